This is an optimization exercise on Yosys and OpenROAD, whose aim is small area, a short achievable clock period and few clock cycles per item, not a production implementation. Where RTL was checked, it was by simulation tests only, not by an equivalence proof against the original. The runs stand in the order in which they began. Some may have run side by side, so a run need not build on the results above it, and the first need not be the original design. Not every run is shown, and edits may drop behaviour that the tests do not exercise. Only the layout flow was run in runs 3 to 8, 10, 11, 19 to 21, 23 to 25, 42, 44 and 45; the RTL was not checked for function there. Power is estimated from default activity; no workload was simulated.

==> flow/config.mk <==
export PLATFORM = sky130hd
export DESIGN_NAME = mul_axil
export DESIGN_NICKNAME = mul_axil
export VERILOG_FILES = /design/flow/design.v
export SDC_FILE = /design/flow/constraint.sdc
export NUM_CORES = 4
export LEC_CHECK = 0
export CAP_MARGIN = 20
export CORE_MARGIN = 2
export CORE_UTILIZATION = 40
export SLEW_MARGIN = 20
==> flow/constraint.sdc <==
create_clock -name core_clock -period 3.2 [get_ports {Clk}]
set_input_delay 0.6400 -clock core_clock [delete_from_list [all_inputs] [get_ports {Clk}]]
set_output_delay 0.6400 -clock core_clock [all_outputs]
set_load 0.01 [all_outputs]
==> flow/design.v <==
package wallace_pkg;
  localparam int OPERAND_W   = 16;
  localparam int PRODUCT_W   = 2 * OPERAND_W;
  localparam int TREE_LEVELS = 6;
  localparam int PIPE_DEPTH  = 4;
  localparam int ADDR_W = 8;
  localparam int DATA_W = 32;
  localparam int STRB_W = DATA_W / 8;
  localparam logic [ADDR_W-1:0] ADDR_MULTIPLIER   = 8'h00;
  localparam logic [ADDR_W-1:0] ADDR_MULTIPLICAND = 8'h04;
  localparam logic [ADDR_W-1:0] ADDR_CTRL         = 8'h08;
  localparam logic [ADDR_W-1:0] ADDR_STATUS       = 8'h0C;
  localparam logic [ADDR_W-1:0] ADDR_RESULT       = 8'h10;
  localparam logic [1:0] RESP_OKAY   = 2'b00;
  localparam logic [1:0] RESP_SLVERR = 2'b10;
  typedef struct packed {
    logic              awvalid;
    logic [ADDR_W-1:0] awaddr;
    logic              wvalid;
    logic [DATA_W-1:0] wdata;
    logic [STRB_W-1:0] wstrb;
    logic              bready;
    logic              arvalid;
    logic [ADDR_W-1:0] araddr;
    logic              rready;
  } axil_req_t;
  typedef struct packed {
    logic              awready;
    logic              wready;
    logic              bvalid;
    logic [1:0]        bresp;
    logic              arready;
    logic              rvalid;
    logic [DATA_W-1:0] rdata;
    logic [1:0]        rresp;
  } axil_rsp_t;
  function automatic int tree_rows(int rows, int levels);
    int n;
    n = rows;
    for (int l = 0; l < levels; l++) begin
      n = 2 * (n / 3) + n % 3;
    end
    tree_rows = n;
  endfunction
endpackage
module partial_products #(
  parameter int WIDTH = 16
) (
  input  logic                           Clk,
  input  logic                           arst_n,
  input  logic [WIDTH-1:0]               multiplier,
  input  logic [WIDTH-1:0]               multiplicand,
  output logic [WIDTH-1:0][2*WIDTH-1:0] rows
);
  localparam int ROW_W = 2 * WIDTH;
  logic [WIDTH-1:0][ROW_W-1:0] rows_d;
  always_comb begin
    for (int i = 0; i < WIDTH; i++) begin
      rows_d[i] = {{WIDTH{1'b0}}, multiplicand & {WIDTH{multiplier[i]}}} << i;
    end
  end
  always_ff @(posedge Clk or negedge arst_n) begin
    if (!arst_n) begin
      rows <= '0;
    end else begin
      rows <= rows_d;
    end
  end
endmodule
module wallace_stage #(
  parameter int WIDTH   = 16,
  parameter int ROWS_IN = 16,
  localparam int ROWS_OUT = wallace_pkg::tree_rows(ROWS_IN, 1)
) (
  input  logic [ROWS_IN-1:0][2*WIDTH-1:0]  rows_in,
  output logic [ROWS_OUT-1:0][2*WIDTH-1:0] rows_out
);
  localparam int ROW_W  = 2 * WIDTH;
  localparam int GROUPS = ROWS_IN / 3;
  localparam int LEFT   = ROWS_IN % 3;
  for (genvar g = 0; g < GROUPS; g++) begin : g_csa
    logic [ROW_W-1:0] a;
    logic [ROW_W-1:0] b;
    logic [ROW_W-1:0] c;
    logic [ROW_W-1:0] sum;
    logic [ROW_W-2:0] cy;
    assign a = rows_in[3*g];
    assign b = rows_in[3*g+1];
    assign c = rows_in[3*g+2];
    assign sum = a ^ b ^ c;
    assign cy = (a[ROW_W-2:0] & b[ROW_W-2:0])
              | (a[ROW_W-2:0] & c[ROW_W-2:0])
              | (b[ROW_W-2:0] & c[ROW_W-2:0]);
    assign rows_out[2*g]   = sum;
    assign rows_out[2*g+1] = {cy, 1'b0};
  end
  for (genvar p = 0; p < LEFT; p++) begin : g_pass
    assign rows_out[2*GROUPS+p] = rows_in[3*GROUPS+p];
  end
endmodule
module wallace_mult #(
  parameter int WIDTH = 16
) (
  input  logic                 Clk,
  input  logic                 arst_n,
  input  logic                 start,
  input  logic [WIDTH-1:0]     multiplier,
  input  logic [WIDTH-1:0]     multiplicand,
  output logic [2*WIDTH-1:0]   product,
  output logic                 product_valid
);
  localparam int ROW_W = 2 * WIDTH;
  localparam int DEPTH = wallace_pkg::PIPE_DEPTH;
  localparam int R0 = WIDTH;
  localparam int R1 = wallace_pkg::tree_rows(WIDTH, 1);
  localparam int R2 = wallace_pkg::tree_rows(WIDTH, 2);
  localparam int R3 = wallace_pkg::tree_rows(WIDTH, 3);
  localparam int R4 = wallace_pkg::tree_rows(WIDTH, 4);
  localparam int R5 = wallace_pkg::tree_rows(WIDTH, 5);
  localparam int R6 = wallace_pkg::tree_rows(WIDTH, wallace_pkg::TREE_LEVELS);
  logic [R0-1:0][ROW_W-1:0] pp_rows;
  logic [R1-1:0][ROW_W-1:0] l1_rows;
  logic [R2-1:0][ROW_W-1:0] l2_rows;
  logic [R3-1:0][ROW_W-1:0] l3_rows;
  logic [R3-1:0][ROW_W-1:0] l3_q;
  logic [R4-1:0][ROW_W-1:0] l4_rows;
  logic [R5-1:0][ROW_W-1:0] l5_rows;
  logic [R6-1:0][ROW_W-1:0] l6_rows;
  logic [R6-1:0][ROW_W-1:0] l6_q;
  logic [DEPTH-1:0]         valid_sr;
  partial_products #(.WIDTH(WIDTH)) u_pp (
    .Clk          (Clk),
    .arst_n       (arst_n),
    .multiplier   (multiplier),
    .multiplicand (multiplicand),
    .rows         (pp_rows)
  );
  wallace_stage #(.WIDTH(WIDTH), .ROWS_IN(R0)) u_lvl1 (.rows_in(pp_rows), .rows_out(l1_rows));
  wallace_stage #(.WIDTH(WIDTH), .ROWS_IN(R1)) u_lvl2 (.rows_in(l1_rows), .rows_out(l2_rows));
  wallace_stage #(.WIDTH(WIDTH), .ROWS_IN(R2)) u_lvl3 (.rows_in(l2_rows), .rows_out(l3_rows));
  always_ff @(posedge Clk) begin
    l3_q <= l3_rows;
  end
  wallace_stage #(.WIDTH(WIDTH), .ROWS_IN(R3)) u_lvl4 (.rows_in(l3_q), .rows_out(l4_rows));
  wallace_stage #(.WIDTH(WIDTH), .ROWS_IN(R4)) u_lvl5 (.rows_in(l4_rows), .rows_out(l5_rows));
  wallace_stage #(.WIDTH(WIDTH), .ROWS_IN(R5)) u_lvl6 (.rows_in(l5_rows), .rows_out(l6_rows));
  always_ff @(posedge Clk) begin
    l6_q    <= l6_rows;
    product <= l6_q[0] + l6_q[1];
  end
  always_ff @(posedge Clk or negedge arst_n) begin
    if (!arst_n) begin
      valid_sr <= '0;
    end else begin
      valid_sr <= {valid_sr[DEPTH-2:0], start};
    end
  end
  assign product_valid = valid_sr[DEPTH-1];
endmodule
module mul_regs (
  input  logic                              Clk,
  input  logic                              arst_n,
  input  wallace_pkg::axil_req_t            axil_req,
  output wallace_pkg::axil_rsp_t            axil_rsp,
  output logic                              start,
  output logic [wallace_pkg::OPERAND_W-1:0] multiplier,
  output logic [wallace_pkg::OPERAND_W-1:0] multiplicand,
  input  logic [wallace_pkg::PRODUCT_W-1:0] product,
  input  logic                              product_valid
);
  localparam int DATA_W    = wallace_pkg::DATA_W;
  localparam int OPERAND_W = wallace_pkg::OPERAND_W;
  logic                              bvalid;
  logic [1:0]                        bresp;
  logic                              rvalid;
  logic [DATA_W-1:0]                 rdata;
  logic [1:0]                        rresp;
  logic                              done;
  logic [wallace_pkg::PRODUCT_W-1:0] result;
  logic              wr_fire;
  logic              rd_fire;
  logic              wr_ok;
  logic              ctrl_go;
  logic [DATA_W-1:0] rd_data_nxt;
  logic [1:0]        rd_resp_nxt;
  assign wr_fire = axil_req.awvalid & axil_req.wvalid & ~bvalid;
  assign rd_fire = axil_req.arvalid & ~rvalid;
  assign ctrl_go = wr_fire & (axil_req.awaddr == wallace_pkg::ADDR_CTRL)
                 & axil_req.wstrb[0] & axil_req.wdata[0];
  always_comb begin
    case (axil_req.awaddr)
      wallace_pkg::ADDR_MULTIPLIER,
      wallace_pkg::ADDR_MULTIPLICAND,
      wallace_pkg::ADDR_CTRL: wr_ok = 1'b1;
      default:                wr_ok = 1'b0;
    endcase
  end
  always_comb begin
    rd_data_nxt = '0;
    rd_resp_nxt = wallace_pkg::RESP_OKAY;
    case (axil_req.araddr)
      wallace_pkg::ADDR_MULTIPLIER:   rd_data_nxt = {{(DATA_W-OPERAND_W){1'b0}}, multiplier};
      wallace_pkg::ADDR_MULTIPLICAND: rd_data_nxt = {{(DATA_W-OPERAND_W){1'b0}}, multiplicand};
      wallace_pkg::ADDR_CTRL:         rd_data_nxt = '0;
      wallace_pkg::ADDR_STATUS:       rd_data_nxt = {{(DATA_W-1){1'b0}}, done};
      wallace_pkg::ADDR_RESULT:       rd_data_nxt = result;
      default:                        rd_resp_nxt = wallace_pkg::RESP_SLVERR;
    endcase
  end
  always_ff @(posedge Clk or negedge arst_n) begin
    if (!arst_n) begin
      multiplier   <= '0;
      multiplicand <= '0;
    end else if (wr_fire) begin
      for (int b = 0; b < OPERAND_W / 8; b++) begin
        if (axil_req.wstrb[b]) begin
          if (axil_req.awaddr == wallace_pkg::ADDR_MULTIPLIER) begin
            multiplier[8*b +: 8] <= axil_req.wdata[8*b +: 8];
          end
          if (axil_req.awaddr == wallace_pkg::ADDR_MULTIPLICAND) begin
            multiplicand[8*b +: 8] <= axil_req.wdata[8*b +: 8];
          end
        end
      end
    end
  end
  always_ff @(posedge Clk or negedge arst_n) begin
    if (!arst_n) begin
      bvalid <= 1'b0;
      rvalid <= 1'b0;
      start  <= 1'b0;
      done   <= 1'b0;
      result <= '0;
    end else begin
      start <= ctrl_go;
      if (wr_fire) begin
        bvalid <= 1'b1;
      end else if (axil_req.bready) begin
        bvalid <= 1'b0;
      end
      if (rd_fire) begin
        rvalid <= 1'b1;
      end else if (axil_req.rready) begin
        rvalid <= 1'b0;
      end
      if (ctrl_go) begin
        done <= 1'b0;
      end else if (product_valid) begin
        done <= 1'b1;
      end
      if (product_valid) begin
        result <= product;
      end
    end
  end
  always_ff @(posedge Clk) begin
    if (wr_fire) begin
      bresp <= wr_ok ? wallace_pkg::RESP_OKAY : wallace_pkg::RESP_SLVERR;
    end
    if (rd_fire) begin
      rdata <= rd_data_nxt;
      rresp <= rd_resp_nxt;
    end
  end
  always_comb begin
    axil_rsp.awready = ~bvalid;
    axil_rsp.wready  = ~bvalid;
    axil_rsp.bvalid  = bvalid;
    axil_rsp.bresp   = bresp;
    axil_rsp.arready = ~rvalid;
    axil_rsp.rvalid  = rvalid;
    axil_rsp.rdata   = rdata;
    axil_rsp.rresp   = rresp;
  end
endmodule
module mul_top (
  input  logic                   Clk,
  input  logic                   arst_n,
  input  wallace_pkg::axil_req_t axil_req,
  output wallace_pkg::axil_rsp_t axil_rsp
);
  localparam int WIDTH = wallace_pkg::OPERAND_W;
  logic                 start;
  logic [WIDTH-1:0]     multiplier;
  logic [WIDTH-1:0]     multiplicand;
  logic [2*WIDTH-1:0]   product;
  logic                 product_valid;
  mul_regs u_regs (
    .Clk           (Clk),
    .arst_n        (arst_n),
    .axil_req      (axil_req),
    .axil_rsp      (axil_rsp),
    .start         (start),
    .multiplier    (multiplier),
    .multiplicand  (multiplicand),
    .product       (product),
    .product_valid (product_valid)
  );
  wallace_mult #(
    .WIDTH (WIDTH)
  ) u_mult (
    .Clk           (Clk),
    .arst_n        (arst_n),
    .start         (start),
    .multiplier    (multiplier),
    .multiplicand  (multiplicand),
    .product       (product),
    .product_valid (product_valid)
  );
endmodule
module mul_axil (
  input  logic        Clk,
  input  logic        arst_n,
  input  logic        s_awvalid,
  output logic        s_awready,
  input  logic [7:0]  s_awaddr,
  input  logic        s_wvalid,
  output logic        s_wready,
  input  logic [31:0] s_wdata,
  input  logic [3:0]  s_wstrb,
  output logic        s_bvalid,
  input  logic        s_bready,
  output logic [1:0]  s_bresp,
  input  logic        s_arvalid,
  output logic        s_arready,
  input  logic [7:0]  s_araddr,
  output logic        s_rvalid,
  input  logic        s_rready,
  output logic [31:0] s_rdata,
  output logic [1:0]  s_rresp
);
  wallace_pkg::axil_req_t req;
  wallace_pkg::axil_rsp_t rsp;
  always_comb begin
    req.awvalid = s_awvalid;
    req.awaddr  = s_awaddr;
    req.wvalid  = s_wvalid;
    req.wdata   = s_wdata;
    req.wstrb   = s_wstrb;
    req.bready  = s_bready;
    req.arvalid = s_arvalid;
    req.araddr  = s_araddr;
    req.rready  = s_rready;
  end
  mul_top u_top (
    .Clk      (Clk),
    .arst_n   (arst_n),
    .axil_req (req),
    .axil_rsp (rsp)
  );
  assign s_awready = rsp.awready;
  assign s_wready  = rsp.wready;
  assign s_bvalid  = rsp.bvalid;
  assign s_bresp   = rsp.bresp;
  assign s_arready = rsp.arready;
  assign s_rvalid  = rsp.rvalid;
  assign s_rdata   = rsp.rdata;
  assign s_rresp   = rsp.rresp;
endmodule
==> flow/run.sh <==
#!/bin/bash
# synth_recipe.tcl (not shown) runs the flow's synth.tcl, then flattens the netlist and writes it again
# the make line also repeats each setting of config.mk as NAME=value (left out here)
make -C /OpenROAD-flow-scripts/flow DESIGN_CONFIG=/design/flow/config.mk WORK_HOME=/design/flow/orfs CLKGATE_MAP_FILE= SYNTH_SCRIPT=/design/flow/synth_recipe.tcl finish
==> results of run 1 <==
==> how the worst max path moves through the flow <==
| stage | end | slack (ns) | cells after the start |
|---|---|---|---|
| 2_1_floorplan | u_top.u_regs.rdata[0] | 0.62 | 1 |
| 3_3_place_gp | u_top.u_regs.multiplicand[3] | 0.44 | 7 |
| 3_5_place_dp | u_top.u_regs.multiplicand[2] | 0.36 | 7 |
| 4_1_cts | u_top.u_mult.product[25] | 0.54 | 9 |
| 5_1_grt | u_top.u_mult.product[25] | 0.37 | 9 |
| 6_report | u_top.u_mult.product[25] | 0.52 | 9 |
==> cells in the final DEF, fill, tap and decap left out, drive strengths merged, types with 18 or more instances in the layout <==
| master | count |
|---|---|
| dfrtp | 328 |
| inv | 286 |
| and2 | 256 |
| dfxtp | 204 |
| fa | 201 |
| clkbuf | 83 |
| clkdlybuf4s50 | 78 |
| ha | 77 |
| mux2 | 64 |
| nand2 | 39 |
| edfxtp | 34 |
| o21ai | 29 |
| a21oi | 26 |
| buf | 21 |
| nor2 | 20 |
| and3 | 18 |
==> worst reg2reg max path, stage by stage, from the launching register on <==
cell      delay, ns
dfxtp_1        0.30
ha_1           0.22
fa_1           0.44
a211oi_1       0.42
o21ai_2        0.15
a41oi_2        0.30
o221ai_2       0.18
a21bo_1        0.24
a31oi_1        0.19
xnor2_1        0.14
==> flip-flops by register name, summed over array words and instances, names as in the netlist <==
register and count:
u_top.u_mult.u_pp.rows 256, u_top.u_mult.l3_q 116, u_top.u_mult.l6_q 56, u_top.u_mult.product 32, u_top.u_regs.rdata 32, u_top.u_regs.result 32, u_top.u_regs.multiplicand 16, u_top.u_regs.multiplier 16
u_top.u_mult.valid_sr 4, u_top.u_regs.bresp 1, u_top.u_regs.bvalid 1, u_top.u_regs.done 1, u_top.u_regs.rresp 1, u_top.u_regs.rvalid 1, u_top.u_regs.start 1
==> report_power, final <==
part           leakage, nW  switching (mW)  internal [mW]  total, mW
registers             6.55          0.0451           7.22       7.26
logic                 5.92           0.164          0.128      0.292
clock network        0.990            2.68           4.32       7.00
==> stage by stage <==
step           power (mW)  worst slack (ns)  cell area [sq um]  hold slack, ns
6_report             14.6             0.524              27100          0.0327
3_3_place_gp         7.70             0.441              25000           0.310
2_1_floorplan        7.45             0.620              23300           0.310
3_5_place_dp         7.71             0.362              25000           0.312
4_1_cts              14.7             0.537              27100          0.0440
5_1_grt              15.0             0.367              27100          0.0577
==> area by class of cell <==
cell class	count	area, sq um	share of cell area, %
Timing Repair Buffer	99	996	3.68
Clock inverter	23	350	1.29
Sequential cell	566	13300	49.2
Multi-Input combinational cell	824	8710	32.2
Tap cell	765	957	3.54
Inverter	284	1070	3.94
Antenna cell	2	5.00	0.0185
Clock buffer	83	1660	6.15
==> logic make-up (layout without fill, tap and decap cells) <==
family	Yosys count	after routing
compound gates	82	82
xor+xnor	22	22
simple gates	360	360
other cells	1	4
fa+ha+maj	278	278
buf+inv	336	489
mux	80	80
flops	566	566
==> layer usage <==
metal	wire length, microns	vias up
li1	-	5496
met1	21900	6174
met2	21000	187
met3	1760	82
met4	1060	0
met5	0	-
==> results.json, run 1 <==
{
  "postSynthCellCount": 1725,
  "via_per_inst": 4.51,
  "synthesis.area_sq_um": 23300,
  "dp_cells": 2538,
  "routed_wl_microns": 45700,
  "setup_tns_ns": 0,
  "cts_tree": "done",
  "slowest_stage": "fa_1",
  "final_util_pct": 47.0,
  "r2r_end": "u_top.u_mult.product[25]",
  "fmax_mhz": 374,
  "antenna_found_initial": 1,
  "ys_ff_latch": 566,
  "yosysSeqAreaShare_pct": 57.2,
  "synth_comb_area_leader": "adder cells",
  "clockBufferDepth": 3,
  "drt_iter0_drc": 482,
  "cp_top_family": "compound AO/OA/AOI/OAI gates",
  "synth.avg_cell_area_sq_um": 13.5,
  "ctsResizeCount": 0,
  "htree_levels": 2,
  "grt_busiest_layer": "met2",
  "start_util_pct": 40.4,
  "synth_top_area_cell": "dfrtp_1",
  "min_period_over_period_pct": 83.6,
  "core_area_sq_um": 57600,
  "fin_nets": 2168,
  "drc": 0,
  "setup_viol": 0,
  "ir_drop_v": 0.000364,
  "gp_congestion": 0.762,
  "ios": 100,
  "io_buffers": 79,
  "die-area_sq_um": 60200,
  "cts_hold_buf": 0,
  "grt_pass1_wl_microns": 73800,
  "path_cells": "ha_1 > fa_1 > a211oi_1 > o21ai_2 > a41oi_2 > o221ai_2 > a21bo_1 > a31oi_1 > xnor2_1",
  "synth-adder-area-share_pct": 21.4,
  "synthArstFlopShare_pct": 58.0,
  "start_kind": "register",
  "ys_top_cells_by_count": "328 x dfrtp_1, 284 x inv_1, 256 x and2_1, 204 x dfxtp_1, 201 x fa_1",
  "synth-warning-count": 4,
  "cts.clk_slew.worst_paths_ns": 0.06,
  "static-leakage-power_nw": 13.5,
  "period_needed_ns": 2.68,
  "fin_skew_ns": 0.0264,
  "grt_overflow_total": 0,
  "required_ns": 3.71,
  "synthFlopType": "dfrtp_1",
  "hold_viol_final": 0,
  "dr_total_vias": 11900,
  "clock_sinks": 566,
  "ant_nets": 0,
  "final_max_slew_viol_count": 0,
  "slew_headroom_pct": 23.3,
  "synth_area_leaders": "dfrtp_1 35%, dfxtp_1 18%, fa_1 17%, and2_1 6.9%, inv_1 4.6%",
  "first_global_vias": 13200,
  "crit_path_max_incr_delay_ns": 0.44,
  "area_growth_pct": 16.2,
  "grt_setup_unrepaired": "no",
  "r2r-start": "u_top.u_mult.l6_q[7]",
  "grt_use_met2_pct": 25.8,
  "cp-startpoint": "u_top.u_mult.l6_q[7]",
  "die_x_microns": 245,
  "grt_max_degree": 77,
  "reg2reg_depth": 9,
  "cts-buffers-inserted": 56,
  "worst_slew_pin_slew_ns": 1.15,
  "synth.distinct_cells": 48,
  "end_kind": "register",
  "synth_compound_area_share_pct": 2.29,
  "synth-edff-count": 34,
  "stdcell_count": 2646,
  "synth_mux_area_share_pct": 3.78,
  "wl_per_cell_microns": 17.3,
  "grt_use_total_pct": 16.1,
  "yosys.area_share.xor_xnor_pct": 0.827,
  "grt_use_met3_pct": 2.84,
  "worstPathArrival_ns": 3.18,
  "cts_root_buf": "clkbuf_16",
  "firstDrtPassIters": 4,
  "die_y_microns": 245,
  "post_cts_buffers": 0,
  "p_per_area_nw_per_um2": 538,
  "post-synth-top-count-cell": "dfrtp_1",
  "rrSetupSlack_ns": 0.52,
  "fillers": 5012,
  "path_max_fanout": 3,
  "insertion_delay_ns": 0.60,
  "crit_type": "register to register",
  "path_buf_inv": 0,
  "status": "finished clean",
  "hp-class": "primary input to async pin",
  "use_met1_pct": 22.7,
  "synth_simple_gate_area_share_pct": 9.03,
  "cap_violations": 0,
  "synth_top_area_share_pct": 35.2,
  "final_layout_size_suffix_gt1_share_pct": 9.74,
  "rows": 88,
  "dpl.hpwl_microns": 31200
}
Testbench counts, summed over its fixed seeds: cycles 7,168, items 512.
==> run 2, diff against run 1 <==
==> flow/design.v (replaced) <==
module mul_axil (
  input  logic        Clk,
  input  logic        arst_n,
  input  logic        s_awvalid,
  output logic        s_awready,
  input  logic [7:0]  s_awaddr,
  input  logic        s_wvalid,
  output logic        s_wready,
  input  logic [31:0] s_wdata,
  input  logic [3:0]  s_wstrb,
  output logic        s_bvalid,
  input  logic        s_bready,
  output logic [1:0]  s_bresp,
  input  logic        s_arvalid,
  output logic        s_arready,
  input  logic [7:0]  s_araddr,
  output logic        s_rvalid,
  input  logic        s_rready,
  output logic [31:0] s_rdata,
  output logic [1:0]  s_rresp
);
  logic        bvalid, rvalid;
  logic        bresp_err, rresp_err;
  logic [31:0] rdata;
  logic [15:0] opa, opb;
  logic [31:0] acc;
  logic [1:0]  cnt;
  logic        busy, done;
  logic wr_fire, rd_fire, ctrl_go;
  logic aw_a, aw_b, aw_c;
  assign wr_fire = s_awvalid & s_wvalid & ~bvalid;
  assign rd_fire = s_arvalid & ~rvalid;
  assign aw_a = (s_awaddr == 8'h00);
  assign aw_b = (s_awaddr == 8'h04);
  assign aw_c = (s_awaddr == 8'h08);
  assign ctrl_go = wr_fire & aw_c & s_wstrb[0] & s_wdata[0];
  always_ff @(posedge Clk or negedge arst_n) begin
    if (!arst_n) begin
      opa <= '0;
      opb <= '0;
    end else begin
      if (wr_fire & aw_a & s_wstrb[0]) opa[7:0]  <= s_wdata[7:0];
      if (wr_fire & aw_a & s_wstrb[1]) opa[15:8] <= s_wdata[15:8];
      if (wr_fire & aw_b & s_wstrb[0]) opb[7:0]  <= s_wdata[7:0];
      if (wr_fire & aw_b & s_wstrb[1]) opb[15:8] <= s_wdata[15:8];
    end
  end
  logic [3:0]  digit;
  logic [15:0] hi_in;
  logic [19:0] sum;
  logic [31:0] acc_nxt;
  assign digit   = opa[4*cnt +: 4];
  assign hi_in   = busy ? acc[31:16] : 16'h0;
  assign sum     = {4'h0, hi_in} + opb * digit;
  assign acc_nxt = {sum, busy ? acc[15:4] : 12'h0};
  always_ff @(posedge Clk or negedge arst_n) begin
    if (!arst_n) begin
      acc  <= '0;
      cnt  <= '0;
      busy <= 1'b0;
      done <= 1'b0;
    end else begin
      if (ctrl_go | busy) begin
        acc <= acc_nxt;
        cnt <= cnt + 2'd1;
      end
      if (ctrl_go) begin
        busy <= 1'b1;
      end else if (cnt == 2'd3) begin
        busy <= 1'b0;
      end
      if (ctrl_go) begin
        done <= 1'b0;
      end else if (busy & (cnt == 2'd1)) begin
        done <= 1'b1;
      end
    end
  end
  logic [31:0] rd_nxt;
  logic        rd_err;
  always_comb begin
    rd_nxt = '0;
    rd_err = 1'b0;
    case (s_araddr)
      8'h00:   rd_nxt = {16'h0, opa};
      8'h04:   rd_nxt = {16'h0, opb};
      8'h08:   rd_nxt = '0;
      8'h0C:   rd_nxt = {31'h0, done};
      8'h10:   rd_nxt = acc;
      default: rd_err = 1'b1;
    endcase
  end
  always_ff @(posedge Clk or negedge arst_n) begin
    if (!arst_n) begin
      bvalid <= 1'b0;
      rvalid <= 1'b0;
    end else begin
      if (wr_fire)       bvalid <= 1'b1;
      else if (s_bready) bvalid <= 1'b0;
      if (rd_fire)       rvalid <= 1'b1;
      else if (s_rready) rvalid <= 1'b0;
    end
  end
  always_ff @(posedge Clk) begin
    if (wr_fire) bresp_err <= ~(aw_a | aw_b | aw_c);
    if (rd_fire) begin
      rdata     <= rd_nxt;
      rresp_err <= rd_err;
    end
  end
  assign s_awready = ~bvalid;
  assign s_wready  = ~bvalid;
  assign s_bvalid  = bvalid;
  assign s_bresp   = {bresp_err, 1'b0};
  assign s_arready = ~rvalid;
  assign s_rvalid  = rvalid;
  assign s_rdata   = rdata;
  assign s_rresp   = {rresp_err, 1'b0};
endmodule
==> run 2 against run 1 <==
  * Now fails the layout checks on negative setup slack
  * Global-route usage increased by 6.4 points
  * Die area decreased by 69%
  * Total power is 79% lower
  * Worst hold slack better by 0.25 ns
  * Non-clock buffer count increased by 97
  * Sequential cell count decreased by 462
  * Combinational power up 35%
  * Cell count down 59%
  * Routed wire length decreased by 57%
  * Critical endpoint is now acc[27]
  * Largest power group unchanged
  * Highest routed layer unchanged
==> results.json, run 2 <==
{
  "post-synth-top-count-cell": "nand2_1",
  "grt_setup_unrepaired": "yes",
  "synth_simple_gate_area_share_pct": 17.4,
  "antenna_found_initial": 0,
  "start_util_pct": 40.5,
  "first_global_vias": 5885,
  "setup_tns_ns": -16.67,
  "status": "finished with violations",
  "io_buffers": 79,
  "cts.clk_slew.worst_paths_ns": 0.08,
  "worst_slew_pin_slew_ns": 0.678,
  "slowest_stage": "mux4_2",
  "p_sw_share_pct": 27.5,
  "cts_tree": "done",
  "insertion_delay_ns": 0.37,
  "synth_area_leaders": "dfrtp_1 25%, edfxtp_1 15%, fa_1 12%, and2_1 6.6%, nand2_1 6.0%",
  "synth-edff-count": 34,
  "top_regs": "acc x32, rdata x32",
  "path_buf_inv": 3,
  "fmax_mhz": 226,
  "cts-buffers-inserted": 9,
  "die_x_microns": 136,
  "grt_max_degree": 71,
  "cap_violations": 0,
  "required_ns": 3.42,
  "rows": 48,
  "path_max_fanout": 7,
  "final_layout_size_suffix_gt1_share_pct": 33.0,
  "so.violations": "negative setup slack",
  "synthFlopType": "dfrtp_1",
  "grt_overflow_total": 0,
  "postSynthCellCount": 678,
  "area_growth_pct": 39.3,
  "synth_top_area_share_pct": 25.3,
  "place_area_sq_um": 8840,
  "hold_viol_final": 0,
  "ys_top_cells_by_count": "111 x nand2_1, 73 x and2_1, 71 x inv_1, 70 x dfrtp_1, 43 x fa_1",
  "final_max_slew_viol_count": 0,
  "p_seq_mw": 1.62,
  "grt_use_total_pct": 22.6,
  "htree_levels": 3,
  "layout_setup_ws_ns": -1.22,
  "wl_per_cell_microns": 18.0,
  "clock_sinks": 104,
  "crit_path_max_incr_delay_ns": 0.63,
  "pwr-share-comb_pct": 12.7,
  "synth_mux_area_share_pct": 6.64,
  "firstDrtPassIters": 4,
  "routed_wl_microns": 19400,
  "ir_drop_v": 0.000244,
  "cp_top_family": "adder cells",
  "slew_headroom_pct": 54.7,
  "end_kind": "register",
  "static-leakage-power_nw": 4.46,
  "yosysSeqAreaShare_pct": 40.0,
  "start_kind": "register",
  "drc": 0,
  "final_util_pct": 56.4,
  "synth-warning-count": 1,
  "diodes": 0,
  "core_area_sq_um": 17100,
  "die_y_microns": 136,
  "seqPwrFrac_pct": 52.2,
  "synth_comb_area_leader": "adder cells",
  "comb-power_mw": 0.394,
  "hp-class": "primary input to async pin",
  "ys_ff_latch": 104,
  "dpl.hpwl_microns": 14200,
  "synth_top_area_cell": "dfrtp_1",
  "setup_viol": 17,
  "path_cells": "mux4_2 > buf_6 > and2_4 > fa_2 > fa_1 > inv_1 > fa_1 > inv_2 > ha_4 > a21o_1 > a221oi_4 > o211ai_1 > a21oi_1 > xor2_1 > a21oi_1"
}
-- run 2: through the flow --
step / total power [mW] / std cells / hold slack [ns]
floorplan: 1.78 / 679 / 0.344
global placement: 2.01 / 1050 / 0.497
detailed placement: 2.02 / 1050 / 0.497
CTS: 3.12 / 1078 / 0.303
global route: 3.22 / 1082 / 0.305
finish: 3.10 / 1082 / 0.282
-- run 2: path summary, 6_finish.rpt --
path | startpoint | cells after the start | slack, ns | endpoint
setup / recovery | cnt[1] | 15 | -1.22 | acc[27]
hold / removal | arst_n | 2 | 0.28 | bvalid
setup reg to reg | cnt[1] | 15 | -1.22 | acc[27]
hold reg to reg | done | 2 | 0.52 | done
max in group asynchronous | arst_n | 2 | 2.58 | cnt[0]
min in group core_clock | done | 2 | 0.52 | done
-- run 2: area by class of cell --
| cell class | instances | area, sq um | area share (%) |
|---|---|---|---|
| timing repair buffer | 196 | 1760 | 18.3 |
| clock inverter | 6 | 43.8 | 0.453 |
| clock buffer | 10 | 229 | 2.37 |
| tap | 225 | 282 | 2.91 |
| multi-input combinational | 470 | 4300 | 44.5 |
| inverter | 71 | 267 | 2.76 |
| sequential | 104 | 2780 | 28.7 |
-- run 2: routing by layer --
layer,routed length [microns],GRT usage [%],up-vias
li1,-,-,2599
met1,8830,31.1,2803
met2,9460,36.8,123
met3,708,3.11,33
met4,443,7.64,0
met5,0,0,-
-- run 2: what timing repair did --
action / 4_1_cts / 5_1_grt
endpoints found under the setup margin: 18 / 18
setup buffers: 12 / 6
gates resized for setup: 81 / 18
gates cloned: 1 / 0
hold buffers: 0 / 0
pin swaps: 56 / 26
Testbench counts for the RTL of run 2, summed over its fixed seeds: cycles 5,120, items 512.
==> run 3, diff against run 2 <==
--- a/flow/design.v
+++ b/flow/design.v
@@ -23,9 +23,6 @@
   logic        bresp_err, rresp_err;
   logic [31:0] rdata;
   logic [15:0] opa, opb;
-  logic [31:0] acc;
-  logic [1:0]  cnt;
-  logic        busy, done;
   logic wr_fire, rd_fire, ctrl_go;
   logic aw_a, aw_b, aw_c;
   assign wr_fire = s_awvalid & s_wvalid & ~bvalid;
@@ -45,24 +42,54 @@
       if (wr_fire & aw_b & s_wstrb[1]) opb[15:8] <= s_wdata[15:8];
     end
   end
-  logic [3:0]  digit;
-  logic [15:0] hi_in;
-  logic [19:0] sum;
-  logic [31:0] acc_nxt;
-  assign digit   = opa[4*cnt +: 4];
-  assign hi_in   = busy ? acc[31:16] : 16'h0;
-  assign sum     = {4'h0, hi_in} + opb * digit;
-  assign acc_nxt = {sum, busy ? acc[15:4] : 12'h0};
+  logic        busy;           
+  logic [1:0]  cnt;            
+  logic [3:0]  dig;            
+  logic [15:0] hs, hc;
+  logic [3:0]  ps, pc;
+  logic [11:0] lo;
+  logic        done;
+  function automatic logic [39:0] csa(input logic [19:0] x, input logic [19:0] y,
+                                      input logic [19:0] z);
+    logic [19:0] s, c;
+    s = x ^ y ^ z;
+    c = ((x & y) | (x & z) | (y & z)) << 1;
+    csa = {s, c};
+  endfunction
+  logic [4:0]  pr;
+  logic [19:0] r0, r1, r2, r3, r4, r5;
+  logic [19:0] s1, c1, s2, c2, s3, c3, sn, cn;
+  assign pr = {1'b0, ps & {4{busy}}} + {1'b0, pc & {4{busy}}};
+  assign r0 = {4'h0, hs & {16{busy}}};
+  assign r1 = {4'h0, hc & {16{busy}}};
+  assign r2 = {4'h0, opb & {16{dig[0]}}};
+  assign r3 = {3'h0, opb & {16{dig[1]}}, pr[4]};
+  assign r4 = {2'h0, opb & {16{dig[2]}}, 2'h0};
+  assign r5 = {1'h0, opb & {16{dig[3]}}, 3'h0};
+  assign {s1, c1} = csa(r0, r1, r2);
+  assign {s2, c2} = csa(r3, r4, r5);
+  assign {s3, c3} = csa(s1, c1, s2);
+  assign {sn, cn} = csa(s3, c3, c2);
   always_ff @(posedge Clk or negedge arst_n) begin
     if (!arst_n) begin
-      acc  <= '0;
+      hs   <= '0;
+      hc   <= '0;
+      ps   <= '0;
+      pc   <= '0;
+      lo   <= '0;
       cnt  <= '0;
       busy <= 1'b0;
       done <= 1'b0;
     end else begin
       if (ctrl_go | busy) begin
-        acc <= acc_nxt;
+        hs  <= sn[19:4];
+        hc  <= cn[19:4];
+        ps  <= sn[3:0];
+        pc  <= cn[3:0];
         cnt <= cnt + 2'd1;
+      end
+      if (busy) begin
+        lo <= {pr[3:0], lo[11:4]};
       end
       if (ctrl_go) begin
         busy <= 1'b1;
@@ -76,6 +103,19 @@
       end
     end
   end
+  always_ff @(posedge Clk) begin
+    if (busy) begin
+      case (cnt)
+        2'd1:    dig <= opa[11:8];
+        2'd2:    dig <= opa[15:12];
+        default: dig <= opa[3:0];
+      endcase
+    end else begin
+      dig <= ctrl_go ? opa[7:4] : opa[3:0];
+    end
+  end
+  logic [31:0] product;
+  assign product = {{hs, ps} + {hc, pc}, lo};
   logic [31:0] rd_nxt;
   logic        rd_err;
   always_comb begin
@@ -86,7 +126,7 @@
       8'h04:   rd_nxt = {16'h0, opb};
       8'h08:   rd_nxt = '0;
       8'h0C:   rd_nxt = {31'h0, done};
-      8'h10:   rd_nxt = acc;
+      8'h10:   rd_nxt = product;
       default: rd_err = 1'b1;
     endcase
   end
@@ -102,8 +142,8 @@
     end
   end
   always_ff @(posedge Clk) begin
-    if (wr_fire) bresp_err <= ~(aw_a | aw_b | aw_c);
-    if (rd_fire) begin
+    if (!bvalid) bresp_err <= ~(aw_a | aw_b | aw_c);
+    if (!rvalid) begin
       rdata     <= rd_nxt;
       rresp_err <= rd_err;
     end
==> run 3 against run 2 <==
  * Now clean on timing, DRC and antenna
  * Routed wire length shrank 5.5%
  * Clock power grew 83%
  * Core utilization down 7.1 points
  * Area after synthesis is 15% higher
  * Cell count is 4.3% lower
  * Total power is 30% higher
  * Via count decreased by 3.7%
  * First-iteration DRC count grew 14%
==> results.json, run 3 <==
{
  "crit_path_max_incr_delay_ns": 0.70,
  "final_max_slew_viol_count": 0,
  "hp-class": "register to register",
  "end_kind": "register",
  "drc": 0,
  "synth_top_area_cell": "dfrtp_1",
  "stdcell_count": 1036,
  "stdcell_area_sq_um": 9640,
  "synth-edff-count": 34,
  "seq_area_sq_um": 3280,
  "insertion_delay_ns": 0.43,
  "cts_tree": "done",
  "synth.distinct_cells": 60,
  "rrSetupSlack_ns": 0.32,
  "start_kind": "register",
  "firstDrtPassIters": 6,
  "grt_setup_unrepaired": "no",
  "post-synth-top-count-cell": "nand2_1",
  "rows": 51,
  "wl_per_cell_microns": 17.7,
  "synth-warning-count": 1,
  "dr.max_layer_used": "met4",
  "dp_cells": 1003,
  "required_ns": 3.51,
  "area_growth_pct": 21.0,
  "grt_max_degree": 85,
  "grt_use_met2_pct": 31.1,
  "io_buffers": 79,
  "period_needed_ns": 2.88,
  "fmax_mhz": 347,
  "post_cts_buffers": 0,
  "grt_overflow_total": 0,
  "worst_hold_slack_ns": 0.510,
  "first_global_vias": 5766,
  "met2_length_microns": 9370,
  "htree_levels": 4,
  "hold_viol_final": 0,
  "multi_input_area_sq_um": 4240,
  "ctsResizeCount": 0,
  "final_util_pct": 49.4,
  "static-leakage-power_nw": 4.46,
  "synth_area_leaders": "dfrtp_1 27%, fa_1 15%, edfxtp_1 13%, mux2_4 7.0%, mux2_2 5.9%",
  "path_cells": "nand2_1 > fa_1 > fa_1 > inv_1 > fa_1 > mux2_4",
  "power.total_mw": 4.04,
  "clock_sinks": 125,
  "status": "finished clean",
  "grt_use_met3_pct": 3.30,
  "layout_setup_ws_ns": 0.320,
  "final_layout_size_suffix_gt1_share_pct": 17.6,
  "setup_viol": 0,
  "synth_top_area_share_pct": 27.3,
  "die_y_microns": 145,
  "cts.clk_slew.worst_paths_ns": 0.06,
  "yosysSeqAreaShare_pct": 41.2,
  "dpl.hpwl_microns": 13700,
  "place_area_sq_um": 9020,
  "ir_drop_v": 0.000372,
  "slew_headroom_pct": 58.5,
  "cts-buffers-inserted": 17,
  "ys_top_cells_by_count": "99 x nand2_1, 87 x dfrtp_1, 74 x inv_1, 61 x fa_1, 42 x mux2_2",
  "ys_ff_latch": 125,
  "die_x_microns": 145,
  "met3WireLength_microns": 657,
  "antenna_found_initial": 0,
  "routed_wl_microns": 18400,
  "core_area_sq_um": 19500,
  "grt_busiest_layer": "met2",
  "cap_violations": 0,
  "slowest_stage": "dfxtp_1",
  "p_per_area_nw_per_um2": 419,
  "diodes": 0
}
run 3: kinds of logic after synthesis:
| logic type | count (synthesis) | share of synthesized area [%] |
|---|---|---|
| AO/OA/AOI/OAI | 78 | 7.16 |
| XOR/XNOR | 14 | 1.54 |
| adder cells (fa/ha/maj) | 90 | 19.9 |
| buffers and inverters | 101 | 5.64 |
| flip-flops | 125 | 41.2 |
| multiplexers | 83 | 13.4 |
| other | 1 | 0.0471 |
| AND/OR/NAND/NOR | 184 | 11.1 |
run 3: cell type report:
type / instances / share of cell area [%]
clock inverter: 13 / 1.70
multi-input combinational: 451 / 44.0
sequential: 125 / 34.0
clock buffer: 19 / 4.60
tap: 265 / 3.44
inverter: 74 / 2.88
timing repair buffer: 89 / 9.37
run 3: power by group:
| group | switching, mW | leakage (nW) | internal (mW) |
|---|---|---|---|
| combinational | 0.148 | 2.60 | 0.152 |
| sequential | 0.0356 | 1.58 | 1.71 |
| clock | 0.752 | 0.290 | 1.25 |
| total | 0.936 | 4.46 | 3.11 |
run 3: path summary, 6_finish.rpt:
path | startpoint | cells past startpoint | end
setup / recovery | dig[0] | 6 | hs[6]
hold / removal | rvalid | 1 | rvalid
setup reg to reg | dig[0] | 6 | hs[6]
hold reg to reg | rvalid | 1 | rvalid
max in group asynchronous | arst_n | 3 | hc[4]
min in group asynchronous | arst_n | 2 | rvalid
run 3: critical path, delay by kind of cell (launching register included):
kind	cells	cell delay (ns)
adders and majority gates	3	1.56
buffers and inverters	1	0.07
DFF	1	0.70
muxes	1	0.27
and+or+nand+nor	1	0.16
==> run 4, diff against run 3 <==
--- a/flow/config.mk
+++ b/flow/config.mk
@@ -7,5 +7,6 @@
 export LEC_CHECK = 0
 export CAP_MARGIN = 20
 export CORE_MARGIN = 2
-export CORE_UTILIZATION = 40
+export CORE_UTILIZATION = 60
+export SETUP_SLACK_MARGIN = 1.0
 export SLEW_MARGIN = 20
==> run 4 against run 3 <==
  * Clock power shrank 9%
  * Synthesized cell count stayed put
  * First-iteration DRC count up 48%
  * Non-clock buffer count increased by 15
  * Critical path type unchanged
  * Cell area rose by 2.8%
  * Still clean
  * Global-route usage grew 9.6 points
  * Critical endpoint unchanged
  * Clock skew is 0.0043 ns lower
  * Largest power group unchanged
==> results.json, run 4 <==
{
  "status": "finished clean",
  "wl_per_cell_microns": 19.4,
  "clock_sinks": 125,
  "cts.clk_slew.worst_paths_ns": 0.05,
  "core_area_sq_um": 13100,
  "setup_tns_ns": 0,
  "grt_use_met2_pct": 45.7,
  "min_period_over_period_pct": 81.2,
  "synth_area_leaders": "dfrtp_1 27%, fa_1 15%, edfxtp_1 13%, mux2_4 7.0%, mux2_2 5.9%",
  "synth_comb_area_leader": "adder cells",
  "synth_top_area_cell": "dfrtp_1",
  "die_x_microns": 119,
  "end_kind": "register",
  "hold_viol_final": 0,
  "rows": 42,
  "synthArstFlopShare_pct": 69.6,
  "die_y_microns": 119,
  "setup_viol": 0,
  "synth-warning-count": 1,
  "grt_use_met3_pct": 6.32,
  "fmax_mhz": 385,
  "dp_cells": 914,
  "period_needed_ns": 2.60,
  "area_growth_pct": 24.4,
  "drc": 0,
  "ys_ff_latch": 125,
  "cts-buffers-inserted": 17,
  "grt_setup_unrepaired": "yes",
  "cts_tree": "done",
  "htree_levels": 4,
  "synth_simple_gate_area_share_pct": 11.1,
  "insertion_delay_ns": 0.41,
  "final_layout_size_suffix_gt1_share_pct": 26.1,
  "synth.distinct_cells": 60,
  "r2r_end": "hs[6]",
  "reg2reg_depth": 7,
  "dpl.hpwl_microns": 13300,
  "dr.max_layer_used": "met4",
  "grt_max_degree": 57,
  "synth_top_area_share_pct": 27.3,
  "io_buffers": 79,
  "ir_drop_v": 0.000400,
  "p_per_area_nw_per_um2": 390,
  "post-synth-top-count-cell": "nand2_1",
  "synth_compound_area_share_pct": 7.16,
  "start_kind": "register",
  "grt_busiest_layer": "met2",
  "met3WireLength_microns": 965,
  "stdcell_count": 962,
  "grt_overflow_total": 0,
  "synth_mux_area_share_pct": 13.4,
  "die-area_sq_um": 14200,
  "ios": 100,
  "stdcell_area_sq_um": 9910,
  "ys_top_cells_by_count": "99 x nand2_1, 87 x dfrtp_1, 74 x inv_1, 61 x fa_1, 42 x mux2_2",
  "hp-class": "primary input to async pin",
  "first_global_vias": 5721,
  "yosys.area_share.xor_xnor_pct": 1.54,
  "met2_length_microns": 9540,
  "firstDrtPassIters": 6,
  "final_util_pct": 75.8,
  "antenna_found_initial": 0,
  "routed_wl_microns": 18700,
  "final_max_slew_viol_count": 0,
  "r2r-start": "busy",
  "postSynthCellCount": 676,
  "slew_headroom_pct": 50.6,
  "synth-adder-area-share_pct": 19.9,
  "rrSetupSlack_ns": 0.60,
  "required_ns": 3.50,
  "static-leakage-power_nw": 4.71
}
## run 4: cell counts after synthesis
Identical to the previous run, type by type.
## run 4: worst max-delay path by stage
stage	start	end	slack (ns)	cells past startpoint
floorplan	busy	hs[0]	0.65	8
detailed placement	dig[0]	hs[10]	0.40	6
CTS	busy	ps[3]	0.61	7
finish	busy	hs[6]	0.60	7
global route	busy	hs[2]	0.53	7
global placement	dig[0]	hs[7]	0.45	6
## run 4: power breakdown
group          internal (mW)  total (mW)  switching (mW)  leakage, nW
Clock                   1.15        1.82           0.665        0.264
Combinational          0.152       0.306           0.153         2.88
Sequential              1.71        1.74          0.0373         1.57
## run 4: final cells by class
| type | count | area (sq um) |
|---|---|---|
| multi-input combinational | 451 | 4490 |
| sequential | 125 | 3300 |
| fill | 839 | 3170 |
| timing repair buffer | 104 | 1070 |
| clock buffer | 23 | 458 |
| inverter | 74 | 280 |
| tap | 176 | 220 |
| clock inverter | 8 | 93.8 |
| antenna | 1 | 2.50 |
## run 4: what timing repair did
action	4_1_cts	5_1_grt
resized for setup	29	24
hold buffers	0	0
pin swaps	4	16
setup buffers	5	9
cloned	0	2
endpoints found under the setup margin	51	61
## run 4: per-stage QoR
stage	worst slack [ns]	hold slack [ns]	total power [mW]
6_report	0.603	0.280	3.87
3_3_place_gp	0.449	0.491	2.06
4_1_cts	0.610	0.311	3.89
3_5_place_dp	0.404	0.496	2.07
5_1_grt	0.534	0.325	3.98
2_1_floorplan	0.650	0.344	1.87
## run 4: critical path, cell delays in order, from the launching register on
cell and delay, ns:
dfrtp_2 0.45, clkbuf_16 0.22, nand2_2 0.07, fa_1 0.49
fa_1 0.49, inv_1 0.06, fa_1 0.43, mux2_4 0.27
==> run 5, diff against run 4 <==
--- a/flow/config.mk
+++ b/flow/config.mk
@@ -8,5 +8,4 @@
 export CAP_MARGIN = 20
 export CORE_MARGIN = 2
 export CORE_UTILIZATION = 60
-export SETUP_SLACK_MARGIN = 1.0
 export SLEW_MARGIN = 20
==> run 5 against run 4 <==
  * Synthesized cell count unchanged
  * Register-to-register slack got worse by 0.25 ns
  * Core utilization decreased by 3.1 points
  * Worst hold slack got worse by 0.017 ns
  * Clock power increased by 9%
  * Via count decreased by 2.3%
  * Still clean
  * Sequential power about the same
==> results.json, run 5 <==
{
  "die-area_sq_um": 14200,
  "clock_sinks": 125,
  "synth_compound_area_share_pct": 7.16,
  "period_needed_ns": 2.85,
  "synth-adder-area-share_pct": 19.9,
  "cts-buffers-inserted": 17,
  "p_clk_share_pct": 49.3,
  "ys_top_cells_by_count": "99 x nand2_1, 87 x dfrtp_1, 74 x inv_1, 61 x fa_1, 42 x mux2_2",
  "ys_ff_latch": 125,
  "slowest_stage": "dfxtp_1",
  "fmax_mhz": 351,
  "seqPwrFrac_pct": 43.4,
  "setup_tns_ns": 0,
  "synth_comb_area_leader": "adder cells",
  "rrSetupSlack_ns": 0.35,
  "cp-startpoint": "dig[0]",
  "layout_setup_ws_ns": 0.351,
  "grt_max_degree": 53,
  "final_layout_size_suffix_gt1_share_pct": 17.4,
  "drc": 0,
  "cts_tree": "done",
  "grt_overflow_total": 0,
  "cts.clk_slew.worst_paths_ns": 0.06,
  "cp.depth": 6,
  "path_cells": "nand2_1 > fa_1 > fa_1 > inv_1 > fa_1 > mux2_4",
  "routed_wl_microns": 17500,
  "slew_headroom_pct": 53.7,
  "p_per_area_nw_per_um2": 422,
  "ctsResizeCount": 0,
  "p_seq_mw": 1.74,
  "p_sw_share_pct": 22.1,
  "pre_cts_ws_ns": 0.356,
  "path_buf_inv": 1,
  "internal_power_mw": 3.12,
  "postSynthCellCount": 676,
  "end_kind": "register",
  "critPathCapture": "hs[6]",
  "firstDrtPassIters": 8,
  "crit_top_cell": "fa_1",
  "core_area_sq_um": 13100,
  "synth.distinct_cells": 60,
  "setup_viol": 0,
  "synthArstFlopShare_pct": 69.6,
  "first_global_vias": 5644,
  "wl_per_cell_microns": 18.4,
  "final_max_slew_viol_count": 0,
  "cp_top_family": "adder cells",
  "pg_clk_mw": 1.98,
  "static-leakage-power_nw": 4.45,
  "diodes": 0,
  "reg2reg_depth": 6,
  "post_cts_buffers": 0,
  "min_period_over_period_pct": 89.0,
  "maxPowerGroup": "the clock network",
  "die_x_microns": 119,
  "hp-class": "primary input to async pin",
  "synth_top_area_cell": "dfrtp_1",
  "ir_drop_v": 0.000358,
  "p_switching_mw": 0.888,
  "required_ns": 3.50,
  "grt_setup_unrepaired": "no",
  "synth_top_area_share_pct": 27.3,
  "io_buffers": 79,
  "ios": 100,
  "r2r-start": "dig[0]",
  "status": "finished clean",
  "synth_mux_area_share_pct": 13.4,
  "dpl.hpwl_microns": 12900,
  "area_growth_pct": 19.4,
  "power.total_mw": 4.01,
  "htree_levels": 4
}
-- run 5: changes by cell type in the layout (fill, tap and decap cells not counted), moves of 8 or more --
| cell | delta |
|---|---|
| nand2_4 | -8 |
| nand2_2 | -8 |
| buf_4 | -11 |
| fa_1 | +13 |
| fa_2 | -13 |
| nand2_1 | +16 |
-- run 5: cell families after synthesis --
group                      Yosys count
muxes                               83
adders and majority gates           90
DFF                                125
other                                1
xor gates and xnor gates            14
buffers and inverters              101
AOI/OAI and AO/OA                   78
and+or+nand+nor                    184
-- run 5: metal layers --
metal  vias to the layer above  part of all wire [%]  GRT usage [%]  routed length (microns)
met4                         0                   1.5           7.89                      258
met5                         -                     0              0                        0
li1                       2449                     -              -                        -
met3                        22                   5.4           5.03                      936
met1                      2757                    43           36.5                     7450
met2                       164                    51           42.8                     8820
-- run 5: how the worst min path moves through the flow --
stage,from,to,slack (ns)
after floorplan,arst_n,busy,0.34
after global placement,rvalid,rvalid,0.48
after detailed placement,lo[2],lo[2],0.49
after CTS,arst_n,hc[2],0.28
after global routing,arst_n,hc[5],0.31
final,arst_n,hc[2],0.26
-- run 5: metrics by stage --
step	cell area, sq um	utilization [%]	std cells
2_1_floorplan	7970	-	677
3_3_place_gp	8910	68.1	915
3_5_place_dp	8910	68.1	915
4_1_cts	9510	72.7	947
5_1_grt	9510	72.7	947
6_report	9510	72.7	947
-- run 5: layout make-up --
type | count | area (sq um)
Clock buffer | 23 | 468
Clock inverter | 9 | 135
Fill cell | 894 | 3580
Inverter | 74 | 278
Multi-Input combinational cell | 451 | 4240
Sequential cell | 125 | 3280
Tap cell | 176 | 220
Timing Repair Buffer | 89 | 888
==> run 6, diff against run 5 <==
--- a/flow/design.v
+++ b/flow/design.v
@@ -44,7 +44,8 @@
   end
   logic        busy;           
   logic [1:0]  cnt;            
-  logic [3:0]  dig;            
+  logic [17:0] b3;             
+  logic [2:0]  sa, sb;         
   logic [15:0] hs, hc;
   logic [3:0]  ps, pc;
   logic [11:0] lo;
@@ -56,20 +57,24 @@
     c = ((x & y) | (x & z) | (y & z)) << 1;
     csa = {s, c};
   endfunction
+  function automatic logic [17:0] pp(input logic [2:0] sel, input logic [15:0] b,
+                                     input logic [17:0] b3x);
+    pp = ({2'b0, b} & {18{sel[0]}}) | ({1'b0, b, 1'b0} & {18{sel[1]}})
+       | (b3x & {18{sel[2]}});
+  endfunction
   logic [4:0]  pr;
-  logic [19:0] r0, r1, r2, r3, r4, r5;
-  logic [19:0] s1, c1, s2, c2, s3, c3, sn, cn;
+  logic [19:0] r0, r1, r2, r3;
+  logic [19:0] s1, c1, sn, cn;
   assign pr = {1'b0, ps & {4{busy}}} + {1'b0, pc & {4{busy}}};
   assign r0 = {4'h0, hs & {16{busy}}};
   assign r1 = {4'h0, hc & {16{busy}}};
-  assign r2 = {4'h0, opb & {16{dig[0]}}};
-  assign r3 = {3'h0, opb & {16{dig[1]}}, pr[4]};
-  assign r4 = {2'h0, opb & {16{dig[2]}}, 2'h0};
-  assign r5 = {1'h0, opb & {16{dig[3]}}, 3'h0};
+  assign r2 = {2'h0, pp(sa, opb, b3)};
+  assign r3 = {pp(sb, opb, b3), 1'b0, pr[4]};
   assign {s1, c1} = csa(r0, r1, r2);
-  assign {s2, c2} = csa(r3, r4, r5);
-  assign {s3, c3} = csa(s1, c1, s2);
-  assign {sn, cn} = csa(s3, c3, c2);
+  assign {sn, cn} = csa(s1, c1, r3);
+  always_ff @(posedge Clk) begin
+    b3 <= {1'b0, opb, 1'b0} + {2'b0, opb};
+  end
   always_ff @(posedge Clk or negedge arst_n) begin
     if (!arst_n) begin
       hs   <= '0;
@@ -103,16 +108,21 @@
       end
     end
   end
-  always_ff @(posedge Clk) begin
+  logic [3:0] nd;
+  always_comb begin
     if (busy) begin
       case (cnt)
-        2'd1:    dig <= opa[11:8];
-        2'd2:    dig <= opa[15:12];
-        default: dig <= opa[3:0];
+        2'd1:    nd = opa[11:8];
+        2'd2:    nd = opa[15:12];
+        default: nd = opa[3:0];
       endcase
     end else begin
-      dig <= ctrl_go ? opa[7:4] : opa[3:0];
+      nd = ctrl_go ? opa[7:4] : opa[3:0];
     end
+  end
+  always_ff @(posedge Clk) begin
+    sa <= {nd[1:0] == 2'd3, nd[1:0] == 2'd2, nd[1:0] == 2'd1};
+    sb <= {nd[3:2] == 2'd3, nd[3:2] == 2'd2, nd[3:2] == 2'd1};
   end
   logic [31:0] product;
   assign product = {{hs, ps} + {hc, pc}, lo};
--- a/flow/config.mk
+++ b/flow/config.mk
@@ -8,4 +8,5 @@
 export CAP_MARGIN = 20
 export CORE_MARGIN = 2
 export CORE_UTILIZATION = 60
+export SETUP_SLACK_MARGIN = 1.5
 export SLEW_MARGIN = 20
==> run 6 against run 5 <==
  * Still clean on timing, DRC and antenna
  * Synthesized cell count grew 12%
  * Cell count up 20%
  * Total power grew 7.9%
  * Core utilization up 11 points
  * Fmax up 20%
  * Critical path type unchanged
  * Critical endpoint is now ps[1]
==> results.json, run 6 <==
{
  "synth_top_area_cell": "dfrtp_1",
  "r2r-start": "opb[1]",
  "stdcell_area_sq_um": 12000,
  "ys_ff_latch": 146,
  "cts_root_buf": "clkbuf_16",
  "required_ns": 3.51,
  "stdcell_count": 1132,
  "ir_drop_v": 0.000321,
  "setup_tns_ns": 0,
  "grt_setup_unrepaired": "yes",
  "core_area_sq_um": 14400,
  "synth_top_area_share_pct": 25.1,
  "end_kind": "register",
  "min_period_over_period_pct": 73.9,
  "die_x_microns": 125,
  "synth.distinct_cells": 65,
  "first_global_vias": 7307,
  "cts_tree": "done",
  "clock_sinks": 146,
  "critPathCapture": "ps[1]",
  "yosysSeqAreaShare_pct": 42.2,
  "start_kind": "register",
  "setup_viol": 0,
  "io_buffers": 79,
  "grt_overflow_total": 0,
  "grt_max_degree": 65,
  "final_common_cell": "dfrtp_1",
  "static-leakage-power_nw": 5.74,
  "firstDrtPassIters": 8,
  "dp_cells": 1001,
  "ant_nets": 0,
  "htree_levels": 4,
  "power.total_mw": 4.33,
  "area_growth_pct": 37.0,
  "cts.clk_slew.worst_paths_ns": 0.06,
  "hold_viol_final": 0,
  "p_per_area_nw_per_um2": 360,
  "dr_total_vias": 7395,
  "path_max_fanout": 4,
  "final_max_slew_viol_count": 0,
  "synthArstFlopShare_pct": 60.3,
  "antenna_found_initial": 0,
  "die_y_microns": 125,
  "layout_setup_ws_ns": 0.834,
  "drc": 0,
  "final_util_pct": 83.4,
  "rrSetupSlack_ns": 0.83,
  "cts-buffers-inserted": 17,
  "fillers": 776,
  "fmax_mhz": 423,
  "drt_iter0_drc": 1033,
  "die-area_sq_um": 15600,
  "reg2reg_depth": 6,
  "fin_skew_ns": 0.00801,
  "pre_cts_ws_ns": 0.166,
  "wl_per_cell_microns": 23.9,
  "routed_wl_microns": 27100,
  "diodes": 0,
  "final_layout_size_suffix_gt1_share_pct": 43.2,
  "slew_headroom_pct": 41.0,
  "crit_type": "register to register",
  "hp-class": "primary input to async pin",
  "dpl.hpwl_microns": 15500,
  "ys_top_cells_by_count": "88 x dfrtp_1, 66 x inv_1, 46 x mux2_2, 45 x a222oi_1, 45 x ha_1",
  "r2r_end": "ps[1]",
  "status": "finished clean",
  "ios": 100,
  "postSynthCellCount": 757,
  "period_needed_ns": 2.37,
  "cp-startpoint": "opb[1]",
  "place_area_sq_um": 9970
}
## run 6: report_power, final
part           leakage (nW)  switching (mW)  internal, mW  total (mW)
registers              1.72          0.0482          1.98        2.02
logic                  3.76           0.206         0.179       0.386
clock network         0.269           0.810          1.11        1.92
total                  5.74            1.06          3.27        4.33
## run 6: logic make-up (layout without fill, tap and decap cells)
| group | after synthesis | after routing | synth area share, % |
|---|---|---|---|
| AOI/OAI and AO/OA | 159 | 159 | 13.6 |
| xor gates and xnor gates | 25 | 25 | 2.49 |
| adders and majority gates | 78 | 78 | 13.9 |
| buffers and inverters | 100 | 282 | 5.31 |
| DFF | 146 | 146 | 42.2 |
| muxes | 85 | 85 | 12.2 |
| other | 1 | 2 | 0.0427 |
| and+or+nand+nor | 163 | 171 | 10.2 |
## run 6: what timing repair did
action                     CTS  global route
pin swaps                   61            65
cloned                       9             5
setup endpoints to repair  174           139
resized for setup          253            88
setup buffers               55            30
hold buffers                 0             0
## run 6: layout make-up
class	count	area (sq um)	area share [%]
Inverter	66	258	2.14
Multi-Input combinational cell	520	5490	45.7
Clock buffer	20	457	3.79
Tap cell	184	230	1.91
Clock inverter	12	105	0.873
Timing Repair Buffer	184	1750	14.6
Sequential cell	146	3740	31.0
## run 6: critical path, cell delays in order (launching register included)
cell	delay [ns]
dfrtp_2	0.46
buf_6	0.14
a222oi_1	0.54
fa_1	0.53
inv_1	0.07
ha_1	0.23
mux2_4	0.28
## run 6: metal layers
layer,up-vias,wire length [microns],GRT usage [%]
li1,3160,-,-
met1,3644,10300,43.1
met2,475,13200,53.5
met3,116,2440,7.57
met4,0,1260,13.9
met5,-,0,0
==> run 7, diff against run 6 <==
--- a/flow/config.mk
+++ b/flow/config.mk
@@ -8,5 +8,5 @@
 export CAP_MARGIN = 20
 export CORE_MARGIN = 2
 export CORE_UTILIZATION = 60
-export SETUP_SLACK_MARGIN = 1.5
+export SETUP_SLACK_MARGIN = 1.0
 export SLEW_MARGIN = 20
==> run 7 against run 6 <==
  * Largest power group is now the clock network
  * Non-clock buffer count decreased by 25
  * Sequential share of layout area increased by 1.6 points
  * Critical endpoint is now hs[2]
  * Via count decreased by 3.5%
  * Total power increased by 8.5%
==> results.json, run 7 <==
{
  "status": "finished clean",
  "firstDrtPassIters": 13,
  "die-area_sq_um": 15600,
  "synth_top_area_cell": "dfrtp_1",
  "ir_drop_v": 0.000434,
  "yosysSeqAreaShare_pct": 42.2,
  "dpl.hpwl_microns": 15400,
  "core_area_sq_um": 14400,
  "io_buffers": 79,
  "layout_setup_ws_ns": 0.698,
  "final_util_pct": 79.4,
  "fin_nets": 1045,
  "end_kind": "register",
  "p_per_area_nw_per_um2": 410,
  "gp_congestion": 0.869,
  "ys_top_cells_by_count": "88 x dfrtp_1, 66 x inv_1, 46 x mux2_2, 45 x a222oi_1, 45 x ha_1",
  "stdcell_area_sq_um": 11400,
  "setup_tns_ns": 0,
  "synth-adder-area-share_pct": 13.9,
  "diodes": 0,
  "first_global_vias": 6852,
  "ios": 100,
  "cts_tree": "done",
  "path_max_fanout": 3,
  "grt_overflow_total": 0,
  "r2r-start": "opb[5]",
  "final_common_cell": "dfrtp_1",
  "postSynthCellCount": 757,
  "pre_cts_ws_ns": 0.196,
  "rrSetupSlack_ns": 0.70,
  "path_cells": "buf_6 > a222oi_1 > inv_1 > fa_1 > fa_2 > mux2_4",
  "synth_mux_area_share_pct": 12.2,
  "power.total_mw": 4.70,
  "cts-buffers-inserted": 17,
  "synth.distinct_cells": 65,
  "drc": 0,
  "synth_compound_area_share_pct": 13.6,
  "hold_viol_final": 0,
  "die_x_microns": 125,
  "r2r_end": "hs[2]",
  "path_buf_inv": 2,
  "synth_simple_gate_area_share_pct": 10.2,
  "ant_nets": 0,
  "drt_iter0_drc": 1061,
  "cts_root_buf": "clkbuf_16",
  "clock_sinks": 146,
  "place_area_sq_um": 9730,
  "period_needed_ns": 2.50,
  "crit_path_max_incr_delay_ns": 0.52,
  "slowest_stage": "fa_1",
  "reg2reg_depth": 6,
  "fmax_mhz": 400,
  "fin_skew_ns": 0.0170,
  "grt_setup_unrepaired": "yes",
  "synth_top_area_share_pct": 25.1,
  "final_max_slew_viol_count": 0,
  "die_y_microns": 125,
  "min_period_over_period_pct": 78.2,
  "cp_top_family": "adder cells",
  "crit_type": "register to register",
  "synthArstFlopShare_pct": 60.3,
  "synth_comb_area_leader": "adder cells",
  "hp-class": "primary input to async pin",
  "cts.clk_slew.worst_paths_ns": 0.07,
  "wl_per_cell_microns": 23.4,
  "antenna_found_initial": 0,
  "yosys.area_share.xor_xnor_pct": 2.49,
  "start_kind": "register",
  "dr_total_vias": 7138,
  "stdcell_count": 1105,
  "area_growth_pct": 30.4
}
run 7: cell counts after synthesis:
Identical to the previous run, type by type.
run 7: what timing repair did:
| action | CTS | global route |
|---|---|---|
| pin swaps | 43 | 54 |
| setup buffers | 36 | 24 |
| endpoints found under the setup margin | 79 | 63 |
| resized for setup | 90 | 64 |
| gates cloned | 7 | 5 |
run 7: layout make-up:
| cell class | instances | area, sq um |
|---|---|---|
| multi-input combinational | 518 | 5070 |
| clock inverter | 15 | 253 |
| fill | 862 | 2980 |
| timing repair buffer | 159 | 1490 |
| clock buffer | 17 | 425 |
| inverter | 66 | 248 |
| sequential | 146 | 3730 |
| tap | 184 | 230 |
run 7: layer usage:
metal / up-vias / part of all wire (%) / global-route usage (%) / wire length [microns]
met3: 85 / 8.5 / 6.89 / 2190
met1: 3555 / 40 / 41.6 / 10400
met2: 404 / 47 / 48.8 / 12200
met5: - / 0 / 0 / 0
met4: 0 / 4.0 / 12.7 / 1040
li1: 3094 / - / - / -
run 7: power by group:
part           leakage [nW]  internal [mW]  total, mW  switching (mW)
sequential             1.72           1.98       2.03          0.0503
clock                 0.324           1.47       2.30           0.828
combinational          3.54          0.185      0.372           0.188
run 7: worst max-delay path by stage:
| stage | cells past startpoint | to | startpoint |
|---|---|---|---|
| after global routing | 6 | hs[2] | opb[5] |
| after global placement | 6 | hs[13] | s_awaddr[5] |
| after detailed placement | 6 | hs[11] | s_awaddr[5] |
| final | 6 | hs[2] | opb[5] |
| after CTS | 5 | hs[1] | opb[5] |
| after floorplan | 8 | hc[0] | s_awaddr[5] |
==> run 8, diff against run 7 <==
--- a/flow/design.v
+++ b/flow/design.v
@@ -44,8 +44,7 @@
   end
   logic        busy;           
   logic [1:0]  cnt;            
-  logic [17:0] b3;             
-  logic [2:0]  sa, sb;         
+  logic [3:0]  dig;            
   logic [15:0] hs, hc;
   logic [3:0]  ps, pc;
   logic [11:0] lo;
@@ -57,24 +56,20 @@
     c = ((x & y) | (x & z) | (y & z)) << 1;
     csa = {s, c};
   endfunction
-  function automatic logic [17:0] pp(input logic [2:0] sel, input logic [15:0] b,
-                                     input logic [17:0] b3x);
-    pp = ({2'b0, b} & {18{sel[0]}}) | ({1'b0, b, 1'b0} & {18{sel[1]}})
-       | (b3x & {18{sel[2]}});
-  endfunction
   logic [4:0]  pr;
-  logic [19:0] r0, r1, r2, r3;
-  logic [19:0] s1, c1, sn, cn;
+  logic [19:0] r0, r1, r2, r3, r4, r5;
+  logic [19:0] s1, c1, s2, c2, s3, c3, sn, cn;
   assign pr = {1'b0, ps & {4{busy}}} + {1'b0, pc & {4{busy}}};
   assign r0 = {4'h0, hs & {16{busy}}};
   assign r1 = {4'h0, hc & {16{busy}}};
-  assign r2 = {2'h0, pp(sa, opb, b3)};
-  assign r3 = {pp(sb, opb, b3), 1'b0, pr[4]};
+  assign r2 = {4'h0, opb & {16{dig[0]}}};
+  assign r3 = {3'h0, opb & {16{dig[1]}}, pr[4]};
+  assign r4 = {2'h0, opb & {16{dig[2]}}, 2'h0};
+  assign r5 = {1'h0, opb & {16{dig[3]}}, 3'h0};
   assign {s1, c1} = csa(r0, r1, r2);
-  assign {sn, cn} = csa(s1, c1, r3);
-  always_ff @(posedge Clk) begin
-    b3 <= {1'b0, opb, 1'b0} + {2'b0, opb};
-  end
+  assign {s2, c2} = csa(r3, r4, r5);
+  assign {s3, c3} = csa(s1, c1, s2);
+  assign {sn, cn} = csa(s3, c3, c2);
   always_ff @(posedge Clk or negedge arst_n) begin
     if (!arst_n) begin
       hs   <= '0;
@@ -108,21 +103,16 @@
       end
     end
   end
-  logic [3:0] nd;
-  always_comb begin
+  always_ff @(posedge Clk) begin
     if (busy) begin
       case (cnt)
-        2'd1:    nd = opa[11:8];
-        2'd2:    nd = opa[15:12];
-        default: nd = opa[3:0];
+        2'd1:    dig <= opa[11:8];
+        2'd2:    dig <= opa[15:12];
+        default: dig <= opa[3:0];
       endcase
     end else begin
-      nd = ctrl_go ? opa[7:4] : opa[3:0];
+      dig <= ctrl_go ? opa[7:4] : opa[3:0];
     end
-  end
-  always_ff @(posedge Clk) begin
-    sa <= {nd[1:0] == 2'd3, nd[1:0] == 2'd2, nd[1:0] == 2'd1};
-    sb <= {nd[3:2] == 2'd3, nd[3:2] == 2'd2, nd[3:2] == 2'd1};
   end
   logic [31:0] product;
   assign product = {{hs, ps} + {hc, pc}, lo};
==> flow/flow/run.sh (new file) <==
#!/bin/bash
# Standard layout, with plain buffers on the ports and resizing not tied to
# cell footprints. Each step's own log is also kept under orfs/logs/.
set -euo pipefail
bash standard.sh \
  "BUFFER_PORTS_ARGS=-buffer_cell sky130_fd_sc_hd__buf_2" \
  MATCH_CELL_FOOTPRINT=0 \
  finish > standard.log 2>&1
==> flow/standard.sh (new file) <==
#!/bin/bash
# synth_recipe.tcl (not shown) runs the flow's synth.tcl, then flattens the netlist and writes it again
# the make line also repeats each setting of config.mk as NAME=value (left out here)
make -C /OpenROAD-flow-scripts/flow DESIGN_CONFIG=/design/flow/config.mk WORK_HOME=/design/flow/orfs CLKGATE_MAP_FILE= SYNTH_SCRIPT=/design/flow/synth_recipe.tcl "${@:-finish}"
removed: flow/run.sh
==> run 8 against run 7 <==
  * First-iteration DRC count fell by 56%
  * Synthesized cell count fell by 11%
  * Sequential power fell by 14%
  * Total power fell by 17%
  * Global-route usage fell by 3.5 points
  * Clock power fell by 15%
  * Cell count fell by 13%
  * Routed wire length fell by 31%
  * Non-clock buffer count fell by 59
  * Largest power group unchanged
  * Critical path type unchanged
  * Sequential share of layout area rose by 2.3 points
  * Core utilization fell by 7.0 points
  * Combinational power fell by 38%
==> results.json, run 8 <==
{
  "status": "finished clean",
  "p_per_area_nw_per_um2": 414,
  "internal_power_mw": 3.03,
  "p_switching_mw": 0.889,
  "final_util_pct": 72.3,
  "start_kind": "register",
  "drt_iter0_drc": 467,
  "synthArstFlopShare_pct": 69.6,
  "cts_tree": "done",
  "hold_viol_final": 0,
  "stdcell_area_sq_um": 9470,
  "synth.avg_cell_area_sq_um": 11.8,
  "grt_busiest_layer": "met2",
  "die_x_microns": 119,
  "path_max_fanout": 9,
  "cts.clk_slew.worst_paths_ns": 0.05,
  "p_sw_share_pct": 22.7,
  "grt_overflow_total": 0,
  "rrSetupSlack_ns": 0.61,
  "ant_nets": 0,
  "p_seq_mw": 1.74,
  "seqPwrFrac_pct": 44.4,
  "dpl.hpwl_microns": 13000,
  "fin_skew_ns": 0.00834,
  "die_y_microns": 119,
  "synth_top_area_cell": "dfrtp_1",
  "layout_setup_ws_ns": 0.612,
  "pre_cts_ws_ns": 0.377,
  "io_buffers": 79,
  "crit_type": "register to register",
  "hp-class": "primary input to async pin",
  "cts-buffers-inserted": 17,
  "core_area_sq_um": 13100,
  "ios": 100,
  "min_period_over_period_pct": 80.9,
  "comb-power_mw": 0.229,
  "period_needed_ns": 2.59,
  "stdcell_count": 958,
  "yosys.area_share.xor_xnor_pct": 1.54,
  "p_clk_share_pct": 49.8,
  "place_area_sq_um": 8580,
  "setup_tns_ns": 0,
  "drc": 0,
  "synth_simple_gate_area_share_pct": 11.1,
  "use_met1_pct": 35.7,
  "synth_comb_area_leader": "adder cells",
  "crit_path_max_incr_delay_ns": 0.55,
  "pwr-share-comb_pct": 5.9,
  "antenna_found_initial": 0,
  "postSynthCellCount": 676,
  "path_cells": "buf_12 > and2_1 > ha_1 > inv_1 > fa_2 > inv_1 > fa_1 > mux2_4",
  "power.total_mw": 3.91,
  "pg_clk_mw": 1.95,
  "firstDrtPassIters": 7,
  "die-area_sq_um": 14200,
  "post-synth-top-count-cell": "nand2_1",
  "grt_use_met2_pct": 45.4,
  "grt_use_met3_pct": 6.03,
  "gp_congestion": 0.860,
  "end_kind": "register",
  "cts_root_buf": "clkbuf_16",
  "final_common_cell": "nand2_1",
  "reg2reg_depth": 8,
  "slowest_stage": "fa_2",
  "fmax_mhz": 386,
  "first_global_vias": 5622,
  "yosysSeqAreaShare_pct": 41.2,
  "wl_per_cell_microns": 18.7,
  "area_growth_pct": 18.8,
  "synth.distinct_cells": 60,
  "clock_sinks": 125
}
run 8: cell type report:
class,instances,area (sq um)
clock inverters,8,76.3
well taps,176,220
multi-input cells,451,4450
fillers,941,3620
repair buffers,100,604
clock buffers,24,534
inverters,74,278
flip-flops and latches,125,3300
run 8: path summary, 6_finish.rpt:
kind | startpoint | endpoint
worst max-delay path | busy | hs[11]
max in group asynchronous | arst_n | opb[8]
worst min register to register | lo[0] | lo[0]
min in group core_clock | s_bready | bvalid
worst min-delay path | arst_n | rvalid
worst max register to register | busy | hs[11]
run 8: repair_timing:
| item | in CTS | in global routing |
|---|---|---|
| gates resized for setup | 25 | 23 |
| hold buffers | 0 | 0 |
| cloned | 0 | 0 |
| setup buffers | 5 | 10 |
| pin swaps | 3 | 15 |
| endpoints found under the setup margin | 50 | 44 |
run 8: cell families (layout without fill, tap and decap cells):
group / count (synthesis) / in the layout
buf+inv: 101 / 206
other cells: 1 / 2
flops: 125 / 125
fa+ha+maj: 90 / 90
xor+xnor: 14 / 14
simple gates: 184 / 184
compound gates: 78 / 78
mux: 83 / 83
run 8: worst max-delay path, delay by kind of cell (launching register included):
family / cells / cell delay [ns]
and+or+nand+nor: 1 / 0.16
muxes: 1 / 0.27
adders and majority gates: 3 / 1.24
DFF: 1 / 0.53
buffers and inverters: 3 / 0.26
run 8: per-layer routing:
layer / up-vias / routed length, microns
met5: - / 0
met4: 0 / 306
met3: 27 / 1050
met2: 163 / 8970
met1: 2710 / 7570
li1: 2481 / -
==> run 9, diff against run 8 <==
--- a/flow/design.v
+++ b/flow/design.v
@@ -20,7 +20,7 @@
   output logic [1:0]  s_rresp
 );
   logic        bvalid, rvalid;
-  logic        bresp_err, rresp_err;
+  logic        bresp_err;
   logic [31:0] rdata;
   logic [15:0] opa, opb;
   logic wr_fire, rd_fire, ctrl_go;
@@ -43,6 +43,7 @@
     end
   end
   logic        busy;           
+  logic        fin;            
   logic [1:0]  cnt;            
   logic [3:0]  dig;            
   logic [15:0] hs, hc;
@@ -59,6 +60,7 @@
   logic [4:0]  pr;
   logic [19:0] r0, r1, r2, r3, r4, r5;
   logic [19:0] s1, c1, s2, c2, s3, c3, sn, cn;
+  logic [19:0] sum;
   assign pr = {1'b0, ps & {4{busy}}} + {1'b0, pc & {4{busy}}};
   assign r0 = {4'h0, hs & {16{busy}}};
   assign r1 = {4'h0, hc & {16{busy}}};
@@ -70,6 +72,7 @@
   assign {s2, c2} = csa(r3, r4, r5);
   assign {s3, c3} = csa(s1, c1, s2);
   assign {sn, cn} = csa(s3, c3, c2);
+  assign sum = {hs, ps} + {hc, pc};
   always_ff @(posedge Clk or negedge arst_n) begin
     if (!arst_n) begin
       hs   <= '0;
@@ -79,6 +82,7 @@
       lo   <= '0;
       cnt  <= '0;
       busy <= 1'b0;
+      fin  <= 1'b0;
       done <= 1'b0;
     end else begin
       if (ctrl_go | busy) begin
@@ -87,6 +91,11 @@
         ps  <= sn[3:0];
         pc  <= cn[3:0];
         cnt <= cnt + 2'd1;
+      end else if (fin) begin
+        hs  <= sum[19:4];
+        hc  <= '0;
+        ps  <= sum[3:0];
+        pc  <= '0;
       end
       if (busy) begin
         lo <= {pr[3:0], lo[11:4]};
@@ -96,6 +105,7 @@
       end else if (cnt == 2'd3) begin
         busy <= 1'b0;
       end
+      fin <= busy & (cnt == 2'd3) & ~ctrl_go;
       if (ctrl_go) begin
         done <= 1'b0;
       end else if (busy & (cnt == 2'd1)) begin
@@ -114,22 +124,9 @@
       dig <= ctrl_go ? opa[7:4] : opa[3:0];
     end
   end
-  logic [31:0] product;
-  assign product = {{hs, ps} + {hc, pc}, lo};
-  logic [31:0] rd_nxt;
-  logic        rd_err;
-  always_comb begin
-    rd_nxt = '0;
-    rd_err = 1'b0;
-    case (s_araddr)
-      8'h00:   rd_nxt = {16'h0, opa};
-      8'h04:   rd_nxt = {16'h0, opb};
-      8'h08:   rd_nxt = '0;
-      8'h0C:   rd_nxt = {31'h0, done};
-      8'h10:   rd_nxt = product;
-      default: rd_err = 1'b1;
-    endcase
-  end
+  logic sel_a, sel_b, sel_p, st_done, rd_err;
+  logic [7:0] ra;
+  assign ra = s_araddr;
   always_ff @(posedge Clk or negedge arst_n) begin
     if (!arst_n) begin
       bvalid <= 1'b0;
@@ -144,10 +141,18 @@
   always_ff @(posedge Clk) begin
     if (!bvalid) bresp_err <= ~(aw_a | aw_b | aw_c);
     if (!rvalid) begin
-      rdata     <= rd_nxt;
-      rresp_err <= rd_err;
+      sel_a   <= (ra == 8'h00);
+      sel_b   <= (ra == 8'h04);
+      sel_p   <= (ra == 8'h10) & ~busy;
+      st_done <= (ra == 8'h0C) & done;
+      rd_err  <= ~((ra == 8'h00) | (ra == 8'h04) | (ra == 8'h08) | (ra == 8'h0C)
+                   | (ra == 8'h10));
     end
   end
+  assign rdata = ({32{sel_p}} & {hs, ps, lo})
+               | {16'h0, {16{sel_a}} & opa}
+               | {16'h0, {16{sel_b}} & opb}
+               | {31'h0, st_done};
   assign s_awready = ~bvalid;
   assign s_wready  = ~bvalid;
   assign s_bvalid  = bvalid;
@@ -155,5 +160,5 @@
   assign s_arready = ~rvalid;
   assign s_rvalid  = rvalid;
   assign s_rdata   = rdata;
-  assign s_rresp   = {rresp_err, 1'b0};
+  assign s_rresp   = {rd_err, 1'b0};
 endmodule
==> run 9 against run 8 <==
  * Still clean on timing, DRC and antenna
  * Routed wire length grew 5.2%
  * Sequential cell count decreased by 26
  * Clock-buffer cell count fell by 12
  * Synthesized cell count grew 10%
  * Largest cell class unchanged
==> results.json, run 9 <==
{
  "status": "finished clean",
  "synthArstFlopShare_pct": 89.9,
  "start_kind": "register",
  "cts-buffers-inserted": 9,
  "path_buf_inv": 1,
  "area_growth_pct": 19.4,
  "start_util_pct": 61.2,
  "end_kind": "register",
  "seqPwrFrac_pct": 48.3,
  "crit_type": "register to register",
  "stdcell_count": 982,
  "min_period_over_period_pct": 80.1,
  "crit_path_max_incr_delay_ns": 0.55,
  "pg_clk_mw": 1.10,
  "post-synth-top-count-cell": "nand2_1",
  "stdcell_area_sq_um": 8740,
  "p_seq_mw": 1.37,
  "drt_iter0_drc": 397,
  "pre_cts_ws_ns": 0.378,
  "fmax_mhz": 390,
  "firstDrtPassIters": 5,
  "ant_nets": 0,
  "final_util_pct": 73.1,
  "setup_viol": 0,
  "synth-adder-area-share_pct": 21.7,
  "gp_congestion": 0.850,
  "synth_simple_gate_area_share_pct": 16.6,
  "die-area_sq_um": 13100,
  "synth_comb_area_leader": "adder cells",
  "path_max_fanout": 3,
  "postSynthCellCount": 745,
  "place_area_sq_um": 7810,
  "layout_setup_ws_ns": 0.638,
  "die_x_microns": 114,
  "drc": 0,
  "slowest_stage": "fa_2",
  "cts_root_buf": "clkbuf_16",
  "dpl.hpwl_microns": 12900,
  "cts_hold_buf": 0,
  "setup_tns_ns": 0,
  "p_clk_share_pct": 38.9,
  "p_per_area_nw_per_um2": 323,
  "hp-class": "primary input to async pin",
  "wl_per_cell_microns": 19.2,
  "p_sw_share_pct": 26.9,
  "pwr-share-comb_pct": 12.7,
  "io_buffers": 79,
  "synth.avg_cell_area_sq_um": 9.83,
  "antenna_found_initial": 0,
  "hold_viol_final": 0,
  "core_area_sq_um": 12000,
  "die_y_microns": 114,
  "p_switching_mw": 0.762,
  "internal_power_mw": 2.07,
  "synth_top_area_cell": "dfrtp_1",
  "ios": 100,
  "cp_top_family": "adder cells",
  "worst_slew_pin_slew_ns": 0.506,
  "cts_tree": "done",
  "fin_skew_ns": 0.00738,
  "yosys.area_share.xor_xnor_pct": 1.44,
  "grt_overflow_total": 0,
  "synth.distinct_cells": 52,
  "yosysSeqAreaShare_pct": 34.0,
  "clock_sinks": 99,
  "final_common_cell": "nand2_1",
  "cts.clk_slew.worst_paths_ns": 0.07,
  "static-leakage-power_nw": 4.35,
  "first_global_vias": 5771,
  "worstPathArrival_ns": 2.78,
  "power.total_mw": 2.83
}
## run 9: cell count changes in the layout (fill, tap and decap cells not counted), moves of 7 or more
cell / before / now
a21oi_1: 10 / 30
nand2_1: 83 / 107
edfxtp_1: 34 / 6
o21ai_0: 15 / 33
buf_4: 17 / 24
inv_1: 71 / 54
and2_1: 19 / 69
clkbuf_16: 19 / 12
mux2_4: 37 / 0
ha_4: 1 / 9
nor2_1: 29 / 15
o21ai_1: 3 / 13
mux2i_1: 3 / 16
## run 9: worst register-to-register path, stage by stage, from the launching register on
cell	delay (ns)
dfrtp_2	0.44
buf_4	0.16
and2_4	0.14
fa_1	0.47
fa_2	0.55
fa_2	0.44
a21oi_1	0.14
o31ai_1	0.09
## run 9: area by class of cell
class | instances | area, sq um
inverters | 61 | 233
fillers | 865 | 3220
well taps | 147 | 184
clock inverters | 4 | 51.3
repair buffers | 113 | 783
multi-input cells | 546 | 4740
clock buffers | 12 | 236
flip-flops and latches | 99 | 2510
## run 9: repair_timing
action,in CTS,in global routing
resized for setup,59,60
setup endpoints to repair,79,60
setup buffers,15,6
pin swaps,11,23
gates cloned,3,1
## run 9: worst paths after layout
path | startpoint | to | slack (ns) | cells past startpoint
hold / removal | arst_n | rvalid | 0.32 | 2
min in group core_clock | s_rready | rvalid | 0.45 | 2
setup reg to reg | busy | hs[11] | 0.64 | 7
hold reg to reg | rvalid | rvalid | 0.50 | 1
setup / recovery | busy | hs[11] | 0.64 | 7
max in group asynchronous | arst_n | ps[3] | 2.48 | 2
## run 9: metal layers
layer	part of all wire (%)	vias up	global-route usage, %
met1	43	2934	41.6
met5	0	-	0
met4	1.5	0	7.56
met2	51	185	51.4
li1	-	2675	-
met3	4.7	20	3.07
Testbench counts for the RTL of run 9, summed over its fixed seeds: cycles 5,120, items 512.
==> run 10, diff against run 9 <==
==> flow/design.v: back to that of run 3 <==
--- a/flow/config.mk
+++ b/flow/config.mk
@@ -8,5 +8,7 @@
 export CAP_MARGIN = 20
 export CORE_MARGIN = 2
 export CORE_UTILIZATION = 60
+export CTS_BUF_LIST = sky130_fd_sc_hd__clkbuf_4 sky130_fd_sc_hd__clkbuf_8
+export CTS_CLUSTER_SIZE = 30
 export SETUP_SLACK_MARGIN = 1.0
 export SLEW_MARGIN = 20
==> run 10 against run 9 <==
  * Sequential power is 26% higher
  * Core utilization shrank 1.4 points
  * Non-clock buffer count is 8 lower
  * Combinational power fell by 35%
  * Clock power up 35%
  * Sequential share of layout area rose by 6.5 points
  * Total power rose by 22%
  * Synthesized cell count down 9.3%
  * Sequential cell count grew 26
==> results.json, run 10 <==
{
  "ios": 100,
  "fmax_mhz": 386,
  "multi_input_area_sq_um": 4500,
  "synthArstFlopShare_pct": 69.6,
  "r2r-start": "busy",
  "ant_nets": 0,
  "dpl.hpwl_microns": 13000,
  "static-leakage-power_nw": 4.60,
  "start_util_pct": 60.9,
  "yosys.area_share.xor_xnor_pct": 1.54,
  "synthesis.area_sq_um": 7970,
  "grt_use_met2_pct": 45.3,
  "end_kind": "register",
  "worst_slew_pin_slew_ns": 0.798,
  "synth-warning-count": 1,
  "setup_tns_ns": 0,
  "hold_viol_final": 0,
  "dr.max_layer_used": "met4",
  "fin_skew_ns": 0.0156,
  "seq_area_sq_um": 3300,
  "grt_busiest_layer": "met2",
  "post-synth-top-count-cell": "nand2_1",
  "cts_tree": "done",
  "synth-adder-area-share_pct": 19.9,
  "cp-startpoint": "busy",
  "firstDrtPassIters": 7,
  "met2_length_microns": 9170,
  "yosysSeqAreaShare_pct": 41.2,
  "fillers": 951,
  "setup_viol": 0,
  "grt_overflow_total": 0,
  "r2r_end": "hs[1]",
  "synth_area_leaders": "dfrtp_1 27%, fa_1 15%, edfxtp_1 13%, mux2_4 7.0%, mux2_2 5.9%",
  "clock_sinks": 125,
  "first_global_vias": 5649,
  "io_buffers": 79,
  "critPathCapture": "hs[1]",
  "grt_use_met3_pct": 5.89,
  "synth.distinct_cells": 60,
  "slowest_stage": "fa_1",
  "cts.clk_slew.worst_paths_ns": 0.07,
  "rrSetupSlack_ns": 0.61,
  "cp_top_family": "adder cells",
  "synth_comb_area_leader": "adder cells",
  "core_area_sq_um": 13100,
  "crit_type": "register to register",
  "min_period_over_period_pct": 80.9,
  "cts_hold_buf": 0,
  "path_buf_inv": 2,
  "hp-class": "primary input to async pin",
  "cts_root_buf": "clkbuf_8",
  "layout_setup_ws_ns": 0.611,
  "drt_iter0_drc": 372,
  "start_kind": "register",
  "cts-buffers-inserted": 17,
  "met1_length_microns": 8000,
  "met3WireLength_microns": 854,
  "path_max_fanout": 16,
  "pre_cts_ws_ns": 0.377,
  "drc": 0,
  "antenna_found_initial": 0,
  "area_growth_pct": 17.8,
  "reg2reg_depth": 7,
  "synth.avg_cell_area_sq_um": 11.8,
  "use_met1_pct": 36.2,
  "cp.depth": 7,
  "worstPathArrival_ns": 2.91,
  "status": "finished clean",
  "die_x_microns": 119,
  "final_common_cell": "nand2_1",
  "wl_per_cell_microns": 19.0
}
## run 10: through the flow
stage / total power, mW / instances / cell area, sq um / hold slack [ns] / util (%)
floorplan: 1.87 / 677 / 8150 / 0.344 / -
global placement: 1.99 / 911 / 8580 / 0.480 / 65.6
detailed placement: 2.00 / 911 / 8580 / 0.497 / 65.6
CTS: 3.49 / 951 / 9180 / 0.260 / 70.2
global route: 3.58 / 963 / 9380 / 0.276 / 71.7
finish: 3.46 / 963 / 9380 / 0.242 / 71.7
## run 10: worst reg2reg max path, stage by stage (launching register included)
cell and delay (ns):
dfrtp_4 0.50, buf_12 0.19, nand2_1 0.09, fa_1 0.51, fa_1 0.41, inv_1 0.09
fa_2 0.43, mux2_4 0.27
## run 10: final cells by class
cell class | count | share of cell area [%]
clock buffers | 22 | 3.16
clock inverters | 10 | 1.45
inverters | 74 | 2.96
well taps | 176 | 2.35
multi-input cells | 451 | 48.0
repair buffers | 105 | 6.87
flip-flops and latches | 125 | 35.2
## run 10: worst min path at each step
stage	start	endpoint	slack, ns	depth (start not counted)
after floorplan	arst_n	busy	0.34	0
after global placement	rvalid	rvalid	0.48	1
after detailed placement	lo[0]	lo[0]	0.50	1
after CTS	arst_n	opb[6]	0.26	1
after global routing	arst_n	lo[0]	0.28	1
final	arst_n	lo[0]	0.24	1
## run 10: where the power goes
group,switching [mW],leakage (nW),internal [mW]
sequential,0.0318,1.57,1.70
combinational,0.151,2.82,0.0822
clock,0.635,0.214,0.859
total,0.818,4.60,2.64
## run 10: timing repair
action	4_1_cts	5_1_grt
endpoints found under the setup margin	49	43
setup buffers	8	12
pin swaps	6	14
resized for setup	39	27
endpoints found under the hold margin	0	0
==> run 11, diff against run 10 <==
--- a/flow/design.v
+++ b/flow/design.v
@@ -20,7 +20,7 @@
   output logic [1:0]  s_rresp
 );
   logic        bvalid, rvalid;
-  logic        bresp_err, rresp_err;
+  logic        bresp_err;
   logic [31:0] rdata;
   logic [15:0] opa, opb;
   logic wr_fire, rd_fire, ctrl_go;
@@ -43,12 +43,14 @@
     end
   end
   logic        busy;           
+  logic        fin;            
   logic [1:0]  cnt;            
   logic [3:0]  dig;            
   logic [15:0] hs, hc;
   logic [3:0]  ps, pc;
   logic [11:0] lo;
   logic        done;
+  logic        has;            
   function automatic logic [39:0] csa(input logic [19:0] x, input logic [19:0] y,
                                       input logic [19:0] z);
     logic [19:0] s, c;
@@ -59,6 +61,7 @@
   logic [4:0]  pr;
   logic [19:0] r0, r1, r2, r3, r4, r5;
   logic [19:0] s1, c1, s2, c2, s3, c3, sn, cn;
+  logic [19:0] sum;
   assign pr = {1'b0, ps & {4{busy}}} + {1'b0, pc & {4{busy}}};
   assign r0 = {4'h0, hs & {16{busy}}};
   assign r1 = {4'h0, hc & {16{busy}}};
@@ -70,32 +73,41 @@
   assign {s2, c2} = csa(r3, r4, r5);
   assign {s3, c3} = csa(s1, c1, s2);
   assign {sn, cn} = csa(s3, c3, c2);
+  assign sum = {hs, ps} + {hc, pc};
+  always_ff @(posedge Clk) begin
+    if (ctrl_go | busy) begin
+      hs <= sn[19:4];
+      hc <= cn[19:4];
+      ps <= sn[3:0];
+      pc <= cn[3:0];
+    end else if (fin) begin
+      hs <= sum[19:4];
+      hc <= '0;
+      ps <= sum[3:0];
+      pc <= '0;
+    end
+    if (busy) begin
+      lo <= {pr[3:0], lo[11:4]};
+    end
+  end
   always_ff @(posedge Clk or negedge arst_n) begin
     if (!arst_n) begin
-      hs   <= '0;
-      hc   <= '0;
-      ps   <= '0;
-      pc   <= '0;
-      lo   <= '0;
       cnt  <= '0;
       busy <= 1'b0;
+      fin  <= 1'b0;
       done <= 1'b0;
+      has  <= 1'b0;
     end else begin
       if (ctrl_go | busy) begin
-        hs  <= sn[19:4];
-        hc  <= cn[19:4];
-        ps  <= sn[3:0];
-        pc  <= cn[3:0];
         cnt <= cnt + 2'd1;
-      end
-      if (busy) begin
-        lo <= {pr[3:0], lo[11:4]};
       end
       if (ctrl_go) begin
         busy <= 1'b1;
+        has  <= 1'b1;
       end else if (cnt == 2'd3) begin
         busy <= 1'b0;
       end
+      fin <= busy & (cnt == 2'd3) & ~ctrl_go;
       if (ctrl_go) begin
         done <= 1'b0;
       end else if (busy & (cnt == 2'd1)) begin
@@ -114,22 +126,9 @@
       dig <= ctrl_go ? opa[7:4] : opa[3:0];
     end
   end
-  logic [31:0] product;
-  assign product = {{hs, ps} + {hc, pc}, lo};
-  logic [31:0] rd_nxt;
-  logic        rd_err;
-  always_comb begin
-    rd_nxt = '0;
-    rd_err = 1'b0;
-    case (s_araddr)
-      8'h00:   rd_nxt = {16'h0, opa};
-      8'h04:   rd_nxt = {16'h0, opb};
-      8'h08:   rd_nxt = '0;
-      8'h0C:   rd_nxt = {31'h0, done};
-      8'h10:   rd_nxt = product;
-      default: rd_err = 1'b1;
-    endcase
-  end
+  logic sel_a, sel_b, sel_p, st_done, rd_err;
+  logic [7:0] ra;
+  assign ra = s_araddr;
   always_ff @(posedge Clk or negedge arst_n) begin
     if (!arst_n) begin
       bvalid <= 1'b0;
@@ -144,10 +143,18 @@
   always_ff @(posedge Clk) begin
     if (!bvalid) bresp_err <= ~(aw_a | aw_b | aw_c);
     if (!rvalid) begin
-      rdata     <= rd_nxt;
-      rresp_err <= rd_err;
+      sel_a   <= (ra == 8'h00);
+      sel_b   <= (ra == 8'h04);
+      sel_p   <= (ra == 8'h10) & ~busy & has;
+      st_done <= (ra == 8'h0C) & done;
+      rd_err  <= ~((ra == 8'h00) | (ra == 8'h04) | (ra == 8'h08) | (ra == 8'h0C)
+                   | (ra == 8'h10));
     end
   end
+  assign rdata = ({32{sel_p}} & {hs, ps, lo})
+               | {16'h0, {16{sel_a}} & opa}
+               | {16'h0, {16{sel_b}} & opb}
+               | {31'h0, st_done};
   assign s_awready = ~bvalid;
   assign s_wready  = ~bvalid;
   assign s_bvalid  = bvalid;
@@ -155,5 +162,5 @@
   assign s_arready = ~rvalid;
   assign s_rvalid  = rvalid;
   assign s_rdata   = rdata;
-  assign s_rresp   = {rresp_err, 1'b0};
+  assign s_rresp   = {rd_err, 1'b0};
 endmodule
--- a/flow/config.mk
+++ b/flow/config.mk
@@ -8,7 +8,5 @@
 export CAP_MARGIN = 20
 export CORE_MARGIN = 2
 export CORE_UTILIZATION = 60
-export CTS_BUF_LIST = sky130_fd_sc_hd__clkbuf_4 sky130_fd_sc_hd__clkbuf_8
-export CTS_CLUSTER_SIZE = 30
 export SETUP_SLACK_MARGIN = 1.0
 export SLEW_MARGIN = 20
==> run 11 against run 10 <==
  * Clock power shrank 26%
  * Still clean
  * Global-route usage grew 1.8 points
  * Area after synthesis shrank 11%
==> results.json, run 11 <==
{
  "crit_type": "register to register",
  "start_kind": "register",
  "yosys.area_share.xor_xnor_pct": 1.85,
  "ys_ff_latch": 100,
  "end_kind": "register",
  "firstDrtPassIters": 17,
  "io_buffers": 79,
  "cts_hold_buf": 0,
  "path_max_fanout": 5,
  "core_area_sq_um": 11500,
  "synth-warning-count": 1,
  "cts_tree": "done",
  "clock_sinks": 100,
  "layout_setup_ws_ns": 0.392,
  "dpl.hpwl_microns": 12200,
  "fillers": 787,
  "cts_root_buf": "clkbuf_16",
  "drc": 0,
  "pwr-share-comb_pct": 11.9,
  "synthesis.area_sq_um": 7120,
  "pre_cts_ws_ns": 0.198,
  "cts-buffers-inserted": 9,
  "hold_viol_final": 0,
  "p_sw_share_pct": 25.8,
  "status": "finished clean",
  "final_common_cell": "nand2_1",
  "pg_clk_mw": 1.10,
  "cp_top_family": "adder cells",
  "hp-class": "primary input to async pin",
  "wl_per_cell_microns": 19.6,
  "met2_length_microns": 9040,
  "p_clk_share_pct": 38.5,
  "grt_overflow_total": 0,
  "fmax_mhz": 356,
  "path_buf_inv": 1,
  "grt_use_met2_pct": 46.8,
  "synth_area_leaders": "edfxtp_1 24%, fa_1 17%, dfrtp_1 14%, nand2_1 6.6%, mux2_2 5.1%",
  "grt_busiest_layer": "met2",
  "antenna_found_initial": 0,
  "use_met1_pct": 40.4,
  "slowest_stage": "dfrtp_4",
  "met3WireLength_microns": 1290,
  "first_global_vias": 5510,
  "static-leakage-power_nw": 3.93,
  "p_switching_mw": 0.737,
  "synth-adder-area-share_pct": 22.4,
  "worst_slew_pin_slew_ns": 0.935,
  "maxPowerGroup": "registers",
  "worstPathArrival_ns": 2.91,
  "grt_setup_unrepaired": "yes",
  "cts.clk_slew.worst_paths_ns": 0.07,
  "fin_skew_ns": 0.00561,
  "comb-power_mw": 0.339,
  "setup_viol": 0,
  "grt_use_met3_pct": 5.46,
  "setup_tns_ns": 0,
  "met1_length_microns": 7630,
  "synth.distinct_cells": 57,
  "ios": 100,
  "internal_power_mw": 2.12,
  "area_growth_pct": 23.3,
  "synth_comb_area_leader": "adder cells",
  "yosysSeqAreaShare_pct": 38.8,
  "min_period_over_period_pct": 87.8,
  "drt_iter0_drc": 536,
  "seqPwrFrac_pct": 49.6,
  "p_seq_mw": 1.42,
  "start_util_pct": 61.8,
  "seq_area_sq_um": 2780,
  "dr.max_layer_used": "met4",
  "ant_nets": 0
}
[run 11: cell count changes in the layout (fill, tap and decap cells not counted), moves of 7 or more]
cell / before / now
fa_1: 46 / 53
nand2_1: 82 / 102
and2_1: 17 / 48
buf_6: 3 / 17
clkbuf_16: 0 / 13
edfxtp_1: 34 / 56
nor2_1: 29 / 17
mux2_2: 42 / 32
dfrtp_1: 80 / 35
clkbuf_8: 21 / 0
mux2_4: 37 / 0
[run 11: timing repair]
action	CTS	global route
setup buffers	29	8
hold endpoints to repair	0	0
pin swaps	20	36
gates cloned	0	3
endpoints found under the setup margin	74	90
resized for setup	55	71
[run 11: through the flow]
step / cells / hold WS (ns) / cell area [sq um] / total power, mW / utilization (%)
global route: 934 / 0.451 / 8770 / 2.93 / 76.2
detailed placement: 878 / 0.444 / 7660 / 1.71 / 66.5
finish: 934 / 0.422 / 8770 / 2.85 / 76.2
global placement: 878 / 0.432 / 7660 / 1.70 / 66.5
floorplan: 674 / 0.344 / 7170 / 1.60 / -
CTS: 923 / 0.433 / 8370 / 2.83 / 72.7
[run 11: final timing paths]
kind / from / to / slack (ns) / cells past startpoint
worst max-delay path: busy / hs[11] / 0.39 / 8
worst min-delay path: arst_n / opb[9] / 0.42 / 1
worst max register to register: busy / hs[11] / 0.39 / 8
worst min register to register: lo[7] / lo[3] / 0.46 / 0
max in group asynchronous: arst_n / busy / 2.09 / 1
min in group core_clock: s_bready / bvalid / 0.44 / 2
[run 11: layout make-up]
type	instances	share of cell area, %
Multi-Input combinational cell	466	48.6
Sequential cell	100	31.7
Timing Repair Buffer	130	11.0
Inverter	79	3.39
Clock buffer	12	2.94
Tap cell	143	2.04
Clock inverter	4	0.371
==> run 12, diff against run 11 <==
--- a/flow/design.v
+++ b/flow/design.v
@@ -50,7 +50,6 @@
   logic [3:0]  ps, pc;
   logic [11:0] lo;
   logic        done;
-  logic        has;            
   function automatic logic [39:0] csa(input logic [19:0] x, input logic [19:0] y,
                                       input logic [19:0] z);
     logic [19:0] s, c;
@@ -74,36 +73,35 @@
   assign {s3, c3} = csa(s1, c1, s2);
   assign {sn, cn} = csa(s3, c3, c2);
   assign sum = {hs, ps} + {hc, pc};
-  always_ff @(posedge Clk) begin
-    if (ctrl_go | busy) begin
-      hs <= sn[19:4];
-      hc <= cn[19:4];
-      ps <= sn[3:0];
-      pc <= cn[3:0];
-    end else if (fin) begin
-      hs <= sum[19:4];
-      hc <= '0;
-      ps <= sum[3:0];
-      pc <= '0;
-    end
-    if (busy) begin
-      lo <= {pr[3:0], lo[11:4]};
-    end
-  end
   always_ff @(posedge Clk or negedge arst_n) begin
     if (!arst_n) begin
+      hs   <= '0;
+      hc   <= '0;
+      ps   <= '0;
+      pc   <= '0;
+      lo   <= '0;
       cnt  <= '0;
       busy <= 1'b0;
       fin  <= 1'b0;
       done <= 1'b0;
-      has  <= 1'b0;
     end else begin
       if (ctrl_go | busy) begin
+        hs  <= sn[19:4];
+        hc  <= cn[19:4];
+        ps  <= sn[3:0];
+        pc  <= cn[3:0];
         cnt <= cnt + 2'd1;
+      end else if (fin) begin
+        hs  <= sum[19:4];
+        hc  <= '0;
+        ps  <= sum[3:0];
+        pc  <= '0;
+      end
+      if (busy) begin
+        lo <= {pr[3:0], lo[11:4]};
       end
       if (ctrl_go) begin
         busy <= 1'b1;
-        has  <= 1'b1;
       end else if (cnt == 2'd3) begin
         busy <= 1'b0;
       end
@@ -145,7 +143,7 @@
     if (!rvalid) begin
       sel_a   <= (ra == 8'h00);
       sel_b   <= (ra == 8'h04);
-      sel_p   <= (ra == 8'h10) & ~busy & has;
+      sel_p   <= (ra == 8'h10) & ~busy;
       st_done <= (ra == 8'h0C) & done;
       rd_err  <= ~((ra == 8'h00) | (ra == 8'h04) | (ra == 8'h08) | (ra == 8'h0C)
                    | (ra == 8'h10));
==> flow/flow/run.sh (replaced) <==
#!/bin/bash
# Standard layout, with plain buffers on the ports, resizing not tied to
# cell footprints, and adders left to ABC instead of full-adder cells.
# Each step's own log is also kept under orfs/logs/.
set -euo pipefail
bash standard.sh \
  "BUFFER_PORTS_ARGS=-buffer_cell sky130_fd_sc_hd__buf_2" \
  MATCH_CELL_FOOTPRINT=0 \
  ADDER_MAP_FILE= \
  finish > standard.log 2>&1
==> run 12 against run 11 <==
  * Clock power is essentially flat
  * Non-clock buffer count shrank 6
  * Critical path depth grew 2
  * Still clean on timing, DRC and antenna
  * First-iteration DRC count grew 11%
  * Synthesized cell count grew 32%
  * Sequential cell count shrank 1
  * Sequential power is essentially flat
  * Core utilization shrank 3.7 points
==> results.json, run 12 <==
{
  "ios": 100,
  "wl_per_cell_microns": 17.3,
  "use_met1_pct": 37.6,
  "cts-buffers-inserted": 9,
  "start_util_pct": 62.2,
  "drt_iter0_drc": 593,
  "stdcell_area_sq_um": 8780,
  "cts_root_buf": "clkbuf_16",
  "layout_setup_ws_ns": 0.381,
  "yosysSeqAreaShare_pct": 33.0,
  "clock_sinks": 99,
  "status": "finished clean",
  "met2_length_microns": 9780,
  "worst_hold_slack_ns": 0.341,
  "final_util_pct": 72.5,
  "crit_type": "register to register",
  "core_area_sq_um": 12100,
  "rrSetupSlack_ns": 0.38,
  "worstPathArrival_ns": 3.06,
  "synthesis.area_sq_um": 7530,
  "met1_length_microns": 8230,
  "cap_violations": 0,
  "grt_setup_unrepaired": "yes",
  "firstDrtPassIters": 7,
  "slowest_stage": "o41a_1",
  "grt_busiest_layer": "met2",
  "grt_use_met3_pct": 6.38,
  "final_common_cell": "nand2_1",
  "grt_overflow_total": 0,
  "cts_tree": "done",
  "synth-warning-count": 1,
  "first_global_vias": 6336,
  "io_buffers": 79,
  "final_layout_size_suffix_gt1_share_pct": 25.4,
  "min_period_over_period_pct": 88.1,
  "setup_tns_ns": 0,
  "synth_area_leaders": "dfrtp_1 30%, xor2_1 8.4%, xnor2_1 8.1%, nand2_1 8.0%, mux2_2 7.2%",
  "area_growth_pct": 16.6,
  "r2r_end": "hs[12]",
  "cts.clk_slew.worst_paths_ns": 0.08,
  "grt_use_met2_pct": 52.6,
  "reg2reg_depth": 10,
  "pre_cts_ws_ns": 0.265,
  "htree_levels": 3,
  "fin_skew_ns": 0.00886,
  "antenna_found_initial": 0,
  "r2r-start": "hc[1]",
  "synthArstFlopShare_pct": 89.9,
  "power.total_mw": 3.03,
  "stdcell_count": 1131,
  "drc": 0,
  "dr.max_layer_used": "met4",
  "fmax_mhz": 355,
  "ant_nets": 0,
  "end_kind": "register",
  "hp-class": "primary input to async pin",
  "cp_top_family": "compound AO/OA/AOI/OAI gates",
  "start_kind": "register",
  "cts_hold_buf": 0,
  "hold_viol_final": 0,
  "dp_cells": 1090,
  "path_buf_inv": 1,
  "synth.distinct_cells": 65,
  "place_area_sq_um": 8060,
  "met3WireLength_microns": 1170,
  "path_max_fanout": 4,
  "dpl.hpwl_microns": 13600,
  "ys_ff_latch": 99,
  "static-leakage-power_nw": 3.79,
  "setup_viol": 0,
  "worst_slew_pin_slew_ns": 0.799
}
## run 12: cell types whose count changed in the layout (fill, tap and decap cells not counted), sizes merged, moves of 16 or more
cell    previous run  this run
and2              51        18
dfrtp             40        89
edfxtp            56         6
fa                62         0
ha                28         0
inv               80        23
maj3               0        31
mux2              32        48
nand2            125       161
nand3              8        30
nor2              17        55
o21ai             28        57
xnor2              8        70
xor2               7        72
## run 12: how the worst max path moves through the flow
stage               start     end  slack, ns  depth (start not counted)
floorplan           hs[1]  hs[13]       0.68                         10
global placement    hc[9]  hs[15]       0.30                          9
detailed placement  hc[8]  hs[15]       0.27                          9
CTS                 hs[1]  hs[13]       0.40                          9
global route        hs[4]  hs[13]       0.26                         10
finish              hc[1]  hs[12]       0.38                         10
## run 12: what timing repair did
item / in CTS / in global routing
cloned: 0 / 0
endpoints found under the setup margin: 59 / 72
setup buffers: 18 / 7
gates resized for setup: 29 / 29
pin swaps: 14 / 19
hold endpoints to repair: 0 / 0
## run 12: power by group
part	switching [mW]	internal (mW)
combinational	0.238	0.216
clock	0.567	0.560
sequential	0.115	1.33
## run 12: cell type report
| type | count | area (sq um) |
|---|---|---|
| well taps | 168 | 210 |
| multi-input cells | 704 | 4880 |
| clock inverters | 7 | 81.3 |
| flip-flops and latches | 99 | 2510 |
| repair buffers | 124 | 800 |
| clock buffers | 9 | 225 |
| fillers | 968 | 3330 |
| inverters | 20 | 75.1 |
## run 12: cell families after synthesis
kind of cell	after synthesis	synth area share, %
fa+ha+maj	31	4.12
mux	58	8.50
xor+xnor	144	17.1
flops	99	33.0
compound gates	146	12.9
simple gates	323	19.3
buf+inv	89	5.01
other cells	1	0.0498
Testbench counts for the RTL of run 12, summed over its fixed seeds: cycles 5,120, items 512.
==> run 13, diff against run 12 <==
==> flow/flow/run.sh (replaced) <==
#!/bin/bash
# Standard layout, with plain buffers on the ports and resizing not tied to
# cell footprints. Each step's own log is also kept under orfs/logs/.
set -euo pipefail
bash standard.sh \
  "BUFFER_PORTS_ARGS=-buffer_cell sky130_fd_sc_hd__buf_2" \
  MATCH_CELL_FOOTPRINT=0 \
  finish > standard.log 2>&1
--- a/flow/config.mk
+++ b/flow/config.mk
@@ -8,5 +8,5 @@
 export CAP_MARGIN = 20
 export CORE_MARGIN = 2
 export CORE_UTILIZATION = 60
-export SETUP_SLACK_MARGIN = 1.0
+export SETUP_SLACK_MARGIN = 1.4
 export SLEW_MARGIN = 20
==> run 13 against run 12 <==
  * Still clean on timing, DRC and antenna
  * Sequential power is 6% lower
  * Total power down 7.3%
  * Register-to-register slack gained 0.25 ns
  * Routed wire length increased by 1.1%
  * Cell count is 12% lower
  * First-iteration DRC count shrank 16%
  * Largest power group unchanged
==> results.json, run 13 <==
{
  "antenna_found_initial": 0,
  "place_area_sq_um": 7850,
  "final_common_cell": "nand2_1",
  "synth_mux_area_share_pct": 8.80,
  "cts-buffers-inserted": 9,
  "static-leakage-power_nw": 4.51,
  "drc": 0,
  "nWellTaps": 147,
  "power.total_mw": 2.81,
  "clk_share_pct": 3.00,
  "yosysSeqAreaShare_pct": 34.0,
  "area_growth_pct": 22.9,
  "seq_share_pct": 28.0,
  "firstDrtPassIters": 7,
  "final_util_pct": 75.2,
  "cts_tree": "done",
  "cap_violations": 0,
  "io_buffers": 79,
  "start_kind": "register",
  "crit_type": "register to register",
  "synth-warning-count": 1,
  "setup_tns_ns": 0,
  "synth_simple_gate_area_share_pct": 16.6,
  "dp_cells": 940,
  "hp-class": "primary input to async pin",
  "post_cts_buffers": 19,
  "synth-adder-area-share_pct": 21.7,
  "reg2reg_depth": 8,
  "ant_nets": 0,
  "htree_levels": 3,
  "layout.nonclk_buf_share_pct": 10.4,
  "status": "finished clean",
  "ios": 100,
  "pre_cts_ws_ns": 0.353,
  "grt_overflow_total": 0,
  "flops_and_latches": 99,
  "postSynthCellCount": 745,
  "worst_hold_slack_ns": 0.283,
  "end_kind": "register",
  "seq_area_sq_um": 2510,
  "dpl.hpwl_microns": 13300,
  "nNonClkBuffers": 123,
  "clock_sinks": 99,
  "synthArstFlopShare_pct": 89.9,
  "fillers": 823,
  "num-multi-input-gates": 546,
  "synthesis.area_sq_um": 7320,
  "synth.distinct_cells": 52,
  "worst_slew_pin_slew_ns": 0.597,
  "rows": 40,
  "final_layout_size_suffix_gt1_share_pct": 33.0,
  "multi_input_area_share_pct": 54.0,
  "layout_setup_ws_ns": 0.633,
  "core_area_sq_um": 12000,
  "cts.clk_slew.worst_paths_ns": 0.07,
  "yosys.area_share.xor_xnor_pct": 1.44,
  "clockBufferDepth": 2,
  "largest_class": "multi-input gates",
  "synth_area_leaders": "dfrtp_1 30%, fa_1 17%, mux2_2 6.6%, nand2_1 6.5%, and2_1 6.2%",
  "cts_root_buf": "clkbuf_16",
  "wl_per_cell_microns": 20.0,
  "synth_compound_area_share_pct": 11.6,
  "fin_skew_ns": 0.00714,
  "cts_hold_buf": 0,
  "start_util_pct": 61.2,
  "ys_ff_latch": 99,
  "nClkBuffers": 10,
  "ir_drop_v": 0.000340,
  "min_period_over_period_pct": 80.2,
  "setup_viol": 0,
  "multi_input_area_sq_um": 4860
}
run 13: changes by cell type in the layout (fill, tap and decap cells not counted), sizes merged, moves of 9 or more:
cell / before / now
and2: 18 / 73
ha: 0 / 28
xor2: 72 / 2
inv: 23 / 62
nor2: 55 / 17
xnor2: 70 / 10
fa: 0 / 62
nand3: 30 / 5
maj3: 31 / 0
a21oi: 21 / 33
nand2: 161 / 127
o211ai: 9 / 0
nand2b: 12 / 0
o21ai: 57 / 48
run 13: worst max-delay path, stage by stage (launching register included):
cell and delay (ns):
dfrtp_2 0.41, buf_12 0.15, inv_4 0.11, nor2_2 0.06, fa_1 0.48, fa_2 0.55
fa_2 0.45, a21oi_2 0.13, o31ai_1 0.08
run 13: routing by layer:
layer	up-vias	track usage [%]	wire [microns]
li1	2696	-	-
met1	2987	41.6	8190
met2	225	52.3	10100
met3	37	3.44	1030
met4	0	11.5	486
met5	-	0	0
run 13: report_power, final:
| group | switching, mW | internal, mW |
|---|---|---|
| logic | 0.230 | 0.178 |
| clock network | 0.503 | 0.529 |
| registers | 0.0611 | 1.30 |
| total | 0.794 | 2.01 |
run 13: path summary, 6_finish.rpt:
path,start,end,slack [ns]
worst min-delay path,arst_n,rvalid,0.28
worst min register to register,done,done,0.52
min in group core_clock,s_rready,rvalid,0.46
worst max-delay path,busy,hs[11],0.63
worst max register to register,busy,hs[11],0.63
max in group asynchronous,arst_n,hs[7],2.21
run 13: logic make-up after synthesis:
kind of cell / count (synthesis)
AND/OR/NAND/NOR: 249
AO/OA/AOI/OAI: 134
buffers and inverters: 101
flip-flops: 99
adder cells (fa/ha/maj): 90
multiplexers: 59
XOR/XNOR: 12
other: 1
==> run 14, diff against run 13 <==
--- a/flow/config.mk
+++ b/flow/config.mk
@@ -8,5 +8,5 @@
 export CAP_MARGIN = 20
 export CORE_MARGIN = 2
 export CORE_UTILIZATION = 60
-export SETUP_SLACK_MARGIN = 1.4
+export SETUP_SLACK_MARGIN = 0.0
 export SLEW_MARGIN = 20
==> run 14 against run 13 <==
  * Die area is the same
  * Non-clock buffer count shrank 30
  * Highest routed layer unchanged
  * Global-route usage shrank 2.1 points
  * Clock-buffer cell count is the same
  * Area after synthesis is the same
  * Critical path type unchanged
  * Sequential share of layout area grew 2.6 points
  * First-iteration DRC count shrank 17%
  * Worst setup slack lost 0.25 ns
==> results.json, run 14 <==
{
  "status": "finished clean",
  "clockBufferDepth": 2,
  "post_cts_buffers": 0,
  "final_common_cell": "nand2_1",
  "pwr-share-comb_pct": 11.2,
  "pg_clk_mw": 1.08,
  "cts_hold_buf": 0,
  "antenna_found_initial": 0,
  "synth-warning-count": 1,
  "layout_setup_ws_ns": 0.379,
  "via_per_inst": 5.83,
  "synthesis.area_sq_um": 7320,
  "p_seq_mw": 1.38,
  "place_area_sq_um": 7820,
  "fin_nets": 959,
  "slowest_stage": "dfxtp_1",
  "ys_ff_latch": 99,
  "hp-class": "primary input to async pin",
  "grt_use_total_pct": 28.9,
  "pre_cts_ws_ns": 0.353,
  "htree_levels": 3,
  "drc": 0,
  "internal_power_mw": 1.98,
  "area_growth_pct": 11.1,
  "cts_root_buf": "clkbuf_16",
  "ios": 100,
  "synthArstFlopShare_pct": 89.9,
  "crit_top_cell": "fa_1",
  "worst_slew_pin_slew_ns": 0.669,
  "path_cells": "nand2_1 > fa_1 > inv_1 > fa_1 > fa_1 > nand2_1 > o21ai_0",
  "worst_hold_slack_ns": 0.0681,
  "crit_type": "register to register",
  "comb-power_mw": 0.311,
  "firstDrtPassIters": 9,
  "cp_top_family": "adder cells",
  "ant_nets": 0,
  "dp_cells": 945,
  "clock_sinks": 99,
  "grt_overflow_total": 0,
  "ir_drop_v": 0.000397,
  "start_kind": "register",
  "core_area_sq_um": 12000,
  "grt_max_degree": 88,
  "final_layout_size_suffix_gt1_share_pct": 20.0,
  "start_util_pct": 61.2,
  "dpl.hpwl_microns": 13200,
  "static-leakage-power_nw": 4.24,
  "wl_per_cell_microns": 18.3,
  "setup_tns_ns": 0,
  "cts_tree": "done",
  "cap_violations": 0,
  "fillers": 956,
  "p_switching_mw": 0.784,
  "slew_headroom_pct": 55.3,
  "postSynthCellCount": 745,
  "end_kind": "register",
  "yosysSeqAreaShare_pct": 34.0,
  "synth.distinct_cells": 52,
  "diodes": 0,
  "maxPowerGroup": "registers",
  "cts.clk_slew.worst_paths_ns": 0.07,
  "io_buffers": 79,
  "rows": 40,
  "p_sw_share_pct": 28.3,
  "setup_viol": 0,
  "seqPwrFrac_pct": 49.9,
  "cts-buffers-inserted": 9,
  "crit_path_max_incr_delay_ns": 0.75,
  "p_clk_share_pct": 38.9,
  "synth_area_leaders": "dfrtp_1 30%, fa_1 17%, mux2_2 6.6%, nand2_1 6.5%, and2_1 6.2%",
  "min_period_over_period_pct": 88.2
}
## run 14: cell counts after synthesis
No cell type changed its count.
## run 14: path summary, 6_finish.rpt
path,start,end,slack (ns),depth (start not counted)
min,arst_n,rvalid,0.07,1
min reg2reg,rvalid,rvalid,0.50,1
max reg2reg,dig[0],ps[3],0.38,7
max in group asynchronous,arst_n,hs[5],2.47,2
min in group core_clock,s_rready,rvalid,0.45,2
max,dig[0],ps[3],0.38,7
## run 14: kinds of logic (layout without fill, tap and decap cells)
family	after synthesis	after routing	synth area share [%]
AOI/OAI and AO/OA	134	134	11.6
xor gates and xnor gates	12	12	1.44
adders and majority gates	90	90	21.7
buffers and inverters	101	170	5.81
DFF	99	99	34.0
muxes	59	59	8.80
other	1	2	0.0512
and+or+nand+nor	249	249	16.6
## run 14: stage by stage
stage / utilization, % / total power [mW]
2_1_floorplan: - / 1.57
3_3_place_gp: 65.4 / 1.70
3_5_place_dp: 65.4 / 1.71
4_1_cts: 67.8 / 2.78
5_1_grt: 68.0 / 2.88
6_report: 68.0 / 2.77
## run 14: layer usage
layer	routed length, microns	up-vias	global-route usage (%)
met2	8650	160	49.1
li1	-	2628	-
met5	0	-	0
met1	7770	2792	38.7
met3	917	24	5.77
met4	242	0	6.02
## run 14: layout make-up
type / instances / area, sq um / share of cell area (%)
well taps: 147 / 184 / 2.26
flip-flops and latches: 99 / 2490 / 30.6
clock buffers: 10 / 229 / 2.82
clock inverters: 6 / 56.3 / 0.692
inverters: 61 / 229 / 2.82
multi-input cells: 546 / 4410 / 54.2
repair buffers: 93 / 536 / 6.58
==> run 15, diff against run 14 <==
--- a/flow/config.mk
+++ b/flow/config.mk
@@ -8,5 +8,5 @@
 export CAP_MARGIN = 20
 export CORE_MARGIN = 2
 export CORE_UTILIZATION = 60
-export SETUP_SLACK_MARGIN = 0.0
+export SETUP_SLACK_MARGIN = 0.4
 export SLEW_MARGIN = 20
==> run 15 against run 14 <==
  * Worst hold slack stayed put
  * Largest power group unchanged
  * Cell count unchanged
  * Sequential cell count unchanged
  * Clock-buffer cell count did not move
  * Via count stayed put
  * Routed wire length is the same
  * Worst setup slack improved by 0.17 ns
  * Cell area barely moved
  * Area after synthesis is the same
  * Combinational power about the same
  * Highest routed layer unchanged
==> results.json, run 15 <==
{
  "cts_root_buf": "clkbuf_16",
  "r2r_end": "hs[11]",
  "rows": 40,
  "grt_busiest_layer": "met2",
  "grt_use_met2_pct": 49.1,
  "met3WireLength_microns": 917,
  "yosys.area_share.xor_xnor_pct": 1.44,
  "drc": 0,
  "seq_area_sq_um": 2490,
  "htree_levels": 3,
  "status": "finished clean",
  "p_clk_share_pct": 38.9,
  "synth-warning-count": 1,
  "met2_length_microns": 8650,
  "synthesis.area_sq_um": 7320,
  "synth_compound_area_share_pct": 11.6,
  "firstDrtPassIters": 9,
  "synth_comb_area_leader": "adder cells",
  "use_met1_pct": 38.7,
  "worst_slew_pin_slew_ns": 0.646,
  "cts.clk_slew.worst_paths_ns": 0.07,
  "ir_drop_v": 0.000397,
  "met1_length_microns": 7770,
  "area_growth_pct": 11.1,
  "wl_per_cell_microns": 18.3,
  "clockBufferDepth": 2,
  "crit_type": "register to register",
  "slew_headroom_pct": 57.0,
  "grt_max_degree": 88,
  "end_kind": "register",
  "io_buffers": 79,
  "setup_tns_ns": 0,
  "die_x_microns": 114,
  "clock_sinks": 99,
  "hp-class": "primary input to async pin",
  "yosysSeqAreaShare_pct": 34.0,
  "synth_mux_area_share_pct": 8.80,
  "internal_power_mw": 1.98,
  "grt_use_total_pct": 28.9,
  "final_layout_size_suffix_gt1_share_pct": 20.4,
  "cts-buffers-inserted": 9,
  "reg2reg_depth": 7,
  "final_common_cell": "nand2_1",
  "final_util_pct": 68.0,
  "dr.max_layer_used": "met4",
  "p_switching_mw": 0.784,
  "setup_viol": 0,
  "cts_tree": "done",
  "via_per_inst": 5.83,
  "ant_nets": 0,
  "ios": 100,
  "fillers": 955,
  "synth.distinct_cells": 52,
  "cts_hold_buf": 0,
  "power.total_mw": 2.77,
  "start_kind": "register",
  "dpl.hpwl_microns": 13200,
  "fin_nets": 959,
  "synth-adder-area-share_pct": 21.7,
  "synth.avg_cell_area_sq_um": 9.83,
  "place_area_sq_um": 7820,
  "insertion_delay_ns": 0.35,
  "diodes": 0,
  "synth_area_leaders": "dfrtp_1 30%, fa_1 17%, mux2_2 6.6%, nand2_1 6.5%, and2_1 6.2%",
  "synthArstFlopShare_pct": 89.9,
  "r2r-start": "busy",
  "synth_simple_gate_area_share_pct": 16.6,
  "min_period_over_period_pct": 83.0,
  "seqPwrFrac_pct": 49.9,
  "ys_ff_latch": 99,
  "antenna_found_initial": 0
}
-- run 15: cell types whose count changed in the layout (fill, tap and decap cells not counted) --
| cell | previous run | this run |
|---|---|---|
| dfxtp_1 | 4 | 1 |
| dfxtp_2 | 0 | 3 |
-- run 15: through the flow --
| stage | instances | worst slack, ns |
|---|---|---|
| 6_report | 962 | 0.545 |
| 5_1_grt | 962 | 0.416 |
| 4_1_cts | 961 | 0.445 |
| 3_5_place_dp | 945 | 0.353 |
| 3_3_place_gp | 945 | 0.392 |
| 2_1_floorplan | 746 | 0.441 |
-- run 15: final cells by class --
cell class | count | area share [%]
inverter | 61 | 2.81
tap | 147 | 2.26
clock buffer | 10 | 2.81
timing repair buffer | 93 | 6.58
multi-input combinational | 546 | 54.2
clock inverter | 6 | 0.692
sequential | 99 | 30.6
-- run 15: worst max path at each step --
stage / start / to / slack, ns / cells after the start
after global placement: dig[0] / ps[3] / 0.39 / 7
final: busy / hs[11] / 0.54 / 7
after floorplan: busy / hs[11] / 0.44 / 9
after detailed placement: dig[0] / hs[6] / 0.35 / 6
after CTS: dig[2] / hs[11] / 0.44 / 6
after global routing: busy / ps[3] / 0.42 / 8
-- run 15: power groups by stage --
stage	Combinational (mW)	Sequential (mW)	Clock [mW]
final	0.311	1.38	1.08
after floorplan	0.199	1.37	0
after CTS	0.298	1.38	1.10
after detailed placement	0.297	1.41	0
after global routing	0.349	1.39	1.15
after global placement	0.288	1.41	0
-- run 15: critical path: stages (launching register included) --
cell     delay (ns)
dfrtp_1        0.38
buf_4          0.31
and2_1         0.19
fa_1           0.44
fa_1           0.52
fa_1           0.45
a21oi_1        0.15
o31ai_1        0.08
==> run 16, diff against run 15 <==
--- a/flow/config.mk
+++ b/flow/config.mk
@@ -8,5 +8,5 @@
 export CAP_MARGIN = 20
 export CORE_MARGIN = 2
 export CORE_UTILIZATION = 60
-export SETUP_SLACK_MARGIN = 0.4
+export SETUP_SLACK_MARGIN = 0.7
 export SLEW_MARGIN = 20
==> run 16 against run 15 <==
  * Worst setup slack improved by 0.11 ns
  * Critical path type unchanged
  * Critical endpoint unchanged
  * Highest routed layer unchanged
  * Clock skew rose by 0.0025 ns
  * Fmax rose by 4.3%
  * Still clean
==> results.json, run 16 <==
{
  "status": "finished clean",
  "cts_tree": "done",
  "power.total_mw": 2.71,
  "synth.avg_cell_area_sq_um": 9.83,
  "r2r_end": "hs[11]",
  "seqPwrFrac_pct": 50.7,
  "hold_viol_final": 0,
  "setup_viol": 0,
  "stdcell_count": 970,
  "io_buffers": 79,
  "ant_nets": 0,
  "ir_drop_v": 0.000296,
  "path_max_fanout": 8,
  "final_util_pct": 70.0,
  "r2r-start": "busy",
  "insertion_delay_ns": 0.35,
  "slew_headroom_pct": 51.2,
  "p_seq_mw": 1.37,
  "cts-buffers-inserted": 9,
  "final_layout_size_suffix_gt1_share_pct": 24.4,
  "post-synth-top-count-cell": "nand2_1",
  "maxPowerGroup": "registers",
  "p_switching_mw": 0.742,
  "cp-startpoint": "busy",
  "critPathCapture": "hs[11]",
  "via_per_inst": 5.93,
  "pre_cts_ws_ns": 0.404,
  "dpl.hpwl_microns": 13000,
  "dp_cells": 942,
  "p_clk_share_pct": 37.3,
  "synthesis.area_sq_um": 7320,
  "drc": 0,
  "pg_clk_mw": 1.01,
  "ys_ff_latch": 99,
  "start_kind": "register",
  "setup_tns_ns": 0,
  "antenna_found_initial": 0,
  "final_common_cell": "nand2_1",
  "cts_hold_buf": 0,
  "min_period_over_period_pct": 79.5,
  "rows": 40,
  "yosysSeqAreaShare_pct": 34.0,
  "die_x_microns": 114,
  "crit_type": "register to register",
  "fin_nets": 967,
  "grt_max_degree": 54,
  "grt_use_total_pct": 28.8,
  "synth.distinct_cells": 52,
  "grt_overflow_total": 0,
  "stdcell_area_sq_um": 8370,
  "synth-warning-count": 1,
  "cts_root_buf": "clkbuf_16",
  "clockBufferDepth": 2,
  "internal_power_mw": 1.97,
  "end_kind": "register",
  "ios": 100,
  "synth_area_leaders": "dfrtp_1 30%, fa_1 17%, mux2_2 6.6%, nand2_1 6.5%, and2_1 6.2%",
  "firstDrtPassIters": 6,
  "diodes": 0,
  "worst_slew_pin_slew_ns": 0.732,
  "area_growth_pct": 14.3,
  "hp-class": "primary input to async pin",
  "cts.clk_slew.worst_paths_ns": 0.07,
  "clock_sinks": 99,
  "reg2reg_depth": 7,
  "synthArstFlopShare_pct": 89.9,
  "layout_setup_ws_ns": 0.656,
  "wl_per_cell_microns": 18.5,
  "htree_levels": 3,
  "comb-power_mw": 0.325,
  "place_area_sq_um": 7800
}
==> run 16: cell count changes in the layout (fill, tap and decap cells not counted), moves of 4 or more <==
| cell | delta |
|---|---|
| o21ai_1 | +4 |
| fa_2 | +4 |
| buf_12 | +4 |
| fa_1 | -4 |
| dfrtp_2 | +7 |
| dfrtp_1 | -7 |
| dfxtp_4 | +4 |
| o21ai_0 | -4 |
==> run 16: metal layers <==
layer	share of wire (%)	vias up	global-route usage, %
met1	43	2860	40.4
met2	49	212	46.5
met5	0	-	0
li1	-	2645	-
met4	2.1	0	8.86
met3	6.2	32	4.45
==> run 16: cell type report <==
| cell class | instances | area (sq um) |
|---|---|---|
| Multi-Input combinational cell | 546 | 4490 |
| Inverter | 61 | 233 |
| Sequential cell | 99 | 2510 |
| Timing Repair Buffer | 101 | 679 |
| Clock buffer | 12 | 236 |
| Tap cell | 147 | 184 |
| Clock inverter | 4 | 31.3 |
| Fill cell | 946 | 3590 |
==> run 16: kinds of logic after synthesis <==
| group | synth area share, % |
|---|---|
| and+or+nand+nor | 16.6 |
| AOI/OAI and AO/OA | 11.6 |
| buffers and inverters | 5.81 |
| DFF | 34.0 |
| adders and majority gates | 21.7 |
| muxes | 8.80 |
| xor gates and xnor gates | 1.44 |
| other | 0.0512 |
==> run 16: worst max-delay path, stage by stage (launching register included) <==
cell,delay (ns)
dfrtp_2,0.42
buf_12,0.15
and2_4,0.14
fa_1,0.53
fa_1,0.44
fa_1,0.50
a21oi_2,0.15
o31ai_1,0.07
==> run 17, diff against run 16 <==
--- a/flow/config.mk
+++ b/flow/config.mk
@@ -5,6 +5,7 @@
 export SDC_FILE = /design/flow/constraint.sdc
 export NUM_CORES = 4
 export LEC_CHECK = 0
+export ABC_CLOCK_PERIOD_IN_PS = 1500
 export CAP_MARGIN = 20
 export CORE_MARGIN = 2
 export CORE_UTILIZATION = 60
==> run 17 against run 16 <==
  * Sequential cell count did not move
  * Combinational power barely moved
  * Synthesized cell count unchanged
  * Die area unchanged
  * Clock power about the same
  * Highest routed layer unchanged
==> results.json, run 17 <==
{
  "dr.max_layer_used": "met4",
  "path_max_fanout": 8,
  "final_max_slew_viol_count": 0,
  "met1_length_microns": 7670,
  "grt_overflow_total": 0,
  "post-synth-top-count-cell": "nand2_1",
  "setup_tns_ns": 0,
  "synth_simple_gate_area_share_pct": 16.6,
  "layout_setup_ws_ns": 0.656,
  "stdcell_count": 970,
  "cts.clk_slew.worst_paths_ns": 0.07,
  "firstDrtPassIters": 6,
  "clock_sinks": 99,
  "maxPowerGroup": "registers",
  "grt_use_total_pct": 28.8,
  "start_kind": "register",
  "hp-class": "primary input to async pin",
  "ir_drop_v": 0.000296,
  "die_x_microns": 114,
  "min_period_over_period_pct": 79.5,
  "synthArstFlopShare_pct": 89.9,
  "grt_max_degree": 54,
  "ys_ff_latch": 99,
  "htree_levels": 3,
  "synth.avg_cell_area_sq_um": 9.83,
  "p_switching_mw": 0.742,
  "insertion_delay_ns": 0.35,
  "reg2reg_depth": 7,
  "dp_cells": 942,
  "fin_nets": 967,
  "hold_viol_final": 0,
  "yosysSeqAreaShare_pct": 34.0,
  "synth.distinct_cells": 52,
  "final_layout_size_suffix_gt1_share_pct": 24.4,
  "synth_compound_area_share_pct": 11.6,
  "via_per_inst": 5.93,
  "worst_slew_pin_slew_ns": 0.732,
  "cts-buffers-inserted": 9,
  "final_common_cell": "nand2_1",
  "final_util_pct": 70.0,
  "met2_length_microns": 8820,
  "drc": 0,
  "yosys.area_share.xor_xnor_pct": 1.44,
  "p_per_area_nw_per_um2": 324,
  "comb-power_mw": 0.325,
  "ant_nets": 0,
  "dpl.hpwl_microns": 13000,
  "internal_power_mw": 1.97,
  "p_seq_mw": 1.37,
  "io_buffers": 79,
  "power.total_mw": 2.71,
  "r2r-start": "busy",
  "synth_area_leaders": "dfrtp_1 30%, fa_1 17%, mux2_2 6.6%, nand2_1 6.5%, and2_1 6.2%",
  "antenna_found_initial": 0,
  "crit_type": "register to register",
  "place_area_sq_um": 7800,
  "cts_root_buf": "clkbuf_16",
  "synth_mux_area_share_pct": 8.80,
  "r2r_end": "hs[11]",
  "synth_comb_area_leader": "adder cells",
  "setup_viol": 0,
  "seqPwrFrac_pct": 50.7,
  "synth-adder-area-share_pct": 21.7,
  "clockBufferDepth": 2,
  "cts_tree": "done",
  "wl_per_cell_microns": 18.5,
  "met3WireLength_microns": 1120,
  "slew_headroom_pct": 51.2,
  "end_kind": "register",
  "status": "finished clean",
  "pg_clk_mw": 1.01
}
[run 17: timing repair]
action                     in CTS  in global routing
setup buffers                   3                  6
cloned                          0                  3
resized for setup              18                 33
hold buffers                    0                  0
setup endpoints to repair      63                 24
pin swaps                       0                 12
[run 17: final cells by class]
| cell class | count | area (sq um) |
|---|---|---|
| Multi-Input combinational cell | 546 | 4490 |
| Fill cell | 946 | 3590 |
| Sequential cell | 99 | 2510 |
| Timing Repair Buffer | 101 | 679 |
| Clock buffer | 12 | 236 |
| Inverter | 61 | 233 |
| Tap cell | 147 | 184 |
| Clock inverter | 4 | 31.3 |
[run 17: per-layer routing]
metal  vias to the layer above  GRT usage (%)
li1                       2645              -
met1                      2860           40.4
met2                       212           46.5
met3                        32           4.45
met4                         0           8.86
met5                         -              0
[run 17: worst max-delay path, stage by stage (launching register included)]
cell and delay [ns]:
dfrtp_2 0.42, buf_12 0.15, and2_4 0.14, fa_1 0.53
fa_1 0.44, fa_1 0.50, a21oi_2 0.15, o31ai_1 0.07
[run 17: worst max-delay path by stage]
| stage | startpoint | endpoint | slack, ns | cells after the start |
|---|---|---|---|---|
| 5_1_grt | busy | ps[3] | 0.57 | 9 |
| 6_report | busy | hs[11] | 0.66 | 7 |
| 2_1_floorplan | busy | hs[11] | 0.69 | 9 |
| 4_1_cts | dig[3] | hs[11] | 0.68 | 6 |
| 3_5_place_dp | dig[0] | hs[11] | 0.40 | 7 |
| 3_3_place_gp | dig[0] | ps[3] | 0.41 | 7 |
==> run 18, diff against run 17 <==
--- a/flow/config.mk
+++ b/flow/config.mk
@@ -5,7 +5,7 @@
 export SDC_FILE = /design/flow/constraint.sdc
 export NUM_CORES = 4
 export LEC_CHECK = 0
-export ABC_CLOCK_PERIOD_IN_PS = 1500
+export ABC_CLOCK_PERIOD_IN_PS = 2200
 export CAP_MARGIN = 20
 export CORE_MARGIN = 2
 export CORE_UTILIZATION = 60
==> run 18 against run 17 <==
  * Combinational power barely moved
  * Fmax is the same
  * First-iteration DRC count did not move
==> results.json, run 18 <==
{
  "slew_headroom_pct": 51.2,
  "p_seq_mw": 1.37,
  "firstDrtPassIters": 6,
  "internal_power_mw": 1.97,
  "clock_sinks": 99,
  "final_util_pct": 70.0,
  "slowest_stage": "fa_1",
  "stdcell_count": 970,
  "antenna_found_initial": 0,
  "p_switching_mw": 0.742,
  "grt_overflow_total": 0,
  "use_met1_pct": 40.4,
  "place_area_sq_um": 7800,
  "crit_type": "register to register",
  "fin_nets": 967,
  "grt_use_total_pct": 28.8,
  "cts-buffers-inserted": 9,
  "grt_max_degree": 54,
  "drc": 0,
  "final_layout_size_suffix_gt1_share_pct": 24.4,
  "synthArstFlopShare_pct": 89.9,
  "setup_tns_ns": 0,
  "hp-class": "primary input to async pin",
  "cts.clk_slew.worst_paths_ns": 0.07,
  "dr_total_vias": 5749,
  "met1_length_microns": 7670,
  "layout_setup_ws_ns": 0.656,
  "setup_viol": 0,
  "synth.avg_cell_area_sq_um": 9.83,
  "min_period_over_period_pct": 79.5,
  "comb-power_mw": 0.325,
  "dpl.hpwl_microns": 13000,
  "grt_use_met2_pct": 46.5,
  "pg_clk_mw": 1.01,
  "die_x_microns": 114,
  "synth_area_leaders": "dfrtp_1 30%, fa_1 17%, mux2_2 6.6%, nand2_1 6.5%, and2_1 6.2%",
  "via_per_inst": 5.93,
  "required_ns": 3.42,
  "final_common_cell": "nand2_1",
  "path_cells": "buf_12 > and2_4 > fa_1 > fa_1 > fa_1 > a21oi_2 > o31ai_1",
  "final_max_slew_viol_count": 0,
  "p_per_area_nw_per_um2": 324,
  "end_kind": "register",
  "ys_ff_latch": 99,
  "cts_root_buf": "clkbuf_16",
  "synth_top_area_share_pct": 30.4,
  "grt_setup_unrepaired": "yes",
  "wl_per_cell_microns": 18.5,
  "fin_skew_ns": 0.00713,
  "cts_hold_buf": 0,
  "grt_busiest_layer": "met2",
  "hold_viol_final": 0,
  "status": "finished clean",
  "maxPowerGroup": "registers",
  "grt_use_met3_pct": 4.45,
  "path_max_fanout": 8,
  "met3WireLength_microns": 1120,
  "worst_slew_pin_slew_ns": 0.732,
  "dp_cells": 942,
  "clockBufferDepth": 2,
  "htree_levels": 3,
  "cts_tree": "done",
  "power.total_mw": 2.71,
  "seqPwrFrac_pct": 50.7,
  "post-synth-top-count-cell": "nand2_1",
  "dr.max_layer_used": "met4",
  "io_buffers": 79,
  "start_kind": "register",
  "crit_path_max_incr_delay_ns": 0.53,
  "met2_length_microns": 8820,
  "synth.distinct_cells": 52
}
-- run 18: cell counts in the layout (fill, tap and decap cells not counted) --
Identical to the previous run, type by type.
-- run 18: kinds of logic after synthesis --
family | synth area share, %
fa+ha+maj | 21.7
xor+xnor | 1.44
simple gates | 16.6
other cells | 0.0512
flops | 34.0
buf+inv | 5.81
mux | 8.80
compound gates | 11.6
-- run 18: critical path: cells and delay by family, from the launching register on --
| family | cells | cell delay [ns] |
|---|---|---|
| adders and majority gates | 3 | 1.47 |
| AOI/OAI and AO/OA | 2 | 0.22 |
| buffers and inverters | 1 | 0.15 |
| DFF | 1 | 0.42 |
| and+or+nand+nor | 1 | 0.14 |
-- run 18: repair_timing --
item                       CTS  global route
gates cloned                 0             3
setup endpoints to repair   63            24
pin swaps                    0            12
resized for setup           18            33
setup buffers                3             6
-- run 18: final timing paths --
| kind | from | end | cells after the start |
|---|---|---|---|
| setup / recovery | busy | hs[11] | 7 |
| hold / removal | arst_n | rvalid | 1 |
| setup reg to reg | busy | hs[11] | 7 |
| hold reg to reg | rvalid | rvalid | 1 |
| max in group asynchronous | arst_n | busy | 2 |
| min in group core_clock | s_bready | bvalid | 2 |
-- run 18: layout make-up --
| type | count | area (sq um) |
|---|---|---|
| Sequential cell | 99 | 2510 |
| Clock inverter | 4 | 31.3 |
| Clock buffer | 12 | 236 |
| Inverter | 61 | 233 |
| Multi-Input combinational cell | 546 | 4490 |
| Tap cell | 147 | 184 |
| Fill cell | 946 | 3590 |
| Timing Repair Buffer | 101 | 679 |
==> run 19, diff against run 18 <==
--- a/flow/design.v
+++ b/flow/design.v
@@ -48,6 +48,7 @@
   logic [3:0]  dig;            
   logic [15:0] hs, hc;
   logic [3:0]  ps, pc;
+  logic [19:0] hi;
   logic [11:0] lo;
   logic        done;
   function automatic logic [39:0] csa(input logic [19:0] x, input logic [19:0] y,
@@ -60,52 +61,47 @@
   logic [4:0]  pr;
   logic [19:0] r0, r1, r2, r3, r4, r5;
   logic [19:0] s1, c1, s2, c2, s3, c3, sn, cn;
-  logic [19:0] sum;
-  assign pr = {1'b0, ps & {4{busy}}} + {1'b0, pc & {4{busy}}};
+  assign pr = {1'b0, ps} + {1'b0, pc};
   assign r0 = {4'h0, hs & {16{busy}}};
   assign r1 = {4'h0, hc & {16{busy}}};
   assign r2 = {4'h0, opb & {16{dig[0]}}};
-  assign r3 = {3'h0, opb & {16{dig[1]}}, pr[4]};
+  assign r3 = {3'h0, opb & {16{dig[1]}}, pr[4] & busy};
   assign r4 = {2'h0, opb & {16{dig[2]}}, 2'h0};
   assign r5 = {1'h0, opb & {16{dig[3]}}, 3'h0};
   assign {s1, c1} = csa(r0, r1, r2);
   assign {s2, c2} = csa(r3, r4, r5);
   assign {s3, c3} = csa(s1, c1, s2);
   assign {sn, cn} = csa(s3, c3, c2);
-  assign sum = {hs, ps} + {hc, pc};
+  always_ff @(posedge Clk) begin
+    hs <= sn[19:4];
+    hc <= cn[19:4];
+    ps <= sn[3:0];
+    pc <= cn[3:0];
+  end
   always_ff @(posedge Clk or negedge arst_n) begin
     if (!arst_n) begin
-      hs   <= '0;
-      hc   <= '0;
-      ps   <= '0;
-      pc   <= '0;
+      hi   <= '0;
       lo   <= '0;
       cnt  <= '0;
       busy <= 1'b0;
       fin  <= 1'b0;
       done <= 1'b0;
     end else begin
+      if (busy) begin
+        lo  <= {pr[3:0], lo[11:4]};
+      end
+      if (fin) begin
+        hi  <= {hs, ps} + {hc, pc};
+      end
       if (ctrl_go | busy) begin
-        hs  <= sn[19:4];
-        hc  <= cn[19:4];
-        ps  <= sn[3:0];
-        pc  <= cn[3:0];
         cnt <= cnt + 2'd1;
-      end else if (fin) begin
-        hs  <= sum[19:4];
-        hc  <= '0;
-        ps  <= sum[3:0];
-        pc  <= '0;
-      end
-      if (busy) begin
-        lo <= {pr[3:0], lo[11:4]};
       end
       if (ctrl_go) begin
         busy <= 1'b1;
       end else if (cnt == 2'd3) begin
         busy <= 1'b0;
       end
-      fin <= busy & (cnt == 2'd3) & ~ctrl_go;
+      fin <= busy & (cnt == 2'd3);
       if (ctrl_go) begin
         done <= 1'b0;
       end else if (busy & (cnt == 2'd1)) begin
@@ -149,7 +145,7 @@
                    | (ra == 8'h10));
     end
   end
-  assign rdata = ({32{sel_p}} & {hs, ps, lo})
+  assign rdata = ({32{sel_p}} & {hi, lo})
                | {16'h0, {16{sel_a}} & opa}
                | {16'h0, {16{sel_b}} & opb}
                | {31'h0, st_done};
--- a/flow/config.mk
+++ b/flow/config.mk
@@ -5,7 +5,6 @@
 export SDC_FILE = /design/flow/constraint.sdc
 export NUM_CORES = 4
 export LEC_CHECK = 0
-export ABC_CLOCK_PERIOD_IN_PS = 2200
 export CAP_MARGIN = 20
 export CORE_MARGIN = 2
 export CORE_UTILIZATION = 60
==> run 19 against run 18 <==
  * Clock-buffer cell count rose by 8
  * Cell area fell by 0.82%
  * Fmax rose by 4.2%
  * Non-clock buffer count fell by 14
  * Sequential power rose by 14%
  * Worst hold slack got worse by 0.15 ns
  * Clock skew fell by 0.00072 ns
  * Still clean
  * Total power rose by 31%
  * Register-to-register slack improved by 0.10 ns
  * Sequential share of layout area rose by 3.5 points
==> results.json, run 19 <==
{
  "synth_area_leaders": "dfrtp_1 25%, fa_1 17%, dfxtp_1 11%, mux2_2 8.5%, nand2_1 5.8%",
  "fillers": 858,
  "cts_hold_buf": 0,
  "dpl.hpwl_microns": 12300,
  "cts_tree": "done",
  "crit_type": "register to register",
  "io_buffers": 79,
  "hold_viol_final": 0,
  "p_switching_mw": 0.821,
  "reg2reg_depth": 6,
  "htree_levels": 4,
  "end_kind": "register",
  "synth.distinct_cells": 56,
  "grt_use_met3_pct": 6.75,
  "regMostFlops": "hi",
  "final_common_cell": "nand2_1",
  "status": "finished clean",
  "clock_sinks": 118,
  "worst_slew_pin_slew_ns": 0.618,
  "cp-startpoint": "opb[0]",
  "synth_top_area_share_pct": 24.8,
  "ant_nets": 0,
  "slew_headroom_pct": 58.8,
  "use_met1_pct": 36.3,
  "via_per_inst": 5.83,
  "r2r_end": "ps[3]",
  "r2r-start": "opb[0]",
  "required_ns": 3.50,
  "firstDrtPassIters": 6,
  "clockBufferDepth": 2,
  "internal_power_mw": 2.73,
  "die_x_microns": 113,
  "p_per_area_nw_per_um2": 428,
  "fin_nets": 902,
  "path_max_fanout": 6,
  "grt_max_degree": 33,
  "grt_use_met2_pct": 45.6,
  "maxPowerGroup": "the clock network",
  "final_max_slew_viol_count": 0,
  "drc": 0,
  "grt_overflow_total": 0,
  "cts.clk_slew.worst_paths_ns": 0.06,
  "pg_clk_mw": 1.84,
  "min_period_over_period_pct": 76.3,
  "routed_wl_microns": 16100,
  "setup_viol": 0,
  "grt_use_total_pct": 27.6,
  "post-synth-top-count-cell": "nand2_1",
  "seqPwrFrac_pct": 43.8,
  "start_kind": "register",
  "die_y_microns": 113,
  "grt_busiest_layer": "met2",
  "dr_total_vias": 5311,
  "wl_per_cell_microns": 17.6,
  "synth-edff-count": 6,
  "ys_ff_latch": 118,
  "setup_tns_ns": 0,
  "hp-class": "primary input to async pin",
  "grt_setup_unrepaired": "no",
  "cts_root_buf": "clkbuf_16",
  "grt_pass1_wl_microns": 27300,
  "synth.avg_cell_area_sq_um": 10.6,
  "cts-buffers-inserted": 17,
  "final_layout_size_suffix_gt1_share_pct": 25.3,
  "critPathCapture": "ps[3]",
  "fin_skew_ns": 0.00641,
  "p_seq_mw": 1.56,
  "fmax_mhz": 410,
  "antenna_found_initial": 0,
  "synthArstFlopShare_pct": 60.2,
  "dp_cells": 876
}
## run 19: per-stage QoR
step | instance area, sq um | utilization [%] | total power [mW] | setup slack (ns) | hold slack [ns]
2_1_floorplan | 7180 | - | 1.65 | 0.704 | 0.344
3_3_place_gp | 7660 | 66.5 | 1.73 | 0.627 | 0.454
3_5_place_dp | 7660 | 66.5 | 1.73 | 0.558 | 0.462
4_1_cts | 8260 | 71.8 | 3.56 | 0.724 | 0.184
5_1_grt | 8300 | 72.1 | 3.66 | 0.701 | 0.205
6_report | 8300 | 72.1 | 3.55 | 0.759 | 0.177
## run 19: layer usage
layer	share of wire [%]	vias up	routed length (microns)
met4	1.6	0	265
met1	44	2675	7030
met3	6.1	25	979
met5	0	-	0
met2	48	169	7790
li1	-	2442	-
## run 19: what timing repair did
action,in CTS,in global routing
pin swaps,0,0
endpoints found under the setup margin,36,8
setup buffers,1,2
resized for setup,5,4
## run 19: logic make-up after synthesis
kind of cell | count (synthesis) | share of synthesized area [%]
adders and majority gates | 88 | 21.6
AOI/OAI and AO/OA | 96 | 9.86
buffers and inverters | 100 | 5.50
muxes | 58 | 9.11
and+or+nand+nor | 207 | 14.1
xor gates and xnor gates | 8 | 0.977
DFF | 118 | 38.7
other | 1 | 0.0523
## run 19: critical path: stages (launching register included)
cell     delay, ns
dfrtp_2       0.46
and2_1        0.18
fa_1          0.54
inv_1         0.06
fa_1          0.55
inv_1         0.06
fa_1          0.46
## run 19: cell type report
cell class	count	area [sq um]	area share, %
multi-input cells	459	4010	48.3
flip-flops and latches	118	2780	33.5
repair buffers	87	482	5.80
clock buffers	20	478	5.76
inverters	72	270	3.26
well taps	143	179	2.16
clock inverters	12	101	1.22
==> run 20, diff against run 19 <==
--- a/flow/config.mk
+++ b/flow/config.mk
@@ -8,5 +8,5 @@
 export CAP_MARGIN = 20
 export CORE_MARGIN = 2
 export CORE_UTILIZATION = 60
-export SETUP_SLACK_MARGIN = 0.7
+export SETUP_SLACK_MARGIN = 1.0
 export SLEW_MARGIN = 20
==> run 20 against run 19 <==
  * Combinational power increased by 16%
  * Worst hold slack gained 0.19 ns
  * Clock-buffer cell count rose by 5
  * Total power increased by 5.1%
  * Highest routed layer unchanged
==> results.json, run 20 <==
{
  "synth.avg_cell_area_sq_um": 10.6,
  "dp_cells": 875,
  "setup_tns_ns": 0,
  "ant_nets": 0,
  "firstDrtPassIters": 6,
  "stdcell_area_sq_um": 8560,
  "cts_hold_buf": 0,
  "hold_viol_final": 0,
  "grt_use_total_pct": 28.1,
  "path_buf_inv": 2,
  "path_max_fanout": 22,
  "ir_drop_v": 0.000387,
  "cap_violations": 0,
  "synth_area_leaders": "dfrtp_1 25%, fa_1 17%, dfxtp_1 11%, mux2_2 8.5%, nand2_1 5.8%",
  "regMostFlops": "hi",
  "crit_path_max_incr_delay_ns": 0.51,
  "post-synth-top-count-cell": "nand2_1",
  "htree_levels": 4,
  "power.total_mw": 3.73,
  "grt_max_degree": 41,
  "static-leakage-power_nw": 4.19,
  "place_area_sq_um": 7670,
  "cp_top_family": "adder cells",
  "worst_slew_pin_slew_ns": 0.942,
  "via_per_inst": 5.82,
  "wl_per_cell_microns": 18.1,
  "drc": 0,
  "fin_nets": 914,
  "ys_ff_latch": 118,
  "ys_top_cells_by_count": "111 x nand2_1, 72 x inv_1, 71 x dfrtp_1, 60 x fa_1, 54 x mux2_2",
  "p_per_area_nw_per_um2": 436,
  "fmax_mhz": 423,
  "cts.clk_slew.worst_paths_ns": 0.05,
  "required_ns": 3.48,
  "start_kind": "register",
  "grt_setup_unrepaired": "yes",
  "hp-class": "primary input to async pin",
  "fin_skew_ns": 0.00520,
  "antenna_found_initial": 0,
  "synth.distinct_cells": 56,
  "cts_tree": "done",
  "dpl.hpwl_microns": 12000,
  "slowest_stage": "fa_1",
  "synth-edff-count": 6,
  "crit_type": "register to register",
  "status": "finished clean",
  "final_util_pct": 74.3,
  "final_max_slew_viol_count": 0,
  "setup_viol": 0,
  "path_cells": "buf_12 > nand2_1 > fa_1 > fa_1 > inv_1 > fa_1",
  "synthArstFlopShare_pct": 60.2,
  "clock_sinks": 118,
  "final_layout_size_suffix_gt1_share_pct": 27.9,
  "grt_overflow_total": 0,
  "die_x_microns": 113,
  "min_period_over_period_pct": 73.9,
  "crit_top_cell": "fa_1",
  "cts-buffers-inserted": 17,
  "dr_total_vias": 5374,
  "synthesis.area_sq_um": 7170,
  "clockBufferDepth": 2,
  "slew_headroom_pct": 37.2,
  "end_kind": "register",
  "final_common_cell": "nand2_1",
  "grt_pass1_wl_microns": 27500,
  "synth_top_area_share_pct": 24.8,
  "io_buffers": 79,
  "routed_wl_microns": 16700,
  "die_y_microns": 113,
  "core_area_sq_um": 11500,
  "cts_root_buf": "clkbuf_16"
}
run 20: final timing paths:
check,startpoint,to,cells past startpoint
min in group core_clock,s_rready,rvalid,2
min reg2reg,hi[14],hi[14],2
max,busy,hs[0],6
max in group asynchronous,arst_n,opb[14],2
min,arst_n,opa[3],1
max reg2reg,busy,hs[0],6
run 20: cell families after synthesis:
family                   synth area share [%]
XOR/XNOR                                0.977
AO/OA/AOI/OAI                            9.86
flip-flops                               38.7
other                                  0.0523
buffers and inverters                    5.50
AND/OR/NAND/NOR                          14.1
adder cells (fa/ha/maj)                  21.6
multiplexers                             9.11
run 20: final cells by class:
type	count	area, sq um
Sequential cell	118	2800
Timing Repair Buffer	99	619
Inverter	72	270
Fill cell	842	2960
Clock inverter	7	115
Clock buffer	25	515
Tap cell	143	179
Multi-Input combinational cell	459	4060
run 20: routing by layer:
metal / part of all wire [%] / up-vias / wire, microns / track usage (%)
met3: 6.1 / 25 / 1030 / 7.50
met2: 49 / 179 / 8250 / 46.9
met1: 43 / 2705 / 7210 / 36.7
met4: 1.6 / 0 / 261 / 7.56
met5: 0 / - / 0 / 0
li1: - / 2465 / - / -
run 20: power by group:
part	leakage [nW]	switching, mW	internal, mW
clock	0.306	0.658	1.35
combinational	2.53	0.109	0.0757
sequential	1.36	0.0262	1.52
run 20: timing repair:
item,4_1_cts,5_1_grt
pin swaps,9,14
gates resized for setup,20,14
setup endpoints to repair,70,46
setup buffers,12,3
endpoints found under the hold margin,0,0
gates cloned,1,0
run 20: stage by stage:
step                      hold WS (ns)  setup WS (ns)
after floorplan                  0.344          0.906
after global placement           0.455          0.677
after detailed placement         0.466          0.634
after CTS                        0.377          0.848
after global routing             0.407          0.783
final                            0.372          0.834
==> run 21, diff against run 20 <==
--- a/flow/config.mk
+++ b/flow/config.mk
@@ -8,5 +8,5 @@
 export CAP_MARGIN = 20
 export CORE_MARGIN = 2
 export CORE_UTILIZATION = 60
-export SETUP_SLACK_MARGIN = 1.0
+export SETUP_SLACK_MARGIN = 1.3
 export SLEW_MARGIN = 20
==> run 21 against run 20 <==
  * Clock skew grew 0.0014 ns
  * First-iteration DRC count shrank 18%
  * Total power shrank 2.2%
  * Register-to-register slack gained 0.05 ns
  * Routed wire length grew 3.0%
  * Highest routed layer unchanged
==> results.json, run 21 <==
{
  "p_switching_mw": 0.800,
  "final_max_slew_viol_count": 0,
  "clockBufferDepth": 2,
  "met2_length_microns": 8480,
  "seq_area_sq_um": 2810,
  "p_clk_share_pct": 52.2,
  "ir_drop_v": 0.000384,
  "post-synth-top-count-cell": "nand2_1",
  "grt_overflow_total": 0,
  "grt_setup_unrepaired": "yes",
  "pg_clk_mw": 1.91,
  "status": "finished clean",
  "layout.nonclk_buf_share_pct": 8.45,
  "p_per_area_nw_per_um2": 408,
  "final_layout_size_suffix_gt1_share_pct": 34.0,
  "slew_headroom_pct": 51.4,
  "internal_power_mw": 2.85,
  "fmax_mhz": 432,
  "grt_pass1_wl_microns": 28000,
  "fin_skew_ns": 0.00662,
  "cts_tree": "done",
  "cts-buffers-inserted": 17,
  "wl_per_cell_microns": 18.4,
  "cap_violations": 0,
  "hold_viol_final": 0,
  "synth.distinct_cells": 56,
  "grt_use_met2_pct": 47.1,
  "synth_area_leaders": "dfrtp_1 25%, fa_1 17%, dfxtp_1 11%, mux2_2 8.5%, nand2_1 5.8%",
  "reg2reg_depth": 6,
  "dpl.hpwl_microns": 12100,
  "firstDrtPassIters": 8,
  "synthesis.area_sq_um": 7170,
  "clk_share_pct": 6.59,
  "end_kind": "register",
  "fin_nets": 929,
  "use_met1_pct": 36.7,
  "die_x_microns": 113,
  "ys_ff_latch": 118,
  "flops_and_latches": 118,
  "grt_use_total_pct": 28.4,
  "setup_tns_ns": 0,
  "io_buffers": 79,
  "synth_top_area_share_pct": 24.8,
  "cts_root_buf": "clkbuf_16",
  "cts_hold_buf": 0,
  "fillers": 759,
  "synth.avg_cell_area_sq_um": 10.6,
  "power.total_mw": 3.65,
  "required_ns": 3.49,
  "drc": 0,
  "setup_viol": 0,
  "multi_input_area_sq_um": 4350,
  "clock_sinks": 118,
  "multi_input_area_share_pct": 48.6,
  "nNonClkBuffers": 114,
  "nWellTaps": 143,
  "largest_class": "multi-input gates",
  "r2r-start": "busy",
  "cts.clk_slew.worst_paths_ns": 0.06,
  "synth-edff-count": 6,
  "ant_nets": 0,
  "p_sw_share_pct": 21.9,
  "r2r_end": "ps[3]",
  "maxPowerGroup": "the clock network",
  "seqPwrFrac_pct": 42.3,
  "final_common_cell": "nand2_1",
  "via_per_inst": 5.82,
  "seq_share_pct": 31.4,
  "dr_total_vias": 5459,
  "met3WireLength_microns": 1010,
  "static-leakage-power_nw": 4.28
}
==> run 21: cell counts after synthesis <==
Identical to the previous run, type by type.
==> run 21: cells by family (layout without fill, tap and decap cells) <==
group | Yosys count | after routing | synth area share (%)
AOI/OAI and AO/OA | 96 | 96 | 9.86
xor gates and xnor gates | 8 | 8 | 0.977
adders and majority gates | 88 | 88 | 21.6
buffers and inverters | 100 | 218 | 5.50
DFF | 118 | 118 | 38.7
muxes | 58 | 58 | 9.11
other | 1 | 2 | 0.0523
and+or+nand+nor | 207 | 207 | 14.1
==> run 21: worst max-delay path, cell delays in order, from the launching register on <==
cell and delay (ns):
dfrtp_2 0.44, buf_4 0.20, nand2_2 0.06, fa_1 0.49, fa_1 0.51, inv_1 0.05
fa_1 0.43
==> run 21: repair_timing <==
item                       CTS  global route
setup buffers               26             4
gates cloned                 0             1
setup endpoints to repair  111           114
gates resized for setup     66            31
pin swaps                   37            24
==> run 21: worst max-delay path by stage <==
stage / endpoint / from / slack, ns
5_1_grt: hs[2] / busy / 0.81
4_1_cts: hs[1] / busy / 0.90
2_1_floorplan: ps[3] / busy / 0.91
3_3_place_gp: ps[3] / dig[0] / 0.68
3_5_place_dp: hs[8] / dig[0] / 0.64
6_report: ps[3] / busy / 0.88
==> run 21: metrics by stage <==
step / std cells / worst slack, ns / area [sq um] / util [%] / hold slack [ns]
CTS: 933 / 0.903 / 8740 / 75.9 / 0.307
global route: 938 / 0.809 / 8950 / 77.8 / 0.338
global placement: 875 / 0.681 / 7720 / 67.0 / 0.455
finish: 938 / 0.885 / 8950 / 77.8 / 0.284
detailed placement: 875 / 0.642 / 7720 / 67.0 / 0.465
floorplan: 677 / 0.906 / 7260 / - / 0.344
==> run 22, diff against run 21 <==
--- a/flow/design.v
+++ b/flow/design.v
@@ -51,6 +51,7 @@
   logic [19:0] hi;
   logic [11:0] lo;
   logic        done;
+  logic        has;            
   function automatic logic [39:0] csa(input logic [19:0] x, input logic [19:0] y,
                                       input logic [19:0] z);
     logic [19:0] s, c;
@@ -78,26 +79,28 @@
     ps <= sn[3:0];
     pc <= cn[3:0];
   end
+  always_ff @(posedge Clk) begin
+    if (busy) begin
+      lo <= {pr[3:0], lo[11:4]};
+    end
+    if (fin) begin
+      hi <= {hs, ps} + {hc, pc};
+    end
+  end
   always_ff @(posedge Clk or negedge arst_n) begin
     if (!arst_n) begin
-      hi   <= '0;
-      lo   <= '0;
       cnt  <= '0;
       busy <= 1'b0;
       fin  <= 1'b0;
       done <= 1'b0;
+      has  <= 1'b0;
     end else begin
-      if (busy) begin
-        lo  <= {pr[3:0], lo[11:4]};
-      end
-      if (fin) begin
-        hi  <= {hs, ps} + {hc, pc};
-      end
       if (ctrl_go | busy) begin
         cnt <= cnt + 2'd1;
       end
       if (ctrl_go) begin
         busy <= 1'b1;
+        has  <= 1'b1;
       end else if (cnt == 2'd3) begin
         busy <= 1'b0;
       end
@@ -139,7 +142,7 @@
     if (!rvalid) begin
       sel_a   <= (ra == 8'h00);
       sel_b   <= (ra == 8'h04);
-      sel_p   <= (ra == 8'h10) & ~busy;
+      sel_p   <= (ra == 8'h10) & ~busy & has;
       st_done <= (ra == 8'h0C) & done;
       rd_err  <= ~((ra == 8'h00) | (ra == 8'h04) | (ra == 8'h08) | (ra == 8'h0C)
                    | (ra == 8'h10));
--- a/flow/config.mk
+++ b/flow/config.mk
@@ -8,5 +8,5 @@
 export CAP_MARGIN = 20
 export CORE_MARGIN = 2
 export CORE_UTILIZATION = 60
-export SETUP_SLACK_MARGIN = 1.3
+export SETUP_SLACK_MARGIN = 0.7
 export SLEW_MARGIN = 20
==> run 22 against run 21 <==
  * Still clean on timing, DRC and antenna
  * Clock power is essentially flat
  * Sequential share of layout area up 5.0 points
  * Synthesized cell count is 6.8% lower
  * Sequential cell count grew 1
  * Worst hold slack gained 0.064 ns
  * Largest cell class unchanged
  * Sequential power grew 4%
  * Via count down 8.7%
==> results.json, run 22 <==
{
  "io_buffers": 79,
  "htree_levels": 4,
  "grt_overflow_total": 0,
  "slew_headroom_pct": 27.4,
  "synth-edff-count": 38,
  "cts_hold_buf": 0,
  "fin_nets": 862,
  "cap_violations": 0,
  "reg2reg_depth": 6,
  "final_layout_size_suffix_gt1_share_pct": 22.4,
  "post-synth-top-count-cell": "nand2_1",
  "dr_total_vias": 4983,
  "status": "finished clean",
  "start_util_pct": 61.0,
  "layout_setup_ws_ns": 0.805,
  "dp_cells": 832,
  "firstDrtPassIters": 5,
  "grt_pass1_wl_microns": 24700,
  "yosysSeqAreaShare_pct": 42.7,
  "clockBufferDepth": 2,
  "ant_nets": 0,
  "grt_setup_unrepaired": "no",
  "clock_sinks": 119,
  "fin_skew_ns": 0.00760,
  "synth.avg_cell_area_sq_um": 11.0,
  "final_common_cell": "nand2_1",
  "p_per_area_nw_per_um2": 459,
  "synthArstFlopShare_pct": 33.6,
  "drc": 0,
  "end_kind": "register",
  "required_ns": 3.50,
  "path_cells": "and2_1 > fa_1 > inv_1 > fa_1 > inv_1 > fa_1",
  "r2r-start": "dig[3]",
  "setup_viol": 0,
  "cts-buffers-inserted": 17,
  "grt_use_met2_pct": 42.8,
  "worst_slew_pin_slew_ns": 1.09,
  "synth_area_leaders": "fa_1 17%, edfxtp_1 16%, dfrtp_1 14%, dfxtp_1 12%, nand2_1 5.6%",
  "stdcell_area_sq_um": 8160,
  "crit_top_cell": "fa_1",
  "synthFlopType": "dfxtp_1",
  "via_per_inst": 5.72,
  "synth_top_area_share_pct": 17.3,
  "wl_per_cell_microns": 17.7,
  "dpl.hpwl_microns": 11100,
  "stdcell_count": 871,
  "use_met1_pct": 33.4,
  "fmax_mhz": 418,
  "synthesis.area_sq_um": 6940,
  "crit_path_max_incr_delay_ns": 0.54,
  "ys_ff_latch": 119,
  "cts_tree": "done",
  "cp-startpoint": "dig[3]",
  "setup_tns_ns": 0,
  "core_area_sq_um": 11400,
  "cts.clk_slew.worst_paths_ns": 0.06,
  "grt_use_total_pct": 26.1,
  "power.total_mw": 3.75,
  "ir_drop_v": 0.000574,
  "hold_viol_final": 0,
  "place_area_sq_um": 7420,
  "cts_root_buf": "clkbuf_16",
  "critPathCapture": "ps[3]",
  "r2r_end": "ps[3]",
  "slowest_stage": "fa_1",
  "static-leakage-power_nw": 3.77,
  "die_x_microns": 112,
  "final_max_slew_viol_count": 0,
  "pre_cts_ws_ns": 0.495,
  "worst_hold_slack_ns": 0.348,
  "final_util_pct": 71.8
}
==> run 22: cell count changes after synthesis, moves of 5 or more <==
cell / before / now
nor2_1: 18 / 24
nand2_1: 111 / 104
dfrtp_1: 71 / 40
nor3_1: 10 / 5
mux2_2: 54 / 32
a21oi_1: 14 / 9
edfxtp_1: 6 / 38
clkbuf_1: 21 / 16
o21ai_0: 18 / 13
==> run 22: kinds of logic (layout without fill, tap and decap cells) <==
group,count (synthesis),after routing,synth area share [%]
adders and majority gates,88,88,22.4
xor gates and xnor gates,13,13,1.64
buffers and inverters,94,191,5.37
other,1,2,0.0541
and+or+nand+nor,204,204,13.9
AOI/OAI and AO/OA,78,78,8.62
muxes,33,33,5.34
DFF,119,119,42.7
==> run 22: timing repair <==
| item | in CTS | in global routing |
|---|---|---|
| pin swaps | 0 | 1 |
| setup buffers | 2 | 5 |
| endpoints found under the setup margin | 59 | 55 |
| resized for setup | 5 | 4 |
==> run 22: where the power goes <==
group	internal, mW	switching (mW)	leakage [nW]
Sequential	1.58	0.0249	1.20
Clock	1.26	0.657	0.293
Combinational	0.0986	0.128	2.28
==> run 22: cell type report <==
cell class,count,area (sq um)
inverter,72,270
tap,143,179
fill,813,3210
clock inverter,9,125
multi-input combinational,418,3620
timing repair buffer,87,523
clock buffer,23,468
sequential,119,2970
==> run 22: worst max-delay path: cells and delay by family (launching register included) <==
kind / cells / cell delay (ns)
simple gates: 1 / 0.21
fa+ha+maj: 3 / 1.54
flops: 1 / 0.41
buf+inv: 2 / 0.12
==> run 22: layer usage <==
metal  vias up  share of wire (%)
li1       2302                  -
met1      2461                 41
met2       181                 49
met3        37                7.0
met4         2                2.6
met5         -              0.084
Testbench counts for the RTL of run 22, summed over its fixed seeds: cycles 5,120, items 512.
==> run 23, diff against run 22 <==
--- a/flow/design.v
+++ b/flow/design.v
@@ -51,7 +51,6 @@
   logic [19:0] hi;
   logic [11:0] lo;
   logic        done;
-  logic        has;            
   function automatic logic [39:0] csa(input logic [19:0] x, input logic [19:0] y,
                                       input logic [19:0] z);
     logic [19:0] s, c;
@@ -79,28 +78,26 @@
     ps <= sn[3:0];
     pc <= cn[3:0];
   end
-  always_ff @(posedge Clk) begin
-    if (busy) begin
-      lo <= {pr[3:0], lo[11:4]};
-    end
-    if (fin) begin
-      hi <= {hs, ps} + {hc, pc};
-    end
-  end
   always_ff @(posedge Clk or negedge arst_n) begin
     if (!arst_n) begin
+      hi   <= '0;
+      lo   <= '0;
       cnt  <= '0;
       busy <= 1'b0;
       fin  <= 1'b0;
       done <= 1'b0;
-      has  <= 1'b0;
     end else begin
+      if (busy) begin
+        lo  <= {pr[3:0], lo[11:4]};
+      end
+      if (fin) begin
+        hi  <= {hs, ps} + {hc, pc};
+      end
       if (ctrl_go | busy) begin
         cnt <= cnt + 2'd1;
       end
       if (ctrl_go) begin
         busy <= 1'b1;
-        has  <= 1'b1;
       end else if (cnt == 2'd3) begin
         busy <= 1'b0;
       end
@@ -142,7 +139,7 @@
     if (!rvalid) begin
       sel_a   <= (ra == 8'h00);
       sel_b   <= (ra == 8'h04);
-      sel_p   <= (ra == 8'h10) & ~busy & has;
+      sel_p   <= (ra == 8'h10) & ~busy;
       st_done <= (ra == 8'h0C) & done;
       rd_err  <= ~((ra == 8'h00) | (ra == 8'h04) | (ra == 8'h08) | (ra == 8'h0C)
                    | (ra == 8'h10));
--- a/flow/config.mk
+++ b/flow/config.mk
@@ -8,5 +8,7 @@
 export CAP_MARGIN = 20
 export CORE_MARGIN = 2
 export CORE_UTILIZATION = 60
+export CTS_BUF_LIST = sky130_fd_sc_hd__clkbuf_4 sky130_fd_sc_hd__clkbuf_8
+export CTS_CLUSTER_SIZE = 30
 export SETUP_SLACK_MARGIN = 0.7
 export SLEW_MARGIN = 20
==> run 23 against run 22 <==
  * Still clean
  * Fmax is 1.2% lower
  * Clock power is about 30% lower
  * Cell count is 4.9% higher
  * Die area is 3.2% higher
  * Total power is 18% lower
  * Worst setup slack worse by 0.029 ns
  * Worst hold slack worse by 0.19 ns
  * Clock-buffer cell count is 4 lower
  * Sequential cell count is 1 lower
  * Core utilization is 1.2 points lower
  * Combinational power is 23% lower
  * Critical path type unchanged
==> results.json, run 23 <==
{
  "path_buf_inv": 2,
  "htree_levels": 4,
  "final_common_cell": "nand2_1",
  "setup_viol": 0,
  "post-synth-top-count-cell": "nand2_1",
  "fmax_mhz": 413,
  "die_x_microns": 113,
  "start_util_pct": 62.3,
  "hold_viol_final": 0,
  "path_cells": "and2_1 > fa_1 > inv_1 > fa_1 > inv_1 > fa_1",
  "ir_drop_v": 0.000407,
  "grt_use_met2_pct": 44.3,
  "status": "finished clean",
  "grt_overflow_total": 0,
  "p_per_area_nw_per_um2": 376,
  "slowest_stage": "fa_1",
  "cp_top_family": "adder cells",
  "synthFlopType": "dfrtp_1",
  "core_area_sq_um": 11500,
  "fin_skew_ns": 0.0111,
  "via_per_inst": 5.83,
  "area_growth_pct": 13.4,
  "worstPathArrival_ns": 2.74,
  "power.total_mw": 3.06,
  "die_y_microns": 113,
  "synth-edff-count": 6,
  "ys_ff_latch": 118,
  "ant_nets": 0,
  "final_layout_size_suffix_gt1_share_pct": 25.6,
  "clockBufferDepth": 2,
  "required_ns": 3.52,
  "firstDrtPassIters": 6,
  "static-leakage-power_nw": 4.03,
  "synth-adder-area-share_pct": 21.6,
  "drt_iter0_drc": 341,
  "met2_length_microns": 7720,
  "synth_compound_area_share_pct": 9.86,
  "crit_top_cell": "fa_1",
  "synth.avg_cell_area_sq_um": 10.6,
  "use_met1_pct": 35.9,
  "regMostFlops": "hi",
  "synth_mux_area_share_pct": 9.11,
  "synthesis.area_sq_um": 7170,
  "r2r_end": "ps[3]",
  "cts_root_buf": "clkbuf_8",
  "synthArstFlopShare_pct": 60.2,
  "pre_cts_ws_ns": 0.558,
  "reg2reg_depth": 6,
  "grt_use_total_pct": 26.8,
  "drc": 0,
  "dpl.hpwl_microns": 12300,
  "cts_hold_buf": 0,
  "cp-startpoint": "opb[0]",
  "antenna_found_initial": 0,
  "yosys.area_share.xor_xnor_pct": 0.977,
  "grt_setup_unrepaired": "no",
  "clock_sinks": 118,
  "yosysSeqAreaShare_pct": 38.7,
  "met1_length_microns": 6900,
  "layout_setup_ws_ns": 0.776,
  "slew_headroom_pct": 58.8,
  "cts.clk_slew.worst_paths_ns": 0.07,
  "io_buffers": 79,
  "cap_violations": 0,
  "synth_area_leaders": "dfrtp_1 25%, fa_1 17%, dfxtp_1 11%, mux2_2 8.5%, nand2_1 5.8%",
  "met3WireLength_microns": 995,
  "grt_pass1_wl_microns": 26700,
  "synth_simple_gate_area_share_pct": 14.1,
  "dr.max_layer_used": "met4",
  "wl_per_cell_microns": 17.2,
  "final_max_slew_viol_count": 0
}
run 23: timing repair:
action / 4_1_cts / 5_1_grt
endpoints found under the setup margin: 52 / 21
resized for setup: 5 / 3
setup buffers: 1 / 5
run 23: stage by stage:
stage / hold slack, ns / utilization (%) / cells / cell area [sq um]
after floorplan: 0.344 / - / 677 / 7180
after global placement: 0.454 / 66.5 / 876 / 7660
after detailed placement: 0.462 / 66.5 / 876 / 7660
after CTS: 0.145 / 70.1 / 909 / 8080
after global routing: 0.175 / 70.6 / 914 / 8130
final: 0.153 / 70.6 / 914 / 8130
run 23: cell families (layout without fill, tap and decap cells):
logic type | after synthesis | in the layout
compound gates | 96 | 96
simple gates | 207 | 207
other cells | 1 | 2
buf+inv | 100 | 194
mux | 58 | 58
xor+xnor | 8 | 8
fa+ha+maj | 88 | 88
flops | 118 | 118
run 23: how the worst max path moves through the flow:
stage / end / slack, ns / depth (start not counted)
after floorplan: ps[3] / 0.70 / 8
after global placement: hi[12] / 0.63 / 7
after detailed placement: ps[3] / 0.56 / 5
after CTS: s_rdata[9] / 0.69 / 3
after global routing: ps[3] / 0.70 / 6
final: ps[3] / 0.78 / 6
run 23: layout make-up:
cell class / count / area (sq um)
clock inverter: 13 / 131
clock buffer: 19 / 262
inverter: 72 / 270
multi-input combinational: 459 / 4010
fill: 877 / 3380
timing repair buffer: 90 / 500
sequential: 118 / 2780
tap: 143 / 179
run 23: where the power goes:
part | internal (mW) | leakage, nW | switching, mW
logic | 0.0683 | 2.46 | 0.106
clock network | 0.726 | 0.201 | 0.615
registers | 1.52 | 1.37 | 0.0270
total | 2.31 | 4.03 | 0.748
==> run 24, diff against run 23 <==
--- a/flow/design.v
+++ b/flow/design.v
@@ -51,53 +51,347 @@
   logic [19:0] hi;
   logic [11:0] lo;
   logic        done;
-  function automatic logic [39:0] csa(input logic [19:0] x, input logic [19:0] y,
-                                      input logic [19:0] z);
-    logic [19:0] s, c;
-    s = x ^ y ^ z;
-    c = ((x & y) | (x & z) | (y & z)) << 1;
-    csa = {s, c};
-  endfunction
+  logic        has;            
   logic [4:0]  pr;
-  logic [19:0] r0, r1, r2, r3, r4, r5;
-  logic [19:0] s1, c1, s2, c2, s3, c3, sn, cn;
+  logic [15:0] ha, hb, pp0, pp1, pp2, pp3;
+  logic        cy;
+  logic [19:0] sn, cn;
   assign pr = {1'b0, ps} + {1'b0, pc};
-  assign r0 = {4'h0, hs & {16{busy}}};
-  assign r1 = {4'h0, hc & {16{busy}}};
-  assign r2 = {4'h0, opb & {16{dig[0]}}};
-  assign r3 = {3'h0, opb & {16{dig[1]}}, pr[4] & busy};
-  assign r4 = {2'h0, opb & {16{dig[2]}}, 2'h0};
-  assign r5 = {1'h0, opb & {16{dig[3]}}, 3'h0};
-  assign {s1, c1} = csa(r0, r1, r2);
-  assign {s2, c2} = csa(r3, r4, r5);
-  assign {s3, c3} = csa(s1, c1, s2);
-  assign {sn, cn} = csa(s3, c3, c2);
+  assign ha  = hs & {16{busy}};
+  assign hb  = hc & {16{busy}};
+  assign cy  = pr[4] & busy;
+  assign pp0 = opb & {16{dig[0]}};
+  assign pp1 = opb & {16{dig[1]}};
+  assign pp2 = opb & {16{dig[2]}};
+  assign pp3 = opb & {16{dig[3]}};
+  logic t1;
+  logic t2;
+  logic t3;
+  logic t4;
+  logic t5;
+  logic t6;
+  logic t7;
+  logic t8;
+  logic t9;
+  logic t10;
+  logic t11;
+  logic t12;
+  logic t13;
+  logic t14;
+  logic t15;
+  logic t16;
+  logic t17;
+  logic t18;
+  logic t19;
+  logic t20;
+  logic t21;
+  logic t22;
+  logic t23;
+  logic t24;
+  logic t25;
+  logic t26;
+  logic t27;
+  logic t28;
+  logic t29;
+  logic t30;
+  logic t31;
+  logic t32;
+  logic t33;
+  logic t34;
+  logic t35;
+  logic t36;
+  logic t37;
+  logic t38;
+  logic t39;
+  logic t40;
+  logic t41;
+  logic t42;
+  logic t43;
+  logic t44;
+  logic t45;
+  logic t46;
+  logic t47;
+  logic t48;
+  logic t49;
+  logic t50;
+  logic t51;
+  logic t52;
+  logic t53;
+  logic t54;
+  logic t55;
+  logic t56;
+  logic t57;
+  logic t58;
+  logic t59;
+  logic t60;
+  logic t61;
+  logic t62;
+  logic t63;
+  logic t64;
+  logic t65;
+  logic t66;
+  logic t67;
+  logic t68;
+  logic t69;
+  logic t70;
+  logic t71;
+  logic t72;
+  logic t73;
+  logic t74;
+  logic t75;
+  logic t76;
+  logic t77;
+  logic t78;
+  logic t79;
+  logic t80;
+  logic t81;
+  logic t82;
+  logic t83;
+  logic t84;
+  logic t85;
+  logic t86;
+  logic t87;
+  logic t88;
+  logic t89;
+  logic t90;
+  logic t91;
+  logic t92;
+  logic t93;
+  logic t94;
+  logic t95;
+  logic t96;
+  logic t97;
+  logic t98;
+  logic t99;
+  logic t100;
+  logic t101;
+  logic t102;
+  logic t103;
+  logic t104;
+  logic t105;
+  logic t106;
+  logic t107;
+  logic t108;
+  logic t109;
+  logic t110;
+  logic t111;
+  logic t112;
+  logic t113;
+  logic t114;
+  logic t115;
+  logic t116;
+  logic t117;
+  logic t118;
+  logic t119;
+  logic t120;
+  logic t121;
+  logic t122;
+  logic t123;
+  logic t124;
+  logic t125;
+  logic t126;
+  logic t127;
+  logic t128;
+  logic t129;
+  logic t130;
+  assign t1 = ha[2] ^ hb[2];
+  assign t2 = ha[2] & hb[2];
+  assign t3 = ha[3] ^ hb[3] ^ pp0[3];
+  assign t4 = (ha[3] & hb[3]) | (ha[3] & pp0[3]) | (hb[3] & pp0[3]);
+  assign t5 = pp1[2] ^ pp2[1];
+  assign t6 = pp1[2] & pp2[1];
+  assign t7 = ha[4] ^ hb[4] ^ pp0[4];
+  assign t8 = (ha[4] & hb[4]) | (ha[4] & pp0[4]) | (hb[4] & pp0[4]);
+  assign t9 = pp1[3] ^ pp2[2] ^ pp3[1];
+  assign t10 = (pp1[3] & pp2[2]) | (pp1[3] & pp3[1]) | (pp2[2] & pp3[1]);
+  assign t11 = ha[5] ^ hb[5] ^ pp0[5];
+  assign t12 = (ha[5] & hb[5]) | (ha[5] & pp0[5]) | (hb[5] & pp0[5]);
+  assign t13 = pp1[4] ^ pp2[3] ^ pp3[2];
+  assign t14 = (pp1[4] & pp2[3]) | (pp1[4] & pp3[2]) | (pp2[3] & pp3[2]);
+  assign t15 = ha[6] ^ hb[6] ^ pp0[6];
+  assign t16 = (ha[6] & hb[6]) | (ha[6] & pp0[6]) | (hb[6] & pp0[6]);
+  assign t17 = pp1[5] ^ pp2[4] ^ pp3[3];
+  assign t18 = (pp1[5] & pp2[4]) | (pp1[5] & pp3[3]) | (pp2[4] & pp3[3]);
+  assign t19 = ha[7] ^ hb[7] ^ pp0[7];
+  assign t20 = (ha[7] & hb[7]) | (ha[7] & pp0[7]) | (hb[7] & pp0[7]);
+  assign t21 = pp1[6] ^ pp2[5] ^ pp3[4];
+  assign t22 = (pp1[6] & pp2[5]) | (pp1[6] & pp3[4]) | (pp2[5] & pp3[4]);
+  assign t23 = ha[8] ^ hb[8] ^ pp0[8];
+  assign t24 = (ha[8] & hb[8]) | (ha[8] & pp0[8]) | (hb[8] & pp0[8]);
+  assign t25 = pp1[7] ^ pp2[6] ^ pp3[5];
+  assign t26 = (pp1[7] & pp2[6]) | (pp1[7] & pp3[5]) | (pp2[6] & pp3[5]);
+  assign t27 = ha[9] ^ hb[9] ^ pp0[9];
+  assign t28 = (ha[9] & hb[9]) | (ha[9] & pp0[9]) | (hb[9] & pp0[9]);
+  assign t29 = pp1[8] ^ pp2[7] ^ pp3[6];
+  assign t30 = (pp1[8] & pp2[7]) | (pp1[8] & pp3[6]) | (pp2[7] & pp3[6]);
+  assign t31 = ha[10] ^ hb[10] ^ pp0[10];
+  assign t32 = (ha[10] & hb[10]) | (ha[10] & pp0[10]) | (hb[10] & pp0[10]);
+  assign t33 = pp1[9] ^ pp2[8] ^ pp3[7];
+  assign t34 = (pp1[9] & pp2[8]) | (pp1[9] & pp3[7]) | (pp2[8] & pp3[7]);
+  assign t35 = ha[11] ^ hb[11] ^ pp0[11];
+  assign t36 = (ha[11] & hb[11]) | (ha[11] & pp0[11]) | (hb[11] & pp0[11]);
+  assign t37 = pp1[10] ^ pp2[9] ^ pp3[8];
+  assign t38 = (pp1[10] & pp2[9]) | (pp1[10] & pp3[8]) | (pp2[9] & pp3[8]);
+  assign t39 = ha[12] ^ hb[12] ^ pp0[12];
+  assign t40 = (ha[12] & hb[12]) | (ha[12] & pp0[12]) | (hb[12] & pp0[12]);
+  assign t41 = pp1[11] ^ pp2[10] ^ pp3[9];
+  assign t42 = (pp1[11] & pp2[10]) | (pp1[11] & pp3[9]) | (pp2[10] & pp3[9]);
+  assign t43 = ha[13] ^ hb[13] ^ pp0[13];
+  assign t44 = (ha[13] & hb[13]) | (ha[13] & pp0[13]) | (hb[13] & pp0[13]);
+  assign t45 = pp1[12] ^ pp2[11] ^ pp3[10];
+  assign t46 = (pp1[12] & pp2[11]) | (pp1[12] & pp3[10]) | (pp2[11] & pp3[10]);
+  assign t47 = ha[14] ^ hb[14] ^ pp0[14];
+  assign t48 = (ha[14] & hb[14]) | (ha[14] & pp0[14]) | (hb[14] & pp0[14]);
+  assign t49 = pp1[13] ^ pp2[12] ^ pp3[11];
+  assign t50 = (pp1[13] & pp2[12]) | (pp1[13] & pp3[11]) | (pp2[12] & pp3[11]);
+  assign t51 = ha[15] ^ hb[15] ^ pp0[15];
+  assign t52 = (ha[15] & hb[15]) | (ha[15] & pp0[15]) | (hb[15] & pp0[15]);
+  assign t53 = pp1[14] ^ pp2[13] ^ pp3[12];
+  assign t54 = (pp1[14] & pp2[13]) | (pp1[14] & pp3[12]) | (pp2[13] & pp3[12]);
+  assign t55 = pp1[15] ^ pp2[14];
+  assign t56 = pp1[15] & pp2[14];
+  assign t57 = ha[0] ^ hb[0];
+  assign t58 = ha[0] & hb[0];
+  assign t59 = ha[1] ^ hb[1] ^ pp0[1];
+  assign t60 = (ha[1] & hb[1]) | (ha[1] & pp0[1]) | (hb[1] & pp0[1]);
+  assign t61 = pp0[2] ^ pp1[1] ^ pp2[0];
+  assign t62 = (pp0[2] & pp1[1]) | (pp0[2] & pp2[0]) | (pp1[1] & pp2[0]);
+  assign t63 = pp3[0] ^ t3 ^ t5;
+  assign t64 = (pp3[0] & t3) | (pp3[0] & t5) | (t3 & t5);
+  assign t65 = t7 ^ t9 ^ t4;
+  assign t66 = (t7 & t9) | (t7 & t4) | (t9 & t4);
+  assign t67 = t11 ^ t13 ^ t8;
+  assign t68 = (t11 & t13) | (t11 & t8) | (t13 & t8);
+  assign t69 = t15 ^ t17 ^ t12;
+  assign t70 = (t15 & t17) | (t15 & t12) | (t17 & t12);
+  assign t71 = t19 ^ t21 ^ t16;
+  assign t72 = (t19 & t21) | (t19 & t16) | (t21 & t16);
+  assign t73 = t23 ^ t25 ^ t20;
+  assign t74 = (t23 & t25) | (t23 & t20) | (t25 & t20);
+  assign t75 = t27 ^ t29 ^ t24;
+  assign t76 = (t27 & t29) | (t27 & t24) | (t29 & t24);
+  assign t77 = t31 ^ t33 ^ t28;
+  assign t78 = (t31 & t33) | (t31 & t28) | (t33 & t28);
+  assign t79 = t35 ^ t37 ^ t32;
+  assign t80 = (t35 & t37) | (t35 & t32) | (t37 & t32);
+  assign t81 = t39 ^ t41 ^ t36;
+  assign t82 = (t39 & t41) | (t39 & t36) | (t41 & t36);
+  assign t83 = t43 ^ t45 ^ t40;
+  assign t84 = (t43 & t45) | (t43 & t40) | (t45 & t40);
+  assign t85 = t47 ^ t49 ^ t44;
+  assign t86 = (t47 & t49) | (t47 & t44) | (t49 & t44);
+  assign t87 = t51 ^ t53 ^ t48;
+  assign t88 = (t51 & t53) | (t51 & t48) | (t53 & t48);
+  assign t89 = pp3[13] ^ t55 ^ t52;
+  assign t90 = (pp3[13] & t55) | (pp3[13] & t52) | (t55 & t52);
+  assign t91 = pp2[15] ^ pp3[14];
+  assign t92 = pp2[15] & pp3[14];
+  assign t93 = pp0[0] ^ cy;
+  assign t94 = pp0[0] & cy;
+  assign t95 = pp1[0] ^ t59 ^ t58;
+  assign t96 = (pp1[0] & t59) | (pp1[0] & t58) | (t59 & t58);
+  assign t97 = t1 ^ t61 ^ t60;
+  assign t98 = (t1 & t61) | (t1 & t60) | (t61 & t60);
+  assign t99 = t2 ^ t63 ^ t62;
+  assign t100 = (t2 & t63) | (t2 & t62) | (t63 & t62);
+  assign t101 = t6 ^ t65 ^ t64;
+  assign t102 = (t6 & t65) | (t6 & t64) | (t65 & t64);
+  assign t103 = t10 ^ t67 ^ t66;
+  assign t104 = (t10 & t67) | (t10 & t66) | (t67 & t66);
+  assign t105 = t14 ^ t69 ^ t68;
+  assign t106 = (t14 & t69) | (t14 & t68) | (t69 & t68);
+  assign t107 = t18 ^ t71 ^ t70;
+  assign t108 = (t18 & t71) | (t18 & t70) | (t71 & t70);
+  assign t109 = t22 ^ t73 ^ t72;
+  assign t110 = (t22 & t73) | (t22 & t72) | (t73 & t72);
+  assign t111 = t26 ^ t75 ^ t74;
+  assign t112 = (t26 & t75) | (t26 & t74) | (t75 & t74);
+  assign t113 = t30 ^ t77 ^ t76;
+  assign t114 = (t30 & t77) | (t30 & t76) | (t77 & t76);
+  assign t115 = t34 ^ t79 ^ t78;
+  assign t116 = (t34 & t79) | (t34 & t78) | (t79 & t78);
+  assign t117 = t38 ^ t81 ^ t80;
+  assign t118 = (t38 & t81) | (t38 & t80) | (t81 & t80);
+  assign t119 = t42 ^ t83 ^ t82;
+  assign t120 = (t42 & t83) | (t42 & t82) | (t83 & t82);
+  assign t121 = t46 ^ t85 ^ t84;
+  assign t122 = (t46 & t85) | (t46 & t84) | (t85 & t84);
+  assign t123 = t50 ^ t87 ^ t86;
+  assign t124 = (t50 & t87) | (t50 & t86) | (t87 & t86);
+  assign t125 = t54 ^ t89 ^ t88;
+  assign t126 = (t54 & t89) | (t54 & t88) | (t89 & t88);
+  assign t127 = t56 ^ t91 ^ t90;
+  assign t128 = (t56 & t91) | (t56 & t90) | (t91 & t90);
+  assign t129 = pp3[15] ^ t92;
+  assign t130 = pp3[15] & t92;
+  assign sn[0] = t57;
+  assign cn[0] = t93;
+  assign sn[1] = t95;
+  assign cn[1] = t94;
+  assign sn[2] = t97;
+  assign cn[2] = t96;
+  assign sn[3] = t99;
+  assign cn[3] = t98;
+  assign sn[4] = t101;
+  assign cn[4] = t100;
+  assign sn[5] = t103;
+  assign cn[5] = t102;
+  assign sn[6] = t105;
+  assign cn[6] = t104;
+  assign sn[7] = t107;
+  assign cn[7] = t106;
+  assign sn[8] = t109;
+  assign cn[8] = t108;
+  assign sn[9] = t111;
+  assign cn[9] = t110;
+  assign sn[10] = t113;
+  assign cn[10] = t112;
+  assign sn[11] = t115;
+  assign cn[11] = t114;
+  assign sn[12] = t117;
+  assign cn[12] = t116;
+  assign sn[13] = t119;
+  assign cn[13] = t118;
+  assign sn[14] = t121;
+  assign cn[14] = t120;
+  assign sn[15] = t123;
+  assign cn[15] = t122;
+  assign sn[16] = t125;
+  assign cn[16] = t124;
+  assign sn[17] = t127;
+  assign cn[17] = t126;
+  assign sn[18] = t129;
+  assign cn[18] = t128;
+  assign sn[19] = t130;
+  assign cn[19] = 1'b0;
   always_ff @(posedge Clk) begin
     hs <= sn[19:4];
     hc <= cn[19:4];
     ps <= sn[3:0];
     pc <= cn[3:0];
   end
+  always_ff @(posedge Clk) begin
+    if (busy) begin
+      lo <= {pr[3:0], lo[11:4]};
+    end
+    if (fin) begin
+      hi <= {hs, ps} + {hc, pc};
+    end
+  end
   always_ff @(posedge Clk or negedge arst_n) begin
     if (!arst_n) begin
-      hi   <= '0;
-      lo   <= '0;
       cnt  <= '0;
       busy <= 1'b0;
       fin  <= 1'b0;
       done <= 1'b0;
+      has  <= 1'b0;
     end else begin
-      if (busy) begin
-        lo  <= {pr[3:0], lo[11:4]};
-      end
-      if (fin) begin
-        hi  <= {hs, ps} + {hc, pc};
-      end
       if (ctrl_go | busy) begin
         cnt <= cnt + 2'd1;
       end
       if (ctrl_go) begin
         busy <= 1'b1;
+        has  <= 1'b1;
       end else if (cnt == 2'd3) begin
         busy <= 1'b0;
       end
@@ -139,7 +433,7 @@
     if (!rvalid) begin
       sel_a   <= (ra == 8'h00);
       sel_b   <= (ra == 8'h04);
-      sel_p   <= (ra == 8'h10) & ~busy;
+      sel_p   <= (ra == 8'h10) & ~busy & has;
       st_done <= (ra == 8'h0C) & done;
       rd_err  <= ~((ra == 8'h00) | (ra == 8'h04) | (ra == 8'h08) | (ra == 8'h0C)
                    | (ra == 8'h10));
==> run 24 against run 23 <==
  * Global-route usage fell by 0.67 points
  * Largest cell class unchanged
  * Non-clock buffer count rose by 3
  * Clock power rose by 4%
  * Synthesized cell count fell by 3.0%
  * Still clean
  * Clock skew barely moved
  * Critical endpoint unchanged
  * Fmax fell by 4.2%
  * Worst hold slack improved by 0.16 ns
==> results.json, run 24 <==
{
  "dpl.hpwl_microns": 11500,
  "synth-edff-count": 38,
  "p_per_area_nw_per_um2": 390,
  "ant_nets": 0,
  "grt_overflow_total": 0,
  "flops_and_latches": 121,
  "synth.avg_cell_area_sq_um": 10.9,
  "drc": 0,
  "regMostFlops": "hi",
  "required_ns": 3.54,
  "num-multi-input-gates": 423,
  "clockBufferDepth": 2,
  "ys_ff_latch": 121,
  "start_util_pct": 62.1,
  "ctsResizeCount": 13,
  "ir_drop_v": 0.000338,
  "stdcell_count": 901,
  "antenna_found_initial": 0,
  "synth_top_area_share_pct": 16.2,
  "drt_iter0_drc": 326,
  "seq_share_pct": 36.3,
  "path_buf_inv": 3,
  "final_layout_size_suffix_gt1_share_pct": 26.1,
  "core_area_sq_um": 11600,
  "synth_area_leaders": "fa_1 16%, edfxtp_1 16%, dfrtp_1 14%, dfxtp_1 12%, and2_1 6.5%",
  "clk_share_pct": 4.84,
  "grt_pass1_wl_microns": 25600,
  "via_per_inst": 5.65,
  "static-leakage-power_nw": 4.11,
  "inverters": 89,
  "nClkBuffers": 21,
  "setup_tns_ns": 0,
  "fillers": 822,
  "synthArstFlopShare_pct": 33.1,
  "multi_input_area_share_pct": 46.1,
  "final_common_cell": "inv_1",
  "routed_wl_microns": 15800,
  "setup_viol": 0,
  "seq_area_sq_um": 3010,
  "synthesis.area_sq_um": 7180,
  "die_y_microns": 113,
  "status": "finished clean",
  "path_cells": "buf_6 > and2_4 > fa_1 > inv_2 > fa_1 > inv_1 > fa_1",
  "die_x_microns": 113,
  "crit_top_cell": "fa_1",
  "grt_setup_unrepaired": "yes",
  "final_max_slew_viol_count": 0,
  "fin_nets": 892,
  "yosysSeqAreaShare_pct": 41.8,
  "io_buffers": 79,
  "cp_top_family": "adder cells",
  "dp_cells": 858,
  "worst_hold_slack_ns": 0.316,
  "nWellTaps": 143,
  "post_cts_buffers": 5,
  "stdcell_area_sq_um": 8290,
  "largest_class": "multi-input gates",
  "place_area_sq_um": 7700,
  "htree_levels": 4,
  "area_growth_pct": 15.5,
  "slew_headroom_pct": 36.1,
  "cts_root_buf": "clkbuf_8",
  "fmax_mhz": 395,
  "cts.clk_slew.worst_paths_ns": 0.07,
  "nNonClkBuffers": 93,
  "clock_sinks": 121,
  "synthFlopType": "dfxtp_1",
  "cts_hold_buf": 0,
  "post-synth-top-count-cell": "inv_1",
  "multi_input_area_sq_um": 3820,
  "worstPathArrival_ns": 2.87
}
run 24: logic make-up (layout without fill, tap and decap cells):
kind of cell,after synthesis,count (layout),share of synthesized area (%)
multiplexers,34,34,5.30
other,1,2,0.0522
AND/OR/NAND/NOR,197,197,14.5
XOR/XNOR,17,17,2.07
buffers and inverters,113,214,6.22
flip-flops,121,121,41.8
AO/OA/AOI/OAI,85,85,8.68
adder cells (fa/ha/maj),88,88,21.4
run 24: path summary, 6_finish.rpt:
check                      startpoint  endpoint  slack (ns)  depth (start not counted)
max                              busy     ps[3]        0.67                          7
min                            arst_n   opa[10]        0.32                          1
max reg2reg                      busy     ps[3]        0.67                          7
min reg2reg                    lo[11]     lo[7]        0.46                          0
max in group asynchronous      arst_n      busy        2.24                          1
min in group core_clock      s_rready    rvalid        0.35                          2
run 24: stage by stage:
step	setup slack, ns	power [mW]	util [%]
2_1_floorplan	0.684	1.77	-
3_3_place_gp	0.492	1.86	66.6
3_5_place_dp	0.419	1.86	66.6
4_1_cts	0.685	3.24	70.8
5_1_grt	0.576	3.35	71.7
6_report	0.668	3.23	71.7
run 24: report_power, final:
group | internal, mW | leakage (nW) | switching, mW
Combinational | 0.0954 | 2.69 | 0.123
Sequential | 1.60 | 1.21 | 0.0250
Clock | 0.760 | 0.210 | 0.627
Total | 2.46 | 4.11 | 0.775
run 24: metal layers:
metal  global-route usage, %  up-vias  wire [microns]
met3                    4.94       35            1070
met5                       0        -               0
li1                        -     2368               -
met4                    11.1        0             462
met1                    32.3     2484            6320
met2                    45.0      202            7920
==> run 25, diff against run 24 <==
--- a/flow/design.v
+++ b/flow/design.v
@@ -51,7 +51,6 @@
   logic [19:0] hi;
   logic [11:0] lo;
   logic        done;
-  logic        has;            
   logic [4:0]  pr;
   logic [15:0] ha, hb, pp0, pp1, pp2, pp3;
   logic        cy;
@@ -370,28 +369,26 @@
     ps <= sn[3:0];
     pc <= cn[3:0];
   end
-  always_ff @(posedge Clk) begin
-    if (busy) begin
-      lo <= {pr[3:0], lo[11:4]};
-    end
-    if (fin) begin
-      hi <= {hs, ps} + {hc, pc};
-    end
-  end
   always_ff @(posedge Clk or negedge arst_n) begin
     if (!arst_n) begin
+      hi   <= '0;
+      lo   <= '0;
       cnt  <= '0;
       busy <= 1'b0;
       fin  <= 1'b0;
       done <= 1'b0;
-      has  <= 1'b0;
     end else begin
+      if (busy) begin
+        lo  <= {pr[3:0], lo[11:4]};
+      end
+      if (fin) begin
+        hi  <= {hs, ps} + {hc, pc};
+      end
       if (ctrl_go | busy) begin
         cnt <= cnt + 2'd1;
       end
       if (ctrl_go) begin
         busy <= 1'b1;
-        has  <= 1'b1;
       end else if (cnt == 2'd3) begin
         busy <= 1'b0;
       end
@@ -433,7 +430,7 @@
     if (!rvalid) begin
       sel_a   <= (ra == 8'h00);
       sel_b   <= (ra == 8'h04);
-      sel_p   <= (ra == 8'h10) & ~busy & has;
+      sel_p   <= (ra == 8'h10) & ~busy;
       st_done <= (ra == 8'h0C) & done;
       rd_err  <= ~((ra == 8'h00) | (ra == 8'h04) | (ra == 8'h08) | (ra == 8'h0C)
                    | (ra == 8'h10));
--- a/flow/config.mk
+++ b/flow/config.mk
@@ -8,7 +8,5 @@
 export CAP_MARGIN = 20
 export CORE_MARGIN = 2
 export CORE_UTILIZATION = 60
-export CTS_BUF_LIST = sky130_fd_sc_hd__clkbuf_4 sky130_fd_sc_hd__clkbuf_8
-export CTS_CLUSTER_SIZE = 30
 export SETUP_SLACK_MARGIN = 0.7
 export SLEW_MARGIN = 20
==> run 25 against run 24 <==
  * Clock power is 53% higher
  * Cell area increased by 5.4%
  * Synthesized cell count grew 5.2%
  * Routed wire length grew 6.8%
  * Clock-buffer cell count did not move
  * Cell count up 3.8%
  * Global-route usage rose by 1.6 points
  * Sequential power down 2%
  * Area after synthesis rose by 2.3%
  * Fmax is 1.4% lower
  * Critical endpoint is now hs[2]
  * Largest power group is now the clock network
  * Highest routed layer unchanged
==> results.json, run 25 <==
{
  "synth.avg_cell_area_sq_um": 10.6,
  "grt_use_met3_pct": 5.72,
  "ant_nets": 0,
  "area_growth_pct": 19.0,
  "final_common_cell": "inv_1",
  "io_buffers": 79,
  "seqPwrFrac_pct": 40.7,
  "setup_viol": 0,
  "grt_overflow_total": 0,
  "comb-power_mw": 0.192,
  "p_sw_share_pct": 22.5,
  "synth_top_area_share_pct": 24.2,
  "synth_simple_gate_area_share_pct": 15.4,
  "post-synth-top-count-cell": "inv_1",
  "path_cells": "clkbuf_16 > and2_4 > fa_1 > inv_2 > fa_1 > inv_2 > fa_2",
  "pre_cts_ws_ns": 0.471,
  "drc": 0,
  "stdcell_area_sq_um": 8740,
  "grt_use_met2_pct": 47.9,
  "clock_sinks": 120,
  "status": "finished clean",
  "via_per_inst": 5.62,
  "seq_area_sq_um": 2830,
  "dpl.hpwl_microns": 12100,
  "use_met1_pct": 35.0,
  "fmax_mhz": 389,
  "synthFlopType": "dfrtp_1",
  "fin_nets": 922,
  "synth_mux_area_share_pct": 8.40,
  "power.total_mw": 3.90,
  "grt_busiest_layer": "met2",
  "clockBufferDepth": 2,
  "maxPowerGroup": "the clock network",
  "static-leakage-power_nw": 4.38,
  "yosysSeqAreaShare_pct": 38.4,
  "place_area_sq_um": 7840,
  "synth_area_leaders": "dfrtp_1 24%, fa_1 16%, dfxtp_1 12%, mux2_2 8.1%, and2_1 6.6%",
  "synth_comb_area_leader": "adder cells",
  "dr.max_layer_used": "met4",
  "synth-adder-area-share_pct": 20.9,
  "core_area_sq_um": 12000,
  "cts.clk_slew.worst_paths_ns": 0.06,
  "synth-edff-count": 6,
  "final_max_slew_viol_count": 0,
  "p_seq_mw": 1.59,
  "htree_levels": 4,
  "pg_clk_mw": 2.12,
  "layout_setup_ws_ns": 0.632,
  "antenna_found_initial": 0,
  "p_clk_share_pct": 54.4,
  "die_x_microns": 115,
  "cts_root_buf": "clkbuf_16",
  "grt_setup_unrepaired": "yes",
  "synthesis.area_sq_um": 7340,
  "required_ns": 3.56,
  "internal_power_mw": 3.02,
  "multi_input_area_sq_um": 4150,
  "slew_headroom_pct": 39.4,
  "routed_wl_microns": 16800,
  "final_layout_size_suffix_gt1_share_pct": 28.9,
  "yosys.area_share.xor_xnor_pct": 1.43,
  "die_y_microns": 115,
  "drt_iter0_drc": 328,
  "worstPathArrival_ns": 2.93,
  "met2_length_microns": 8640,
  "setup_tns_ns": 0,
  "met3WireLength_microns": 896,
  "regMostFlops": "hi",
  "ys_ff_latch": 120,
  "ios": 100,
  "grt_pass1_wl_microns": 27600
}
## run 25: layout make-up
cell class | instances | area share (%)
multi-input combinational | 456 | 47.5
sequential | 120 | 32.3
timing repair buffer | 93 | 6.66
clock buffer | 21 | 5.88
inverter | 87 | 3.74
tap | 147 | 2.10
clock inverter | 11 | 1.78
## run 25: cell families (layout without fill, tap and decap cells)
kind of cell	count (synthesis)	after routing
flip-flops	120	120
other	1	2
multiplexers	55	55
buffers and inverters	115	212
AO/OA/AOI/OAI	89	89
AND/OR/NAND/NOR	210	210
adder cells (fa/ha/maj)	88	88
XOR/XNOR	12	12
## run 25: repair_timing
| action | CTS | global route |
|---|---|---|
| setup endpoints to repair | 61 | 23 |
| pin swaps | 18 | 9 |
| gates resized for setup | 23 | 10 |
| cloned | 1 | 0 |
| setup buffers | 8 | 3 |
## run 25: final timing paths
kind / cells after the start / end / from / slack, ns
min in group core_clock: 2 / rvalid / s_rready / 0.38
max reg2reg: 7 / hs[2] / busy / 0.63
max: 7 / hs[2] / busy / 0.63
max in group asynchronous: 1 / busy / arst_n / 2.17
min reg2reg: 2 / hi[6] / hi[6] / 0.48
min: 1 / hi[15] / arst_n / 0.34
## run 25: through the flow
step           util, %  hold WS [ns]  std cells
2_1_floorplan        -         0.344        691
3_3_place_gp      65.5         0.463        891
3_5_place_dp      65.5         0.476        891
4_1_cts           72.5         0.367        932
5_1_grt           73.1         0.390        935
6_report          73.1         0.338        935
## run 25: critical path: cells and delay by family (launching register included)
family	cells	cell delay, ns
flip-flops	1	0.54
AND/OR/NAND/NOR	1	0.14
adder cells (fa/ha/maj)	3	1.56
buffers and inverters	3	0.27
==> run 26, diff against run 25 <==
==> flow/design.v: back to that of run 22 <==
--- a/flow/config.mk
+++ b/flow/config.mk
@@ -8,5 +8,7 @@
 export CAP_MARGIN = 20
 export CORE_MARGIN = 2
 export CORE_UTILIZATION = 60
+export CTS_BUF_LIST = sky130_fd_sc_hd__clkbuf_4 sky130_fd_sc_hd__clkbuf_8
+export CTS_CLUSTER_SIZE = 30
 export SETUP_SLACK_MARGIN = 0.7
 export SLEW_MARGIN = 20
==> run 26 against run 25 <==
  * Still clean on timing, DRC and antenna
  * Non-clock buffer count shrank 6
  * Clock-buffer cell count grew 2
  * Combinational power grew 17%
  * Register-to-register slack gained 0.17 ns
  * Core utilization shrank 2.8 points
==> results.json, run 26 <==
{
  "grt_pass1_wl_microns": 24400,
  "multi_input_area_sq_um": 3620,
  "path_cells": "and2_1 > fa_1 > inv_1 > fa_1 > inv_1 > fa_1",
  "grt_busiest_layer": "met2",
  "stdcell_count": 871,
  "layout_setup_ws_ns": 0.799,
  "antenna_found_initial": 0,
  "setup_tns_ns": 0,
  "dp_cells": 832,
  "final_util_pct": 70.2,
  "cp_top_family": "adder cells",
  "synth.avg_cell_area_sq_um": 11.0,
  "crit_type": "register to register",
  "synth_top_area_share_pct": 17.3,
  "ir_drop_v": 0.000490,
  "synthFlopType": "dfxtp_1",
  "grt_use_met2_pct": 41.7,
  "setup_viol": 0,
  "end_kind": "register",
  "via_per_inst": 5.68,
  "postSynthCellCount": 630,
  "first_global_vias": 4966,
  "cts_root_buf": "clkbuf_8",
  "worstPathArrival_ns": 2.72,
  "use_met1_pct": 33.9,
  "pre_cts_ws_ns": 0.495,
  "clock_sinks": 119,
  "static-leakage-power_nw": 3.70,
  "grt_setup_unrepaired": "no",
  "yosysSeqAreaShare_pct": 42.7,
  "power.total_mw": 3.26,
  "drt_iter0_drc": 443,
  "final_max_slew_viol_count": 0,
  "r2r-start": "dig[3]",
  "synth_area_leaders": "fa_1 17%, edfxtp_1 16%, dfrtp_1 14%, dfxtp_1 12%, nand2_1 5.6%",
  "regMostFlops": "hi",
  "cts.clk_slew.worst_paths_ns": 0.07,
  "worst_hold_slack_ns": 0.322,
  "status": "finished clean",
  "dpl.hpwl_microns": 11100,
  "synth-edff-count": 38,
  "r2r_end": "ps[3]",
  "place_area_sq_um": 7420,
  "hold_viol_final": 0,
  "final_common_cell": "nand2_1",
  "synthesis.area_sq_um": 6940,
  "required_ns": 3.52,
  "path_buf_inv": 2,
  "slew_headroom_pct": 26.3,
  "stdcell_area_sq_um": 7990,
  "die_x_microns": 112,
  "grt_overflow_total": 0,
  "ys_ff_latch": 119,
  "htree_levels": 4,
  "seq_area_sq_um": 2970,
  "fin_nets": 862,
  "fmax_mhz": 417,
  "post-synth-top-count-cell": "nand2_1",
  "die_y_microns": 112,
  "drc": 0,
  "routed_wl_microns": 15000,
  "grt_use_met3_pct": 6.86,
  "area_growth_pct": 15.1,
  "final_layout_size_suffix_gt1_share_pct": 22.9,
  "rrSetupSlack_ns": 0.80,
  "reg2reg_depth": 6,
  "ios": 100,
  "io_buffers": 79,
  "clockBufferDepth": 2,
  "ant_nets": 0,
  "core_area_sq_um": 11400
}
run 26: cell types whose count changed after synthesis, sizes merged, moves of 6 or more:
cell    before  now
mux2        53   32
dfrtp       71   40
and2        77   36
o211ai       7    1
nand2       71  104
inv         87   72
edfxtp       6   38
a21oi       22   10
run 26: cells by family after synthesis:
kind of cell	after synthesis	synth area share (%)
other cells	1	0.0541
mux	33	5.34
xor+xnor	13	1.64
flops	119	42.7
simple gates	204	13.9
buf+inv	94	5.37
compound gates	78	8.62
fa+ha+maj	88	22.4
run 26: area by class of cell:
type	count	share of cell area (%)
Multi-Input combinational cell	418	45.4
Sequential cell	119	37.2
Timing Repair Buffer	87	6.55
Clock buffer	23	3.65
Inverter	72	3.38
Tap cell	143	2.24
Clock inverter	9	1.57
run 26: repair_timing:
item / CTS / global route
pin swaps: 0 / 1
setup buffers: 4 / 3
cloned: 0 / 0
gates resized for setup: 5 / 4
endpoints found under the setup margin: 64 / 33
run 26: how the worst max path moves through the flow:
stage,startpoint,end,cells after the start
final,dig[3],ps[3],6
after floorplan,busy,ps[3],7
after global routing,ps[3],hi[19],6
after CTS,dig[0],ps[3],5
after global placement,ps[2],hi[16],7
after detailed placement,s_awaddr[7],opb[5],5
run 26: report_power, final:
part	switching, mW	internal [mW]	total (mW)	leakage [nW]
logic	0.127	0.0985	0.225	2.28
registers	0.0246	1.58	1.60	1.20
clock network	0.589	0.842	1.43	0.220
run 26: routing by layer:
metal | up-vias | part of all wire, %
met4 | 0 | 2.2
met3 | 28 | 5.8
met2 | 156 | 49
li1 | 2299 | -
met5 | - | 0
met1 | 2465 | 43
Testbench counts for the RTL of run 26, summed over its fixed seeds: cycles 5,120, items 512.
==> run 27, diff against run 26 <==
==> flow/flow/run.sh (replaced) <==
#!/bin/bash
# Standard layout, with plain buffers on the ports and resizing not tied to
# cell footprints. Each step's own log is also kept under orfs/logs/.
set -euo pipefail
bash standard.sh \
  "BUFFER_PORTS_ARGS=-buffer_cell sky130_fd_sc_hd__buf_1" \
  MATCH_CELL_FOOTPRINT=0 \
  finish > standard.log 2>&1
==> run 27 against run 26 <==
  * Still clean on timing, DRC and antenna
  * Synthesized cell count unchanged
  * Non-clock buffer count up 2
  * Sequential share of layout area up 0.47 points
  * Area after synthesis unchanged
  * First-iteration DRC count down 28%
  * Global-route usage up 0.10 points
  * Fmax down 0.60%
  * Routed wire length down 0.46%
  * Clock skew up 0.0044 ns
  * Worst hold slack worse by 0.015 ns
==> results.json, run 27 <==
{
  "drt_iter0_drc": 321,
  "static-leakage-power_nw": 3.45,
  "core_area_sq_um": 11400,
  "cp-startpoint": "opb[0]",
  "dp_cells": 832,
  "drc": 0,
  "grt_overflow_total": 0,
  "rows": 39,
  "r2r_end": "ps[3]",
  "cts.clk_slew.worst_paths_ns": 0.08,
  "crit_type": "register to register",
  "grt_use_total_pct": 25.8,
  "status": "finished clean",
  "clock_sinks": 119,
  "synth_mux_area_share_pct": 5.34,
  "via_per_inst": 5.63,
  "stdcell_area_sq_um": 7890,
  "synth_area_leaders": "fa_1 17%, edfxtp_1 16%, dfrtp_1 14%, dfxtp_1 12%, nand2_1 5.6%",
  "final_layout_size_suffix_gt1_share_pct": 12.5,
  "grt_pass1_wl_microns": 24600,
  "cts_root_buf": "clkbuf_8",
  "hold_viol_final": 0,
  "io_buffers": 79,
  "synth_simple_gate_area_share_pct": 13.9,
  "post-synth-top-count-cell": "nand2_1",
  "ios": 100,
  "worstPathArrival_ns": 2.74,
  "ys_ff_latch": 119,
  "fin_skew_ns": 0.0150,
  "first_global_vias": 5039,
  "yosysSeqAreaShare_pct": 42.7,
  "use_met1_pct": 34.3,
  "clockBufferDepth": 2,
  "final_common_cell": "nand2_1",
  "slew_headroom_pct": 30.1,
  "fmax_mhz": 414,
  "multi_input_area_sq_um": 3620,
  "synth_top_area_share_pct": 17.3,
  "grt_setup_unrepaired": "no",
  "setup_tns_ns": 0,
  "synth-edff-count": 38,
  "synthesis.area_sq_um": 6940,
  "final_max_slew_viol_count": 0,
  "rrSetupSlack_ns": 0.78,
  "synth-adder-area-share_pct": 22.4,
  "seq_area_sq_um": 2970,
  "reg2reg_depth": 6,
  "ir_drop_v": 0.000340,
  "routed_wl_microns": 15000,
  "antenna_found_initial": 0,
  "required_ns": 3.52,
  "area_growth_pct": 13.7,
  "final_util_pct": 69.4,
  "die_y_microns": 112,
  "stdcell_count": 873,
  "power.total_mw": 3.24,
  "pre_cts_ws_ns": 0.496,
  "grt_busiest_layer": "met2",
  "place_area_sq_um": 7320,
  "grt_use_met3_pct": 5.55,
  "layout_setup_ws_ns": 0.785,
  "synthFlopType": "dfxtp_1",
  "fin_nets": 864,
  "critPathCapture": "ps[3]",
  "htree_levels": 4,
  "worst_hold_slack_ns": 0.307,
  "regMostFlops": "hi",
  "cap_violations": 0,
  "r2r-start": "opb[0]",
  "ant_nets": 0,
  "postSynthCellCount": 630
}
[run 27: cell types whose count changed in the layout (fill, tap and decap cells not counted), sizes merged]
cell and delta:
clkinv +1, clkbuf -4, clkinvlp +2, buf +3
[run 27: repair_timing]
action / 4_1_cts / 5_1_grt
setup buffers: 3 / 6
hold endpoints to repair: 0 / 0
resized for setup: 5 / 3
endpoints found under the setup margin: 50 / 34
pin swaps: 0 / 1
[run 27: where the power goes]
| group | internal, mW | switching [mW] | total, mW | leakage (nW) |
|---|---|---|---|---|
| clock | 0.807 | 0.618 | 1.43 | 0.210 |
| combinational | 0.0817 | 0.126 | 0.207 | 2.04 |
| sequential | 1.58 | 0.0250 | 1.60 | 1.20 |
[run 27: logic make-up (layout without fill, tap and decap cells)]
logic type,after synthesis,after routing
flops,119,119
xor+xnor,13,13
mux,33,33
other cells,1,2
simple gates,204,204
fa+ha+maj,88,88
buf+inv,94,193
compound gates,78,78
[run 27: cell type report]
type | count | area share (%)
multi-input cells | 418 | 45.9
flip-flops and latches | 119 | 37.7
repair buffers | 89 | 5.41
inverters | 72 | 3.43
clock buffers | 20 | 3.33
well taps | 143 | 2.27
clock inverters | 12 | 1.94
[run 27: worst max-delay path, cell delays in order, from the launching register on]
cell and delay (ns):
dfrtp_1 0.44, and2_1 0.18, fa_1 0.53, inv_1 0.05, fa_1 0.54, inv_1 0.06, fa_1 0.48
[run 27: routing by layer]
layer,vias to the layer above,share of wire [%]
met5,-,0
met4,0,2.2
met3,26,4.8
met2,151,50
met1,2437,43
li1,2298,-
==> run 28, diff against run 27 <==
--- a/flow/config.mk
+++ b/flow/config.mk
@@ -5,6 +5,7 @@
 export SDC_FILE = /design/flow/constraint.sdc
 export NUM_CORES = 4
 export LEC_CHECK = 0
+export ABC_AREA = 1
 export CAP_MARGIN = 20
 export CORE_MARGIN = 2
 export CORE_UTILIZATION = 60
==> run 28 against run 27 <==
  * Via count rose by 13%
  * Cell area rose by 3.2%
  * Largest power group unchanged
  * Highest routed layer unchanged
  * Worst setup slack improved by 0.064 ns
  * Clock power up 3%
  * Cell count rose by 22%
  * Routed wire length grew 4.5%
  * Sequential cell count stayed put
  * Largest cell class unchanged
  * Critical path depth is 1 lower
  * Global-route usage up 0.66 points
==> results.json, run 28 <==
{
  "seq_share_pct": 36.6,
  "drt_iter0_drc": 435,
  "ant_nets": 0,
  "largest_class": "multi-input gates",
  "flops_and_latches": 119,
  "multi_input_area_sq_um": 3650,
  "antenna_found_initial": 0,
  "synth_top_area_share_pct": 16.5,
  "static-leakage-power_nw": 4.04,
  "use_met1_pct": 35.8,
  "status": "finished clean",
  "worstPathArrival_ns": 2.67,
  "setup_tns_ns": 0,
  "core_area_sq_um": 12000,
  "clockBufferDepth": 2,
  "grt_pass1_wl_microns": 26500,
  "post-synth-top-count-cell": "nand2_1",
  "cts_root_buf": "clkbuf_8",
  "inverters": 141,
  "area_growth_pct": 11.5,
  "io_buffers": 79,
  "synthesis.area_sq_um": 7300,
  "pre_cts_ws_ns": 0.597,
  "slew_headroom_pct": 37.5,
  "grt_use_met3_pct": 4.87,
  "rrSetupSlack_ns": 0.85,
  "ios": 100,
  "routed_wl_microns": 15600,
  "nNonClkBuffers": 86,
  "multi_input_area_share_pct": 44.9,
  "htree_levels": 4,
  "synth_area_leaders": "fa_1 16%, edfxtp_1 16%, nand2_1 15%, dfrtp_1 14%, dfxtp_1 11%",
  "synthArstFlopShare_pct": 33.6,
  "place_area_sq_um": 7640,
  "nClkBuffers": 19,
  "grt_busiest_layer": "met2",
  "crit_type": "register to register",
  "clk_share_pct": 5.28,
  "layout.nonclk_buf_share_pct": 4.51,
  "via_per_inst": 5.18,
  "ir_drop_v": 0.000237,
  "fin_nets": 1055,
  "nWellTaps": 147,
  "setup_viol": 0,
  "worst_hold_slack_ns": 0.331,
  "grt_overflow_total": 0,
  "synthFlopType": "dfxtp_1",
  "num-multi-input-gates": 543,
  "stdcell_count": 1068,
  "dp_cells": 1031,
  "die_y_microns": 114,
  "regMostFlops": "hi",
  "final_util_pct": 68.0,
  "drc": 0,
  "synth-edff-count": 38,
  "cap_violations": 0,
  "rows": 40,
  "required_ns": 3.52,
  "fmax_mhz": 425,
  "final_max_slew_viol_count": 0,
  "period_needed_ns": 2.35,
  "power.total_mw": 3.28,
  "first_global_vias": 5604,
  "largest_register_ffs": 20,
  "grt_setup_unrepaired": "no",
  "ys_ff_latch": 119,
  "hold_viol_final": 0,
  "postSynthCellCount": 832,
  "min_period_over_period_pct": 73.5,
  "stdcell_area_sq_um": 8140,
  "clock_sinks": 119
}
## run 28: cell count changes after synthesis, moves of 12 or more
cell      previous run  this run
inv_1               72       139
mux2_2              32         0
a222oi_1            15         0
nand2_1            104       288
and2_1              35         2
nand3_1             12        41
o21ai_2              0        12
## run 28: cells by family (layout without fill, tap and decap cells)
group | Yosys count | count (layout) | share of synthesized area [%]
buf+inv | 171 | 259 | 9.41
xor+xnor | 8 | 8 | 0.960
compound gates | 73 | 73 | 6.45
flops | 119 | 119 | 40.6
other cells | 1 | 2 | 0.0514
simple gates | 372 | 372 | 21.3
fa+ha+maj | 88 | 88 | 21.3
## run 28: metal layers
layer	wire length, microns	up-vias
li1	-	2720
met1	6910	2638
met2	7650	155
met3	881	20
met4	199	0
met5	0	-
## run 28: final timing paths
path                          start      to  depth (start not counted)
max                          dig[0]  hs[10]                          5
min                          arst_n  bvalid                          1
max reg2reg                  dig[0]  hs[10]                          5
min reg2reg                  lo[10]   lo[6]                          0
max in group asynchronous    arst_n    busy                          1
min in group core_clock    s_bready  bvalid                          2
## run 28: worst max-delay path, cell delays in order (launching register included)
cell and delay (ns):
dfxtp_2 0.53, nand2_1 0.15, fa_1 0.54, fa_1 0.49, inv_1 0.05, fa_1 0.46
## run 28: report_power, final
part | leakage [nW] | internal (mW) | switching [mW]
logic | 2.58 | 0.0605 | 0.126
registers | 1.25 | 1.58 | 0.0368
clock network | 0.214 | 0.860 | 0.617
total | 4.04 | 2.50 | 0.780
## run 28: timing repair
action / 4_1_cts / 5_1_grt
resized for setup: 5 / 1
setup buffers: 0 / 5
gates cloned: 0 / 0
endpoints found under the setup margin: 17 / 22
==> run 29, diff against run 28 <==
--- a/flow/config.mk
+++ b/flow/config.mk
@@ -5,10 +5,9 @@
 export SDC_FILE = /design/flow/constraint.sdc
 export NUM_CORES = 4
 export LEC_CHECK = 0
-export ABC_AREA = 1
 export CAP_MARGIN = 20
 export CORE_MARGIN = 2
-export CORE_UTILIZATION = 60
+export CORE_UTILIZATION = 75
 export CTS_BUF_LIST = sky130_fd_sc_hd__clkbuf_4 sky130_fd_sc_hd__clkbuf_8
 export CTS_CLUSTER_SIZE = 30
 export SETUP_SLACK_MARGIN = 0.7
==> run 29 against run 28 <==
  * Still clean
  * Synthesized cell count down 24%
  * Combinational power increased by 14%
  * Sequential cell count did not move
  * Total power is 5.3% lower
  * Cell area down 4.4%
  * Worst hold slack improved by 0.0086 ns
  * Core utilization rose by 17 points
  * Worst setup slack got worse by 0.073 ns
  * Clock-buffer cell count shrank 1
  * Sequential power is essentially flat
  * Register-to-register slack got worse by 0.07 ns
  * Cell count is 22% lower
==> results.json, run 29 <==
{
  "yosys.area_share.xor_xnor_pct": 1.64,
  "dp_cells": 800,
  "power.total_mw": 3.10,
  "dr.max_layer_used": "met4",
  "place_area_sq_um": 7280,
  "multi_input_area_share_pct": 46.5,
  "cap_violations": 0,
  "setup_tns_ns": 0,
  "met3WireLength_microns": 1080,
  "area_growth_pct": 12.1,
  "ios": 100,
  "inverters": 72,
  "synth_top_area_share_pct": 17.3,
  "grt_busiest_layer": "met2",
  "io_buffers": 79,
  "post-synth-top-count-cell": "nand2_1",
  "min_period_over_period_pct": 75.8,
  "clk_share_pct": 4.75,
  "hold_viol_final": 0,
  "first_global_vias": 5175,
  "met2_length_microns": 8010,
  "via_per_inst": 6.03,
  "synthArstFlopShare_pct": 33.6,
  "grt_setup_unrepaired": "yes",
  "core_area_sq_um": 9110,
  "use_met1_pct": 41.7,
  "rows": 35,
  "synthesis.area_sq_um": 6940,
  "synth-edff-count": 38,
  "slew_headroom_pct": 36.2,
  "regMostFlops": "hi",
  "layout.nonclk_buf_share_pct": 5.24,
  "synth-adder-area-share_pct": 22.4,
  "ys_ff_latch": 119,
  "period_needed_ns": 2.42,
  "final_util_pct": 85.4,
  "drc": 0,
  "stdcell_area_sq_um": 7780,
  "synth_compound_area_share_pct": 8.62,
  "synth_comb_area_leader": "adder cells",
  "met1_length_microns": 5950,
  "htree_levels": 4,
  "crit_path_max_incr_delay_ns": 0.47,
  "nWellTaps": 111,
  "die_y_microns": 100,
  "synthFlopType": "dfxtp_1",
  "multi_input_area_sq_um": 3620,
  "largest_class": "multi-input gates",
  "status": "finished clean",
  "synth_area_leaders": "fa_1 17%, edfxtp_1 16%, dfrtp_1 14%, dfxtp_1 12%, nand2_1 5.6%",
  "setup_viol": 0,
  "flops_and_latches": 119,
  "cp_top_family": "compound AO/OA/AOI/OAI gates",
  "stdcell_count": 838,
  "path_buf_inv": 0,
  "grt_pass1_wl_microns": 24500,
  "synth_simple_gate_area_share_pct": 13.9,
  "static-leakage-power_nw": 3.42,
  "nNonClkBuffers": 86,
  "routed_wl_microns": 15400,
  "nClkBuffers": 18,
  "grt_overflow_total": 0,
  "worstPathArrival_ns": 2.59,
  "grt_use_met3_pct": 7.73,
  "ir_drop_v": 0.000274,
  "clockBufferDepth": 2,
  "fmax_mhz": 412,
  "required_ns": 3.37,
  "fin_nets": 861,
  "seq_share_pct": 38.2,
  "slowest_stage": "fa_1"
}
run 29: changes by cell type in the layout (fill, tap and decap cells not counted), moves of 5 or more:
cell,previous run,this run
nand2_1,288,104
inv_1,139,72
and2_1,2,35
mux2_2,0,32
nand3_1,41,12
a222oi_1,0,15
o21ai_2,12,0
a21oi_1,19,9
xnor2_1,1,9
nor2_1,17,24
and3_1,0,6
o21ai_1,6,0
a211oi_1,0,5
a21o_1,2,7
run 29: worst paths after layout:
path / from / to / slack [ns] / cells after the start
max in group asynchronous: arst_n / busy / 2.19 / 1
setup reg to reg: ps[2] / hi[16] / 0.78 / 7
hold / removal: arst_n / cnt[1] / 0.34 / 1
hold reg to reg: lo[11] / lo[7] / 0.45 / 0
min in group core_clock: s_rready / rvalid / 0.36 / 2
setup / recovery: ps[2] / hi[16] / 0.78 / 7
run 29: power by group:
group	internal (mW)	switching (mW)
clock	0.627	0.661
combinational	0.0818	0.131
sequential	1.58	0.0257
run 29: repair_timing:
| item | in CTS | in global routing |
|---|---|---|
| pin swaps | 0 | 1 |
| hold buffers | 0 | 0 |
| setup buffers | 1 | 5 |
| gates resized for setup | 5 | 2 |
| endpoints found under the hold margin | 0 | 0 |
| endpoints found under the setup margin | 36 | 56 |
| cloned | 0 | 0 |
run 29: logic make-up (layout without fill, tap and decap cells):
| group | count (synthesis) | after routing |
|---|---|---|
| xor+xnor | 13 | 13 |
| simple gates | 204 | 204 |
| buf+inv | 94 | 190 |
| compound gates | 78 | 78 |
| other cells | 1 | 2 |
| mux | 33 | 33 |
| flops | 119 | 119 |
| fa+ha+maj | 88 | 88 |
==> run 30, diff against run 29 <==
==> flow/flow/run.sh (replaced) <==
#!/bin/bash
# Standard layout, with plain buffers on the ports, resizing not tied to
# cell footprints, and adders left to ABC instead of full-adder cells.
# Each step's own log is also kept under orfs/logs/.
set -euo pipefail
bash standard.sh \
  "BUFFER_PORTS_ARGS=-buffer_cell sky130_fd_sc_hd__buf_1" \
  MATCH_CELL_FOOTPRINT=0 \
  ADDER_MAP_FILE= \
  finish > standard.log 2>&1
==> run 30 against run 29 <==
  * Sequential share of layout area fell by 1.1 points
  * Die area rose by 3.0%
  * Clock skew rose by 0.0020 ns
  * Total power rose by 1.5%
  * Combinational power fell by 34%
  * Synthesized cell count rose by 18%
  * Routed wire length rose by 11%
  * Register-to-register slack got worse by 0.10 ns
  * Clock power rose by 9%
  * Highest routed layer unchanged
  * Worst hold slack barely moved
  * Cell count rose by 15%
==> results.json, run 30 <==
{
  "status": "finished clean",
  "critPathCapture": "hi[16]",
  "post-synth-top-count-cell": "nand2_1",
  "ios": 100,
  "final_common_cell": "nand2_1",
  "io_buffers": 79,
  "period_needed_ns": 2.53,
  "regMostFlops": "hi",
  "required_ns": 3.36,
  "clockBufferDepth": 2,
  "slowest_stage": "a2111oi_4",
  "p_sw_share_pct": 23.7,
  "rows": 35,
  "htree_levels": 4,
  "ys_ff_latch": 119,
  "synth_area_leaders": "edfxtp_1 16%, dfrtp_1 14%, dfxtp_1 11%, xnor2_1 11%, xor2_1 6.2%",
  "cts_hold_buf": 0,
  "area_growth_pct": 11.5,
  "crit_path_max_incr_delay_ns": 0.40,
  "wl_per_cell_microns": 17.7,
  "dp_cells": 924,
  "via_per_inst": 6.09,
  "stdcell_area_sq_um": 7980,
  "fmax_mhz": 396,
  "path_buf_inv": 0,
  "cp-startpoint": "pc[2]",
  "reg2reg_depth": 8,
  "grt_setup_unrepaired": "yes",
  "synth_top_area_share_pct": 15.9,
  "fin_nets": 880,
  "slew_headroom_pct": 35.7,
  "setup_tns_ns": 0,
  "setup_viol": 0,
  "worstPathArrival_ns": 2.69,
  "die_y_microns": 102,
  "grt_overflow_total": 0,
  "path_max_fanout": 5,
  "synthArstFlopShare_pct": 33.6,
  "synthesis.area_sq_um": 7160,
  "synthFlopType": "dfxtp_1",
  "maxPowerGroup": "registers",
  "comb-power_mw": 0.140,
  "clock_sinks": 119,
  "power.total_mw": 3.15,
  "hold_viol_final": 0,
  "worst_hold_slack_ns": 0.340,
  "first_global_vias": 5792,
  "stdcell_count": 963,
  "core_area_sq_um": 9240,
  "grt_pass1_wl_microns": 27000,
  "p_switching_mw": 0.748,
  "pwr-share-comb_pct": 4.4,
  "ir_drop_v": 0.000484,
  "cts-buffers-inserted": 17,
  "synth-edff-count": 38,
  "cap_violations": 0,
  "yosysSeqAreaShare_pct": 41.4,
  "drc": 0,
  "cp.depth": 8,
  "static-leakage-power_nw": 3.03,
  "p_clk_share_pct": 44.3,
  "cp_top_family": "compound AO/OA/AOI/OAI gates",
  "final_util_pct": 86.4,
  "pg_clk_mw": 1.40,
  "routed_wl_microns": 17100,
  "largest_register_ffs": 20,
  "p_seq_mw": 1.62,
  "r2r-start": "pc[2]",
  "internal_power_mw": 2.40,
  "min_period_over_period_pct": 78.9,
  "rrSetupSlack_ns": 0.67
}
## run 30: changes by cell type after synthesis, sizes merged, moves of 11 or more
cell	previous run	this run
xnor2	9	93
fa	60	0
xor2	4	51
inv	72	27
maj3	0	41
a21oi	10	41
ha	28	0
nor2	24	47
nand2	104	115
## run 30: routing by layer
metal,up-vias,routed length [microns],GRT usage [%]
li1,2715,-,-
met1,2793,6650,41.6
met2,297,8640,59.2
met3,58,1220,6.07
met4,0,577,12.8
met5,-,0,0
## run 30: worst min path at each step
stage                         from      to  slack [ns]  cells past startpoint
after floorplan             arst_n    busy        0.34                      0
after global placement       lo[8]   lo[4]        0.43                      0
after detailed placement     lo[9]   lo[5]        0.44                      0
after CTS                 s_bready  bvalid        0.37                      2
after global routing      s_rready  rvalid        0.38                      2
final                       arst_n  opb[8]        0.34                      1
## run 30: cells by family after synthesis
group | share of synthesized area (%)
adder cells (fa/ha/maj) | 5.75
multiplexers | 6.78
buffers and inverters | 3.44
other | 0.0524
AO/OA/AOI/OAI | 11.3
XOR/XNOR | 17.6
AND/OR/NAND/NOR | 13.6
flip-flops | 41.4
## run 30: repair_timing
action | CTS | global route
gates resized for setup | 0 | 3
setup buffers | 1 | 6
pin swaps | 0 | 1
hold endpoints to repair | 0 | 0
cloned | 0 | 0
setup endpoints to repair | 32 | 25
## run 30: layout make-up
| cell class | instances | area (sq um) | area share (%) |
|---|---|---|---|
| clock buffers | 22 | 290 | 3.64 |
| well taps | 129 | 161 | 2.02 |
| inverters | 27 | 101 | 1.27 |
| repair buffers | 89 | 385 | 4.83 |
| clock inverters | 10 | 121 | 1.52 |
| multi-input cells | 567 | 3960 | 49.6 |
| flip-flops and latches | 119 | 2970 | 37.2 |
==> run 31, diff against run 30 <==
==> flow/flow/run.sh (replaced) <==
#!/bin/bash
# Standard layout, with plain buffers on the ports and resizing not tied to
# cell footprints. Each step's own log is also kept under orfs/logs/.
set -euo pipefail
bash standard.sh \
  "BUFFER_PORTS_ARGS=-buffer_cell sky130_fd_sc_hd__buf_1" \
  MATCH_CELL_FOOTPRINT=0 \
  finish > standard.log 2>&1
--- a/flow/config.mk
+++ b/flow/config.mk
@@ -10,5 +10,5 @@
 export CORE_UTILIZATION = 75
 export CTS_BUF_LIST = sky130_fd_sc_hd__clkbuf_4 sky130_fd_sc_hd__clkbuf_8
 export CTS_CLUSTER_SIZE = 30
-export SETUP_SLACK_MARGIN = 0.7
+export SETUP_SLACK_MARGIN = 0.5
 export SLEW_MARGIN = 20
==> run 31 against run 30 <==
  * Core utilization down 1.1 points
  * Critical endpoint is now s_rdata[7]
  * Global-route usage up 0.81 points
  * Fmax down 2.7%
  * Non-clock buffer count down 8
  * Critical path depth down 5
  * Worst setup slack worse by 0.069 ns
  * Still clean
  * Register-to-register slack worse by 0.04 ns
  * Clock power up 14%
  * Via count down 13%
==> results.json, run 31 <==
{
  "status": "finished clean",
  "synth_compound_area_share_pct": 8.62,
  "grt_use_met3_pct": 7.59,
  "clock_sinks": 119,
  "ir_drop_v": 0.000358,
  "r2r-start": "dig[2]",
  "yosysSeqAreaShare_pct": 42.7,
  "synth_top_area_share_pct": 17.3,
  "pwr-share-comb_pct": 5.2,
  "die_y_microns": 100,
  "worst_hold_slack_ns": 0.326,
  "slowest_stage": "edfxtp_1",
  "wl_per_cell_microns": 18.8,
  "grt_setup_unrepaired": "yes",
  "synth_area_leaders": "fa_1 17%, edfxtp_1 16%, dfrtp_1 14%, dfxtp_1 12%, nand2_1 5.6%",
  "clockBufferDepth": 2,
  "hold_viol_final": 0,
  "dp_cells": 800,
  "stdcell_area_sq_um": 7760,
  "first_global_vias": 5402,
  "fmax_mhz": 385,
  "use_met1_pct": 42.4,
  "htree_levels": 4,
  "worstPathArrival_ns": 1.96,
  "synth-adder-area-share_pct": 22.4,
  "rows": 35,
  "seq_area_sq_um": 2970,
  "largest_register_ffs": 20,
  "routed_wl_microns": 15700,
  "reg2reg_depth": 5,
  "yosys.area_share.xor_xnor_pct": 1.64,
  "slew_headroom_pct": 35.9,
  "synthFlopType": "dfxtp_1",
  "fin_nets": 856,
  "setup_viol": 0,
  "p_switching_mw": 0.803,
  "ys_ff_latch": 119,
  "final_util_pct": 85.2,
  "synth_comb_area_leader": "adder cells",
  "path_buf_inv": 2,
  "area_growth_pct": 11.9,
  "io_buffers": 79,
  "period_needed_ns": 2.60,
  "power.total_mw": 3.39,
  "p_clk_share_pct": 46.9,
  "grt_overflow_total": 0,
  "stdcell_count": 833,
  "static-leakage-power_nw": 3.41,
  "drc": 0,
  "cp.depth": 3,
  "synthArstFlopShare_pct": 33.6,
  "crit_path_max_incr_delay_ns": 0.68,
  "grt_busiest_layer": "met2",
  "via_per_inst": 6.15,
  "synth-edff-count": 38,
  "synth_mux_area_share_pct": 5.34,
  "grt_pass1_wl_microns": 26000,
  "cap_violations": 0,
  "regMostFlops": "hi",
  "internal_power_mw": 2.59,
  "rrSetupSlack_ns": 0.63,
  "min_period_over_period_pct": 81.1,
  "cp_top_family": "flip-flops",
  "required_ns": 2.56,
  "synthesis.area_sq_um": 6940,
  "setup_tns_ns": 0,
  "synth_simple_gate_area_share_pct": 13.9,
  "cp-startpoint": "sel_p",
  "multi_input_area_sq_um": 3610,
  "post_cts_buffers": 1,
  "p_sw_share_pct": 23.7
}
run 31: cell types whose count changed after synthesis, moves of 11 or more:
cell / before / now
maj3_1: 40 / 0
nor2_1: 47 / 24
xnor2_1: 93 / 9
nand2_1: 115 / 104
a21oi_1: 39 / 9
ha_1: 0 / 28
fa_1: 0 / 60
xor2_1: 51 / 4
inv_1: 27 / 72
run 31: cells by family (layout without fill, tap and decap cells):
group	after synthesis	after routing
AND/OR/NAND/NOR	204	204
flip-flops	119	119
buffers and inverters	94	185
adder cells (fa/ha/maj)	88	88
AO/OA/AOI/OAI	78	78
multiplexers	33	33
XOR/XNOR	13	13
other	1	2
run 31: worst reg2reg max path, delay by kind of cell, from the launching register on:
family	cells	cell delay, ns
buffers and inverters	1	0.05
DFF	1	0.70
and+or+nand+nor	1	0.17
adders and majority gates	3	1.54
run 31: cell type report:
class / count / area share [%]
inverters: 72 / 3.48
multi-input cells: 418 / 46.5
clock buffers: 18 / 3.11
well taps: 111 / 1.79
repair buffers: 81 / 4.03
flip-flops and latches: 119 / 38.2
clock inverters: 14 / 2.87
run 31: power groups by stage:
stage / Sequential (mW) / Combinational [mW] / Clock [mW]
4_1_cts: 1.62 / 0.175 / 1.60
3_3_place_gp: 1.66 / 0.161 / 0
6_report: 1.62 / 0.175 / 1.59
3_5_place_dp: 1.66 / 0.166 / 0
5_1_grt: 1.63 / 0.192 / 1.67
2_1_floorplan: 1.63 / 0.112 / 0
run 31: per-layer routing:
layer  vias up  share of wire [%]
met5         -                  0
met4         0                3.1
met3        48                8.2
met2       262                 52
met1      2523                 37
li1       2286                  -
==> run 32, diff against run 31 <==
--- a/flow/config.mk
+++ b/flow/config.mk
@@ -10,5 +10,5 @@
 export CORE_UTILIZATION = 75
 export CTS_BUF_LIST = sky130_fd_sc_hd__clkbuf_4 sky130_fd_sc_hd__clkbuf_8
 export CTS_CLUSTER_SIZE = 30
-export SETUP_SLACK_MARGIN = 0.5
+export SETUP_SLACK_MARGIN = 0.9
 export SLEW_MARGIN = 20
==> run 32 against run 31 <==
  * Sequential share of layout area shrank 1.0 points
  * Fmax grew 7.4%
  * Critical path type is now register to register
  * First-iteration DRC count rose by 4.1%
  * Critical endpoint is now hs[3]
==> results.json, run 32 <==
{
  "stdcell_area_sq_um": 8050,
  "fin_nets": 872,
  "synth-edff-count": 38,
  "power.total_mw": 3.21,
  "end_kind": "register",
  "setup_viol": 0,
  "cts_root_buf": "clkbuf_8",
  "clock_sinks": 119,
  "reg2reg_depth": 6,
  "fmax_mhz": 414,
  "pre_cts_ws_ns": 0.472,
  "hold_viol_final": 0,
  "status": "finished clean",
  "largest_register_ffs": 20,
  "met1_length_microns": 6290,
  "drt_iter0_drc": 537,
  "place_area_sq_um": 7310,
  "cp-startpoint": "busy",
  "yosysSeqAreaShare_pct": 42.7,
  "required_ns": 3.51,
  "final_util_pct": 88.4,
  "r2r-start": "busy",
  "clockBufferDepth": 2,
  "via_per_inst": 6.25,
  "synthFlopType": "dfxtp_1",
  "grt_overflow_total": 0,
  "dp_cells": 800,
  "regMostFlops": "hi",
  "synth_top_area_share_pct": 17.3,
  "cap_violations": 0,
  "synth_area_leaders": "fa_1 17%, edfxtp_1 16%, dfrtp_1 14%, dfxtp_1 12%, nand2_1 5.6%",
  "ir_drop_v": 0.000316,
  "min_period_over_period_pct": 75.5,
  "ys_ff_latch": 119,
  "synth.avg_cell_area_sq_um": 11.0,
  "use_met1_pct": 44.2,
  "cts.clk_slew.worst_paths_ns": 0.08,
  "worst_hold_slack_ns": 0.314,
  "setup_tns_ns": 0,
  "routed_wl_microns": 17200,
  "final_max_slew_viol_count": 0,
  "period_needed_ns": 2.42,
  "grt_max_degree": 41,
  "gp_congestion": 0.861,
  "static-leakage-power_nw": 3.50,
  "slew_headroom_pct": 37.7,
  "synthArstFlopShare_pct": 33.6,
  "path_max_fanout": 10,
  "grt_pass1_wl_microns": 27100,
  "cts_tree": "done",
  "die_y_microns": 100,
  "wl_per_cell_microns": 20.3,
  "worstPathArrival_ns": 2.73,
  "met2_length_microns": 9130,
  "rrSetupSlack_ns": 0.78,
  "fin_skew_ns": 0.0145,
  "htree_levels": 4,
  "first_global_vias": 5456,
  "io_buffers": 79,
  "stdcell_count": 849,
  "dr.max_layer_used": "met4",
  "rows": 35,
  "grt_busiest_layer": "met2",
  "area_growth_pct": 16.0,
  "grt_use_met3_pct": 7.24,
  "synthesis.area_sq_um": 6940,
  "synth-warning-count": 1,
  "grt_setup_unrepaired": "yes",
  "met3WireLength_microns": 1280,
  "post_cts_buffers": 11,
  "drc": 0
}
run 32: changes by cell type in the layout (fill, tap and decap cells not counted), moves of 4 or more:
cell,before,now
fa_1,60,53
buf_12,0,6
dfxtp_1,41,36
dfrtp_2,0,7
fa_2,0,7
and2_4,1,5
and2_1,35,31
buf_4,2,9
nand2_1,104,92
dfrtp_1,39,32
dfxtp_4,0,4
nand2_2,0,12
run 32: power breakdown:
group | switching (mW) | internal, mW
registers | 0.0253 | 1.58
logic | 0.139 | 0.0866
clock network | 0.683 | 0.705
total | 0.847 | 2.37
run 32: worst max-delay path: stages (launching register included):
cell and delay (ns):
dfrtp_4 0.56, buf_12 0.17, nand2_1 0.08, fa_1 0.43, fa_1 0.52, inv_1 0.06, fa_1 0.47
run 32: worst max path at each step:
| stage | to | slack, ns | cells after the start |
|---|---|---|---|
| floorplan | ps[3] | 0.79 | 7 |
| global placement | hi[16] | 0.56 | 7 |
| detailed placement | hi[16] | 0.47 | 7 |
| CTS | hi[16] | 0.85 | 7 |
| global route | hs[3] | 0.75 | 6 |
| finish | hs[3] | 0.78 | 6 |
run 32: final cells by class:
class | count | area, sq um
multi-input cells | 418 | 3730
flip-flops and latches | 119 | 2990
fillers | 421 | 1060
repair buffers | 97 | 531
inverters | 72 | 270
clock buffers | 18 | 241
clock inverters | 14 | 150
well taps | 111 | 139
run 32: cell families after synthesis:
family | share of synthesized area [%]
AO/OA/AOI/OAI | 8.62
XOR/XNOR | 1.64
adder cells (fa/ha/maj) | 22.4
buffers and inverters | 5.37
flip-flops | 42.7
multiplexers | 5.34
other | 0.0541
AND/OR/NAND/NOR | 13.9
==> run 33, diff against run 32 <==
--- a/flow/config.mk
+++ b/flow/config.mk
@@ -7,8 +7,8 @@
 export LEC_CHECK = 0
 export CAP_MARGIN = 20
 export CORE_MARGIN = 2
-export CORE_UTILIZATION = 75
+export CORE_UTILIZATION = 70
 export CTS_BUF_LIST = sky130_fd_sc_hd__clkbuf_4 sky130_fd_sc_hd__clkbuf_8
 export CTS_CLUSTER_SIZE = 30
-export SETUP_SLACK_MARGIN = 0.9
+export SETUP_SLACK_MARGIN = 0.7
 export SLEW_MARGIN = 20
==> run 33 against run 32 <==
  * Still clean
  * Core utilization is 7.5 points lower
  * Sequential cell count unchanged
  * Worst setup slack got worse by 0.026 ns
  * Via count decreased by 5.2%
  * First-iteration DRC count fell by 30%
  * Critical endpoint is now hi[16]
  * Highest routed layer unchanged
==> results.json, run 33 <==
{
  "via_per_inst": 5.83,
  "status": "finished clean",
  "synth_top_area_share_pct": 17.3,
  "wl_per_cell_microns": 17.7,
  "fin_nets": 863,
  "synth_mux_area_share_pct": 5.34,
  "period_needed_ns": 2.44,
  "ys_top_cells_by_count": "104 x nand2_1, 72 x inv_1, 60 x fa_1, 41 x dfxtp_1, 40 x dfrtp_1",
  "io_buffers": 79,
  "yosysSeqAreaShare_pct": 42.7,
  "r2r-start": "ps[2]",
  "setup_viol": 0,
  "cts_root_buf": "clkbuf_8",
  "slew_headroom_pct": 35.2,
  "synth_simple_gate_area_share_pct": 13.9,
  "synth-warning-count": 1,
  "grt_setup_unrepaired": "no",
  "synth.distinct_cells": 54,
  "synthesis.area_sq_um": 6940,
  "largest_register_ffs": 20,
  "cts.clk_slew.worst_paths_ns": 0.07,
  "synth-edff-count": 38,
  "final_max_slew_viol_count": 0,
  "drc": 0,
  "worst_hold_slack_ns": 0.309,
  "place_area_sq_um": 7310,
  "fin_skew_ns": 0.00910,
  "die-area_sq_um": 10700,
  "synthFlopType": "dfxtp_1",
  "setup_tns_ns": 0,
  "drt_iter0_drc": 377,
  "static-leakage-power_nw": 3.42,
  "rrSetupSlack_ns": 0.76,
  "htree_levels": 4,
  "routed_wl_microns": 15300,
  "synth.avg_cell_area_sq_um": 11.0,
  "die_y_microns": 104,
  "cap_violations": 0,
  "cts_tree": "done",
  "clock_sinks": 119,
  "cts-buffers-inserted": 17,
  "synth_compound_area_share_pct": 8.62,
  "regMostFlops": "hi",
  "insertion_delay_ns": 0.45,
  "final_util_pct": 80.9,
  "stdcell_area_sq_um": 7830,
  "yosys.area_share.xor_xnor_pct": 1.64,
  "grt_max_degree": 41,
  "firstDrtPassIters": 7,
  "ir_drop_v": 0.000441,
  "power.total_mw": 3.12,
  "gp_congestion": 0.825,
  "required_ns": 3.38,
  "grt_pass1_wl_microns": 25000,
  "hold_viol_final": 0,
  "pre_cts_ws_ns": 0.512,
  "fmax_mhz": 409,
  "stdcell_count": 862,
  "post-synth-top-count-cell": "nand2_1",
  "first_global_vias": 5175,
  "fillers": 598,
  "clockBufferDepth": 2,
  "grt_overflow_total": 0,
  "end_kind": "register",
  "dp_cells": 822,
  "synth_comb_area_leader": "adder cells",
  "area_growth_pct": 12.9,
  "synth_area_leaders": "fa_1 17%, edfxtp_1 16%, dfrtp_1 14%, dfxtp_1 12%, nand2_1 5.6%",
  "synth-adder-area-share_pct": 22.4,
  "ys_ff_latch": 119,
  "min_period_over_period_pct": 76.3
}
run 33: changes by cell type in the layout (fill, tap and decap cells not counted), sizes merged:
cell / delta
buf: -6
clkbuf: -3
clkinv: -1
clkinvlp: +3
inv: -2
run 33: area by class of cell:
| class | instances | area, sq um | share of cell area (%) |
|---|---|---|---|
| Timing Repair Buffer | 88 | 427 | 5.45 |
| Clock inverter | 14 | 134 | 1.71 |
| Inverter | 72 | 270 | 3.45 |
| Clock buffer | 18 | 241 | 3.08 |
| Sequential cell | 119 | 2970 | 38.0 |
| Multi-Input combinational cell | 418 | 3620 | 46.2 |
| Tap cell | 133 | 166 | 2.13 |
run 33: where the power goes:
group / internal (mW) / leakage (nW) / switching (mW) / total, mW
Clock: 0.688 / 0.179 / 0.609 / 1.30
Sequential: 1.58 / 1.20 / 0.0251 / 1.60
Combinational: 0.0826 / 2.04 / 0.132 / 0.215
run 33: how the worst max path moves through the flow:
stage           from  slack (ns)  endpoint
2_1_floorplan   busy        0.70     ps[3]
3_3_place_gp   ps[2]        0.54    hi[16]
3_5_place_dp    busy        0.51     hs[4]
4_1_cts         busy        0.72     hs[6]
5_1_grt        ps[2]        0.68    hi[16]
6_report       ps[2]        0.76    hi[16]
run 33: worst max-delay path, cell delays in order (launching register included):
cell and delay [ns]:
dfxtp_1 0.30, ha_1 0.25, fa_1 0.48, a21o_1 0.24, a22o_1 0.28, o31ai_4 0.29, and2_1 0.21, o311ai_0 0.13
run 33: routing by layer:
layer  vias up  routed length, microns  GRT usage [%]
met3        29                    1170           7.36
met1      2501                    6030           39.4
met4         0                     295           10.4
met2       195                    7790           51.8
li1       2304                       -              -
met5         -                       0              0
==> run 34, diff against run 33 <==
--- a/flow/config.mk
+++ b/flow/config.mk
@@ -7,8 +7,8 @@
 export LEC_CHECK = 0
 export CAP_MARGIN = 20
 export CORE_MARGIN = 2
-export CORE_UTILIZATION = 70
+export CORE_UTILIZATION = 75
 export CTS_BUF_LIST = sky130_fd_sc_hd__clkbuf_4 sky130_fd_sc_hd__clkbuf_8
-export CTS_CLUSTER_SIZE = 30
+export CTS_CLUSTER_SIZE = 50
 export SETUP_SLACK_MARGIN = 0.7
 export SLEW_MARGIN = 20
==> run 34 against run 33 <==
  * Cell count is 2.8% lower
  * Clock skew is 0.0041 ns higher
  * Global-route usage is 1.8 points higher
  * Sequential cell count stayed put
  * Total power is 0.37% lower
  * Worst setup slack better by 0.019 ns
  * Sequential power hardly changed
  * Worst hold slack better by 0.030 ns
  * Die area is 6.4% lower
==> results.json, run 34 <==
{
  "status": "finished clean",
  "clock_sinks": 119,
  "firstDrtPassIters": 6,
  "p_sw_share_pct": 26.3,
  "fmax_mhz": 412,
  "p_switching_mw": 0.818,
  "cts-buffers-inserted": 17,
  "min_period_over_period_pct": 75.8,
  "grt_overflow_total": 0,
  "fin_nets": 861,
  "setup_tns_ns": 0,
  "yosysSeqAreaShare_pct": 42.7,
  "synthesis.area_sq_um": 6940,
  "static-leakage-power_nw": 3.42,
  "required_ns": 3.37,
  "clockBufferDepth": 2,
  "period_needed_ns": 2.42,
  "cp-startpoint": "ps[2]",
  "routed_wl_microns": 15400,
  "cap_violations": 0,
  "end_kind": "register",
  "die-area_sq_um": 10000,
  "start_kind": "register",
  "insertion_delay_ns": 0.44,
  "synth_top_area_share_pct": 17.3,
  "htree_levels": 4,
  "grt_setup_unrepaired": "yes",
  "post-synth-top-count-cell": "nand2_1",
  "ctsResizeCount": 5,
  "final_util_pct": 85.4,
  "pwr-share-comb_pct": 6.9,
  "synth.distinct_cells": 54,
  "p_seq_mw": 1.60,
  "maxPowerGroup": "registers",
  "setup_viol": 0,
  "drc": 0,
  "via_per_inst": 6.03,
  "area_growth_pct": 12.1,
  "r2r-start": "ps[2]",
  "seqPwrFrac_pct": 51.7,
  "wl_per_cell_microns": 18.4,
  "largest_register_ffs": 20,
  "pre_cts_ws_ns": 0.514,
  "fillers": 496,
  "worst_hold_slack_ns": 0.340,
  "internal_power_mw": 2.29,
  "cts_root_buf": "clkbuf_8",
  "ys_top_cells_by_count": "104 x nand2_1, 72 x inv_1, 60 x fa_1, 41 x dfxtp_1, 40 x dfrtp_1",
  "rows": 35,
  "place_area_sq_um": 7280,
  "synth_area_leaders": "fa_1 17%, edfxtp_1 16%, dfrtp_1 14%, dfxtp_1 12%, nand2_1 5.6%",
  "hold_viol_final": 0,
  "regMostFlops": "hi",
  "stdcell_count": 838,
  "synth.avg_cell_area_sq_um": 11.0,
  "first_global_vias": 5175,
  "cts_tree": "done",
  "synth-edff-count": 38,
  "synthFlopType": "dfxtp_1",
  "ir_drop_v": 0.000274,
  "power.total_mw": 3.10,
  "diodes": 0,
  "die_y_microns": 100,
  "comb-power_mw": 0.213,
  "dp_cells": 800,
  "stdcell_area_sq_um": 7780,
  "fin_skew_ns": 0.0132,
  "drt_iter0_drc": 456,
  "ys_ff_latch": 119,
  "grt_max_degree": 41,
  "pg_clk_mw": 1.29
}
-- run 34: changes by cell type in the layout (fill, tap and decap cells not counted) --
cell        previous run  this run
inv_6                  1         2
buf_6                  1         0
bufinv_16              2         1
clkinv_2               4         3
clkinvlp_4             5         2
inv_4                  0         1
buf_4                  3         2
clkinv_4               0         5
clkinv_1               2         0
-- run 34: kinds of logic after synthesis --
group / Yosys count / synth area share [%]
simple gates: 204 / 13.9
flops: 119 / 42.7
buf+inv: 94 / 5.37
fa+ha+maj: 88 / 22.4
compound gates: 78 / 8.62
mux: 33 / 5.34
xor+xnor: 13 / 1.64
other cells: 1 / 0.0541
-- run 34: worst paths after layout --
path / cells after the start / to / slack (ns)
max: 7 / hi[16] / 0.78
min: 1 / cnt[1] / 0.34
max reg2reg: 7 / hi[16] / 0.78
min reg2reg: 0 / lo[7] / 0.45
max in group asynchronous: 1 / busy / 2.19
min in group core_clock: 2 / rvalid / 0.36
-- run 34: layout make-up --
cell class | instances | area (sq um) | area share (%)
repair buffers | 86 | 408 | 5.24
well taps | 111 | 139 | 1.79
clock buffers | 18 | 241 | 3.10
flip-flops and latches | 119 | 2970 | 38.2
inverters | 72 | 270 | 3.47
clock inverters | 14 | 128 | 1.64
multi-input cells | 418 | 3620 | 46.5
-- run 34: per-layer routing --
metal  track usage (%)  share of wire [%]  vias up
met3              7.73                7.0       42
met4              9.91                2.6        0
met2              55.5                 52      227
li1                  -                  -     2289
met5                 0                  0        -
met1              41.7                 39     2495
-- run 34: critical path, stage by stage, from the launching register on --
cell,delay [ns]
dfxtp_1,0.32
ha_1,0.24
fa_1,0.47
a21o_1,0.23
a22o_1,0.27
o31ai_4,0.30
and2_1,0.20
o311ai_0,0.13
==> run 35, diff against run 34 <==
--- a/flow/config.mk
+++ b/flow/config.mk
@@ -8,7 +8,7 @@
 export CAP_MARGIN = 20
 export CORE_MARGIN = 2
 export CORE_UTILIZATION = 75
-export CTS_BUF_LIST = sky130_fd_sc_hd__clkbuf_4 sky130_fd_sc_hd__clkbuf_8
-export CTS_CLUSTER_SIZE = 50
+export CTS_BUF_LIST = sky130_fd_sc_hd__clkbuf_4
+export CTS_CLUSTER_SIZE = 30
 export SETUP_SLACK_MARGIN = 0.7
 export SLEW_MARGIN = 20
==> run 35 against run 34 <==
  * Still clean on timing, DRC and antenna
  * Via count about the same
  * Global-route usage increased by 0.33 points
  * Register-to-register slack better by 0.03 ns
  * Routed wire length shrank 1.9%
  * Sequential cell count did not move
  * Worst setup slack worse by 0.054 ns
  * Synthesized cell count is the same
  * Fmax shrank 2.2%
  * Worst hold slack worse by 0.13 ns
  * Highest routed layer unchanged
==> results.json, run 35 <==
{
  "pre_cts_ws_ns": 0.514,
  "wl_per_cell_microns": 18.1,
  "cts_root_buf": "clkbuf_4",
  "yosysSeqAreaShare_pct": 42.7,
  "synth-adder-area-share_pct": 22.4,
  "min_period_over_period_pct": 77.4,
  "hp-class": "primary input to async pin",
  "area_growth_pct": 10.6,
  "clockBufferDepth": 2,
  "synth-warning-count": 1,
  "cap_violations": 0,
  "path_buf_inv": 3,
  "via_per_inst": 6.03,
  "synth.avg_cell_area_sq_um": 11.0,
  "setup_tns_ns": 0,
  "diodes": 0,
  "hold_viol_final": 0,
  "drc": 0,
  "start_kind": "register",
  "fin_skew_ns": 0.0246,
  "clock_sinks": 119,
  "end_kind": "output pin",
  "regMostFlops": "hi",
  "synth_top_area_share_pct": 17.3,
  "synthFlopType": "dfxtp_1",
  "static-leakage-power_nw": 3.37,
  "required_ns": 2.56,
  "synth-edff-count": 38,
  "insertion_delay_ns": 0.54,
  "synth.distinct_cells": 54,
  "slowest_stage": "a222oi_1",
  "firstDrtPassIters": 7,
  "synth_simple_gate_area_share_pct": 13.9,
  "met3WireLength_microns": 1160,
  "stdcell_area_sq_um": 7670,
  "stdcell_count": 838,
  "met2_length_microns": 7790,
  "dp_cells": 800,
  "drt_iter0_drc": 428,
  "yosys.area_share.xor_xnor_pct": 1.64,
  "grt_setup_unrepaired": "yes",
  "ir_drop_v": 0.000331,
  "grt_max_degree": 41,
  "cp_top_family": "compound AO/OA/AOI/OAI gates",
  "fin_nets": 861,
  "synth_area_leaders": "fa_1 17%, edfxtp_1 16%, dfrtp_1 14%, dfxtp_1 12%, nand2_1 5.6%",
  "crit_path_max_incr_delay_ns": 0.45,
  "rows": 35,
  "first_global_vias": 5214,
  "power.total_mw": 2.84,
  "path_cells": "buf_12 > a222oi_1 > inv_1 > buf_1",
  "cts-buffers-inserted": 17,
  "worst_hold_slack_ns": 0.215,
  "die-area_sq_um": 10000,
  "ys_top_cells_by_count": "104 x nand2_1, 72 x inv_1, 60 x fa_1, 41 x dfxtp_1, 40 x dfrtp_1",
  "htree_levels": 4,
  "post-synth-top-count-cell": "nand2_1",
  "setup_viol": 0,
  "status": "finished clean",
  "period_needed_ns": 2.48,
  "synthesis.area_sq_um": 6940,
  "die_y_microns": 100,
  "core_area_sq_um": 9110,
  "largest_register_ffs": 20,
  "path_max_fanout": 17,
  "final_util_pct": 84.2,
  "cts_tree": "done",
  "synth_compound_area_share_pct": 8.62,
  "fmax_mhz": 404,
  "synth_comb_area_leader": "adder cells",
  "met1_length_microns": 5740
}
-- run 35: cell counts after synthesis --
No cell type changed its count.
-- run 35: worst paths after layout --
kind	from	to	slack, ns	cells after the start
setup reg to reg	opb[0]	ps[3]	0.81	6
setup / recovery	sel_p	s_rdata[7]	0.72	4
hold / removal	arst_n	cnt[1]	0.21	1
hold reg to reg	lo[11]	lo[7]	0.45	0
min in group core_clock	s_rready	rvalid	0.25	2
max in group asynchronous	arst_n	busy	2.34	1
-- run 35: layout make-up --
type / count / area, sq um
Inverter: 72 / 270
Clock buffer: 18 / 135
Timing Repair Buffer: 86 / 404
Fill cell: 516 / 1440
Clock inverter: 14 / 128
Sequential cell: 119 / 2970
Multi-Input combinational cell: 418 / 3620
Tap cell: 111 / 139
-- run 35: routing by layer --
metal / up-vias / track usage (%)
met5: - / 0
met4: 0 / 11.7
met3: 44 / 7.17
met2: 231 / 56.3
met1: 2478 / 41.6
li1: 2297 / -
-- run 35: timing repair --
action,4_1_cts,5_1_grt
setup endpoints to repair,50,26
pin swaps,0,1
endpoints found under the hold margin,0,0
gates resized for setup,6,2
setup buffers,4,2
-- run 35: cells by family (layout without fill, tap and decap cells) --
family | count (synthesis) | in the layout
AO/OA/AOI/OAI | 78 | 78
XOR/XNOR | 13 | 13
adder cells (fa/ha/maj) | 88 | 88
buffers and inverters | 94 | 190
flip-flops | 119 | 119
multiplexers | 33 | 33
other | 1 | 2
AND/OR/NAND/NOR | 204 | 204
-- run 35: power breakdown --
group | switching [mW] | total [mW] | internal (mW)
logic | 0.131 | 0.212 | 0.0817
clock network | 0.621 | 1.02 | 0.399
registers | 0.0257 | 1.60 | 1.58
total | 0.777 | 2.84 | 2.06
==> run 36, diff against run 35 <==
--- a/flow/config.mk
+++ b/flow/config.mk
@@ -8,7 +8,8 @@
 export CAP_MARGIN = 20
 export CORE_MARGIN = 2
 export CORE_UTILIZATION = 75
-export CTS_BUF_LIST = sky130_fd_sc_hd__clkbuf_4
-export CTS_CLUSTER_SIZE = 30
+export CTS_BUF_LIST = sky130_fd_sc_hd__clkbuf_4 sky130_fd_sc_hd__clkbuf_8
+export CTS_CLUSTER_DIAMETER = 100
+export CTS_CLUSTER_SIZE = 50
 export SETUP_SLACK_MARGIN = 0.7
 export SLEW_MARGIN = 20
==> run 36 against run 35 <==
  * Register-to-register slack lost 0.03 ns
  * Cell count unchanged
  * Critical endpoint is now hi[16]
  * Total power rose by 9.5%
  * Worst hold slack improved by 0.13 ns
  * Worst setup slack better by 0.054 ns
  * Global-route usage down 0.33 points
  * Core utilization increased by 1.2 points
  * Cell area up 1.4%
  * Sequential power about the same
  * Clock skew is 0.011 ns lower
==> results.json, run 36 <==
{
  "firstDrtPassIters": 6,
  "period_needed_ns": 2.42,
  "pre_cts_ws_ns": 0.514,
  "grt_busiest_layer": "met2",
  "via_per_inst": 6.03,
  "clock_sinks": 119,
  "path_buf_inv": 0,
  "first_global_vias": 5175,
  "fin_nets": 861,
  "static-leakage-power_nw": 3.42,
  "hp-class": "primary input to async pin",
  "regMostFlops": "hi",
  "stdcell_count": 838,
  "htree_levels": 4,
  "grt_pass1_wl_microns": 24500,
  "hold_viol_final": 0,
  "diodes": 0,
  "synth-warning-count": 1,
  "drt_iter0_drc": 456,
  "rows": 35,
  "grt_setup_unrepaired": "yes",
  "postSynthCellCount": 630,
  "use_met1_pct": 41.7,
  "crit_type": "register to register",
  "synthFlopType": "dfxtp_1",
  "met1_length_microns": 5950,
  "largest_register_ffs": 20,
  "synth-edff-count": 38,
  "area_growth_pct": 12.1,
  "synth.distinct_cells": 54,
  "setup_tns_ns": 0,
  "post-synth-top-count-cell": "nand2_1",
  "grt_use_met3_pct": 7.73,
  "fmax_mhz": 412,
  "path_max_fanout": 4,
  "synth.avg_cell_area_sq_um": 11.0,
  "final_common_cell": "nand2_1",
  "core_area_sq_um": 9110,
  "die-area_sq_um": 10000,
  "cp_top_family": "compound AO/OA/AOI/OAI gates",
  "insertion_delay_ns": 0.44,
  "dpl.hpwl_microns": 11100,
  "crit_path_max_incr_delay_ns": 0.47,
  "ir_drop_v": 0.000274,
  "cts_root_buf": "clkbuf_8",
  "yosysSeqAreaShare_pct": 42.7,
  "start_kind": "register",
  "met3WireLength_microns": 1080,
  "stdcell_area_sq_um": 7780,
  "final_util_pct": 85.4,
  "synth_top_area_share_pct": 17.3,
  "cts.clk_slew.worst_paths_ns": 0.08,
  "path_cells": "ha_1 > fa_1 > a21o_1 > a22o_1 > o31ai_4 > and2_1 > o311ai_0",
  "worst_hold_slack_ns": 0.340,
  "grt_max_degree": 41,
  "min_period_over_period_pct": 75.8,
  "status": "finished clean",
  "synthesis.area_sq_um": 6940,
  "met2_length_microns": 8010,
  "cts_tree": "done",
  "slowest_stage": "fa_1",
  "ant_nets": 0,
  "drc": 0,
  "die_y_microns": 100,
  "grt_use_met2_pct": 55.5,
  "synth_area_leaders": "fa_1 17%, edfxtp_1 16%, dfrtp_1 14%, dfxtp_1 12%, nand2_1 5.6%",
  "fin_skew_ns": 0.0132,
  "dp_cells": 800,
  "clockBufferDepth": 2,
  "required_ns": 3.37,
  "setup_viol": 0
}
[run 36: cell types whose count changed in the layout (fill, tap and decap cells not counted)]
| cell | change |
|---|---|
| buf_6 | -1 |
| buf_8 | +1 |
| clkbuf_4 | -17 |
| clkbuf_8 | +17 |
| fa_1 | +1 |
| fa_2 | -1 |
[run 36: power by group]
part / leakage (nW) / switching, mW / internal, mW
clock: 0.187 / 0.661 / 0.627
sequential: 1.20 / 0.0257 / 1.58
combinational: 2.03 / 0.131 / 0.0818
[run 36: path summary, 6_finish.rpt]
check                         start      to  slack [ns]  cells past startpoint
setup / recovery              ps[2]  hi[16]        0.78                      7
hold / removal               arst_n  cnt[1]        0.34                      1
setup reg to reg              ps[2]  hi[16]        0.78                      7
hold reg to reg              lo[11]   lo[7]        0.45                      0
max in group asynchronous    arst_n    busy        2.19                      1
min in group core_clock    s_rready  rvalid        0.36                      2
[run 36: final cells by class]
type                    count  area (sq um)
multi-input cells         418          3620
inverters                  72           270
well taps                 111           139
clock buffers              18           241
flip-flops and latches    119          2970
repair buffers             86           408
clock inverters            14           128
fillers                   496          1330
[run 36: kinds of logic after synthesis]
group | after synthesis | share of synthesized area [%]
XOR/XNOR | 13 | 1.64
buffers and inverters | 94 | 5.37
adder cells (fa/ha/maj) | 88 | 22.4
AO/OA/AOI/OAI | 78 | 8.62
other | 1 | 0.0541
multiplexers | 33 | 5.34
flip-flops | 119 | 42.7
AND/OR/NAND/NOR | 204 | 13.9
[run 36: repair_timing]
item                                    CTS  global route
setup buffers                             1             5
resized for setup                         5             2
endpoints found under the setup margin   36            56
pin swaps                                 0             1
hold buffers                              0             0
==> run 37, diff against run 36 <==
--- a/flow/config.mk
+++ b/flow/config.mk
@@ -9,7 +9,7 @@
 export CORE_MARGIN = 2
 export CORE_UTILIZATION = 75
 export CTS_BUF_LIST = sky130_fd_sc_hd__clkbuf_4 sky130_fd_sc_hd__clkbuf_8
-export CTS_CLUSTER_DIAMETER = 100
-export CTS_CLUSTER_SIZE = 50
+export CTS_CLUSTER_DIAMETER = 60
+export CTS_CLUSTER_SIZE = 40
 export SETUP_SLACK_MARGIN = 0.7
 export SLEW_MARGIN = 20
==> run 37 against run 36 <==
  * Still clean
  * First-iteration DRC count unchanged
  * Core utilization unchanged
  * Synthesized cell count unchanged
  * Register-to-register slack is essentially flat
  * Clock power hardly changed
  * Combinational power about the same
  * Worst hold slack unchanged
  * Area after synthesis unchanged
  * Global-route usage unchanged
  * Critical path type unchanged
  * Largest power group unchanged
  * Highest routed layer unchanged
==> results.json, run 37 <==
{
  "synthesis.area_sq_um": 6940,
  "path_max_fanout": 4,
  "ant_nets": 0,
  "die-area_sq_um": 10000,
  "crit_path_max_incr_delay_ns": 0.47,
  "dp_cells": 800,
  "internal_power_mw": 2.29,
  "required_ns": 3.37,
  "grt_use_met2_pct": 55.5,
  "pg_clk_mw": 1.29,
  "cts.clk_slew.worst_paths_ns": 0.08,
  "htree_levels": 4,
  "status": "finished clean",
  "cts_hold_buf": 0,
  "rows": 35,
  "clock_sinks": 119,
  "grt_pass1_wl_microns": 24500,
  "grt_use_met3_pct": 7.73,
  "min_period_over_period_pct": 75.8,
  "hold_viol_final": 0,
  "crit_type": "register to register",
  "comb-power_mw": 0.213,
  "reg2reg_depth": 7,
  "cp_top_family": "compound AO/OA/AOI/OAI gates",
  "grt_setup_unrepaired": "yes",
  "yosysSeqAreaShare_pct": 42.7,
  "p_sw_share_pct": 26.3,
  "synth_area_leaders": "fa_1 17%, edfxtp_1 16%, dfrtp_1 14%, dfxtp_1 12%, nand2_1 5.6%",
  "regMostFlops": "hi",
  "p_seq_mw": 1.60,
  "slowest_stage": "fa_1",
  "first_global_vias": 5175,
  "synthFlopType": "dfxtp_1",
  "setup_viol": 0,
  "synth_top_area_share_pct": 17.3,
  "die_y_microns": 100,
  "grt_max_degree": 41,
  "static-leakage-power_nw": 3.42,
  "area_growth_pct": 12.1,
  "fin_skew_ns": 0.0132,
  "fin_nets": 861,
  "final_util_pct": 85.4,
  "pwr-share-comb_pct": 6.9,
  "path_cells": "ha_1 > fa_1 > a21o_1 > a22o_1 > o31ai_4 > and2_1 > o311ai_0",
  "dpl.hpwl_microns": 11100,
  "insertion_delay_ns": 0.44,
  "start_kind": "register",
  "drt_iter0_drc": 456,
  "stdcell_count": 838,
  "largest_register_ffs": 20,
  "maxPowerGroup": "registers",
  "diodes": 0,
  "cts_root_buf": "clkbuf_8",
  "pre_cts_ws_ns": 0.514,
  "firstDrtPassIters": 6,
  "cts_tree": "done",
  "clockBufferDepth": 2,
  "cp.depth": 7,
  "setup_tns_ns": 0,
  "cap_violations": 0,
  "final_common_cell": "nand2_1",
  "gp_congestion": 0.875,
  "postSynthCellCount": 630,
  "synth-warning-count": 1,
  "period_needed_ns": 2.42,
  "via_per_inst": 6.03,
  "use_met1_pct": 41.7,
  "drc": 0,
  "fmax_mhz": 412,
  "core_area_sq_um": 9110,
  "ir_drop_v": 0.000274
}
run 37: per-layer routing:
layer	vias up	part of all wire (%)
li1	2289	-
met1	2495	39
met2	227	52
met3	42	7.0
met4	0	2.6
met5	-	0
run 37: path summary, 6_finish.rpt:
path	slack [ns]	start	endpoint
min in group core_clock	0.36	s_rready	rvalid
worst max-delay path	0.78	ps[2]	hi[16]
worst max register to register	0.78	ps[2]	hi[16]
worst min register to register	0.45	lo[11]	lo[7]
worst min-delay path	0.34	arst_n	cnt[1]
max in group asynchronous	2.19	arst_n	busy
run 37: repair_timing:
action	in CTS	in global routing
setup buffers	1	5
setup endpoints to repair	36	56
pin swaps	0	1
gates resized for setup	5	2
run 37: final cells by class:
class	count	area, sq um
clock buffers	18	241
clock inverters	14	128
fillers	496	1330
inverters	72	270
multi-input cells	418	3620
flip-flops and latches	119	2970
well taps	111	139
repair buffers	86	408
run 37: kinds of logic (layout without fill, tap and decap cells):
logic type | Yosys count | after routing | synth area share, %
AOI/OAI and AO/OA | 78 | 78 | 8.62
and+or+nand+nor | 204 | 204 | 13.9
buffers and inverters | 94 | 190 | 5.37
adders and majority gates | 88 | 88 | 22.4
muxes | 33 | 33 | 5.34
DFF | 119 | 119 | 42.7
other | 1 | 2 | 0.0541
xor gates and xnor gates | 13 | 13 | 1.64
run 37: per-stage QoR:
| step | area [sq um] | hold slack [ns] |
|---|---|---|
| 3_5_place_dp | 7280 | 0.438 |
| 4_1_cts | 7670 | 0.351 |
| 6_report | 7780 | 0.340 |
| 2_1_floorplan | 6950 | 0.344 |
| 3_3_place_gp | 7280 | 0.424 |
| 5_1_grt | 7780 | 0.394 |
==> run 38, diff against run 37 <==
--- a/flow/config.mk
+++ b/flow/config.mk
@@ -7,9 +7,8 @@
 export LEC_CHECK = 0
 export CAP_MARGIN = 20
 export CORE_MARGIN = 2
-export CORE_UTILIZATION = 75
+export CORE_UTILIZATION = 60
 export CTS_BUF_LIST = sky130_fd_sc_hd__clkbuf_4 sky130_fd_sc_hd__clkbuf_8
-export CTS_CLUSTER_DIAMETER = 60
-export CTS_CLUSTER_SIZE = 40
-export SETUP_SLACK_MARGIN = 0.7
+export CTS_CLUSTER_SIZE = 30
+export SETUP_SLACK_MARGIN = 0.6
 export SLEW_MARGIN = 20
==> run 38 against run 37 <==
  * Still clean
  * Via count fell by 2.5%
  * First-iteration DRC count fell by 22%
  * Cell area rose by 0.63%
  * Combinational power fell by 13%
  * Critical path depth fell by 4
  * Area after synthesis did not move
  * Cell count rose by 3.5%
  * Global-route usage fell by 6.0 points
  * Routed wire length rose by 0.69%
  * Register-to-register slack got worse by 0.06 ns
  * Critical endpoint is now s_rdata[9]
==> results.json, run 38 <==
{
  "status": "finished clean",
  "hold_viol_final": 0,
  "crit_type": "register to output pin",
  "dpl.hpwl_microns": 11500,
  "fmax_mhz": 398,
  "setup_viol": 0,
  "grt_setup_unrepaired": "yes",
  "slew_headroom_pct": 25.0,
  "min_period_over_period_pct": 78.4,
  "yosysSeqAreaShare_pct": 42.7,
  "reg2reg_depth": 5,
  "core_area_sq_um": 11400,
  "fin_nets": 858,
  "via_per_inst": 5.68,
  "ant_nets": 0,
  "met3WireLength_microns": 958,
  "largest_register_ffs": 20,
  "dr.max_layer_used": "met4",
  "regMostFlops": "hi",
  "insertion_delay_ns": 0.45,
  "grt_pass1_wl_microns": 25300,
  "worst_hold_slack_ns": 0.321,
  "postSynthCellCount": 630,
  "clockBufferDepth": 2,
  "static-leakage-power_nw": 3.42,
  "ir_drop_v": 0.000580,
  "required_ns": 2.56,
  "worstPathArrival_ns": 1.87,
  "path_cells": "a222oi_1 > inv_1 > buf_1",
  "area_growth_pct": 12.8,
  "cts_tree": "done",
  "synth-warning-count": 1,
  "period_needed_ns": 2.51,
  "stdcell_count": 867,
  "cp.depth": 3,
  "cp_top_family": "flip-flops",
  "drc": 0,
  "rows": 39,
  "met2_length_microns": 7950,
  "fillers": 912,
  "first_global_vias": 5205,
  "clock_sinks": 119,
  "cts.clk_slew.worst_paths_ns": 0.09,
  "synthFlopType": "dfxtp_1",
  "diodes": 0,
  "path_buf_inv": 2,
  "die-area_sq_um": 12400,
  "met1_length_microns": 6440,
  "gp_congestion": 0.888,
  "start_kind": "register",
  "synth_area_leaders": "fa_1 17%, edfxtp_1 16%, dfrtp_1 14%, dfxtp_1 12%, nand2_1 5.6%",
  "cts_hold_buf": 0,
  "synthesis.area_sq_um": 6940,
  "die_y_microns": 112,
  "dp_cells": 833,
  "path_max_fanout": 16,
  "htree_levels": 4,
  "drt_iter0_drc": 356,
  "grt_use_total_pct": 26.5,
  "cts_root_buf": "clkbuf_8",
  "synth_top_area_share_pct": 17.3,
  "crit_path_max_incr_delay_ns": 0.68,
  "grt_max_degree": 41,
  "setup_tns_ns": 0,
  "cap_violations": 0,
  "rrSetupSlack_ns": 0.72,
  "final_cell_mix": "104 x nand2_1, 78 x buf_1, 72 x inv_1",
  "fin_skew_ns": 0.0149,
  "slowest_stage": "edfxtp_1",
  "firstDrtPassIters": 5,
  "final_common_cell": "nand2_1"
}
-- run 38: cell families after synthesis --
logic type / synth area share [%]
flops: 42.7
other cells: 0.0541
simple gates: 13.9
buf+inv: 5.37
fa+ha+maj: 22.4
compound gates: 8.62
mux: 5.34
xor+xnor: 1.64
-- run 38: final cells by class --
cell class,instances,area (sq um),area share (%)
multi-input combinational,418,3620,46.3
sequential,119,2970,38.0
timing repair buffer,83,360,4.60
inverter,72,270,3.45
clock buffer,17,234,2.99
clock inverter,15,193,2.46
tap,143,179,2.29
-- run 38: timing repair --
item,4_1_cts,5_1_grt
pin swaps,0,0
setup buffers,0,2
endpoints found under the setup margin,23,28
resized for setup,2,4
-- run 38: per-stage QoR --
stage                     area (sq um)  util [%]  total power, mW  setup slack, ns
final                             7830      68.8             3.27            0.690
after CTS                         7770      68.3             3.29            0.638
after global routing              7830      68.8             3.38            0.572
after floorplan                   6950         -             1.74            0.623
after global placement            7330      64.5             1.82            0.543
after detailed placement          7330      64.5             1.83            0.485
-- run 38: power by group --
group,internal [mW],switching (mW)
Combinational,0.0723,0.114
Clock,0.785,0.681
Sequential,1.58,0.0388
Total,2.44,0.834
-- run 38: path summary, 6_finish.rpt --
path	startpoint	endpoint
max	sel_a	s_rdata[9]
min in group core_clock	s_rready	rvalid
max reg2reg	dig[1]	hs[0]
max in group asynchronous	arst_n	busy
min	arst_n	opa[9]
min reg2reg	lo[8]	lo[4]
-- run 38: metal layers --
| layer | GRT usage [%] | vias to the layer above |
|---|---|---|
| met2 | 45.0 | 150 |
| li1 | - | 2289 |
| met5 | 0 | - |
| met1 | 33.3 | 2468 |
| met3 | 6.97 | 19 |
| met4 | 8.89 | 0 |
==> run 39, diff against run 38 <==
==> flow/config.mk (replaced) <==
export PLATFORM = sky130hd
export DESIGN_NAME = mul_axil
export DESIGN_NICKNAME = mul_axil
export VERILOG_FILES = /design/flow/design.v
export SDC_FILE = /design/flow/constraint.sdc
export NUM_CORES = 4
export LEC_CHECK = 0
export CAP_MARGIN = 20
export CORE_MARGIN = 2
export CORE_UTILIZATION = 75
export CTS_BUF_LIST = sky130_fd_sc_hd__clkbuf_8
export CTS_CLUSTER_SIZE = 30
export SETUP_SLACK_MARGIN = 0.7
export SLEW_MARGIN = 20
==> run 39 against run 38 <==
  * Still clean
  * Non-clock buffer count up 3
  * Synthesized cell count unchanged
  * Die area down 19%
  * Clock power down 14%
  * Via count up 3.2%
  * Area after synthesis unchanged
  * Routed wire length down 0.40%
  * Total power down 5.6%
  * Cell count down 3.3%
  * Fmax up 3.9%
  * Core utilization up 17 points
  * Global-route usage up 6.0 points
==> results.json, run 39 <==
{
  "status": "finished clean",
  "fmax_mhz": 414,
  "synth-warning-count": 1,
  "grt_max_degree": 41,
  "place_area_sq_um": 7280,
  "diodes": 0,
  "firstDrtPassIters": 5,
  "dp_cells": 800,
  "stdcell_area_sq_um": 7770,
  "reg2reg_depth": 7,
  "crit_path_max_incr_delay_ns": 0.46,
  "path_cells": "ha_1 > fa_1 > a21o_1 > a22o_1 > o31ai_4 > and2_1 > o311ai_0",
  "start_kind": "register",
  "synthFlopType": "dfxtp_1",
  "static-leakage-power_nw": 3.42,
  "rows": 35,
  "regMostFlops": "hi",
  "r2r-start": "ps[2]",
  "postSynthCellCount": 630,
  "grt_pass1_wl_microns": 24500,
  "dr.max_layer_used": "met4",
  "insertion_delay_ns": 0.43,
  "r2r_end": "hi[16]",
  "cts.clk_slew.worst_paths_ns": 0.08,
  "final_common_cell": "nand2_1",
  "hp-class": "primary input to async pin",
  "required_ns": 3.37,
  "htree_levels": 4,
  "met2_length_microns": 7990,
  "setup_viol": 0,
  "core_area_sq_um": 9110,
  "gp_congestion": 0.875,
  "cts_tree": "done",
  "drc": 0,
  "ant_nets": 0,
  "synthesis.area_sq_um": 6940,
  "cap_violations": 0,
  "die_y_microns": 100,
  "slew_headroom_pct": 36.4,
  "path_buf_inv": 0,
  "power.total_mw": 3.09,
  "hold_viol_final": 0,
  "dpl.hpwl_microns": 11100,
  "layout_setup_ws_ns": 0.785,
  "area_growth_pct": 12.0,
  "ir_drop_v": 0.000274,
  "path_max_fanout": 4,
  "yosysSeqAreaShare_pct": 42.7,
  "cp_top_family": "compound AO/OA/AOI/OAI gates",
  "pre_cts_ws_ns": 0.514,
  "min_period_over_period_pct": 75.5,
  "final_util_pct": 85.3,
  "fin_nets": 861,
  "largest_register_ffs": 20,
  "clock_sinks": 119,
  "worstPathArrival_ns": 2.58,
  "met1_length_microns": 5990,
  "met3WireLength_microns": 1100,
  "grt_setup_unrepaired": "yes",
  "period_needed_ns": 2.42,
  "cts_root_buf": "clkbuf_8",
  "crit_type": "register to register",
  "drt_iter0_drc": 457,
  "grt_use_total_pct": 32.5,
  "final_cell_mix": "104 x nand2_1, 78 x buf_1, 73 x inv_1",
  "via_per_inst": 6.06,
  "worst_hold_slack_ns": 0.330,
  "synth_area_leaders": "fa_1 17%, edfxtp_1 16%, dfrtp_1 14%, dfxtp_1 12%, nand2_1 5.6%",
  "clockBufferDepth": 2,
  "fin_skew_ns": 0.0127,
  "routed_wl_microns": 15500
}
==> run 39: cell types whose count changed in the layout (fill, tap and decap cells not counted), sizes merged <==
cell and delta:
bufinv -2, clkinv +2, buf +3
==> run 39: final cells by class <==
cell class,count,area (sq um)
Clock inverter,15,131
Multi-Input combinational cell,418,3620
Timing Repair Buffer,86,408
Sequential cell,119,2970
Clock buffer,17,234
Inverter,72,270
Fill cell,496,1340
Tap cell,111,139
==> run 39: cells by family (layout without fill, tap and decap cells) <==
logic type	after synthesis	in the layout	synth area share [%]
flip-flops	119	119	42.7
AO/OA/AOI/OAI	78	78	8.62
buffers and inverters	94	190	5.37
other	1	2	0.0541
XOR/XNOR	13	13	1.64
AND/OR/NAND/NOR	204	204	13.9
multiplexers	33	33	5.34
adder cells (fa/ha/maj)	88	88	22.4
==> run 39: how the worst max path moves through the flow <==
stage,startpoint,to,slack [ns],depth (start not counted)
after floorplan,busy,ps[3],0.70,7
final,ps[2],hi[16],0.78,7
after CTS,ps[2],hi[16],0.68,7
after global routing,ps[2],hi[16],0.65,7
after detailed placement,ps[2],hi[16],0.51,7
after global placement,ps[2],hi[16],0.57,7
==> run 39: report_power, final <==
part           leakage, nW  switching [mW]  internal (mW)
logic                 2.03           0.131         0.0818
clock network        0.188           0.656          0.615
registers             1.20          0.0258           1.58
total                 3.42           0.813           2.27
==> run 39: what timing repair did <==
item,CTS,global route
setup endpoints to repair,36,56
pin swaps,0,1
hold buffers,0,0
setup buffers,1,5
gates resized for setup,5,2
endpoints found under the hold margin,0,0
==> run 39: layer usage <==
metal	up-vias	track usage [%]
li1	2292	-
met1	2524	41.7
met2	220	55.5
met3	46	7.73
met4	0	9.91
met5	-	0
==> run 40, diff against run 39 <==
--- a/flow/config.mk
+++ b/flow/config.mk
@@ -8,7 +8,8 @@
 export CAP_MARGIN = 20
 export CORE_MARGIN = 2
 export CORE_UTILIZATION = 75
-export CTS_BUF_LIST = sky130_fd_sc_hd__clkbuf_8
+export CTS_BUF_LIST = sky130_fd_sc_hd__clkbuf_4 sky130_fd_sc_hd__clkbuf_8
 export CTS_CLUSTER_SIZE = 30
+export GPL_TIMING_DRIVEN = 0
 export SETUP_SLACK_MARGIN = 0.7
 export SLEW_MARGIN = 20
==> run 40 against run 39 <==
  * Via count grew 5.1%
  * Clock skew grew 0.0069 ns
  * Core utilization grew 2.9 points
  * Worst hold slack lost 0.18 ns
  * Sequential power is essentially flat
  * Total power grew 2.4%
  * Worst setup slack lost 0.11 ns
  * Fmax shrank 4.3%
  * Critical path type unchanged
  * Critical endpoint is now hs[4]
  * Largest power group unchanged
==> results.json, run 40 <==
{
  "status": "finished clean",
  "period_needed_ns": 2.52,
  "drt_iter0_drc": 495,
  "layout_setup_ws_ns": 0.676,
  "first_global_vias": 5382,
  "area_growth_pct": 15.8,
  "cts_hold_buf": 0,
  "crit_type": "register to register",
  "largest_register_ffs": 20,
  "ctsResizeCount": 35,
  "pre_cts_ws_ns": 0.409,
  "final_common_cell": "nand2_1",
  "fin_skew_ns": 0.0195,
  "clockBufferDepth": 2,
  "grt_busiest_layer": "met2",
  "power.total_mw": 3.16,
  "grt_setup_unrepaired": "yes",
  "grt_pass1_wl_microns": 26000,
  "grt_use_total_pct": 34.9,
  "static-leakage-power_nw": 3.59,
  "grt_max_degree": 24,
  "dpl.hpwl_microns": 11800,
  "met1_length_microns": 6410,
  "cts.clk_slew.worst_paths_ns": 0.08,
  "ir_drop_v": 0.000359,
  "grt_use_met2_pct": 56.8,
  "cts_root_buf": "clkbuf_8",
  "start_kind": "register",
  "die_x_microns": 100,
  "gp_congestion": 0.902,
  "regMostFlops": "hi",
  "synthFlopType": "dfxtp_1",
  "final_cell_mix": "99 x nand2_1, 77 x buf_1, 70 x inv_1",
  "setup_viol": 0,
  "core_area_sq_um": 9110,
  "diodes": 0,
  "cts_tree": "done",
  "die_y_microns": 100,
  "synthesis.area_sq_um": 6940,
  "met3WireLength_microns": 1580,
  "dr_total_vias": 5342,
  "dr.max_layer_used": "met4",
  "fmax_mhz": 396,
  "required_ns": 3.52,
  "htree_levels": 4,
  "rows": 35,
  "worst_hold_slack_ns": 0.150,
  "firstDrtPassIters": 6,
  "hold_viol_final": 0,
  "clock_sinks": 119,
  "met2_length_microns": 8870,
  "path_max_fanout": 10,
  "postSynthCellCount": 630,
  "drc": 0,
  "min_period_over_period_pct": 78.9,
  "final_util_pct": 88.2,
  "grt_use_met3_pct": 9.54,
  "ant_nets": 0,
  "cts-buffers-inserted": 17,
  "antenna_found_initial": 0,
  "synth_area_leaders": "fa_1 17%, edfxtp_1 16%, dfrtp_1 14%, dfxtp_1 12%, nand2_1 5.6%",
  "slew_headroom_pct": 34.9,
  "cap_violations": 0,
  "yosysSeqAreaShare_pct": 42.7,
  "synth-warning-count": 1,
  "place_area_sq_um": 7420,
  "fin_nets": 888,
  "hp-class": "primary input to async pin",
  "worstPathArrival_ns": 2.84,
  "insertion_delay_ns": 0.45,
  "use_met1_pct": 44.5
}
## run 40: power by group
part	switching (mW)	total, mW	internal, mW
Clock	0.687	1.33	0.644
Combinational	0.143	0.230	0.0871
Sequential	0.0243	1.60	1.58
## run 40: worst paths after layout
check / cells after the start / slack (ns) / startpoint / endpoint
max reg2reg: 6 / 0.68 / dig[1] / hs[4]
max: 6 / 0.68 / dig[1] / hs[4]
min in group core_clock: 2 / 0.36 / s_rready / rvalid
min: 1 / 0.15 / arst_n / opb[8]
max in group asynchronous: 2 / 2.55 / arst_n / busy
min reg2reg: 0 / 0.46 / lo[4] / lo[0]
## run 40: cells by family after synthesis
family | after synthesis | synth area share [%]
adder cells (fa/ha/maj) | 88 | 22.4
XOR/XNOR | 13 | 1.64
flip-flops | 119 | 42.7
multiplexers | 33 | 5.34
other | 1 | 0.0541
AND/OR/NAND/NOR | 204 | 13.9
buffers and inverters | 94 | 5.37
AO/OA/AOI/OAI | 78 | 8.62
## run 40: worst max-delay path: stages, from the launching register on
cell and delay, ns:
dfxtp_2 0.42, clkbuf_4 0.25, nand2_1 0.11, fa_1 0.53, fa_1 0.60, inv_1 0.06
fa_1 0.43
## run 40: cell type report
cell class / count / area, sq um
Timing Repair Buffer: 91 / 427
Multi-Input combinational cell: 418 / 3640
Clock inverter: 14 / 140
Inverter: 72 / 270
Clock buffer: 18 / 241
Fill cell: 442 / 1070
Tap cell: 111 / 139
Buffer: 22 / 196
Sequential cell: 119 / 2980
==> run 41, diff against run 40 <==
==> flow/config.mk (replaced) <==
export PLATFORM = sky130hd
export DESIGN_NAME = mul_axil
export DESIGN_NICKNAME = mul_axil
export VERILOG_FILES = /design/flow/design.v
export SDC_FILE = /design/flow/constraint.sdc
export NUM_CORES = 4
export LEC_CHECK = 0
export CAP_MARGIN = 20
export CORE_MARGIN = 2
export CORE_UTILIZATION = 60
export CTS_BUF_LIST = sky130_fd_sc_hd__clkbuf_4
export SETUP_SLACK_MARGIN = 0.8
export SLEW_MARGIN = 20
==> run 41 against run 40 <==
  * Sequential power is essentially flat
  * Area after synthesis unchanged
  * Highest routed layer unchanged
  * Clock power is essentially flat
  * Cell count up 1.2%
  * Die area rose by 24%
  * Still clean on timing, DRC and antenna
  * Sequential share of layout area up 0.87 points
  * Sequential cell count did not move
  * Total power is 1.5% lower
  * Global-route usage shrank 9.1 points
  * Routed wire length shrank 14%
  * Core utilization down 19 points
  * Worst setup slack better by 0.043 ns
==> results.json, run 41 <==
{
  "status": "finished clean",
  "area_growth_pct": 13.3,
  "rrSetupSlack_ns": 0.87,
  "fin_nets": 865,
  "htree_levels": 4,
  "ant_nets": 0,
  "crit_type": "register to output pin",
  "layout_setup_ws_ns": 0.719,
  "postSynthCellCount": 630,
  "cts_tree": "done",
  "cp.depth": 4,
  "core_area_sq_um": 11400,
  "min_period_over_period_pct": 77.5,
  "r2r-start": "busy",
  "grt_use_total_pct": 25.7,
  "ir_drop_v": 0.000285,
  "yosys.area_share.xor_xnor_pct": 1.64,
  "cts_root_buf": "clkbuf_4",
  "die_y_microns": 112,
  "required_ns": 2.56,
  "grt_max_degree": 41,
  "rows": 39,
  "path_max_fanout": 8,
  "drt_iter0_drc": 420,
  "internal_power_mw": 2.39,
  "drc": 0,
  "grt_setup_unrepaired": "yes",
  "p_clk_share_pct": 41.9,
  "p_seq_mw": 1.60,
  "firstDrtPassIters": 8,
  "cp-startpoint": "sel_p",
  "synth_comb_area_leader": "adder cells",
  "critPathCapture": "s_rdata[3]",
  "final_common_cell": "nand2_1",
  "path_buf_inv": 3,
  "setup_viol": 0,
  "synthFlopType": "dfxtp_1",
  "die_x_microns": 112,
  "fin_skew_ns": 0.0134,
  "synthesis.area_sq_um": 6940,
  "cts-buffers-inserted": 17,
  "path_cells": "buf_6 > a222oi_1 > inv_1 > clkbuf_2",
  "static-leakage-power_nw": 3.46,
  "dpl.hpwl_microns": 10900,
  "largest_register_ffs": 20,
  "comb-power_mw": 0.210,
  "antenna_found_initial": 0,
  "worstPathArrival_ns": 1.84,
  "synth_area_leaders": "fa_1 17%, edfxtp_1 16%, dfrtp_1 14%, dfxtp_1 12%, nand2_1 5.6%",
  "seqPwrFrac_pct": 51.4,
  "start_kind": "register",
  "synth_mux_area_share_pct": 5.34,
  "place_area_sq_um": 7330,
  "crit_path_max_incr_delay_ns": 0.47,
  "pg_clk_mw": 1.30,
  "pre_cts_ws_ns": 0.493,
  "hold_viol_final": 0,
  "yosysSeqAreaShare_pct": 42.7,
  "grt_pass1_wl_microns": 24300,
  "worst_hold_slack_ns": 0.211,
  "clock_sinks": 119,
  "insertion_delay_ns": 0.56,
  "hp-class": "primary input to async pin",
  "pwr-share-comb_pct": 6.8,
  "p_switching_mw": 0.721,
  "reg2reg_depth": 6,
  "cts.clk_slew.worst_paths_ns": 0.11,
  "fillers": 865,
  "clockBufferDepth": 2,
  "maxPowerGroup": "registers",
  "gp_congestion": 0.888
}
==> run 41: cell counts after synthesis <==
No cell type changed its count.
==> run 41: worst min path at each step <==
stage             start  endpoint  slack, ns
6_report         arst_n    opb[6]       0.21
5_1_grt        s_rready    rvalid       0.24
4_1_cts        s_rready    rvalid       0.20
3_5_place_dp      ps[1]     lo[9]       0.42
3_3_place_gp      ps[1]     lo[9]       0.42
2_1_floorplan    arst_n      busy       0.34
==> run 41: area by class of cell <==
type                            instances  area (sq um)  area share (%)
Tap cell                              143           179            2.28
Antenna cell                            1          2.50          0.0318
Inverter                               72           270            3.44
Multi-Input combinational cell        418          3650            46.4
Sequential cell                       119          2980            37.9
Timing Repair Buffer                   90           439            5.59
Clock inverter                         10           176            2.24
Clock buffer                           22           165            2.10
==> run 41: per-layer routing <==
| metal | global-route usage, % | vias to the layer above | routed length, microns |
|---|---|---|---|
| met5 | 0 | - | 0 |
| met4 | 11.9 | 0 | 437 |
| met3 | 6.37 | 36 | 936 |
| met2 | 42.0 | 167 | 7370 |
| met1 | 32.8 | 2468 | 6360 |
| li1 | - | 2311 | - |
==> run 41: what timing repair did <==
item	4_1_cts	5_1_grt
resized for setup	10	14
setup buffers	7	2
hold buffers	0	0
setup endpoints to repair	65	29
pin swaps	8	8
==> run 41: through the flow <==
| stage | power (mW) | utilization, % |
|---|---|---|
| 6_report | 3.12 | 69.2 |
| 5_1_grt | 3.21 | 69.1 |
| 4_1_cts | 3.13 | 68.6 |
| 3_5_place_dp | 1.83 | 64.5 |
| 3_3_place_gp | 1.82 | 64.5 |
| 2_1_floorplan | 1.74 | - |
==> run 42, diff against run 41 <==
--- a/flow/design.v
+++ b/flow/design.v
@@ -48,8 +48,8 @@
   logic [3:0]  dig;            
   logic [15:0] hs, hc;
   logic [3:0]  ps, pc;
-  logic [19:0] hi;
-  logic [11:0] lo;
+  logic [15:0] hi;
+  logic [15:0] lo;
   logic        done;
   logic        has;            
   function automatic logic [39:0] csa(input logic [19:0] x, input logic [19:0] y,
@@ -80,11 +80,11 @@
     pc <= cn[3:0];
   end
   always_ff @(posedge Clk) begin
-    if (busy) begin
-      lo <= {pr[3:0], lo[11:4]};
+    if (busy | fin) begin
+      lo <= {pr[3:0], lo[15:4]};
     end
     if (fin) begin
-      hi <= {hs, ps} + {hc, pc};
+      hi <= hs + hc + {15'h0, pr[4]};
     end
   end
   always_ff @(posedge Clk or negedge arst_n) begin
==> run 42 against run 41 <==
  * Still clean
  * Core utilization rose by 2.6 points
  * Sequential cell count did not move
  * Clock-buffer cell count fell by 5
  * Die area fell by 2.1%
  * Fmax fell by 4.5%
  * Combinational power rose by 16%
  * Cell area fell by 0.14%
==> results.json, run 42 <==
{
  "status": "finished clean",
  "cts_root_buf": "clkbuf_4",
  "path_buf_inv": 1,
  "final_util_pct": 71.8,
  "static-leakage-power_nw": 3.51,
  "synth_mux_area_share_pct": 5.60,
  "diodes": 0,
  "drt_iter0_drc": 304,
  "place_area_sq_um": 7220,
  "ant_nets": 0,
  "power.total_mw": 2.79,
  "insertion_delay_ns": 0.56,
  "ir_drop_v": 0.000270,
  "synthesis.area_sq_um": 6790,
  "slowest_stage": "dfxtp_2",
  "ctsResizeCount": 28,
  "firstDrtPassIters": 9,
  "worstPathArrival_ns": 2.91,
  "worst_hold_slack_ns": 0.204,
  "grt_setup_unrepaired": "yes",
  "grt_max_degree": 41,
  "cts-buffers-inserted": 17,
  "ios": 100,
  "synth-warning-count": 1,
  "area_growth_pct": 15.7,
  "grt_pass1_wl_microns": 23600,
  "fin_skew_ns": 0.0138,
  "path_max_fanout": 3,
  "clockBufferDepth": 2,
  "setup_viol": 0,
  "clock_sinks": 119,
  "postSynthCellCount": 603,
  "fin_nets": 854,
  "cts_tree": "done",
  "synth-edff-count": 38,
  "grt_use_total_pct": 26.8,
  "die_y_microns": 110,
  "start_kind": "register",
  "synth_comb_area_leader": "adder cells",
  "crit_type": "register to register",
  "synth_top_area_share_pct": 18.3,
  "die_x_microns": 110,
  "yosysSeqAreaShare_pct": 43.6,
  "gp_congestion": 0.842,
  "layout_setup_ws_ns": 0.602,
  "drc": 0,
  "synth_area_leaders": "fa_1 18%, edfxtp_1 17%, dfrtp_1 15%, dfxtp_1 12%, mux2_2 5.3%",
  "core_area_sq_um": 10900,
  "hp-class": "primary input to async pin",
  "cp-startpoint": "ps[2]",
  "final_common_cell": "nand2_1",
  "cts.clk_slew.worst_paths_ns": 0.10,
  "crit_path_max_incr_delay_ns": 0.36,
  "r2r-start": "ps[2]",
  "path_cells": "ha_4 > fa_2 > inv_2 > fa_2 > fa_2 > nand2b_4 > a211oi_4 > o21ai_2 > a21oi_4 > o22ai_2 > xnor2_1",
  "hold_viol_final": 0,
  "synthFlopType": "dfxtp_1",
  "min_period_over_period_pct": 81.2,
  "required_ns": 3.51,
  "rows": 38,
  "dpl.hpwl_microns": 10600,
  "post_cts_buffers": 15,
  "setup_tns_ns": 0,
  "fillers": 828,
  "htree_levels": 4,
  "yosys.area_share.xor_xnor_pct": 1.29,
  "pre_cts_ws_ns": 0.400,
  "p_per_area_nw_per_um2": 355,
  "cap_violations": 0,
  "antenna_found_initial": 0,
  "synth.avg_cell_area_sq_um": 11.3
}
run 42: cell count changes in the layout (fill, tap and decap cells not counted), moves of 5 or more:
cell      before  now
nand2_1      103   89
buf_4          5   12
buf_1         73   66
and3_1         6    1
clkbuf_4      22   17
buf_6          2   11
run 42: logic make-up after synthesis:
family,Yosys count
other cells,1
simple gates,189
xor+xnor,10
fa+ha+maj,88
flops,119
mux,34
compound gates,67
buf+inv,95
run 42: final cells by class:
| type | count | area (sq um) | share of cell area, % |
|---|---|---|---|
| inverters | 74 | 282 | 3.59 |
| clock buffers | 17 | 128 | 1.63 |
| flip-flops and latches | 119 | 2980 | 38.0 |
| multi-input cells | 390 | 3560 | 45.4 |
| well taps | 140 | 175 | 2.23 |
| clock inverters | 15 | 113 | 1.43 |
| repair buffers | 105 | 612 | 7.79 |
run 42: path summary, 6_finish.rpt:
check | endpoint | slack (ns) | depth (start not counted)
setup / recovery | hi[14] | 0.60 | 11
hold reg to reg | lo[12] | 0.42 | 0
hold / removal | bvalid | 0.20 | 1
min in group core_clock | rvalid | 0.24 | 2
setup reg to reg | hi[14] | 0.60 | 11
max in group asynchronous | busy | 2.37 | 1
run 42: routing by layer:
metal,global-route usage [%],up-vias,routed length [microns]
met5,0,-,0
met4,10.4,0,336
met3,5.70,28,783
met2,43.7,142,7190
met1,35.4,2326,6680
li1,-,2232,-
run 42: where the power goes:
group | internal, mW | switching (mW) | total [mW] | leakage (nW)
logic | 0.103 | 0.140 | 0.243 | 2.18
clock network | 0.369 | 0.579 | 0.948 | 0.125
registers | 1.58 | 0.0240 | 1.60 | 1.21
==> run 43, diff against run 42 <==
--- a/flow/design.v
+++ b/flow/design.v
@@ -48,8 +48,8 @@
   logic [3:0]  dig;            
   logic [15:0] hs, hc;
   logic [3:0]  ps, pc;
-  logic [15:0] hi;
-  logic [15:0] lo;
+  logic [19:0] hi;
+  logic [11:0] lo;
   logic        done;
   logic        has;            
   function automatic logic [39:0] csa(input logic [19:0] x, input logic [19:0] y,
@@ -80,11 +80,11 @@
     pc <= cn[3:0];
   end
   always_ff @(posedge Clk) begin
-    if (busy | fin) begin
-      lo <= {pr[3:0], lo[15:4]};
+    if (busy) begin
+      lo <= {pr[3:0], lo[11:4]};
     end
     if (fin) begin
-      hi <= hs + hc + {15'h0, pr[4]};
+      hi <= {hs, ps} + {hc, pc};
     end
   end
   always_ff @(posedge Clk or negedge arst_n) begin
--- a/flow/config.mk
+++ b/flow/config.mk
@@ -8,6 +8,7 @@
 export CAP_MARGIN = 20
 export CORE_MARGIN = 2
 export CORE_UTILIZATION = 60
-export CTS_BUF_LIST = sky130_fd_sc_hd__clkbuf_4
+export CTS_BUF_LIST = sky130_fd_sc_hd__clkbuf_4 sky130_fd_sc_hd__clkbuf_8
+export CTS_CLUSTER_SIZE = 30
 export SETUP_SLACK_MARGIN = 0.8
 export SLEW_MARGIN = 20
==> run 43 against run 42 <==
  * Still clean
  * Core utilization decreased by 1.8 points
  * Total power increased by 23%
  * Worst hold slack better by 0.12 ns
  * Synthesized cell count is 4.5% higher
  * Register-to-register slack better by 0.27 ns
  * Non-clock buffer count decreased by 16
  * Cell count rose by 1.5%
  * Critical path type unchanged
  * Critical endpoint is now ps[3]
==> results.json, run 43 <==
{
  "grt_pass1_wl_microns": 24500,
  "synth_comb_area_leader": "adder cells",
  "setup_tns_ns": 0,
  "grt_use_total_pct": 25.9,
  "min_period_over_period_pct": 72.9,
  "synth_area_leaders": "fa_1 17%, edfxtp_1 16%, dfrtp_1 14%, dfxtp_1 12%, nand2_1 5.6%",
  "clock_sinks": 119,
  "rows": 39,
  "synth.avg_cell_area_sq_um": 11.0,
  "drt_iter0_drc": 385,
  "layout_setup_ws_ns": 0.868,
  "antenna_found_initial": 0,
  "clockBufferDepth": 2,
  "setup_viol": 0,
  "p_per_area_nw_per_um2": 430,
  "fmax_mhz": 429,
  "final_util_pct": 70.0,
  "grt_setup_unrepaired": "yes",
  "final_layout_size_suffix_gt1_share_pct": 12.9,
  "required_ns": 3.52,
  "place_area_sq_um": 7330,
  "worstPathArrival_ns": 2.66,
  "diodes": 0,
  "synth-edff-count": 38,
  "stdcell_count": 873,
  "grt_overflow_total": 0,
  "synth-warning-count": 1,
  "hold_viol_final": 0,
  "postSynthCellCount": 630,
  "grt_max_degree": 41,
  "static-leakage-power_nw": 3.49,
  "insertion_delay_ns": 0.44,
  "die_x_microns": 112,
  "ant_nets": 0,
  "cts-buffers-inserted": 17,
  "status": "finished clean",
  "seq_area_sq_um": 2980,
  "multi_input_area_sq_um": 3640,
  "ios": 100,
  "cts_root_buf": "clkbuf_8",
  "synthesis.area_sq_um": 6940,
  "drc": 0,
  "start_kind": "register",
  "hp-class": "primary input to async pin",
  "core_area_sq_um": 11400,
  "cap_violations": 0,
  "dpl.hpwl_microns": 10900,
  "yosysSeqAreaShare_pct": 42.7,
  "rrSetupSlack_ns": 0.87,
  "final_common_cell": "nand2_1",
  "yosys.area_share.xor_xnor_pct": 1.64,
  "cts_tree": "done",
  "synth_top_area_share_pct": 17.3,
  "reg2reg_depth": 6,
  "cts.clk_slew.worst_paths_ns": 0.07,
  "die_y_microns": 112,
  "ir_drop_v": 0.000397,
  "synth_mux_area_share_pct": 5.34,
  "final_cell_mix": "103 x nand2_1, 78 x buf_1, 72 x inv_1",
  "area_growth_pct": 14.7,
  "r2r_end": "ps[3]",
  "r2r-start": "opb[0]",
  "htree_levels": 4,
  "fillers": 852,
  "crit_type": "register to register",
  "fin_nets": 864,
  "worst_hold_slack_ns": 0.320,
  "gp_congestion": 0.888,
  "firstDrtPassIters": 7,
  "path_max_fanout": 6,
  "synthFlopType": "dfxtp_1"
}
## run 43: report_power, final
part	internal (mW)	leakage, nW	total [mW]	switching, mW
Clock	1.01	0.240	1.61	0.600
Combinational	0.0811	2.05	0.209	0.128
Sequential	1.58	1.20	1.60	0.0249
## run 43: routing by layer
metal  part of all wire [%]  global-route usage, %  routed length [microns]  up-vias
met5                      0                      0                        0        -
met4                    2.0                   11.4                      296        0
met3                    7.3                   6.70                     1110       25
met2                     50                   42.3                     7480      176
met1                     41                   33.1                     6180     2490
li1                       -                      -                        -     2304
## run 43: layout make-up
type,count,share of cell area [%]
clock buffers,24,3.76
clock inverters,8,2.12
inverters,72,3.40
multi-input cells,418,45.7
flip-flops and latches,119,37.4
well taps,143,2.25
repair buffers,89,5.34
## run 43: worst max-delay path by stage
| stage | from | endpoint | slack [ns] | depth (start not counted) |
|---|---|---|---|---|
| finish | opb[0] | ps[3] | 0.87 | 6 |
| global route | ps[2] | hi[16] | 0.78 | 7 |
| CTS | dig[3] | hs[8] | 0.85 | 5 |
| detailed placement | busy | hs[8] | 0.49 | 5 |
| global placement | busy | hs[8] | 0.54 | 5 |
| floorplan | busy | ps[3] | 0.79 | 7 |
## run 43: critical path, cell delays in order (launching register included)
cell     delay, ns
dfrtp_1       0.44
and2_1        0.18
fa_1          0.53
inv_1         0.05
fa_1          0.53
inv_1         0.05
fa_1          0.42
## run 43: timing repair
action	4_1_cts	5_1_grt
resized for setup	8	8
setup buffers	7	1
endpoints found under the setup margin	64	15
pin swaps	1	4
hold endpoints to repair	0	0
cloned	0	0
Testbench counts for the RTL of run 43, summed over its fixed seeds: cycles 5,120, items 512.
==> run 44, diff against run 43 <==
--- a/flow/design.v
+++ b/flow/design.v
@@ -45,7 +45,8 @@
   logic        busy;           
   logic        fin;            
   logic [1:0]  cnt;            
-  logic [3:0]  dig;            
+  logic [17:0] b3;             
+  logic [2:0]  sa, sb;         
   logic [15:0] hs, hc;
   logic [3:0]  ps, pc;
   logic [19:0] hi;
@@ -59,20 +60,24 @@
     c = ((x & y) | (x & z) | (y & z)) << 1;
     csa = {s, c};
   endfunction
+  function automatic logic [17:0] pp(input logic [2:0] sel, input logic [15:0] b,
+                                     input logic [17:0] b3x);
+    pp = ({2'b0, b} & {18{sel[0]}}) | ({1'b0, b, 1'b0} & {18{sel[1]}})
+       | (b3x & {18{sel[2]}});
+  endfunction
   logic [4:0]  pr;
-  logic [19:0] r0, r1, r2, r3, r4, r5;
-  logic [19:0] s1, c1, s2, c2, s3, c3, sn, cn;
+  logic [19:0] r0, r1, r2, r3;
+  logic [19:0] s1, c1, sn, cn;
   assign pr = {1'b0, ps} + {1'b0, pc};
   assign r0 = {4'h0, hs & {16{busy}}};
   assign r1 = {4'h0, hc & {16{busy}}};
-  assign r2 = {4'h0, opb & {16{dig[0]}}};
-  assign r3 = {3'h0, opb & {16{dig[1]}}, pr[4] & busy};
-  assign r4 = {2'h0, opb & {16{dig[2]}}, 2'h0};
-  assign r5 = {1'h0, opb & {16{dig[3]}}, 3'h0};
+  assign r2 = {2'h0, pp(sa, opb, b3)};
+  assign r3 = {pp(sb, opb, b3), 1'b0, pr[4] & busy};
   assign {s1, c1} = csa(r0, r1, r2);
-  assign {s2, c2} = csa(r3, r4, r5);
-  assign {s3, c3} = csa(s1, c1, s2);
-  assign {sn, cn} = csa(s3, c3, c2);
+  assign {sn, cn} = csa(s1, c1, r3);
+  always_ff @(posedge Clk) begin
+    b3 <= {2'b0, opb} + {1'b0, opb, 1'b0};
+  end
   always_ff @(posedge Clk) begin
     hs <= sn[19:4];
     hc <= cn[19:4];
@@ -112,16 +117,21 @@
       end
     end
   end
-  always_ff @(posedge Clk) begin
+  logic [3:0] nd;
+  always_comb begin
     if (busy) begin
       case (cnt)
-        2'd1:    dig <= opa[11:8];
-        2'd2:    dig <= opa[15:12];
-        default: dig <= opa[3:0];
+        2'd1:    nd = opa[11:8];
+        2'd2:    nd = opa[15:12];
+        default: nd = opa[3:0];
       endcase
     end else begin
-      dig <= ctrl_go ? opa[7:4] : opa[3:0];
+      nd = ctrl_go ? opa[7:4] : opa[3:0];
     end
+  end
+  always_ff @(posedge Clk) begin
+    sa <= {nd[1:0] == 2'd3, nd[1:0] == 2'd2, nd[1:0] == 2'd1};
+    sb <= {nd[3:2] == 2'd3, nd[3:2] == 2'd2, nd[3:2] == 2'd1};
   end
   logic sel_a, sel_b, sel_p, st_done, rd_err;
   logic [7:0] ra;
--- a/flow/config.mk
+++ b/flow/config.mk
@@ -10,5 +10,5 @@
 export CORE_UTILIZATION = 60
 export CTS_BUF_LIST = sky130_fd_sc_hd__clkbuf_4 sky130_fd_sc_hd__clkbuf_8
 export CTS_CLUSTER_SIZE = 30
-export SETUP_SLACK_MARGIN = 0.8
+export SETUP_SLACK_MARGIN = 1.0
 export SLEW_MARGIN = 20
==> run 44 against run 43 <==
  * Still clean
  * Routed wire length rose by 23%
  * Sequential cell count rose by 21
  * Combinational power increased by 39%
  * Critical path depth down 2
  * Critical endpoint is now s_rdata[11]
  * Largest cell class unchanged
  * Largest power group is now registers
  * Highest routed layer unchanged
==> results.json, run 44 <==
{
  "grt_setup_unrepaired": "yes",
  "setup_tns_ns": 0,
  "post-synth-top-count-cell": "inv_1",
  "multi_input_area_sq_um": 4240,
  "firstDrtPassIters": 7,
  "cts_tree": "done",
  "postSynthCellCount": 698,
  "synth_comb_area_leader": "compound AO/OA/AOI/OAI gates",
  "die_y_microns": 118,
  "die-area_sq_um": 13800,
  "setup_viol": 0,
  "cap_violations": 0,
  "crit_type": "register to output pin",
  "worstPathArrival_ns": 1.75,
  "gp_congestion": 0.959,
  "r2r-start": "hs[4]",
  "core_area_sq_um": 12600,
  "place_area_sq_um": 8150,
  "ant_nets": 0,
  "rows": 41,
  "path_max_fanout": 17,
  "dpl.hpwl_microns": 13000,
  "start_kind": "register",
  "required_ns": 2.56,
  "rrSetupSlack_ns": 1.00,
  "layout_setup_ws_ns": 0.810,
  "synthFlopType": "dfxtp_1",
  "synth_top_area_share_pct": 16.1,
  "synth_mux_area_share_pct": 4.92,
  "grt_use_total_pct": 26.9,
  "synth.avg_cell_area_sq_um": 11.1,
  "area_growth_pct": 17.1,
  "hold_viol_final": 0,
  "insertion_delay_ns": 0.45,
  "final_util_pct": 71.8,
  "fillers": 943,
  "grt_overflow_total": 0,
  "final_common_cell": "buf_1",
  "hp-class": "primary input to async pin",
  "htree_levels": 4,
  "clockBufferDepth": 2,
  "synth-edff-count": 38,
  "final_cell_mix": "69 x buf_1, 64 x inv_1, 53 x and2_1, 53 x dfxtp_1, 45 x a222oi_1",
  "synth_area_leaders": "dfxtp_1 16%, edfxtp_1 15%, dfrtp_1 13%, fa_1 8.3%, ha_1 6.8%",
  "diodes": 0,
  "p_per_area_nw_per_um2": 392,
  "die_x_microns": 118,
  "seq_area_sq_um": 3410,
  "worst_hold_slack_ns": 0.298,
  "final_layout_size_suffix_gt1_share_pct": 21.1,
  "min_period_over_period_pct": 74.7,
  "grt_max_degree": 41,
  "antenna_found_initial": 0,
  "status": "finished clean",
  "synth-warning-count": 1,
  "stdcell_count": 977,
  "cts_root_buf": "clkbuf_8",
  "drc": 0,
  "grt_pass1_wl_microns": 29500,
  "drt_iter0_drc": 917,
  "static-leakage-power_nw": 4.15,
  "r2r_end": "hi[15]",
  "ios": 100,
  "dp_cells": 920,
  "yosysSeqAreaShare_pct": 43.8,
  "cts-buffers-inserted": 17,
  "reg2reg_depth": 7,
  "ir_drop_v": 0.000251,
  "fmax_mhz": 418,
  "fin_nets": 925,
  "clock_sinks": 140
}
run 44: per-layer routing:
layer	vias to the layer above	global-route usage, %	part of all wire [%]
met2	288	41.1	46
met4	0	11.8	3.0
met5	-	0	0
met1	2887	37.8	43
met3	43	4.80	7.3
li1	2749	-	-
run 44: worst max-delay path, stage by stage (launching register included):
cell and delay (ns):
edfxtp_1 0.43, buf_12 0.17, a222oi_1 0.46, inv_1 0.10, clkbuf_2 0.14
run 44: cells by family after synthesis:
family / Yosys count
buf+inv: 98
other cells: 1
fa+ha+maj: 74
xor+xnor: 27
compound gates: 168
mux: 34
flops: 140
simple gates: 156
run 44: what timing repair did:
item | in CTS | in global routing
pin swaps | 15 | 32
endpoints found under the setup margin | 53 | 54
gates cloned | 1 | 0
gates resized for setup | 34 | 52
setup buffers | 16 | 8
run 44: cell type report:
| type | count | share of cell area, % |
|---|---|---|
| clock buffer | 17 | 2.58 |
| clock inverter | 15 | 1.66 |
| inverter | 65 | 2.69 |
| multi-input combinational | 462 | 46.8 |
| sequential | 140 | 37.7 |
| tap | 172 | 2.38 |
| timing repair buffer | 106 | 6.19 |
run 44: report_power, final:
part	switching, mW	internal [mW]
sequential	0.0355	1.84
clock	0.694	0.687
combinational	0.175	0.115
total	0.905	2.65
run 44: worst max path at each step:
stage	slack, ns	cells past startpoint	end	start
after floorplan	0.70	6	sa[2]	s_awaddr[1]
after global placement	0.48	7	sb[2]	s_awaddr[1]
after detailed placement	0.44	7	sb[2]	s_awaddr[1]
after CTS	0.85	4	s_rdata[15]	sel_a
after global routing	0.74	4	s_rdata[15]	sel_b
final	0.81	4	s_rdata[11]	sel_p
==> run 45, diff against run 44 <==
--- a/flow/config.mk
+++ b/flow/config.mk
@@ -10,5 +10,5 @@
 export CORE_UTILIZATION = 60
 export CTS_BUF_LIST = sky130_fd_sc_hd__clkbuf_4 sky130_fd_sc_hd__clkbuf_8
 export CTS_CLUSTER_SIZE = 30
-export SETUP_SLACK_MARGIN = 1.0
+export SETUP_SLACK_MARGIN = 0.8
 export SLEW_MARGIN = 20
==> run 45 against run 44 <==
  * Still clean on timing, DRC and antenna
  * Cell count shrank 1.5%
  * Worst setup slack better by 0.025 ns
  * Routed wire length down 4.7%
  * Worst hold slack improved by 0.0016 ns
  * Register-to-register slack worse by 0.13 ns
  * Die area did not move
  * Global-route usage is 0.47 points lower
  * Non-clock buffer count is 14 lower
  * Largest cell class unchanged
==> results.json, run 45 <==
{
  "clock_sinks": 140,
  "path_max_fanout": 17,
  "num-multi-input-gates": 461,
  "gp_congestion": 0.988,
  "worst_slew_pin_slew_ns": 0.893,
  "nWellTaps": 172,
  "stdcell_count": 962,
  "firstDrtPassIters": 9,
  "start_kind": "register",
  "grt_max_degree": 41,
  "die_y_microns": 118,
  "synth.avg_cell_area_sq_um": 11.1,
  "worstPathArrival_ns": 1.73,
  "htree_levels": 4,
  "ir_drop_v": 0.000343,
  "synth-warning-count": 1,
  "hold_viol_final": 0,
  "largest_class": "multi-input gates",
  "post-synth-top-count-cell": "inv_1",
  "final_layout_size_suffix_gt1_share_pct": 12.5,
  "yosysSeqAreaShare_pct": 43.8,
  "rows": 41,
  "min_period_over_period_pct": 73.9,
  "final_common_cell": "buf_1",
  "clockBufferDepth": 2,
  "layout_setup_ws_ns": 0.835,
  "final_cell_mix": "78 x buf_1, 65 x inv_1, 62 x dfxtp_1",
  "multi_input_area_share_pct": 46.0,
  "flops_and_latches": 140,
  "seq_area_sq_um": 3390,
  "crit_type": "register to output pin",
  "die-area_sq_um": 13800,
  "cap_violations": 0,
  "cts_tree": "done",
  "seq_share_pct": 38.9,
  "largest_register_ffs": 20,
  "drt_iter0_drc": 839,
  "p_per_area_nw_per_um2": 428,
  "ios": 100,
  "required_ns": 2.56,
  "die_x_microns": 118,
  "final_util_pct": 69.0,
  "cts_root_buf": "clkbuf_8",
  "drc": 0,
  "fin_nets": 910,
  "status": "finished clean",
  "fillers": 1017,
  "clk_share_pct": 5.01,
  "ant_nets": 0,
  "grt_pass1_wl_microns": 28800,
  "cts-buffers-inserted": 17,
  "grt_use_total_pct": 26.4,
  "fmax_mhz": 423,
  "worst_hold_slack_ns": 0.300,
  "core_area_sq_um": 12600,
  "hp-class": "primary input to async pin",
  "setup_tns_ns": 0,
  "synth_top_area_share_pct": 16.1,
  "grt_setup_unrepaired": "yes",
  "antenna_found_initial": 0,
  "static-leakage-power_nw": 4.11,
  "inverters": 65,
  "insertion_delay_ns": 0.45,
  "synth-edff-count": 38,
  "layout.nonclk_buf_share_pct": 4.82,
  "dpl.hpwl_microns": 12900,
  "postSynthCellCount": 698,
  "dp_cells": 922,
  "area_growth_pct": 12.7,
  "place_area_sq_um": 8150,
  "slew_headroom_pct": 40.4
}
==> run 45: critical path, cell delays in order (launching register included) <==
cell and delay (ns):
edfxtp_1 0.44, buf_12 0.18, a222oi_1 0.43, inv_1 0.08, buf_1 0.14
==> run 45: final timing paths <==
path,startpoint,endpoint,slack (ns),cells after the start
max in group asynchronous,arst_n,opb[15],2.26,1
max,sel_p,s_rdata[10],0.83,4
min reg2reg,ps[0],lo[8],0.45,0
max reg2reg,opb[6],b3[16],0.87,7
min,arst_n,rvalid,0.30,1
min in group core_clock,s_rready,rvalid,0.36,2
==> run 45: repair_timing <==
item | CTS | global route
pin swaps | 1 | 6
cloned | 0 | 0
hold endpoints to repair | 0 | 0
gates resized for setup | 5 | 12
setup endpoints to repair | 39 | 15
setup buffers | 8 | 0
==> run 45: cells by family after synthesis <==
| group | Yosys count | synth area share, % |
|---|---|---|
| other | 1 | 0.0485 |
| xor gates and xnor gates | 27 | 3.06 |
| and+or+nand+nor | 156 | 11.6 |
| buffers and inverters | 98 | 5.11 |
| DFF | 140 | 43.8 |
| AOI/OAI and AO/OA | 168 | 16.4 |
| muxes | 34 | 4.92 |
| adders and majority gates | 74 | 15.1 |
==> run 45: metal layers <==
layer	track usage, %	vias up	share of wire [%]
met5	0	-	0
met4	8.51	0	1.5
met3	4.89	28	7.1
met2	41.7	283	47
met1	37.1	2803	45
li1	-	2730	-
==> run 45: power breakdown <==
part	internal (mW)	leakage (nW)	switching [mW]
registers	1.84	1.35	0.0335
logic	0.110	2.54	0.163
clock network	0.872	0.214	0.705
total	2.83	4.11	0.901
==> run 46, diff against run 45 <==
--- a/flow/design.v
+++ b/flow/design.v
@@ -45,8 +45,7 @@
   logic        busy;           
   logic        fin;            
   logic [1:0]  cnt;            
-  logic [17:0] b3;             
-  logic [2:0]  sa, sb;         
+  logic [3:0]  dig;            
   logic [15:0] hs, hc;
   logic [3:0]  ps, pc;
   logic [19:0] hi;
@@ -60,24 +59,20 @@
     c = ((x & y) | (x & z) | (y & z)) << 1;
     csa = {s, c};
   endfunction
-  function automatic logic [17:0] pp(input logic [2:0] sel, input logic [15:0] b,
-                                     input logic [17:0] b3x);
-    pp = ({2'b0, b} & {18{sel[0]}}) | ({1'b0, b, 1'b0} & {18{sel[1]}})
-       | (b3x & {18{sel[2]}});
-  endfunction
   logic [4:0]  pr;
-  logic [19:0] r0, r1, r2, r3;
-  logic [19:0] s1, c1, sn, cn;
+  logic [19:0] r0, r1, r2, r3, r4, r5;
+  logic [19:0] s1, c1, s2, c2, s3, c3, sn, cn;
   assign pr = {1'b0, ps} + {1'b0, pc};
   assign r0 = {4'h0, hs & {16{busy}}};
   assign r1 = {4'h0, hc & {16{busy}}};
-  assign r2 = {2'h0, pp(sa, opb, b3)};
-  assign r3 = {pp(sb, opb, b3), 1'b0, pr[4] & busy};
+  assign r2 = {4'h0, opb & {16{dig[0]}}};
+  assign r3 = {3'h0, opb & {16{dig[1]}}, pr[4] & busy};
+  assign r4 = {2'h0, opb & {16{dig[2]}}, 2'h0};
+  assign r5 = {1'h0, opb & {16{dig[3]}}, 3'h0};
   assign {s1, c1} = csa(r0, r1, r2);
-  assign {sn, cn} = csa(s1, c1, r3);
-  always_ff @(posedge Clk) begin
-    b3 <= {2'b0, opb} + {1'b0, opb, 1'b0};
-  end
+  assign {s2, c2} = csa(r3, r4, r5);
+  assign {s3, c3} = csa(s1, c1, s2);
+  assign {sn, cn} = csa(s3, c3, c2);
   always_ff @(posedge Clk) begin
     hs <= sn[19:4];
     hc <= cn[19:4];
@@ -117,21 +112,16 @@
       end
     end
   end
-  logic [3:0] nd;
-  always_comb begin
+  always_ff @(posedge Clk) begin
     if (busy) begin
       case (cnt)
-        2'd1:    nd = opa[11:8];
-        2'd2:    nd = opa[15:12];
-        default: nd = opa[3:0];
+        2'd1:    dig <= opa[11:8];
+        2'd2:    dig <= opa[15:12];
+        default: dig <= opa[3:0];
       endcase
     end else begin
-      nd = ctrl_go ? opa[7:4] : opa[3:0];
+      dig <= ctrl_go ? opa[7:4] : opa[3:0];
     end
-  end
-  always_ff @(posedge Clk) begin
-    sa <= {nd[1:0] == 2'd3, nd[1:0] == 2'd2, nd[1:0] == 2'd1};
-    sb <= {nd[3:2] == 2'd3, nd[3:2] == 2'd2, nd[3:2] == 2'd1};
   end
   logic sel_a, sel_b, sel_p, st_done, rd_err;
   logic [7:0] ra;
--- a/flow/config.mk
+++ b/flow/config.mk
@@ -9,6 +9,5 @@
 export CORE_MARGIN = 2
 export CORE_UTILIZATION = 60
 export CTS_BUF_LIST = sky130_fd_sc_hd__clkbuf_4 sky130_fd_sc_hd__clkbuf_8
-export CTS_CLUSTER_SIZE = 30
-export SETUP_SLACK_MARGIN = 0.8
+export SETUP_SLACK_MARGIN = 0.75
 export SLEW_MARGIN = 20
==> run 46 against run 45 <==
  * First-iteration DRC count fell by 56%
  * Register-to-register slack got worse by 0.03 ns
  * Core utilization rose by 0.53 points
==> results.json, run 46 <==
{
  "final_common_cell": "nand2_1",
  "crit_type": "register to register",
  "synth.avg_cell_area_sq_um": 11.0,
  "static-leakage-power_nw": 3.47,
  "synth_compound_area_share_pct": 8.62,
  "crit_top_cell": "fa_1",
  "post-synth-top-count-cell": "nand2_1",
  "grt_use_total_pct": 26.2,
  "clockBufferDepth": 2,
  "drt_iter0_drc": 366,
  "path_buf_inv": 2,
  "die-area_sq_um": 12400,
  "grt_pass1_wl_microns": 25100,
  "status": "finished clean",
  "min_period_over_period_pct": 73.8,
  "cts-buffers-inserted": 17,
  "layout_setup_ws_ns": 0.838,
  "antenna_found_initial": 0,
  "clock_sinks": 119,
  "core_area_sq_um": 11400,
  "firstDrtPassIters": 8,
  "crit_path_max_incr_delay_ns": 0.54,
  "area_growth_pct": 14.0,
  "dp_cells": 833,
  "path_cells": "and2_1 > fa_1 > inv_1 > fa_1 > inv_1 > fa_1",
  "setup_tns_ns": 0,
  "synth_comb_area_leader": "adder cells",
  "path_max_fanout": 5,
  "cts.clk_slew.worst_paths_ns": 0.07,
  "insertion_delay_ns": 0.44,
  "ir_drop_v": 0.000338,
  "io_buffers": 79,
  "ant_nets": 0,
  "htree_levels": 4,
  "required_ns": 3.58,
  "postSynthCellCount": 630,
  "fmax_mhz": 423,
  "hp-class": "primary input to async pin",
  "largest_register_ffs": 20,
  "p_per_area_nw_per_um2": 409,
  "cts_tree": "done",
  "worst_slew_pin_slew_ns": 1.01,
  "stdcell_count": 875,
  "hold_viol_final": 0,
  "ios": 100,
  "yosys.area_share.xor_xnor_pct": 1.64,
  "die_x_microns": 112,
  "synth_top_area_share_pct": 17.3,
  "worstPathArrival_ns": 2.74,
  "start_kind": "register",
  "slew_headroom_pct": 32.4,
  "worst_hold_slack_ns": 0.328,
  "yosysSeqAreaShare_pct": 42.7,
  "synth_mux_area_share_pct": 5.34,
  "pre_cts_ws_ns": 0.520,
  "dpl.hpwl_microns": 11000,
  "cp_top_family": "adder cells",
  "slowest_stage": "fa_1",
  "synth-adder-area-share_pct": 22.4,
  "synth-edff-count": 38,
  "synth_simple_gate_area_share_pct": 13.9,
  "die_y_microns": 112,
  "cap_violations": 0,
  "synth-warning-count": 1,
  "final_util_pct": 69.6,
  "rows": 39,
  "drc": 0,
  "grt_setup_unrepaired": "yes",
  "fin_nets": 866,
  "synthArstFlopShare_pct": 33.6,
  "cts_root_buf": "clkbuf_8"
}
run 46: cell count changes after synthesis, moves of 14 or more:
| cell | before | now |
|---|---|---|
| nand2_1 | 23 | 104 |
| a21oi_1 | 41 | 9 |
| a222oi_1 | 45 | 15 |
| fa_1 | 32 | 60 |
| dfxtp_1 | 62 | 41 |
| and2_1 | 53 | 35 |
| ha_1 | 42 | 28 |
run 46: final timing paths:
| check | from | end | slack (ns) | cells after the start |
|---|---|---|---|---|
| min reg2reg | lo[11] | lo[7] | 0.45 | 0 |
| min in group core_clock | s_bready | bvalid | 0.36 | 2 |
| max in group asynchronous | arst_n | busy | 2.20 | 1 |
| max reg2reg | opb[0] | ps[3] | 0.84 | 6 |
| min | arst_n | bvalid | 0.33 | 1 |
| max | opb[0] | ps[3] | 0.84 | 6 |
run 46: report_power, final:
group	leakage (nW)	internal (mW)	total [mW]	switching, mW
combinational	2.06	0.0818	0.208	0.127
sequential	1.20	1.58	1.60	0.0247
clock	0.216	0.830	1.42	0.590
run 46: timing repair:
action / CTS / global route
setup buffers: 5 / 5
gates resized for setup: 7 / 6
endpoints found under the setup margin: 55 / 18
gates cloned: 0 / 0
endpoints found under the hold margin: 0 / 0
pin swaps: 0 / 2
run 46: routing by layer:
layer / vias to the layer above / GRT usage [%] / wire length (microns)
met1: 2475 / 34.2 / 6400
met4: 0 / 9.47 / 191
li1: 2304 / - / -
met3: 12 / 5.61 / 887
met2: 134 / 43.7 / 7660
met5: - / 0 / 0
run 46: cell type report:
class	instances	area, sq um
inverters	72	270
repair buffers	91	445
fillers	899	3460
well taps	143	179
clock inverters	9	125
multi-input cells	418	3630
flip-flops and latches	119	2980
clock buffers	23	285
Testbench counts for the RTL of run 46, summed over its fixed seeds: cycles 5,120, items 512.
==> run 47, diff against run 46 <==
--- a/flow/config.mk
+++ b/flow/config.mk
@@ -9,5 +9,5 @@
 export CORE_MARGIN = 2
 export CORE_UTILIZATION = 60
 export CTS_BUF_LIST = sky130_fd_sc_hd__clkbuf_4 sky130_fd_sc_hd__clkbuf_8
-export SETUP_SLACK_MARGIN = 0.75
+export SETUP_SLACK_MARGIN = 0.85
 export SLEW_MARGIN = 20
==> run 47 against run 46 <==
  * Total power rose by 2.7%
  * Fmax fell by 2.3%
  * Area after synthesis did not move
  * Critical path depth did not move
  * Cell area rose by 3.1%
  * Synthesized cell count did not move
  * Clock-buffer cell count fell by 3
  * Routed wire length rose by 6.1%
  * Via count rose by 2.9%
  * Largest power group unchanged
  * Register-to-register slack got worse by 0.06 ns
  * Sequential share of layout area fell by 0.98 points
==> results.json, run 47 <==
{
  "stdcell_count": 885,
  "synth-warning-count": 1,
  "ir_drop_v": 0.000373,
  "core_area_sq_um": 11400,
  "yosys.area_share.xor_xnor_pct": 1.64,
  "start_kind": "register",
  "pre_cts_ws_ns": 0.509,
  "slew_headroom_pct": 28.1,
  "min_period_over_period_pct": 75.6,
  "worst_slew_pin_slew_ns": 1.08,
  "grt_pass1_wl_microns": 25400,
  "fmax_mhz": 414,
  "fin_nets": 876,
  "hold_viol_final": 0,
  "synth-adder-area-share_pct": 22.4,
  "firstDrtPassIters": 8,
  "ios": 100,
  "clock_sinks": 119,
  "synthArstFlopShare_pct": 33.6,
  "worst_hold_slack_ns": 0.322,
  "static-leakage-power_nw": 3.58,
  "required_ns": 3.52,
  "synth_simple_gate_area_share_pct": 13.9,
  "fillers": 827,
  "post-synth-top-count-cell": "nand2_1",
  "die_y_microns": 112,
  "path_max_fanout": 7,
  "insertion_delay_ns": 0.45,
  "antenna_found_initial": 0,
  "cap_violations": 0,
  "area_growth_pct": 17.6,
  "final_common_cell": "nand2_1",
  "largest_register_ffs": 20,
  "status": "finished clean",
  "cts-buffers-inserted": 17,
  "drc": 0,
  "cts_root_buf": "clkbuf_8",
  "drt_iter0_drc": 390,
  "yosysSeqAreaShare_pct": 42.7,
  "cts.clk_slew.worst_paths_ns": 0.07,
  "grt_use_total_pct": 26.8,
  "synth_top_area_share_pct": 17.3,
  "rows": 39,
  "synth_compound_area_share_pct": 8.62,
  "ys_ff_latch": 119,
  "gp_congestion": 0.882,
  "cts_tree": "done",
  "die-area_sq_um": 12400,
  "slowest_stage": "dfrtp_4",
  "clockBufferDepth": 2,
  "ant_nets": 0,
  "ys_top_cells_by_count": "104 x nand2_1, 72 x inv_1, 60 x fa_1, 41 x dfxtp_1, 40 x dfrtp_1",
  "grt_setup_unrepaired": "yes",
  "setup_tns_ns": 0,
  "dp_cells": 832,
  "crit_top_cell": "fa_1",
  "die_x_microns": 112,
  "io_buffers": 79,
  "layout_setup_ws_ns": 0.782,
  "htree_levels": 4,
  "path_cells": "buf_4 > clkbuf_16 > and2_1 > fa_1 > fa_1 > ha_1",
  "crit_path_max_incr_delay_ns": 0.56,
  "crit_type": "register to register",
  "postSynthCellCount": 630,
  "hp-class": "primary input to async pin",
  "p_per_area_nw_per_um2": 407,
  "worstPathArrival_ns": 2.74,
  "synth_mux_area_share_pct": 5.34,
  "dpl.hpwl_microns": 11300,
  "grt_overflow_total": 0,
  "final_util_pct": 71.7
}
## run 47: power by group
part | switching (mW) | internal [mW] | total [mW]
combinational | 0.131 | 0.0884 | 0.220
sequential | 0.0252 | 1.58 | 1.60
clock | 0.626 | 0.873 | 1.50
total | 0.782 | 2.54 | 3.32
## run 47: repair_timing
action / in CTS / in global routing
setup endpoints to repair: 66 / 26
cloned: 0 / 3
setup buffers: 7 / 11
gates resized for setup: 8 / 39
pin swaps: 1 / 17
## run 47: layout make-up
class                      instances  area [sq um]  area share, %
clock inverter                    12           176           2.16
sequential                       119          2990           36.6
multi-input combinational        418          3690           45.2
tap                              143           179           2.19
timing repair buffer             101           596           7.30
inverter                          72           270           3.31
clock buffer                      20           256           3.14
## run 47: worst max-delay path: cells and delay by family, from the launching register on
kind | cells | cell delay (ns)
DFF | 1 | 0.56
and+or+nand+nor | 1 | 0.15
adders and majority gates | 3 | 1.24
buffers and inverters | 2 | 0.33
## run 47: final timing paths
check | start | end | slack, ns | cells past startpoint
max in group asynchronous | arst_n | busy | 2.22 | 1
worst min register to register | lo[4] | lo[0] | 0.46 | 0
worst min-delay path | arst_n | bvalid | 0.32 | 1
min in group core_clock | s_rready | rvalid | 0.35 | 2
worst max register to register | busy | ps[1] | 0.78 | 6
worst max-delay path | busy | ps[1] | 0.78 | 6
## run 47: metal layers
layer / GRT usage, % / part of all wire, %
met5: 0 / 0
met4: 10.8 / 2.1
met3: 6.04 / 5.6
met2: 44.6 / 50
met1: 34.4 / 42
==> run 48, diff against run 47 <==
--- a/flow/config.mk
+++ b/flow/config.mk
@@ -7,7 +7,7 @@
 export LEC_CHECK = 0
 export CAP_MARGIN = 20
 export CORE_MARGIN = 2
-export CORE_UTILIZATION = 60
+export CORE_UTILIZATION = 55
 export CTS_BUF_LIST = sky130_fd_sc_hd__clkbuf_4 sky130_fd_sc_hd__clkbuf_8
-export SETUP_SLACK_MARGIN = 0.85
+export SETUP_SLACK_MARGIN = 0.8
 export SLEW_MARGIN = 20
==> run 48 against run 47 <==
  * Clock power decreased by 14%
  * Worst setup slack improved by 0.084 ns
  * Cell count increased by 2.1%
  * First-iteration DRC count decreased by 1.0%
  * Fmax increased by 3.6%
  * Highest routed layer unchanged
  * Critical path depth decreased by 1
  * Synthesized cell count unchanged
  * Still clean
  * Area after synthesis unchanged
  * Clock skew increased by 0.0075 ns
==> results.json, run 48 <==
{
  "worst_slew_pin_slew_ns": 1.08,
  "rrSetupSlack_ns": 0.87,
  "gp_congestion": 0.802,
  "drt_iter0_drc": 386,
  "worstPathArrival_ns": 1.69,
  "ant_nets": 0,
  "post-synth-top-count-cell": "nand2_1",
  "reg2reg_depth": 7,
  "path_cells": "buf_12 > buf_12 > a222oi_1 > inv_1 > buf_1",
  "grt_use_total_pct": 24.2,
  "yosysSeqAreaShare_pct": 42.7,
  "ys_ff_latch": 119,
  "cts_tree": "done",
  "cp-startpoint": "sel_p",
  "synth-warning-count": 1,
  "cp.depth": 5,
  "slowest_stage": "edfxtp_1",
  "critPathCapture": "s_rdata[13]",
  "status": "finished clean",
  "fmax_mhz": 428,
  "core_area_sq_um": 12500,
  "die_x_microns": 116,
  "path_max_fanout": 14,
  "required_ns": 2.56,
  "crit_top_cell": "buf_12",
  "crit_path_max_incr_delay_ns": 0.43,
  "stdcell_count": 904,
  "static-leakage-power_nw": 3.44,
  "hp-class": "primary input to async pin",
  "r2r-start": "ps[2]",
  "synthArstFlopShare_pct": 33.6,
  "synth-edff-count": 38,
  "hold_viol_final": 0,
  "slew_headroom_pct": 28.3,
  "htree_levels": 4,
  "rows": 41,
  "clockBufferDepth": 2,
  "clock_sinks": 119,
  "cts-buffers-inserted": 17,
  "grt_pass1_wl_microns": 24300,
  "die_y_microns": 116,
  "cp_top_family": "buffers and inverters",
  "area_growth_pct": 14.4,
  "largest_register_ffs": 20,
  "cts.clk_slew.worst_paths_ns": 0.08,
  "synth_top_area_share_pct": 17.3,
  "ys_top_cells_by_count": "104 x nand2_1, 72 x inv_1, 60 x fa_1, 41 x dfxtp_1, 40 x dfrtp_1",
  "cts_root_buf": "clkbuf_8",
  "p_per_area_nw_per_um2": 391,
  "ir_drop_v": 0.000296,
  "antenna_found_initial": 0,
  "grt_overflow_total": 0,
  "ios": 100,
  "fin_nets": 866,
  "firstDrtPassIters": 5,
  "io_buffers": 79,
  "min_period_over_period_pct": 73.0,
  "grt_setup_unrepaired": "yes",
  "crit_type": "register to output pin",
  "postSynthCellCount": 630,
  "path_buf_inv": 4,
  "cap_violations": 0,
  "start_kind": "register",
  "final_common_cell": "nand2_1",
  "die-area_sq_um": 13500,
  "dpl.hpwl_microns": 11200,
  "setup_tns_ns": 0,
  "drc": 0,
  "insertion_delay_ns": 0.44,
  "dp_cells": 863,
  "r2r_end": "hi[16]"
}
-- run 48: timing repair --
item / CTS / global route
setup buffers: 5 / 4
gates resized for setup: 8 / 9
setup endpoints to repair: 63 / 18
hold buffers: 0 / 0
cloned: 0 / 0
pin swaps: 1 / 4
-- run 48: area by class of cell --
class,instances,area [sq um]
fillers,1059,4530
multi-input cells,418,3640
flip-flops and latches,119,2980
repair buffers,91,458
inverters,72,270
clock buffers,18,248
well taps,172,215
clock inverters,14,126
-- run 48: cell families (layout without fill, tap and decap cells) --
family | Yosys count | in the layout | share of synthesized area, %
AND/OR/NAND/NOR | 204 | 204 | 13.9
adder cells (fa/ha/maj) | 88 | 88 | 22.4
AO/OA/AOI/OAI | 78 | 78 | 8.62
flip-flops | 119 | 119 | 42.7
XOR/XNOR | 13 | 13 | 1.64
multiplexers | 33 | 33 | 5.34
buffers and inverters | 94 | 195 | 5.37
other | 1 | 2 | 0.0541
-- run 48: layer usage --
layer	routed length [microns]	track usage, %	up-vias
li1	-	-	2307
met1	6850	32.9	2510
met2	7680	39.4	134
met3	696	5.45	16
met4	123	7.38	0
met5	0	0	-
-- run 48: per-stage QoR --
step                cell area [sq um]  hold WS, ns  setup slack, ns  util [%]
floorplan                        6970        0.344            0.790         -
global placement                 7380        0.435            0.540      59.2
detailed placement               7380        0.430            0.489      59.2
CTS                              7870        0.287            0.830      63.1
global route                     7940        0.332            0.751      63.7
finish                           7940        0.291            0.866      63.7
-- run 48: where the power goes --
group / switching (mW) / total, mW / internal [mW] / leakage [nW]
sequential: 0.0247 / 1.60 / 1.58 / 1.20
clock: 0.651 / 1.29 / 0.636 / 0.179
combinational: 0.132 / 0.219 / 0.0869 / 2.07
==> run 49, diff against run 48 <==
--- a/flow/config.mk
+++ b/flow/config.mk
@@ -7,7 +7,7 @@
 export LEC_CHECK = 0
 export CAP_MARGIN = 20
 export CORE_MARGIN = 2
-export CORE_UTILIZATION = 55
+export CORE_UTILIZATION = 65
 export CTS_BUF_LIST = sky130_fd_sc_hd__clkbuf_4 sky130_fd_sc_hd__clkbuf_8
 export SETUP_SLACK_MARGIN = 0.8
 export SLEW_MARGIN = 20
==> run 49 against run 48 <==
  * Critical endpoint is now hs[7]
  * Still clean
  * Total power up 2.4%
  * Fmax rose by 0.30%
  * Largest cell class unchanged
  * Global-route usage increased by 4.9 points
  * Cell count decreased by 3.8%
==> results.json, run 49 <==
{
  "path_max_fanout": 10,
  "clk_share_pct": 5.03,
  "slew_headroom_pct": 37.8,
  "ant_nets": 0,
  "inverters": 72,
  "htree_levels": 4,
  "area_growth_pct": 14.1,
  "firstDrtPassIters": 7,
  "min_period_over_period_pct": 72.7,
  "grt_use_total_pct": 29.2,
  "synth-edff-count": 38,
  "dpl.hpwl_microns": 10900,
  "fin_nets": 868,
  "hp-class": "primary input to async pin",
  "nNonClkBuffers": 93,
  "final_common_cell": "nand2_1",
  "synth_mux_area_share_pct": 5.34,
  "cp_top_family": "adder cells",
  "ctsResizeCount": 8,
  "setup_tns_ns": 0,
  "die_y_microns": 107,
  "crit_top_cell": "fa_1",
  "rrSetupSlack_ns": 0.87,
  "crit_type": "register to register",
  "synthArstFlopShare_pct": 33.6,
  "nWellTaps": 136,
  "gp_congestion": 0.888,
  "yosysSeqAreaShare_pct": 42.7,
  "seq_area_sq_um": 2980,
  "worst_slew_pin_slew_ns": 0.933,
  "nClkBuffers": 21,
  "num-multi-input-gates": 418,
  "postSynthCellCount": 630,
  "stdcell_count": 870,
  "rows": 37,
  "synth_comb_area_leader": "adder cells",
  "required_ns": 3.51,
  "layout.nonclk_buf_share_pct": 5.77,
  "dp_cells": 825,
  "worstPathArrival_ns": 2.64,
  "worst_hold_slack_ns": 0.313,
  "synth-adder-area-share_pct": 22.4,
  "static-leakage-power_nw": 3.48,
  "multi_input_area_sq_um": 3640,
  "drc": 0,
  "io_buffers": 79,
  "cts.clk_slew.worst_paths_ns": 0.07,
  "hold_viol_final": 0,
  "synth_compound_area_share_pct": 8.62,
  "largest_register_ffs": 20,
  "cts_tree": "done",
  "reg2reg_depth": 6,
  "yosys.area_share.xor_xnor_pct": 1.64,
  "post_cts_buffers": 8,
  "drt_iter0_drc": 402,
  "grt_setup_unrepaired": "yes",
  "slowest_stage": "dfrtp_4",
  "fmax_mhz": 430,
  "grt_overflow_total": 0,
  "post-synth-top-count-cell": "nand2_1",
  "cts_root_buf": "clkbuf_8",
  "status": "finished clean",
  "path_buf_inv": 2,
  "synth-warning-count": 1,
  "clock_sinks": 119,
  "path_cells": "buf_12 > nand2_1 > fa_1 > fa_1 > inv_1 > fa_1",
  "largest_class": "multi-input gates",
  "ys_ff_latch": 119,
  "multi_input_area_share_pct": 46.0,
  "cap_violations": 0,
  "clockBufferDepth": 2
}
run 49: where the power goes:
| part | leakage, nW | internal (mW) | switching [mW] | total [mW] |
|---|---|---|---|---|
| Clock | 0.208 | 0.751 | 0.615 | 1.37 |
| Sequential | 1.20 | 1.58 | 0.0244 | 1.60 |
| Combinational | 2.08 | 0.0820 | 0.133 | 0.214 |
| Total | 3.48 | 2.41 | 0.772 | 3.18 |
run 49: per-stage QoR:
stage	area [sq um]	total power [mW]	util [%]	setup slack (ns)
2_1_floorplan	6970	1.74	-	0.790
6_report	7920	3.18	76.7	0.872
5_1_grt	7920	3.30	76.7	0.757
3_3_place_gp	7320	1.82	70.9	0.548
4_1_cts	7850	3.20	76.0	0.831
3_5_place_dp	7320	1.83	70.9	0.467
run 49: worst max-delay path by stage:
stage	to	slack, ns	depth (start not counted)
floorplan	ps[3]	0.79	7
global placement	hi[16]	0.55	7
detailed placement	hi[16]	0.47	7
CTS	hi[16]	0.83	7
global route	s_rdata[15]	0.76	4
finish	hs[7]	0.87	6
run 49: logic make-up after synthesis:
family | Yosys count
multiplexers | 33
AO/OA/AOI/OAI | 78
XOR/XNOR | 13
buffers and inverters | 94
AND/OR/NAND/NOR | 204
other | 1
flip-flops | 119
adder cells (fa/ha/maj) | 88
run 49: per-layer routing:
layer / up-vias / wire, microns / global-route usage (%) / part of all wire [%]
met5: - / 0 / 0 / 0
met4: 0 / 208 / 9.83 / 1.4
met3: 18 / 1110 / 8.05 / 7.3
met2: 195 / 7720 / 48.9 / 51
met1: 2462 / 6180 / 36.8 / 41
li1: 2313 / - / - / -
==> run 50, diff against run 49 <==
--- a/flow/config.mk
+++ b/flow/config.mk
@@ -7,7 +7,8 @@
 export LEC_CHECK = 0
 export CAP_MARGIN = 20
 export CORE_MARGIN = 2
-export CORE_UTILIZATION = 65
+export CORE_UTILIZATION = 60
 export CTS_BUF_LIST = sky130_fd_sc_hd__clkbuf_4 sky130_fd_sc_hd__clkbuf_8
+export PLACE_DENSITY = 0.5
 export SETUP_SLACK_MARGIN = 0.8
 export SLEW_MARGIN = 20
==> run 50 against run 49 <==
  * Core utilization shrank 6.7 points
  * Sequential power about the same
  * Global-route usage decreased by 3.3 points
  * Sequential cell count unchanged
  * Cell area rose by 0.57%
  * Critical path type unchanged
  * Routed wire length is 1.0% lower
  * Cell count is 0.34% higher
  * Largest power group is now the clock network
  * Non-clock buffer count is 4 lower
  * Clock-buffer cell count increased by 3
  * Via count up 0.14%
  * Critical path depth unchanged
  * Total power is 7.6% higher
==> results.json, run 50 <==
{
  "status": "finished clean",
  "area_growth_pct": 14.7,
  "fmax_mhz": 429,
  "static-leakage-power_nw": 3.49,
  "p_sw_share_pct": 22.0,
  "drc": 0,
  "synth-warning-count": 1,
  "final_util_pct": 70.0,
  "post-synth-top-count-cell": "nand2_1",
  "min_period_over_period_pct": 72.9,
  "fin_nets": 864,
  "layout_setup_ws_ns": 0.868,
  "grt_busiest_layer": "met2",
  "cap_violations": 0,
  "grt_use_total_pct": 25.9,
  "cts_root_buf": "clkbuf_8",
  "stdcell_count": 873,
  "ant_nets": 0,
  "worst_slew_pin_slew_ns": 1.01,
  "hp-class": "primary input to async pin",
  "synth-edff-count": 38,
  "internal_power_mw": 2.67,
  "required_ns": 3.52,
  "crit_type": "register to register",
  "rows": 39,
  "yosys.area_share.xor_xnor_pct": 1.64,
  "setup_tns_ns": 0,
  "cts_tree": "done",
  "grt_overflow_total": 0,
  "drt_iter0_drc": 385,
  "routed_wl_microns": 15100,
  "slew_headroom_pct": 32.8,
  "synth_comb_area_leader": "adder cells",
  "pg_clk_mw": 1.61,
  "grt_setup_unrepaired": "yes",
  "synth_simple_gate_area_share_pct": 13.9,
  "p_clk_share_pct": 47.1,
  "synth_compound_area_share_pct": 8.62,
  "power.total_mw": 3.42,
  "cts.clk_slew.worst_paths_ns": 0.07,
  "die_y_microns": 112,
  "maxPowerGroup": "the clock network",
  "largest_register_ffs": 20,
  "cts-buffers-inserted": 17,
  "path_max_fanout": 6,
  "final_common_cell": "nand2_1",
  "postSynthCellCount": 630,
  "stdcell_area_sq_um": 7960,
  "comb-power_mw": 0.209,
  "io_buffers": 79,
  "clockBufferDepth": 2,
  "hold_viol_final": 0,
  "seqPwrFrac_pct": 46.8,
  "firstDrtPassIters": 7,
  "grt_use_met3_pct": 6.70,
  "dpl.hpwl_microns": 10900,
  "use_met1_pct": 33.1,
  "htree_levels": 4,
  "start_util_pct": 61.0,
  "clock_sinks": 119,
  "p_seq_mw": 1.60,
  "pre_cts_ws_ns": 0.493,
  "gp_congestion": 0.888,
  "synth-adder-area-share_pct": 22.4,
  "dp_cells": 833,
  "pwr-share-comb_pct": 6.1,
  "p_switching_mw": 0.753,
  "synth_mux_area_share_pct": 5.34,
  "place_area_sq_um": 7330,
  "grt_use_met2_pct": 42.3,
  "worstPathArrival_ns": 2.66
}
## run 50: final timing paths
kind	cells after the start	slack [ns]	from	to
worst max register to register	6	0.87	opb[0]	ps[3]
worst max-delay path	6	0.87	opb[0]	ps[3]
max in group asynchronous	1	2.23	arst_n	busy
min in group core_clock	2	0.35	s_rready	rvalid
worst min register to register	0	0.46	ps[0]	lo[8]
worst min-delay path	1	0.32	arst_n	done
## run 50: worst max-delay path, cell delays in order (launching register included)
cell	delay, ns
dfrtp_1	0.44
and2_1	0.18
fa_1	0.53
inv_1	0.05
fa_1	0.53
inv_1	0.05
fa_1	0.42
## run 50: routing by layer
metal / wire length (microns) / share of wire, %
met4: 296 / 2.0
met1: 6180 / 41
met2: 7480 / 50
met5: 0 / 0
met3: 1110 / 7.3
## run 50: repair_timing
action                     4_1_cts  5_1_grt
setup buffers                    7        1
gates resized for setup          8        8
setup endpoints to repair       64       15
pin swaps                        1        4
## run 50: logic make-up (layout without fill, tap and decap cells)
family / after synthesis / after routing
AOI/OAI and AO/OA: 78 / 78
adders and majority gates: 88 / 88
buffers and inverters: 94 / 193
other: 1 / 2
xor gates and xnor gates: 13 / 13
DFF: 119 / 119
muxes: 33 / 33
and+or+nand+nor: 204 / 204
## run 50: cell type report
class / count / area, sq um / share of cell area (%)
clock buffers: 24 / 299 / 3.76
clock inverters: 8 / 169 / 2.12
inverters: 72 / 270 / 3.40
multi-input cells: 418 / 3640 / 45.7
flip-flops and latches: 119 / 2980 / 37.4
well taps: 143 / 179 / 2.25
repair buffers: 89 / 425 / 5.34
==> run 51, diff against run 50 <==
--- a/flow/config.mk
+++ b/flow/config.mk
@@ -9,6 +9,6 @@
 export CORE_MARGIN = 2
 export CORE_UTILIZATION = 60
 export CTS_BUF_LIST = sky130_fd_sc_hd__clkbuf_4 sky130_fd_sc_hd__clkbuf_8
-export PLACE_DENSITY = 0.5
+export PLACE_DENSITY = 0.7
 export SETUP_SLACK_MARGIN = 0.8
 export SLEW_MARGIN = 20
==> run 51 against run 50 <==
  * Still clean
  * Largest cell class unchanged
  * Critical path type is now register to output pin
  * Routed wire length down 1.3%
  * Clock skew up 0.00061 ns
  * Worst setup slack worse by 0.045 ns
  * Via count down 1.8%
==> results.json, run 51 <==
{
  "met1_length_microns": 6430,
  "diodes": 0,
  "crit_path_max_incr_delay_ns": 0.46,
  "grt_setup_unrepaired": "yes",
  "rows": 39,
  "path_cells": "buf_12 > a222oi_1 > inv_1 > buf_1",
  "grt_use_met3_pct": 5.06,
  "gp_congestion": 0.885,
  "ant_nets": 0,
  "first_global_vias": 5095,
  "use_met1_pct": 34.3,
  "grt_pass1_wl_microns": 24700,
  "min_period_over_period_pct": 74.3,
  "regMostFlops": "hi",
  "met2_length_microns": 7310,
  "setup_tns_ns": 0,
  "synthesis.area_sq_um": 6940,
  "final_common_cell": "nand2_1",
  "routed_wl_microns": 14900,
  "fmax_mhz": 421,
  "grt_overflow_total": 0,
  "start_kind": "register",
  "drt_iter0_drc": 380,
  "synth_top_area_share_pct": 17.3,
  "dr.max_layer_used": "met4",
  "clock_sinks": 119,
  "final_util_pct": 69.4,
  "synth-edff-count": 38,
  "htree_levels": 4,
  "antenna_found_initial": 1,
  "static-leakage-power_nw": 3.44,
  "synth_area_leaders": "fa_1 17%, edfxtp_1 16%, dfrtp_1 14%, dfxtp_1 12%, nand2_1 5.6%",
  "met3WireLength_microns": 898,
  "drc": 0,
  "wl_per_cell_microns": 17.1,
  "cts_tree": "done",
  "cts_root_buf": "clkbuf_8",
  "area_growth_pct": 13.8,
  "postSynthCellCount": 630,
  "synth-warning-count": 1,
  "core_area_sq_um": 11400,
  "power.total_mw": 3.26,
  "clockBufferDepth": 2,
  "largest_register_ffs": 20,
  "cts.clk_slew.worst_paths_ns": 0.07,
  "grt_use_met2_pct": 42.5,
  "cap_violations": 0,
  "crit_type": "register to output pin",
  "grt_max_degree": 41,
  "slew_headroom_pct": 33.2,
  "start_util_pct": 61.0,
  "fin_nets": 862,
  "post-synth-top-count-cell": "nand2_1",
  "die-area_sq_um": 12400,
  "slowest_stage": "a222oi_1",
  "path_max_fanout": 17,
  "dpl.hpwl_microns": 10800,
  "hold_viol_final": 0,
  "yosysSeqAreaShare_pct": 42.7,
  "firstDrtPassIters": 7,
  "required_ns": 2.56,
  "worst_slew_pin_slew_ns": 1.00,
  "die_y_microns": 112,
  "hp-class": "primary input to async pin",
  "cts-buffers-inserted": 17,
  "worstPathArrival_ns": 1.74,
  "synth.avg_cell_area_sq_um": 11.0,
  "io_buffers": 79,
  "status": "finished clean",
  "grt_busiest_layer": "met2",
  "grt_use_total_pct": 25.7
}
-- run 51: cell families after synthesis --
kind of cell	count (synthesis)	synth area share, %
compound gates	78	8.62
xor+xnor	13	1.64
other cells	1	0.0541
buf+inv	94	5.37
fa+ha+maj	88	22.4
flops	119	42.7
mux	33	5.34
simple gates	204	13.9
-- run 51: worst paths after layout --
path | startpoint | end | slack (ns) | cells after the start
hold reg to reg | ps[1] | hi[1] | 0.44 | 0
setup reg to reg | opb[0] | ps[3] | 0.87 | 6
min in group core_clock | s_rready | rvalid | 0.36 | 2
hold / removal | arst_n | opb[12] | 0.33 | 1
setup / recovery | sel_p | s_rdata[9] | 0.82 | 4
max in group asynchronous | arst_n | busy | 2.19 | 1
-- run 51: stage by stage --
step	instances	cell area, sq um	setup WS [ns]
after floorplan	631	6970	0.790
after global placement	833	7330	0.581
after detailed placement	833	7330	0.511
after CTS	870	7860	0.819
after global routing	871	7890	0.778
final	871	7890	0.823
-- run 51: power breakdown --
group          switching [mW]  leakage [nW]  internal, mW
Clock                   0.628         0.206         0.817
Sequential             0.0241          1.20          1.58
Combinational           0.131          2.04        0.0830
Total                   0.783          3.44          2.48
-- run 51: area by class of cell --
cell class	count	area (sq um)
multi-input combinational	418	3640
inverter	72	270
timing repair buffer	87	408
tap	143	179
sequential	119	2980
clock buffer	20	269
clock inverter	12	149
fill	880	3480
-- run 51: worst max-delay path: cells and delay by family, from the launching register on --
family / cells / cell delay, ns
AOI/OAI and AO/OA: 1 / 0.46
buffers and inverters: 3 / 0.40
DFF: 1 / 0.42
-- run 51: repair_timing --
item / CTS / global route
endpoints found under the setup margin: 63 / 18
pin swaps: 1 / 2
setup buffers: 5 / 1
resized for setup: 8 / 9
==> run 52, diff against run 51 <==
==> flow/config.mk (replaced) <==
export PLATFORM = sky130hd
export DESIGN_NAME = mul_axil
export DESIGN_NICKNAME = mul_axil
export VERILOG_FILES = /design/flow/design.v
export SDC_FILE = /design/flow/constraint.sdc
export NUM_CORES = 4
export LEC_CHECK = 0
export CAP_MARGIN = 10
export CORE_MARGIN = 2
export CORE_UTILIZATION = 55
export CTS_BUF_LIST = sky130_fd_sc_hd__clkbuf_4 sky130_fd_sc_hd__clkbuf_8
export SETUP_SLACK_MARGIN = 0.8
export SLEW_MARGIN = 10
==> run 52 against run 51 <==
  * Still clean on timing, DRC and antenna
  * Worst setup slack improved by 0.042 ns
  * Core utilization is 5.7 points lower
  * Global-route usage fell by 1.5 points
  * Via count is 1.3% higher
  * Critical endpoint is now s_rdata[13]
  * Largest cell class unchanged
==> results.json, run 52 <==
{
  "status": "finished clean",
  "cts.clk_slew.worst_paths_ns": 0.08,
  "yosysSeqAreaShare_pct": 42.7,
  "synth-warning-count": 1,
  "slowest_stage": "edfxtp_1",
  "diodes": 0,
  "crit_path_max_incr_delay_ns": 0.43,
  "inverters": 72,
  "num-multi-input-gates": 418,
  "multi_input_area_sq_um": 3640,
  "crit_type": "register to output pin",
  "final_common_cell": "nand2_1",
  "nWellTaps": 172,
  "place_area_sq_um": 7380,
  "io_buffers": 79,
  "start_util_pct": 55.7,
  "fillers": 1059,
  "htree_levels": 4,
  "seq_share_pct": 37.5,
  "required_ns": 2.56,
  "clockBufferDepth": 2,
  "antenna_found_initial": 0,
  "synthesis.area_sq_um": 6940,
  "fmax_mhz": 428,
  "path_max_fanout": 14,
  "setup_tns_ns": 0,
  "worst_hold_slack_ns": 0.291,
  "grt_overflow_total": 0,
  "synth_area_leaders": "fa_1 17%, edfxtp_1 16%, dfrtp_1 14%, dfxtp_1 12%, nand2_1 5.6%",
  "clk_share_pct": 4.71,
  "post-synth-top-count-cell": "nand2_1",
  "gp_congestion": 0.802,
  "multi_input_area_share_pct": 45.9,
  "dpl.hpwl_microns": 11200,
  "cts_tree": "done",
  "first_global_vias": 4920,
  "seq_area_sq_um": 2980,
  "grt_pass1_wl_microns": 24300,
  "firstDrtPassIters": 5,
  "nNonClkBuffers": 91,
  "hold_viol_final": 0,
  "drc": 0,
  "cp-startpoint": "sel_p",
  "synth_top_area_share_pct": 17.3,
  "worstPathArrival_ns": 1.69,
  "nClkBuffers": 18,
  "grt_setup_unrepaired": "yes",
  "min_period_over_period_pct": 73.0,
  "synth-edff-count": 38,
  "cp_top_family": "buffers and inverters",
  "ant_nets": 0,
  "start_kind": "register",
  "cap_violations": 0,
  "area_growth_pct": 14.4,
  "post_cts_buffers": 5,
  "largest_register_ffs": 20,
  "fin_nets": 866,
  "cts-buffers-inserted": 17,
  "core_area_sq_um": 12500,
  "hp-class": "primary input to async pin",
  "path_cells": "buf_12 > buf_12 > a222oi_1 > inv_1 > buf_1",
  "worst_slew_pin_slew_ns": 1.08,
  "regMostFlops": "hi",
  "ir_drop_v": 0.000296,
  "die-area_sq_um": 13500,
  "static-leakage-power_nw": 3.44,
  "die_y_microns": 116,
  "wl_per_cell_microns": 17.0,
  "r2r-start": "ps[2]",
  "grt_use_total_pct": 24.2,
  "postSynthCellCount": 630
}
[run 52: cell count changes in the layout (fill, tap and decap cells not counted), moves of 2 or more]
cell and delta:
buf_4 +4, clkinv_4 +4, buf_12 +2, bufinv_16 -2
buf_6 -3
[run 52: path summary, 6_finish.rpt]
kind	slack (ns)	endpoint	depth (start not counted)
hold / removal	0.29	opb[8]	1
setup reg to reg	0.87	hi[16]	7
hold reg to reg	0.46	lo[7]	0
setup / recovery	0.87	s_rdata[13]	5
max in group asynchronous	2.24	opb[14]	2
min in group core_clock	0.35	rvalid	2
[run 52: metal layers]
metal  part of all wire (%)  global-route usage [%]  vias up
met5                      0                       0        -
met4                   0.80                    7.38        0
met3                    4.5                    5.45       16
met2                     50                    39.4      134
met1                     45                    32.9     2510
li1                       -                       -     2307
[run 52: stage by stage]
| stage | worst slack (ns) | std cells | total power [mW] | utilization, % |
|---|---|---|---|---|
| after global routing | 0.751 | 904 | 3.22 | 63.7 |
| after global placement | 0.540 | 863 | 1.83 | 59.2 |
| after detailed placement | 0.489 | 863 | 1.83 | 59.2 |
| after floorplan | 0.790 | 631 | 1.74 | - |
| final | 0.866 | 904 | 3.11 | 63.7 |
| after CTS | 0.830 | 900 | 3.13 | 63.1 |
[run 52: power breakdown]
group | internal (mW) | total [mW] | switching, mW
combinational | 0.0869 | 0.219 | 0.132
clock | 0.636 | 1.29 | 0.651
sequential | 1.58 | 1.60 | 0.0247
[run 52: cells by family after synthesis]
family / synth area share, %
multiplexers: 5.34
AND/OR/NAND/NOR: 13.9
buffers and inverters: 5.37
XOR/XNOR: 1.64
adder cells (fa/ha/maj): 22.4
flip-flops: 42.7
other: 0.0541
AO/OA/AOI/OAI: 8.62
==> run 53, diff against run 52 <==
--- a/flow/config.mk
+++ b/flow/config.mk
@@ -5,9 +5,9 @@
 export SDC_FILE = /design/flow/constraint.sdc
 export NUM_CORES = 4
 export LEC_CHECK = 0
-export CAP_MARGIN = 10
+export CAP_MARGIN = 0
 export CORE_MARGIN = 2
 export CORE_UTILIZATION = 55
 export CTS_BUF_LIST = sky130_fd_sc_hd__clkbuf_4 sky130_fd_sc_hd__clkbuf_8
 export SETUP_SLACK_MARGIN = 0.8
-export SLEW_MARGIN = 10
+export SLEW_MARGIN = 0
==> run 53 against run 52 <==
  * Worst hold slack did not move
  * Combinational power barely moved
  * Largest power group unchanged
  * Still clean
  * Core utilization unchanged
  * First-iteration DRC count unchanged
  * Sequential share of layout area unchanged
==> results.json, run 53 <==
{
  "cap_violations": 0,
  "p_switching_mw": 0.809,
  "stdcell_count": 904,
  "pwr-share-comb_pct": 7.1,
  "die_y_microns": 116,
  "fin_nets": 866,
  "p_seq_mw": 1.60,
  "start_util_pct": 55.7,
  "grt_use_met3_pct": 5.45,
  "grt_use_met2_pct": 39.4,
  "synth-edff-count": 38,
  "core_area_sq_um": 12500,
  "use_met1_pct": 32.9,
  "comb-power_mw": 0.219,
  "gp_congestion": 0.802,
  "grt_overflow_total": 0,
  "cts-buffers-inserted": 17,
  "maxPowerGroup": "registers",
  "diodes": 0,
  "cp-startpoint": "sel_p",
  "final_common_cell": "nand2_1",
  "layout_setup_ws_ns": 0.866,
  "synth-warning-count": 1,
  "path_max_fanout": 14,
  "ant_nets": 0,
  "dp_cells": 863,
  "setup_tns_ns": 0,
  "clockBufferDepth": 2,
  "place_area_sq_um": 7380,
  "ir_drop_v": 0.000296,
  "wl_per_cell_microns": 17.0,
  "pg_clk_mw": 1.29,
  "start_kind": "register",
  "grt_busiest_layer": "met2",
  "firstDrtPassIters": 5,
  "regMostFlops": "hi",
  "r2r-start": "ps[2]",
  "htree_levels": 4,
  "grt_setup_unrepaired": "yes",
  "stdcell_area_sq_um": 7940,
  "multi_input_area_sq_um": 3640,
  "antenna_found_initial": 0,
  "synth_area_leaders": "fa_1 17%, edfxtp_1 16%, dfrtp_1 14%, dfxtp_1 12%, nand2_1 5.6%",
  "io_buffers": 79,
  "grt_use_total_pct": 24.2,
  "die-area_sq_um": 13500,
  "first_global_vias": 4920,
  "p_sw_share_pct": 26.0,
  "crit_type": "register to output pin",
  "drc": 0,
  "synth_top_area_share_pct": 17.3,
  "min_period_over_period_pct": 73.0,
  "p_clk_share_pct": 41.4,
  "worst_hold_slack_ns": 0.291,
  "final_util_pct": 63.7,
  "power.total_mw": 3.11,
  "internal_power_mw": 2.30,
  "fmax_mhz": 428,
  "hp-class": "primary input to async pin",
  "pre_cts_ws_ns": 0.489,
  "yosysSeqAreaShare_pct": 42.7,
  "seq_area_sq_um": 2980,
  "status": "finished clean",
  "synthesis.area_sq_um": 6940,
  "static-leakage-power_nw": 3.44,
  "grt_pass1_wl_microns": 24300,
  "cts_tree": "done",
  "largest_register_ffs": 20,
  "required_ns": 2.56,
  "area_growth_pct": 14.4,
  "fillers": 1059
}
==> run 53: cell counts after synthesis <==
No cell type changed its count.
==> run 53: logic make-up after synthesis <==
| kind of cell | synth area share (%) |
|---|---|
| compound gates | 8.62 |
| xor+xnor | 1.64 |
| fa+ha+maj | 22.4 |
| buf+inv | 5.37 |
| flops | 42.7 |
| mux | 5.34 |
| other cells | 0.0541 |
| simple gates | 13.9 |
==> run 53: repair_timing <==
item | 4_1_cts | 5_1_grt
setup endpoints to repair | 63 | 18
pin swaps | 1 | 4
setup buffers | 5 | 4
hold buffers | 0 | 0
gates resized for setup | 8 | 9
==> run 53: routing by layer <==
layer / vias to the layer above / share of wire [%]
li1: 2307 / -
met1: 2510 / 45
met2: 134 / 50
met3: 16 / 4.5
met4: 0 / 0.80
met5: - / 0
==> run 53: final cells by class <==
class,instances,share of cell area (%)
clock buffers,18,3.12
clock inverters,14,1.59
inverters,72,3.40
multi-input cells,418,45.9
flip-flops and latches,119,37.5
well taps,172,2.71
repair buffers,91,5.77
==> run 53: final timing paths <==
path | endpoint | slack [ns] | depth (start not counted)
worst min-delay path | opb[8] | 0.29 | 1
max in group asynchronous | opb[14] | 2.24 | 2
min in group core_clock | rvalid | 0.35 | 2
worst max-delay path | s_rdata[13] | 0.87 | 5
worst max register to register | hi[16] | 0.87 | 7
worst min register to register | lo[7] | 0.46 | 0
==> run 53: worst max-delay path, cell delays in order (launching register included) <==
cell      delay, ns
edfxtp_1       0.43
buf_12         0.18
buf_12         0.13
a222oi_1       0.29
inv_1          0.08
buf_1          0.13
==> run 54, diff against run 53 <==
==> flow/flow/run.sh (replaced) <==
#!/bin/bash
# Standard layout, with plain buffers on the ports, resizing not tied to
# cell footprints and a clock tree without dummy loads. Each step's own log
# is also kept under orfs/logs/.
set -euo pipefail
bash standard.sh \
  "BUFFER_PORTS_ARGS=-buffer_cell sky130_fd_sc_hd__buf_1" \
  MATCH_CELL_FOOTPRINT=0 \
  "CTS_ARGS=-sink_clustering_enable -repair_clock_nets -sink_clustering_size 40 -sink_clustering_max_diameter 300 -buf_list {sky130_fd_sc_hd__clkbuf_4 sky130_fd_sc_hd__clkbuf_8} -dont_use_dummy_load" \
  finish > standard.log 2>&1
--- a/flow/config.mk
+++ b/flow/config.mk
@@ -5,9 +5,9 @@
 export SDC_FILE = /design/flow/constraint.sdc
 export NUM_CORES = 4
 export LEC_CHECK = 0
-export CAP_MARGIN = 0
+export CAP_MARGIN = 20
 export CORE_MARGIN = 2
 export CORE_UTILIZATION = 55
 export CTS_BUF_LIST = sky130_fd_sc_hd__clkbuf_4 sky130_fd_sc_hd__clkbuf_8
 export SETUP_SLACK_MARGIN = 0.8
-export SLEW_MARGIN = 0
+export SLEW_MARGIN = 20
==> run 54 against run 53 <==
  * Fmax down 0.18%
  * Sequential share of layout area increased by 0.71 points
  * Worst hold slack worse by 0.0089 ns
  * Routed wire length fell by 0.87%
  * Largest power group unchanged
  * Total power fell by 10%
  * Sequential cell count unchanged
  * Cell count fell by 1.7%
==> results.json, run 54 <==
{
  "met3WireLength_microns": 745,
  "min_period_over_period_pct": 73.1,
  "gp_congestion": 0.802,
  "cts-buffers-inserted": 17,
  "crit_type": "register to output pin",
  "synth_top_area_share_pct": 17.3,
  "r2r_end": "hi[16]",
  "largest_register_ffs": 20,
  "critPathCapture": "s_rdata[13]",
  "cap_violations": 0,
  "met2_length_microns": 7620,
  "drc": 0,
  "hp-class": "primary input to async pin",
  "clock_sinks": 119,
  "clockBufferDepth": 2,
  "grt_overflow_total": 0,
  "synth_compound_area_share_pct": 8.62,
  "path_buf_inv": 4,
  "grt_busiest_layer": "met2",
  "required_ns": 2.56,
  "cp-startpoint": "sel_p",
  "diodes": 0,
  "met1_length_microns": 6660,
  "io_buffers": 79,
  "power.total_mw": 2.80,
  "synth_mux_area_share_pct": 5.34,
  "synth-edff-count": 38,
  "worst_hold_slack_ns": 0.282,
  "crit_top_cell": "buf_12",
  "start_util_pct": 55.7,
  "static-leakage-power_nw": 3.39,
  "start_kind": "register",
  "grt_use_met2_pct": 39.2,
  "final_common_cell": "nand2_1",
  "ant_nets": 0,
  "synth_area_leaders": "fa_1 17%, edfxtp_1 16%, dfrtp_1 14%, dfxtp_1 12%, nand2_1 5.6%",
  "wl_per_cell_microns": 17.1,
  "slowest_stage": "edfxtp_1",
  "cp.depth": 5,
  "fmax_mhz": 428,
  "dr.max_layer_used": "met4",
  "path_cells": "buf_12 > buf_12 > a222oi_1 > inv_1 > buf_1",
  "status": "finished clean",
  "synth_top_area_cell": "fa_1",
  "die-area_sq_um": 13500,
  "htree_levels": 4,
  "grt_use_total_pct": 24.2,
  "die_y_microns": 116,
  "grt_use_met3_pct": 5.86,
  "cp_top_family": "buffers and inverters",
  "reg2reg_depth": 7,
  "ios": 100,
  "dr_total_vias": 4877,
  "seq_area_sq_um": 2980,
  "antenna_found_initial": 0,
  "rrSetupSlack_ns": 0.86,
  "multi_input_area_sq_um": 3640,
  "grt_setup_unrepaired": "yes",
  "setup_tns_ns": 0,
  "synth-warning-count": 1,
  "crit_path_max_incr_delay_ns": 0.43,
  "fillers": 1063,
  "firstDrtPassIters": 6,
  "fin_nets": 866,
  "yosys.area_share.xor_xnor_pct": 1.64,
  "yosysSeqAreaShare_pct": 42.7,
  "core_area_sq_um": 12500,
  "synth_simple_gate_area_share_pct": 13.9,
  "path_max_fanout": 14,
  "first_global_vias": 4891,
  "r2r-start": "pc[2]"
}
## run 54: what timing repair did
item | CTS | global route
setup buffers | 5 | 4
hold buffers | 0 | 0
endpoints found under the setup margin | 63 | 20
pin swaps | 1 | 4
cloned | 0 | 0
resized for setup | 8 | 10
## run 54: final cells by class
| class | instances | area share [%] |
|---|---|---|
| Tap cell | 172 | 2.76 |
| Inverter | 72 | 3.46 |
| Sequential cell | 119 | 38.2 |
| Clock buffer | 17 | 3.00 |
| Multi-Input combinational cell | 418 | 46.7 |
| Timing Repair Buffer | 91 | 5.87 |
## run 54: logic make-up (layout without fill, tap and decap cells)
logic type      Yosys count  after routing
flops                   119            119
compound gates           78             78
other cells               1              2
fa+ha+maj                88             88
buf+inv                  94            180
xor+xnor                 13             13
simple gates            204            204
mux                      33             33
## run 54: power breakdown
group | leakage (nW) | total, mW | switching [mW] | internal (mW)
clock network | 0.122 | 0.976 | 0.512 | 0.465
registers | 1.20 | 1.60 | 0.0245 | 1.58
logic | 2.07 | 0.220 | 0.133 | 0.0869
total | 3.39 | 2.80 | 0.669 | 2.13
## run 54: worst register-to-register path: cells and delay by family, from the launching register on
kind	cells	cell delay [ns]
adders and majority gates	2	0.58
DFF	1	0.31
AOI/OAI and AO/OA	4	0.94
and+or+nand+nor	1	0.21
## run 54: per-stage QoR
| step | utilization [%] | cell area, sq um | worst slack, ns |
|---|---|---|---|
| 2_1_floorplan | - | 6970 | 0.790 |
| 3_3_place_gp | 59.2 | 7380 | 0.540 |
| 3_5_place_dp | 59.2 | 7380 | 0.489 |
| 4_1_cts | 62.0 | 7730 | 0.823 |
| 5_1_grt | 62.6 | 7800 | 0.743 |
| 6_report | 62.6 | 7800 | 0.861 |
==> run 55, diff against run 54 <==
==> flow/flow/run.sh (replaced) <==
#!/bin/bash
# Standard layout, with plain buffers on the ports and resizing not tied to
# cell footprints. Each step's own log is also kept under orfs/logs/.
set -euo pipefail
bash standard.sh \
  "BUFFER_PORTS_ARGS=-buffer_cell sky130_fd_sc_hd__buf_1" \
  MATCH_CELL_FOOTPRINT=0 \
  finish > standard.log 2>&1
--- a/flow/config.mk
+++ b/flow/config.mk
@@ -9,5 +9,6 @@
 export CORE_MARGIN = 2
 export CORE_UTILIZATION = 55
 export CTS_BUF_LIST = sky130_fd_sc_hd__clkbuf_4 sky130_fd_sc_hd__clkbuf_8
+export GPL_ROUTABILITY_DRIVEN = 0
 export SETUP_SLACK_MARGIN = 0.8
 export SLEW_MARGIN = 20
==> run 55 against run 54 <==
  * Still clean on timing, DRC and antenna
  * Sequential power hardly changed
  * Routed wire length is 0.87% higher
  * Via count is 1.8% higher
  * Worst setup slack better by 0.0043 ns
  * Clock skew is 0.016 ns lower
  * Synthesized cell count stayed put
  * Total power is 11% higher
  * Critical endpoint unchanged
==> results.json, run 55 <==
{
  "crit_path_max_incr_delay_ns": 0.43,
  "yosysSeqAreaShare_pct": 42.7,
  "dr_total_vias": 4967,
  "grt_overflow_total": 0,
  "fin_nets": 866,
  "largest_register_ffs": 20,
  "io_buffers": 79,
  "grt_use_met3_pct": 5.45,
  "dr.max_layer_used": "met4",
  "min_period_over_period_pct": 73.0,
  "ios": 100,
  "post_cts_buffers": 5,
  "synth-edff-count": 38,
  "hp-class": "primary input to async pin",
  "synth_top_area_share_pct": 17.3,
  "ant_nets": 0,
  "synth-warning-count": 1,
  "grt_setup_unrepaired": "yes",
  "die_y_microns": 116,
  "status": "finished clean",
  "met3WireLength_microns": 696,
  "synth.avg_cell_area_sq_um": 11.0,
  "ctsResizeCount": 8,
  "final_common_cell": "nand2_1",
  "setup_tns_ns": 0,
  "start_kind": "register",
  "die-area_sq_um": 13500,
  "cap_violations": 0,
  "diodes": 0,
  "use_met1_pct": 32.9,
  "met2_length_microns": 7680,
  "cts_hold_buf": 0,
  "power.total_mw": 3.11,
  "drc": 0,
  "path_cells": "buf_12 > buf_12 > a222oi_1 > inv_1 > buf_1",
  "ys_top_cells_by_count": "104 x nand2_1, 72 x inv_1, 60 x fa_1, 41 x dfxtp_1, 40 x dfrtp_1",
  "antenna_found_initial": 0,
  "static-leakage-power_nw": 3.44,
  "seq_area_sq_um": 2980,
  "path_buf_inv": 4,
  "end_kind": "output pin",
  "fmax_mhz": 428,
  "clock_sinks": 119,
  "worst_hold_slack_ns": 0.291,
  "cts-buffers-inserted": 17,
  "required_ns": 2.56,
  "htree_levels": 4,
  "cp_top_family": "buffers and inverters",
  "firstDrtPassIters": 5,
  "slowest_stage": "edfxtp_1",
  "first_global_vias": 4920,
  "grt_use_met2_pct": 39.4,
  "wl_per_cell_microns": 17.0,
  "crit_type": "register to output pin",
  "synth_area_leaders": "fa_1 17%, edfxtp_1 16%, dfrtp_1 14%, dfxtp_1 12%, nand2_1 5.6%",
  "fillers": 1059,
  "grt_busiest_layer": "met2",
  "clockBufferDepth": 2,
  "rrSetupSlack_ns": 0.87,
  "path_max_fanout": 14,
  "synth_top_area_cell": "fa_1",
  "cts_root_buf": "clkbuf_8",
  "insertion_delay_ns": 0.44,
  "cp.depth": 5,
  "reg2reg_depth": 7,
  "start_util_pct": 55.7,
  "met1_length_microns": 6850,
  "multi_input_area_sq_um": 3640,
  "core_area_sq_um": 12500,
  "grt_use_total_pct": 24.2,
  "crit_top_cell": "buf_12"
}
-- run 55: path summary, 6_finish.rpt --
kind | end | start
worst max-delay path | s_rdata[13] | sel_p
min in group core_clock | rvalid | s_rready
worst min register to register | lo[7] | lo[11]
max in group asynchronous | opb[14] | arst_n
worst max register to register | hi[16] | ps[2]
worst min-delay path | opb[8] | arst_n
-- run 55: cell type report --
cell class | instances | share of cell area [%]
Inverter | 72 | 3.40
Clock inverter | 14 | 1.59
Tap cell | 172 | 2.71
Timing Repair Buffer | 91 | 5.77
Clock buffer | 18 | 3.12
Sequential cell | 119 | 37.5
Multi-Input combinational cell | 418 | 45.9
-- run 55: logic make-up (layout without fill, tap and decap cells) --
| group | count (synthesis) | after routing | share of synthesized area, % |
|---|---|---|---|
| xor+xnor | 13 | 13 | 1.64 |
| mux | 33 | 33 | 5.34 |
| buf+inv | 94 | 195 | 5.37 |
| flops | 119 | 119 | 42.7 |
| simple gates | 204 | 204 | 13.9 |
| compound gates | 78 | 78 | 8.62 |
| other cells | 1 | 2 | 0.0541 |
| fa+ha+maj | 88 | 88 | 22.4 |
-- run 55: through the flow --
step	utilization, %	cell area (sq um)	setup WS [ns]
final	63.7	7940	0.866
after global routing	63.7	7940	0.751
after CTS	63.1	7870	0.830
after detailed placement	59.2	7380	0.489
after global placement	59.2	7380	0.540
after floorplan	-	6970	0.790
-- run 55: where the power goes --
| part | switching (mW) | internal (mW) |
|---|---|---|
| clock | 0.651 | 0.636 |
| sequential | 0.0247 | 1.58 |
| combinational | 0.132 | 0.0869 |
| total | 0.809 | 2.30 |
==> run 56, diff against run 55 <==
--- a/flow/config.mk
+++ b/flow/config.mk
@@ -9,6 +9,6 @@
 export CORE_MARGIN = 2
 export CORE_UTILIZATION = 55
 export CTS_BUF_LIST = sky130_fd_sc_hd__clkbuf_4 sky130_fd_sc_hd__clkbuf_8
-export GPL_ROUTABILITY_DRIVEN = 0
 export SETUP_SLACK_MARGIN = 0.8
 export SLEW_MARGIN = 20
+export TNS_END_PERCENT = 50
==> run 56 against run 55 <==
  * Sequential share of layout area unchanged
  * Register-to-register slack barely moved
  * Via count unchanged
  * Non-clock buffer count unchanged
  * Routed wire length stayed put
  * Die area is the same
  * Cell count stayed put
  * Synthesized cell count stayed put
  * Total power did not move
  * Clock-buffer cell count stayed put
  * First-iteration DRC count unchanged
  * Clock skew unchanged
  * Critical path type unchanged
==> results.json, run 56 <==
{
  "status": "finished clean",
  "synthFlopType": "dfxtp_1",
  "core_area_sq_um": 12500,
  "grt_pass1_wl_microns": 24300,
  "insertion_delay_ns": 0.44,
  "fillers": 1059,
  "start_util_pct": 55.7,
  "multi_input_area_share_pct": 45.9,
  "path_max_fanout": 14,
  "synth-edff-count": 38,
  "nNonClkBuffers": 91,
  "cp-startpoint": "sel_p",
  "required_ns": 2.56,
  "firstDrtPassIters": 5,
  "cap_violations": 0,
  "seq_area_sq_um": 2980,
  "clk_share_pct": 4.71,
  "static-leakage-power_nw": 3.44,
  "seqPwrFrac_pct": 51.5,
  "clockBufferDepth": 2,
  "diodes": 0,
  "synth-warning-count": 1,
  "r2r_end": "hi[16]",
  "layout.nonclk_buf_share_pct": 5.77,
  "pre_cts_ws_ns": 0.489,
  "p_switching_mw": 0.809,
  "htree_levels": 4,
  "seq_share_pct": 37.5,
  "fmax_mhz": 428,
  "cts_hold_buf": 0,
  "postSynthCellCount": 630,
  "synth-adder-area-share_pct": 22.4,
  "die-area_sq_um": 13500,
  "p_sw_share_pct": 26.0,
  "ant_nets": 0,
  "final_common_cell": "nand2_1",
  "num-multi-input-gates": 418,
  "synth_top_area_cell": "fa_1",
  "fin_nets": 866,
  "end_kind": "output pin",
  "synth.avg_cell_area_sq_um": 11.0,
  "setup_viol": 0,
  "internal_power_mw": 2.30,
  "clock_sinks": 119,
  "ys_top_cells_by_count": "104 x nand2_1, 72 x inv_1, 60 x fa_1, 41 x dfxtp_1, 40 x dfrtp_1",
  "grt_busiest_layer": "met2",
  "setup_tns_ns": 0,
  "grt_overflow_total": 0,
  "flops_and_latches": 119,
  "nWellTaps": 172,
  "inverters": 72,
  "start_kind": "register",
  "io_buffers": 79,
  "largest_register_ffs": 20,
  "wl_per_cell_microns": 17.0,
  "crit_type": "register to output pin",
  "use_met1_pct": 32.9,
  "die_y_microns": 116,
  "first_global_vias": 4920,
  "min_period_over_period_pct": 73.0,
  "power.total_mw": 3.11,
  "worst_hold_slack_ns": 0.291,
  "synth_mux_area_share_pct": 5.34,
  "p_clk_share_pct": 41.4,
  "multi_input_area_sq_um": 3640,
  "synth_compound_area_share_pct": 8.62,
  "grt_use_total_pct": 24.2,
  "synth_area_leaders": "fa_1 17%, edfxtp_1 16%, dfrtp_1 14%, dfxtp_1 12%, nand2_1 5.6%",
  "antenna_found_initial": 0,
  "grt_use_met3_pct": 5.45,
  "synth_top_area_share_pct": 17.3
}
-- run 56: cell counts after synthesis --
No cell type changed its count.
-- run 56: timing repair --
item	in CTS	in global routing
resized for setup	8	9
hold endpoints to repair	0	0
setup buffers	5	4
endpoints found under the setup margin	63	18
pin swaps	1	4
-- run 56: power by group through the flow --
stage	Combinational [mW]	Clock (mW)	Sequential [mW]
after CTS	0.216	1.32	1.60
final	0.219	1.29	1.60
after floorplan	0.113	0	1.63
after global routing	0.242	1.38	1.60
after global placement	0.172	0	1.65
after detailed placement	0.175	0	1.66
-- run 56: through the flow --
stage               cell area (sq um)  utilization (%)
floorplan                        6970                -
global placement                 7380             59.2
detailed placement               7380             59.2
CTS                              7870             63.1
global route                     7940             63.7
finish                           7940             63.7
-- run 56: worst max path at each step --
stage	to	slack (ns)	depth (start not counted)
finish	s_rdata[13]	0.87	5
global route	s_rdata[11]	0.75	4
CTS	s_rdata[11]	0.83	4
detailed placement	hi[18]	0.49	7
global placement	hi[16]	0.54	7
floorplan	ps[3]	0.79	7
-- run 56: kinds of logic (layout without fill, tap and decap cells) --
kind of cell	Yosys count	after routing
buffers and inverters	94	195
adders and majority gates	88	88
and+or+nand+nor	204	204
DFF	119	119
muxes	33	33
other	1	2
AOI/OAI and AO/OA	78	78
xor gates and xnor gates	13	13
-- run 56: routing by layer --
metal,up-vias,share of wire [%]
li1,2307,-
met1,2510,45
met2,134,50
met3,16,4.5
met4,0,0.80
met5,-,0
-- run 56: worst max-delay path: stages, from the launching register on --
cell and delay, ns:
edfxtp_1 0.43, buf_12 0.18, buf_12 0.13, a222oi_1 0.29
inv_1 0.08, buf_1 0.13
==> run 57, diff against run 56 <==
==> flow/flow/run.sh (replaced) <==
#!/bin/bash
# Standard layout, with plain buffers on the ports, resizing not tied to
# cell footprints and a clock tree without dummy loads. Each step's own log
# is also kept under orfs/logs/.
set -euo pipefail
bash standard.sh \
  "BUFFER_PORTS_ARGS=-buffer_cell sky130_fd_sc_hd__buf_1" \
  MATCH_CELL_FOOTPRINT=0 \
  "CTS_ARGS=-sink_clustering_enable -repair_clock_nets -sink_clustering_size 60 -sink_clustering_max_diameter 500 -buf_list {sky130_fd_sc_hd__clkbuf_16} -dont_use_dummy_load" \
  finish > standard.log 2>&1
--- a/flow/config.mk
+++ b/flow/config.mk
@@ -11,4 +11,3 @@
 export CTS_BUF_LIST = sky130_fd_sc_hd__clkbuf_4 sky130_fd_sc_hd__clkbuf_8
 export SETUP_SLACK_MARGIN = 0.8
 export SLEW_MARGIN = 20
-export TNS_END_PERCENT = 50
==> run 57 against run 56 <==
  * Worst setup slack improved by 0.022 ns
  * Clock skew down 0.00081 ns
  * Sequential share of layout area decreased by 0.17 points
  * Global-route usage increased by 0.13 points
  * Cell area grew 0.46%
  * Critical path type is now register to register
  * Sequential power about the same
  * Via count shrank 1.3%
  * Fmax is 0.95% higher
  * Routed wire length is essentially flat
  * Still clean
  * Combinational power about the same
  * Synthesized cell count stayed put
==> results.json, run 57 <==
{
  "status": "finished clean",
  "cts_hold_buf": 0,
  "path_buf_inv": 2,
  "ctsResizeCount": 8,
  "final_common_cell": "nand2_1",
  "crit_path_max_incr_delay_ns": 0.50,
  "ys_top_cells_by_count": "104 x nand2_1, 72 x inv_1, 60 x fa_1, 41 x dfxtp_1, 40 x dfrtp_1",
  "fin_nets": 866,
  "grt_pass1_wl_microns": 24300,
  "insertion_delay_ns": 0.42,
  "wl_per_cell_microns": 17.3,
  "synth_area_leaders": "fa_1 17%, edfxtp_1 16%, dfrtp_1 14%, dfxtp_1 12%, nand2_1 5.6%",
  "path_cells": "buf_12 > nand2_1 > fa_1 > fa_1 > inv_1 > fa_1",
  "clock_sinks": 119,
  "cts_root_buf": "clkbuf_16",
  "largest_register_ffs": 20,
  "diodes": 0,
  "start_util_pct": 55.7,
  "cap_violations": 0,
  "antenna_found_initial": 0,
  "die-area_sq_um": 13500,
  "cts_tree": "done",
  "crit_type": "register to register",
  "synth.avg_cell_area_sq_um": 11.0,
  "required_ns": 3.47,
  "die_y_microns": 116,
  "htree_levels": 4,
  "final_cell_mix": "103 x nand2_1, 78 x buf_1, 72 x inv_1",
  "core_area_sq_um": 12500,
  "r2r_end": "hs[3]",
  "place_area_sq_um": 7380,
  "area_growth_pct": 15.0,
  "grt_max_degree": 32,
  "slowest_stage": "dfrtp_4",
  "static-leakage-power_nw": 3.47,
  "hold_viol_final": 0,
  "synth-edff-count": 38,
  "setup_tns_ns": 0,
  "synthFlopType": "dfxtp_1",
  "first_global_vias": 4917,
  "synth-warning-count": 1,
  "period_needed_ns": 2.31,
  "setup_viol": 0,
  "grt_overflow_total": 0,
  "rows": 41,
  "start_kind": "register",
  "stdcell_area_sq_um": 7980,
  "fmax_mhz": 432,
  "clockBufferDepth": 2,
  "synthArstFlopShare_pct": 33.6,
  "min_period_over_period_pct": 72.3,
  "fillers": 1037,
  "end_kind": "register",
  "firstDrtPassIters": 5,
  "post_cts_buffers": 5,
  "grt_use_total_pct": 24.4,
  "reg2reg_depth": 6,
  "gp_congestion": 0.802,
  "postSynthCellCount": 630,
  "final_max_slew_viol_count": 0,
  "synth_top_area_cell": "fa_1",
  "hp-class": "primary input to async pin",
  "regMostFlops": "hi",
  "synth_top_area_share_pct": 17.3,
  "ant_nets": 0,
  "io_buffers": 79,
  "crit_top_cell": "fa_1",
  "post-synth-top-count-cell": "nand2_1",
  "path_max_fanout": 18,
  "cp_top_family": "adder cells",
  "die_x_microns": 116
}
run 57: power by group:
part           switching [mW]  internal, mW
Combinational           0.134        0.0869
Sequential             0.0248          1.58
Clock                   0.579         0.912
run 57: through the flow:
step	util [%]	cells	setup slack, ns	hold slack, ns	power [mW]
2_1_floorplan	-	631	0.790	0.344	1.74
3_3_place_gp	59.2	863	0.540	0.435	1.83
3_5_place_dp	59.2	863	0.489	0.430	1.83
4_1_cts	63.6	885	0.856	0.319	3.35
5_1_grt	64.0	889	0.764	0.383	3.43
6_report	64.0	889	0.888	0.323	3.32
run 57: routing by layer:
metal	global-route usage [%]	wire, microns	up-vias
met5	0	0	-
met4	8.73	253	0
met3	5.50	787	24
met2	39.5	7620	140
met1	32.6	6680	2443
li1	-	-	2297
run 57: kinds of logic after synthesis:
group	share of synthesized area [%]
AO/OA/AOI/OAI	8.62
XOR/XNOR	1.64
AND/OR/NAND/NOR	13.9
buffers and inverters	5.37
multiplexers	5.34
flip-flops	42.7
other	0.0541
adder cells (fa/ha/maj)	22.4
run 57: worst max path at each step:
stage,startpoint,endpoint,slack [ns],cells after the start
after floorplan,busy,ps[3],0.79,7
after global placement,ps[2],hi[16],0.54,7
after detailed placement,ps[2],hi[18],0.49,7
after CTS,ps[2],hi[16],0.86,7
after global routing,opb[2],ps[3],0.76,6
final,busy,hs[3],0.89,6
run 57: area by class of cell:
class	count	area (sq um)	share of cell area (%)
inverter	72	270	3.39
timing repair buffer	91	458	5.74
sequential	119	2980	37.3
tap	172	215	2.70
clock buffer	17	425	5.33
multi-input combinational	418	3630	45.5
==> run 58, diff against run 57 <==
==> flow/flow/run.sh (replaced) <==
#!/bin/bash
# Standard layout, with plain buffers on the ports, resizing not tied to
# cell footprints and a clock tree without dummy loads. Each step's own log
# is also kept under orfs/logs/.
set -euo pipefail
bash standard.sh \
  "BUFFER_PORTS_ARGS=-buffer_cell sky130_fd_sc_hd__buf_1" \
  MATCH_CELL_FOOTPRINT=0 \
  "CTS_ARGS=-repair_clock_nets -buf_list {sky130_fd_sc_hd__clkbuf_8} -dont_use_dummy_load" \
  finish > standard.log 2>&1
==> run 58 against run 57 <==
  * Still clean
  * Fmax fell by 1.1%
  * Critical path depth fell by 1
  * Register-to-register slack got worse by 0.03 ns
  * Clock power fell by 34%
  * Via count fell by 0.55%
  * Combinational power barely moved
  * Sequential share of layout area rose by 0.88 points
  * Clock-buffer cell count did not move
  * Die area did not move
  * Synthesized cell count did not move
  * Clock skew rose by 0.017 ns
  * Sequential power barely moved
  * Critical endpoint is now s_rdata[13]
  * Largest cell class unchanged
  * Largest power group unchanged
==> results.json, run 58 <==
{
  "min_period_over_period_pct": 73.1,
  "synth_top_area_cell": "fa_1",
  "period_needed_ns": 2.34,
  "status": "finished clean",
  "ys_top_cells_by_count": "104 x nand2_1, 72 x inv_1, 60 x fa_1, 41 x dfxtp_1, 40 x dfrtp_1",
  "post-synth-top-count-cell": "nand2_1",
  "synth_mux_area_share_pct": 5.34,
  "crit_path_max_incr_delay_ns": 0.43,
  "cts_tree": "done",
  "fin_nets": 866,
  "fmax_mhz": 428,
  "die_y_microns": 116,
  "insertion_delay_ns": 0.45,
  "diodes": 0,
  "slowest_stage": "edfxtp_1",
  "end_kind": "output pin",
  "synth-edff-count": 38,
  "first_global_vias": 4891,
  "synthFlopType": "dfxtp_1",
  "hp-class": "primary input to async pin",
  "cts_root_buf": "clkbuf_8",
  "synth-warning-count": 1,
  "synth_comb_area_leader": "adder cells",
  "synth-adder-area-share_pct": 22.4,
  "yosys.area_share.xor_xnor_pct": 1.64,
  "grt_use_total_pct": 24.2,
  "ant_nets": 0,
  "layout_setup_ws_ns": 0.861,
  "power.total_mw": 2.80,
  "place_area_sq_um": 7380,
  "cap_violations": 0,
  "start_util_pct": 55.7,
  "setup_viol": 0,
  "crit_type": "register to output pin",
  "worst_hold_slack_ns": 0.282,
  "path_cells": "buf_12 > buf_12 > a222oi_1 > inv_1 > buf_1",
  "final_common_cell": "nand2_1",
  "stdcell_area_sq_um": 7800,
  "regMostFlops": "hi",
  "io_buffers": 79,
  "clockBufferDepth": 2,
  "crit_top_cell": "buf_12",
  "fin_skew_ns": 0.0316,
  "die-area_sq_um": 13500,
  "grt_pass1_wl_microns": 24200,
  "area_growth_pct": 12.5,
  "grt_overflow_total": 0,
  "final_max_slew_viol_count": 0,
  "reg2reg_depth": 7,
  "pre_cts_ws_ns": 0.489,
  "synth_simple_gate_area_share_pct": 13.9,
  "rows": 41,
  "cp-startpoint": "sel_p",
  "synth.avg_cell_area_sq_um": 11.0,
  "postSynthCellCount": 630,
  "synthArstFlopShare_pct": 33.6,
  "largest_register_ffs": 20,
  "wl_per_cell_microns": 17.1,
  "gp_congestion": 0.802,
  "required_ns": 2.56,
  "clock_sinks": 119,
  "start_kind": "register",
  "final_cell_mix": "103 x nand2_1, 78 x buf_1, 72 x inv_1",
  "synth_area_leaders": "fa_1 17%, edfxtp_1 16%, dfrtp_1 14%, dfxtp_1 12%, nand2_1 5.6%",
  "hold_viol_final": 0,
  "die_x_microns": 116,
  "r2r_end": "hi[16]",
  "critPathCapture": "s_rdata[13]",
  "core_area_sq_um": 12500,
  "grt_max_degree": 32,
  "path_max_fanout": 14
}
run 58: area by class of cell:
class,instances,area (sq um)
Clock buffer,17,234
Timing Repair Buffer,91,458
Sequential cell,119,2980
Inverter,72,270
Tap cell,172,215
Fill cell,1063,4660
Multi-Input combinational cell,418,3640
run 58: repair_timing:
item	CTS	global route
hold buffers	0	0
endpoints found under the setup margin	63	20
endpoints found under the hold margin	0	0
setup buffers	5	4
resized for setup	8	10
gates cloned	0	0
pin swaps	1	4
run 58: worst max-delay path, delay by kind of cell (launching register included):
family                 cells  cell delay, ns
flip-flops                 1            0.43
buffers and inverters      4            0.52
AO/OA/AOI/OAI              1            0.29
run 58: where the power goes:
group / internal (mW) / switching [mW]
clock: 0.465 / 0.512
combinational: 0.0869 / 0.133
sequential: 1.58 / 0.0245
total: 2.13 / 0.669
run 58: how the worst min path moves through the flow:
stage,cells past startpoint,to,from,slack (ns)
after global placement,0,lo[2],lo[6],0.44
after detailed placement,0,lo[8],ps[0],0.43
after global routing,1,opa[4],arst_n,0.33
after CTS,1,opa[4],arst_n,0.28
final,1,opa[4],arst_n,0.28
after floorplan,0,busy,arst_n,0.34
run 58: metrics by stage:
step,util (%),instances
2_1_floorplan,-,631
3_5_place_dp,59.2,863
5_1_grt,62.6,889
4_1_cts,62.0,885
3_3_place_gp,59.2,863
6_report,62.6,889
run 58: metal layers:
layer	vias up	part of all wire, %	track usage, %
li1	2287	-	-
met1	2443	44	32.7
met2	127	50	39.2
met3	20	4.9	5.86
met4	0	1.2	7.38
met5	-	0	0
==> run 59, diff against run 58 <==
--- a/flow/flow/run.sh
+++ b/flow/flow/run.sh
@@ -6,5 +6,6 @@
 bash standard.sh \
   "BUFFER_PORTS_ARGS=-buffer_cell sky130_fd_sc_hd__buf_1" \
   MATCH_CELL_FOOTPRINT=0 \
-  "CTS_ARGS=-repair_clock_nets -buf_list {sky130_fd_sc_hd__clkbuf_8} -dont_use_dummy_load" \
+  "CTS_ARGS=-sink_clustering_enable -repair_clock_nets -sink_clustering_size 30 -buf_list {sky130_fd_sc_hd__clkbuf_4 sky130_fd_sc_hd__clkbuf_8} -dont_use_dummy_load" \
+  RECOVER_POWER=100 \
   finish > standard.log 2>&1
==> run 59 against run 58 <==
  * The layout now fails its checks (max-capacitance violations, max-slew violations)
  * Via count is 0.31% higher
  * Sequential cell count unchanged
  * First-iteration DRC count grew 1.5%
  * Cell count did not move
  * Area after synthesis unchanged
  * Register-to-register slack lost 0.24 ns
  * Combinational power fell by 6%
  * Global-route usage unchanged
  * Worst setup slack got worse by 0.24 ns
==> results.json, run 59 <==
{
  "crit_top_cell": "fa_1",
  "synth_top_area_cell": "fa_1",
  "regMostFlops": "hi",
  "die-area_sq_um": 13500,
  "internal_power_mw": 2.12,
  "via_per_inst": 5.50,
  "largest_register_ffs": 20,
  "diodes": 0,
  "pre_cts_ws_ns": 0.489,
  "final_common_cell": "nand2_1",
  "p_sw_share_pct": 23.9,
  "met2_length_microns": 7550,
  "grt_pass1_wl_microns": 24200,
  "area_growth_pct": 11.2,
  "start_kind": "register",
  "met3WireLength_microns": 807,
  "status": "finished with violations",
  "fmax_mhz": 387,
  "synth-edff-count": 38,
  "reg2reg_depth": 5,
  "hp-class": "primary input to register",
  "final_max_slew_viol_count": 32,
  "grt_use_met3_pct": 5.86,
  "rows": 41,
  "core_area_sq_um": 12500,
  "grt_busiest_layer": "met2",
  "pwr-share-comb_pct": 7.4,
  "r2r_end": "hs[10]",
  "synth-warning-count": 1,
  "die_y_microns": 116,
  "postSynthCellCount": 630,
  "synthArstFlopShare_pct": 33.6,
  "final_cell_mix": "103 x nand2_1, 78 x buf_1, 72 x inv_1",
  "stdcell_count": 889,
  "fin_nets": 866,
  "fillers": 1080,
  "cts_root_buf": "clkbuf_8",
  "grt_max_degree": 32,
  "seqPwrFrac_pct": 57.5,
  "path_buf_inv": 1,
  "hold_viol_final": 0,
  "dr.max_layer_used": "met4",
  "met1_length_microns": 6670,
  "hp-start": "s_rready",
  "dp_cells": 863,
  "min_period_over_period_pct": 80.7,
  "grt_use_met2_pct": 39.2,
  "multi_input_area_sq_um": 3590,
  "setup_viol": 0,
  "holdPathStages": 2,
  "p_switching_mw": 0.666,
  "start_util_pct": 55.7,
  "crit_type": "register to register",
  "synth_area_leaders": "fa_1 17%, edfxtp_1 16%, dfrtp_1 14%, dfxtp_1 12%, nand2_1 5.6%",
  "required_ns": 3.50,
  "crit_path_max_incr_delay_ns": 0.69,
  "wl_per_cell_microns": 17.2,
  "grt_use_total_pct": 24.2,
  "so.violations": "max-capacitance violations, max-slew violations",
  "gp_congestion": 0.802,
  "io_buffers": 79,
  "fin_skew_ns": 0.0301,
  "cts_tree": "done",
  "synthFlopType": "dfxtp_1",
  "insertion_delay_ns": 0.45,
  "cap_violations": 1,
  "path_max_fanout": 16,
  "period_needed_ns": 2.58,
  "min_to": "rvalid",
  "ant_nets": 0,
  "path_cells": "nand2_1 > fa_1 > fa_1 > inv_1 > fa_1"
}
## run 59: cell counts after synthesis
No cell type changed its count.
## run 59: what timing repair did
| item | in CTS | in global routing |
|---|---|---|
| setup buffers | 5 | 4 |
| gates cloned | 0 | 0 |
| endpoints found under the setup margin | 63 | 20 |
| resized for setup | 8 | 10 |
| hold buffers | 0 | 0 |
| pin swaps | 1 | 4 |
## run 59: final cells by class
| class | count | area share, % |
|---|---|---|
| sequential | 119 | 38.6 |
| clock buffer | 17 | 3.03 |
| multi-input combinational | 418 | 46.6 |
| timing repair buffer | 91 | 5.47 |
| inverter | 72 | 3.50 |
| tap | 172 | 2.79 |
## run 59: worst max path at each step
stage	from	to	slack (ns)	cells after the start
6_report	dig[3]	hs[10]	0.62	5
2_1_floorplan	busy	ps[3]	0.79	7
4_1_cts	sel_p	s_rdata[11]	0.82	4
5_1_grt	dig[3]	hs[10]	0.48	5
3_5_place_dp	ps[2]	hi[18]	0.49	7
3_3_place_gp	ps[2]	hi[16]	0.54	7
## run 59: through the flow
stage	hold slack [ns]	cell area, sq um	utilization, %	power (mW)
after CTS	0.279	7730	62.0	2.82
after global routing	0.355	7710	61.9	2.90
after global placement	0.435	7380	59.2	1.83
final	0.346	7710	61.9	2.79
after floorplan	0.344	6970	-	1.74
after detailed placement	0.430	7380	59.2	1.83
## run 59: cell families after synthesis
logic type	Yosys count	synth area share, %
AO/OA/AOI/OAI	78	8.62
XOR/XNOR	13	1.64
adder cells (fa/ha/maj)	88	22.4
buffers and inverters	94	5.37
flip-flops	119	42.7
multiplexers	33	5.34
other	1	0.0541
AND/OR/NAND/NOR	204	13.9
==> run 60, diff against run 59 <==
--- a/flow/flow/run.sh
+++ b/flow/flow/run.sh
@@ -7,5 +7,5 @@
   "BUFFER_PORTS_ARGS=-buffer_cell sky130_fd_sc_hd__buf_1" \
   MATCH_CELL_FOOTPRINT=0 \
   "CTS_ARGS=-sink_clustering_enable -repair_clock_nets -sink_clustering_size 30 -buf_list {sky130_fd_sc_hd__clkbuf_4 sky130_fd_sc_hd__clkbuf_8} -dont_use_dummy_load" \
-  RECOVER_POWER=100 \
+  RECOVER_POWER=50 \
   finish > standard.log 2>&1
==> run 60 against run 59 <==
  * The layout still fails its checks (max-capacitance violations, max-slew violations)
  * Area after synthesis did not move
  * Register-to-register slack improved by 0.14 ns
  * Sequential power about the same
  * Sequential share of layout area is 0.27 points lower
  * Clock power about the same
  * Combinational power grew 5%
  * Via count is 0.12% lower
  * Global-route usage is the same
  * Fmax grew 5.8%
  * Core utilization up 0.52 points
  * Worst setup slack better by 0.14 ns
==> results.json, run 60 <==
{
  "setup_tns_ns": 0,
  "synth-edff-count": 38,
  "min_period_over_period_pct": 76.2,
  "multi_input_area_sq_um": 3630,
  "dr.max_layer_used": "met4",
  "synthFlopType": "dfxtp_1",
  "diodes": 0,
  "dr_total_vias": 4886,
  "cp.depth": 7,
  "synth_area_leaders": "fa_1 17%, edfxtp_1 16%, dfrtp_1 14%, dfxtp_1 12%, nand2_1 5.6%",
  "insertion_delay_ns": 0.45,
  "cap_violations": 1,
  "synthArstFlopShare_pct": 33.6,
  "fillers": 1071,
  "io_buffers": 79,
  "final_util_pct": 62.4,
  "final_common_cell": "nand2_1",
  "grt_use_met3_pct": 5.86,
  "crit_type": "register to register",
  "path_cells": "ha_1 > fa_1 > a21o_1 > a22o_4 > o31ai_4 > and2_4 > o311ai_0",
  "final_cell_mix": "103 x nand2_1, 78 x buf_1, 72 x inv_1",
  "final_max_slew_viol_count": 32,
  "gp_congestion": 0.802,
  "holdPathStages": 2,
  "synth.distinct_cells": 54,
  "ant_nets": 0,
  "path_buf_inv": 0,
  "area_growth_pct": 12.1,
  "so.violations": "max-capacitance violations, max-slew violations",
  "die-area_sq_um": 13500,
  "crit_path_max_incr_delay_ns": 0.46,
  "met2_length_microns": 7650,
  "via_per_inst": 5.50,
  "synth-warning-count": 1,
  "required_ns": 3.36,
  "grt_use_met2_pct": 39.2,
  "grt_use_total_pct": 24.2,
  "fin_nets": 866,
  "start_kind": "register",
  "grt_busiest_layer": "met2",
  "met3WireLength_microns": 750,
  "worst_hold_slack_ns": 0.352,
  "reg2reg_depth": 7,
  "postSynthCellCount": 630,
  "clockBufferDepth": 2,
  "die_y_microns": 116,
  "period_needed_ns": 2.44,
  "hp-start": "s_rready",
  "met1_length_microns": 6660,
  "hp-class": "primary input to register",
  "cp-startpoint": "pc[2]",
  "core_area_sq_um": 12500,
  "rows": 41,
  "grt_pass1_wl_microns": 24200,
  "regMostFlops": "hi",
  "firstDrtPassIters": 6,
  "status": "finished with violations",
  "wl_per_cell_microns": 17.2,
  "ys_top_cells_by_count": "104 x nand2_1, 72 x inv_1, 60 x fa_1, 41 x dfxtp_1, 40 x dfrtp_1",
  "setup_viol": 0,
  "fin_skew_ns": 0.0295,
  "grt_max_degree": 32,
  "synth_top_area_cell": "fa_1",
  "fmax_mhz": 410,
  "hold_viol_final": 0,
  "largest_register_ffs": 20,
  "start_util_pct": 55.7,
  "path_max_fanout": 4,
  "cts_root_buf": "clkbuf_8",
  "synth.avg_cell_area_sq_um": 11.0,
  "cts_tree": "done"
}
[run 60: cell counts after synthesis]
Identical to the previous run, type by type.
[run 60: final timing paths]
kind,end,slack (ns)
worst max register to register,hi[16],0.76
worst min register to register,lo[1],0.45
min in group asynchronous,opb[8],0.67
worst min-delay path,rvalid,0.35
worst max-delay path,hi[16],0.76
max in group asynchronous,busy,1.28
[run 60: power breakdown]
part,switching [mW],total (mW),internal (mW)
combinational,0.132,0.218,0.0857
sequential,0.0245,1.60,1.58
clock,0.510,0.975,0.465
total,0.667,2.79,2.13
[run 60: stage by stage]
| stage | power, mW | instance area [sq um] | cells | setup WS (ns) |
|---|---|---|---|---|
| after floorplan | 1.74 | 6970 | 631 | 0.790 |
| after global placement | 1.83 | 7380 | 863 | 0.540 |
| after detailed placement | 1.83 | 7380 | 863 | 0.489 |
| after CTS | 2.82 | 7730 | 885 | 0.823 |
| after global routing | 2.91 | 7780 | 889 | 0.663 |
| final | 2.79 | 7780 | 889 | 0.760 |
[run 60: kinds of logic after synthesis]
group                      share of synthesized area (%)
other                                             0.0541
DFF                                                 42.7
adders and majority gates                           22.4
xor gates and xnor gates                            1.64
muxes                                               5.34
and+or+nand+nor                                     13.9
AOI/OAI and AO/OA                                   8.62
buffers and inverters                               5.37
[run 60: layout make-up]
class                   count  area share (%)
flip-flops and latches    119            38.3
multi-input cells         418            46.7
repair buffers             91            5.73
well taps                 172            2.77
inverters                  72            3.47
clock buffers              17            3.01
[run 60: repair_timing]
item                                    4_1_cts  5_1_grt
endpoints found under the setup margin       63       20
resized for setup                             8       10
setup buffers                                 5        4
endpoints found under the hold margin         0        0
hold buffers                                  0        0
pin swaps                                     1        4
==> run 61, diff against run 60 <==
--- a/flow/flow/run.sh
+++ b/flow/flow/run.sh
@@ -7,5 +7,4 @@
   "BUFFER_PORTS_ARGS=-buffer_cell sky130_fd_sc_hd__buf_1" \
   MATCH_CELL_FOOTPRINT=0 \
   "CTS_ARGS=-sink_clustering_enable -repair_clock_nets -sink_clustering_size 30 -buf_list {sky130_fd_sc_hd__clkbuf_4 sky130_fd_sc_hd__clkbuf_8} -dont_use_dummy_load" \
-  RECOVER_POWER=50 \
   finish > standard.log 2>&1
==> run 61 against run 60 <==
  * The run now finishes clean
  * Sequential power about the same
  * Worst hold slack worse by 0.070 ns
  * Via count down 0.18%
  * Clock-buffer cell count unchanged
  * Highest routed layer unchanged
==> results.json, run 61 <==
{
  "hold_viol_final": 0,
  "crit_path_max_incr_delay_ns": 0.43,
  "power.total_mw": 2.80,
  "core_area_sq_um": 12500,
  "synth-warning-count": 1,
  "synth_top_area_cell": "fa_1",
  "pwr-share-comb_pct": 7.8,
  "p_sw_share_pct": 23.9,
  "fmax_mhz": 428,
  "place_area_sq_um": 7380,
  "wl_per_cell_microns": 17.1,
  "rrSetupSlack_ns": 0.86,
  "die-area_sq_um": 13500,
  "synth.avg_cell_area_sq_um": 11.0,
  "grt_max_degree": 32,
  "via_per_inst": 5.49,
  "p_seq_mw": 1.60,
  "crit_type": "register to output pin",
  "min_period_over_period_pct": 73.1,
  "final_util_pct": 62.6,
  "rows": 41,
  "clockBufferDepth": 2,
  "hp-class": "primary input to async pin",
  "status": "finished clean",
  "diodes": 0,
  "cts_hold_buf": 0,
  "ctsResizeCount": 8,
  "path_max_fanout": 14,
  "r2r_end": "hi[16]",
  "dp_cells": 863,
  "path_cells": "buf_12 > buf_12 > a222oi_1 > inv_1 > buf_1",
  "worst_hold_slack_ns": 0.282,
  "seqPwrFrac_pct": 57.3,
  "final_max_slew_viol_count": 0,
  "fin_skew_ns": 0.0316,
  "setup_tns_ns": 0,
  "gp_congestion": 0.802,
  "ant_nets": 0,
  "p_switching_mw": 0.669,
  "cap_violations": 0,
  "layout_setup_ws_ns": 0.861,
  "fillers": 1063,
  "largest_register_ffs": 20,
  "die_y_microns": 116,
  "stdcell_count": 889,
  "grt_use_total_pct": 24.2,
  "area_growth_pct": 12.5,
  "cts_root_buf": "clkbuf_8",
  "final_common_cell": "nand2_1",
  "regMostFlops": "hi",
  "postSynthCellCount": 630,
  "p_clk_share_pct": 34.9,
  "synthFlopType": "dfxtp_1",
  "cts_tree": "done",
  "reg2reg_depth": 7,
  "start_kind": "register",
  "final_cell_mix": "103 x nand2_1, 78 x buf_1, 72 x inv_1",
  "synth.distinct_cells": 54,
  "synth_area_leaders": "fa_1 17%, edfxtp_1 16%, dfrtp_1 14%, dfxtp_1 12%, nand2_1 5.6%",
  "comb-power_mw": 0.220,
  "synthArstFlopShare_pct": 33.6,
  "internal_power_mw": 2.13,
  "dr_total_vias": 4877,
  "path_buf_inv": 4,
  "ys_top_cells_by_count": "104 x nand2_1, 72 x inv_1, 60 x fa_1, 41 x dfxtp_1, 40 x dfrtp_1",
  "start_util_pct": 55.7,
  "pre_cts_ws_ns": 0.489,
  "pg_clk_mw": 0.976,
  "insertion_delay_ns": 0.45,
  "stdcell_area_sq_um": 7800,
  "required_ns": 2.56
}
## run 61: per-layer routing
| metal | global-route usage, % | wire length (microns) | up-vias |
|---|---|---|---|
| met3 | 5.86 | 745 | 20 |
| met4 | 7.38 | 190 | 0 |
| met1 | 32.7 | 6660 | 2443 |
| li1 | - | - | 2287 |
| met5 | 0 | 0 | - |
| met2 | 39.2 | 7620 | 127 |
## run 61: worst max-delay path by stage
stage	endpoint	slack [ns]	startpoint	cells past startpoint
2_1_floorplan	ps[3]	0.79	busy	7
3_3_place_gp	hi[16]	0.54	ps[2]	7
3_5_place_dp	hi[18]	0.49	ps[2]	7
4_1_cts	s_rdata[11]	0.82	sel_p	4
5_1_grt	ps[3]	0.74	opb[0]	6
6_report	s_rdata[13]	0.86	sel_p	5
## run 61: area by class of cell
cell class                      count  area, sq um  area share, %
Tap cell                          172          215           2.76
Sequential cell                   119         2980           38.2
Timing Repair Buffer               91          458           5.87
Inverter                           72          270           3.46
Multi-Input combinational cell    418         3640           46.7
Clock buffer                       17          234           3.00
## run 61: logic make-up after synthesis
group | after synthesis | synth area share [%]
other | 1 | 0.0541
multiplexers | 33 | 5.34
XOR/XNOR | 13 | 1.64
AO/OA/AOI/OAI | 78 | 8.62
adder cells (fa/ha/maj) | 88 | 22.4
flip-flops | 119 | 42.7
buffers and inverters | 94 | 5.37
AND/OR/NAND/NOR | 204 | 13.9
## run 61: worst register-to-register path, delay by kind of cell (launching register included)
kind            cells  cell delay (ns)
simple gates        1             0.21
fa+ha+maj           2             0.58
compound gates      4             0.94
flops               1             0.31
==> run 62, diff against run 61 <==
==> flow/flow/run.sh (replaced) <==
#!/bin/bash
# Standard layout, with plain buffers on the ports, resizing not tied to
# cell footprints and a clock tree without dummy loads. Each step's own log
# is also kept under orfs/logs/.
set -euo pipefail
bash standard.sh \
  "BUFFER_PORTS_ARGS=-buffer_cell sky130_fd_sc_hd__buf_1" \
  MATCH_CELL_FOOTPRINT=0 \
  "CTS_ARGS=-sink_clustering_enable -repair_clock_nets -sink_clustering_size 30 -buf_list {sky130_fd_sc_hd__clkbuf_2 sky130_fd_sc_hd__clkbuf_4} -dont_use_dummy_load" \
  finish > standard.log 2>&1
==> run 62 against run 61 <==
  * Still clean on timing, DRC and antenna
  * Sequential power about the same
  * Register-to-register slack about the same
  * Die area unchanged
  * Global-route usage about the same
  * Combinational power about the same
  * Fmax down 4.5%
  * Worst hold slack worse by 0.11 ns
  * Clock power down 27%
==> results.json, run 62 <==
{
  "path_cells": "buf_12 > a222oi_1 > inv_1 > buf_1",
  "synthFlopType": "dfxtp_1",
  "first_global_vias": 4907,
  "final_common_cell": "nand2_1",
  "path_max_fanout": 14,
  "dp_cells": 863,
  "insertion_delay_ns": 0.54,
  "status": "finished clean",
  "synth.avg_cell_area_sq_um": 11.0,
  "cts.clk_slew.worst_paths_ns": 0.12,
  "reg2reg_depth": 6,
  "static-leakage-power_nw": 3.36,
  "power.total_mw": 2.53,
  "via_per_inst": 5.50,
  "core_area_sq_um": 12500,
  "rows": 41,
  "regMostFlops": "hi",
  "crit_type": "register to output pin",
  "hp-class": "primary input to async pin",
  "rrSetupSlack_ns": 0.86,
  "slowest_stage": "edfxtp_1",
  "ctsResizeCount": 8,
  "setup_viol": 0,
  "synth_top_area_cell": "fa_1",
  "diodes": 0,
  "r2r_end": "ps[3]",
  "area_growth_pct": 11.7,
  "cp-startpoint": "sel_p",
  "ant_nets": 0,
  "io_buffers": 79,
  "start_kind": "register",
  "ys_ff_latch": 119,
  "die_y_microns": 116,
  "final_max_slew_viol_count": 0,
  "cap_violations": 0,
  "crit_path_max_incr_delay_ns": 0.45,
  "clockBufferDepth": 2,
  "cts_root_buf": "clkbuf_4",
  "grt_setup_unrepaired": "yes",
  "dr_total_vias": 4901,
  "stdcell_count": 891,
  "required_ns": 2.56,
  "fillers": 1077,
  "dpl.hpwl_microns": 11200,
  "start_util_pct": 55.7,
  "synthArstFlopShare_pct": 33.6,
  "setup_tns_ns": 0,
  "grt_max_degree": 32,
  "wl_per_cell_microns": 17.0,
  "critPathCapture": "s_rdata[11]",
  "gp_congestion": 0.802,
  "final_cell_mix": "100 x nand2_1, 78 x buf_1, 72 x inv_1",
  "fin_skew_ns": 0.0431,
  "synth-warning-count": 1,
  "largest_register_ffs": 20,
  "cts_hold_buf": 0,
  "hold_viol_final": 0,
  "cts_tree": "done",
  "fmax_mhz": 408,
  "slew_headroom_pct": 30.0,
  "grt_use_total_pct": 24.3,
  "ys_top_cells_by_count": "104 x nand2_1, 72 x inv_1, 60 x fa_1, 41 x dfxtp_1, 40 x dfrtp_1",
  "clock_sinks": 119,
  "synth_area_leaders": "fa_1 17%, edfxtp_1 16%, dfrtp_1 14%, dfxtp_1 12%, nand2_1 5.6%",
  "die-area_sq_um": 13500,
  "drt_iter0_drc": 335,
  "p_per_area_nw_per_um2": 327,
  "min_period_over_period_pct": 76.5,
  "postSynthCellCount": 630,
  "synth.distinct_cells": 54,
  "synth_top_area_share_pct": 17.3
}
run 62: layout make-up:
class,instances,area [sq um],area share [%]
clock buffers,17,128,1.65
inverters,72,270,3.49
multi-input cells,418,3680,47.4
flip-flops and latches,119,2990,38.5
well taps,172,215,2.78
repair buffers,93,473,6.10
run 62: where the power goes:
| part | switching [mW] | total [mW] | internal (mW) |
|---|---|---|---|
| Combinational | 0.132 | 0.219 | 0.0869 |
| Sequential | 0.0246 | 1.60 | 1.57 |
| Clock | 0.473 | 0.715 | 0.242 |
run 62: metrics by stage:
stage | util, % | cell area, sq um | setup WS, ns | hold slack (ns)
after CTS | 61.2 | 7620 | 0.717 | 0.159
after floorplan | - | 6970 | 0.790 | 0.344
after global placement | 59.2 | 7380 | 0.540 | 0.435
after global routing | 62.2 | 7750 | 0.617 | 0.205
after detailed placement | 59.2 | 7380 | 0.489 | 0.430
final | 62.2 | 7750 | 0.752 | 0.172
run 62: routing by layer:
layer | part of all wire [%] | global-route usage, %
met5 | 0 | 0
met3 | 5.4 | 5.14
met2 | 50 | 39.1
met1 | 43 | 32.8
met4 | 1.5 | 8.73
run 62: logic make-up (layout without fill, tap and decap cells):
group / count (synthesis) / after routing / share of synthesized area (%)
and+or+nand+nor: 204 / 204 / 13.9
adders and majority gates: 88 / 88 / 22.4
AOI/OAI and AO/OA: 78 / 78 / 8.62
other: 1 / 2 / 0.0541
buffers and inverters: 94 / 182 / 5.37
xor gates and xnor gates: 13 / 13 / 1.64
DFF: 119 / 119 / 42.7
muxes: 33 / 33 / 5.34
run 62: worst max-delay path, delay by kind of cell, from the launching register on:
family                 cells  cell delay [ns]
DFF                        1             0.45
AOI/OAI and AO/OA          1             0.41
buffers and inverters      3             0.40
==> run 63, diff against run 62 <==
==> flow/flow/run.sh (replaced) <==
#!/bin/bash
# Standard layout, with plain buffers on the ports, resizing not tied to
# cell footprints and a clock tree without dummy loads. Each step's own log
# is also kept under orfs/logs/.
set -euo pipefail
bash standard.sh \
  "BUFFER_PORTS_ARGS=-buffer_cell sky130_fd_sc_hd__buf_1" \
  MATCH_CELL_FOOTPRINT=0 \
  "CTS_ARGS=-sink_clustering_enable -repair_clock_nets -sink_clustering_size 30 -buf_list {sky130_fd_sc_hd__clkbuf_4 sky130_fd_sc_hd__clkbuf_8} -dont_use_dummy_load" \
  finish > standard.log 2>&1
--- a/flow/config.mk
+++ b/flow/config.mk
@@ -9,5 +9,5 @@
 export CORE_MARGIN = 2
 export CORE_UTILIZATION = 55
 export CTS_BUF_LIST = sky130_fd_sc_hd__clkbuf_4 sky130_fd_sc_hd__clkbuf_8
-export SETUP_SLACK_MARGIN = 0.8
+export SETUP_SLACK_MARGIN = 0.9
 export SLEW_MARGIN = 20
==> run 63 against run 62 <==
  * Still clean
  * Via count increased by 1.9%
  * Total power up 11%
  * Non-clock buffer count is 8 higher
  * Cell count increased by 0.90%
  * First-iteration DRC count is 3.6% lower
  * Clock-buffer cell count is the same
  * Sequential share of layout area is 1.1 points lower
  * Routed wire length rose by 4.3%
  * Sequential cell count did not move
  * Worst setup slack better by 0.089 ns
  * Critical endpoint is now hs[11]
==> results.json, run 63 <==
{
  "place_area_sq_um": 7390,
  "hold_viol_final": 0,
  "ant_nets": 0,
  "status": "finished clean",
  "seq_area_sq_um": 2990,
  "start_kind": "register",
  "multi_input_area_sq_um": 3700,
  "diodes": 0,
  "synthFlopType": "dfxtp_1",
  "stdcell_area_sq_um": 7970,
  "pre_cts_ws_ns": 0.483,
  "postSynthCellCount": 630,
  "cts_hold_buf": 0,
  "synthArstFlopShare_pct": 33.6,
  "crit_type": "register to register",
  "cts_tree": "done",
  "fin_skew_ns": 0.0149,
  "comb-power_mw": 0.221,
  "synth_top_area_cell": "fa_1",
  "rows": 41,
  "synth_area_leaders": "fa_1 17%, edfxtp_1 16%, dfrtp_1 14%, dfxtp_1 12%, nand2_1 5.6%",
  "path_max_fanout": 5,
  "clockBufferDepth": 2,
  "required_ns": 3.51,
  "internal_power_mw": 2.13,
  "r2r_end": "hs[11]",
  "final_common_cell": "nand2_1",
  "setup_viol": 0,
  "first_global_vias": 4953,
  "final_max_slew_viol_count": 0,
  "die-area_sq_um": 13500,
  "setup_tns_ns": 0,
  "layout_setup_ws_ns": 0.840,
  "fillers": 1053,
  "cp_top_family": "adder cells",
  "p_seq_mw": 1.60,
  "grt_use_total_pct": 25.4,
  "ys_top_cells_by_count": "104 x nand2_1, 72 x inv_1, 60 x fa_1, 41 x dfxtp_1, 40 x dfrtp_1",
  "pg_clk_mw": 0.984,
  "p_sw_share_pct": 24.1,
  "die_y_microns": 116,
  "pwr-share-comb_pct": 7.9,
  "cts.clk_slew.worst_paths_ns": 0.07,
  "wl_per_cell_microns": 17.6,
  "grt_max_degree": 41,
  "reg2reg_depth": 8,
  "area_growth_pct": 14.9,
  "maxPowerGroup": "registers",
  "cp-startpoint": "busy",
  "cts_root_buf": "clkbuf_8",
  "via_per_inst": 5.56,
  "static-leakage-power_nw": 3.46,
  "seqPwrFrac_pct": 57.1,
  "ys_ff_latch": 119,
  "cap_violations": 0,
  "drt_iter0_drc": 323,
  "hp-class": "primary input to async pin",
  "crit_path_max_incr_delay_ns": 0.53,
  "clock_sinks": 119,
  "grt_setup_unrepaired": "yes",
  "p_clk_share_pct": 35.1,
  "dpl.hpwl_microns": 11400,
  "critPathCapture": "hs[11]",
  "final_cell_mix": "92 x nand2_1, 75 x buf_1, 70 x inv_1",
  "worst_hold_slack_ns": 0.357,
  "p_switching_mw": 0.677,
  "io_buffers": 79,
  "synth.distinct_cells": 54,
  "cp.depth": 8,
  "p_per_area_nw_per_um2": 352,
  "fmax_mhz": 424
}
run 63: cell counts after synthesis:
Identical to the previous run, type by type.
run 63: worst min-delay path by stage:
stage	to	slack, ns	cells past startpoint
5_1_grt	rvalid	0.35	2
4_1_cts	rvalid	0.35	2
2_1_floorplan	busy	0.34	0
6_report	opa[9]	0.36	1
3_5_place_dp	hi[1]	0.44	0
3_3_place_gp	lo[9]	0.44	0
run 63: cell families (layout without fill, tap and decap cells):
family	count (synthesis)	count (layout)	synth area share [%]
AOI/OAI and AO/OA	78	78	8.62
buffers and inverters	94	190	5.37
DFF	119	119	42.7
adders and majority gates	88	88	22.4
muxes	33	33	5.34
other	1	2	0.0541
xor gates and xnor gates	13	13	1.64
and+or+nand+nor	204	204	13.9
run 63: timing repair:
item / in CTS / in global routing
endpoints found under the setup margin: 66 / 57
gates cloned: 2 / 0
setup buffers: 12 / 6
gates resized for setup: 21 / 21
pin swaps: 7 / 17
run 63: cell type report:
type | instances | area share, %
clock buffer | 17 | 2.93
inverter | 72 | 3.39
multi-input combinational | 418 | 46.4
sequential | 119 | 37.5
tap | 172 | 2.70
timing repair buffer | 101 | 7.11
run 63: layer usage:
layer | GRT usage, % | wire (microns)
met1 | 34.3 | 7060
met3 | 5.76 | 736
met4 | 7.94 | 170
met5 | 0 | 0
met2 | 41.4 | 7850
run 63: through the flow:
| step | utilization [%] | std cells |
|---|---|---|
| after detailed placement | 59.3 | 862 |
| after global placement | 59.3 | 862 |
| after global routing | 64.0 | 899 |
| final | 64.0 | 899 |
| after floorplan | - | 631 |
| after CTS | 63.2 | 893 |
==> run 64, diff against run 63 <==
--- a/flow/config.mk
+++ b/flow/config.mk
@@ -7,7 +7,7 @@
 export LEC_CHECK = 0
 export CAP_MARGIN = 20
 export CORE_MARGIN = 2
-export CORE_UTILIZATION = 55
+export CORE_UTILIZATION = 50
 export CTS_BUF_LIST = sky130_fd_sc_hd__clkbuf_4 sky130_fd_sc_hd__clkbuf_8
-export SETUP_SLACK_MARGIN = 0.9
+export SETUP_SLACK_MARGIN = 0.8
 export SLEW_MARGIN = 20
==> run 64 against run 63 <==
  * Still clean on timing, DRC and antenna
  * Fmax shrank 0.22%
  * Synthesized cell count is the same
  * Core utilization shrank 6.9 points
  * Total power shrank 0.48%
  * Cell area shrank 1.8%
  * Global-route usage shrank 3.0 points
  * Critical path depth shrank 1
  * Worst setup slack lost 0.0051 ns
  * Clock-buffer cell count is the same
  * Sequential power is essentially flat
  * Die area grew 9.6%
  * Critical path type unchanged
  * Critical endpoint is now hi[16]
  * Largest cell class unchanged
==> results.json, run 64 <==
{
  "antenna_found_initial": 0,
  "hold_viol_final": 0,
  "cts_tree": "done",
  "clockBufferDepth": 2,
  "static-leakage-power_nw": 3.40,
  "final_cell_mix": "103 x nand2_1, 77 x buf_1, 72 x inv_1",
  "via_per_inst": 5.45,
  "ant_nets": 0,
  "post-synth-top-count-cell": "nand2_1",
  "stdcell_count": 899,
  "synth.distinct_cells": 54,
  "synth_comb_area_leader": "adder cells",
  "wl_per_cell_microns": 17.0,
  "final_max_slew_viol_count": 0,
  "dpl.hpwl_microns": 11200,
  "diodes": 0,
  "cts_root_buf": "clkbuf_8",
  "setup_viol": 0,
  "cap_violations": 0,
  "p_per_area_nw_per_um2": 357,
  "yosys.area_share.xor_xnor_pct": 1.64,
  "hp-class": "primary input to async pin",
  "grt_use_total_pct": 22.4,
  "postSynthCellCount": 630,
  "grt_use_met2_pct": 35.8,
  "setup_tns_ns": 0,
  "grt_busiest_layer": "met2",
  "grt_setup_unrepaired": "yes",
  "use_met1_pct": 30.8,
  "synth_top_area_cell": "fa_1",
  "synth_simple_gate_area_share_pct": 13.9,
  "fillers": 1203,
  "ys_top_cells_by_count": "104 x nand2_1, 72 x inv_1, 60 x fa_1, 41 x dfxtp_1, 40 x dfrtp_1",
  "ys_ff_latch": 119,
  "drt_iter0_drc": 478,
  "fmax_mhz": 423,
  "multi_input_area_sq_um": 3630,
  "seq_area_sq_um": 2980,
  "synthArstFlopShare_pct": 33.6,
  "crit_path_max_incr_delay_ns": 0.40,
  "status": "finished clean",
  "synth_compound_area_share_pct": 8.62,
  "io_buffers": 79,
  "area_growth_pct": 12.9,
  "fin_nets": 868,
  "synth_area_leaders": "fa_1 17%, edfxtp_1 16%, dfrtp_1 14%, dfxtp_1 12%, nand2_1 5.6%",
  "cp.depth": 7,
  "drc": 0,
  "dp_cells": 870,
  "path_max_fanout": 4,
  "grt_max_degree": 41,
  "cp_top_family": "compound AO/OA/AOI/OAI gates",
  "final_common_cell": "nand2_1",
  "cts.clk_slew.worst_paths_ns": 0.07,
  "path_buf_inv": 0,
  "die_y_microns": 122,
  "rows": 43,
  "required_ns": 3.35,
  "crit_type": "register to register",
  "stdcell_area_sq_um": 7830,
  "start_kind": "register",
  "grt_pass1_wl_microns": 24800,
  "first_global_vias": 4887,
  "synth-adder-area-share_pct": 22.4,
  "cp-startpoint": "ps[2]",
  "clock_sinks": 119,
  "synthFlopType": "dfxtp_1",
  "fin_skew_ns": 0.0247,
  "synth_mux_area_share_pct": 5.34,
  "period_needed_ns": 2.36,
  "worstPathArrival_ns": 2.52
}
==> run 64: cell counts after synthesis <==
Identical to the previous run, type by type.
==> run 64: layout make-up <==
cell class	count	area share, %
sequential	119	38.1
clock buffer	17	2.99
tap	180	2.88
inverter	72	3.45
timing repair buffer	93	6.23
multi-input combinational	418	46.4
==> run 64: where the power goes <==
group / internal, mW / switching, mW / leakage [nW] / total [mW]
logic: 0.0883 / 0.131 / 2.08 / 0.220
clock network: 0.465 / 0.508 / 0.122 / 0.972
registers: 1.58 / 0.0246 / 1.20 / 1.60
==> run 64: path summary, 6_finish.rpt <==
kind | endpoint | slack, ns
setup / recovery | hi[16] | 0.84
hold / removal | opb[12] | 0.32
setup reg to reg | hi[16] | 0.84
hold reg to reg | lo[9] | 0.44
max in group asynchronous | busy | 2.20
min in group core_clock | rvalid | 0.35
==> run 64: worst register-to-register path, delay by kind of cell, from the launching register on <==
family                     cells  cell delay (ns)
and+or+nand+nor                1             0.21
DFF                            1             0.31
AOI/OAI and AO/OA              4             0.96
adders and majority gates      2             0.61
==> run 64: stage by stage <==
step	hold slack [ns]	utilization [%]	worst slack, ns
after floorplan	0.344	-	0.790
after global placement	0.434	53.8	0.540
after detailed placement	0.423	53.8	0.495
after CTS	0.333	56.6	0.830
after global routing	0.350	57.1	0.762
final	0.322	57.1	0.835
==> run 64: timing repair <==
item / 4_1_cts / 5_1_grt
gates resized for setup: 8 / 11
pin swaps: 1 / 3
setup buffers: 7 / 5
hold buffers: 0 / 0
setup endpoints to repair: 65 / 11
==> run 64: layer usage <==
metal	share of wire [%]	up-vias
li1	-	2292
met1	46	2470
met2	48	116
met3	5.4	18
met4	1.1	0
met5	0	-
==> run 65, diff against run 64 <==
--- a/flow/config.mk
+++ b/flow/config.mk
@@ -7,7 +7,7 @@
 export LEC_CHECK = 0
 export CAP_MARGIN = 20
 export CORE_MARGIN = 2
-export CORE_UTILIZATION = 50
+export CORE_UTILIZATION = 65
 export CTS_BUF_LIST = sky130_fd_sc_hd__clkbuf_4 sky130_fd_sc_hd__clkbuf_8
 export SETUP_SLACK_MARGIN = 0.8
 export SLEW_MARGIN = 20
==> run 65 against run 64 <==
  * Clock skew shrank 0.0013 ns
  * Sequential power barely moved
  * Largest cell class unchanged
  * Critical path depth shrank 1
  * Cell count decreased by 5.1%
  * Core utilization up 18 points
  * Worst hold slack got worse by 0.0062 ns
  * Die area decreased by 22%
  * Register-to-register slack gained 0.03 ns
  * Fmax rose by 1.4%
  * Highest routed layer unchanged
  * Clock power is 2% lower
  * Still clean
  * Critical endpoint is now hs[7]
==> results.json, run 65 <==
{
  "status": "finished clean",
  "grt_use_total_pct": 29.0,
  "rows": 37,
  "layout_setup_ws_ns": 0.867,
  "required_ns": 3.51,
  "final_max_slew_viol_count": 0,
  "via_per_inst": 5.80,
  "pre_cts_ws_ns": 0.467,
  "diodes": 0,
  "antenna_found_initial": 0,
  "synthesis.area_sq_um": 6940,
  "grt_max_degree": 41,
  "fin_skew_ns": 0.0235,
  "wl_per_cell_microns": 17.4,
  "seqPwrFrac_pct": 57.8,
  "hold_viol_final": 0,
  "io_buffers": 79,
  "grt_setup_unrepaired": "yes",
  "fmax_mhz": 429,
  "comb-power_mw": 0.214,
  "path_buf_inv": 2,
  "ys_ff_latch": 119,
  "synthFlopType": "dfxtp_1",
  "final_util_pct": 74.9,
  "dpl.hpwl_microns": 10900,
  "cts.clk_slew.worst_paths_ns": 0.06,
  "crit_type": "register to register",
  "setup_viol": 0,
  "post-synth-top-count-cell": "nand2_1",
  "cts_hold_buf": 0,
  "final_layout_size_suffix_gt1_share_pct": 11.9,
  "pwr-share-comb_pct": 7.7,
  "internal_power_mw": 2.12,
  "setup_tns_ns": 0,
  "final_cell_mix": "102 x nand2_1, 78 x buf_1, 72 x inv_1",
  "area_growth_pct": 11.5,
  "clockBufferDepth": 2,
  "maxPowerGroup": "registers",
  "p_per_area_nw_per_um2": 358,
  "clock_sinks": 119,
  "drt_iter0_drc": 309,
  "period_needed_ns": 2.33,
  "static-leakage-power_nw": 3.38,
  "cp_top_family": "adder cells",
  "stdcell_area_sq_um": 7730,
  "p_seq_mw": 1.60,
  "dp_cells": 825,
  "synth_area_leaders": "fa_1 17%, edfxtp_1 16%, dfrtp_1 14%, dfxtp_1 12%, nand2_1 5.6%",
  "fin_nets": 866,
  "p_switching_mw": 0.648,
  "stdcell_count": 853,
  "drc": 0,
  "synth.distinct_cells": 54,
  "postSynthCellCount": 630,
  "cap_violations": 0,
  "final_common_cell": "nand2_1",
  "ant_nets": 0,
  "path_max_fanout": 10,
  "pg_clk_mw": 0.955,
  "first_global_vias": 5107,
  "crit_path_max_incr_delay_ns": 0.51,
  "ys_top_cells_by_count": "104 x nand2_1, 72 x inv_1, 60 x fa_1, 41 x dfxtp_1, 40 x dfrtp_1",
  "p_clk_share_pct": 34.5,
  "synth-edff-count": 38,
  "hp-class": "primary input to async pin",
  "cts_root_buf": "clkbuf_8",
  "grt_pass1_wl_microns": 24600,
  "synthArstFlopShare_pct": 33.6,
  "die_x_microns": 107,
  "synth_top_area_cell": "fa_1",
  "cts_tree": "done"
}
## run 65: layer usage
| layer | vias up | global-route usage (%) | share of wire, % |
|---|---|---|---|
| li1 | 2290 | - | - |
| met1 | 2431 | 36.5 | 40 |
| met2 | 194 | 48.1 | 50 |
| met3 | 33 | 7.63 | 7.4 |
| met4 | 0 | 11.6 | 2.1 |
| met5 | - | 0 | 0 |
## run 65: metrics by stage
stage               total power, mW  hold slack [ns]
CTS                            2.80            0.335
global placement               1.82            0.434
global route                   2.88            0.351
finish                         2.77            0.316
floorplan                      1.74            0.344
detailed placement             1.83            0.434
## run 65: kinds of logic (layout without fill, tap and decap cells)
group	count (synthesis)	count (layout)	synth area share, %
flops	119	119	42.7
mux	33	33	5.34
simple gates	204	204	13.9
other cells	1	2	0.0541
fa+ha+maj	88	88	22.4
buf+inv	94	180	5.37
xor+xnor	13	13	1.64
compound gates	78	78	8.62
## run 65: final timing paths
kind                           from      to  slack (ns)  cells past startpoint
setup / recovery               busy   hs[7]        0.87                      6
hold / removal               arst_n  cnt[0]        0.32                      1
setup reg to reg               busy   hs[7]        0.87                      6
hold reg to reg               lo[7]   lo[3]        0.46                      0
max in group asynchronous    arst_n    busy        2.24                      1
min in group core_clock    s_bready  bvalid        0.36                      2
## run 65: what timing repair did
| action | in CTS | in global routing |
|---|---|---|
| endpoints found under the setup margin | 64 | 15 |
| cloned | 0 | 0 |
| resized for setup | 8 | 11 |
| pin swaps | 1 | 4 |
| setup buffers | 8 | 3 |
## run 65: final cells by class
cell class / count / area (sq um)
clock buffer: 17 / 234
fill: 727 / 2590
inverter: 72 / 270
multi-input combinational: 418 / 3640
sequential: 119 / 2980
tap: 136 / 170
timing repair buffer: 91 / 437
==> run 66, diff against run 65 <==
--- a/flow/config.mk
+++ b/flow/config.mk
@@ -7,7 +7,7 @@
 export LEC_CHECK = 0
 export CAP_MARGIN = 20
 export CORE_MARGIN = 2
-export CORE_UTILIZATION = 65
+export CORE_UTILIZATION = 60
 export CTS_BUF_LIST = sky130_fd_sc_hd__clkbuf_4 sky130_fd_sc_hd__clkbuf_8
 export SETUP_SLACK_MARGIN = 0.8
 export SLEW_MARGIN = 20
==> run 66 against run 65 <==
  * Routed wire length shrank 0.24%
  * Global-route usage shrank 3.6 points
  * Area after synthesis is the same
  * Register-to-register slack lost 0.02 ns
  * Via count grew 0.69%
  * Critical path depth grew 1
  * Sequential power is essentially flat
  * Largest cell class unchanged
==> results.json, run 66 <==
{
  "status": "finished clean",
  "seqPwrFrac_pct": 57.8,
  "layout_setup_ws_ns": 0.849,
  "setup_viol": 0,
  "dpl.hpwl_microns": 10900,
  "stdcell_area_sq_um": 7730,
  "final_layout_size_suffix_gt1_share_pct": 11.3,
  "hold_viol_final": 0,
  "core_area_sq_um": 11400,
  "first_global_vias": 4952,
  "synthFlopType": "dfxtp_1",
  "crit_type": "register to register",
  "fin_nets": 865,
  "clockBufferDepth": 2,
  "period_needed_ns": 2.35,
  "comb-power_mw": 0.208,
  "setup_tns_ns": 0,
  "cts_tree": "done",
  "fin_skew_ns": 0.0231,
  "grt_pass1_wl_microns": 24100,
  "synth-edff-count": 38,
  "pg_clk_mw": 0.962,
  "drt_iter0_drc": 422,
  "synthArstFlopShare_pct": 33.6,
  "wl_per_cell_microns": 17.2,
  "postSynthCellCount": 630,
  "synth_compound_area_share_pct": 8.62,
  "p_switching_mw": 0.650,
  "drc": 0,
  "ant_nets": 0,
  "die_x_microns": 112,
  "synthesis.area_sq_um": 6940,
  "final_common_cell": "nand2_1",
  "cap_violations": 0,
  "synth.distinct_cells": 54,
  "static-leakage-power_nw": 3.38,
  "die_y_microns": 112,
  "required_ns": 3.33,
  "p_seq_mw": 1.60,
  "grt_use_total_pct": 25.5,
  "power.total_mw": 2.77,
  "path_max_fanout": 4,
  "grt_max_degree": 41,
  "ys_ff_latch": 119,
  "final_cell_mix": "103 x nand2_1, 78 x buf_1, 72 x inv_1",
  "cts_hold_buf": 0,
  "maxPowerGroup": "registers",
  "pre_cts_ws_ns": 0.493,
  "synth_simple_gate_area_share_pct": 13.9,
  "gp_congestion": 0.888,
  "end_kind": "register",
  "internal_power_mw": 2.12,
  "p_per_area_nw_per_um2": 359,
  "cts_root_buf": "clkbuf_8",
  "diodes": 0,
  "synth_top_area_cell": "fa_1",
  "synth_mux_area_share_pct": 5.34,
  "synth_area_leaders": "fa_1 17%, edfxtp_1 16%, dfrtp_1 14%, dfxtp_1 12%, nand2_1 5.6%",
  "synth_comb_area_leader": "adder cells",
  "clock_sinks": 119,
  "grt_setup_unrepaired": "yes",
  "final_max_slew_viol_count": 0,
  "via_per_inst": 5.80,
  "ys_top_cells_by_count": "104 x nand2_1, 72 x inv_1, 60 x fa_1, 41 x dfxtp_1, 40 x dfrtp_1",
  "fmax_mhz": 425,
  "hp-class": "primary input to async pin",
  "synth-adder-area-share_pct": 22.4,
  "pwr-share-comb_pct": 7.5,
  "io_buffers": 79,
  "final_util_pct": 68.0,
  "antenna_found_initial": 0
}
run 66: cell counts after synthesis:
No cell type changed its count.
run 66: metrics by stage:
stage	hold WS [ns]	std cells
floorplan	0.344	631
global placement	0.420	833
detailed placement	0.420	833
CTS	0.341	857
global route	0.381	859
finish	0.341	859
run 66: path summary, 6_finish.rpt:
path	startpoint	end	slack (ns)	cells past startpoint
max	ps[2]	hi[16]	0.85	7
min	arst_n	opb[12]	0.34	1
max reg2reg	ps[2]	hi[16]	0.85	7
min reg2reg	ps[1]	lo[9]	0.44	0
max in group asynchronous	arst_n	busy	2.19	1
min in group core_clock	s_rready	rvalid	0.37	2
run 66: timing repair:
action,CTS,global route
endpoints found under the setup margin,64,17
pin swaps,1,4
setup buffers,7,2
resized for setup,7,7
run 66: critical path, stage by stage, from the launching register on:
cell      delay, ns
dfxtp_1        0.31
ha_2           0.21
fa_2           0.39
a21o_1         0.23
a22o_4         0.25
o31ai_4        0.34
and2_4         0.21
o311ai_0       0.12
run 66: area by class of cell:
type                    instances  area [sq um]  share of cell area [%]
inverters                      72           270                    3.50
repair buffers                 90           429                    5.55
well taps                     143           179                    2.32
flip-flops and latches        119          2980                    38.5
multi-input cells             418          3640                    47.1
clock buffers                  17           234                    3.03
run 66: layer usage:
layer | up-vias | track usage [%] | share of wire, %
met2 | 199 | 41.9 | 50
met3 | 23 | 5.61 | 7.1
met1 | 2473 | 33.2 | 42
met4 | 0 | 10.5 | 1.8
li1 | 2287 | - | -
met5 | - | 0 | 0
==> run 67, diff against run 66 <==
--- a/flow/config.mk
+++ b/flow/config.mk
@@ -7,7 +7,7 @@
 export LEC_CHECK = 0
 export CAP_MARGIN = 20
 export CORE_MARGIN = 2
-export CORE_UTILIZATION = 60
+export CORE_UTILIZATION = 70
 export CTS_BUF_LIST = sky130_fd_sc_hd__clkbuf_4 sky130_fd_sc_hd__clkbuf_8
 export SETUP_SLACK_MARGIN = 0.8
 export SLEW_MARGIN = 20
==> run 67 against run 66 <==
  * Worst hold slack worse by 0.029 ns
  * Routed wire length up 0.88%
  * Clock skew is 0.0076 ns higher
  * Critical path depth unchanged
  * Clock-buffer cell count stayed put
  * Sequential power is essentially flat
  * Core utilization increased by 12 points
  * Still clean on timing, DRC and antenna
  * Cell area stayed put
==> results.json, run 67 <==
{
  "status": "finished clean",
  "path_cells": "ha_2 > fa_2 > a21o_1 > a22o_4 > o31ai_4 > and2_4 > o311ai_0",
  "setup_viol": 0,
  "synth-adder-area-share_pct": 22.4,
  "clock_sinks": 119,
  "period_needed_ns": 2.35,
  "pre_cts_ws_ns": 0.486,
  "fmax_mhz": 426,
  "synth_compound_area_share_pct": 8.62,
  "grt_overflow_total": 0,
  "synth-edff-count": 38,
  "comb-power_mw": 0.214,
  "multi_input_area_sq_um": 3640,
  "final_layout_size_suffix_gt1_share_pct": 11.5,
  "path_buf_inv": 0,
  "hp-class": "primary input to async pin",
  "hold_viol_final": 0,
  "reg2reg_depth": 7,
  "ys_ff_latch": 119,
  "grt_max_degree": 41,
  "crit_type": "register to register",
  "cts_hold_buf": 0,
  "synth_top_area_cell": "fa_1",
  "synth_simple_gate_area_share_pct": 13.9,
  "p_per_area_nw_per_um2": 360,
  "drc": 0,
  "grt_use_total_pct": 30.5,
  "r2r_end": "hi[16]",
  "maxPowerGroup": "registers",
  "p_seq_mw": 1.60,
  "path_max_fanout": 4,
  "drt_iter0_drc": 408,
  "pg_clk_mw": 0.962,
  "synth.distinct_cells": 54,
  "crit_path_max_incr_delay_ns": 0.40,
  "clockBufferDepth": 2,
  "ant_nets": 0,
  "io_buffers": 79,
  "synthArstFlopShare_pct": 33.6,
  "setup_tns_ns": 0,
  "pwr-share-comb_pct": 7.7,
  "synth_mux_area_share_pct": 5.34,
  "die_x_microns": 104,
  "synthFlopType": "dfxtp_1",
  "p_switching_mw": 0.653,
  "seq_area_sq_um": 2980,
  "rrSetupSlack_ns": 0.85,
  "layout_setup_ws_ns": 0.854,
  "final_common_cell": "nand2_1",
  "synthesis.area_sq_um": 6940,
  "fin_nets": 864,
  "cp_top_family": "compound AO/OA/AOI/OAI gates",
  "static-leakage-power_nw": 3.38,
  "slowest_stage": "fa_2",
  "final_cell_mix": "103 x nand2_1, 76 x buf_1, 72 x inv_1",
  "cts_root_buf": "clkbuf_8",
  "final_max_slew_viol_count": 0,
  "wl_per_cell_microns": 17.6,
  "diodes": 0,
  "synth_area_leaders": "fa_1 17%, edfxtp_1 16%, dfrtp_1 14%, dfxtp_1 12%, nand2_1 5.6%",
  "r2r-start": "ps[2]",
  "cap_violations": 0,
  "ys_top_cells_by_count": "104 x nand2_1, 72 x inv_1, 60 x fa_1, 41 x dfxtp_1, 40 x dfrtp_1",
  "synth_comb_area_leader": "adder cells",
  "first_global_vias": 5272,
  "worst_hold_slack_ns": 0.312,
  "internal_power_mw": 2.13,
  "postSynthCellCount": 630,
  "grt_setup_unrepaired": "yes",
  "core_area_sq_um": 9680,
  "die-area_sq_um": 10700
}
[run 67: cell types whose count changed in the layout (fill, tap and decap cells not counted)]
cell      previous run  this run
dfxtp_2              2         0
dfxtp_4              2         4
buf_12               3         4
buf_4                6         4
buf_1               78        76
clkbuf_2             0         2
[run 67: how the worst max path moves through the flow]
stage / from / end / slack [ns] / depth (start not counted)
after global routing: sel_p / s_rdata[7] / 0.78 / 4
after detailed placement: ps[2] / hi[16] / 0.49 / 7
final: ps[2] / hi[16] / 0.85 / 7
after floorplan: busy / ps[3] / 0.79 / 7
after global placement: ps[2] / hi[16] / 0.54 / 7
after CTS: ps[2] / hi[16] / 0.78 / 7
[run 67: per-stage QoR]
stage	cells	instance area (sq um)	power [mW]	utilization (%)
after floorplan	631	6970	1.74	-
after global placement	822	7310	1.82	75.5
after detailed placement	822	7310	1.82	75.5
after CTS	846	7680	2.79	79.3
after global routing	848	7730	2.88	79.8
final	848	7730	2.78	79.8
[run 67: routing by layer]
metal | vias up | wire length [microns] | global-route usage, %
met4 | 0 | 334 | 11.8
li1 | 2283 | - | -
met1 | 2468 | 5910 | 39.9
met5 | - | 0 | 0
met3 | 30 | 1100 | 7.05
met2 | 194 | 7600 | 50.1
[run 67: area by class of cell]
class                           count  area share (%)
Inverter                           72            3.50
Clock buffer                       17            3.03
Sequential cell                   119            38.6
Multi-Input combinational cell    418            47.1
Tap cell                          133            2.15
Timing Repair Buffer               89            5.65
[run 67: repair_timing]
item	4_1_cts	5_1_grt
hold endpoints to repair	0	0
cloned	0	0
endpoints found under the setup margin	64	17
setup buffers	7	2
pin swaps	1	4
resized for setup	7	11
==> run 68, diff against run 67 <==
--- a/flow/config.mk
+++ b/flow/config.mk
@@ -7,7 +7,7 @@
 export LEC_CHECK = 0
 export CAP_MARGIN = 20
 export CORE_MARGIN = 2
-export CORE_UTILIZATION = 70
+export CORE_UTILIZATION = 65
 export CTS_BUF_LIST = sky130_fd_sc_hd__clkbuf_4 sky130_fd_sc_hd__clkbuf_8
-export SETUP_SLACK_MARGIN = 0.8
+export SETUP_SLACK_MARGIN = 0.85
 export SLEW_MARGIN = 20
==> run 68 against run 67 <==
  * Still clean on timing, DRC and antenna
  * Non-clock buffer count grew 1
  * Die area grew 7.4%
  * Core utilization shrank 4.7 points
  * Fmax shrank 0.61%
  * Global-route usage shrank 1.3 points
  * Sequential power is essentially flat
==> results.json, run 68 <==
{
  "status": "finished clean",
  "pwr-share-comb_pct": 7.7,
  "seq_area_sq_um": 2990,
  "synth_compound_area_share_pct": 8.62,
  "maxPowerGroup": "registers",
  "r2r_end": "ps[3]",
  "drc": 0,
  "synth.distinct_cells": 54,
  "hold_viol_final": 0,
  "synth_comb_area_leader": "adder cells",
  "stdcell_area_sq_um": 7750,
  "pg_clk_mw": 0.958,
  "fin_nets": 865,
  "comb-power_mw": 0.214,
  "cap_violations": 0,
  "cp_top_family": "adder cells",
  "final_cell_mix": "101 x nand2_1, 78 x buf_1, 72 x inv_1",
  "layout_setup_ws_ns": 0.840,
  "reg2reg_depth": 6,
  "first_global_vias": 5125,
  "synth_simple_gate_area_share_pct": 13.9,
  "ys_ff_latch": 119,
  "wl_per_cell_microns": 17.9,
  "grt_pass1_wl_microns": 24900,
  "setup_viol": 0,
  "crit_path_max_incr_delay_ns": 0.52,
  "path_max_fanout": 10,
  "p_per_area_nw_per_um2": 358,
  "rrSetupSlack_ns": 0.84,
  "critPathCapture": "ps[3]",
  "grt_max_degree": 41,
  "internal_power_mw": 2.12,
  "grt_setup_unrepaired": "yes",
  "r2r-start": "busy",
  "stdcell_count": 852,
  "clock_sinks": 119,
  "dp_cells": 825,
  "diodes": 0,
  "period_needed_ns": 2.36,
  "cp-startpoint": "busy",
  "path_buf_inv": 2,
  "synthArstFlopShare_pct": 33.6,
  "final_util_pct": 75.1,
  "grt_overflow_total": 0,
  "cts_hold_buf": 0,
  "p_seq_mw": 1.60,
  "worst_hold_slack_ns": 0.327,
  "synth_top_area_cell": "fa_1",
  "slowest_stage": "dfrtp_4",
  "multi_input_area_sq_um": 3650,
  "crit_type": "register to register",
  "cp.depth": 6,
  "synth-edff-count": 38,
  "final_layout_size_suffix_gt1_share_pct": 12.2,
  "fillers": 742,
  "die_x_microns": 107,
  "die-area_sq_um": 11500,
  "clockBufferDepth": 2,
  "io_buffers": 79,
  "synth_mux_area_share_pct": 5.34,
  "hp-class": "primary input to async pin",
  "setup_tns_ns": 0,
  "synth_area_leaders": "fa_1 17%, edfxtp_1 16%, dfrtp_1 14%, dfxtp_1 12%, nand2_1 5.6%",
  "final_common_cell": "nand2_1",
  "synthFlopType": "dfxtp_1",
  "synth-adder-area-share_pct": 22.4,
  "core_area_sq_um": 10300,
  "cts_root_buf": "clkbuf_8",
  "drt_iter0_drc": 319,
  "place_area_sq_um": 7320,
  "pre_cts_ws_ns": 0.473
}
==> run 68: what timing repair did <==
| item | 4_1_cts | 5_1_grt |
|---|---|---|
| pin swaps | 1 | 5 |
| resized for setup | 10 | 12 |
| gates cloned | 0 | 0 |
| setup endpoints to repair | 66 | 21 |
| setup buffers | 9 | 1 |
==> run 68: worst min path at each step <==
stage          startpoint     end  slack, ns
2_1_floorplan      arst_n    busy       0.34
3_3_place_gp        lo[9]   lo[5]       0.44
6_report           arst_n  opb[9]       0.33
5_1_grt          s_rready  rvalid       0.36
3_5_place_dp        lo[4]   lo[0]       0.44
4_1_cts          s_bready  bvalid       0.35
==> run 68: cell families after synthesis <==
| family | Yosys count |
|---|---|
| buf+inv | 94 |
| fa+ha+maj | 88 |
| other cells | 1 |
| compound gates | 78 |
| mux | 33 |
| simple gates | 204 |
| flops | 119 |
| xor+xnor | 13 |
==> run 68: routing by layer <==
layer / vias to the layer above / share of wire (%) / GRT usage (%)
met4: 0 / 1.4 / 7.88
li1: 2294 / - / -
met3: 19 / 6.4 / 8.96
met5: - / 0 / 0
met1: 2493 / 41 / 36.9
met2: 152 / 51 / 48.9
==> run 68: cell type report <==
cell class | instances | share of cell area (%)
Sequential cell | 119 | 38.5
Inverter | 72 | 3.49
Multi-Input combinational cell | 418 | 47.0
Clock buffer | 17 | 3.02
Timing Repair Buffer | 90 | 5.75
Tap cell | 136 | 2.20
==> run 68: worst register-to-register path, delay by kind of cell, from the launching register on <==
| kind | cells | cell delay, ns |
|---|---|---|
| flops | 1 | 0.52 |
| simple gates | 1 | 0.09 |
| buf+inv | 2 | 0.21 |
| fa+ha+maj | 3 | 1.40 |
==> run 69, diff against run 68 <==
--- a/flow/config.mk
+++ b/flow/config.mk
@@ -9,5 +9,5 @@
 export CORE_MARGIN = 2
 export CORE_UTILIZATION = 65
 export CTS_BUF_LIST = sky130_fd_sc_hd__clkbuf_4 sky130_fd_sc_hd__clkbuf_8
-export SETUP_SLACK_MARGIN = 0.85
+export SETUP_SLACK_MARGIN = 0.75
 export SLEW_MARGIN = 20
==> run 69 against run 68 <==
  * Die area unchanged
  * Combinational power down 2%
  * Fmax about the same
==> results.json, run 69 <==
{
  "insertion_delay_ns": 0.43,
  "seq_area_sq_um": 2980,
  "ctsResizeCount": 7,
  "seq_share_pct": 38.7,
  "crit_path_max_incr_delay_ns": 0.53,
  "cts_hold_buf": 0,
  "core_area_sq_um": 10300,
  "wl_per_cell_microns": 17.4,
  "hp-class": "primary input to async pin",
  "slowest_stage": "fa_1",
  "post_cts_buffers": 5,
  "status": "finished clean",
  "fin_nets": 863,
  "synth_area_leaders": "fa_1 17%, edfxtp_1 16%, dfrtp_1 14%, dfxtp_1 12%, nand2_1 5.6%",
  "path_buf_inv": 2,
  "grt_overflow_total": 0,
  "die-area_sq_um": 11500,
  "final_layout_size_suffix_gt1_share_pct": 10.9,
  "nClkBuffers": 17,
  "period_needed_ns": 2.36,
  "inverters": 72,
  "drt_iter0_drc": 367,
  "dr_total_vias": 4925,
  "clk_share_pct": 3.05,
  "fillers": 744,
  "multi_input_area_share_pct": 47.2,
  "synthFlopType": "dfxtp_1",
  "final_common_cell": "nand2_1",
  "first_global_vias": 5121,
  "ys_ff_latch": 119,
  "cap_violations": 0,
  "grt_setup_unrepaired": "no",
  "p_per_area_nw_per_um2": 360,
  "layout.nonclk_buf_share_pct": 5.29,
  "clock_sinks": 119,
  "postSynthCellCount": 630,
  "grt_pass1_wl_microns": 24800,
  "antenna_found_initial": 0,
  "hold_viol_final": 0,
  "cts_root_buf": "clkbuf_8",
  "drc": 0,
  "place_area_sq_um": 7320,
  "diodes": 0,
  "nNonClkBuffers": 88,
  "final_cell_mix": "104 x nand2_1, 78 x buf_1, 72 x inv_1",
  "flops_and_latches": 119,
  "ir_drop_v": 0.000394,
  "clockBufferDepth": 2,
  "grt_max_degree": 41,
  "multi_input_area_sq_um": 3630,
  "yosysSeqAreaShare_pct": 42.7,
  "synth_top_area_cell": "fa_1",
  "start_kind": "register",
  "cp_top_family": "adder cells",
  "die_x_microns": 107,
  "static-leakage-power_nw": 3.36,
  "stdcell_area_sq_um": 7680,
  "setup_viol": 0,
  "io_buffers": 79,
  "post-synth-top-count-cell": "nand2_1",
  "crit_type": "register to register",
  "nWellTaps": 136,
  "synth-edff-count": 38,
  "path_max_fanout": 6,
  "synthArstFlopShare_pct": 33.6,
  "synth.distinct_cells": 54,
  "largest_class": "multi-input gates",
  "synth.avg_cell_area_sq_um": 11.0,
  "setup_tns_ns": 0,
  "dpl.hpwl_microns": 11000,
  "num-multi-input-gates": 418
}
run 69: cell counts after synthesis:
Identical to the previous run, type by type.
run 69: per-layer routing:
layer | global-route usage [%] | vias up | part of all wire [%]
met5 | 0 | - | 0
met4 | 9.55 | 0 | 1.6
met3 | 6.42 | 18 | 5.9
met2 | 48.1 | 150 | 51
met1 | 37.6 | 2477 | 42
li1 | - | 2280 | -
run 69: kinds of logic (layout without fill, tap and decap cells):
kind of cell / Yosys count / after routing / share of synthesized area [%]
other cells: 1 / 2 / 0.0541
simple gates: 204 / 204 / 13.9
fa+ha+maj: 88 / 88 / 22.4
xor+xnor: 13 / 13 / 1.64
compound gates: 78 / 78 / 8.62
buf+inv: 94 / 177 / 5.37
flops: 119 / 119 / 42.7
mux: 33 / 33 / 5.34
run 69: final timing paths:
check / start / end / slack (ns) / depth (start not counted)
max: opb[0] / ps[3] / 0.84 / 6
min: arst_n / bvalid / 0.34 / 1
max reg2reg: opb[0] / ps[3] / 0.84 / 6
min reg2reg: ps[0] / hi[0] / 0.45 / 0
max in group asynchronous: arst_n / busy / 2.20 / 1
min in group core_clock: s_bready / bvalid / 0.37 / 2
run 69: through the flow:
step	total power, mW	hold WS, ns	utilization (%)	cells	worst slack [ns]
floorplan	1.74	0.344	-	631	0.755
global placement	1.82	0.422	70.9	825	0.572
detailed placement	1.83	0.425	70.9	825	0.533
CTS	2.78	0.356	73.9	847	0.759
global route	2.88	0.377	74.4	850	0.760
finish	2.77	0.336	74.4	850	0.840
run 69: report_power, final:
group / switching (mW) / internal (mW) / total [mW]
Sequential: 0.0250 / 1.58 / 1.61
Combinational: 0.129 / 0.0801 / 0.210
Clock: 0.489 / 0.464 / 0.953

## static timing again, ports no longer ideal
No port has a modelled driver above. Below, the same layouts with a new extraction and two added sets of constraints.
Step 1 assumes that a clkbuf_16 drives the clock port and a buf_2 every other input.
Step 2 also shifts input and output timing later by t, the mid clock arrival at the registers, as if the neighbouring blocks saw the same clock.
Slacks: no drivers / after step 1 / after step 2; pairs: no drivers / after step 1.
run | t, ns | setup slack, ns | worst register clock-pin slew, ns
run 1 | 0.644 | 0.524 / 0.524 / 0.412 | 0.06 / 0.06
run 2 | 0.405 | -1.220 / -1.220 / -1.220 | 0.08 / 0.08
run 3 | 0.468 | 0.320 / 0.320 / 0.320 | 0.06 / 0.06
run 4 | 0.457 | 0.603 / 0.603 / 0.577 | 0.06 / 0.06
run 5 | 0.456 | 0.351 / 0.351 / 0.351 | 0.06 / 0.06
run 6 | 0.463 | 0.834 / 0.834 / 0.532 | 0.06 / 0.06
run 7 | 0.473 | 0.698 / 0.698 / 0.480 | 0.07 / 0.07
run 8 | 0.464 | 0.612 / 0.612 / 0.612 | 0.06 / 0.06
run 9 | 0.389 | 0.638 / 0.638 / 0.638 | 0.07 / 0.07
run 10 | 0.474 | 0.611 / 0.611 / 0.592 | 0.08 / 0.08
run 11 | 0.398 | 0.392 / 0.392 / 0.392 | 0.07 / 0.07
run 12 | 0.401 | 0.381 / 0.381 / 0.381 | 0.08 / 0.08
run 13 | 0.384 | 0.633 / 0.633 / 0.633 | 0.07 / 0.07
run 14 | 0.387 | 0.379 / 0.379 / 0.379 | 0.07 / 0.07
run 15 | 0.387 | 0.545 / 0.545 / 0.458 | 0.07 / 0.07
run 16 | 0.387 | 0.656 / 0.656 / 0.487 | 0.07 / 0.07
run 17 | 0.387 | 0.656 / 0.656 / 0.487 | 0.07 / 0.07
run 18 | 0.387 | 0.656 / 0.656 / 0.487 | 0.07 / 0.07
run 19 | 0.461 | 0.759 / 0.722 / 0.615 | 0.06 / 0.06
run 20 | 0.451 | 0.834 / 0.834 / 0.720 | 0.05 / 0.05
run 21 | 0.456 | 0.885 / 0.885 / 0.822 | 0.06 / 0.06
run 22 | 0.459 | 0.805 / 0.805 / 0.472 | 0.06 / 0.06
run 23 | 0.467 | 0.776 / 0.776 / 0.563 | 0.08 / 0.08
run 24 | 0.485 | 0.668 / 0.668 / 0.447 | 0.07 / 0.07
run 25 | 0.452 | 0.632 / 0.632 / 0.632 | 0.06 / 0.06
run 26 | 0.473 | 0.799 / 0.771 / 0.501 | 0.07 / 0.07
run 27 | 0.483 | 0.785 / 0.785 / 0.564 | 0.08 / 0.08
run 28 | 0.483 | 0.848 / 0.848 / 0.848 | 0.08 / 0.08
run 29 | 0.463 | 0.775 / 0.775 / 0.511 | 0.08 / 0.08
run 30 | 0.440 | 0.674 / 0.674 / 0.644 | 0.08 / 0.08
run 31 | 0.460 | 0.604 / 0.570 / 0.475 | 0.08 / 0.08
run 32 | 0.481 | 0.783 / 0.783 / 0.604 | 0.09 / 0.09
run 33 | 0.478 | 0.757 / 0.757 / 0.513 | 0.07 / 0.07
run 34 | 0.463 | 0.775 / 0.775 / 0.511 | 0.08 / 0.08
run 35 | 0.560 | 0.722 / 0.690 / 0.539 | 0.13 / 0.13
run 36 | 0.463 | 0.775 / 0.775 / 0.511 | 0.08 / 0.08
run 37 | 0.463 | 0.775 / 0.775 / 0.511 | 0.08 / 0.08
run 38 | 0.480 | 0.690 / 0.653 / 0.528 | 0.09 / 0.09
run 39 | 0.460 | 0.785 / 0.785 / 0.511 | 0.08 / 0.08
run 40 | 0.472 | 0.676 / 0.676 / 0.536 | 0.09 / 0.09
run 41 | 0.584 | 0.719 / 0.684 / 0.524 | 0.11 / 0.11
run 42 | 0.585 | 0.602 / 0.602 / 0.602 | 0.11 / 0.11
run 43 | 0.475 | 0.868 / 0.859 / 0.518 | 0.07 / 0.07
run 44 | 0.475 | 0.810 / 0.776 / 0.555 | 0.09 / 0.09
run 45 | 0.476 | 0.835 / 0.800 / 0.458 | 0.09 / 0.09
run 46 | 0.471 | 0.838 / 0.838 / 0.541 | 0.07 / 0.07
run 47 | 0.480 | 0.782 / 0.782 / 0.459 | 0.07 / 0.07
run 48 | 0.466 | 0.866 / 0.833 / 0.530 | 0.08 / 0.08
run 49 | 0.473 | 0.872 / 0.856 / 0.510 | 0.08 / 0.08
run 50 | 0.475 | 0.868 / 0.859 / 0.518 | 0.07 / 0.07
run 51 | 0.479 | 0.823 / 0.788 / 0.496 | 0.08 / 0.08
run 52 | 0.466 | 0.866 / 0.833 / 0.530 | 0.08 / 0.08
run 53 | 0.466 | 0.866 / 0.833 / 0.530 | 0.08 / 0.08
run 54 | 0.466 | 0.861 / 0.829 / 0.522 | 0.08 / 0.08
run 55 | 0.466 | 0.866 / 0.833 / 0.530 | 0.08 / 0.08
run 56 | 0.466 | 0.866 / 0.833 / 0.530 | 0.08 / 0.08
run 57 | 0.454 | 0.888 / 0.854 / 0.533 | 0.06 / 0.06
run 58 | 0.466 | 0.861 / 0.829 / 0.522 | 0.08 / 0.08
run 59 | 0.467 | 0.619 / 0.619 / 0.318 | 0.08 / 0.08
run 60 | 0.463 | 0.760 / 0.760 / 0.489 | 0.08 / 0.08
run 61 | 0.466 | 0.861 / 0.829 / 0.522 | 0.08 / 0.08
run 62 | 0.554 | 0.752 / 0.718 / 0.540 | 0.12 / 0.12
run 63 | 0.471 | 0.840 / 0.830 / 0.596 | 0.07 / 0.07
run 64 | 0.470 | 0.835 / 0.821 / 0.532 | 0.07 / 0.07
run 65 | 0.470 | 0.867 / 0.842 / 0.526 | 0.07 / 0.07
run 66 | 0.456 | 0.849 / 0.849 / 0.527 | 0.07 / 0.07
run 67 | 0.466 | 0.854 / 0.854 / 0.515 | 0.07 / 0.07
run 68 | 0.464 | 0.840 / 0.840 / 0.560 | 0.07 / 0.07
run 69 | 0.462 | 0.840 / 0.840 / 0.525 | 0.07 / 0.07
For run 45, which loses most, drivers alone change the setup slack by -0.035 ns; drivers and shift together by -0.377 ns.
